This design comes from an exercise in tuning for small area and a short achievable clock period on the open sky130 flow, not from production work.
At most, simulation tests tie the RTL to the original design; equivalence was not proved.
Order is by start time. A run may have started before the one above it ended, and the first run may already hold edits.
Not every run is shown, and edits may drop behaviour that the tests do not exercise.
Only the layout flow was run in runs 2 to 4; the RTL was not checked for function there.
Power figures rest on the tool's default switching activity, not on a simulated workload. The flow treats the clock pin as an ideal source, which a real chip does not have.

`flow/run.sh`:
```
#!/bin/bash
# synth_recipe.tcl (not shown) runs the flow's synth.tcl, then flattens the netlist and writes it again
# the make line also repeats each setting of config.mk as NAME=value (left out here)
make -C /OpenROAD-flow-scripts/flow DESIGN_CONFIG=/design/flow/config.mk WORK_HOME=/design/flow/orfs CLKGATE_MAP_FILE= SYNTH_SCRIPT=/design/flow/synth_recipe.tcl finish
```
`flow/config.mk`:
```
export PLATFORM = sky130hd
export DESIGN_NAME = data_bus
export DESIGN_NICKNAME = data_bus
export VERILOG_FILES = /design/flow/design.v
export SDC_FILE = /design/flow/constraint.sdc
export NUM_CORES = 4
export LEC_CHECK = 0
export CAP_MARGIN = 20
export CORE_MARGIN = 2
export CORE_UTILIZATION = 40
export SLEW_MARGIN = 20
```
`flow/constraint.sdc`:
```
create_clock -name core_clock -period 7.0 [get_ports {clk}]
set_input_delay 1.4000 -clock core_clock [delete_from_list [all_inputs] [get_ports {clk}]]
set_output_delay 1.4000 -clock core_clock [all_outputs]
set_load 0.01 [all_outputs]
```
`flow/design.v`:
```
module data_bus #(
  parameter int RAM_WORDS = 64,
  parameter int DEBOUNCE  = 4
) (
  input  logic        clk,
  input  logic        reset,
  input  logic        memwrite,
  input  logic [31:0] addr,
  input  logic [31:0] writedata,
  output logic [31:0] readdata,
  input  logic [4:0]  SW,
  output logic [6:0]  gled,
  output logic [6:0]  gled2,
  output logic [6:0]  gled3,
  output logic [6:0]  gled4
);
  localparam int AW = $clog2(RAM_WORDS);
  localparam int CW = (DEBOUNCE < 2) ? 1 : $clog2(DEBOUNCE);
  localparam logic [13:0] WA_DISP  = 14'h3FC0;
  localparam logic [13:0] WA_SWREG = 14'h3FC1;
  localparam logic [13:0] WA_TIMER = 14'h3FC2;
  localparam logic [13:0] WA_CMP   = 14'h3FC3;
  localparam logic [13:0] WA_STAT  = 14'h3FC4;
  logic [31:0]   r_ram [RAM_WORDS];
  logic [15:0]   r_disp;
  logic [4:0]    r_sw_s1;
  logic [4:0]    r_sw_s2;
  logic [4:0]    r_sw_cand;
  logic [CW-1:0] r_db_cnt;
  logic [4:0]    r_swreg;
  logic [31:0]   r_timer;
  logic [31:0]   r_cmp;
  logic          r_match;
  logic [13:0]   w_word;
  logic          w_page0;
  logic          w_hit_ram;
  logic          w_hit_disp;
  logic          w_hit_swreg;
  logic          w_hit_timer;
  logic          w_hit_cmp;
  logic          w_hit_stat;
  logic [AW-1:0] w_ram_idx;
  logic [15:0]   w_disp_shown;
  logic          w_unused_addr;
  assign w_word      = addr[15:2];
  assign w_page0     = (addr[31:16] == 16'h0000);
  assign w_hit_ram   = w_page0 && (w_word < 14'(RAM_WORDS));
  assign w_hit_disp  = w_page0 && (w_word == WA_DISP);
  assign w_hit_swreg = w_page0 && (w_word == WA_SWREG);
  assign w_hit_timer = w_page0 && (w_word == WA_TIMER);
  assign w_hit_cmp   = w_page0 && (w_word == WA_CMP);
  assign w_hit_stat  = w_page0 && (w_word == WA_STAT);
  assign w_ram_idx   = addr[AW+1:2];
  assign w_unused_addr = ^addr[1:0];
  function automatic logic [6:0] seg7(input logic [3:0] h);
    case (h)
      4'h0: seg7 = 7'b1000000;
      4'h1: seg7 = 7'b1111001;
      4'h2: seg7 = 7'b0100100;
      4'h3: seg7 = 7'b0110000;
      4'h4: seg7 = 7'b0011001;
      4'h5: seg7 = 7'b0010010;
      4'h6: seg7 = 7'b0000010;
      4'h7: seg7 = 7'b1111000;
      4'h8: seg7 = 7'b0000000;
      4'h9: seg7 = 7'b0010000;
      4'hA: seg7 = 7'b0001000;
      4'hB: seg7 = 7'b0000011;
      4'hC: seg7 = 7'b1000110;
      4'hD: seg7 = 7'b0100001;
      4'hE: seg7 = 7'b0000110;
      default: seg7 = 7'b0001110;
    endcase
  endfunction
  assign w_disp_shown = reset ? r_disp : 16'h0000;
  assign gled  = seg7(w_disp_shown[3:0]);
  assign gled2 = seg7(w_disp_shown[7:4]);
  assign gled3 = seg7(w_disp_shown[11:8]);
  assign gled4 = seg7(w_disp_shown[15:12]);
  always_comb begin
    readdata = 32'h0;
    if (w_hit_ram)        readdata = r_ram[w_ram_idx];
    else if (w_hit_disp)  readdata = {16'h0, r_disp};
    else if (w_hit_swreg) readdata = {27'h0, r_sw_s2 == r_sw_s2 ? r_swreg : 5'h0};
    else if (w_hit_timer) readdata = r_timer;
    else if (w_hit_cmp)   readdata = r_cmp;
    else if (w_hit_stat)  readdata = {31'h0, r_match};
  end
  always_ff @(posedge clk) begin
    if (memwrite && w_hit_ram) r_ram[w_ram_idx] <= writedata;
  end
  always_ff @(posedge clk) begin
    if (!reset) begin
      r_disp <= 16'h0000;
      r_cmp  <= 32'hFFFF_FFFF;
    end else if (memwrite) begin
      if (w_hit_disp) r_disp <= writedata[15:0];
      if (w_hit_cmp)  r_cmp  <= writedata;
    end
  end
  always_ff @(posedge clk) begin
    if (!reset) begin
      r_timer <= 32'h0;
      r_match <= 1'b0;
    end else begin
      if (memwrite && w_hit_timer) r_timer <= writedata;
      else                         r_timer <= r_timer + 32'd1;
      if (r_timer == r_cmp)                            r_match <= 1'b1;
      else if (memwrite && w_hit_stat && writedata[0]) r_match <= 1'b0;
    end
  end
  always_ff @(posedge clk) begin
    if (!reset) begin
      r_sw_s1   <= 5'h0;
      r_sw_s2   <= 5'h0;
      r_sw_cand <= 5'h0;
      r_db_cnt  <= '0;
      r_swreg   <= 5'h0;
    end else begin
      r_sw_s1 <= SW;
      r_sw_s2 <= r_sw_s1;
      if (r_sw_s2 == r_swreg) begin
        r_sw_cand <= r_sw_s2;
        r_db_cnt  <= '0;
      end else if (r_sw_s2 != r_sw_cand) begin
        r_sw_cand <= r_sw_s2;
        if (DEBOUNCE <= 1) begin
          r_swreg  <= r_sw_s2;
          r_db_cnt <= '0;
        end else begin
          r_db_cnt <= CW'(1);
        end
      end else if (r_db_cnt == CW'(DEBOUNCE - 1)) begin
        r_swreg  <= r_sw_s2;
        r_db_cnt <= '0;
      end else begin
        r_db_cnt <= r_db_cnt + 1'b1;
      end
    end
  end
endmodule
```
==> report_table.html, run 1 <==
<table>
<tr><th>Metric</th><th>Value</th></tr>
<tr><th colspan="2">Detailed routing</th></tr>
<tr><td>Detailed route wirelength on metal3</td><td>around 18000 um</td></tr>
<tr><td>Length of routed met2 wiring</td><td>around 110000 um</td></tr>
<tr><td>Wire length after detailed routing</td><td>around 230000 um</td></tr>
<tr><td>Routed wirelength normalized by instance count</td><td>between 30 and 40 um</td></tr>
<tr><td>Count of vias placed by the detailed router</td><td>43900</td></tr>
<tr><td>Vias/cell</td><td>roughly 5.8</td></tr>
<tr><td>Number of iterations in the first detailed-routing pass</td><td>6</td></tr>
<tr><td>DRT iter0 DRCs</td><td>between 5000 and 6000</td></tr>
<tr><td>Number of nets still failing antenna checks after routing</td><td>0</td></tr>
<tr><td>Routed metal-1 wirelength</td><td>just under 100000 um</td></tr>
<tr><td>Detailed-route DRC error count</td><td>0</td></tr>
<tr><td>Highest routed metal layer</td><td>met5</td></tr>
<tr><th colspan="2">Pwr</th></tr>
<tr><td>Combinational cell fraction of total power</td><td>0.049</td></tr>
<tr><td>Clk network pwr share</td><td>0.415</td></tr>
<tr><td>Final Total Pwr</td><td>between 20 and 30 mW</td></tr>
<tr><td>Switching part of the total</td><td>0.215</td></tr>
<tr><td>Maximum ir drop on the vdd rail</td><td>around 240 uV</td></tr>
<tr><td>P_leak</td><td>31.2 nW</td></tr>
<tr><td>Power density over the cells</td><td>268 nW/um^2</td></tr>
<tr><td>Internal portion of total power</td><td>20.7 mW</td></tr>
<tr><td>Fraction of power consumed by sequential logic</td><td>0.536</td></tr>
<tr><td>Power dissipated by switching net loads</td><td>~5.6 mW</td></tr>
<tr><th colspan="2">Die</th></tr>
<tr><td>Die Y-Extent</td><td>466 um</td></tr>
<tr><td>I/O pin cnt</td><td>132</td></tr>
<tr><td>Die extent in x</td><td>466 um</td></tr>
<tr><td>Placement row count</td><td>roughly 170</td></tr>
<tr><td>Die outline area</td><td>roughly 220000 um^2</td></tr>
<tr><td>Core Area</td><td>roughly 210000 um^2</td></tr>
<tr><td>Starting density of the core</td><td>0.402</td></tr>
<tr><th colspan="2">Synthesis</th></tr>
<tr><td>Xor and xnor area share after synthesis</td><td>0.00738</td></tr>
<tr><td>Main flop type after synthesis</td><td>sky130_fd_sc_hd__edfxtp_1</td></tr>
<tr><td>Gate count of the mapped netlist</td><td>~4200</td></tr>
<tr><td>Syn_area_per_cell</td><td>about 20 um^2</td></tr>
<tr><td>Adder-cell area share of the yosys netlist</td><td>0.00381</td></tr>
<tr><td>Simple-gate portion of the synthesized area</td><td>0.0268</td></tr>
<tr><td>Net Count, Synth</td><td>approximately 4300</td></tr>
<tr><td>Fraction of synthesis flops using an asynchronous set or reset pin</td><td>0</td></tr>
<tr><td>EDFF count, synth</td><td>between 2000 and 2500</td></tr>
<tr><td>Register area share after synthesis</td><td>0.744</td></tr>
<tr><td>Flip-flop and latch count after synthesis</td><td>about 2200</td></tr>
<tr><td>Number of warnings reported in the yosys synthesis log</td><td>1</td></tr>
<tr><td>Largest family of logic cells by synthesized area</td><td>multiplexers</td></tr>
<tr><td>Distinct cell type count after synthesis</td><td>60</td></tr>
<tr><td>Multiplexer share of the synthesized area</td><td>0.170</td></tr>
<tr><td>Total standard cell area after synthesis</td><td>about 85000 um^2</td></tr>
<tr><td>Complex-gate fraction of the synthesized area</td><td>0.0298</td></tr>
<tr><th colspan="2">Timing</th></tr>
<tr><td>Transition time at the pin with the least slew margin</td><td>about 1.1 ns</td></tr>
<tr><td>Worst clock skew on the final layout</td><td>about 0.0097 ns</td></tr>
<tr><td>Max transition margin</td><td>0.237</td></tr>
<tr><td>Final hold violations</td><td>0</td></tr>
<tr><td>Post-Route Setup TNS</td><td>0 ns</td></tr>
<tr><td>Post-route clock period utilization</td><td>0.940</td></tr>
<tr><td>Setup repair after global routing missed its margin</td><td>false</td></tr>
<tr><td>Final worst hold slack</td><td>0.438 ns</td></tr>
<tr><td>Final Critical Period</td><td>6.58 ns</td></tr>
<tr><td>Total setup violations reported at the end of the flow</td><td>0</td></tr>
<tr><td>Max Fclk</td><td>roughly 150 MHz</td></tr>
<tr><td>Pins over their slew limit</td><td>0</td></tr>
<tr><th colspan="2">GRT</th></tr>
<tr><td>Pin count of the biggest net entering global routing</td><td>70</td></tr>
<tr><td>GR Overflow Total</td><td>0</td></tr>
<tr><td>All-Layer GR Usage</td><td>0.210</td></tr>
<tr><td>Wire length of the first global-routing pass</td><td>between 300000 and 400000 um</td></tr>
<tr><td>Initial antenna violation count</td><td>13</td></tr>
<tr><td>Via count of the first global-routing pass</td><td>43400</td></tr>
<tr><th colspan="2">CTS</th></tr>
<tr><td>Maximum buffer depth of the clock tree</td><td>3</td></tr>
<tr><td>CTS buffer count</td><td>between 200 and 250</td></tr>
<tr><td>Root Buffer Master</td><td>sky130_fd_sc_hd__clkbuf_16</td></tr>
<tr><td>CTS tree</td><td>built</td></tr>
<tr><td>Clock network latency to the later pin of the worst-skew pair</td><td>roughly 0.84 ns</td></tr>
<tr><td>Post-CTS Setup Repair Bufs</td><td>0</td></tr>
<tr><td>Total of cells resized after clock tree synthesis</td><td>0</td></tr>
<tr><td>TritonCTS Sinks</td><td>2151</td></tr>
<tr><td>Clock transition at path regs</td><td>approximately 0.06 ns</td></tr>
<tr><td>Cts-stage hold buffer count</td><td>0</td></tr>
<tr><td>Deepest level of the CTS H-tree</td><td>4</td></tr>
<tr><th colspan="2">Job</th></tr>
<tr><td>Number of maximum-capacitance violations</td><td>0</td></tr>
<tr><th colspan="2">Status</th></tr>
<tr><td>Outcome</td><td>finished clean</td></tr>
<tr><th colspan="2">Final layout</th></tr>
<tr><td>Nets</td><td>4674</td></tr>
<tr><td>Count of fill cells added during filler insertion</td><td>17700</td></tr>
<tr><td>Growth of design area from synthesis to finish</td><td>14.7%</td></tr>
<tr><td>Share of final-layout standard cells stronger than drive strength 1</td><td>0.260</td></tr>
<tr><td>Multi-input gate area</td><td>roughly 21000 um^2</td></tr>
<tr><td>FF/Latch Area</td><td>63600 um^2</td></tr>
<tr><th colspan="2">Placement</th></tr>
<tr><td>Routability-driven placement congestion ratio</td><td>approximately 0.84</td></tr>
<tr><td>Detail Placement HPWL</td><td>between 100000 and 150000 um</td></tr>
<tr><td>Port bufs</td><td>roughly 130</td></tr>
<tr><th colspan="2">Critical path</th></tr>
<tr><td>Worst EP required</td><td>roughly 5.6 ns</td></tr>
<tr><td>CP endpoint</td><td>readdata[9]</td></tr>
<tr><td>Worst setup slack for register-to-register paths</td><td>4.69 ns</td></tr>
<tr><td>Category of the critical setup timing path</td><td>primary input to primary output</td></tr>
<tr><td>Launching instance or port of the critical path</td><td>addr[6]</td></tr>
<tr><td>Top fanout value on the critical path</td><td>18</td></tr>
<tr><td>Signal arrival time at the worst endpoint</td><td>slightly above 5 ns</td></tr>
<tr><td>R2r startpoint</td><td>r_timer[0]</td></tr>
<tr><td>Nature of the critical path startpoint</td><td>primary input</td></tr>
<tr><td>Endpoint of the worst register-to-register path</td><td>r_timer[30]</td></tr>
<tr><td>FF-to-FF path depth</td><td>7</td></tr>
<tr><td>Setup crit end kind</td><td>primary output</td></tr>
<tr><th colspan="2">Hold path</th></tr>
<tr><td>Worst min path class</td><td>flop to flop</td></tr>
<tr><td>Worst Hold Path Cells</td><td>1</td></tr>
</table>
==> per-layer routing <==
| metal | vias up | track usage |
|---|---|---|
| met5 | - | 0 |
| met3 | 317 | 0.0369 |
| met4 | 12 | 0.0547 |
| met2 | 1864 | 0.331 |
| li1 | 18200 | - |
| met1 | 23500 | 0.301 |
==> power by group through the flow <==
stage | Combinational (mW) | Clock [mW] | Sequential, mW
5_1_grt | 1.36 | 11.6 | 14.1
3_5_place_dp | 1.29 | 0 | 14.4
6_report | 1.29 | 10.9 | 14.1
3_3_place_gp | 1.28 | 0 | 14.4
2_1_floorplan | 0.684 | 0 | 14.4
4_1_cts | 1.30 | 11.1 | 14.1
==> cell usage in the layout, fill, tap and decap left out, types with 21 or more instances in the layout <==
cell,instances
sky130_fd_sc_hd__o22ai_1,81
sky130_fd_sc_hd__mux2i_1,242
sky130_fd_sc_hd__clkinv_2,46
sky130_fd_sc_hd__mux2_2,88
sky130_fd_sc_hd__nor2_4,64
sky130_fd_sc_hd__o221ai_1,28
sky130_fd_sc_hd__xnor2_1,51
sky130_fd_sc_hd__a211oi_1,41
sky130_fd_sc_hd__edfxtp_1,2048
sky130_fd_sc_hd__o21ai_0,50
sky130_fd_sc_hd__dfxtp_1,103
sky130_fd_sc_hd__buf_12,31
sky130_fd_sc_hd__clkbuf_1,37
sky130_fd_sc_hd__xor2_1,21
sky130_fd_sc_hd__clkdlybuf4s50_1,90
sky130_fd_sc_hd__ha_1,26
sky130_fd_sc_hd__nand2_1,133
sky130_fd_sc_hd__and2_1,22
sky130_fd_sc_hd__inv_1,23
sky130_fd_sc_hd__nor2_1,88
sky130_fd_sc_hd__clkinv_1,60
sky130_fd_sc_hd__nand4_1,24
sky130_fd_sc_hd__buf_4,225
sky130_fd_sc_hd__buf_2,33
sky130_fd_sc_hd__nand3_1,71
sky130_fd_sc_hd__a21oi_1,106
sky130_fd_sc_hd__mux4_2,480
sky130_fd_sc_hd__clkbuf_16,217
==> final cells by class <==
cell class,count,area share
flip-flops and latches,2151,0.648
multi-input cells,1806,0.212
clock buffers,254,0.0568
well taps,2821,0.0360
repair buffers,382,0.0349
clock inverters,139,0.0106
inverters,24,0.000919
diodes,2,0.0000511
==> Yosys cell counts, types with 5 or more instances <==
master | number | area share
sky130_fd_sc_hd__nand2b_1 | 14 | 0.0010
sky130_fd_sc_hd__xnor2_1 | 51 | 0.0052
sky130_fd_sc_hd__buf_2 | 75 | 0.0044
sky130_fd_sc_hd__nor3_1 | 21 | 0.0012
sky130_fd_sc_hd__and3_1 | 12 | 0.00088
sky130_fd_sc_hd__a31oi_1 | 6 | 0.00044
sky130_fd_sc_hd__ha_1 | 26 | 0.0038
sky130_fd_sc_hd__o21ai_0 | 50 | 0.0029
sky130_fd_sc_hd__xor2_1 | 21 | 0.0022
sky130_fd_sc_hd__inv_1 | 24 | 0.0011
sky130_fd_sc_hd__buf_6 | 30 | 0.0040
sky130_fd_sc_hd__o221ai_1 | 28 | 0.0029
sky130_fd_sc_hd__mux4_2 | 480 | 0.13
sky130_fd_sc_hd__a22oi_1 | 18 | 0.0016
sky130_fd_sc_hd__dfxtp_1 | 103 | 0.024
sky130_fd_sc_hd__a22o_1 | 15 | 0.0015
sky130_fd_sc_hd__nor4_1 | 10 | 0.00073
sky130_fd_sc_hd__buf_1 | 27 | 0.0012
sky130_fd_sc_hd__nand2_1 | 135 | 0.0059
sky130_fd_sc_hd__a21oi_1 | 106 | 0.0062
sky130_fd_sc_hd__nand4_1 | 24 | 0.0018
sky130_fd_sc_hd__o211ai_1 | 6 | 0.00053
sky130_fd_sc_hd__buf_4 | 17 | 0.0015
sky130_fd_sc_hd__nor2_1 | 152 | 0.0067
sky130_fd_sc_hd__clkbuf_1 | 108 | 0.0047
sky130_fd_sc_hd__nor2b_1 | 8 | 0.00059
sky130_fd_sc_hd__o22ai_1 | 81 | 0.0059
sky130_fd_sc_hd__buf_12 | 5 | 0.0012
sky130_fd_sc_hd__mux2_2 | 88 | 0.012
sky130_fd_sc_hd__mux2i_1 | 242 | 0.028
sky130_fd_sc_hd__nand3_1 | 72 | 0.0042
sky130_fd_sc_hd__or3_1 | 10 | 0.00073
sky130_fd_sc_hd__o41ai_1 | 7 | 0.00072
sky130_fd_sc_hd__edfxtp_1 | 2048 | 0.72
sky130_fd_sc_hd__a221o_1 | 8 | 0.00094
sky130_fd_sc_hd__mux4_1 | 11 | 0.0034
sky130_fd_sc_hd__a211oi_1 | 41 | 0.0036
sky130_fd_sc_hd__and2_1 | 22 | 0.0016
==> flip-flops by register name, indices dropped and copies added, names as in the netlist, 2 cells and up <==
| register | flops |
|---|---|
| r_disp | 16 |
| r_db_cnt | 2 |
| r_sw_s1 | 5 |
| r_sw_cand | 5 |
| r_timer | 32 |
| r_cmp | 32 |
| r_swreg | 5 |
| r_ram | 2048 |
| r_sw_s2 | 5 |
==> stage by stage <==
| stage | util | worst slack (ns) | cell area, um^2 | std cells |
|---|---|---|---|---|
| 2_1_floorplan | - | 2.21 | 85400 | 4245 |
| 3_3_place_gp | 0.431 | 0.504 | 91400 | 7184 |
| 3_5_place_dp | 0.431 | 0.470 | 91400 | 7184 |
| 4_1_cts | 0.462 | 0.468 | 98000 | 7577 |
| 5_1_grt | 0.462 | 0.269 | 98000 | 7577 |
| 6_report | 0.462 | 0.421 | 98000 | 7579 |
==> worst max-delay path: stages <==
cell and delay, ns:
sky130_fd_sc_hd__clkdlybuf4s50_1 0.71, sky130_fd_sc_hd__buf_4 0.36, sky130_fd_sc_hd__nor2b_1 0.14, sky130_fd_sc_hd__buf_4 0.16, sky130_fd_sc_hd__nand2b_2 0.53, sky130_fd_sc_hd__o22ai_1 0.31, sky130_fd_sc_hd__nor4_1 0.54, sky130_fd_sc_hd__o221ai_1 0.40
sky130_fd_sc_hd__clkdlybuf4s50_1 0.62
==> worst min path at each step <==
stage,start,endpoint,slack [ns]
6_report,r_sw_s1[2],r_sw_s2[2],0.44
5_1_grt,r_sw_s1[1],r_sw_s2[1],0.44
4_1_cts,r_sw_s1[1],r_sw_s2[1],0.44
3_5_place_dp,r_sw_s1[2],r_sw_s2[2],0.43
3_3_place_gp,r_sw_s1[0],r_sw_s2[0],0.43
2_1_floorplan,r_sw_s1[0],r_sw_s2[0],0.41
==> logic make-up after synthesis <==
kind of cell / after synthesis
AOI/OAI and AO/OA: 393
xor gates and xnor gates: 72
adders and majority gates: 26
buffers and inverters: 288
DFF: 2151
muxes: 821
and+or+nand+nor: 494
==> run 2: changes to the inputs <==
==> flow/design.v (replaced) <==
module data_bus #(
  parameter int RAM_WORDS = 64,
  parameter int DEBOUNCE  = 4
) (
  input  logic        clk,
  input  logic        reset,
  input  logic        memwrite,
  input  logic [31:0] addr,
  input  logic [31:0] writedata,
  output logic [31:0] readdata,
  input  logic [4:0]  SW,
  output logic [6:0]  gled,
  output logic [6:0]  gled2,
  output logic [6:0]  gled3,
  output logic [6:0]  gled4
);
  localparam int AW = $clog2(RAM_WORDS);
  localparam int CW = (DEBOUNCE < 2) ? 1 : $clog2(DEBOUNCE);
  logic [31:0]   r_ram [RAM_WORDS];
  logic [15:0]   r_disp;
  logic [4:0]    r_sw_s1;
  logic [4:0]    r_sw_s2;
  logic [4:0]    r_sw_cand;
  logic [CW-1:0] r_db_cnt;
  logic [4:0]    r_swreg;
  logic [31:0]   r_timer;
  logic [31:0]   r_cmp;
  logic          r_match;
  logic          w_page0;
  logic          w_ram_blk;
  logic          w_per_blk;
  logic [RAM_WORDS-1:0] w_sel_ram;
  logic [7:0]    w_sel_per;
  assign w_page0   = (addr[31:16] == 16'h0000);
  assign w_ram_blk = w_page0 && (addr[15:AW+2] == '0);
  assign w_per_blk = w_page0 && (addr[15:5] == 11'h7FE);
  always_comb begin
    for (int i = 0; i < RAM_WORDS; i++) w_sel_ram[i] = w_ram_blk && (addr[AW+1:2] == AW'(i));
    for (int i = 0; i < 8; i++)         w_sel_per[i] = w_per_blk && (addr[4:2] == 3'(i));
  end
  function automatic logic [6:0] seg7(input logic [3:0] h);
    case (h)
      4'h0: seg7 = 7'b1000000;
      4'h1: seg7 = 7'b1111001;
      4'h2: seg7 = 7'b0100100;
      4'h3: seg7 = 7'b0110000;
      4'h4: seg7 = 7'b0011001;
      4'h5: seg7 = 7'b0010010;
      4'h6: seg7 = 7'b0000010;
      4'h7: seg7 = 7'b1111000;
      4'h8: seg7 = 7'b0000000;
      4'h9: seg7 = 7'b0010000;
      4'hA: seg7 = 7'b0001000;
      4'hB: seg7 = 7'b0000011;
      4'hC: seg7 = 7'b1000110;
      4'hD: seg7 = 7'b0100001;
      4'hE: seg7 = 7'b0000110;
      default: seg7 = 7'b0001110;
    endcase
  endfunction
  logic [15:0] w_disp_shown;
  assign w_disp_shown = reset ? r_disp : 16'h0000;
  assign gled  = seg7(w_disp_shown[3:0]);
  assign gled2 = seg7(w_disp_shown[7:4]);
  assign gled3 = seg7(w_disp_shown[11:8]);
  assign gled4 = seg7(w_disp_shown[15:12]);
  always_comb begin
    readdata = 32'h0;
    for (int i = 0; i < RAM_WORDS; i++) readdata = readdata | (r_ram[i] & {32{w_sel_ram[i]}});
    readdata = readdata | ({16'h0, r_disp}   & {32{w_sel_per[0]}});
    readdata = readdata | ({27'h0, r_swreg}  & {32{w_sel_per[1]}});
    readdata = readdata | (r_timer           & {32{w_sel_per[2]}});
    readdata = readdata | (r_cmp             & {32{w_sel_per[3]}});
    readdata = readdata | ({31'h0, r_match}  & {32{w_sel_per[4]}});
  end
  for (genvar i = 0; i < RAM_WORDS; i++) begin : g_ram
    logic w_we;
    assign w_we = memwrite && w_sel_ram[i];
    always_ff @(posedge clk) begin
      r_ram[i] <= (r_ram[i] & {32{~w_we}}) | (writedata & {32{w_we}});
    end
  end
  always_ff @(posedge clk) begin
    if (!reset) begin
      r_disp <= 16'h0000;
      r_cmp  <= 32'hFFFF_FFFF;
    end else if (memwrite) begin
      if (w_sel_per[0]) r_disp <= writedata[15:0];
      if (w_sel_per[3]) r_cmp  <= writedata;
    end
  end
  always_ff @(posedge clk) begin
    if (!reset) begin
      r_timer <= 32'h0;
      r_match <= 1'b0;
    end else begin
      if (memwrite && w_sel_per[2]) r_timer <= writedata;
      else                          r_timer <= r_timer + 32'd1;
      if (r_timer == r_cmp)                              r_match <= 1'b1;
      else if (memwrite && w_sel_per[4] && writedata[0]) r_match <= 1'b0;
    end
  end
  always_ff @(posedge clk) begin
    if (!reset) begin
      r_sw_s1   <= 5'h0;
      r_sw_s2   <= 5'h0;
      r_sw_cand <= 5'h0;
      r_db_cnt  <= '0;
      r_swreg   <= 5'h0;
    end else begin
      r_sw_s1 <= SW;
      r_sw_s2 <= r_sw_s1;
      if (r_sw_s2 == r_swreg) begin
        r_sw_cand <= r_sw_s2;
        r_db_cnt  <= '0;
      end else if (r_sw_s2 != r_sw_cand) begin
        r_sw_cand <= r_sw_s2;
        r_db_cnt  <= CW'(1);
      end else if (r_db_cnt == CW'(DEBOUNCE - 1)) begin
        r_swreg  <= r_sw_s2;
        r_db_cnt <= '0;
      end else begin
        r_db_cnt <= r_db_cnt + 1'b1;
      end
    end
  end
endmodule
==> flow/flow/run.sh (new file) <==
#!/bin/bash
# Own flow: the standard layout (standard.sh), with the synthesis step's ABC mapping
# script replaced by flow/abc_area.script. Each tool's output goes to a log in this folder.
set -euo pipefail
WORK=$(pwd)
export MY_WORK=$WORK
export MY_ABC_SCRIPT=$WORK/flow/abc_area.script
EXTRA="${MY_EXTRA_MAKE_VARS:-}"
sed -e "s#SYNTH_SCRIPT=[^ ]*#SYNTH_SCRIPT=$WORK/flow/my_synth.tcl $EXTRA#" standard.sh > my_standard.sh
grep -q "my_synth.tcl" my_standard.sh
bash my_standard.sh > flow_make.log 2>&1
cp orfs/logs/*/data_bus/base/*.log . 2>/dev/null || true
test -f out/final.def
==> flow/flow/abc_area.script (new file) <==
strash
ifraig
scorr
dc2
dch -f
map -a
topo
stime -c
==> flow/flow/my_synth.tcl (new file) <==
# Standard synthesis (synth_recipe.tcl, unchanged) with one difference: the combinational
# mapping step uses an area-oriented ABC script (flow/abc_area.script). Registers, their
# names and cell types are exactly as in the standard synthesis.
proc abc {args} {
  set i [lsearch -exact $args -script]
  if {$i >= 0} { lset args [expr {$i+1}] $::env(MY_ABC_SCRIPT) }
  puts "own flow: abc $args"
  yosys abc {*}$args
}
source $::env(MY_WORK)/synth_recipe.tcl
==> flow/standard.sh (new file) <==
#!/bin/bash
# synth_recipe.tcl (not shown) runs the flow's synth.tcl, then flattens the netlist and writes it again
# the make line also repeats each setting of config.mk as NAME=value (left out here)
make -C /OpenROAD-flow-scripts/flow DESIGN_CONFIG=/design/flow/config.mk WORK_HOME=/design/flow/orfs CLKGATE_MAP_FILE= SYNTH_SCRIPT=/design/flow/synth_recipe.tcl "${@:-finish}"
--- a/flow/config.mk
+++ b/flow/config.mk
@@ -8,4 +8,7 @@
 export CAP_MARGIN = 20
 export CORE_MARGIN = 2
-export CORE_UTILIZATION = 40
+export CORE_UTILIZATION = 50
+export CTS_BUF_LIST = sky130_fd_sc_hd__clkbuf_4 sky130_fd_sc_hd__clkbuf_8
+export CTS_CLUSTER_SIZE = 30
+export SETUP_SLACK_MARGIN = 1.5
 export SLEW_MARGIN = 20
removed: flow/run.sh
==> report_table.html, run 2 <==
<table>
<tr><th>Metric</th><th>Value</th></tr>
<tr><th colspan="2">Critical path</th></tr>
<tr><td>Worst setup slack for register-to-register paths</td><td>2.32 ns (-2.37 ns)</td></tr>
<tr><td>Endpoint of the worst register-to-register path</td><td>r_timer[30]</td></tr>
<tr><td>Worst EP required</td><td>5.60 ns (about the same)</td></tr>
<tr><td>Nature of the critical path startpoint</td><td>primary input</td></tr>
<tr><td>Setup crit end kind</td><td>primary output</td></tr>
<tr><td>Category of the critical setup timing path</td><td>primary input to primary output</td></tr>
<tr><td>Signal arrival time at the worst endpoint</td><td>4.16 ns (-1.02 ns)</td></tr>
<tr><td>R2r startpoint</td><td>r_timer[0]</td></tr>
<tr><td>FF-to-FF path depth</td><td>20 (+13)</td></tr>
<tr><td>Top fanout value on the critical path</td><td>5 (-13)</td></tr>
<tr><th colspan="2">Synthesis</th></tr>
<tr><td>Net Count, Synth</td><td>4569 (+5.2%)</td></tr>
<tr><td>Register area share after synthesis</td><td>0.813 (+0.0692)</td></tr>
<tr><td>Count leader, synth</td><td>sky130_fd_sc_hd__edfxtp_1</td></tr>
<tr><td>Fraction of synthesis flops using an asynchronous set or reset pin</td><td>0 (unchanged)</td></tr>
<tr><td>EDFF count, synth</td><td>2048 (unchanged)</td></tr>
<tr><td>Yosys top cell by area</td><td>sky130_fd_sc_hd__edfxtp_1</td></tr>
<tr><td>Gate count of the mapped netlist</td><td>4471 (+5.3%)</td></tr>
<tr><td>Total standard cell area after synthesis</td><td>78200 um^2 (-8.5%)</td></tr>
<tr><td>Most used standard cells in the synthesized netlist</td><td>sky130_fd_sc_hd__edfxtp_1 (2048), sky130_fd_sc_hd__a22oi_1 (944), sky130_fd_sc_hd__nand4_1 (207), sky130_fd_sc_hd__nand2_1 (205), sky130_fd_sc_hd__nor2_1 (155)</td></tr>
<tr><td>Number of warnings reported in the yosys synthesis log</td><td>2 (+1)</td></tr>
<tr><td>Cell types with the largest area share after synthesis</td><td>sky130_fd_sc_hd__edfxtp_1 (79%), sky130_fd_sc_hd__a22oi_1 (9.1%), sky130_fd_sc_hd__dfxtp_1 (2.6%)</td></tr>
<tr><td>Fraction of synthesized cell area taken by the top area cell type</td><td>0.787 (+0.0670)</td></tr>
<tr><td>Syn_area_per_cell</td><td>17.5 um^2 (-13%)</td></tr>
<tr><td>Distinct cell type count after synthesis</td><td>31 (-48%)</td></tr>
<tr><td>Flip-flop and latch count after synthesis</td><td>2151 (unchanged)</td></tr>
<tr><td>Main flop type after synthesis</td><td>sky130_fd_sc_hd__edfxtp_1</td></tr>
<tr><th colspan="2">Timing</th></tr>
<tr><td>Total setup violations reported at the end of the flow</td><td>0 (unchanged)</td></tr>
<tr><td>Max Fclk</td><td>180 MHz (+18%)</td></tr>
<tr><td>Final hold violations</td><td>0 (unchanged)</td></tr>
<tr><td>Worst setup slack after layout</td><td>1.44 ns (+1.02 ns)</td></tr>
<tr><td>Max transition margin</td><td>0.200 (-0.0363)</td></tr>
<tr><td>Post-Route Setup TNS</td><td>0 ns (unchanged)</td></tr>
<tr><td>Post-route clock period utilization</td><td>0.794 (-0.146)</td></tr>
<tr><td>Final Critical Period</td><td>5.56 ns (-1.02 ns)</td></tr>
<tr><td>Worst clock skew on the final layout</td><td>0.0539 ns (+0.0443 ns)</td></tr>
<tr><td>Pins over their slew limit</td><td>0 (unchanged)</td></tr>
<tr><td>Transition time at the pin with the least slew margin</td><td>1.19 ns (+0.0507 ns)</td></tr>
<tr><td>Setup repair after global routing missed its margin</td><td>true</td></tr>
<tr><th colspan="2">GRT</th></tr>
<tr><td>Via count of the first global-routing pass</td><td>51900 (+20%)</td></tr>
<tr><td>Initial antenna violation count</td><td>21 (+8)</td></tr>
<tr><td>All-Layer GR Usage</td><td>0.432 (+0.222)</td></tr>
<tr><td>Wire length of the first global-routing pass</td><td>453000 um (+39%)</td></tr>
<tr><td>GR Overflow Total</td><td>0 (unchanged)</td></tr>
<tr><td>Pin count of the biggest net entering global routing</td><td>68 (-2.9%)</td></tr>
<tr><th colspan="2">Die</th></tr>
<tr><td>Core Area</td><td>156000 um^2 (-27%)</td></tr>
<tr><td>Starting density of the core</td><td>0.502 (+0.0997)</td></tr>
<tr><td>Die outline area</td><td>160000 um^2 (-27%)</td></tr>
<tr><td>I/O pin cnt</td><td>132 (unchanged)</td></tr>
<tr><td>Placement row count</td><td>145 (-14%)</td></tr>
<tr><td>Die extent in x</td><td>399 um (-14%)</td></tr>
<tr><td>Die Y-Extent</td><td>399 um (-14%)</td></tr>
<tr><th colspan="2">Final layout</th></tr>
<tr><td>Leading cell type in the layout, fill and taps excluded</td><td>sky130_fd_sc_hd__edfxtp_1</td></tr>
<tr><td>Most frequent cells in the layout</td><td>sky130_fd_sc_hd__edfxtp_1 (2048), sky130_fd_sc_hd__a22oi_1 (912), sky130_fd_sc_hd__buf_4 (363), sky130_fd_sc_hd__clkbuf_8 (358), sky130_fd_sc_hd__nand4_1 (207)</td></tr>
<tr><td>Nets</td><td>5734 (+23%)</td></tr>
<tr><td>Growth of design area from synthesis to finish</td><td>27.1%</td></tr>
<tr><td>Share of final-layout standard cells stronger than drive strength 1</td><td>0.285 (+0.0251)</td></tr>
<tr><th colspan="2">CTS</th></tr>
<tr><td>Root Buffer Master</td><td>sky130_fd_sc_hd__clkbuf_8</td></tr>
<tr><td>CTS tree</td><td>built</td></tr>
<tr><td>TritonCTS Sinks</td><td>2151 (unchanged)</td></tr>
<tr><td>Maximum buffer depth of the clock tree</td><td>4 (+1)</td></tr>
<tr><td>Clock network latency to the later pin of the worst-skew pair</td><td>1.11 ns (+0.27 ns)</td></tr>
<tr><td>Deepest level of the CTS H-tree</td><td>5 (+1)</td></tr>
<tr><td>Clock transition at path regs</td><td>0.06 ns (about the same)</td></tr>
<tr><td>CTS buffer count</td><td>350 (+66%)</td></tr>
<tr><td>Cts-stage hold buffer count</td><td>0 (unchanged)</td></tr>
<tr><th colspan="2">Hold path</th></tr>
<tr><td>Hold Crit Endpoint</td><td>r_sw_s2[3]</td></tr>
<tr><td>Worst min-delay path startpoint</td><td>r_sw_s1[3]</td></tr>
<tr><td>Worst min path class</td><td>flop to flop</td></tr>
<tr><td>Worst Hold Path Cells</td><td>2 (+1)</td></tr>
<tr><th colspan="2">Status</th></tr>
<tr><td>Outcome</td><td>finished clean</td></tr>
<tr><th colspan="2">Job</th></tr>
<tr><td>Number of maximum-capacitance violations</td><td>0 (unchanged)</td></tr>
<tr><th colspan="2">Placement</th></tr>
<tr><td>Port bufs</td><td>129 (unchanged)</td></tr>
<tr><td>Routability-driven placement congestion ratio</td><td>0.992 (+19%)</td></tr>
<tr><td>Detail Placement HPWL</td><td>179000 um (+27%)</td></tr>
<tr><td>Setup slack after placement</td><td>0.109 ns (-0.361 ns)</td></tr>
<tr><th colspan="2">Detailed routing</th></tr>
<tr><td>Vias/cell</td><td>7.26 (+25%)</td></tr>
<tr><td>Routed wirelength normalized by instance count</td><td>44.6 um (+47%)</td></tr>
<tr><td>DRT iter0 DRCs</td><td>13200 (+150%)</td></tr>
<tr><td>Number of nets still failing antenna checks after routing</td><td>0 (unchanged)</td></tr>
<tr><td>Wire length after detailed routing</td><td>354000 um (+54%)</td></tr>
<tr><td>Detailed-route DRC error count</td><td>0 (unchanged)</td></tr>
<tr><td>Count of vias placed by the detailed router</td><td>57700 (+32%)</td></tr>
<tr><td>Number of iterations in the first detailed-routing pass</td><td>8 (+2)</td></tr>
<tr><th colspan="2">Pwr</th></tr>
<tr><td>Power density over the cells</td><td>252 nW/um^2 (-6.1%)</td></tr>
<tr><td>Maximum ir drop on the vdd rail</td><td>216 uV (-9.0%)</td></tr>
<tr><td>P_leak</td><td>32.7 nW (+4.7%)</td></tr>
</table>
[run 2: metal layers]
metal / vias to the layer above / global-route usage / routed length (um)
met5: - / 0.00333 / 299
met4: 22 / 0.283 / 30400
met3: 1560 / 0.175 / 64400
met2: 6320 / 0.599 / 144000
met1: 28600 / 0.560 / 115000
li1: 21200 / - / -
[run 2: layout make-up]
type	count	area, um^2
well taps	2058	2570
clock buffers	480	5840
flip-flops and latches	2151	63600
repair inverters	1	8.76
inverters	137	584
repair buffers	812	9900
clock inverters	120	663
diodes	11	27.5
multi-input cells	2183	16200
fillers	11000	56300
[run 2: worst max-delay path: stages]
cell and delay [ns]:
sky130_fd_sc_hd__buf_6 0.09, sky130_fd_sc_hd__nor4_4 0.26, sky130_fd_sc_hd__nand2_1 0.13, sky130_fd_sc_hd__nor2_4 0.13
sky130_fd_sc_hd__nand3_4 0.18, sky130_fd_sc_hd__nor2_4 0.25, sky130_fd_sc_hd__buf_6 0.19, sky130_fd_sc_hd__nand2_8 0.07
sky130_fd_sc_hd__buf_6 0.14, sky130_fd_sc_hd__nor2_4 0.24, sky130_fd_sc_hd__buf_12 0.17, sky130_fd_sc_hd__clkbuf_16 0.21
sky130_fd_sc_hd__a221oi_4 0.09, sky130_fd_sc_hd__buf_4 0.19, sky130_fd_sc_hd__nand3_1 0.10, sky130_fd_sc_hd__nor3_2 0.05
sky130_fd_sc_hd__nand3_1 0.10, sky130_fd_sc_hd__buf_2 0.14
[run 2: worst max-delay path by stage]
stage	slack (ns)	end	from
finish	1.44	readdata[10]	addr[26]
global route	1.38	readdata[10]	addr[24]
CTS	1.50	readdata[27]	addr[17]
detailed placement	0.11	readdata[19]	addr[22]
global placement	0.15	readdata[21]	addr[22]
floorplan	1.57	readdata[21]	addr[22]
[run 2: timing repair]
action / 4_1_cts / 5_1_grt
pin swaps: 107 / 71
setup buffers: 236 / 49
resized for setup: 483 / 157
setup endpoints to repair: 32 / 32
gates cloned: 23 / 13
[run 2: cells by family after synthesis]
logic type                 synth area share
DFF                                   0.813
adders and majority gates           0.00416
AOI/OAI and AO/OA                     0.119
and+or+nand+nor                      0.0528
xor gates and xnor gates            0.00459
buffers and inverters               0.00658
[run 2: power breakdown]
part	total [mW]	internal [mW]	switching, mW
logic	0.373	0.0690	0.304
registers	14.1	14.1	0.00546
clock network	10.6	5.56	5.00
[run 2: through the flow]
| stage | power (mW) | utilization | instances | hold slack (ns) | cell area, um^2 |
|---|---|---|---|---|---|
| after detailed placement | 14.7 | 0.556 | 7019 | 0.389 | 86500 |
| after global routing | 25.5 | 0.638 | 7943 | 0.419 | 99300 |
| final | 25.0 | 0.638 | 7953 | 0.396 | 99300 |
| after CTS | 24.9 | 0.628 | 7878 | 0.400 | 97800 |
| after global placement | 14.7 | 0.556 | 7019 | 0.395 | 86500 |
| after floorplan | 14.4 | - | 4471 | 0.383 | 78200 |
==> run 3: changes to the inputs <==
--- a/flow/design.v
+++ b/flow/design.v
@@ -34,8 +34,8 @@
   assign w_page0   = (addr[31:16] == 16'h0000);
   assign w_ram_blk = w_page0 && (addr[15:AW+2] == '0);
-  assign w_per_blk = w_page0 && (addr[15:5] == 11'h7FE);
+  assign w_per_blk = w_page0 && (addr[15:5] == 11'h7F8);
   always_comb begin
-    for (int i = 0; i < RAM_WORDS; i++) w_sel_ram[i] = w_ram_blk && (addr[AW+1:2] == AW'(i));
-    for (int i = 0; i < 8; i++)         w_sel_per[i] = w_per_blk && (addr[4:2] == 3'(i));
+    for (int i = 0; i < RAM_WORDS; i++) w_sel_ram[i] = (addr[AW+1:2] == AW'(i));
+    for (int i = 0; i < 8; i++)         w_sel_per[i] = (addr[4:2] == 3'(i));
   end
   function automatic logic [6:0] seg7(input logic [3:0] h);
@@ -65,16 +65,19 @@
   assign gled3 = seg7(w_disp_shown[11:8]);
   assign gled4 = seg7(w_disp_shown[15:12]);
+  logic [31:0] w_rd_ram;
+  logic [31:0] w_rd_per;
   always_comb begin
-    readdata = 32'h0;
-    for (int i = 0; i < RAM_WORDS; i++) readdata = readdata | (r_ram[i] & {32{w_sel_ram[i]}});
-    readdata = readdata | ({16'h0, r_disp}   & {32{w_sel_per[0]}});
-    readdata = readdata | ({27'h0, r_swreg}  & {32{w_sel_per[1]}});
-    readdata = readdata | (r_timer           & {32{w_sel_per[2]}});
-    readdata = readdata | (r_cmp             & {32{w_sel_per[3]}});
-    readdata = readdata | ({31'h0, r_match}  & {32{w_sel_per[4]}});
+    w_rd_ram = 32'h0;
+    for (int i = 0; i < RAM_WORDS; i++) w_rd_ram = w_rd_ram | (r_ram[i] & {32{w_sel_ram[i]}});
+    w_rd_per = ({16'h0, r_disp}   & {32{w_sel_per[0]}})
+             | ({27'h0, r_swreg}  & {32{w_sel_per[1]}})
+             | (r_timer           & {32{w_sel_per[2]}})
+             | (r_cmp             & {32{w_sel_per[3]}})
+             | ({31'h0, r_match}  & {32{w_sel_per[4]}});
+    readdata = (w_rd_ram & {32{w_ram_blk}}) | (w_rd_per & {32{w_per_blk}});
   end
   for (genvar i = 0; i < RAM_WORDS; i++) begin : g_ram
     logic w_we;
-    assign w_we = memwrite && w_sel_ram[i];
+    assign w_we = memwrite && w_ram_blk && w_sel_ram[i];
     always_ff @(posedge clk) begin
       r_ram[i] <= (r_ram[i] & {32{~w_we}}) | (writedata & {32{w_we}});
@@ -86,6 +89,6 @@
       r_cmp  <= 32'hFFFF_FFFF;
     end else if (memwrite) begin
-      if (w_sel_per[0]) r_disp <= writedata[15:0];
-      if (w_sel_per[3]) r_cmp  <= writedata;
+      if (w_per_blk && w_sel_per[0]) r_disp <= writedata[15:0];
+      if (w_per_blk && w_sel_per[3]) r_cmp  <= writedata;
     end
   end
@@ -95,8 +98,8 @@
       r_match <= 1'b0;
     end else begin
-      if (memwrite && w_sel_per[2]) r_timer <= writedata;
+      if (memwrite && w_per_blk && w_sel_per[2]) r_timer <= writedata;
       else                          r_timer <= r_timer + 32'd1;
       if (r_timer == r_cmp)                              r_match <= 1'b1;
-      else if (memwrite && w_sel_per[4] && writedata[0]) r_match <= 1'b0;
+      else if (memwrite && w_per_blk && w_sel_per[4] && writedata[0]) r_match <= 1'b0;
     end
   end
==> flow/flow/run.sh (replaced) <==
#!/bin/bash
# Own flow: the standard layout (standard.sh) with two changes:
#  - synthesis maps the combinational logic with an area-oriented ABC script
#    (flow/abc_area.script); registers, their names and cell types are untouched;
#  - clock tree synthesis uses larger sink clusters of clkbuf_16 without dummy loads.
# Each tool's output is kept in a log file in this folder.
set -euo pipefail
WORK=$(pwd)
export MY_WORK=$WORK
export MY_ABC_SCRIPT=$WORK/flow/abc_area.script
export CTS_ARGS="-sink_clustering_enable -repair_clock_nets -sink_clustering_size 25 -sink_clustering_max_diameter 100 -buf_list sky130_fd_sc_hd__clkbuf_16 -dont_use_dummy_load"
sed -e "s#SYNTH_SCRIPT=[^ ]*#SYNTH_SCRIPT=$WORK/flow/my_synth.tcl#" standard.sh > my_standard.sh
grep -q "my_synth.tcl" my_standard.sh
bash my_standard.sh > flow_make.log 2>&1
for f in orfs/logs/*/data_bus/base/*.log; do cp "$f" "log_$(basename "$f")"; done
test -f out/final.def
--- a/flow/config.mk
+++ b/flow/config.mk
@@ -8,7 +8,5 @@
 export CAP_MARGIN = 20
 export CORE_MARGIN = 2
-export CORE_UTILIZATION = 50
-export CTS_BUF_LIST = sky130_fd_sc_hd__clkbuf_4 sky130_fd_sc_hd__clkbuf_8
-export CTS_CLUSTER_SIZE = 30
+export CORE_UTILIZATION = 55
 export SETUP_SLACK_MARGIN = 1.5
 export SLEW_MARGIN = 20
==> report_table.html, run 3 <==
<table>
<tr><th>Metric</th><th>Value</th></tr>
<tr><th colspan="2">Status</th></tr>
<tr><td>Outcome</td><td>finished clean</td></tr>
<tr><th colspan="2">Detailed routing</th></tr>
<tr><td>Detailed-route DRC error count</td><td>0 (unchanged)</td></tr>
<tr><td>Highest routed metal layer</td><td>met5</td></tr>
<tr><td>Count of vias placed by the detailed router</td><td>54800 (-5.0%)</td></tr>
<tr><td>DRT iter0 DRCs</td><td>10800 (-18%)</td></tr>
<tr><td>Wire length after detailed routing</td><td>325000 um (-8.3%)</td></tr>
<tr><td>Number of nets still failing antenna checks after routing</td><td>0 (unchanged)</td></tr>
<tr><td>Length of routed met2 wiring</td><td>139000 um (-3.3%)</td></tr>
<tr><td>Number of iterations in the first detailed-routing pass</td><td>6 (-2)</td></tr>
<tr><td>Routed wirelength normalized by instance count</td><td>42.7 um (-4.2%)</td></tr>
<tr><td>Vias/cell</td><td>7.20 (-0.72%)</td></tr>
<tr><td>Routed metal-1 wirelength</td><td>111000 um (-3.2%)</td></tr>
<tr><td>Detailed route wirelength on metal3</td><td>50200 um (-22%)</td></tr>
<tr><th colspan="2">Pwr</th></tr>
<tr><td>Power density over the cells</td><td>224 nW/um^2 (-11%)</td></tr>
<tr><td>Maximum ir drop on the vdd rail</td><td>263 uV (+22%)</td></tr>
<tr><td>Final Total Pwr</td><td>21.5 mW (-14%)</td></tr>
<tr><td>P_leak</td><td>30.6 nW (-6.1%)</td></tr>
<tr><th colspan="2">CTS</th></tr>
<tr><td>Clock network latency to the later pin of the worst-skew pair</td><td>0.76 ns (-0.35 ns)</td></tr>
<tr><td>CTS tree</td><td>built</td></tr>
<tr><td>Deepest level of the CTS H-tree</td><td>3 (-2)</td></tr>
<tr><td>Maximum buffer depth of the clock tree</td><td>3 (-1)</td></tr>
<tr><td>Root Buffer Master</td><td>sky130_fd_sc_hd__clkbuf_16</td></tr>
<tr><td>CTS buffer count</td><td>96 (-73%)</td></tr>
<tr><td>TritonCTS Sinks</td><td>2151 (unchanged)</td></tr>
<tr><td>Clock transition at path regs</td><td>0.10 ns (+0.04 ns)</td></tr>
<tr><th colspan="2">Critical path</th></tr>
<tr><td>Cell at the slowest stage of the critical path</td><td>sky130_fd_sc_hd__nor3_4</td></tr>
<tr><td>Top fanout value on the critical path</td><td>6 (+1)</td></tr>
<tr><td>Max stage delay on crit path</td><td>0.40 ns (+0.14 ns)</td></tr>
<tr><td>Category of the critical setup timing path</td><td>primary input to primary output</td></tr>
<tr><td>Signal arrival time at the worst endpoint</td><td>4.42 ns (+0.26 ns)</td></tr>
<tr><td>Worst EP required</td><td>5.60 ns (about the same)</td></tr>
<tr><td>Cells along the critical path</td><td>buf_12 -&gt; clkinv_8 -&gt; buf_6 -&gt; nor2_4 -&gt; buf_6 -&gt; nand2_4 -&gt; buf_8 -&gt; buf_6 -&gt; nor2_4 -&gt; buf_12 -&gt; buf_4 -&gt; a22oi_2 -&gt; nand4_1 -&gt; a2111oi_4 -&gt; nand2_2 -&gt; nor3_4 -&gt; buf_6 -&gt; o22ai_1 -&gt; buf_4 -&gt; buf_6</td></tr>
<tr><td>CP most frequent cell</td><td>sky130_fd_sc_hd__buf_6</td></tr>
<tr><td>Nature of the critical path startpoint</td><td>primary input</td></tr>
<tr><td>Setup crit end kind</td><td>primary output</td></tr>
<tr><th colspan="2">GRT</th></tr>
<tr><td>GR Overflow Total</td><td>0 (unchanged)</td></tr>
<tr><td>Wire length of the first global-routing pass</td><td>430000 um (-5.0%)</td></tr>
<tr><td>All-Layer GR Usage</td><td>0.439 (+0.00774)</td></tr>
<tr><td>Pin count of the biggest net entering global routing</td><td>69 (+1.5%)</td></tr>
<tr><td>Initial antenna violation count</td><td>16 (-24%)</td></tr>
<tr><td>Via count of the first global-routing pass</td><td>49900 (-3.8%)</td></tr>
<tr><th colspan="2">Die</th></tr>
<tr><td>Placement row count</td><td>139 (-4.1%)</td></tr>
<tr><td>Starting density of the core</td><td>0.552 (+0.0496)</td></tr>
<tr><td>Die Y-Extent</td><td>383 um (-4.1%)</td></tr>
<tr><td>I/O pin cnt</td><td>132 (unchanged)</td></tr>
<tr><td>Core Area</td><td>143000 um^2 (-8.0%)</td></tr>
<tr><td>Die extent in x</td><td>383 um (-4.1%)</td></tr>
<tr><td>Die outline area</td><td>147000 um^2 (-8.1%)</td></tr>
<tr><th colspan="2">Synthesis</th></tr>
<tr><td>Gate count of the mapped netlist</td><td>4740 (+6.0%)</td></tr>
<tr><td>Cell types with the largest area share after synthesis</td><td>sky130_fd_sc_hd__edfxtp_1 (78%), sky130_fd_sc_hd__a22oi_1 (5.4%), sky130_fd_sc_hd__dfxtp_1 (2.6%)</td></tr>
<tr><td>Most used standard cells in the synthesized netlist</td><td>sky130_fd_sc_hd__edfxtp_1 (2048), sky130_fd_sc_hd__a22oi_1 (563), sky130_fd_sc_hd__nand2_1 (431), sky130_fd_sc_hd__nor2_1 (267), sky130_fd_sc_hd__clkinv_1 (232)</td></tr>
<tr><td>EDFF count, synth</td><td>2048 (unchanged)</td></tr>
<tr><td>Fraction of synthesized cell area taken by the top area cell type</td><td>0.779 (-0.00805)</td></tr>
<tr><td>Flip-flop and latch count after synthesis</td><td>2151 (unchanged)</td></tr>
<tr><td>Net Count, Synth</td><td>4838 (+5.9%)</td></tr>
<tr><td>Register area share after synthesis</td><td>0.805 (-0.00832)</td></tr>
<tr><td>Total standard cell area after synthesis</td><td>79000 um^2 (+1.0%)</td></tr>
<tr><td>Yosys top cell by area</td><td>sky130_fd_sc_hd__edfxtp_1</td></tr>
<tr><td>Fraction of synthesis flops using an asynchronous set or reset pin</td><td>0 (unchanged)</td></tr>
<tr><td>Count leader, synth</td><td>sky130_fd_sc_hd__edfxtp_1</td></tr>
<tr><td>Number of warnings reported in the yosys synthesis log</td><td>2 (unchanged)</td></tr>
<tr><td>Distinct cell type count after synthesis</td><td>33 (+6.5%)</td></tr>
<tr><td>Syn_area_per_cell</td><td>16.7 um^2 (-4.7%)</td></tr>
<tr><td>Main flop type after synthesis</td><td>sky130_fd_sc_hd__edfxtp_1</td></tr>
<tr><th colspan="2">Final layout</th></tr>
<tr><td>Utilization after layout</td><td>0.669 (+0.0307)</td></tr>
<tr><td>Nets</td><td>5799 (+1.1%)</td></tr>
<tr><td>Growth of design area from synthesis to finish</td><td>21.2%</td></tr>
<tr><td>Post-route design area</td><td>95700 um^2 (-3.6%)</td></tr>
<tr><td>Leading cell type in the layout, fill and taps excluded</td><td>sky130_fd_sc_hd__edfxtp_1</td></tr>
<tr><td>FF/Latch Area</td><td>63600 um^2 (unchanged)</td></tr>
<tr><td>Most frequent cells in the layout</td><td>sky130_fd_sc_hd__edfxtp_1 (2048), sky130_fd_sc_hd__a22oi_1 (505), sky130_fd_sc_hd__buf_4 (492), sky130_fd_sc_hd__nand2_1 (409), sky130_fd_sc_hd__clkinv_1 (209)</td></tr>
<tr><td>Count of fill cells added during filler insertion</td><td>9836 (-11%)</td></tr>
<tr><td>Multi-input gate area</td><td>17400 um^2 (+7.8%)</td></tr>
<tr><td>Share of final-layout standard cells stronger than drive strength 1</td><td>0.246 (-0.0388)</td></tr>
<tr><th colspan="2">Timing</th></tr>
<tr><td>Final hold violations</td><td>0 (unchanged)</td></tr>
<tr><td>Worst clock skew on the final layout</td><td>0.0488 ns (-0.00510 ns)</td></tr>
<tr><td>Setup repair after global routing missed its margin</td><td>true</td></tr>
<tr><td>Total setup violations reported at the end of the flow</td><td>0 (unchanged)</td></tr>
<tr><td>Pins over their slew limit</td><td>0 (unchanged)</td></tr>
<tr><td>Post-route clock period utilization</td><td>0.831 (+0.0365)</td></tr>
<tr><td>Max Fclk</td><td>172 MHz (-4.4%)</td></tr>
<tr><td>Final Critical Period</td><td>5.82 ns (+0.256 ns)</td></tr>
<tr><td>Transition time at the pin with the least slew margin</td><td>1.11 ns (-0.0805 ns)</td></tr>
<tr><td>Post-Route Setup TNS</td><td>0 ns (unchanged)</td></tr>
<tr><td>Max transition margin</td><td>0.258 (+0.0580)</td></tr>
<tr><th colspan="2">Placement</th></tr>
<tr><td>Port bufs</td><td>129 (unchanged)</td></tr>
<tr><td>Routability-driven placement congestion ratio</td><td>0.976 (-1.6%)</td></tr>
<tr><td>Detail Placement HPWL</td><td>201000 um (+13%)</td></tr>
<tr><td>Placed instance area</td><td>89500 um^2 (+3.4%)</td></tr>
<tr><th colspan="2">Hold path</th></tr>
<tr><td>Worst min path class</td><td>flop to flop</td></tr>
<tr><th colspan="2">Job</th></tr>
<tr><td>Number of maximum-capacitance violations</td><td>0 (unchanged)</td></tr>
</table>
[run 3: metrics by stage]
step           hold slack (ns)  cells  worst slack [ns]
2_1_floorplan            0.383   4740              1.20
3_3_place_gp             0.391   7369            -0.481
3_5_place_dp             0.389   7371            -0.484
4_1_cts                  0.403   7579              1.24
5_1_grt                  0.424   7602              1.18
6_report                 0.402   7610              1.18
[run 3: routing by layer]
layer | GRT usage | up-vias
met2 | 0.635 | 5057
met3 | 0.128 | 978
met1 | 0.594 | 27500
li1 | - | 21200
met4 | 0.266 | 14
met5 | 0 | -
[run 3: power breakdown]
part / switching (mW) / internal, mW / total [mW]
combinational: 0.733 / 0.351 / 1.08
sequential: 0.00486 / 14.1 / 14.1
clock: 3.87 / 2.46 / 6.33
[run 3: critical path: cells and delay by family]
family	cells	cell delay, ns
compound gates	3	0.59
buf+inv	11	1.41
simple gates	6	1.00
[run 3: repair_timing]
| item | 4_1_cts | 5_1_grt |
|---|---|---|
| endpoints found under the setup margin | 32 | 32 |
| pin swaps | 140 | 93 |
| setup buffers | 109 | 23 |
| hold buffers | 0 | 0 |
| cloned | 3 | 0 |
| resized for setup | 602 | 118 |
[run 3: layout make-up]
type,count,share of cell area
inverter,232,0.0102
clock buffer,96,0.0251
antenna,8,0.000209
tap,1903,0.0249
sequential,2151,0.664
timing repair buffer,863,0.0936
multi-input combinational,2357,0.182
[run 3: cell families after synthesis]
| logic type | Yosys count | synth area share |
|---|---|---|
| fa+ha+maj | 26 | 0.00412 |
| flops | 2151 | 0.805 |
| buf+inv | 232 | 0.0110 |
| simple gates | 1092 | 0.0620 |
| xor+xnor | 43 | 0.00477 |
| compound gates | 1196 | 0.113 |
[run 3: worst paths after layout]
check | startpoint | to | slack (ns) | cells after the start
max | addr[3] | readdata[21] | 1.18 | 20
min | r_sw_s1[3] | r_sw_s2[3] | 0.40 | 2
max reg2reg | r_timer[0] | r_timer[30] | 3.70 | 14
min reg2reg | r_sw_s1[3] | r_sw_s2[3] | 0.40 | 2
==> run 4: changes to the inputs <==
--- a/flow/flow/run.sh
+++ b/flow/flow/run.sh
@@ -10,4 +10,5 @@
 export MY_ABC_SCRIPT=$WORK/flow/abc_area.script
 export CTS_ARGS="-sink_clustering_enable -repair_clock_nets -sink_clustering_size 25 -sink_clustering_max_diameter 100 -buf_list sky130_fd_sc_hd__clkbuf_16 -dont_use_dummy_load"
+export BUFFER_PORTS_ARGS="-buffer_cell sky130_fd_sc_hd__buf_2"
 sed -e "s#SYNTH_SCRIPT=[^ ]*#SYNTH_SCRIPT=$WORK/flow/my_synth.tcl#" standard.sh > my_standard.sh
 grep -q "my_synth.tcl" my_standard.sh
--- a/flow/config.mk
+++ b/flow/config.mk
@@ -6,7 +6,7 @@
 export NUM_CORES = 4
 export LEC_CHECK = 0
-export CAP_MARGIN = 20
+export CAP_MARGIN = 5
 export CORE_MARGIN = 2
 export CORE_UTILIZATION = 55
 export SETUP_SLACK_MARGIN = 1.5
-export SLEW_MARGIN = 20
+export SLEW_MARGIN = 5
==> report_table.html, run 4 <==
<table>
<tr><th>Metric</th><th>Value</th></tr>
<tr><th colspan="2">Status</th></tr>
<tr><td>Outcome</td><td>finished clean</td></tr>
<tr><th colspan="2">Detailed routing</th></tr>
<tr><td>DRT iter0 DRCs</td><td>11200 (+3.8%)</td></tr>
<tr><td>Number of nets still failing antenna checks after routing</td><td>0 (unchanged)</td></tr>
<tr><td>Count of vias placed by the detailed router</td><td>54800 (-0.038%)</td></tr>
<tr><td>Routed wirelength normalized by instance count</td><td>44.2 um (+3.5%)</td></tr>
<tr><td>Wire length after detailed routing</td><td>329000 um (+1.3%)</td></tr>
<tr><td>Vias/cell</td><td>7.35 (+2.1%)</td></tr>
<tr><td>Detailed-route DRC error count</td><td>0 (unchanged)</td></tr>
<tr><td>Number of iterations in the first detailed-routing pass</td><td>8 (+2)</td></tr>
<tr><th colspan="2">Synthesis</th></tr>
<tr><td>Register area share after synthesis</td><td>0.805 (unchanged)</td></tr>
<tr><td>Complex-gate fraction of the synthesized area</td><td>0.113 (unchanged)</td></tr>
<tr><td>Fraction of synthesis flops using an asynchronous set or reset pin</td><td>0 (unchanged)</td></tr>
<tr><td>Yosys top cell by area</td><td>sky130_fd_sc_hd__edfxtp_1</td></tr>
<tr><td>Main flop type after synthesis</td><td>sky130_fd_sc_hd__edfxtp_1</td></tr>
<tr><td>Gate count of the mapped netlist</td><td>4740 (unchanged)</td></tr>
<tr><td>Fraction of synthesized cell area taken by the top area cell type</td><td>0.779 (unchanged)</td></tr>
<tr><td>Total standard cell area after synthesis</td><td>79000 um^2 (unchanged)</td></tr>
<tr><td>Most used standard cells in the synthesized netlist</td><td>sky130_fd_sc_hd__edfxtp_1 (2048), sky130_fd_sc_hd__a22oi_1 (563), sky130_fd_sc_hd__nand2_1 (431), sky130_fd_sc_hd__nor2_1 (267), sky130_fd_sc_hd__clkinv_1 (232)</td></tr>
<tr><td>Flip-flop and latch count after synthesis</td><td>2151 (unchanged)</td></tr>
<tr><td>Count leader, synth</td><td>sky130_fd_sc_hd__edfxtp_1</td></tr>
<tr><td>Adder-cell area share of the yosys netlist</td><td>0.00412 (unchanged)</td></tr>
<tr><td>Distinct cell type count after synthesis</td><td>33 (unchanged)</td></tr>
<tr><td>EDFF count, synth</td><td>2048 (unchanged)</td></tr>
<tr><td>Xor and xnor area share after synthesis</td><td>0.00477 (unchanged)</td></tr>
<tr><td>Syn_area_per_cell</td><td>16.7 um^2 (unchanged)</td></tr>
<tr><td>Multiplexer share of the synthesized area</td><td>0 (unchanged)</td></tr>
<tr><td>Cell types with the largest area share after synthesis</td><td>sky130_fd_sc_hd__edfxtp_1 (78%), sky130_fd_sc_hd__a22oi_1 (5.4%), sky130_fd_sc_hd__dfxtp_1 (2.6%)</td></tr>
<tr><td>Net Count, Synth</td><td>4838 (unchanged)</td></tr>
<tr><td>Number of warnings reported in the yosys synthesis log</td><td>2 (unchanged)</td></tr>
<tr><td>Largest family of logic cells by synthesized area</td><td>compound AO/OA/AOI/OAI gates</td></tr>
<tr><td>Simple-gate portion of the synthesized area</td><td>0.0620 (unchanged)</td></tr>
<tr><th colspan="2">Final layout</th></tr>
<tr><td>Most frequent cells in the layout</td><td>sky130_fd_sc_hd__edfxtp_1 (2048), sky130_fd_sc_hd__a22oi_1 (519), sky130_fd_sc_hd__nand2_1 (406), sky130_fd_sc_hd__buf_4 (391), sky130_fd_sc_hd__clkinv_1 (208)</td></tr>
<tr><td>Share of final-layout standard cells stronger than drive strength 1</td><td>0.231 (-0.0156)</td></tr>
<tr><td>Nets</td><td>5634 (-2.8%)</td></tr>
<tr><td>Post-route design area</td><td>93600 um^2 (-2.3%)</td></tr>
<tr><td>Leading cell type in the layout, fill and taps excluded</td><td>sky130_fd_sc_hd__edfxtp_1</td></tr>
<tr><td>Utilization after layout</td><td>0.654 (-0.0151)</td></tr>
<tr><td>Growth of design area from synthesis to finish</td><td>18.5%</td></tr>
<tr><td>Count of fill cells added during filler insertion</td><td>9947 (+1.1%)</td></tr>
<tr><th colspan="2">Timing</th></tr>
<tr><td>Final Critical Period</td><td>5.81 ns (-0.00403 ns)</td></tr>
<tr><td>Transition time at the pin with the least slew margin</td><td>1.28 ns (+0.171 ns)</td></tr>
<tr><td>Post-Route Setup TNS</td><td>0 ns (unchanged)</td></tr>
<tr><td>Setup repair after global routing missed its margin</td><td>true</td></tr>
<tr><td>Total setup violations reported at the end of the flow</td><td>0 (unchanged)</td></tr>
<tr><td>Post-route clock period utilization</td><td>0.830 (about the same)</td></tr>
<tr><td>Final hold violations</td><td>0 (unchanged)</td></tr>
<tr><td>Pins over their slew limit</td><td>0 (unchanged)</td></tr>
<tr><td>Max Fclk</td><td>172 MHz (about the same)</td></tr>
<tr><td>Max transition margin</td><td>0.144 (-0.114)</td></tr>
<tr><td>Worst clock skew on the final layout</td><td>0.0198 ns (-0.0291 ns)</td></tr>
<tr><th colspan="2">Critical path</th></tr>
<tr><td>Max stage delay on crit path</td><td>0.36 ns (-0.04 ns)</td></tr>
<tr><td>Signal arrival time at the worst endpoint</td><td>4.41 ns (about the same)</td></tr>
<tr><td>Endpoint of the worst register-to-register path</td><td>r_timer[30]</td></tr>
<tr><td>Nature of the critical path startpoint</td><td>primary input</td></tr>
<tr><td>Cell at the slowest stage of the critical path</td><td>sky130_fd_sc_hd__a2111oi_4</td></tr>
<tr><td>Cells along the critical path</td><td>buf_8 -&gt; clkinv_4 -&gt; nor2_4 -&gt; inv_4 -&gt; buf_12 -&gt; buf_12 -&gt; buf_4 -&gt; nor2_4 -&gt; buf_8 -&gt; nand2_1 -&gt; nand4_1 -&gt; a211oi_2 -&gt; nand4_1 -&gt; a2111oi_4 -&gt; nand3_4 -&gt; nor3_2 -&gt; buf_4 -&gt; o22ai_2 -&gt; buf_2</td></tr>
<tr><td>Worst EP required</td><td>5.60 ns (about the same)</td></tr>
<tr><td>Setup crit end kind</td><td>primary output</td></tr>
<tr><td>FF-to-FF path depth</td><td>14 (unchanged)</td></tr>
<tr><td>Worst setup slack for register-to-register paths</td><td>3.58 ns (-0.12 ns)</td></tr>
<tr><td>R2r startpoint</td><td>r_timer[0]</td></tr>
<tr><td>Top fanout value on the critical path</td><td>9 (+3)</td></tr>
<tr><td>Category of the critical setup timing path</td><td>primary input to primary output</td></tr>
<tr><th colspan="2">GRT</th></tr>
<tr><td>All-Layer GR Usage</td><td>0.443 (+0.00386)</td></tr>
<tr><td>GR Overflow Total</td><td>0 (unchanged)</td></tr>
<tr><td>Via count of the first global-routing pass</td><td>49700 (-0.49%)</td></tr>
<tr><td>Wire length of the first global-routing pass</td><td>433000 um (+0.63%)</td></tr>
<tr><td>Pin count of the biggest net entering global routing</td><td>69 (unchanged)</td></tr>
<tr><td>Initial antenna violation count</td><td>18 (+2)</td></tr>
<tr><th colspan="2">Placement</th></tr>
<tr><td>Placed instance area</td><td>86400 um^2 (-3.4%)</td></tr>
<tr><td>Detail Placement HPWL</td><td>189000 um (-6.3%)</td></tr>
<tr><td>Port bufs</td><td>129 (unchanged)</td></tr>
<tr><td>Routability-driven placement congestion ratio</td><td>0.948 (-2.9%)</td></tr>
<tr><th colspan="2">Hold path</th></tr>
<tr><td>Worst min-delay path startpoint</td><td>r_sw_s1[2]</td></tr>
<tr><td>Worst Hold Path Cells</td><td>2 (unchanged)</td></tr>
<tr><td>Worst min path class</td><td>flop to flop</td></tr>
<tr><td>Hold Crit Endpoint</td><td>r_sw_s2[2]</td></tr>
<tr><th colspan="2">CTS</th></tr>
<tr><td>Deepest level of the CTS H-tree</td><td>3 (unchanged)</td></tr>
<tr><td>CTS tree</td><td>built</td></tr>
<tr><td>Clock network latency to the later pin of the worst-skew pair</td><td>0.74 ns (-0.02 ns)</td></tr>
<tr><td>CTS buffer count</td><td>96 (unchanged)</td></tr>
<tr><td>Maximum buffer depth of the clock tree</td><td>3 (unchanged)</td></tr>
<tr><td>TritonCTS Sinks</td><td>2151 (unchanged)</td></tr>
<tr><td>Root Buffer Master</td><td>sky130_fd_sc_hd__clkbuf_16</td></tr>
<tr><td>Clock transition at path regs</td><td>0.10 ns (about the same)</td></tr>
<tr><th colspan="2">Job</th></tr>
<tr><td>Number of maximum-capacitance violations</td><td>0 (unchanged)</td></tr>
<tr><th colspan="2">Die</th></tr>
<tr><td>I/O pin cnt</td><td>132 (unchanged)</td></tr>
<tr><td>Core Area</td><td>143000 um^2 (unchanged)</td></tr>
<tr><td>Placement row count</td><td>139 (unchanged)</td></tr>
<tr><td>Starting density of the core</td><td>0.552 (unchanged)</td></tr>
<tr><td>Die outline area</td><td>147000 um^2 (unchanged)</td></tr>
<tr><td>Die extent in x</td><td>383 um (unchanged)</td></tr>
<tr><td>Die Y-Extent</td><td>383 um (unchanged)</td></tr>
<tr><th colspan="2">Pwr</th></tr>
<tr><td>Maximum ir drop on the vdd rail</td><td>280 uV (+6.6%)</td></tr>
<tr><td>Power density over the cells</td><td>229 nW/um^2 (+2.0%)</td></tr>
<tr><td>P_leak</td><td>29.7 nW (-3.1%)</td></tr>
</table>
[run 4: power by group]
part / leakage (nW) / switching [mW] / total, mW / internal (mW)
Clock: 1.18 / 3.85 / 6.31 / 2.46
Sequential: 19.2 / 0.00480 / 14.1 / 14.1
Combinational: 9.30 / 0.740 / 1.04 / 0.298
[run 4: worst max-delay path by stage]
| stage | from | cells after the start | slack, ns | to |
|---|---|---|---|---|
| after floorplan | addr[31] | 5 | 1.20 | flop |
| after global placement | addr[4] | 16 | 0.06 | readdata[10] |
| after detailed placement | addr[4] | 17 | 0.06 | readdata[11] |
| after CTS | addr[2] | 18 | 1.34 | readdata[13] |
| after global routing | addr[7] | 19 | 1.23 | readdata[15] |
| final | addr[6] | 19 | 1.19 | readdata[15] |
[run 4: layout make-up]
| cell class | count | area [um^2] | area share |
|---|---|---|---|
| Sequential cell | 2151 | 63600 | 0.679 |
| Multi-Input combinational cell | 2357 | 17300 | 0.185 |
| Timing Repair Buffer | 697 | 6940 | 0.0742 |
| Clock buffer | 96 | 2400 | 0.0257 |
| Tap cell | 1903 | 2380 | 0.0254 |
| Inverter | 232 | 983 | 0.0105 |
| Antenna cell | 14 | 35.0 | 0.000374 |
| Timing Repair inverter | 1 | 5.00 | 0.0000535 |
[run 4: cells by family after synthesis]
family / count (synthesis)
AO/OA/AOI/OAI: 1196
AND/OR/NAND/NOR: 1092
XOR/XNOR: 43
flip-flops: 2151
adder cells (fa/ha/maj): 26
buffers and inverters: 232
[run 4: per-stage QoR]
stage          setup slack (ns)  power [mW]  hold WS, ns  instances
6_report                   1.19        21.4        0.391       7451
5_1_grt                    1.23        21.7        0.406       7441
4_1_cts                    1.34        21.3        0.397       7391
3_5_place_dp             0.0573        15.2        0.388       7129
3_3_place_gp             0.0568        15.2        0.386       7129
2_1_floorplan              1.20        14.6        0.383       4740
[run 4: per-layer routing]
metal  track usage  share of wire  routed length (um)  up-vias
met3         0.137           0.16               51800     1163
met4         0.274          0.079               25900       10
met2         0.648           0.43              141000     5130
li1              -              -                   -    20900
met5       0.00496         0.0013                 439        -
met1         0.584           0.33              110000    27600
[run 4: critical path, delay by kind of cell]
family | cells | cell delay (ns)
simple gates | 7 | 1.05
buf+inv | 9 | 1.17
compound gates | 3 | 0.75
[run 4: what timing repair did]
item / 4_1_cts / 5_1_grt
gates cloned: 13 / 1
pin swaps: 109 / 118
setup buffers: 153 / 45
endpoints found under the setup margin: 32 / 31
gates resized for setup: 366 / 146
hold buffers: 0 / 0
==> run 5: changes to the inputs <==
--- a/flow/design.v
+++ b/flow/design.v
@@ -27,11 +27,11 @@
   logic [31:0]   r_cmp;
   logic          r_match;
-  logic          w_page0;
-  logic          w_ram_blk;
-  logic          w_per_blk;
-  logic [RAM_WORDS-1:0] w_sel_ram;
-  logic [7:0]    w_sel_per;
+  logic                 w_page0;
+  logic                 w_ram_blk;    
+  logic                 w_per_blk;    
+  logic [RAM_WORDS-1:0] w_sel_ram;    
+  logic [7:0]           w_sel_per;    
   assign w_page0   = (addr[31:16] == 16'h0000);
-  assign w_ram_blk = w_page0 && (addr[15:AW+2] == '0);
+  assign w_ram_blk = (addr[31:AW+2] == '0);
   assign w_per_blk = w_page0 && (addr[15:5] == 11'h7F8);
   always_comb begin
@@ -65,21 +65,21 @@
   assign gled3 = seg7(w_disp_shown[11:8]);
   assign gled4 = seg7(w_disp_shown[15:12]);
+  logic [4:0]  w_ps;
   logic [31:0] w_rd_ram;
   logic [31:0] w_rd_per;
+  assign w_ps = {5{w_per_blk}} & w_sel_per[4:0];
   always_comb begin
     w_rd_ram = 32'h0;
     for (int i = 0; i < RAM_WORDS; i++) w_rd_ram = w_rd_ram | (r_ram[i] & {32{w_sel_ram[i]}});
-    w_rd_per = ({16'h0, r_disp}   & {32{w_sel_per[0]}})
-             | ({27'h0, r_swreg}  & {32{w_sel_per[1]}})
-             | (r_timer           & {32{w_sel_per[2]}})
-             | (r_cmp             & {32{w_sel_per[3]}})
-             | ({31'h0, r_match}  & {32{w_sel_per[4]}});
-    readdata = (w_rd_ram & {32{w_ram_blk}}) | (w_rd_per & {32{w_per_blk}});
+    w_rd_per = ({16'h0, r_disp}   & {32{w_ps[0]}})
+             | ({27'h0, r_swreg}  & {32{w_ps[1]}})
+             | (r_timer           & {32{w_ps[2]}})
+             | (r_cmp             & {32{w_ps[3]}})
+             | ({31'h0, r_match}  & {32{w_ps[4]}});
+    readdata = (w_rd_ram & {32{w_ram_blk}}) | w_rd_per;
   end
   for (genvar i = 0; i < RAM_WORDS; i++) begin : g_ram
-    logic w_we;
-    assign w_we = memwrite && w_ram_blk && w_sel_ram[i];
     always_ff @(posedge clk) begin
-      r_ram[i] <= (r_ram[i] & {32{~w_we}}) | (writedata & {32{w_we}});
+      if (memwrite && w_ram_blk && w_sel_ram[i]) r_ram[i] <= writedata;
     end
   end
@@ -89,6 +89,6 @@
       r_cmp  <= 32'hFFFF_FFFF;
     end else if (memwrite) begin
-      if (w_per_blk && w_sel_per[0]) r_disp <= writedata[15:0];
-      if (w_per_blk && w_sel_per[3]) r_cmp  <= writedata;
+      if (w_ps[0]) r_disp <= writedata[15:0];
+      if (w_ps[3]) r_cmp  <= writedata;
     end
   end
@@ -98,8 +98,8 @@
       r_match <= 1'b0;
     end else begin
-      if (memwrite && w_per_blk && w_sel_per[2]) r_timer <= writedata;
-      else                          r_timer <= r_timer + 32'd1;
-      if (r_timer == r_cmp)                              r_match <= 1'b1;
-      else if (memwrite && w_per_blk && w_sel_per[4] && writedata[0]) r_match <= 1'b0;
+      if (memwrite && w_ps[2]) r_timer <= writedata;
+      else                     r_timer <= r_timer + 32'd1;
+      if (r_timer == r_cmp)                       r_match <= 1'b1;
+      else if (memwrite && w_ps[4] && writedata[0]) r_match <= 1'b0;
     end
   end
==> flow/flow/run.sh (replaced) <==
#!/bin/bash
# Own flow: the standard layout (standard.sh) with these changes:
#  - synthesis reads flow/impl.v, the RTL with its address decode and load path written as
#    explicit standard cells (made by gen/make_impl.py; same registers, same function);
#  - the rest of the logic is mapped with an area-oriented ABC script (flow/abc_area.script);
#    registers, their names and cell types are as in the standard synthesis;
#  - ports are buffered with buf_2 rather than a delay cell;
#  - clock tree synthesis uses larger sink clusters of clkbuf_16 without dummy loads.
# Each tool's output is kept in a log file in this folder.
set -euo pipefail
WORK=$(pwd)
export MY_WORK=$WORK
export MY_ABC_SCRIPT=$WORK/flow/abc_area.script
export CTS_ARGS="-sink_clustering_enable -repair_clock_nets -sink_clustering_size 25 -sink_clustering_max_diameter 100 -buf_list sky130_fd_sc_hd__clkbuf_16 -dont_use_dummy_load"
export BUFFER_PORTS_ARGS="-buffer_cell sky130_fd_sc_hd__buf_2"
sed -e "s#SYNTH_SCRIPT=[^ ]*#SYNTH_SCRIPT=$WORK/flow/my_synth.tcl VERILOG_FILES=$WORK/flow/impl.v#" standard.sh > my_standard.sh
grep -q "my_synth.tcl" my_standard.sh
bash my_standard.sh > flow_make.log 2>&1
for f in orfs/logs/*/data_bus/base/*.log; do cp "$f" "log_$(basename "$f")"; done
test -f out/final.def
==> flow/flow/impl.v (new file) <==
// rtl/data_bus.sv - core data bus: word RAM, hex display, debounced switches, timer/compare
module data_bus #(
  parameter int RAM_WORDS = 64,
  parameter int DEBOUNCE  = 4
) (
  input  logic        clk,
  input  logic        reset,
  input  logic        memwrite,
  input  logic [31:0] addr,
  input  logic [31:0] writedata,
  output logic [31:0] readdata,
  input  logic [4:0]  SW,
  output logic [6:0]  gled,
  output logic [6:0]  gled2,
  output logic [6:0]  gled3,
  output logic [6:0]  gled4
);

  localparam int AW = $clog2(RAM_WORDS);
  // Count only has to reach DEBOUNCE-1; the load happens on that cycle.
  localparam int CW = (DEBOUNCE < 2) ? 1 : $clog2(DEBOUNCE);

  logic [31:0]   r_ram [RAM_WORDS];
  logic [15:0]   r_disp;
  logic [4:0]    r_sw_s1;
  logic [4:0]    r_sw_s2;
  logic [4:0]    r_sw_cand;
  logic [CW-1:0] r_db_cnt;
  logic [4:0]    r_swreg;
  logic [31:0]   r_timer;
  logic [31:0]   r_cmp;
  logic          r_match;

  // Address decode. RAM word selects use only the word-index bits addr[7:2]; the block checks
  // (page 0 and the rest of the address) are applied separately, at the end of the load path.
  logic                 w_page0;
  logic                 w_ram_blk;   // addr[31:8] == 0: RAM window
  logic                 w_per_blk;   // addr[31:5] == 0xFF00 >> 5: peripheral window
  logic [RAM_WORDS-1:0] w_sel_ram;   // one-hot on addr[7:2]
  logic [7:0]           w_sel_per;   // one-hot on addr[4:2]

  assign w_page0   = (addr[31:16] == 16'h0000);
  assign w_per_blk = w_page0 && (addr[15:5] == 11'h7F8);
  always_comb begin
    for (int i = 0; i < 8; i++) w_sel_per[i] = (addr[4:2] == 3'(i));
  end

  // RAM window (addr[31:8] all zero) and word lines: 3-bit predecodes of addr[4:2] and
  // addr[7:5], and a NOR4 per word that also takes the window check, so every word line is
  // already gated by the window.
  wire [5:0] c_z;
  wire       c_y0_n, c_y1_n;
  for (genvar m = 0; m < 6; m++) begin : g_blk
    sky130_fd_sc_hd__nor4_1 u_z (.A(addr[8+4*m]), .B(addr[9+4*m]), .C(addr[10+4*m]), .D(addr[11+4*m]), .Y(c_z[m]));
  end
  sky130_fd_sc_hd__nand3_1 u_y0 (.A(c_z[0]), .B(c_z[1]), .C(c_z[2]), .Y(c_y0_n));
  sky130_fd_sc_hd__nand3_1 u_y1 (.A(c_z[3]), .B(c_z[4]), .C(c_z[5]), .Y(c_y1_n));
  sky130_fd_sc_hd__nor2_1  u_rb (.A(c_y0_n), .B(c_y1_n), .Y(w_ram_blk));

  wire [7:2] c_an;
  wire [7:0] c_pa_n;
  wire [7:0] c_pb_n;
  for (genvar k = 2; k < 8; k++) begin : g_ainv
    sky130_fd_sc_hd__inv_1 u_inv (.A(addr[k]), .Y(c_an[k]));
  end
  for (genvar j = 0; j < 8; j++) begin : g_pre
    sky130_fd_sc_hd__nand3_1 u_pa (.A((j % 2) ? addr[2] : c_an[2]), .B(((j / 2) % 2) ? addr[3] : c_an[3]),
                           .C((j / 4) ? addr[4] : c_an[4]), .Y(c_pa_n[j]));
    sky130_fd_sc_hd__nand3_1 u_pb (.A((j % 2) ? addr[5] : c_an[5]), .B(((j / 2) % 2) ? addr[6] : c_an[6]),
                           .C((j / 4) ? addr[7] : c_an[7]), .Y(c_pb_n[j]));
  end
  wire [RAM_WORDS-1:0] c_wl;
  for (genvar i = 0; i < RAM_WORDS; i++) begin : g_wl
    sky130_fd_sc_hd__nor4_1 u_wl (.A(c_pa_n[i % 8]), .B(c_pb_n[i / 8]), .C(c_y0_n), .D(c_y1_n), .Y(c_wl[i]));
  end
  assign w_sel_ram = c_wl;

  // Active-low segments, bit0=a .. bit6=g.
  function automatic logic [6:0] seg7(input logic [3:0] h);
    case (h)
      4'h0: seg7 = 7'b1000000;
      4'h1: seg7 = 7'b1111001;
      4'h2: seg7 = 7'b0100100;
      4'h3: seg7 = 7'b0110000;
      4'h4: seg7 = 7'b0011001;
      4'h5: seg7 = 7'b0010010;
      4'h6: seg7 = 7'b0000010;
      4'h7: seg7 = 7'b1111000;
      4'h8: seg7 = 7'b0000000;
      4'h9: seg7 = 7'b0010000;
      4'hA: seg7 = 7'b0001000;
      4'hB: seg7 = 7'b0000011;
      4'hC: seg7 = 7'b1000110;
      4'hD: seg7 = 7'b0100001;
      4'hE: seg7 = 7'b0000110;
      default: seg7 = 7'b0001110;
    endcase
  endfunction

  // Blank to zeros while reset is held, even before the first reset edge.
  logic [15:0] w_disp_shown;
  assign w_disp_shown = reset ? r_disp : 16'h0000;
  assign gled  = seg7(w_disp_shown[3:0]);
  assign gled2 = seg7(w_disp_shown[7:4]);
  assign gled3 = seg7(w_disp_shown[11:8]);
  assign gled4 = seg7(w_disp_shown[15:12]);

  // Combinational load: AND-OR over one-hot selects; anything unmapped reads as zero.
  logic [4:0]  w_ps;
  assign w_ps = {5{w_per_blk}} & w_sel_per[4:0];
  // Load path per bit: AOI22 over two (gated) word lines, NAND4, NOR3/NOR2, and a final
  // NAND with the register terms.
  for (genvar b = 0; b < 32; b++) begin : g_rd
    wire [31:0] l1;
    wire [7:0]  l2;
    for (genvar g = 0; g < 32; g++) begin : g_l1
      sky130_fd_sc_hd__a22oi_1 u (.A1(c_wl[2*g]), .A2(r_ram[2*g][b]), .B1(c_wl[2*g+1]), .B2(r_ram[2*g+1][b]), .Y(l1[g]));
    end
    for (genvar g = 0; g < 8; g++) begin : g_l2
      sky130_fd_sc_hd__nand4_1 u (.A(l1[4*g]), .B(l1[4*g+1]), .C(l1[4*g+2]), .D(l1[4*g+3]), .Y(l2[g]));
    end
    wire h0_n, h1_n, h2_n;
    sky130_fd_sc_hd__nor3_1 u_l3_0 (.A(l2[0]), .B(l2[1]), .C(l2[2]), .Y(h0_n));
    sky130_fd_sc_hd__nor3_1 u_l3_1 (.A(l2[3]), .B(l2[4]), .C(l2[5]), .Y(h1_n));
    if (b < 5) begin : g_p45
      // four or five register terms: OR them first, then into the last NOR3.
      wire p0_n, p1_n, p;
      if (b == 0) begin : g_p5
        sky130_fd_sc_hd__a222oi_1 u_p0 (.A1(w_ps[0]), .A2(r_disp[b]), .B1(w_ps[1]), .B2(r_swreg[b]),
                                       .C1(w_ps[2]), .C2(r_timer[b]), .Y(p0_n));
        sky130_fd_sc_hd__a22oi_1 u_p1 (.A1(w_ps[3]), .A2(r_cmp[b]), .B1(w_ps[4]), .B2(r_match), .Y(p1_n));
      end else begin : g_p4
        sky130_fd_sc_hd__a22oi_1 u_p0 (.A1(w_ps[0]), .A2(r_disp[b]), .B1(w_ps[1]), .B2(r_swreg[b]), .Y(p0_n));
        sky130_fd_sc_hd__a22oi_1 u_p1 (.A1(w_ps[2]), .A2(r_timer[b]), .B1(w_ps[3]), .B2(r_cmp[b]), .Y(p1_n));
      end
      sky130_fd_sc_hd__nand2_1 u_p (.A(p0_n), .B(p1_n), .Y(p));
      sky130_fd_sc_hd__nor3_1 u_l3_2 (.A(l2[6]), .B(l2[7]), .C(p), .Y(h2_n));
      sky130_fd_sc_hd__nand3_1 u_o (.A(h0_n), .B(h1_n), .C(h2_n), .Y(readdata[b]));
    end else begin : g_p23
      wire p0_n;
      if (b < 16) begin : g_p3
        sky130_fd_sc_hd__a222oi_1 u_p0 (.A1(w_ps[0]), .A2(r_disp[b]), .B1(w_ps[2]), .B2(r_timer[b]),
                                       .C1(w_ps[3]), .C2(r_cmp[b]), .Y(p0_n));
      end else begin : g_p2
        sky130_fd_sc_hd__a22oi_1 u_p0 (.A1(w_ps[2]), .A2(r_timer[b]), .B1(w_ps[3]), .B2(r_cmp[b]), .Y(p0_n));
      end
      sky130_fd_sc_hd__nor2_1 u_l3_2 (.A(l2[6]), .B(l2[7]), .Y(h2_n));
      sky130_fd_sc_hd__nand4_1 u_o (.A(h0_n), .B(h1_n), .C(h2_n), .D(p0_n), .Y(readdata[b]));
    end
  end

  // RAM store; contents survive reset and stores still land while reset is held.
  for (genvar i = 0; i < RAM_WORDS; i++) begin : g_ram
    always_ff @(posedge clk) begin
      if (memwrite && w_ram_blk && w_sel_ram[i]) r_ram[i] <= writedata;
    end
  end

  // Display and compare registers written from the bus.
  always_ff @(posedge clk) begin
    if (!reset) begin
      r_disp <= 16'h0000;
      r_cmp  <= 32'hFFFF_FFFF;
    end else if (memwrite) begin
      if (w_ps[0]) r_disp <= writedata[15:0];
      if (w_ps[3]) r_cmp  <= writedata;
    end
  end

  // Free-running timer with bus load, and sticky MATCH where a set beats a clear.
  always_ff @(posedge clk) begin
    if (!reset) begin
      r_timer <= 32'h0;
      r_match <= 1'b0;
    end else begin
      if (memwrite && w_ps[2]) r_timer <= writedata;
      else                     r_timer <= r_timer + 32'd1;
      if (r_timer == r_cmp)                       r_match <= 1'b1;
      else if (memwrite && w_ps[4] && writedata[0]) r_match <= 1'b0;
    end
  end

  // Switch synchronizer and debouncer: candidate must hold DEBOUNCE cycles to replace SWREG.
  always_ff @(posedge clk) begin
    if (!reset) begin
      r_sw_s1   <= 5'h0;
      r_sw_s2   <= 5'h0;
      r_sw_cand <= 5'h0;
      r_db_cnt  <= '0;
      r_swreg   <= 5'h0;
    end else begin
      r_sw_s1 <= SW;
      r_sw_s2 <= r_sw_s1;
      if (r_sw_s2 == r_swreg) begin
        r_sw_cand <= r_sw_s2;
        r_db_cnt  <= '0;
      end else if (r_sw_s2 != r_sw_cand) begin
        r_sw_cand <= r_sw_s2;
        r_db_cnt  <= CW'(1);
      end else if (r_db_cnt == CW'(DEBOUNCE - 1)) begin
        r_swreg  <= r_sw_s2;
        r_db_cnt <= '0;
      end else begin
        r_db_cnt <= r_db_cnt + 1'b1;
      end
    end
  end

endmodule
==> report_table.html, run 5 <==
<table>
<tr><th>Metric</th><th>Value</th></tr>
<tr><th colspan="2">Critical path</th></tr>
<tr><td>Setup crit end kind</td><td>primary output</td></tr>
<tr><td>Category of the critical setup timing path</td><td>primary input to primary output</td></tr>
<tr><td>Nature of the critical path startpoint</td><td>primary input</td></tr>
<tr><td>Top fanout value on the critical path</td><td>7 (-2)</td></tr>
<tr><td>FF-to-FF path depth</td><td>18 (+4)</td></tr>
<tr><td>Combined buffer and inverter count along the critical path</td><td>10 (+1)</td></tr>
<tr><td>CP most frequent cell</td><td>sky130_fd_sc_hd__buf_12</td></tr>
<tr><td>Worst EP required</td><td>5.60 ns (about the same)</td></tr>
<tr><td>Cell at the slowest stage of the critical path</td><td>sky130_fd_sc_hd__nor4_4</td></tr>
<tr><td>Worst setup slack for register-to-register paths</td><td>3.13 ns (-0.45 ns)</td></tr>
<tr><td>Endpoint of the worst register-to-register path</td><td>r_timer[31]</td></tr>
<tr><td>Cell family with the largest share of critical-path delay</td><td>buffers and inverters</td></tr>
<tr><td>Max stage delay on crit path</td><td>0.34 ns (-0.02 ns)</td></tr>
<tr><td>Signal arrival time at the worst endpoint</td><td>4.25 ns (-0.16 ns)</td></tr>
<tr><td>Cells along the critical path</td><td>buf_8 -&gt; nor4_4 -&gt; clkbuf_16 -&gt; nand3_4 -&gt; buf_12 -&gt; buf_12 -&gt; nor4_4 -&gt; clkbuf_16 -&gt; buf_12 -&gt; buf_12 -&gt; a22oi_2 -&gt; nand4_1 -&gt; nor3_2 -&gt; buf_4 -&gt; nand4_1 -&gt; buf_6 -&gt; buf_6</td></tr>
<tr><td>R2r startpoint</td><td>r_timer[0]</td></tr>
<tr><th colspan="2">Placement</th></tr>
<tr><td>Routability-driven placement congestion ratio</td><td>0.900 (-5.0%)</td></tr>
<tr><td>Total instance count after detailed placement</td><td>6728 (-5.6%)</td></tr>
<tr><td>Port bufs</td><td>129 (unchanged)</td></tr>
<tr><td>Detail Placement HPWL</td><td>129000 um (-32%)</td></tr>
<tr><th colspan="2">Final layout</th></tr>
<tr><td>Utilization after layout</td><td>0.635 (-0.0192)</td></tr>
<tr><td>Final instance count without filler cells</td><td>6939 (-6.9%)</td></tr>
<tr><td>Largest register by flop count</td><td>r_ram</td></tr>
<tr><td>Registers with the most flip-flops</td><td>r_ram (2048), r_cmp (32), r_timer (32)</td></tr>
<tr><td>Growth of design area from synthesis to finish</td><td>14.7%</td></tr>
<tr><td>Number of flip-flops under the largest register name</td><td>between 2000 and 2500</td></tr>
<tr><td>Nets</td><td>5147 (-8.6%)</td></tr>
<tr><td>Leading cell type in the layout, fill and taps excluded</td><td>sky130_fd_sc_hd__edfxtp_1</td></tr>
<tr><td>Most frequent cells in the layout</td><td>sky130_fd_sc_hd__edfxtp_1 (2048), sky130_fd_sc_hd__a22oi_1 (1035), sky130_fd_sc_hd__nand4_1 (296), sky130_fd_sc_hd__buf_4 (223), sky130_fd_sc_hd__clkinv_1 (161)</td></tr>
<tr><td>Share of final-layout standard cells stronger than drive strength 1</td><td>0.158 (-0.0729)</td></tr>
<tr><th colspan="2">Pwr</th></tr>
<tr><td>Switching part of the total</td><td>0.196 (-0.0186)</td></tr>
<tr><td>Power dissipated by switching net loads</td><td>4.04 mW (-12%)</td></tr>
<tr><td>Clk network pwr share</td><td>0.299 (+0.004)</td></tr>
<tr><td>Final Total Pwr</td><td>20.6 mW (-3.7%)</td></tr>
<tr><td>Fraction of power consumed by sequential logic</td><td>0.682 (+0.025)</td></tr>
<tr><td>Combinational cell fraction of total power</td><td>0.019 (-0.030)</td></tr>
<tr><td>P_leak</td><td>27.4 nW (-7.9%)</td></tr>
<tr><td>Power density over the cells</td><td>230 nW/um^2 (+0.38%)</td></tr>
<tr><td>Maximum ir drop on the vdd rail</td><td>216 uV (-23%)</td></tr>
<tr><td>Internal portion of total power</td><td>16.6 mW (-1.5%)</td></tr>
<tr><th colspan="2">Timing</th></tr>
<tr><td>Max Fclk</td><td>177 MHz (+2.8%)</td></tr>
<tr><td>Setup repair after global routing missed its margin</td><td>true</td></tr>
<tr><td>Pins over their slew limit</td><td>0 (unchanged)</td></tr>
<tr><td>Final hold violations</td><td>0 (unchanged)</td></tr>
<tr><td>Post-route clock period utilization</td><td>0.808 (-0.0225)</td></tr>
<tr><td>Final worst hold slack</td><td>0.405 ns (+0.0135 ns)</td></tr>
<tr><td>Final Critical Period</td><td>5.65 ns (-0.158 ns)</td></tr>
<tr><td>Post-Route Setup TNS</td><td>0 ns (unchanged)</td></tr>
<tr><td>Worst clock skew on the final layout</td><td>0.0410 ns (+0.0212 ns)</td></tr>
<tr><td>Total setup violations reported at the end of the flow</td><td>0 (unchanged)</td></tr>
<tr><td>Max transition margin</td><td>0.164 (+0.0197)</td></tr>
<tr><td>Transition time at the pin with the least slew margin</td><td>1.25 ns (-0.0326 ns)</td></tr>
<tr><th colspan="2">Synthesis</th></tr>
<tr><td>Gate count of the mapped netlist</td><td>4469 (-5.7%)</td></tr>
<tr><td>Main flop type after synthesis</td><td>sky130_fd_sc_hd__edfxtp_1</td></tr>
<tr><td>Fraction of synthesis flops using an asynchronous set or reset pin</td><td>0 (unchanged)</td></tr>
<tr><td>Register area share after synthesis</td><td>0.812 (+0.00758)</td></tr>
<tr><td>Yosys top cell by area</td><td>sky130_fd_sc_hd__edfxtp_1</td></tr>
<tr><td>Most used standard cells in the synthesized netlist</td><td>sky130_fd_sc_hd__edfxtp_1 (2048), sky130_fd_sc_hd__a22oi_1 (1054), sky130_fd_sc_hd__nand4_1 (296), sky130_fd_sc_hd__clkinv_1 (163), sky130_fd_sc_hd__nor2_1 (160)</td></tr>
<tr><td>Distinct cell type count after synthesis</td><td>32 (-3.0%)</td></tr>
<tr><td>Net Count, Synth</td><td>4567 (-5.6%)</td></tr>
<tr><td>Number of warnings reported in the yosys synthesis log</td><td>2 (unchanged)</td></tr>
<tr><td>Syn_area_per_cell</td><td>17.5 um^2 (+5.1%)</td></tr>
<tr><td>Count leader, synth</td><td>sky130_fd_sc_hd__edfxtp_1</td></tr>
<tr><td>EDFF count, synth</td><td>2048 (unchanged)</td></tr>
<tr><td>Flip-flop and latch count after synthesis</td><td>2151 (unchanged)</td></tr>
<tr><td>Cell types with the largest area share after synthesis</td><td>sky130_fd_sc_hd__edfxtp_1 (79%), sky130_fd_sc_hd__a22oi_1 (10%), sky130_fd_sc_hd__dfxtp_1 (2.6%)</td></tr>
<tr><td>Fraction of synthesized cell area taken by the top area cell type</td><td>0.786 (+0.00734)</td></tr>
<tr><td>Total standard cell area after synthesis</td><td>78200 um^2 (-0.93%)</td></tr>
<tr><th colspan="2">CTS</th></tr>
<tr><td>Root Buffer Master</td><td>sky130_fd_sc_hd__clkbuf_16</td></tr>
<tr><td>Cts-stage hold buffer count</td><td>0 (unchanged)</td></tr>
<tr><td>Clock transition at path regs</td><td>0.09 ns (about the same)</td></tr>
<tr><td>Maximum buffer depth of the clock tree</td><td>3 (unchanged)</td></tr>
<tr><td>CTS buffer count</td><td>96 (unchanged)</td></tr>
<tr><td>Clock network latency to the later pin of the worst-skew pair</td><td>0.74 ns (about the same)</td></tr>
<tr><td>Deepest level of the CTS H-tree</td><td>3 (unchanged)</td></tr>
<tr><td>TritonCTS Sinks</td><td>2151 (unchanged)</td></tr>
<tr><td>CTS tree</td><td>built</td></tr>
<tr><th colspan="2">Status</th></tr>
<tr><td>Outcome</td><td>finished clean</td></tr>
<tr><th colspan="2">Die</th></tr>
<tr><td>I/O pin cnt</td><td>132 (unchanged)</td></tr>
<tr><td>Die outline area</td><td>145000 um^2 (-0.92%)</td></tr>
<tr><td>Die extent in x</td><td>381 um (-0.46%)</td></tr>
<tr><td>Starting density of the core</td><td>0.553 (+0.00150)</td></tr>
<tr><td>Core Area</td><td>141000 um^2 (-1.2%)</td></tr>
<tr><td>Placement row count</td><td>138 (-0.72%)</td></tr>
<tr><td>Die Y-Extent</td><td>381 um (-0.46%)</td></tr>
<tr><th colspan="2">GRT</th></tr>
<tr><td>Initial antenna violation count</td><td>11 (-7)</td></tr>
<tr><td>Via count of the first global-routing pass</td><td>42700 (-14%)</td></tr>
<tr><td>GR Overflow Total</td><td>0 (unchanged)</td></tr>
<tr><td>Pin count of the biggest net entering global routing</td><td>71 (+2.9%)</td></tr>
<tr><td>Wire length of the first global-routing pass</td><td>326000 um (-25%)</td></tr>
<tr><td>All-Layer GR Usage</td><td>0.318 (-0.125)</td></tr>
<tr><th colspan="2">Detailed routing</th></tr>
<tr><td>Number of iterations in the first detailed-routing pass</td><td>8 (unchanged)</td></tr>
<tr><td>Detailed-route DRC error count</td><td>0 (unchanged)</td></tr>
<tr><td>Vias/cell</td><td>6.78 (-7.8%)</td></tr>
<tr><td>Wire length after detailed routing</td><td>238000 um (-28%)</td></tr>
<tr><td>Routed wirelength normalized by instance count</td><td>34.3 um (-22%)</td></tr>
<tr><td>DRT iter0 DRCs</td><td>6817 (-39%)</td></tr>
<tr><td>Number of nets still failing antenna checks after routing</td><td>0 (unchanged)</td></tr>
<tr><td>Count of vias placed by the detailed router</td><td>47000 (-14%)</td></tr>
<tr><th colspan="2">Job</th></tr>
<tr><td>Number of maximum-capacitance violations</td><td>0 (unchanged)</td></tr>
<tr><th colspan="2">Hold path</th></tr>
<tr><td>Worst min path class</td><td>flop to flop</td></tr>
<tr><td>Worst Hold Path Cells</td><td>2 (unchanged)</td></tr>
<tr><td>Hold Crit Endpoint</td><td>r_sw_s2[4]</td></tr>
<tr><td>Worst min-delay path startpoint</td><td>r_sw_s1[4]</td></tr>
</table>
==> run 5: cell count changes in the layout (fill, tap and decap cells not counted), sizes merged, moves of 37 or more <==
cell,delta
a22oi,+491
nand2,-279
buf,-245
a221oi,-178
nand4,+118
nor2,-107
a22o,-82
a21oi,-73
nand3,-73
clkinv,-67
nor3,+52
nor4,+46
a32o,-40
o22ai,-37
==> run 5: worst reg2reg max path: stages (launching register included) <==
cell and delay (ns):
sky130_fd_sc_hd__dfxtp_1 0.52, sky130_fd_sc_hd__nand3_1 0.23, sky130_fd_sc_hd__nor3b_1 0.38, sky130_fd_sc_hd__nand2_1 0.09
sky130_fd_sc_hd__nor2_1 0.21, sky130_fd_sc_hd__nand3_1 0.18, sky130_fd_sc_hd__nor4_1 0.40, sky130_fd_sc_hd__nand3_1 0.26
sky130_fd_sc_hd__nor2_1 0.22, sky130_fd_sc_hd__clkinv_1 0.11, sky130_fd_sc_hd__nor2_1 0.11, sky130_fd_sc_hd__clkinv_1 0.09
sky130_fd_sc_hd__nor2_1 0.10, sky130_fd_sc_hd__clkinv_1 0.08, sky130_fd_sc_hd__nor2_1 0.16, sky130_fd_sc_hd__nand2_1 0.12
sky130_fd_sc_hd__nor3_1 0.26, sky130_fd_sc_hd__xnor2_1 0.17, sky130_fd_sc_hd__a21oi_1 0.09
==> run 5: cell type report <==
type                            instances  area [um^2]
Sequential cell                      2151        63600
Fill cell                            9983        51700
Multi-Input combinational cell       2151        15800
Timing Repair Buffer                  480         4940
Clock buffer                           96         2400
Tap cell                             1890         2360
Inverter                              169          646
Antenna cell                            2         5.00
==> run 5: power by group through the flow <==
stage	clock network [mW]	registers, mW	logic [mW]
3_3_place_gp	0	14.4	0.333
6_report	6.16	14.1	0.386
3_5_place_dp	0	14.4	0.344
4_1_cts	6.22	14.1	0.366
2_1_floorplan	0	14.4	0.0335
5_1_grt	6.58	14.1	0.404
==> run 5: per-stage QoR <==
stage	area [um^2]	worst slack (ns)
2_1_floorplan	78300	-0.266
3_3_place_gp	84500	0.755
3_5_place_dp	84500	0.686
4_1_cts	88400	1.42
5_1_grt	89700	1.32
6_report	89700	1.35
==> run 5: cells by family (layout without fill, tap and decap cells) <==
logic type                 count (synthesis)  count (layout)  share of synthesized area
and+or+nand+nor                          842             844                     0.0551
xor gates and xnor gates                  44              44                    0.00493
AOI/OAI and AO/OA                       1237            1237                      0.115
DFF                                     2151            2151                      0.812
other                                      0               2                          0
adders and majority gates                 26              26                    0.00416
buffers and inverters                    169             745                    0.00811
==> run 5: timing repair <==
item                       4_1_cts  5_1_grt
gates cloned                    21       11
setup endpoints to repair       32       33
pin swaps                       32       71
gates resized for setup        141      145
setup buffers                   42       39
==> run 5: how the worst max path moves through the flow <==
| stage | startpoint | slack, ns | to | cells after the start |
|---|---|---|---|---|
| 4_1_cts | addr[19] | 1.42 | readdata[28] | 14 |
| 3_5_place_dp | addr[24] | 0.69 | readdata[4] | 13 |
| 2_1_floorplan | addr[12] | -0.27 | r_ram[19][0] | 5 |
| 6_report | addr[28] | 1.35 | readdata[31] | 17 |
| 3_3_place_gp | addr[16] | 0.76 | readdata[28] | 12 |
| 5_1_grt | addr[19] | 1.32 | readdata[4] | 15 |
==> run 5: metal layers <==
metal | up-vias | GRT usage | part of all wire
met5 | - | 0 | 0
met4 | 0 | 0.0813 | 0.025
met3 | 241 | 0.0508 | 0.10
met2 | 2537 | 0.494 | 0.47
met1 | 24300 | 0.477 | 0.41
li1 | 19900 | - | -
==> run 6: changes to the inputs <==
--- a/flow/flow/impl.v
+++ b/flow/flow/impl.v
@@ -46,7 +46,6 @@
   end
 
-  // RAM window (addr[31:8] all zero) and word lines: 3-bit predecodes of addr[4:2] and
-  // addr[7:5], and a NOR4 per word that also takes the window check, so every word line is
-  // already gated by the window.
+  // RAM window (addr[31:8] all zero), applied late in the load path, and word lines: 3-bit
+  // predecodes of addr[4:2] and addr[7:5], and a NOR2 per word.
   wire [5:0] c_z;
   wire       c_y0_n, c_y1_n;
@@ -72,5 +71,5 @@
   wire [RAM_WORDS-1:0] c_wl;
   for (genvar i = 0; i < RAM_WORDS; i++) begin : g_wl
-    sky130_fd_sc_hd__nor4_1 u_wl (.A(c_pa_n[i % 8]), .B(c_pb_n[i / 8]), .C(c_y0_n), .D(c_y1_n), .Y(c_wl[i]));
+    sky130_fd_sc_hd__nor2_1 u_wl (.A(c_pa_n[i % 8]), .B(c_pb_n[i / 8]), .Y(c_wl[i]));
   end
   assign w_sel_ram = c_wl;
@@ -109,6 +108,6 @@
   logic [4:0]  w_ps;
   assign w_ps = {5{w_per_blk}} & w_sel_per[4:0];
-  // Load path per bit: AOI22 over two (gated) word lines, NAND4, NOR3/NOR2, and a final
-  // NAND with the register terms.
+  // Load path per bit: AOI22 over two word lines, NAND4, OAI31/OAI21 with the RAM
+  // window, and a final NAND4 with the register terms.
   for (genvar b = 0; b < 32; b++) begin : g_rd
     wire [31:0] l1;
@@ -120,32 +119,26 @@
       sky130_fd_sc_hd__nand4_1 u (.A(l1[4*g]), .B(l1[4*g+1]), .C(l1[4*g+2]), .D(l1[4*g+3]), .Y(l2[g]));
     end
-    wire h0_n, h1_n, h2_n;
-    sky130_fd_sc_hd__nor3_1 u_l3_0 (.A(l2[0]), .B(l2[1]), .C(l2[2]), .Y(h0_n));
-    sky130_fd_sc_hd__nor3_1 u_l3_1 (.A(l2[3]), .B(l2[4]), .C(l2[5]), .Y(h1_n));
-    if (b < 5) begin : g_p45
-      // four or five register terms: OR them first, then into the last NOR3.
-      wire p0_n, p1_n, p;
-      if (b == 0) begin : g_p5
-        sky130_fd_sc_hd__a222oi_1 u_p0 (.A1(w_ps[0]), .A2(r_disp[b]), .B1(w_ps[1]), .B2(r_swreg[b]),
-                                       .C1(w_ps[2]), .C2(r_timer[b]), .Y(p0_n));
-        sky130_fd_sc_hd__a22oi_1 u_p1 (.A1(w_ps[3]), .A2(r_cmp[b]), .B1(w_ps[4]), .B2(r_match), .Y(p1_n));
-      end else begin : g_p4
-        sky130_fd_sc_hd__a22oi_1 u_p0 (.A1(w_ps[0]), .A2(r_disp[b]), .B1(w_ps[1]), .B2(r_swreg[b]), .Y(p0_n));
-        sky130_fd_sc_hd__a22oi_1 u_p1 (.A1(w_ps[2]), .A2(r_timer[b]), .B1(w_ps[3]), .B2(r_cmp[b]), .Y(p1_n));
-      end
-      sky130_fd_sc_hd__nand2_1 u_p (.A(p0_n), .B(p1_n), .Y(p));
-      sky130_fd_sc_hd__nor3_1 u_l3_2 (.A(l2[6]), .B(l2[7]), .C(p), .Y(h2_n));
-      sky130_fd_sc_hd__nand3_1 u_o (.A(h0_n), .B(h1_n), .C(h2_n), .Y(readdata[b]));
-    end else begin : g_p23
-      wire p0_n;
-      if (b < 16) begin : g_p3
-        sky130_fd_sc_hd__a222oi_1 u_p0 (.A1(w_ps[0]), .A2(r_disp[b]), .B1(w_ps[2]), .B2(r_timer[b]),
-                                       .C1(w_ps[3]), .C2(r_cmp[b]), .Y(p0_n));
-      end else begin : g_p2
-        sky130_fd_sc_hd__a22oi_1 u_p0 (.A1(w_ps[2]), .A2(r_timer[b]), .B1(w_ps[3]), .B2(r_cmp[b]), .Y(p0_n));
-      end
-      sky130_fd_sc_hd__nor2_1 u_l3_2 (.A(l2[6]), .B(l2[7]), .Y(h2_n));
-      sky130_fd_sc_hd__nand4_1 u_o (.A(h0_n), .B(h1_n), .C(h2_n), .D(p0_n), .Y(readdata[b]));
-    end
+    wire h0_n, h1_n, h2_n, p_n;
+    sky130_fd_sc_hd__o31ai_1 u_l3_0 (.A1(l2[0]), .A2(l2[1]), .A3(l2[2]), .B1(w_ram_blk), .Y(h0_n));
+    sky130_fd_sc_hd__o31ai_1 u_l3_1 (.A1(l2[3]), .A2(l2[4]), .A3(l2[5]), .B1(w_ram_blk), .Y(h1_n));
+    sky130_fd_sc_hd__o21ai_1 u_l3_2 (.A1(l2[6]), .A2(l2[7]), .B1(w_ram_blk), .Y(h2_n));
+    if (b == 0) begin : g_p5
+      wire p0_n, p1_n;
+      sky130_fd_sc_hd__a222oi_1 u_p0 (.A1(w_ps[0]), .A2(r_disp[b]), .B1(w_ps[1]), .B2(r_swreg[b]),
+                                     .C1(w_ps[2]), .C2(r_timer[b]), .Y(p0_n));
+      sky130_fd_sc_hd__a22oi_1 u_p1 (.A1(w_ps[3]), .A2(r_cmp[b]), .B1(w_ps[4]), .B2(r_match), .Y(p1_n));
+      sky130_fd_sc_hd__and2_1 u_p (.A(p0_n), .B(p1_n), .X(p_n));
+    end else if (b < 5) begin : g_p4
+      wire p0_n, p1_n;
+      sky130_fd_sc_hd__a22oi_1 u_p0 (.A1(w_ps[0]), .A2(r_disp[b]), .B1(w_ps[1]), .B2(r_swreg[b]), .Y(p0_n));
+      sky130_fd_sc_hd__a22oi_1 u_p1 (.A1(w_ps[2]), .A2(r_timer[b]), .B1(w_ps[3]), .B2(r_cmp[b]), .Y(p1_n));
+      sky130_fd_sc_hd__and2_1 u_p (.A(p0_n), .B(p1_n), .X(p_n));
+    end else if (b < 16) begin : g_p3
+      sky130_fd_sc_hd__a222oi_1 u_p0 (.A1(w_ps[0]), .A2(r_disp[b]), .B1(w_ps[2]), .B2(r_timer[b]),
+                                     .C1(w_ps[3]), .C2(r_cmp[b]), .Y(p_n));
+    end else begin : g_p2
+      sky130_fd_sc_hd__a22oi_1 u_p0 (.A1(w_ps[2]), .A2(r_timer[b]), .B1(w_ps[3]), .B2(r_cmp[b]), .Y(p_n));
+    end
+    sky130_fd_sc_hd__nand4_1 u_o (.A(h0_n), .B(h1_n), .C(h2_n), .D(p_n), .Y(readdata[b]));
   end
 
--- a/flow/config.mk
+++ b/flow/config.mk
@@ -9,4 +9,4 @@
 export CORE_MARGIN = 2
 export CORE_UTILIZATION = 55
-export SETUP_SLACK_MARGIN = 1.5
+export SETUP_SLACK_MARGIN = 2.0
 export SLEW_MARGIN = 5
==> report_table.html, run 6 <==
<table>
<tr><th>Metric</th><th>Value</th></tr>
<tr><th colspan="2">Status</th></tr>
<tr><td>Outcome</td><td>finished clean</td></tr>
<tr><th colspan="2">Final layout</th></tr>
<tr><td>Most frequent cells in the layout</td><td>sky130_fd_sc_hd__edfxtp_1 (2048), sky130_fd_sc_hd__a22oi_1 (906), sky130_fd_sc_hd__buf_4 (313), sky130_fd_sc_hd__nand4_1 (301), sky130_fd_sc_hd__clkinv_1 (161)</td></tr>
<tr><td>Nets</td><td>5272 (+2.4%)</td></tr>
<tr><td>Final instance count without filler cells</td><td>7065 (+1.8%)</td></tr>
<tr><td>Leading cell type in the layout, fill and taps excluded</td><td>sky130_fd_sc_hd__edfxtp_1</td></tr>
<tr><td>Registers with the most flip-flops</td><td>r_ram (2048), r_cmp (32), r_timer (32)</td></tr>
<tr><td>Largest register by flop count</td><td>r_ram</td></tr>
<tr><td>Growth of design area from synthesis to finish</td><td>16.6%</td></tr>
<tr><td>Share of final-layout standard cells stronger than drive strength 1</td><td>0.208 (+0.0507)</td></tr>
<tr><td>Number of flip-flops under the largest register name</td><td>2048 (unchanged)</td></tr>
<tr><th colspan="2">Critical path</th></tr>
<tr><td>Combined buffer and inverter count along the critical path</td><td>8 (-2)</td></tr>
<tr><td>Setup crit end kind</td><td>primary output</td></tr>
<tr><td>Category of the critical setup timing path</td><td>primary input to primary output</td></tr>
<tr><td>Cells along the critical path</td><td>buf_12 -&gt; clkinvlp_4 -&gt; buf_12 -&gt; nand3_4 -&gt; buf_6 -&gt; buf_16 -&gt; buf_12 -&gt; nor2_4 -&gt; buf_2 -&gt; a22oi_1 -&gt; nand4_1 -&gt; o31ai_4 -&gt; nand4_1 -&gt; buf_2</td></tr>
<tr><td>Max stage delay on crit path</td><td>0.41 ns (+0.07 ns)</td></tr>
<tr><td>CP most frequent cell</td><td>sky130_fd_sc_hd__buf_12</td></tr>
<tr><td>Worst EP required</td><td>5.60 ns (about the same)</td></tr>
<tr><td>Nature of the critical path startpoint</td><td>primary input</td></tr>
<tr><td>Cell family with the largest share of critical-path delay</td><td>buffers and inverters</td></tr>
<tr><td>Top fanout value on the critical path</td><td>7 (unchanged)</td></tr>
<tr><td>Signal arrival time at the worst endpoint</td><td>4.17 ns (-0.08 ns)</td></tr>
<tr><td>Cell at the slowest stage of the critical path</td><td>sky130_fd_sc_hd__o31ai_4</td></tr>
<tr><th colspan="2">Synthesis</th></tr>
<tr><td>Fraction of synthesis flops using an asynchronous set or reset pin</td><td>0 (unchanged)</td></tr>
<tr><td>Count leader, synth</td><td>sky130_fd_sc_hd__edfxtp_1</td></tr>
<tr><td>Yosys top cell by area</td><td>sky130_fd_sc_hd__edfxtp_1</td></tr>
<tr><td>Syn_area_per_cell</td><td>17.5 um^2 (about the same)</td></tr>
<tr><td>Fraction of synthesized cell area taken by the top area cell type</td><td>0.786 (about the same)</td></tr>
<tr><td>Net Count, Synth</td><td>4567 (unchanged)</td></tr>
<tr><td>Register area share after synthesis</td><td>0.812 (about the same)</td></tr>
<tr><td>Gate count of the mapped netlist</td><td>4469 (unchanged)</td></tr>
<tr><td>Total standard cell area after synthesis</td><td>78300 um^2 (about the same)</td></tr>
<tr><td>Most used standard cells in the synthesized netlist</td><td>sky130_fd_sc_hd__edfxtp_1 (2048), sky130_fd_sc_hd__a22oi_1 (1054), sky130_fd_sc_hd__nand4_1 (301), sky130_fd_sc_hd__nor2_1 (197), sky130_fd_sc_hd__clkinv_1 (163)</td></tr>
<tr><td>Distinct cell type count after synthesis</td><td>35 (+9.4%)</td></tr>
<tr><td>Flip-flop and latch count after synthesis</td><td>2151 (unchanged)</td></tr>
<tr><td>Number of warnings reported in the yosys synthesis log</td><td>2 (unchanged)</td></tr>
<tr><td>Main flop type after synthesis</td><td>sky130_fd_sc_hd__edfxtp_1</td></tr>
<tr><td>Cell types with the largest area share after synthesis</td><td>sky130_fd_sc_hd__edfxtp_1 (79%), sky130_fd_sc_hd__a22oi_1 (10%), sky130_fd_sc_hd__dfxtp_1 (2.6%)</td></tr>
<tr><td>EDFF count, synth</td><td>2048 (unchanged)</td></tr>
<tr><th colspan="2">GRT</th></tr>
<tr><td>Pin count of the biggest net entering global routing</td><td>70 (-1.4%)</td></tr>
<tr><td>Via count of the first global-routing pass</td><td>44000 (+3.1%)</td></tr>
<tr><td>Initial antenna violation count</td><td>11 (unchanged)</td></tr>
<tr><td>All-Layer GR Usage</td><td>0.327 (+0.00811)</td></tr>
<tr><td>Wire length of the first global-routing pass</td><td>336000 um (+3.1%)</td></tr>
<tr><td>GR Overflow Total</td><td>0 (unchanged)</td></tr>
<tr><th colspan="2">Timing</th></tr>
<tr><td>Setup repair after global routing missed its margin</td><td>true</td></tr>
<tr><td>Total setup violations reported at the end of the flow</td><td>0 (unchanged)</td></tr>
<tr><td>Worst clock skew on the final layout</td><td>0.0242 ns (-0.0168 ns)</td></tr>
<tr><td>Pins over their slew limit</td><td>0 (unchanged)</td></tr>
<tr><td>Final hold violations</td><td>0 (unchanged)</td></tr>
<tr><td>Final Critical Period</td><td>5.57 ns (-0.0820 ns)</td></tr>
<tr><td>Post-route clock period utilization</td><td>0.796 (-0.0117)</td></tr>
<tr><td>Max Fclk</td><td>179 MHz (+1.5%)</td></tr>
<tr><td>Final worst hold slack</td><td>0.410 ns (+0.00499 ns)</td></tr>
<tr><td>Post-Route Setup TNS</td><td>0 ns (unchanged)</td></tr>
<tr><td>Transition time at the pin with the least slew margin</td><td>1.23 ns (-0.0171 ns)</td></tr>
<tr><td>Max transition margin</td><td>0.176 (+0.0114)</td></tr>
<tr><th colspan="2">Die</th></tr>
<tr><td>Placement row count</td><td>138 (unchanged)</td></tr>
<tr><td>Die outline area</td><td>145000 um^2 (about the same)</td></tr>
<tr><td>Die extent in x</td><td>381 um (about the same)</td></tr>
<tr><td>Starting density of the core</td><td>0.554 (about the same)</td></tr>
<tr><td>I/O pin cnt</td><td>132 (unchanged)</td></tr>
<tr><td>Die Y-Extent</td><td>381 um (about the same)</td></tr>
<tr><td>Core Area</td><td>141000 um^2 (unchanged)</td></tr>
<tr><th colspan="2">Placement</th></tr>
<tr><td>Total instance count after detailed placement</td><td>6733 (+0.074%)</td></tr>
<tr><td>Routability-driven placement congestion ratio</td><td>0.913 (+1.5%)</td></tr>
<tr><td>Port bufs</td><td>129 (unchanged)</td></tr>
<tr><td>Detail Placement HPWL</td><td>134000 um (+3.7%)</td></tr>
<tr><th colspan="2">Pwr</th></tr>
<tr><td>Maximum ir drop on the vdd rail</td><td>214 uV (-0.70%)</td></tr>
<tr><td>P_leak</td><td>27.4 nW (+0.19%)</td></tr>
<tr><td>Final Total Pwr</td><td>21.0 mW (+1.8%)</td></tr>
<tr><td>Power density over the cells</td><td>230 nW/um^2 (about the same)</td></tr>
<tr><th colspan="2">CTS</th></tr>
<tr><td>Clock transition at path regs</td><td>0.10 ns (about the same)</td></tr>
<tr><td>TritonCTS Sinks</td><td>2151 (unchanged)</td></tr>
<tr><td>Deepest level of the CTS H-tree</td><td>3 (unchanged)</td></tr>
<tr><td>Maximum buffer depth of the clock tree</td><td>3 (unchanged)</td></tr>
<tr><td>Root Buffer Master</td><td>sky130_fd_sc_hd__clkbuf_16</td></tr>
<tr><td>CTS tree</td><td>built</td></tr>
<tr><td>CTS buffer count</td><td>96 (unchanged)</td></tr>
<tr><td>Clock network latency to the later pin of the worst-skew pair</td><td>0.74 ns (about the same)</td></tr>
<tr><th colspan="2">Detailed routing</th></tr>
<tr><td>Vias/cell</td><td>6.76 (-0.31%)</td></tr>
<tr><td>Wire length after detailed routing</td><td>241000 um (+1.2%)</td></tr>
<tr><td>Number of iterations in the first detailed-routing pass</td><td>5 (-3)</td></tr>
<tr><td>Number of nets still failing antenna checks after routing</td><td>0 (unchanged)</td></tr>
<tr><td>Count of vias placed by the detailed router</td><td>47700 (+1.5%)</td></tr>
<tr><td>Routed wirelength normalized by instance count</td><td>34.1 um (-0.57%)</td></tr>
<tr><td>DRT iter0 DRCs</td><td>7144 (+4.8%)</td></tr>
<tr><td>Detailed-route DRC error count</td><td>0 (unchanged)</td></tr>
<tr><th colspan="2">Job</th></tr>
<tr><td>Number of maximum-capacitance violations</td><td>0 (unchanged)</td></tr>
<tr><th colspan="2">Hold path</th></tr>
<tr><td>Worst min path class</td><td>flop to flop</td></tr>
</table>
==> run 6: layout make-up <==
cell class                 instances  area (um^2)
antenna                            3         7.51
clock buffer                      96         2400
fill                            9892        50200
inverter                         169          661
multi-input combinational       2186        16900
sequential                      2151        63600
tap                             1890         2360
timing repair buffer             570         5340
==> run 6: where the power goes <==
group | leakage [nW] | switching [mW] | internal, mW
clock | 1.18 | 3.75 | 2.46
sequential | 19.2 | 0.00499 | 14.1
combinational | 7.01 | 0.529 | 0.172
==> run 6: cell families after synthesis <==
| kind of cell | share of synthesized area |
|---|---|
| flops | 0.812 |
| compound gates | 0.123 |
| simple gates | 0.0476 |
| buf+inv | 0.00810 |
| xor+xnor | 0.00492 |
| fa+ha+maj | 0.00416 |
==> run 6: repair_timing <==
action,CTS,global route
gates resized for setup,339,149
hold buffers,0,0
gates cloned,49,0
setup endpoints to repair,33,32
setup buffers,132,52
pin swaps,206,150
==> run 6: worst min-delay path, cell delays in order (launching register included) <==
cell	delay, ns
sky130_fd_sc_hd__dfxtp_1	0.32
sky130_fd_sc_hd__clkinv_1	0.04
sky130_fd_sc_hd__nor2_1	0.03
==> run 6: final timing paths <==
check	from	end	slack, ns	cells past startpoint
setup reg to reg	r_timer[0]	r_timer[31]	3.11	18
hold / removal	r_sw_s1[4]	r_sw_s2[4]	0.41	2
hold reg to reg	r_sw_s1[4]	r_sw_s2[4]	0.41	2
setup / recovery	addr[7]	readdata[30]	1.43	14
==> run 6: metal layers <==
layer	vias to the layer above	global-route usage	share of wire
met1	24500	0.492	0.41
met4	4	0.0927	0.032
met3	315	0.0593	0.11
li1	20200	-	-
met5	-	0	0.00014
met2	2673	0.493	0.46
==> run 6: per-stage QoR <==
step,utilization,worst slack [ns],instance area [um^2]
after floorplan,-,1.32,78300
after global routing,0.645,1.48,91300
final,0.645,1.43,91300
after global placement,0.596,0.479,84200
after CTS,0.638,1.63,90200
after detailed placement,0.596,0.503,84200
==> run 7: changes to the inputs <==
--- a/flow/flow/impl.v
+++ b/flow/flow/impl.v
@@ -46,15 +46,5 @@
   end
 
-  // RAM window (addr[31:8] all zero), applied late in the load path, and word lines: 3-bit
-  // predecodes of addr[4:2] and addr[7:5], and a NOR2 per word.
-  wire [5:0] c_z;
-  wire       c_y0_n, c_y1_n;
-  for (genvar m = 0; m < 6; m++) begin : g_blk
-    sky130_fd_sc_hd__nor4_1 u_z (.A(addr[8+4*m]), .B(addr[9+4*m]), .C(addr[10+4*m]), .D(addr[11+4*m]), .Y(c_z[m]));
-  end
-  sky130_fd_sc_hd__nand3_1 u_y0 (.A(c_z[0]), .B(c_z[1]), .C(c_z[2]), .Y(c_y0_n));
-  sky130_fd_sc_hd__nand3_1 u_y1 (.A(c_z[3]), .B(c_z[4]), .C(c_z[5]), .Y(c_y1_n));
-  sky130_fd_sc_hd__nor2_1  u_rb (.A(c_y0_n), .B(c_y1_n), .Y(w_ram_blk));
-
+  // RAM word lines: 3-bit predecodes of addr[4:2] and addr[7:5], then a NOR per word.
   wire [7:2] c_an;
   wire [7:0] c_pa_n;
@@ -69,9 +59,17 @@
                            .C((j / 4) ? addr[7] : c_an[7]), .Y(c_pb_n[j]));
   end
-  wire [RAM_WORDS-1:0] c_wl;
   for (genvar i = 0; i < RAM_WORDS; i++) begin : g_wl
-    sky130_fd_sc_hd__nor2_1 u_wl (.A(c_pa_n[i % 8]), .B(c_pb_n[i / 8]), .Y(c_wl[i]));
-  end
-  assign w_sel_ram = c_wl;
+    sky130_fd_sc_hd__nor2_1 u_wl (.A(c_pa_n[i % 8]), .B(c_pb_n[i / 8]), .Y(w_sel_ram[i]));
+  end
+
+  // RAM window: addr[31:8] all zero.
+  wire [5:0] c_z;
+  wire       c_y0_n, c_y1_n;
+  for (genvar m = 0; m < 6; m++) begin : g_blk
+    sky130_fd_sc_hd__nor4_1 u_z (.A(addr[8+4*m]), .B(addr[9+4*m]), .C(addr[10+4*m]), .D(addr[11+4*m]), .Y(c_z[m]));
+  end
+  sky130_fd_sc_hd__nand3_1 u_y0 (.A(c_z[0]), .B(c_z[1]), .C(c_z[2]), .Y(c_y0_n));
+  sky130_fd_sc_hd__nand3_1 u_y1 (.A(c_z[3]), .B(c_z[4]), .C(c_z[5]), .Y(c_y1_n));
+  sky130_fd_sc_hd__nor2_1  u_rb (.A(c_y0_n), .B(c_y1_n), .Y(w_ram_blk));
 
   // Active-low segments, bit0=a .. bit6=g.
@@ -108,19 +106,22 @@
   logic [4:0]  w_ps;
   assign w_ps = {5{w_per_blk}} & w_sel_per[4:0];
-  // Load path per bit: AOI22 over two word lines, NAND4, OAI31/OAI21 with the RAM
-  // window, and a final NAND4 with the register terms.
+  // Load path per bit: AOI222 over three words at a time, NAND4, OAI41/OAI21 with the RAM
+  // window, and a final NAND with the register terms.
   for (genvar b = 0; b < 32; b++) begin : g_rd
-    wire [31:0] l1;
-    wire [7:0]  l2;
-    for (genvar g = 0; g < 32; g++) begin : g_l1
-      sky130_fd_sc_hd__a22oi_1 u (.A1(c_wl[2*g]), .A2(r_ram[2*g][b]), .B1(c_wl[2*g+1]), .B2(r_ram[2*g+1][b]), .Y(l1[g]));
-    end
-    for (genvar g = 0; g < 8; g++) begin : g_l2
+    wire [21:0] l1;
+    wire [5:0]  l2;
+    wire        h0_n, h1_n;
+    for (genvar g = 0; g < 21; g++) begin : g_l1
+      sky130_fd_sc_hd__a222oi_1 u (.A1(w_sel_ram[3*g]),   .A2(r_ram[3*g][b]),
+                                  .B1(w_sel_ram[3*g+1]), .B2(r_ram[3*g+1][b]),
+                                  .C1(w_sel_ram[3*g+2]), .C2(r_ram[3*g+2][b]), .Y(l1[g]));
+    end
+    sky130_fd_sc_hd__nand2_1 u_l1_21 (.A(w_sel_ram[63]), .B(r_ram[63][b]), .Y(l1[21]));
+    for (genvar g = 0; g < 5; g++) begin : g_l2
       sky130_fd_sc_hd__nand4_1 u (.A(l1[4*g]), .B(l1[4*g+1]), .C(l1[4*g+2]), .D(l1[4*g+3]), .Y(l2[g]));
     end
-    wire h0_n, h1_n, h2_n, p_n;
-    sky130_fd_sc_hd__o31ai_1 u_l3_0 (.A1(l2[0]), .A2(l2[1]), .A3(l2[2]), .B1(w_ram_blk), .Y(h0_n));
-    sky130_fd_sc_hd__o31ai_1 u_l3_1 (.A1(l2[3]), .A2(l2[4]), .A3(l2[5]), .B1(w_ram_blk), .Y(h1_n));
-    sky130_fd_sc_hd__o21ai_1 u_l3_2 (.A1(l2[6]), .A2(l2[7]), .B1(w_ram_blk), .Y(h2_n));
+    sky130_fd_sc_hd__nand2_1 u_l2_5 (.A(l1[20]), .B(l1[21]), .Y(l2[5]));
+    sky130_fd_sc_hd__o41ai_1 u_l3_0 (.A1(l2[0]), .A2(l2[1]), .A3(l2[2]), .A4(l2[3]), .B1(w_ram_blk), .Y(h0_n));
+    sky130_fd_sc_hd__o21ai_1 u_l3_1 (.A1(l2[4]), .A2(l2[5]), .B1(w_ram_blk), .Y(h1_n));
     if (b == 0) begin : g_p5
       wire p0_n, p1_n;
@@ -128,17 +129,20 @@
                                      .C1(w_ps[2]), .C2(r_timer[b]), .Y(p0_n));
       sky130_fd_sc_hd__a22oi_1 u_p1 (.A1(w_ps[3]), .A2(r_cmp[b]), .B1(w_ps[4]), .B2(r_match), .Y(p1_n));
-      sky130_fd_sc_hd__and2_1 u_p (.A(p0_n), .B(p1_n), .X(p_n));
+      sky130_fd_sc_hd__nand4_1 u_o (.A(h0_n), .B(h1_n), .C(p0_n), .D(p1_n), .Y(readdata[b]));
     end else if (b < 5) begin : g_p4
       wire p0_n, p1_n;
       sky130_fd_sc_hd__a22oi_1 u_p0 (.A1(w_ps[0]), .A2(r_disp[b]), .B1(w_ps[1]), .B2(r_swreg[b]), .Y(p0_n));
       sky130_fd_sc_hd__a22oi_1 u_p1 (.A1(w_ps[2]), .A2(r_timer[b]), .B1(w_ps[3]), .B2(r_cmp[b]), .Y(p1_n));
-      sky130_fd_sc_hd__and2_1 u_p (.A(p0_n), .B(p1_n), .X(p_n));
+      sky130_fd_sc_hd__nand4_1 u_o (.A(h0_n), .B(h1_n), .C(p0_n), .D(p1_n), .Y(readdata[b]));
     end else if (b < 16) begin : g_p3
+      wire p0_n;
       sky130_fd_sc_hd__a222oi_1 u_p0 (.A1(w_ps[0]), .A2(r_disp[b]), .B1(w_ps[2]), .B2(r_timer[b]),
-                                     .C1(w_ps[3]), .C2(r_cmp[b]), .Y(p_n));
+                                     .C1(w_ps[3]), .C2(r_cmp[b]), .Y(p0_n));
+      sky130_fd_sc_hd__nand3_1 u_o (.A(h0_n), .B(h1_n), .C(p0_n), .Y(readdata[b]));
     end else begin : g_p2
-      sky130_fd_sc_hd__a22oi_1 u_p0 (.A1(w_ps[2]), .A2(r_timer[b]), .B1(w_ps[3]), .B2(r_cmp[b]), .Y(p_n));
-    end
-    sky130_fd_sc_hd__nand4_1 u_o (.A(h0_n), .B(h1_n), .C(h2_n), .D(p_n), .Y(readdata[b]));
+      wire p0_n;
+      sky130_fd_sc_hd__a22oi_1 u_p0 (.A1(w_ps[2]), .A2(r_timer[b]), .B1(w_ps[3]), .B2(r_cmp[b]), .Y(p0_n));
+      sky130_fd_sc_hd__nand3_1 u_o (.A(h0_n), .B(h1_n), .C(p0_n), .Y(readdata[b]));
+    end
   end
 
--- a/flow/config.mk
+++ b/flow/config.mk
@@ -9,4 +9,4 @@
 export CORE_MARGIN = 2
 export CORE_UTILIZATION = 55
-export SETUP_SLACK_MARGIN = 2.0
+export SETUP_SLACK_MARGIN = 1.5
 export SLEW_MARGIN = 5
==> report_table.html, run 7 <==
<table>
<tr><th>Metric</th><th>Value</th></tr>
<tr><th colspan="2">Pwr</th></tr>
<tr><td>Maximum ir drop on the vdd rail</td><td>240 uV (+12%)</td></tr>
<tr><td>P_leak</td><td>27.5 nW (+0.17%)</td></tr>
<tr><td>Power density over the cells</td><td>238 nW/um^2 (+3.5%)</td></tr>
<tr><td>Final Total Pwr</td><td>20.9 mW (-0.38%)</td></tr>
<tr><th colspan="2">Synthesis</th></tr>
<tr><td>Total standard cell area after synthesis</td><td>76700 um^2 (-2.0%)</td></tr>
<tr><td>EDFF count, synth</td><td>2048 (unchanged)</td></tr>
<tr><td>Most used standard cells in the synthesized netlist</td><td>sky130_fd_sc_hd__edfxtp_1 (2048), sky130_fd_sc_hd__a222oi_1 (684), sky130_fd_sc_hd__nand2_1 (211), sky130_fd_sc_hd__nor2_1 (197), sky130_fd_sc_hd__nand4_1 (178)</td></tr>
<tr><td>Flip-flop and latch count after synthesis</td><td>2151 (unchanged)</td></tr>
<tr><td>Yosys top cell by area</td><td>sky130_fd_sc_hd__edfxtp_1</td></tr>
<tr><td>Gate count of the mapped netlist</td><td>4048 (-9.4%)</td></tr>
<tr><td>Number of warnings reported in the yosys synthesis log</td><td>2 (unchanged)</td></tr>
<tr><td>Main flop type after synthesis</td><td>sky130_fd_sc_hd__edfxtp_1</td></tr>
<tr><td>Cell types with the largest area share after synthesis</td><td>sky130_fd_sc_hd__edfxtp_1 (80%), sky130_fd_sc_hd__a222oi_1 (8.9%), sky130_fd_sc_hd__dfxtp_1 (2.7%)</td></tr>
<tr><td>Syn_area_per_cell</td><td>18.9 um^2 (+8.2%)</td></tr>
<tr><td>Fraction of synthesis flops using an asynchronous set or reset pin</td><td>0 (unchanged)</td></tr>
<tr><td>Net Count, Synth</td><td>4146 (-9.2%)</td></tr>
<tr><td>Register area share after synthesis</td><td>0.829 (+0.0168)</td></tr>
<tr><td>Fraction of synthesized cell area taken by the top area cell type</td><td>0.802 (+0.0162)</td></tr>
<tr><td>Distinct cell type count after synthesis</td><td>34 (-2.9%)</td></tr>
<tr><td>Count leader, synth</td><td>sky130_fd_sc_hd__edfxtp_1</td></tr>
<tr><th colspan="2">Die</th></tr>
<tr><td>Die extent in x</td><td>377 um (-1.0%)</td></tr>
<tr><td>I/O pin cnt</td><td>132 (unchanged)</td></tr>
<tr><td>Die outline area</td><td>142000 um^2 (-2.0%)</td></tr>
<tr><td>Starting density of the core</td><td>0.552 (-0.00187)</td></tr>
<tr><td>Core Area</td><td>139000 um^2 (-1.7%)</td></tr>
<tr><td>Placement row count</td><td>137 (-0.72%)</td></tr>
<tr><td>Die Y-Extent</td><td>377 um (-1.0%)</td></tr>
<tr><th colspan="2">CTS</th></tr>
<tr><td>CTS buffer count</td><td>96 (unchanged)</td></tr>
<tr><td>Root Buffer Master</td><td>sky130_fd_sc_hd__clkbuf_16</td></tr>
<tr><td>TritonCTS Sinks</td><td>2151 (unchanged)</td></tr>
<tr><td>Cts-stage hold buffer count</td><td>0 (unchanged)</td></tr>
<tr><td>Clock network latency to the later pin of the worst-skew pair</td><td>0.73 ns (about the same)</td></tr>
<tr><td>CTS tree</td><td>built</td></tr>
<tr><td>Deepest level of the CTS H-tree</td><td>3 (unchanged)</td></tr>
<tr><td>Maximum buffer depth of the clock tree</td><td>3 (unchanged)</td></tr>
<tr><td>Clock transition at path regs</td><td>0.09 ns (about the same)</td></tr>
<tr><th colspan="2">Status</th></tr>
<tr><td>Outcome</td><td>finished clean</td></tr>
<tr><th colspan="2">Detailed routing</th></tr>
<tr><td>Count of vias placed by the detailed router</td><td>46300 (-3.1%)</td></tr>
<tr><td>Number of iterations in the first detailed-routing pass</td><td>12 (+7)</td></tr>
<tr><td>Number of nets still failing antenna checks after routing</td><td>0 (unchanged)</td></tr>
<tr><td>DRT iter0 DRCs</td><td>9921 (+39%)</td></tr>
<tr><td>Wire length after detailed routing</td><td>235000 um (-2.6%)</td></tr>
<tr><td>Detailed-route DRC error count</td><td>0 (unchanged)</td></tr>
<tr><td>Vias/cell</td><td>7.05 (+4.3%)</td></tr>
<tr><td>Routed wirelength normalized by instance count</td><td>35.7 um (+4.8%)</td></tr>
<tr><th colspan="2">Final layout</th></tr>
<tr><td>Leading cell type in the layout, fill and taps excluded</td><td>sky130_fd_sc_hd__edfxtp_1</td></tr>
<tr><td>Growth of design area from synthesis to finish</td><td>14.5%</td></tr>
<tr><td>Utilization after layout</td><td>0.632 (-0.0137)</td></tr>
<tr><td>Number of flip-flops under the largest register name</td><td>2048 (unchanged)</td></tr>
<tr><td>Nets</td><td>4786 (-9.2%)</td></tr>
<tr><td>Final instance count without filler cells</td><td>6563 (-7.1%)</td></tr>
<tr><td>Share of final-layout standard cells stronger than drive strength 1</td><td>0.182 (-0.0262)</td></tr>
<tr><td>Post-route design area</td><td>87800 um^2 (-3.8%)</td></tr>
<tr><td>FF/Latch Area</td><td>63600 um^2 (unchanged)</td></tr>
<tr><td>Most frequent cells in the layout</td><td>sky130_fd_sc_hd__edfxtp_1 (2048), sky130_fd_sc_hd__a222oi_1 (684), sky130_fd_sc_hd__buf_4 (309), sky130_fd_sc_hd__nand2_1 (210), sky130_fd_sc_hd__nand4_1 (178)</td></tr>
<tr><td>Registers with the most flip-flops</td><td>r_ram (2048), r_cmp (32), r_timer (32)</td></tr>
<tr><td>Multi-input gate area</td><td>14300 um^2 (-15%)</td></tr>
<tr><td>Largest register by flop count</td><td>r_ram</td></tr>
<tr><td>Count of fill cells added during filler insertion</td><td>9769 (-1.2%)</td></tr>
<tr><th colspan="2">Timing</th></tr>
<tr><td>Post-Route Setup TNS</td><td>0 ns (unchanged)</td></tr>
<tr><td>Max transition margin</td><td>0.187 (+0.0114)</td></tr>
<tr><td>Post-route clock period utilization</td><td>0.823 (+0.0270)</td></tr>
<tr><td>Final hold violations</td><td>0 (unchanged)</td></tr>
<tr><td>Transition time at the pin with the least slew margin</td><td>1.22 ns (-0.0171 ns)</td></tr>
<tr><td>Total setup violations reported at the end of the flow</td><td>0 (unchanged)</td></tr>
<tr><td>Worst setup slack after layout</td><td>1.24 ns (-0.189 ns)</td></tr>
<tr><td>Final worst hold slack</td><td>0.404 ns (-0.00569 ns)</td></tr>
<tr><td>Setup repair after global routing missed its margin</td><td>true</td></tr>
<tr><td>Worst clock skew on the final layout</td><td>0.0336 ns (+0.00933 ns)</td></tr>
<tr><td>Max Fclk</td><td>174 MHz (-3.3%)</td></tr>
<tr><td>Final Critical Period</td><td>5.76 ns (+0.189 ns)</td></tr>
<tr><td>Pins over their slew limit</td><td>0 (unchanged)</td></tr>
<tr><th colspan="2">Placement</th></tr>
<tr><td>Routability-driven placement congestion ratio</td><td>0.876 (-4.1%)</td></tr>
<tr><td>Placed instance area</td><td>82900 um^2 (-1.6%)</td></tr>
<tr><td>Setup slack after placement</td><td>0.446 ns (-0.0571 ns)</td></tr>
<tr><td>Total instance count after detailed placement</td><td>6325 (-6.1%)</td></tr>
<tr><td>Port bufs</td><td>129 (unchanged)</td></tr>
<tr><td>Detail Placement HPWL</td><td>136000 um (+1.6%)</td></tr>
<tr><th colspan="2">GRT</th></tr>
<tr><td>Wire length of the first global-routing pass</td><td>323000 um (-3.9%)</td></tr>
<tr><td>Initial antenna violation count</td><td>4 (-7)</td></tr>
<tr><td>GR Overflow Total</td><td>0 (unchanged)</td></tr>
<tr><td>Pin count of the biggest net entering global routing</td><td>68 (-2.9%)</td></tr>
<tr><td>Via count of the first global-routing pass</td><td>43000 (-2.3%)</td></tr>
<tr><td>All-Layer GR Usage</td><td>0.324 (-0.00225)</td></tr>
<tr><th colspan="2">Critical path</th></tr>
<tr><td>Combined buffer and inverter count along the critical path</td><td>5 (-3)</td></tr>
<tr><td>Worst EP required</td><td>5.60 ns (about the same)</td></tr>
<tr><td>Max stage delay on crit path</td><td>0.56 ns (+0.15 ns)</td></tr>
<tr><td>Top fanout value on the critical path</td><td>15 (+8)</td></tr>
<tr><td>Category of the critical setup timing path</td><td>primary input to primary output</td></tr>
<tr><td>Cells along the critical path</td><td>buf_16 -&gt; clkinvlp_4 -&gt; nand3_2 -&gt; nor2_4 -&gt; buf_6 -&gt; a222oi_1 -&gt; nand4_1 -&gt; o41ai_2 -&gt; buf_4 -&gt; nand3_4 -&gt; buf_6</td></tr>
<tr><td>Setup crit end kind</td><td>primary output</td></tr>
<tr><td>FF-to-FF path depth</td><td>18 (unchanged)</td></tr>
<tr><td>CP most frequent cell</td><td>sky130_fd_sc_hd__buf_6</td></tr>
<tr><td>Nature of the critical path startpoint</td><td>primary input</td></tr>
<tr><td>Worst path depth</td><td>11 (-3)</td></tr>
<tr><td>Cell at the slowest stage of the critical path</td><td>sky130_fd_sc_hd__a222oi_1</td></tr>
<tr><td>Signal arrival time at the worst endpoint</td><td>4.36 ns (+0.19 ns)</td></tr>
<tr><td>Cell family with the largest share of critical-path delay</td><td>compound AO/OA/AOI/OAI gates</td></tr>
<tr><th colspan="2">Job</th></tr>
<tr><td>Number of maximum-capacitance violations</td><td>0 (unchanged)</td></tr>
<tr><th colspan="2">Hold path</th></tr>
<tr><td>Worst min path class</td><td>flop to flop</td></tr>
<tr><td>Worst Hold Path Cells</td><td>2 (unchanged)</td></tr>
</table>
run 7: changes by cell type after synthesis, sizes merged:
cell and change:
and2 -5, o41ai +32, nand2 +64, nand3 +27
a222oi +672, nand4 -123, a22oi -1024, o31ai -64
run 7: cell type report:
class                      count  share of cell area
inverter                     169             0.00740
multi-input combinational   1748               0.163
antenna                        1           0.0000285
timing repair buffer         522              0.0517
tap                         1876              0.0267
clock buffer                  96              0.0274
sequential                  2151               0.724
run 7: worst paths after layout:
check	startpoint	to	slack (ns)
max	addr[4]	readdata[21]	1.24
min	r_sw_s1[3]	r_sw_s2[3]	0.40
max reg2reg	r_timer[0]	r_timer[31]	3.24
min reg2reg	r_sw_s1[3]	r_sw_s2[3]	0.40
run 7: cells by family after synthesis:
logic type / after synthesis / synth area share
compound gates: 949 / 0.111
xor+xnor: 44 / 0.00502
fa+ha+maj: 26 / 0.00424
buf+inv: 169 / 0.00827
flops: 2151 / 0.829
simple gates: 709 / 0.0430
run 7: routing by layer:
metal / GRT usage / vias up / wire length, um
met1: 0.477 / 23800 / 90700
met2: 0.501 / 3010 / 108000
met5: 0 / - / 0
li1: - / 19200 / -
met3: 0.0534 / 311 / 27700
met4: 0.104 / 0 / 8340
run 7: power by group:
part | internal [mW] | total, mW | switching (mW)
Combinational | 0.154 | 0.685 | 0.531
Sequential | 14.1 | 14.1 | 0.00499
Clock | 2.45 | 6.14 | 3.69
Total | 16.7 | 20.9 | 4.23
run 7: what timing repair did:
item / 4_1_cts / 5_1_grt
endpoints found under the setup margin: 32 / 32
hold endpoints to repair: 0 / 0
gates cloned: 23 / 3
pin swaps: 117 / 70
setup buffers: 88 / 27
resized for setup: 195 / 48
run 7: worst min-delay path, delay by kind of cell (launching register included):
kind / cells / cell delay (ns)
and+or+nand+nor: 1 / 0.03
buffers and inverters: 1 / 0.04
DFF: 1 / 0.31
==> run 8: changes to the inputs <==
--- a/flow/flow/run.sh
+++ b/flow/flow/run.sh
@@ -5,5 +5,5 @@
 #  - the rest of the logic is mapped with an area-oriented ABC script (flow/abc_area.script);
 #    registers, their names and cell types are as in the standard synthesis;
-#  - ports are buffered with buf_2 rather than a delay cell;
+#  - ports are buffered with buf_4 rather than a delay cell;
 #  - clock tree synthesis uses larger sink clusters of clkbuf_16 without dummy loads.
 # Each tool's output is kept in a log file in this folder.
@@ -13,5 +13,5 @@
 export MY_ABC_SCRIPT=$WORK/flow/abc_area.script
 export CTS_ARGS="-sink_clustering_enable -repair_clock_nets -sink_clustering_size 25 -sink_clustering_max_diameter 100 -buf_list sky130_fd_sc_hd__clkbuf_16 -dont_use_dummy_load"
-export BUFFER_PORTS_ARGS="-buffer_cell sky130_fd_sc_hd__buf_2"
+export BUFFER_PORTS_ARGS="-buffer_cell sky130_fd_sc_hd__buf_4"
 sed -e "s#SYNTH_SCRIPT=[^ ]*#SYNTH_SCRIPT=$WORK/flow/my_synth.tcl VERILOG_FILES=$WORK/flow/impl.v#" standard.sh > my_standard.sh
 grep -q "my_synth.tcl" my_standard.sh
--- a/flow/flow/impl.v
+++ b/flow/flow/impl.v
@@ -46,30 +46,32 @@
   end
 
-  // RAM word lines: 3-bit predecodes of addr[4:2] and addr[7:5], then a NOR per word.
+  // RAM window (addr[31:8] all zero), applied late in the load path, and word lines: 3-bit
+  // predecodes of addr[4:2] and addr[7:5], and a NOR2 per word.
+  wire [5:0] c_z;
+  wire       c_y0_n, c_y1_n;
+  for (genvar m = 0; m < 6; m++) begin : g_blk
+    sky130_fd_sc_hd__nor4_1 u_z (.A(addr[8+4*m]), .B(addr[9+4*m]), .C(addr[10+4*m]), .D(addr[11+4*m]), .Y(c_z[m]));
+  end
+  sky130_fd_sc_hd__nand3_1 u_y0 (.A(c_z[0]), .B(c_z[1]), .C(c_z[2]), .Y(c_y0_n));
+  sky130_fd_sc_hd__nand3_1 u_y1 (.A(c_z[3]), .B(c_z[4]), .C(c_z[5]), .Y(c_y1_n));
+  sky130_fd_sc_hd__nor2_1  u_rb (.A(c_y0_n), .B(c_y1_n), .Y(w_ram_blk));
+
   wire [7:2] c_an;
   wire [7:0] c_pa_n;
   wire [7:0] c_pb_n;
   for (genvar k = 2; k < 8; k++) begin : g_ainv
-    sky130_fd_sc_hd__inv_1 u_inv (.A(addr[k]), .Y(c_an[k]));
+    sky130_fd_sc_hd__inv_4 u_inv (.A(addr[k]), .Y(c_an[k]));
   end
   for (genvar j = 0; j < 8; j++) begin : g_pre
-    sky130_fd_sc_hd__nand3_1 u_pa (.A((j % 2) ? addr[2] : c_an[2]), .B(((j / 2) % 2) ? addr[3] : c_an[3]),
+    sky130_fd_sc_hd__nand3_4 u_pa (.A((j % 2) ? addr[2] : c_an[2]), .B(((j / 2) % 2) ? addr[3] : c_an[3]),
                            .C((j / 4) ? addr[4] : c_an[4]), .Y(c_pa_n[j]));
-    sky130_fd_sc_hd__nand3_1 u_pb (.A((j % 2) ? addr[5] : c_an[5]), .B(((j / 2) % 2) ? addr[6] : c_an[6]),
+    sky130_fd_sc_hd__nand3_4 u_pb (.A((j % 2) ? addr[5] : c_an[5]), .B(((j / 2) % 2) ? addr[6] : c_an[6]),
                            .C((j / 4) ? addr[7] : c_an[7]), .Y(c_pb_n[j]));
   end
+  wire [RAM_WORDS-1:0] c_wl;
   for (genvar i = 0; i < RAM_WORDS; i++) begin : g_wl
-    sky130_fd_sc_hd__nor2_1 u_wl (.A(c_pa_n[i % 8]), .B(c_pb_n[i / 8]), .Y(w_sel_ram[i]));
-  end
-
-  // RAM window: addr[31:8] all zero.
-  wire [5:0] c_z;
-  wire       c_y0_n, c_y1_n;
-  for (genvar m = 0; m < 6; m++) begin : g_blk
-    sky130_fd_sc_hd__nor4_1 u_z (.A(addr[8+4*m]), .B(addr[9+4*m]), .C(addr[10+4*m]), .D(addr[11+4*m]), .Y(c_z[m]));
-  end
-  sky130_fd_sc_hd__nand3_1 u_y0 (.A(c_z[0]), .B(c_z[1]), .C(c_z[2]), .Y(c_y0_n));
-  sky130_fd_sc_hd__nand3_1 u_y1 (.A(c_z[3]), .B(c_z[4]), .C(c_z[5]), .Y(c_y1_n));
-  sky130_fd_sc_hd__nor2_1  u_rb (.A(c_y0_n), .B(c_y1_n), .Y(w_ram_blk));
+    sky130_fd_sc_hd__nor2_4 u_wl (.A(c_pa_n[i % 8]), .B(c_pb_n[i / 8]), .Y(c_wl[i]));
+  end
+  assign w_sel_ram = c_wl;
 
   // Active-low segments, bit0=a .. bit6=g.
@@ -106,22 +108,19 @@
   logic [4:0]  w_ps;
   assign w_ps = {5{w_per_blk}} & w_sel_per[4:0];
-  // Load path per bit: AOI222 over three words at a time, NAND4, OAI41/OAI21 with the RAM
-  // window, and a final NAND with the register terms.
+  // Load path per bit: AOI22 over two word lines, NAND4, OAI31/OAI21 with the RAM
+  // window, and a final NAND4 with the register terms.
   for (genvar b = 0; b < 32; b++) begin : g_rd
-    wire [21:0] l1;
-    wire [5:0]  l2;
-    wire        h0_n, h1_n;
-    for (genvar g = 0; g < 21; g++) begin : g_l1
-      sky130_fd_sc_hd__a222oi_1 u (.A1(w_sel_ram[3*g]),   .A2(r_ram[3*g][b]),
-                                  .B1(w_sel_ram[3*g+1]), .B2(r_ram[3*g+1][b]),
-                                  .C1(w_sel_ram[3*g+2]), .C2(r_ram[3*g+2][b]), .Y(l1[g]));
-    end
-    sky130_fd_sc_hd__nand2_1 u_l1_21 (.A(w_sel_ram[63]), .B(r_ram[63][b]), .Y(l1[21]));
-    for (genvar g = 0; g < 5; g++) begin : g_l2
+    wire [31:0] l1;
+    wire [7:0]  l2;
+    for (genvar g = 0; g < 32; g++) begin : g_l1
+      sky130_fd_sc_hd__a22oi_1 u (.A1(c_wl[2*g]), .A2(r_ram[2*g][b]), .B1(c_wl[2*g+1]), .B2(r_ram[2*g+1][b]), .Y(l1[g]));
+    end
+    for (genvar g = 0; g < 8; g++) begin : g_l2
       sky130_fd_sc_hd__nand4_1 u (.A(l1[4*g]), .B(l1[4*g+1]), .C(l1[4*g+2]), .D(l1[4*g+3]), .Y(l2[g]));
     end
-    sky130_fd_sc_hd__nand2_1 u_l2_5 (.A(l1[20]), .B(l1[21]), .Y(l2[5]));
-    sky130_fd_sc_hd__o41ai_1 u_l3_0 (.A1(l2[0]), .A2(l2[1]), .A3(l2[2]), .A4(l2[3]), .B1(w_ram_blk), .Y(h0_n));
-    sky130_fd_sc_hd__o21ai_1 u_l3_1 (.A1(l2[4]), .A2(l2[5]), .B1(w_ram_blk), .Y(h1_n));
+    wire h0_n, h1_n, h2_n, p_n;
+    sky130_fd_sc_hd__o31ai_2 u_l3_0 (.A1(l2[0]), .A2(l2[1]), .A3(l2[2]), .B1(w_ram_blk), .Y(h0_n));
+    sky130_fd_sc_hd__o31ai_2 u_l3_1 (.A1(l2[3]), .A2(l2[4]), .A3(l2[5]), .B1(w_ram_blk), .Y(h1_n));
+    sky130_fd_sc_hd__o21ai_2 u_l3_2 (.A1(l2[6]), .A2(l2[7]), .B1(w_ram_blk), .Y(h2_n));
     if (b == 0) begin : g_p5
       wire p0_n, p1_n;
@@ -129,20 +128,17 @@
                                      .C1(w_ps[2]), .C2(r_timer[b]), .Y(p0_n));
       sky130_fd_sc_hd__a22oi_1 u_p1 (.A1(w_ps[3]), .A2(r_cmp[b]), .B1(w_ps[4]), .B2(r_match), .Y(p1_n));
-      sky130_fd_sc_hd__nand4_1 u_o (.A(h0_n), .B(h1_n), .C(p0_n), .D(p1_n), .Y(readdata[b]));
+      sky130_fd_sc_hd__and2_1 u_p (.A(p0_n), .B(p1_n), .X(p_n));
     end else if (b < 5) begin : g_p4
       wire p0_n, p1_n;
       sky130_fd_sc_hd__a22oi_1 u_p0 (.A1(w_ps[0]), .A2(r_disp[b]), .B1(w_ps[1]), .B2(r_swreg[b]), .Y(p0_n));
       sky130_fd_sc_hd__a22oi_1 u_p1 (.A1(w_ps[2]), .A2(r_timer[b]), .B1(w_ps[3]), .B2(r_cmp[b]), .Y(p1_n));
-      sky130_fd_sc_hd__nand4_1 u_o (.A(h0_n), .B(h1_n), .C(p0_n), .D(p1_n), .Y(readdata[b]));
+      sky130_fd_sc_hd__and2_1 u_p (.A(p0_n), .B(p1_n), .X(p_n));
     end else if (b < 16) begin : g_p3
-      wire p0_n;
       sky130_fd_sc_hd__a222oi_1 u_p0 (.A1(w_ps[0]), .A2(r_disp[b]), .B1(w_ps[2]), .B2(r_timer[b]),
-                                     .C1(w_ps[3]), .C2(r_cmp[b]), .Y(p0_n));
-      sky130_fd_sc_hd__nand3_1 u_o (.A(h0_n), .B(h1_n), .C(p0_n), .Y(readdata[b]));
+                                     .C1(w_ps[3]), .C2(r_cmp[b]), .Y(p_n));
     end else begin : g_p2
-      wire p0_n;
-      sky130_fd_sc_hd__a22oi_1 u_p0 (.A1(w_ps[2]), .A2(r_timer[b]), .B1(w_ps[3]), .B2(r_cmp[b]), .Y(p0_n));
-      sky130_fd_sc_hd__nand3_1 u_o (.A(h0_n), .B(h1_n), .C(p0_n), .Y(readdata[b]));
-    end
+      sky130_fd_sc_hd__a22oi_1 u_p0 (.A1(w_ps[2]), .A2(r_timer[b]), .B1(w_ps[3]), .B2(r_cmp[b]), .Y(p_n));
+    end
+    sky130_fd_sc_hd__nand4_4 u_o (.A(h0_n), .B(h1_n), .C(h2_n), .D(p_n), .Y(readdata[b]));
   end
 
--- a/flow/config.mk
+++ b/flow/config.mk
@@ -9,4 +9,4 @@
 export CORE_MARGIN = 2
 export CORE_UTILIZATION = 55
-export SETUP_SLACK_MARGIN = 1.5
+export SETUP_SLACK_MARGIN = 2.5
 export SLEW_MARGIN = 5
==> report_table.html, run 8 <==
<table>
<tr><th>Metric</th><th>Value</th></tr>
<tr><th colspan="2">Status</th></tr>
<tr><td>Outcome</td><td>finished clean</td></tr>
<tr><th colspan="2">Hold path</th></tr>
<tr><td>Worst min-delay path startpoint</td><td>r_sw_s1[2]</td></tr>
<tr><td>Worst Hold Path Cells</td><td>2 (unchanged)</td></tr>
<tr><td>Worst min path class</td><td>flop to flop</td></tr>
<tr><td>Hold Crit Endpoint</td><td>r_sw_s2[2]</td></tr>
<tr><th colspan="2">CTS</th></tr>
<tr><td>Clock transition at path regs</td><td>0.09 ns (about the same)</td></tr>
<tr><td>Maximum buffer depth of the clock tree</td><td>3 (unchanged)</td></tr>
<tr><td>Root Buffer Master</td><td>sky130_fd_sc_hd__clkbuf_16</td></tr>
<tr><td>CTS tree</td><td>built</td></tr>
<tr><td>CTS buffer count</td><td>96 (unchanged)</td></tr>
<tr><td>Deepest level of the CTS H-tree</td><td>3 (unchanged)</td></tr>
<tr><td>Clock network latency to the later pin of the worst-skew pair</td><td>0.75 ns (+0.02 ns)</td></tr>
<tr><td>TritonCTS Sinks</td><td>2151 (unchanged)</td></tr>
<tr><th colspan="2">Critical path</th></tr>
<tr><td>Setup crit end kind</td><td>primary output</td></tr>
<tr><td>Top fanout value on the critical path</td><td>8 (-7)</td></tr>
<tr><td>Nature of the critical path startpoint</td><td>primary input</td></tr>
<tr><td>Cell at the slowest stage of the critical path</td><td>sky130_fd_sc_hd__o31ai_4</td></tr>
<tr><td>CP most frequent cell</td><td>sky130_fd_sc_hd__buf_6</td></tr>
<tr><td>FF-to-FF path depth</td><td>18 (unchanged)</td></tr>
<tr><td>Category of the critical setup timing path</td><td>primary input to primary output</td></tr>
<tr><td>Endpoint of the worst register-to-register path</td><td>r_timer[31]</td></tr>
<tr><td>R2r startpoint</td><td>r_timer[0]</td></tr>
<tr><td>Worst setup slack for register-to-register paths</td><td>3.37 ns (+0.13 ns)</td></tr>
<tr><td>Max stage delay on crit path</td><td>0.61 ns (+0.05 ns)</td></tr>
<tr><td>Worst EP required</td><td>5.60 ns (about the same)</td></tr>
<tr><td>Signal arrival time at the worst endpoint</td><td>3.82 ns (-0.54 ns)</td></tr>
<tr><td>Cells along the critical path</td><td>buf_16 -&gt; inv_8 -&gt; nand3_4 -&gt; buf_6 -&gt; buf_12 -&gt; buf_4 -&gt; nor2_4 -&gt; a22oi_2 -&gt; nand4_1 -&gt; o31ai_4 -&gt; nand4_4 -&gt; buf_6</td></tr>
<tr><th colspan="2">Final layout</th></tr>
<tr><td>Utilization after layout</td><td>0.646 (+0.0145)</td></tr>
<tr><td>Leading cell type in the layout, fill and taps excluded</td><td>sky130_fd_sc_hd__edfxtp_1</td></tr>
<tr><td>Largest register by flop count</td><td>r_ram</td></tr>
<tr><td>Multi-input gate area</td><td>18100 um^2 (+27%)</td></tr>
<tr><td>Registers with the most flip-flops</td><td>r_ram (2048), r_cmp (32), r_timer (32)</td></tr>
<tr><td>FF/Latch Area</td><td>63600 um^2 (unchanged)</td></tr>
<tr><td>Nets</td><td>5261 (+9.9%)</td></tr>
<tr><td>Share of final-layout standard cells stronger than drive strength 1</td><td>0.214 (+0.0315)</td></tr>
<tr><td>Number of flip-flops under the largest register name</td><td>2048 (unchanged)</td></tr>
<tr><td>Count of fill cells added during filler insertion</td><td>9959 (+1.9%)</td></tr>
<tr><td>Most frequent cells in the layout</td><td>sky130_fd_sc_hd__edfxtp_1 (2048), sky130_fd_sc_hd__a22oi_1 (948), sky130_fd_sc_hd__buf_4 (332), sky130_fd_sc_hd__nand4_1 (269), sky130_fd_sc_hd__nor2_4 (186)</td></tr>
<tr><td>Growth of design area from synthesis to finish</td><td>16.3%</td></tr>
<tr><th colspan="2">Synthesis</th></tr>
<tr><td>Fraction of synthesis flops using an asynchronous set or reset pin</td><td>0 (unchanged)</td></tr>
<tr><td>Most used standard cells in the synthesized netlist</td><td>sky130_fd_sc_hd__edfxtp_1 (2048), sky130_fd_sc_hd__a22oi_1 (1054), sky130_fd_sc_hd__nand4_1 (269), sky130_fd_sc_hd__clkinv_1 (163), sky130_fd_sc_hd__nand2_1 (147)</td></tr>
<tr><td>Yosys top cell by area</td><td>sky130_fd_sc_hd__edfxtp_1</td></tr>
<tr><td>Syn_area_per_cell</td><td>17.9 um^2 (-5.6%)</td></tr>
<tr><td>Register area share after synthesis</td><td>0.795 (-0.0332)</td></tr>
<tr><td>Total standard cell area after synthesis</td><td>79900 um^2 (+4.2%)</td></tr>
<tr><td>Gate count of the mapped netlist</td><td>4469 (+10%)</td></tr>
<tr><td>EDFF count, synth</td><td>2048 (unchanged)</td></tr>
<tr><td>Distinct cell type count after synthesis</td><td>38 (+12%)</td></tr>
<tr><td>Main flop type after synthesis</td><td>sky130_fd_sc_hd__edfxtp_1</td></tr>
<tr><td>Fraction of synthesized cell area taken by the top area cell type</td><td>0.770 (-0.0321)</td></tr>
<tr><td>Flip-flop and latch count after synthesis</td><td>2151 (unchanged)</td></tr>
<tr><td>Cell types with the largest area share after synthesis</td><td>sky130_fd_sc_hd__edfxtp_1 (77%), sky130_fd_sc_hd__a22oi_1 (9.9%), sky130_fd_sc_hd__dfxtp_1 (2.6%)</td></tr>
<tr><td>Number of warnings reported in the yosys synthesis log</td><td>2 (unchanged)</td></tr>
<tr><td>Count leader, synth</td><td>sky130_fd_sc_hd__edfxtp_1</td></tr>
<tr><td>Net Count, Synth</td><td>4567 (+10%)</td></tr>
<tr><th colspan="2">Placement</th></tr>
<tr><td>Routability-driven placement congestion ratio</td><td>0.880 (+0.45%)</td></tr>
<tr><td>Setup slack after placement</td><td>1.18 ns (+0.738 ns)</td></tr>
<tr><td>Port bufs</td><td>129 (unchanged)</td></tr>
<tr><td>Detail Placement HPWL</td><td>133000 um (-1.9%)</td></tr>
<tr><th colspan="2">Pwr</th></tr>
<tr><td>Internal portion of total power</td><td>16.7 mW (+0.25%)</td></tr>
<tr><td>Switching part of the total</td><td>0.207 (+0.00491)</td></tr>
<tr><td>Maximum ir drop on the vdd rail</td><td>244 uV (+1.3%)</td></tr>
<tr><td>Power density over the cells</td><td>227 nW/um^2 (-4.7%)</td></tr>
<tr><td>Combinational cell fraction of total power</td><td>0.037 (+0.004)</td></tr>
<tr><td>Fraction of power consumed by sequential logic</td><td>0.667 (-0.006)</td></tr>
<tr><td>P_leak</td><td>27.7 nW (+0.64%)</td></tr>
<tr><td>Power dissipated by switching net loads</td><td>4.37 mW (+3.3%)</td></tr>
<tr><td>Final Total Pwr</td><td>21.1 mW (+0.88%)</td></tr>
<tr><td>Clk network pwr share</td><td>0.296 (+0.002)</td></tr>
<tr><th colspan="2">Detailed routing</th></tr>
<tr><td>DRT iter0 DRCs</td><td>7637 (-23%)</td></tr>
<tr><td>Wire length after detailed routing</td><td>257000 um (+9.5%)</td></tr>
<tr><td>Number of iterations in the first detailed-routing pass</td><td>9 (-3)</td></tr>
<tr><td>Routed wirelength normalized by instance count</td><td>36.4 um (+1.7%)</td></tr>
<tr><td>Vias/cell</td><td>6.91 (-2.0%)</td></tr>
<tr><td>Count of vias placed by the detailed router</td><td>48800 (+5.5%)</td></tr>
<tr><td>Number of nets still failing antenna checks after routing</td><td>0 (unchanged)</td></tr>
<tr><td>Detailed-route DRC error count</td><td>0 (unchanged)</td></tr>
<tr><th colspan="2">Timing</th></tr>
<tr><td>Setup repair after global routing missed its margin</td><td>true</td></tr>
<tr><td>Worst setup slack after layout</td><td>1.78 ns (+0.539 ns)</td></tr>
<tr><td>Final hold violations</td><td>0 (unchanged)</td></tr>
<tr><td>Transition time at the pin with the least slew margin</td><td>1.18 ns (-0.0326 ns)</td></tr>
<tr><td>Post-route clock period utilization</td><td>0.746 (-0.0770)</td></tr>
<tr><td>Max Fclk</td><td>191 MHz (+10%)</td></tr>
<tr><td>Pins over their slew limit</td><td>0 (unchanged)</td></tr>
<tr><td>Worst clock skew on the final layout</td><td>0.0234 ns (-0.0102 ns)</td></tr>
<tr><td>Max transition margin</td><td>0.209 (+0.0218)</td></tr>
<tr><td>Total setup violations reported at the end of the flow</td><td>0 (unchanged)</td></tr>
<tr><td>Final Critical Period</td><td>5.22 ns (-0.539 ns)</td></tr>
<tr><th colspan="2">Die</th></tr>
<tr><td>Starting density of the core</td><td>0.556 (+0.00381)</td></tr>
<tr><td>Placement row count</td><td>139 (+1.5%)</td></tr>
<tr><td>I/O pin cnt</td><td>132 (unchanged)</td></tr>
<tr><td>Die extent in x</td><td>385 um (+2.0%)</td></tr>
<tr><td>Die outline area</td><td>148000 um^2 (+4.1%)</td></tr>
<tr><td>Die Y-Extent</td><td>385 um (+2.0%)</td></tr>
<tr><td>Core Area</td><td>144000 um^2 (+3.5%)</td></tr>
<tr><th colspan="2">GRT</th></tr>
<tr><td>All-Layer GR Usage</td><td>0.342 (+0.0178)</td></tr>
<tr><td>Pin count of the biggest net entering global routing</td><td>71 (+4.4%)</td></tr>
<tr><td>Via count of the first global-routing pass</td><td>45200 (+5.1%)</td></tr>
<tr><td>Wire length of the first global-routing pass</td><td>353000 um (+9.1%)</td></tr>
<tr><td>GR Overflow Total</td><td>0 (unchanged)</td></tr>
<tr><td>Initial antenna violation count</td><td>9 (+5)</td></tr>
<tr><th colspan="2">Job</th></tr>
<tr><td>Number of maximum-capacitance violations</td><td>0 (unchanged)</td></tr>
</table>
-- run 8: repair_timing --
| action | 4_1_cts | 5_1_grt |
|---|---|---|
| setup buffers | 226 | 39 |
| endpoints found under the setup margin | 60 | 39 |
| hold endpoints to repair | 0 | 0 |
| hold buffers | 0 | 0 |
| gates resized for setup | 356 | 86 |
| gates cloned | 80 | 5 |
| pin swaps | 263 | 104 |
-- run 8: worst max-delay path: cells and delay by family --
kind | cells | cell delay (ns)
compound gates | 2 | 0.79
buf+inv | 6 | 0.77
simple gates | 4 | 0.82
-- run 8: cell type report --
| type | instances | share of cell area |
|---|---|---|
| Tap cell | 1903 | 0.0256 |
| Multi-Input combinational cell | 2219 | 0.195 |
| Clock buffer | 96 | 0.0258 |
| Sequential cell | 2151 | 0.684 |
| Antenna cell | 1 | 0.0000269 |
| Inverter | 169 | 0.00744 |
| Timing Repair Buffer | 526 | 0.0622 |
-- run 8: power groups by stage --
stage          Sequential [mW]  Combinational [mW]  Clock [mW]
5_1_grt                   14.1               0.790        6.63
2_1_floorplan             14.4               0.155           0
3_5_place_dp              14.4               0.564           0
3_3_place_gp              14.4               0.553           0
4_1_cts                   14.1               0.742        6.24
6_report                  14.1               0.772        6.24
-- run 8: worst max path at each step --
stage             start      endpoint  slack [ns]  depth (start not counted)
2_1_floorplan  addr[12]  r_ram[11][0]       -0.48                          5
3_3_place_gp    addr[2]   readdata[1]        1.18                         10
3_5_place_dp    addr[4]   readdata[1]        1.18                         10
4_1_cts         addr[5]  readdata[28]        1.91                         12
5_1_grt        addr[29]  readdata[26]        1.76                         12
6_report        addr[7]  readdata[12]        1.78                         12
-- run 8: kinds of logic (layout without fill, tap and decap cells) --
group	Yosys count	after routing	share of synthesized area
compound gates	1333	1333	0.126
xor+xnor	44	44	0.00482
fa+ha+maj	26	26	0.00407
buf+inv	169	791	0.00813
flops	2151	2151	0.795
other cells	0	1	0
simple gates	746	816	0.0611
-- run 8: routing by layer --
layer	track usage	share of wire	up-vias	wire length [um]
met5	0	0	-	0
met4	0.123	0.041	0	10400
met3	0.0586	0.11	422	27800
met2	0.533	0.47	3112	120000
met1	0.490	0.38	25100	98800
li1	-	-	20200	-
-- run 8: per-stage QoR --
step | cells | TNS [ns] | hold slack [ns] | cell area, um^2
after floorplan | 4469 | -990.66 | 0.383 | 79900
after global placement | 6618 | 0 | 0.395 | 84700
after CTS | 7020 | 0 | 0.406 | 92100
after global routing | 7064 | 0 | 0.415 | 92900
after detailed placement | 6618 | 0 | 0.392 | 84700
final | 7065 | 0 | 0.405 | 92900
==> run 9: changes to the inputs <==
--- a/flow/flow/impl.v
+++ b/flow/flow/impl.v
@@ -108,19 +108,24 @@
   logic [4:0]  w_ps;
   assign w_ps = {5{w_per_blk}} & w_sel_per[4:0];
-  // Load path per bit: AOI22 over two word lines, NAND4, OAI31/OAI21 with the RAM
-  // window, and a final NAND4 with the register terms.
+  // Load path per bit: AOI222 over three word lines at a time, NAND4/NAND3, OAI21 with the
+  // RAM window, and a final NAND4 with the register terms.
   for (genvar b = 0; b < 32; b++) begin : g_rd
-    wire [31:0] l1;
-    wire [7:0]  l2;
-    for (genvar g = 0; g < 32; g++) begin : g_l1
-      sky130_fd_sc_hd__a22oi_1 u (.A1(c_wl[2*g]), .A2(r_ram[2*g][b]), .B1(c_wl[2*g+1]), .B2(r_ram[2*g+1][b]), .Y(l1[g]));
-    end
-    for (genvar g = 0; g < 8; g++) begin : g_l2
+    wire [21:0] l1;
+    wire [5:0]  l2;
+    wire        h0_n, h1_n, h2_n, p_n;
+    for (genvar g = 0; g < 21; g++) begin : g_l1
+      sky130_fd_sc_hd__a222oi_1 u (.A1(c_wl[3*g]),   .A2(r_ram[3*g][b]),
+                                  .B1(c_wl[3*g+1]), .B2(r_ram[3*g+1][b]),
+                                  .C1(c_wl[3*g+2]), .C2(r_ram[3*g+2][b]), .Y(l1[g]));
+    end
+    sky130_fd_sc_hd__nand2_1 u_l1_21 (.A(c_wl[63]), .B(r_ram[63][b]), .Y(l1[21]));
+    for (genvar g = 0; g < 4; g++) begin : g_l2
       sky130_fd_sc_hd__nand4_1 u (.A(l1[4*g]), .B(l1[4*g+1]), .C(l1[4*g+2]), .D(l1[4*g+3]), .Y(l2[g]));
     end
-    wire h0_n, h1_n, h2_n, p_n;
-    sky130_fd_sc_hd__o31ai_2 u_l3_0 (.A1(l2[0]), .A2(l2[1]), .A3(l2[2]), .B1(w_ram_blk), .Y(h0_n));
-    sky130_fd_sc_hd__o31ai_2 u_l3_1 (.A1(l2[3]), .A2(l2[4]), .A3(l2[5]), .B1(w_ram_blk), .Y(h1_n));
-    sky130_fd_sc_hd__o21ai_2 u_l3_2 (.A1(l2[6]), .A2(l2[7]), .B1(w_ram_blk), .Y(h2_n));
+    sky130_fd_sc_hd__nand3_1 u_l2_4 (.A(l1[16]), .B(l1[17]), .C(l1[18]), .Y(l2[4]));
+    sky130_fd_sc_hd__nand3_1 u_l2_5 (.A(l1[19]), .B(l1[20]), .C(l1[21]), .Y(l2[5]));
+    sky130_fd_sc_hd__o21ai_2 u_l3_0 (.A1(l2[0]), .A2(l2[1]), .B1(w_ram_blk), .Y(h0_n));
+    sky130_fd_sc_hd__o21ai_2 u_l3_1 (.A1(l2[2]), .A2(l2[3]), .B1(w_ram_blk), .Y(h1_n));
+    sky130_fd_sc_hd__o21ai_2 u_l3_2 (.A1(l2[4]), .A2(l2[5]), .B1(w_ram_blk), .Y(h2_n));
     if (b == 0) begin : g_p5
       wire p0_n, p1_n;
==> report_table.html, run 9 <==
<table>
<tr><th>Metric</th><th>Value</th></tr>
<tr><th colspan="2">Die</th></tr>
<tr><td>Placement row count</td><td>138 (-0.72%)</td></tr>
<tr><td>Die outline area</td><td>145000 um^2 (-1.9%)</td></tr>
<tr><td>Core Area</td><td>141000 um^2 (-1.7%)</td></tr>
<tr><td>Starting density of the core</td><td>0.554 (-0.00155)</td></tr>
<tr><td>Die Y-Extent</td><td>381 um (-0.97%)</td></tr>
<tr><td>I/O pin cnt</td><td>132 (unchanged)</td></tr>
<tr><td>Die extent in x</td><td>381 um (-0.97%)</td></tr>
<tr><th colspan="2">CTS</th></tr>
<tr><td>Root Buffer Master</td><td>sky130_fd_sc_hd__clkbuf_16</td></tr>
<tr><td>CTS buffer count</td><td>96 (unchanged)</td></tr>
<tr><td>CTS tree</td><td>built</td></tr>
<tr><td>Clock transition at path regs</td><td>0.09 ns (about the same)</td></tr>
<tr><td>Maximum buffer depth of the clock tree</td><td>3 (unchanged)</td></tr>
<tr><td>Deepest level of the CTS H-tree</td><td>3 (unchanged)</td></tr>
<tr><td>TritonCTS Sinks</td><td>2151 (unchanged)</td></tr>
<tr><td>Clock network latency to the later pin of the worst-skew pair</td><td>0.75 ns (about the same)</td></tr>
<tr><th colspan="2">Timing</th></tr>
<tr><td>Post-Route Setup TNS</td><td>0 ns (unchanged)</td></tr>
<tr><td>Final Critical Period</td><td>5.25 ns (+0.0247 ns)</td></tr>
<tr><td>Worst setup slack after layout</td><td>1.75 ns (-0.0247 ns)</td></tr>
<tr><td>Transition time at the pin with the least slew margin</td><td>1.23 ns (+0.0448 ns)</td></tr>
<tr><td>Final hold violations</td><td>0 (unchanged)</td></tr>
<tr><td>Pins over their slew limit</td><td>0 (unchanged)</td></tr>
<tr><td>Max transition margin</td><td>0.179 (-0.0299)</td></tr>
<tr><td>Total setup violations reported at the end of the flow</td><td>0 (unchanged)</td></tr>
<tr><td>Max Fclk</td><td>191 MHz (-0.47%)</td></tr>
<tr><td>Post-route clock period utilization</td><td>0.750 (+0.00353)</td></tr>
<tr><td>Setup repair after global routing missed its margin</td><td>true</td></tr>
<tr><td>Worst clock skew on the final layout</td><td>0.0392 ns (+0.0159 ns)</td></tr>
<tr><th colspan="2">Synthesis</th></tr>
<tr><td>Register area share after synthesis</td><td>0.811 (+0.0159)</td></tr>
<tr><td>Gate count of the mapped netlist</td><td>4085 (-8.6%)</td></tr>
<tr><td>Flip-flop and latch count after synthesis</td><td>2151 (unchanged)</td></tr>
<tr><td>Main flop type after synthesis</td><td>sky130_fd_sc_hd__edfxtp_1</td></tr>
<tr><td>Net Count, Synth</td><td>4183 (-8.4%)</td></tr>
<tr><td>Yosys top cell by area</td><td>sky130_fd_sc_hd__edfxtp_1</td></tr>
<tr><td>Count leader, synth</td><td>sky130_fd_sc_hd__edfxtp_1</td></tr>
<tr><td>Most used standard cells in the synthesized netlist</td><td>sky130_fd_sc_hd__edfxtp_1 (2048), sky130_fd_sc_hd__a222oi_1 (684), sky130_fd_sc_hd__nand2_1 (179), sky130_fd_sc_hd__clkinv_1 (163), sky130_fd_sc_hd__nand4_1 (141)</td></tr>
<tr><td>EDFF count, synth</td><td>2048 (unchanged)</td></tr>
<tr><td>Fraction of synthesis flops using an asynchronous set or reset pin</td><td>0 (unchanged)</td></tr>
<tr><td>Syn_area_per_cell</td><td>19.2 um^2 (+7.3%)</td></tr>
<tr><td>Number of warnings reported in the yosys synthesis log</td><td>2 (unchanged)</td></tr>
<tr><td>Cell types with the largest area share after synthesis</td><td>sky130_fd_sc_hd__edfxtp_1 (78%), sky130_fd_sc_hd__a222oi_1 (8.7%), sky130_fd_sc_hd__dfxtp_1 (2.6%)</td></tr>
<tr><td>Total standard cell area after synthesis</td><td>78300 um^2 (-2.0%)</td></tr>
<tr><td>Fraction of synthesized cell area taken by the top area cell type</td><td>0.785 (+0.0153)</td></tr>
<tr><td>Distinct cell type count after synthesis</td><td>37 (-2.6%)</td></tr>
<tr><th colspan="2">Pwr</th></tr>
<tr><td>Power density over the cells</td><td>232 nW/um^2 (+2.5%)</td></tr>
<tr><td>Final Total Pwr</td><td>21.0 mW (-0.38%)</td></tr>
<tr><td>P_leak</td><td>27.4 nW (-0.75%)</td></tr>
<tr><td>Maximum ir drop on the vdd rail</td><td>226 uV (-7.0%)</td></tr>
<tr><th colspan="2">Placement</th></tr>
<tr><td>Placed instance area</td><td>83000 um^2 (-2.0%)</td></tr>
<tr><td>Setup slack after placement</td><td>1.33 ns (+0.147 ns)</td></tr>
<tr><td>Port bufs</td><td>129 (unchanged)</td></tr>
<tr><td>Detail Placement HPWL</td><td>124000 um (-7.0%)</td></tr>
<tr><td>Routability-driven placement congestion ratio</td><td>0.863 (-1.9%)</td></tr>
<tr><th colspan="2">Final layout</th></tr>
<tr><td>Count of fill cells added during filler insertion</td><td>9810 (-1.5%)</td></tr>
<tr><td>ANT cells</td><td>0 (-1)</td></tr>
<tr><td>Nets</td><td>4824 (-8.3%)</td></tr>
<tr><td>Most frequent cells in the layout</td><td>sky130_fd_sc_hd__edfxtp_1 (2048), sky130_fd_sc_hd__a222oi_1 (684), sky130_fd_sc_hd__buf_4 (302), sky130_fd_sc_hd__nor2_4 (186), sky130_fd_sc_hd__nand2_1 (177)</td></tr>
<tr><td>Largest register by flop count</td><td>r_ram</td></tr>
<tr><td>Leading cell type in the layout, fill and taps excluded</td><td>sky130_fd_sc_hd__edfxtp_1</td></tr>
<tr><td>Number of flip-flops under the largest register name</td><td>2048 (unchanged)</td></tr>
<tr><td>Growth of design area from synthesis to finish</td><td>15.3%</td></tr>
<tr><td>Utilization after layout</td><td>0.639 (-0.00740)</td></tr>
<tr><td>Share of final-layout standard cells stronger than drive strength 1</td><td>0.200 (-0.0141)</td></tr>
<tr><td>Post-route design area</td><td>90300 um^2 (-2.8%)</td></tr>
<tr><td>Registers with the most flip-flops</td><td>r_ram (2048), r_cmp (32), r_timer (32)</td></tr>
<tr><th colspan="2">Hold path</th></tr>
<tr><td>Worst min path class</td><td>flop to flop</td></tr>
<tr><th colspan="2">Detailed routing</th></tr>
<tr><td>Count of vias placed by the detailed router</td><td>47000 (-3.8%)</td></tr>
<tr><td>Detailed-route DRC error count</td><td>0 (unchanged)</td></tr>
<tr><td>Vias/cell</td><td>7.10 (+2.7%)</td></tr>
<tr><td>Routed wirelength normalized by instance count</td><td>37.4 um (+2.8%)</td></tr>
<tr><td>Wire length after detailed routing</td><td>247000 um (-3.8%)</td></tr>
<tr><td>Number of nets still failing antenna checks after routing</td><td>0 (unchanged)</td></tr>
<tr><td>DRT iter0 DRCs</td><td>10200 (+33%)</td></tr>
<tr><td>Number of iterations in the first detailed-routing pass</td><td>14 (+5)</td></tr>
<tr><th colspan="2">GRT</th></tr>
<tr><td>Pin count of the biggest net entering global routing</td><td>71 (unchanged)</td></tr>
<tr><td>All-Layer GR Usage</td><td>0.331 (-0.0110)</td></tr>
<tr><td>GR Overflow Total</td><td>0 (unchanged)</td></tr>
<tr><td>Wire length of the first global-routing pass</td><td>336000 um (-4.7%)</td></tr>
<tr><td>Via count of the first global-routing pass</td><td>43100 (-4.8%)</td></tr>
<tr><td>Initial antenna violation count</td><td>7 (-2)</td></tr>
<tr><th colspan="2">Critical path</th></tr>
<tr><td>FF-to-FF path depth</td><td>18 (unchanged)</td></tr>
<tr><td>Nature of the critical path startpoint</td><td>primary input</td></tr>
<tr><td>Launching instance or port of the critical path</td><td>addr[7]</td></tr>
<tr><td>Signal arrival time at the worst endpoint</td><td>3.85 ns (+0.03 ns)</td></tr>
<tr><td>R2r startpoint</td><td>r_timer[0]</td></tr>
<tr><td>CP endpoint</td><td>readdata[19]</td></tr>
<tr><td>Worst setup slack for register-to-register paths</td><td>3.08 ns (-0.29 ns)</td></tr>
<tr><td>Category of the critical setup timing path</td><td>primary input to primary output</td></tr>
<tr><td>Worst EP required</td><td>5.60 ns (about the same)</td></tr>
<tr><td>Top fanout value on the critical path</td><td>6 (-2)</td></tr>
<tr><td>Endpoint of the worst register-to-register path</td><td>r_timer[31]</td></tr>
<tr><td>Setup crit end kind</td><td>primary output</td></tr>
<tr><th colspan="2">Status</th></tr>
<tr><td>Outcome</td><td>finished clean</td></tr>
<tr><th colspan="2">Job</th></tr>
<tr><td>Number of maximum-capacitance violations</td><td>0 (unchanged)</td></tr>
</table>
## run 9: timing repair
| item | 4_1_cts | 5_1_grt |
|---|---|---|
| setup buffers | 187 | 49 |
| gates cloned | 71 | 6 |
| hold buffers | 0 | 0 |
| pin swaps | 202 | 96 |
| gates resized for setup | 241 | 58 |
| setup endpoints to repair | 56 | 38 |
## run 9: cell families after synthesis
group,synth area share
xor+xnor,0.00492
simple gates,0.0577
buf+inv,0.00829
compound gates,0.114
flops,0.811
fa+ha+maj,0.00415
## run 9: metal layers
metal | routed length, um | share of wire | vias to the layer above | GRT usage
li1 | - | - | 19300 | -
met1 | 92200 | 0.37 | 24200 | 0.472
met2 | 115000 | 0.47 | 3066 | 0.517
met3 | 29900 | 0.12 | 323 | 0.0622
met4 | 9670 | 0.039 | 2 | 0.115
met5 | 7 | 0.000028 | - | 0
## run 9: stage by stage
step | hold WS (ns) | cells
final | 0.406 | 6614
after detailed placement | 0.396 | 6205
after global routing | 0.424 | 6614
after CTS | 0.410 | 6559
after floorplan | 0.383 | 4085
after global placement | 0.395 | 6205
## run 9: report_power, final
group,switching [mW],internal (mW)
Sequential,0.00482,14.1
Clock,3.72,2.46
Combinational,0.561,0.194
Total,4.29,16.7
## run 9: worst min path at each step
stage          cells after the start          to  startpoint
2_1_floorplan                      2  r_sw_s2[0]  r_sw_s1[0]
3_3_place_gp                       2  r_sw_s2[1]  r_sw_s1[1]
3_5_place_dp                       2  r_sw_s2[1]  r_sw_s1[1]
4_1_cts                            2  r_sw_s2[1]  r_sw_s1[1]
5_1_grt                            2  r_sw_s2[1]  r_sw_s1[1]
6_report                           2  r_sw_s2[1]  r_sw_s1[1]
## run 9: final cells by class
| cell class | count | area, um^2 | area share |
|---|---|---|---|
| flip-flops and latches | 2151 | 63600 | 0.704 |
| repair buffers | 481 | 5450 | 0.0604 |
| multi-input cells | 1827 | 15900 | 0.176 |
| inverters | 169 | 679 | 0.00752 |
| clock buffers | 96 | 2400 | 0.0266 |
| well taps | 1890 | 2360 | 0.0262 |
## run 9: critical path, stage by stage
cell                       delay, ns
sky130_fd_sc_hd__buf_16         0.12
sky130_fd_sc_hd__inv_8          0.05
sky130_fd_sc_hd__nand3_4        0.08
sky130_fd_sc_hd__buf_12         0.13
sky130_fd_sc_hd__buf_16         0.13
sky130_fd_sc_hd__nor2_4         0.10
sky130_fd_sc_hd__buf_12         0.16
sky130_fd_sc_hd__a222oi_1       0.34
sky130_fd_sc_hd__nand4_1        0.42
sky130_fd_sc_hd__o21ai_4        0.44
sky130_fd_sc_hd__nand4_4        0.24
sky130_fd_sc_hd__buf_6          0.19
==> run 10: changes to the inputs <==
--- a/flow/flow/impl.v
+++ b/flow/flow/impl.v
@@ -74,4 +74,21 @@
   end
   assign w_sel_ram = c_wl;
+
+  // RAM write enables: their own predecode (off the load path's word lines), with the store
+  // and the RAM window check folded into the addr[7:5] predecode.
+  wire       c_wr;
+  wire [7:0] c_wpa_n;
+  wire [7:0] c_wpb_n;
+  wire [RAM_WORDS-1:0] c_we;
+  sky130_fd_sc_hd__and2_1 u_wr (.A(memwrite), .B(w_ram_blk), .X(c_wr));
+  for (genvar j = 0; j < 8; j++) begin : g_wpre
+    sky130_fd_sc_hd__nand3_1 u_pa (.A((j % 2) ? addr[2] : c_an[2]), .B(((j / 2) % 2) ? addr[3] : c_an[3]),
+                           .C((j / 4) ? addr[4] : c_an[4]), .Y(c_wpa_n[j]));
+    sky130_fd_sc_hd__nand4_1 u_pb (.A((j % 2) ? addr[5] : c_an[5]), .B(((j / 2) % 2) ? addr[6] : c_an[6]),
+                           .C((j / 4) ? addr[7] : c_an[7]), .D(c_wr), .Y(c_wpb_n[j]));
+  end
+  for (genvar i = 0; i < RAM_WORDS; i++) begin : g_we
+    sky130_fd_sc_hd__nor2_1 u_we (.A(c_wpa_n[i % 8]), .B(c_wpb_n[i / 8]), .Y(c_we[i]));
+  end
 
   // Active-low segments, bit0=a .. bit6=g.
@@ -121,8 +138,8 @@
     sky130_fd_sc_hd__nand2_1 u_l1_21 (.A(c_wl[63]), .B(r_ram[63][b]), .Y(l1[21]));
     for (genvar g = 0; g < 4; g++) begin : g_l2
-      sky130_fd_sc_hd__nand4_1 u (.A(l1[4*g]), .B(l1[4*g+1]), .C(l1[4*g+2]), .D(l1[4*g+3]), .Y(l2[g]));
-    end
-    sky130_fd_sc_hd__nand3_1 u_l2_4 (.A(l1[16]), .B(l1[17]), .C(l1[18]), .Y(l2[4]));
-    sky130_fd_sc_hd__nand3_1 u_l2_5 (.A(l1[19]), .B(l1[20]), .C(l1[21]), .Y(l2[5]));
+      sky130_fd_sc_hd__nand4_2 u (.A(l1[4*g]), .B(l1[4*g+1]), .C(l1[4*g+2]), .D(l1[4*g+3]), .Y(l2[g]));
+    end
+    sky130_fd_sc_hd__nand3_2 u_l2_4 (.A(l1[16]), .B(l1[17]), .C(l1[18]), .Y(l2[4]));
+    sky130_fd_sc_hd__nand3_2 u_l2_5 (.A(l1[19]), .B(l1[20]), .C(l1[21]), .Y(l2[5]));
     sky130_fd_sc_hd__o21ai_2 u_l3_0 (.A1(l2[0]), .A2(l2[1]), .B1(w_ram_blk), .Y(h0_n));
     sky130_fd_sc_hd__o21ai_2 u_l3_1 (.A1(l2[2]), .A2(l2[3]), .B1(w_ram_blk), .Y(h1_n));
@@ -151,5 +168,5 @@
   for (genvar i = 0; i < RAM_WORDS; i++) begin : g_ram
     always_ff @(posedge clk) begin
-      if (memwrite && w_ram_blk && w_sel_ram[i]) r_ram[i] <= writedata;
+      if (c_we[i]) r_ram[i] <= writedata;
     end
   end
--- a/flow/config.mk
+++ b/flow/config.mk
@@ -8,5 +8,5 @@
 export CAP_MARGIN = 5
 export CORE_MARGIN = 2
-export CORE_UTILIZATION = 55
+export CORE_UTILIZATION = 62
 export SETUP_SLACK_MARGIN = 2.5
 export SLEW_MARGIN = 5
==> report_table.html, run 10 <==
<table>
<tr><th>Metric</th><th>Value</th></tr>
<tr><th colspan="2">Pwr</th></tr>
<tr><td>Final Total Pwr</td><td>21.1 mW (+0.44%)</td></tr>
<tr><td>Power density over the cells</td><td>230 nW/um^2 (-1.1%)</td></tr>
<tr><td>Maximum ir drop on the vdd rail</td><td>219 uV (-3.1%)</td></tr>
<tr><td>P_leak</td><td>28.2 nW (+2.8%)</td></tr>
<tr><th colspan="2">Timing</th></tr>
<tr><td>Post-Route Setup TNS</td><td>0 ns (unchanged)</td></tr>
<tr><td>Max transition margin</td><td>0.137 (-0.0418)</td></tr>
<tr><td>Final hold violations</td><td>0 (unchanged)</td></tr>
<tr><td>Worst clock skew on the final layout</td><td>0.0366 ns (-0.00261 ns)</td></tr>
<tr><td>Pins over their slew limit</td><td>0 (unchanged)</td></tr>
<tr><td>Max Fclk</td><td>188 MHz (-1.2%)</td></tr>
<tr><td>Total setup violations reported at the end of the flow</td><td>0 (unchanged)</td></tr>
<tr><td>Post-route clock period utilization</td><td>0.759 (+0.00948)</td></tr>
<tr><td>Final Critical Period</td><td>5.31 ns (+0.0664 ns)</td></tr>
<tr><td>Setup repair after global routing missed its margin</td><td>true</td></tr>
<tr><td>Transition time at the pin with the least slew margin</td><td>1.29 ns (+0.0655 ns)</td></tr>
<tr><th colspan="2">Critical path</th></tr>
<tr><td>Nature of the critical path startpoint</td><td>primary input</td></tr>
<tr><td>Top fanout value on the critical path</td><td>16 (+10)</td></tr>
<tr><td>Category of the critical setup timing path</td><td>primary input to primary output</td></tr>
<tr><td>FF-to-FF path depth</td><td>12 (-6)</td></tr>
<tr><td>Endpoint of the worst register-to-register path</td><td>r_timer[31]</td></tr>
<tr><td>Setup crit end kind</td><td>primary output</td></tr>
<tr><td>Worst setup slack for register-to-register paths</td><td>3.58 ns (+0.50 ns)</td></tr>
<tr><td>Signal arrival time at the worst endpoint</td><td>3.91 ns (+0.06 ns)</td></tr>
<tr><td>Worst EP required</td><td>5.60 ns (about the same)</td></tr>
<tr><td>R2r startpoint</td><td>r_timer[2]</td></tr>
<tr><th colspan="2">GRT</th></tr>
<tr><td>Met1 track demand over resource in global routing</td><td>0.529 (+0.0566)</td></tr>
<tr><td>Initial antenna violation count</td><td>6 (-1)</td></tr>
<tr><td>GR Overflow Total</td><td>0 (unchanged)</td></tr>
<tr><td>Wire length of the first global-routing pass</td><td>348000 um (+3.5%)</td></tr>
<tr><td>All-Layer GR Usage</td><td>0.386 (+0.0548)</td></tr>
<tr><td>Met2 Usage GRT</td><td>0.590 (+0.0726)</td></tr>
<tr><td>Most Crowded Layer GR</td><td>met2</td></tr>
<tr><td>Met3 Usage GRT</td><td>0.116 (+0.0537)</td></tr>
<tr><td>Pin count of the biggest net entering global routing</td><td>68 (-4.2%)</td></tr>
<tr><td>Via count of the first global-routing pass</td><td>44200 (+2.8%)</td></tr>
<tr><th colspan="2">Hold path</th></tr>
<tr><td>Worst min path class</td><td>flop to flop</td></tr>
<tr><td>Hold Crit Endpoint</td><td>r_sw_s2[0]</td></tr>
<tr><td>Worst min-delay path startpoint</td><td>r_sw_s1[0]</td></tr>
<tr><td>Worst Hold Path Cells</td><td>2 (unchanged)</td></tr>
<tr><th colspan="2">Detailed routing</th></tr>
<tr><td>Number of nets still failing antenna checks after routing</td><td>0 (unchanged)</td></tr>
<tr><td>Number of iterations in the first detailed-routing pass</td><td>12 (-2)</td></tr>
<tr><td>Count of vias placed by the detailed router</td><td>48700 (+3.7%)</td></tr>
<tr><td>Wire length after detailed routing</td><td>259000 um (+4.8%)</td></tr>
<tr><td>Detailed-route DRC error count</td><td>0 (unchanged)</td></tr>
<tr><td>Vias/cell</td><td>7.55 (+6.3%)</td></tr>
<tr><td>Routed wirelength normalized by instance count</td><td>40.2 um (+7.4%)</td></tr>
<tr><td>DRT iter0 DRCs</td><td>11500 (+13%)</td></tr>
<tr><th colspan="2">CTS</th></tr>
<tr><td>Clock transition at path regs</td><td>0.10 ns (about the same)</td></tr>
<tr><td>Maximum buffer depth of the clock tree</td><td>3 (unchanged)</td></tr>
<tr><td>Root Buffer Master</td><td>sky130_fd_sc_hd__clkbuf_16</td></tr>
<tr><td>TritonCTS Sinks</td><td>2151 (unchanged)</td></tr>
<tr><td>Deepest level of the CTS H-tree</td><td>3 (unchanged)</td></tr>
<tr><td>Cts-stage hold buffer count</td><td>0 (unchanged)</td></tr>
<tr><td>Clock network latency to the later pin of the worst-skew pair</td><td>0.75 ns (about the same)</td></tr>
<tr><td>CTS tree</td><td>built</td></tr>
<tr><td>CTS buffer count</td><td>96 (unchanged)</td></tr>
<tr><th colspan="2">Synthesis</th></tr>
<tr><td>Number of warnings reported in the yosys synthesis log</td><td>2 (unchanged)</td></tr>
<tr><td>Fraction of synthesized cell area taken by the top area cell type</td><td>0.775 (-0.0103)</td></tr>
<tr><td>EDFF count, synth</td><td>2048 (unchanged)</td></tr>
<tr><td>Yosys top cell by area</td><td>sky130_fd_sc_hd__edfxtp_1</td></tr>
<tr><td>Distinct cell type count after synthesis</td><td>38 (+2.7%)</td></tr>
<tr><td>Flip-flop and latch count after synthesis</td><td>2151 (unchanged)</td></tr>
<tr><td>Count leader, synth</td><td>sky130_fd_sc_hd__edfxtp_1</td></tr>
<tr><td>Most used standard cells in the synthesized netlist</td><td>sky130_fd_sc_hd__edfxtp_1 (2048), sky130_fd_sc_hd__a222oi_1 (684), sky130_fd_sc_hd__nand2_1 (158), sky130_fd_sc_hd__nor2_1 (137), sky130_fd_sc_hd__nand4_2 (128)</td></tr>
<tr><td>Register area share after synthesis</td><td>0.801 (-0.0107)</td></tr>
<tr><td>Fraction of synthesis flops using an asynchronous set or reset pin</td><td>0 (unchanged)</td></tr>
<tr><td>Net Count, Synth</td><td>4152 (-0.74%)</td></tr>
<tr><td>Main flop type after synthesis</td><td>sky130_fd_sc_hd__edfxtp_1</td></tr>
<tr><td>Syn_area_per_cell</td><td>19.6 um^2 (+2.1%)</td></tr>
<tr><td>Cell types with the largest area share after synthesis</td><td>sky130_fd_sc_hd__edfxtp_1 (77%), sky130_fd_sc_hd__a222oi_1 (8.6%), sky130_fd_sc_hd__dfxtp_1 (2.6%)</td></tr>
<tr><td>Total standard cell area after synthesis</td><td>79400 um^2 (+1.3%)</td></tr>
<tr><td>Gate count of the mapped netlist</td><td>4054 (-0.76%)</td></tr>
<tr><th colspan="2">Job</th></tr>
<tr><td>Number of maximum-capacitance violations</td><td>0 (unchanged)</td></tr>
<tr><th colspan="2">Final layout</th></tr>
<tr><td>Share of final-layout standard cells stronger than drive strength 1</td><td>0.256 (+0.0568)</td></tr>
<tr><td>Multi-input gate area</td><td>17300 um^2 (+8.7%)</td></tr>
<tr><td>Count of fill cells added during filler insertion</td><td>7750 (-21%)</td></tr>
<tr><td>Post-route design area</td><td>91800 um^2 (+1.6%)</td></tr>
<tr><td>FF/Latch Area</td><td>63600 um^2 (unchanged)</td></tr>
<tr><td>Growth of design area from synthesis to finish</td><td>15.6%</td></tr>
<tr><td>Number of flip-flops under the largest register name</td><td>2048 (unchanged)</td></tr>
<tr><td>Leading cell type in the layout, fill and taps excluded</td><td>sky130_fd_sc_hd__edfxtp_1</td></tr>
<tr><td>Largest register by flop count</td><td>r_ram</td></tr>
<tr><td>Nets</td><td>4889 (+1.3%)</td></tr>
<tr><td>Most frequent cells in the layout</td><td>sky130_fd_sc_hd__edfxtp_1 (2048), sky130_fd_sc_hd__a222oi_1 (684), sky130_fd_sc_hd__buf_4 (362), sky130_fd_sc_hd__nor2_4 (188), sky130_fd_sc_hd__nand2_1 (158)</td></tr>
<tr><td>Registers with the most flip-flops</td><td>r_ram (2048), r_cmp (32), r_timer (32)</td></tr>
<tr><td>Utilization after layout</td><td>0.720 (+0.0817)</td></tr>
<tr><th colspan="2">Die</th></tr>
<tr><td>Die outline area</td><td>131000 um^2 (-10%)</td></tr>
<tr><td>Core Area</td><td>127000 um^2 (-9.9%)</td></tr>
<tr><td>I/O pin cnt</td><td>132 (unchanged)</td></tr>
<tr><td>Placement row count</td><td>131 (-5.1%)</td></tr>
<tr><td>Die Y-Extent</td><td>362 um (-5.1%)</td></tr>
<tr><td>Starting density of the core</td><td>0.623 (+0.0694)</td></tr>
<tr><td>Die extent in x</td><td>362 um (-5.1%)</td></tr>
<tr><th colspan="2">Placement</th></tr>
<tr><td>Routability-driven placement congestion ratio</td><td>0.949 (+10%)</td></tr>
<tr><td>Placed instance area</td><td>83700 um^2 (+0.87%)</td></tr>
<tr><td>Detail Placement HPWL</td><td>125000 um (+0.61%)</td></tr>
<tr><td>Port bufs</td><td>129 (unchanged)</td></tr>
<tr><th colspan="2">Status</th></tr>
<tr><td>Outcome</td><td>finished clean</td></tr>
</table>
[run 10: cell count changes after synthesis, moves of 7 or more]
cell	delta
sky130_fd_sc_hd__o21ai_0	+10
sky130_fd_sc_hd__clkinv_1	-52
sky130_fd_sc_hd__nand3_1	-54
sky130_fd_sc_hd__nand4_1	-120
sky130_fd_sc_hd__nand3_2	+64
sky130_fd_sc_hd__xnor2_1	-7
sky130_fd_sc_hd__nand4_2	+128
sky130_fd_sc_hd__nand2_1	-21
sky130_fd_sc_hd__nor4_1	+7
sky130_fd_sc_hd__a21oi_1	+13
[run 10: timing repair]
action                     in CTS  in global routing
cloned                         83                 11
setup endpoints to repair     360                429
pin swaps                     259                162
setup buffers                 228                 91
resized for setup             265                 70
[run 10: critical path: stages]
cell and delay (ns):
sky130_fd_sc_hd__buf_16 0.14, sky130_fd_sc_hd__buf_12 0.12, sky130_fd_sc_hd__nor4_1 0.05, sky130_fd_sc_hd__nand3_2 0.21, sky130_fd_sc_hd__nor3_2 0.09, sky130_fd_sc_hd__nand2_1 0.18, sky130_fd_sc_hd__clkinv_4 0.19, sky130_fd_sc_hd__a222oi_1 1.14
sky130_fd_sc_hd__nand4_4 0.18, sky130_fd_sc_hd__buf_6 0.18
[run 10: stage by stage]
step	hold slack [ns]	std cells	setup WS, ns
3_3_place_gp	0.394	5942	1.34
2_1_floorplan	0.383	4054	1.08
3_5_place_dp	0.392	5942	1.26
4_1_cts	0.403	6349	1.87
5_1_grt	0.414	6451	1.74
6_report	0.396	6452	1.69
[run 10: layout make-up]
type / count / share of cell area
Sequential cell: 2151 / 0.693
Multi-Input combinational cell: 1868 / 0.188
Timing Repair Buffer: 557 / 0.0648
Clock buffer: 96 / 0.0262
Tap cell: 1662 / 0.0227
Inverter: 117 / 0.00554
Antenna cell: 1 / 0.0000273
[run 10: cell families (layout without fill, tap and decap cells)]
family | Yosys count | after routing | share of synthesized area
flip-flops | 2151 | 2151 | 0.801
AO/OA/AOI/OAI | 999 | 999 | 0.113
AND/OR/NAND/NOR | 718 | 800 | 0.0718
buffers and inverters | 117 | 770 | 0.00572
XOR/XNOR | 43 | 43 | 0.00474
adder cells (fa/ha/maj) | 26 | 26 | 0.00410
other | 0 | 1 | 0
[run 10: worst max-delay path by stage]
stage / start / cells after the start / to / slack [ns]
after detailed placement: addr[5] / 9 / readdata[11] / 1.26
after floorplan: addr[24] / 6 / r_ram[0][0] / 1.08
final: addr[5] / 10 / readdata[11] / 1.69
after CTS: addr[5] / 11 / readdata[5] / 1.87
after global placement: addr[5] / 10 / readdata[19] / 1.34
after global routing: addr[5] / 12 / readdata[0] / 1.74
[run 10: routing by layer]
metal	share of wire	wire length (um)	up-vias
met2	0.46	118000	3951
met1	0.35	90500	24700
met3	0.15	38900	491
met4	0.044	11300	2
li1	-	-	19500
met5	0.00017	43	-
[run 10: power breakdown]
group	internal, mW	switching, mW	total [mW]
combinational	0.231	0.630	0.861
sequential	14.1	0.00476	14.1
clock	2.45	3.71	6.16
==> run 11: changes to the inputs <==
--- a/flow/flow/run.sh
+++ b/flow/flow/run.sh
@@ -6,4 +6,6 @@
 #    registers, their names and cell types are as in the standard synthesis;
 #  - ports are buffered with buf_4 rather than a delay cell;
+#  - the RAM array (flip-flops and the load path's first two levels) is pre-placed in a
+#    regular word-per-row arrangement before global placement (flow/place_array.tcl);
 #  - clock tree synthesis uses larger sink clusters of clkbuf_16 without dummy loads.
 # Each tool's output is kept in a log file in this folder.
@@ -13,4 +15,6 @@
 export MY_ABC_SCRIPT=$WORK/flow/abc_area.script
 export CTS_ARGS="-sink_clustering_enable -repair_clock_nets -sink_clustering_size 25 -sink_clustering_max_diameter 100 -buf_list sky130_fd_sc_hd__clkbuf_16 -dont_use_dummy_load"
+export PRE_GLOBAL_PLACE_SKIP_IO_TCL=$WORK/flow/place_array.tcl
+export POST_GLOBAL_PLACE_TCL=$WORK/flow/unfix_array.tcl
 export BUFFER_PORTS_ARGS="-buffer_cell sky130_fd_sc_hd__buf_4"
 sed -e "s#SYNTH_SCRIPT=[^ ]*#SYNTH_SCRIPT=$WORK/flow/my_synth.tcl VERILOG_FILES=$WORK/flow/impl.v#" standard.sh > my_standard.sh
--- a/flow/flow/impl.v
+++ b/flow/flow/impl.v
@@ -138,8 +138,8 @@
     sky130_fd_sc_hd__nand2_1 u_l1_21 (.A(c_wl[63]), .B(r_ram[63][b]), .Y(l1[21]));
     for (genvar g = 0; g < 4; g++) begin : g_l2
-      sky130_fd_sc_hd__nand4_2 u (.A(l1[4*g]), .B(l1[4*g+1]), .C(l1[4*g+2]), .D(l1[4*g+3]), .Y(l2[g]));
-    end
-    sky130_fd_sc_hd__nand3_2 u_l2_4 (.A(l1[16]), .B(l1[17]), .C(l1[18]), .Y(l2[4]));
-    sky130_fd_sc_hd__nand3_2 u_l2_5 (.A(l1[19]), .B(l1[20]), .C(l1[21]), .Y(l2[5]));
+      sky130_fd_sc_hd__nand4_1 u (.A(l1[4*g]), .B(l1[4*g+1]), .C(l1[4*g+2]), .D(l1[4*g+3]), .Y(l2[g]));
+    end
+    sky130_fd_sc_hd__nand3_1 u_l2_4 (.A(l1[16]), .B(l1[17]), .C(l1[18]), .Y(l2[4]));
+    sky130_fd_sc_hd__nand3_1 u_l2_5 (.A(l1[19]), .B(l1[20]), .C(l1[21]), .Y(l2[5]));
     sky130_fd_sc_hd__o21ai_2 u_l3_0 (.A1(l2[0]), .A2(l2[1]), .B1(w_ram_blk), .Y(h0_n));
     sky130_fd_sc_hd__o21ai_2 u_l3_1 (.A1(l2[2]), .A2(l2[3]), .B1(w_ram_blk), .Y(h1_n));
==> flow/flow/place_array.tcl (new file) <==
# Pre-places the RAM array before global placement: one placement row per RAM word with its
# 32 flip-flops in bit order. The gaps the tap cells leave between flip-flop pairs hold the
# load path's first two levels: for words 3g..3g+2 (L1 group g), the AOI222 of bits 2p, 2p+1
# sit after flip-flop pair p in rows 3g and 3g+1, and the NANDs of the second level sit in the
# third row of their groups. Cells are put on legal sites (no overlap with tap cells) and are
# FIRM during global placement; unfix_array.tcl releases them afterwards.
set block [ord::get_db_block]
set rows [lsort -command {apply {{a b} {expr {[lindex [$a getOrigin] 1] - [lindex [$b getOrigin] 1]}}}} [$block getRows]]
set site_w [[[lindex $rows 0] getSite] getWidth]

array set occ {}
foreach inst [$block getInsts] {
  if {[$inst getPlacementStatus] in {NONE UNPLACED}} continue
  set l [$inst getLocation]
  lappend occ([lindex $l 1]) [list [lindex $l 0] [expr {[lindex $l 0] + [[$inst getMaster] getWidth]}]]
}

proc free_x {y x w} {
  global occ
  if {![info exists occ($y)]} { return $x }
  set moved 1
  while {$moved} {
    set moved 0
    foreach iv $occ($y) {
      lassign $iv a b
      if {$x < $b && $x + $w > $a} { set x $b; set moved 1 }
    }
  }
  return $x
}

# place inst in row at the first legal x at or after x; returns the x after it
proc put {inst row x} {
  global occ site_w
  set o [$row getOrigin]
  set y [lindex $o 1]
  set x0 [lindex $o 0]
  set x [expr {$x0 + (($x - $x0 + $site_w - 1) / $site_w) * $site_w}]
  set w [[$inst getMaster] getWidth]
  set x [free_x $y $x $w]
  if {$x + $w > $x0 + [$row getSiteCount] * $site_w} { error "array placement: row [$row getName] full" }
  $inst setOrient [$row getOrient]
  $inst setLocation $x $y
  $inst setPlacementStatus FIRM
  lappend occ($y) [list $x [expr {$x + $w}]]
  return [expr {$x + $w}]
}

set flop [dict create]
set l1 [dict create]
set l2 [dict create]
foreach inst [$block getInsts] {
  set nm [string map {\\ ""} [$inst getName]]
  if {[regexp {^r_ram\[(\d+)\]\[(\d+)\]} $nm -> w b]} { dict set flop $w,$b $inst
  } elseif {[regexp {^g_rd\[(\d+)\]\.g_l1\[(\d+)\]\.u$} $nm -> b g]} { dict set l1 $g,$b $inst
  } elseif {[regexp {^g_rd\[(\d+)\]\.u_l1_21$} $nm -> b]} { dict set l1 21,$b $inst
  } elseif {[regexp {^g_rd\[(\d+)\]\.g_l2\[(\d+)\]\.u$} $nm -> b q]} { dict set l2 $q,$b $inst
  } elseif {[regexp {^g_rd\[(\d+)\]\.u_l2_(\d+)$} $nm -> b q]} { dict set l2 $q,$b $inst }
}
puts "place_array: [dict size $flop] flops, [dict size $l1] L1, [dict size $l2] L2 cells"

# L1 group g -> L2 index: groups 0-3, 4-7, 8-11, 12-15, 16-18, 19-21
proc l2_of {g} { if {$g < 16} { return [expr {$g / 4}] } elseif {$g < 19} { return 4 } else { return 5 } }
# the row (word) that holds L2 gate q: the third word of its second L1 group
set l2word {5 17 29 41 50 62}

set row0 [expr {[info exists ::env(ARRAY_ROW0)] ? $::env(ARRAY_ROW0) : 0}]
set xa [[$block getCoreArea] xMin]
for {set i 0} {$i < 64} {incr i} {
  set row [lindex $rows [expr {$row0 + $i}]]
  set g [expr {$i / 3}]
  set cur $xa
  for {set p 0} {$p < 16} {incr p} {
    set cur [put [dict get $flop $i,[expr {2 * $p}]] $row $cur]
    set cur [put [dict get $flop $i,[expr {2 * $p + 1}]] $row $cur]
    # gap cell after flip-flop pair p
    set gap ""
    if {$i % 3 == 0} {
      set gap [dict get $l1 $g,[expr {2 * $p}]]
    } elseif {$i % 3 == 1} {
      set gap [dict get $l1 $g,[expr {2 * $p + 1}]]
    }
    if {$gap ne ""} { set cur [put $gap $row $cur] }
    if {$i == 63} { set cur [put [dict get $l1 $g,[expr {2 * $p + 1}]] $row $cur] }
    set q [lsearch $l2word $i]
    if {$q >= 0} {
      set cur [put [dict get $l2 $q,[expr {2 * $p}]] $row $cur]
      set cur [put [dict get $l2 $q,[expr {2 * $p + 1}]] $row $cur]
    }
  }
}
puts "place_array: done"
==> flow/flow/unfix_array.tcl (new file) <==
# Releases the pre-placed RAM array cells after global placement, so that the later steps
# (resizing, detailed placement) may adjust them like any other cell.
set n 0
foreach inst [[ord::get_db_block] getInsts] {
  if {[$inst getPlacementStatus] eq "FIRM"} { $inst setPlacementStatus PLACED; incr n }
}
puts "unfix_array: released $n cells"
--- a/flow/config.mk
+++ b/flow/config.mk
@@ -7,6 +7,6 @@
 export LEC_CHECK = 0
 export CAP_MARGIN = 5
-export CORE_MARGIN = 2
-export CORE_UTILIZATION = 62
+export CORE_AREA = 2.3 2.72 457.24 296.48
+export DIE_AREA = 0 0 460 300
 export SETUP_SLACK_MARGIN = 2.5
 export SLEW_MARGIN = 5
==> report_table.html, run 11 <==
<table>
<tr><th>Metric</th><th>Value</th></tr>
<tr><th colspan="2">Status</th></tr>
<tr><td>Outcome</td><td>stopped before the end</td></tr>
<tr><td>Stage at which the run stopped</td><td>global placement without I/O (3_1_place_gp_skip_io)</td></tr>
<tr><td>Error text reported by the tool</td><td>Error: global_place_skip_io.tcl, 4 can't read "site_w": no such variable</td></tr>
<tr><th colspan="2">Synthesis</th></tr>
<tr><td>Cell types with the largest area share after synthesis</td><td>sky130_fd_sc_hd__edfxtp_1 (79%), sky130_fd_sc_hd__a222oi_1 (8.7%), sky130_fd_sc_hd__dfxtp_1 (2.6%)</td></tr>
<tr><td>Gate count of the mapped netlist</td><td>4054 (unchanged)</td></tr>
<tr><td>Total standard cell area after synthesis</td><td>78300 um^2 (-1.4%)</td></tr>
<tr><td>Most used standard cells in the synthesized netlist</td><td>sky130_fd_sc_hd__edfxtp_1 (2048), sky130_fd_sc_hd__a222oi_1 (684), sky130_fd_sc_hd__nand2_1 (158), sky130_fd_sc_hd__nand4_1 (149), sky130_fd_sc_hd__nor2_1 (137)</td></tr>
<tr><td>Register area share after synthesis</td><td>0.812 (+0.0115)</td></tr>
<tr><td>Number of warnings reported in the yosys synthesis log</td><td>2 (unchanged)</td></tr>
<tr><td>Syn_area_per_cell</td><td>19.3 um^2 (-1.4%)</td></tr>
<tr><td>Flip-flop and latch count after synthesis</td><td>2151 (unchanged)</td></tr>
<tr><td>Yosys top cell by area</td><td>sky130_fd_sc_hd__edfxtp_1</td></tr>
<tr><td>Distinct cell type count after synthesis</td><td>36 (-5.3%)</td></tr>
<tr><td>Main flop type after synthesis</td><td>sky130_fd_sc_hd__edfxtp_1</td></tr>
<tr><td>Net Count, Synth</td><td>4152 (unchanged)</td></tr>
<tr><td>EDFF count, synth</td><td>2048 (unchanged)</td></tr>
<tr><td>Fraction of synthesized cell area taken by the top area cell type</td><td>0.786 (+0.0111)</td></tr>
<tr><td>Count leader, synth</td><td>sky130_fd_sc_hd__edfxtp_1</td></tr>
<tr><td>Fraction of synthesis flops using an asynchronous set or reset pin</td><td>0 (unchanged)</td></tr>
<tr><th colspan="2">Die</th></tr>
<tr><td>Die extent in x</td><td>460 um (+27%)</td></tr>
<tr><td>Starting density of the core</td><td>0.586 (-0.0377)</td></tr>
<tr><td>Die Y-Extent</td><td>300 um (-17%)</td></tr>
<tr><td>Placement row count</td><td>108 (-18%)</td></tr>
</table>
[run 11: cell types whose count changed after synthesis]
cell / change
sky130_fd_sc_hd__nand4_2: -128
sky130_fd_sc_hd__nand4_1: +128
sky130_fd_sc_hd__nand3_2: -64
sky130_fd_sc_hd__nand3_1: +64
[run 11: kinds of logic after synthesis]
| kind of cell | share of synthesized area |
|---|---|
| simple gates | 0.0585 |
| buf+inv | 0.00580 |
| fa+ha+maj | 0.00416 |
| compound gates | 0.115 |
| flops | 0.812 |
| xor+xnor | 0.00481 |
==> run 12: changes to the inputs <==
--- a/flow/flow/run.sh
+++ b/flow/flow/run.sh
@@ -6,6 +6,4 @@
 #    registers, their names and cell types are as in the standard synthesis;
 #  - ports are buffered with buf_4 rather than a delay cell;
-#  - the RAM array (flip-flops and the load path's first two levels) is pre-placed in a
-#    regular word-per-row arrangement before global placement (flow/place_array.tcl);
 #  - clock tree synthesis uses larger sink clusters of clkbuf_16 without dummy loads.
 # Each tool's output is kept in a log file in this folder.
@@ -15,6 +13,4 @@
 export MY_ABC_SCRIPT=$WORK/flow/abc_area.script
 export CTS_ARGS="-sink_clustering_enable -repair_clock_nets -sink_clustering_size 25 -sink_clustering_max_diameter 100 -buf_list sky130_fd_sc_hd__clkbuf_16 -dont_use_dummy_load"
-export PRE_GLOBAL_PLACE_SKIP_IO_TCL=$WORK/flow/place_array.tcl
-export POST_GLOBAL_PLACE_TCL=$WORK/flow/unfix_array.tcl
 export BUFFER_PORTS_ARGS="-buffer_cell sky130_fd_sc_hd__buf_4"
 sed -e "s#SYNTH_SCRIPT=[^ ]*#SYNTH_SCRIPT=$WORK/flow/my_synth.tcl VERILOG_FILES=$WORK/flow/impl.v#" standard.sh > my_standard.sh
--- a/flow/config.mk
+++ b/flow/config.mk
@@ -7,6 +7,6 @@
 export LEC_CHECK = 0
 export CAP_MARGIN = 5
-export CORE_AREA = 2.3 2.72 457.24 296.48
-export DIE_AREA = 0 0 460 300
+export CORE_MARGIN = 2
+export CORE_UTILIZATION = 55
 export SETUP_SLACK_MARGIN = 2.5
 export SLEW_MARGIN = 5
removed: flow/flow/place_array.tcl
removed: flow/flow/unfix_array.tcl
==> report_table.html, run 12 <==
<table>
<tr><th>Metric</th><th>Value</th></tr>
<tr><th colspan="2">Final layout</th></tr>
<tr><td>Nets</td><td>approximately 4800</td></tr>
<tr><td>Growth of design area from synthesis to finish</td><td>15.6%</td></tr>
<tr><td>Number of flip-flops under the largest register name</td><td>just over 2000</td></tr>
<tr><td>Most frequent cells in the layout</td><td>sky130_fd_sc_hd__edfxtp_1 (2048), sky130_fd_sc_hd__a222oi_1 (684), sky130_fd_sc_hd__buf_4 (342), sky130_fd_sc_hd__nor2_4 (169), sky130_fd_sc_hd__nand2_1 (157)</td></tr>
<tr><td>Largest register by flop count</td><td>r_ram</td></tr>
<tr><td>Count of fill cells added during filler insertion</td><td>between 9000 and 10000</td></tr>
<tr><td>Registers with the most flip-flops</td><td>r_ram (2048), r_cmp (32), r_timer (32)</td></tr>
<tr><td>Leading cell type in the layout, fill and taps excluded</td><td>sky130_fd_sc_hd__edfxtp_1</td></tr>
<tr><td>Share of final-layout standard cells stronger than drive strength 1</td><td>0.207</td></tr>
<tr><th colspan="2">Critical path</th></tr>
<tr><td>Nature of the critical path startpoint</td><td>primary input</td></tr>
<tr><td>Top fanout value on the critical path</td><td>16</td></tr>
<tr><td>Worst setup slack for register-to-register paths</td><td>roughly 3.6 ns</td></tr>
<tr><td>Signal arrival time at the worst endpoint</td><td>3.81 ns</td></tr>
<tr><td>Setup crit end kind</td><td>primary output</td></tr>
<tr><td>Worst EP required</td><td>between 5 and 6 ns</td></tr>
<tr><td>Category of the critical setup timing path</td><td>primary input to primary output</td></tr>
<tr><th colspan="2">Timing</th></tr>
<tr><td>Pins over their slew limit</td><td>0</td></tr>
<tr><td>Setup repair after global routing missed its margin</td><td>true</td></tr>
<tr><td>Final hold violations</td><td>0</td></tr>
<tr><td>Total setup violations reported at the end of the flow</td><td>0</td></tr>
<tr><td>Transition time at the pin with the least slew margin</td><td>between 1 and 1.5 ns</td></tr>
<tr><td>Post-route clock period utilization</td><td>0.744</td></tr>
<tr><td>Final Critical Period</td><td>approximately 5.2 ns</td></tr>
<tr><td>Max Fclk</td><td>between 150 and 200 MHz</td></tr>
<tr><td>Max transition margin</td><td>0.234</td></tr>
<tr><td>Worst clock skew on the final layout</td><td>0.0514 ns</td></tr>
<tr><td>Post-Route Setup TNS</td><td>0 ns</td></tr>
<tr><th colspan="2">Pwr</th></tr>
<tr><td>Switching part of the total</td><td>0.203</td></tr>
<tr><td>P_leak</td><td>approximately 28 nW</td></tr>
<tr><td>Internal portion of total power</td><td>around 17 mW</td></tr>
<tr><td>Maximum ir drop on the vdd rail</td><td>189 uV</td></tr>
<tr><td>Combinational cell fraction of total power</td><td>0.037</td></tr>
<tr><td>Power density over the cells</td><td>about 230 nW/um^2</td></tr>
<tr><td>Power dissipated by switching net loads</td><td>~4.3 mW</td></tr>
<tr><td>Final Total Pwr</td><td>about 21 mW</td></tr>
<tr><td>Fraction of power consumed by sequential logic</td><td>0.670</td></tr>
<tr><td>Clk network pwr share</td><td>0.292</td></tr>
<tr><th colspan="2">Synthesis</th></tr>
<tr><td>Distinct cell type count after synthesis</td><td>36 (unchanged)</td></tr>
<tr><td>Cell types with the largest area share after synthesis</td><td>sky130_fd_sc_hd__edfxtp_1 (79%), sky130_fd_sc_hd__a222oi_1 (8.7%), sky130_fd_sc_hd__dfxtp_1 (2.6%)</td></tr>
<tr><td>Register area share after synthesis</td><td>0.812 (unchanged)</td></tr>
<tr><td>Net Count, Synth</td><td>4152 (unchanged)</td></tr>
<tr><td>Main flop type after synthesis</td><td>sky130_fd_sc_hd__edfxtp_1</td></tr>
<tr><td>Fraction of synthesized cell area taken by the top area cell type</td><td>0.786 (unchanged)</td></tr>
<tr><td>EDFF count, synth</td><td>2048 (unchanged)</td></tr>
<tr><td>Total standard cell area after synthesis</td><td>78300 um^2 (unchanged)</td></tr>
<tr><td>Gate count of the mapped netlist</td><td>4054 (unchanged)</td></tr>
<tr><td>Simple-gate portion of the synthesized area</td><td>0.0585 (unchanged)</td></tr>
<tr><td>Adder-cell area share of the yosys netlist</td><td>0.00416 (unchanged)</td></tr>
<tr><td>Syn_area_per_cell</td><td>19.3 um^2 (unchanged)</td></tr>
<tr><td>Largest family of logic cells by synthesized area</td><td>compound AO/OA/AOI/OAI gates</td></tr>
<tr><td>Fraction of synthesis flops using an asynchronous set or reset pin</td><td>0 (unchanged)</td></tr>
<tr><td>Xor and xnor area share after synthesis</td><td>0.00481 (unchanged)</td></tr>
<tr><td>Multiplexer share of the synthesized area</td><td>0 (unchanged)</td></tr>
<tr><td>Count leader, synth</td><td>sky130_fd_sc_hd__edfxtp_1</td></tr>
<tr><td>Most used standard cells in the synthesized netlist</td><td>sky130_fd_sc_hd__edfxtp_1 (2048), sky130_fd_sc_hd__a222oi_1 (684), sky130_fd_sc_hd__nand2_1 (158), sky130_fd_sc_hd__nand4_1 (149), sky130_fd_sc_hd__nor2_1 (137)</td></tr>
<tr><td>Complex-gate fraction of the synthesized area</td><td>0.115 (unchanged)</td></tr>
<tr><td>Flip-flop and latch count after synthesis</td><td>2151 (unchanged)</td></tr>
<tr><td>Number of warnings reported in the yosys synthesis log</td><td>2 (unchanged)</td></tr>
<tr><td>Yosys top cell by area</td><td>sky130_fd_sc_hd__edfxtp_1</td></tr>
<tr><th colspan="2">CTS</th></tr>
<tr><td>CTS tree</td><td>built</td></tr>
<tr><td>Clock network latency to the later pin of the worst-skew pair</td><td>about 0.75 ns</td></tr>
<tr><td>CTS buffer count</td><td>96</td></tr>
<tr><td>TritonCTS Sinks</td><td>roughly 2200</td></tr>
<tr><td>Clock transition at path regs</td><td>around 0.1 ns</td></tr>
<tr><td>Root Buffer Master</td><td>sky130_fd_sc_hd__clkbuf_16</td></tr>
<tr><td>Deepest level of the CTS H-tree</td><td>3</td></tr>
<tr><td>Maximum buffer depth of the clock tree</td><td>3</td></tr>
<tr><th colspan="2">Detailed routing</th></tr>
<tr><td>Number of nets still failing antenna checks after routing</td><td>0</td></tr>
<tr><td>Number of iterations in the first detailed-routing pass</td><td>12</td></tr>
<tr><td>Wire length after detailed routing</td><td>247000 um</td></tr>
<tr><td>DRT iter0 DRCs</td><td>~9900</td></tr>
<tr><td>Count of vias placed by the detailed router</td><td>about 47000</td></tr>
<tr><td>Routed wirelength normalized by instance count</td><td>around 37 um</td></tr>
<tr><td>Vias/cell</td><td>~7.1</td></tr>
<tr><td>Detailed-route DRC error count</td><td>0</td></tr>
<tr><th colspan="2">GRT</th></tr>
<tr><td>GR Overflow Total</td><td>0</td></tr>
<tr><td>All-Layer GR Usage</td><td>0.332</td></tr>
<tr><td>Via count of the first global-routing pass</td><td>around 44000</td></tr>
<tr><td>Initial antenna violation count</td><td>5</td></tr>
<tr><td>Pin count of the biggest net entering global routing</td><td>68</td></tr>
<tr><td>Wire length of the first global-routing pass</td><td>between 300000 and 400000 um</td></tr>
<tr><th colspan="2">Die</th></tr>
<tr><td>Die Y-Extent</td><td>381 um (+27%)</td></tr>
<tr><td>Die extent in x</td><td>381 um (-17%)</td></tr>
<tr><td>Placement row count</td><td>138 (+28%)</td></tr>
<tr><td>Starting density of the core</td><td>0.553 (-0.0322)</td></tr>
<tr><td>Core Area</td><td>141000 um^2</td></tr>
<tr><td>I/O pin cnt</td><td>around 130</td></tr>
<tr><td>Die outline area</td><td>around 150000 um^2</td></tr>
<tr><th colspan="2">Placement</th></tr>
<tr><td>Detail Placement HPWL</td><td>approximately 120000 um</td></tr>
<tr><td>Port bufs</td><td>129</td></tr>
<tr><td>Routability-driven placement congestion ratio</td><td>~0.86</td></tr>
<tr><th colspan="2">Job</th></tr>
<tr><td>Number of maximum-capacitance violations</td><td>0</td></tr>
<tr><th colspan="2">Status</th></tr>
<tr><td>Outcome</td><td>finished clean</td></tr>
<tr><th colspan="2">Hold path</th></tr>
<tr><td>Worst min path class</td><td>flop to flop</td></tr>
</table>
[run 12: worst paths after layout]
kind / startpoint / to / depth (start not counted)
min reg2reg: r_sw_s1[2] / r_sw_s2[2] / 2
min: r_sw_s1[2] / r_sw_s2[2] / 2
max reg2reg: r_timer[0] / r_timer[31] / 12
max: addr[3] / readdata[22] / 11
[run 12: area by class of cell]
| type | instances | area (um^2) | area share |
|---|---|---|---|
| diodes | 2 | 5.00 | 0.0000553 |
| clock buffers | 96 | 2400 | 0.0265 |
| inverters | 117 | 505 | 0.00558 |
| multi-input cells | 1847 | 15900 | 0.175 |
| flip-flops and latches | 2151 | 63600 | 0.702 |
| well taps | 1890 | 2360 | 0.0261 |
| repair buffers | 528 | 5800 | 0.0641 |
[run 12: timing repair]
item,4_1_cts,5_1_grt
setup buffers,192,67
hold buffers,0,0
cloned,69,8
gates resized for setup,241,60
endpoints found under the setup margin,53,436
pin swaps,204,128
[run 12: layer usage]
| layer | vias to the layer above | global-route usage | wire (um) |
|---|---|---|---|
| met3 | 332 | 0.0624 | 30600 |
| met2 | 3124 | 0.509 | 113000 |
| met1 | 24300 | 0.477 | 92400 |
| met5 | - | 0 | 0 |
| met4 | 0 | 0.126 | 10800 |
| li1 | 19400 | - | - |
[run 12: stage by stage]
step | setup WS, ns | util | hold WS, ns | instances | cell area [um^2]
after floorplan | 1.08 | - | 0.383 | 4054 | 78400
after global placement | 1.21 | 0.587 | 0.394 | 6197 | 83100
after detailed placement | 1.22 | 0.587 | 0.397 | 6197 | 83100
after CTS | 1.86 | 0.633 | 0.407 | 6554 | 89600
after global routing | 1.77 | 0.640 | 0.427 | 6629 | 90500
final | 1.79 | 0.640 | 0.395 | 6631 | 90500
[run 12: kinds of logic after synthesis]
logic type,count (synthesis)
XOR/XNOR,43
flip-flops,2151
AND/OR/NAND/NOR,718
AO/OA/AOI/OAI,999
adder cells (fa/ha/maj),26
buffers and inverters,117
[run 12: critical path, cell delays in order]
cell                       delay [ns]
sky130_fd_sc_hd__buf_16          0.13
sky130_fd_sc_hd__inv_8           0.07
sky130_fd_sc_hd__nand3_4         0.18
sky130_fd_sc_hd__buf_12          0.15
sky130_fd_sc_hd__nor2_4          0.07
sky130_fd_sc_hd__buf_12          0.16
sky130_fd_sc_hd__a222oi_1        0.39
sky130_fd_sc_hd__nand4_1         0.41
sky130_fd_sc_hd__o21ai_4         0.42
sky130_fd_sc_hd__nand4_4         0.21
sky130_fd_sc_hd__buf_6           0.19
[run 12: power by group through the flow]
stage	Clock, mW	Combinational [mW]	Sequential [mW]
6_report	6.14	0.786	14.1
5_1_grt	6.57	0.806	14.1
4_1_cts	6.18	0.739	14.1
3_5_place_dp	0	0.575	14.4
3_3_place_gp	0	0.564	14.4
2_1_floorplan	0	0.168	14.4
==> run 13: changes to the inputs <==
--- a/flow/flow/run.sh
+++ b/flow/flow/run.sh
@@ -6,4 +6,6 @@
 #    registers, their names and cell types are as in the standard synthesis;
 #  - ports are buffered with buf_4 rather than a delay cell;
+#  - the RAM array (flip-flops and the load path's first two levels) is pre-placed in a
+#    regular word-per-row arrangement before global placement (flow/place_array.tcl);
 #  - clock tree synthesis uses larger sink clusters of clkbuf_16 without dummy loads.
 # Each tool's output is kept in a log file in this folder.
@@ -13,4 +15,6 @@
 export MY_ABC_SCRIPT=$WORK/flow/abc_area.script
 export CTS_ARGS="-sink_clustering_enable -repair_clock_nets -sink_clustering_size 25 -sink_clustering_max_diameter 100 -buf_list sky130_fd_sc_hd__clkbuf_16 -dont_use_dummy_load"
+export PRE_GLOBAL_PLACE_SKIP_IO_TCL=$WORK/flow/place_array.tcl
+export POST_GLOBAL_PLACE_TCL=$WORK/flow/unfix_array.tcl
 export BUFFER_PORTS_ARGS="-buffer_cell sky130_fd_sc_hd__buf_4"
 sed -e "s#SYNTH_SCRIPT=[^ ]*#SYNTH_SCRIPT=$WORK/flow/my_synth.tcl VERILOG_FILES=$WORK/flow/impl.v#" standard.sh > my_standard.sh
--- a/flow/flow/impl.v
+++ b/flow/flow/impl.v
@@ -125,24 +125,19 @@
   logic [4:0]  w_ps;
   assign w_ps = {5{w_per_blk}} & w_sel_per[4:0];
-  // Load path per bit: AOI222 over three word lines at a time, NAND4/NAND3, OAI21 with the
-  // RAM window, and a final NAND4 with the register terms.
+  // Load path per bit: AOI22 over two word lines, NAND4, OAI31/OAI21 with the RAM
+  // window, and a final NAND4 with the register terms.
   for (genvar b = 0; b < 32; b++) begin : g_rd
-    wire [21:0] l1;
-    wire [5:0]  l2;
-    wire        h0_n, h1_n, h2_n, p_n;
-    for (genvar g = 0; g < 21; g++) begin : g_l1
-      sky130_fd_sc_hd__a222oi_1 u (.A1(c_wl[3*g]),   .A2(r_ram[3*g][b]),
-                                  .B1(c_wl[3*g+1]), .B2(r_ram[3*g+1][b]),
-                                  .C1(c_wl[3*g+2]), .C2(r_ram[3*g+2][b]), .Y(l1[g]));
-    end
-    sky130_fd_sc_hd__nand2_1 u_l1_21 (.A(c_wl[63]), .B(r_ram[63][b]), .Y(l1[21]));
-    for (genvar g = 0; g < 4; g++) begin : g_l2
+    wire [31:0] l1;
+    wire [7:0]  l2;
+    for (genvar g = 0; g < 32; g++) begin : g_l1
+      sky130_fd_sc_hd__a22oi_1 u (.A1(c_wl[2*g]), .A2(r_ram[2*g][b]), .B1(c_wl[2*g+1]), .B2(r_ram[2*g+1][b]), .Y(l1[g]));
+    end
+    for (genvar g = 0; g < 8; g++) begin : g_l2
       sky130_fd_sc_hd__nand4_1 u (.A(l1[4*g]), .B(l1[4*g+1]), .C(l1[4*g+2]), .D(l1[4*g+3]), .Y(l2[g]));
     end
-    sky130_fd_sc_hd__nand3_1 u_l2_4 (.A(l1[16]), .B(l1[17]), .C(l1[18]), .Y(l2[4]));
-    sky130_fd_sc_hd__nand3_1 u_l2_5 (.A(l1[19]), .B(l1[20]), .C(l1[21]), .Y(l2[5]));
-    sky130_fd_sc_hd__o21ai_2 u_l3_0 (.A1(l2[0]), .A2(l2[1]), .B1(w_ram_blk), .Y(h0_n));
-    sky130_fd_sc_hd__o21ai_2 u_l3_1 (.A1(l2[2]), .A2(l2[3]), .B1(w_ram_blk), .Y(h1_n));
-    sky130_fd_sc_hd__o21ai_2 u_l3_2 (.A1(l2[4]), .A2(l2[5]), .B1(w_ram_blk), .Y(h2_n));
+    wire h0_n, h1_n, h2_n, p_n;
+    sky130_fd_sc_hd__o31ai_2 u_l3_0 (.A1(l2[0]), .A2(l2[1]), .A3(l2[2]), .B1(w_ram_blk), .Y(h0_n));
+    sky130_fd_sc_hd__o31ai_2 u_l3_1 (.A1(l2[3]), .A2(l2[4]), .A3(l2[5]), .B1(w_ram_blk), .Y(h1_n));
+    sky130_fd_sc_hd__o21ai_2 u_l3_2 (.A1(l2[6]), .A2(l2[7]), .B1(w_ram_blk), .Y(h2_n));
     if (b == 0) begin : g_p5
       wire p0_n, p1_n;
==> flow/flow/place_array.tcl (new file) <==
# Pre-places the RAM array before global placement: one placement row per RAM word with its
# 32 flip-flops in bit order. The gaps the tap cells leave after each flip-flop pair hold the
# load path's first two levels: the AOI22 of words 2k, 2k+1 for the pair's even bit (row 2k)
# or odd bit (row 2k+1), and, in the two middle rows of each eight-word block, the block's
# NAND4 for the same bit. Cells are put on legal sites (no overlap with tap cells) and are
# FIRM during global placement; unfix_array.tcl releases them afterwards.
set block [ord::get_db_block]
set rows [lsort -command {apply {{a b} {expr {[lindex [$a getOrigin] 1] - [lindex [$b getOrigin] 1]}}}} [$block getRows]]
set ::site_w [[[lindex $rows 0] getSite] getWidth]

array unset ::occ
array set ::occ {}
foreach inst [$block getInsts] {
  if {[$inst getPlacementStatus] in {NONE UNPLACED}} continue
  set l [$inst getLocation]
  lappend ::occ([lindex $l 1]) [list [lindex $l 0] [expr {[lindex $l 0] + [[$inst getMaster] getWidth]}]]
}

proc free_x {y x w} {
  global occ
  if {![info exists occ($y)]} { return $x }
  set moved 1
  while {$moved} {
    set moved 0
    foreach iv $occ($y) {
      lassign $iv a b
      if {$x < $b && $x + $w > $a} { set x $b; set moved 1 }
    }
  }
  return $x
}

# place inst in row at the first legal x at or after x; returns the x after it
proc put {inst row x} {
  global occ site_w
  set o [$row getOrigin]
  set y [lindex $o 1]
  set x0 [lindex $o 0]
  set x [expr {$x0 + (($x - $x0 + $site_w - 1) / $site_w) * $site_w}]
  set w [[$inst getMaster] getWidth]
  set x [free_x $y $x $w]
  if {$x + $w > $x0 + [$row getSiteCount] * $site_w} { error "array placement: row [$row getName] full" }
  $inst setOrient [$row getOrient]
  $inst setLocation $x $y
  $inst setPlacementStatus FIRM
  lappend occ($y) [list $x [expr {$x + $w}]]
  return [expr {$x + $w}]
}

set flop [dict create]
set l1 [dict create]
set l2 [dict create]
foreach inst [$block getInsts] {
  set nm [string map {\\ ""} [$inst getName]]
  if {[regexp {^r_ram\[(\d+)\]\[(\d+)\]} $nm -> w b]} { dict set flop $w,$b $inst
  } elseif {[regexp {^g_rd\[(\d+)\]\.g_l1\[(\d+)\]\.u$} $nm -> b g]} { dict set l1 $g,$b $inst
  } elseif {[regexp {^g_rd\[(\d+)\]\.g_l2\[(\d+)\]\.u$} $nm -> b q]} { dict set l2 $q,$b $inst
  }
}
puts "place_array: [dict size $flop] flops, [dict size $l1] L1, [dict size $l2] L2 cells"

# row 0 (like the top row) has a tap every 30 sites; the rows above it every 60
set row0 [expr {[info exists ::env(ARRAY_ROW0)] ? $::env(ARRAY_ROW0) : 1}]
set xa [[$block getCoreArea] xMin]
for {set i 0} {$i < 64} {incr i} {
  set row [lindex $rows [expr {$row0 + $i}]]
  set cur $xa
  for {set p 0} {$p < 16} {incr p} {
    set cur [put [dict get $flop $i,[expr {2 * $p}]] $row $cur]
    set cur [put [dict get $flop $i,[expr {2 * $p + 1}]] $row $cur]
    # after flip-flop pair p: the AOI22 of words i, i^1 for bit 2p (even row) or 2p+1 (odd row)
    set bit [expr {2 * $p + ($i % 2)}]
    set cur [put [dict get $l1 [expr {$i / 2}],$bit] $row $cur]
    # and in the middle rows of each eight-word block, that block's NAND4 for the same bit
    if {$i % 8 == 3 || $i % 8 == 4} {
      set cur [put [dict get $l2 [expr {$i / 8}],[expr {2 * $p + ($i % 8 == 4)}]] $row $cur]
    }
  }
}
puts "place_array: done"
==> flow/flow/unfix_array.tcl (new file) <==
# Releases the pre-placed RAM array cells after global placement, so that the later steps
# (resizing, detailed placement) may adjust them like any other cell.
set n 0
foreach inst [[ord::get_db_block] getInsts] {
  if {[$inst getPlacementStatus] eq "FIRM"} { $inst setPlacementStatus PLACED; incr n }
}
puts "unfix_array: released $n cells"
--- a/flow/config.mk
+++ b/flow/config.mk
@@ -7,6 +7,6 @@
 export LEC_CHECK = 0
 export CAP_MARGIN = 5
-export CORE_MARGIN = 2
-export CORE_UTILIZATION = 55
+export CORE_AREA = 2.3 2.72 457.24 296.48
+export DIE_AREA = 0 0 460 300
 export SETUP_SLACK_MARGIN = 2.5
 export SLEW_MARGIN = 5
==> report_table.html, run 13 <==
<table>
<tr><th>Metric</th><th>Value</th></tr>
<tr><th colspan="2">Synthesis</th></tr>
<tr><td>Number of warnings reported in the yosys synthesis log</td><td>2 (unchanged)</td></tr>
<tr><td>Gate count of the mapped netlist</td><td>4438 (+9.5%)</td></tr>
<tr><td>Fraction of synthesis flops using an asynchronous set or reset pin</td><td>0 (unchanged)</td></tr>
<tr><td>Yosys top cell by area</td><td>sky130_fd_sc_hd__edfxtp_1</td></tr>
<tr><td>Flip-flop and latch count after synthesis</td><td>2151 (unchanged)</td></tr>
<tr><td>Syn_area_per_cell</td><td>18.0 um^2 (-6.8%)</td></tr>
<tr><td>Net Count, Synth</td><td>4536 (+9.2%)</td></tr>
<tr><td>Register area share after synthesis</td><td>0.796 (-0.0159)</td></tr>
<tr><td>Count leader, synth</td><td>sky130_fd_sc_hd__edfxtp_1</td></tr>
<tr><td>Main flop type after synthesis</td><td>sky130_fd_sc_hd__edfxtp_1</td></tr>
<tr><td>Most used standard cells in the synthesized netlist</td><td>sky130_fd_sc_hd__edfxtp_1 (2048), sky130_fd_sc_hd__a22oi_1 (1055), sky130_fd_sc_hd__nand4_1 (277), sky130_fd_sc_hd__nor2_1 (137), sky130_fd_sc_hd__nand2_1 (126)</td></tr>
<tr><td>Cell types with the largest area share after synthesis</td><td>sky130_fd_sc_hd__edfxtp_1 (77%), sky130_fd_sc_hd__a22oi_1 (9.9%), sky130_fd_sc_hd__dfxtp_1 (2.6%)</td></tr>
<tr><td>Total standard cell area after synthesis</td><td>79800 um^2 (+2.0%)</td></tr>
<tr><td>Fraction of synthesized cell area taken by the top area cell type</td><td>0.770 (-0.0154)</td></tr>
<tr><td>EDFF count, synth</td><td>2048 (unchanged)</td></tr>
<tr><td>Distinct cell type count after synthesis</td><td>37 (+2.8%)</td></tr>
<tr><th colspan="2">Status</th></tr>
<tr><td>Stage at which the run stopped</td><td>global placement without I/O (3_1_place_gp_skip_io)</td></tr>
<tr><td>Outcome</td><td>stopped before the end</td></tr>
<tr><td>Error text reported by the tool</td><td>[ERROR GPL-0305] RePlAce diverged during gradient descent calculation, resulting in an invalid step length (Inf or NaN). This is often caused by numerical instability ...</td></tr>
<tr><th colspan="2">Die</th></tr>
<tr><td>Die Y-Extent</td><td>300 um (-21%)</td></tr>
<tr><td>Starting density of the core</td><td>0.597 (+0.0439)</td></tr>
<tr><td>Die extent in x</td><td>460 um (+21%)</td></tr>
<tr><td>Placement row count</td><td>108 (-22%)</td></tr>
</table>
run 13: kinds of logic after synthesis:
| family | after synthesis | share of synthesized area |
|---|---|---|
| xor+xnor | 43 | 0.00472 |
| flops | 2151 | 0.796 |
| fa+ha+maj | 26 | 0.00408 |
| buf+inv | 117 | 0.00569 |
| compound gates | 1351 | 0.127 |
| simple gates | 750 | 0.0619 |
==> run 14: changes to the inputs <==
--- a/flow/flow/run.sh
+++ b/flow/flow/run.sh
@@ -6,6 +6,4 @@
 #    registers, their names and cell types are as in the standard synthesis;
 #  - ports are buffered with buf_4 rather than a delay cell;
-#  - the RAM array (flip-flops and the load path's first two levels) is pre-placed in a
-#    regular word-per-row arrangement before global placement (flow/place_array.tcl);
 #  - clock tree synthesis uses larger sink clusters of clkbuf_16 without dummy loads.
 # Each tool's output is kept in a log file in this folder.
@@ -15,6 +13,4 @@
 export MY_ABC_SCRIPT=$WORK/flow/abc_area.script
 export CTS_ARGS="-sink_clustering_enable -repair_clock_nets -sink_clustering_size 25 -sink_clustering_max_diameter 100 -buf_list sky130_fd_sc_hd__clkbuf_16 -dont_use_dummy_load"
-export PRE_GLOBAL_PLACE_SKIP_IO_TCL=$WORK/flow/place_array.tcl
-export POST_GLOBAL_PLACE_TCL=$WORK/flow/unfix_array.tcl
 export BUFFER_PORTS_ARGS="-buffer_cell sky130_fd_sc_hd__buf_4"
 sed -e "s#SYNTH_SCRIPT=[^ ]*#SYNTH_SCRIPT=$WORK/flow/my_synth.tcl VERILOG_FILES=$WORK/flow/impl.v#" standard.sh > my_standard.sh
--- a/flow/flow/impl.v
+++ b/flow/flow/impl.v
@@ -125,19 +125,24 @@
   logic [4:0]  w_ps;
   assign w_ps = {5{w_per_blk}} & w_sel_per[4:0];
-  // Load path per bit: AOI22 over two word lines, NAND4, OAI31/OAI21 with the RAM
-  // window, and a final NAND4 with the register terms.
+  // Load path per bit: AOI222 over three word lines at a time, NAND4/NAND3, OAI21 with the
+  // RAM window, and a final NAND4 with the register terms.
   for (genvar b = 0; b < 32; b++) begin : g_rd
-    wire [31:0] l1;
-    wire [7:0]  l2;
-    for (genvar g = 0; g < 32; g++) begin : g_l1
-      sky130_fd_sc_hd__a22oi_1 u (.A1(c_wl[2*g]), .A2(r_ram[2*g][b]), .B1(c_wl[2*g+1]), .B2(r_ram[2*g+1][b]), .Y(l1[g]));
-    end
-    for (genvar g = 0; g < 8; g++) begin : g_l2
+    wire [21:0] l1;
+    wire [5:0]  l2;
+    wire        h0_n, h1_n, h2_n, p_n;
+    for (genvar g = 0; g < 21; g++) begin : g_l1
+      sky130_fd_sc_hd__a222oi_1 u (.A1(c_wl[3*g]),   .A2(r_ram[3*g][b]),
+                                  .B1(c_wl[3*g+1]), .B2(r_ram[3*g+1][b]),
+                                  .C1(c_wl[3*g+2]), .C2(r_ram[3*g+2][b]), .Y(l1[g]));
+    end
+    sky130_fd_sc_hd__nand2_1 u_l1_21 (.A(c_wl[63]), .B(r_ram[63][b]), .Y(l1[21]));
+    for (genvar g = 0; g < 4; g++) begin : g_l2
       sky130_fd_sc_hd__nand4_1 u (.A(l1[4*g]), .B(l1[4*g+1]), .C(l1[4*g+2]), .D(l1[4*g+3]), .Y(l2[g]));
     end
-    wire h0_n, h1_n, h2_n, p_n;
-    sky130_fd_sc_hd__o31ai_2 u_l3_0 (.A1(l2[0]), .A2(l2[1]), .A3(l2[2]), .B1(w_ram_blk), .Y(h0_n));
-    sky130_fd_sc_hd__o31ai_2 u_l3_1 (.A1(l2[3]), .A2(l2[4]), .A3(l2[5]), .B1(w_ram_blk), .Y(h1_n));
-    sky130_fd_sc_hd__o21ai_2 u_l3_2 (.A1(l2[6]), .A2(l2[7]), .B1(w_ram_blk), .Y(h2_n));
+    sky130_fd_sc_hd__nand3_1 u_l2_4 (.A(l1[16]), .B(l1[17]), .C(l1[18]), .Y(l2[4]));
+    sky130_fd_sc_hd__nand3_1 u_l2_5 (.A(l1[19]), .B(l1[20]), .C(l1[21]), .Y(l2[5]));
+    sky130_fd_sc_hd__o21ai_2 u_l3_0 (.A1(l2[0]), .A2(l2[1]), .B1(w_ram_blk), .Y(h0_n));
+    sky130_fd_sc_hd__o21ai_2 u_l3_1 (.A1(l2[2]), .A2(l2[3]), .B1(w_ram_blk), .Y(h1_n));
+    sky130_fd_sc_hd__o21ai_2 u_l3_2 (.A1(l2[4]), .A2(l2[5]), .B1(w_ram_blk), .Y(h2_n));
     if (b == 0) begin : g_p5
       wire p0_n, p1_n;
--- a/flow/config.mk
+++ b/flow/config.mk
@@ -7,6 +7,6 @@
 export LEC_CHECK = 0
 export CAP_MARGIN = 5
-export CORE_AREA = 2.3 2.72 457.24 296.48
-export DIE_AREA = 0 0 460 300
-export SETUP_SLACK_MARGIN = 2.5
+export CORE_MARGIN = 2
+export CORE_UTILIZATION = 55
+export SETUP_SLACK_MARGIN = 1.8
 export SLEW_MARGIN = 5
removed: flow/flow/place_array.tcl
removed: flow/flow/unfix_array.tcl
==> report_table.html, run 14 <==
<table>
<tr><th>Metric</th><th>Value</th></tr>
<tr><th colspan="2">Die</th></tr>
<tr><td>Die Y-Extent</td><td>381 um (+27%)</td></tr>
<tr><td>I/O pin cnt</td><td>approximately 130</td></tr>
<tr><td>Starting density of the core</td><td>0.553 (-0.0439)</td></tr>
<tr><td>Core Area</td><td>around 140000 um^2</td></tr>
<tr><td>Placement row count</td><td>138 (+28%)</td></tr>
<tr><td>Die outline area</td><td>145000 um^2</td></tr>
<tr><td>Die extent in x</td><td>381 um (-17%)</td></tr>
<tr><th colspan="2">Critical path</th></tr>
<tr><td>Cells along the critical path</td><td>buf_16 -&gt; inv_6 -&gt; nand3_4 -&gt; buf_4 -&gt; nor2_4 -&gt; buf_12 -&gt; a222oi_1 -&gt; nand4_1 -&gt; o21ai_4 -&gt; nand4_4 -&gt; buf_4</td></tr>
<tr><td>Endpoint of the worst register-to-register path</td><td>r_timer[31]</td></tr>
<tr><td>Top fanout value on the critical path</td><td>14</td></tr>
<tr><td>Worst EP required</td><td>roughly 5.6 ns</td></tr>
<tr><td>Worst setup slack for register-to-register paths</td><td>3.56 ns</td></tr>
<tr><td>Setup crit end kind</td><td>primary output</td></tr>
<tr><td>Signal arrival time at the worst endpoint</td><td>3.87 ns</td></tr>
<tr><td>Cell at the slowest stage of the critical path</td><td>sky130_fd_sc_hd__o21ai_4</td></tr>
<tr><td>Max stage delay on crit path</td><td>approximately 0.47 ns</td></tr>
<tr><td>Category of the critical setup timing path</td><td>primary input to primary output</td></tr>
<tr><td>Combined buffer and inverter count along the critical path</td><td>5</td></tr>
<tr><td>R2r startpoint</td><td>r_timer[0]</td></tr>
<tr><td>Cell family with the largest share of critical-path delay</td><td>simple AND/OR/NAND/NOR gates</td></tr>
<tr><td>FF-to-FF path depth</td><td>12</td></tr>
<tr><td>CP most frequent cell</td><td>sky130_fd_sc_hd__buf_4</td></tr>
<tr><td>Nature of the critical path startpoint</td><td>primary input</td></tr>
<tr><th colspan="2">CTS</th></tr>
<tr><td>Clock transition at path regs</td><td>roughly 0.10 ns</td></tr>
<tr><td>CTS buffer count</td><td>96</td></tr>
<tr><td>Deepest level of the CTS H-tree</td><td>3</td></tr>
<tr><td>Root Buffer Master</td><td>sky130_fd_sc_hd__clkbuf_16</td></tr>
<tr><td>TritonCTS Sinks</td><td>~2200</td></tr>
<tr><td>Maximum buffer depth of the clock tree</td><td>3</td></tr>
<tr><td>Clock network latency to the later pin of the worst-skew pair</td><td>~0.75 ns</td></tr>
<tr><td>CTS tree</td><td>built</td></tr>
<tr><th colspan="2">Timing</th></tr>
<tr><td>Post-route clock period utilization</td><td>0.754</td></tr>
<tr><td>Setup repair after global routing missed its margin</td><td>true</td></tr>
<tr><td>Final Critical Period</td><td>between 5 and 6 ns</td></tr>
<tr><td>Worst setup slack after layout</td><td>1.73 ns</td></tr>
<tr><td>Post-Route Setup TNS</td><td>0 ns</td></tr>
<tr><td>Max Fclk</td><td>190 MHz</td></tr>
<tr><td>Transition time at the pin with the least slew margin</td><td>1.16 ns</td></tr>
<tr><td>Worst clock skew on the final layout</td><td>approximately 0.055 ns</td></tr>
<tr><td>Total setup violations reported at the end of the flow</td><td>0</td></tr>
<tr><td>Max transition margin</td><td>0.222</td></tr>
<tr><td>Pins over their slew limit</td><td>0</td></tr>
<tr><td>Final hold violations</td><td>0</td></tr>
<tr><th colspan="2">GRT</th></tr>
<tr><td>All-Layer GR Usage</td><td>0.321</td></tr>
<tr><td>Pin count of the biggest net entering global routing</td><td>68</td></tr>
<tr><td>Wire length of the first global-routing pass</td><td>roughly 330000 um</td></tr>
<tr><td>Via count of the first global-routing pass</td><td>approximately 43000</td></tr>
<tr><td>GR Overflow Total</td><td>0</td></tr>
<tr><td>Initial antenna violation count</td><td>2</td></tr>
<tr><th colspan="2">Synthesis</th></tr>
<tr><td>Count leader, synth</td><td>sky130_fd_sc_hd__edfxtp_1</td></tr>
<tr><td>Most used standard cells in the synthesized netlist</td><td>sky130_fd_sc_hd__edfxtp_1 (2048), sky130_fd_sc_hd__a222oi_1 (684), sky130_fd_sc_hd__nand2_1 (158), sky130_fd_sc_hd__nand4_1 (149), sky130_fd_sc_hd__nor2_1 (137)</td></tr>
<tr><td>Flip-flop and latch count after synthesis</td><td>2151 (unchanged)</td></tr>
<tr><td>Fraction of synthesis flops using an asynchronous set or reset pin</td><td>0 (unchanged)</td></tr>
<tr><td>Register area share after synthesis</td><td>0.812 (+0.0159)</td></tr>
<tr><td>EDFF count, synth</td><td>2048 (unchanged)</td></tr>
<tr><td>Net Count, Synth</td><td>4152 (-8.5%)</td></tr>
<tr><td>Number of warnings reported in the yosys synthesis log</td><td>2 (unchanged)</td></tr>
<tr><td>Cell types with the largest area share after synthesis</td><td>sky130_fd_sc_hd__edfxtp_1 (79%), sky130_fd_sc_hd__a222oi_1 (8.7%), sky130_fd_sc_hd__dfxtp_1 (2.6%)</td></tr>
<tr><td>Main flop type after synthesis</td><td>sky130_fd_sc_hd__edfxtp_1</td></tr>
<tr><td>Fraction of synthesized cell area taken by the top area cell type</td><td>0.786 (+0.0154)</td></tr>
<tr><td>Syn_area_per_cell</td><td>19.3 um^2 (+7.3%)</td></tr>
<tr><td>Gate count of the mapped netlist</td><td>4054 (-8.7%)</td></tr>
<tr><td>Distinct cell type count after synthesis</td><td>36 (-2.7%)</td></tr>
<tr><td>Yosys top cell by area</td><td>sky130_fd_sc_hd__edfxtp_1</td></tr>
<tr><td>Total standard cell area after synthesis</td><td>78300 um^2 (-2.0%)</td></tr>
<tr><th colspan="2">Pwr</th></tr>
<tr><td>Maximum ir drop on the vdd rail</td><td>around 190 uV</td></tr>
<tr><td>P_leak</td><td>26.8 nW</td></tr>
<tr><td>Power density over the cells</td><td>236 nW/um^2</td></tr>
<tr><th colspan="2">Detailed routing</th></tr>
<tr><td>DRT iter0 DRCs</td><td>a little over 9000</td></tr>
<tr><td>Wire length after detailed routing</td><td>about 240000 um</td></tr>
<tr><td>Routed wirelength normalized by instance count</td><td>36.9 um</td></tr>
<tr><td>Count of vias placed by the detailed router</td><td>46200</td></tr>
<tr><td>Vias/cell</td><td>slightly above 7</td></tr>
<tr><td>Number of iterations in the first detailed-routing pass</td><td>14</td></tr>
<tr><td>Number of nets still failing antenna checks after routing</td><td>0</td></tr>
<tr><td>Detailed-route DRC error count</td><td>0</td></tr>
<tr><th colspan="2">Hold path</th></tr>
<tr><td>Hold Crit Endpoint</td><td>r_sw_s2[2]</td></tr>
<tr><td>Worst min-delay path startpoint</td><td>r_sw_s1[2]</td></tr>
<tr><td>Worst min path class</td><td>flop to flop</td></tr>
<tr><td>Worst Hold Path Cells</td><td>2</td></tr>
<tr><th colspan="2">Final layout</th></tr>
<tr><td>Utilization after layout</td><td>0.627</td></tr>
<tr><td>Nets</td><td>between 4000 and 5000</td></tr>
<tr><td>Number of flip-flops under the largest register name</td><td>slightly above 2000</td></tr>
<tr><td>Largest register by flop count</td><td>r_ram</td></tr>
<tr><td>Registers with the most flip-flops</td><td>r_ram (2048), r_cmp (32), r_timer (32)</td></tr>
<tr><td>Leading cell type in the layout, fill and taps excluded</td><td>sky130_fd_sc_hd__edfxtp_1</td></tr>
<tr><td>Share of final-layout standard cells stronger than drive strength 1</td><td>0.184</td></tr>
<tr><td>Most frequent cells in the layout</td><td>sky130_fd_sc_hd__edfxtp_1 (2048), sky130_fd_sc_hd__a222oi_1 (684), sky130_fd_sc_hd__buf_4 (319), sky130_fd_sc_hd__nand2_1 (157), sky130_fd_sc_hd__nor2_4 (157)</td></tr>
<tr><td>Growth of design area from synthesis to finish</td><td>13.2%</td></tr>
<tr><th colspan="2">Placement</th></tr>
<tr><td>Detail Placement HPWL</td><td>approximately 120000 um</td></tr>
<tr><td>Port bufs</td><td>129</td></tr>
<tr><td>Routability-driven placement congestion ratio</td><td>0.857</td></tr>
<tr><td>Setup slack after placement</td><td>roughly 1.2 ns</td></tr>
<tr><th colspan="2">Job</th></tr>
<tr><td>Number of maximum-capacitance violations</td><td>0</td></tr>
<tr><th colspan="2">Status</th></tr>
<tr><td>Outcome</td><td>finished clean</td></tr>
</table>
[run 14: cell count changes after synthesis]
cell and change:
sky130_fd_sc_hd__o21ai_2 +64, sky130_fd_sc_hd__nand3_1 +64, sky130_fd_sc_hd__a222oi_1 +672, sky130_fd_sc_hd__a22oi_1 -1024, sky130_fd_sc_hd__o31ai_2 -64, sky130_fd_sc_hd__nand4_1 -128, sky130_fd_sc_hd__nand2_1 +32
[run 14: worst max-delay path by stage]
stage	end	slack [ns]	startpoint	depth (start not counted)
5_1_grt	readdata[2]	1.78	addr[7]	12
2_1_floorplan	r_ram[0][0]	1.08	addr[24]	6
3_3_place_gp	readdata[16]	1.21	addr[7]	10
4_1_cts	readdata[16]	1.79	addr[7]	11
6_report	readdata[19]	1.73	addr[6]	11
3_5_place_dp	readdata[16]	1.22	addr[7]	10
[run 14: worst reg2reg max path: cells and delay by family, from the launching register on]
kind | cells | cell delay, ns
xor gates and xnor gates | 1 | 0.19
AOI/OAI and AO/OA | 1 | 0.08
DFF | 1 | 0.47
and+or+nand+nor | 10 | 2.51
[run 14: cell type report]
type / instances / area (um^2)
timing repair buffer: 418 / 4230
clock buffer: 96 / 2400
inverter: 117 / 480
fill: 9881 / 52800
tap: 1890 / 2360
sequential: 2151 / 63600
antenna: 1 / 2.50
multi-input combinational: 1833 / 15600
[run 14: routing by layer]
metal | wire length [um] | global-route usage
met2 | 110000 | 0.498
met4 | 9730 | 0.118
met3 | 28600 | 0.0582
met1 | 91400 | 0.461
met5 | 0 | 0
[run 14: cells by family after synthesis]
logic type,after synthesis,share of synthesized area
DFF,2151,0.812
AOI/OAI and AO/OA,999,0.115
and+or+nand+nor,718,0.0585
buffers and inverters,117,0.00580
xor gates and xnor gates,43,0.00481
adders and majority gates,26,0.00416
[run 14: per-stage QoR]
step                hold WS [ns]  instance area (um^2)  std cells  total power [mW]
floorplan                  0.383                 78400       4054              14.5
global placement           0.394                 83100       6197              14.9
detailed placement         0.397                 83100       6197              14.9
CTS                        0.407                 87800       6457              20.9
global route               0.427                 88600       6505              21.4
finish                     0.400                 88600       6506              20.9
[run 14: what timing repair did]
item                                    CTS  global route
hold buffers                              0             0
setup buffers                           120            38
gates cloned                             44            10
gates resized for setup                 111            57
endpoints found under the setup margin   32            32
pin swaps                               111            74
[run 14: where the power goes]
| part | switching, mW | total, mW | leakage (nW) | internal (mW) |
|---|---|---|---|---|
| Combinational | 0.556 | 0.726 | 6.42 | 0.170 |
| Sequential | 0.00478 | 14.1 | 19.2 | 14.1 |
| Clock | 3.68 | 6.14 | 1.18 | 2.46 |
| Total | 4.24 | 20.9 | 26.8 | 16.7 |
==> run 15: changes to the inputs <==
--- a/flow/flow/run.sh
+++ b/flow/flow/run.sh
@@ -5,5 +5,5 @@
 #  - the rest of the logic is mapped with an area-oriented ABC script (flow/abc_area.script);
 #    registers, their names and cell types are as in the standard synthesis;
-#  - ports are buffered with buf_4 rather than a delay cell;
+#  - ports are buffered with buf_2 rather than a delay cell;
 #  - clock tree synthesis uses larger sink clusters of clkbuf_16 without dummy loads.
 # Each tool's output is kept in a log file in this folder.
@@ -12,6 +12,6 @@
 export MY_WORK=$WORK
 export MY_ABC_SCRIPT=$WORK/flow/abc_area.script
-export CTS_ARGS="-sink_clustering_enable -repair_clock_nets -sink_clustering_size 25 -sink_clustering_max_diameter 100 -buf_list sky130_fd_sc_hd__clkbuf_16 -dont_use_dummy_load"
-export BUFFER_PORTS_ARGS="-buffer_cell sky130_fd_sc_hd__buf_4"
+export CTS_ARGS="-sink_clustering_enable -repair_clock_nets -sink_clustering_size 30 -sink_clustering_max_diameter 120 -buf_list sky130_fd_sc_hd__clkbuf_16 -dont_use_dummy_load"
+export BUFFER_PORTS_ARGS="-buffer_cell sky130_fd_sc_hd__buf_2"
 sed -e "s#SYNTH_SCRIPT=[^ ]*#SYNTH_SCRIPT=$WORK/flow/my_synth.tcl VERILOG_FILES=$WORK/flow/impl.v#" standard.sh > my_standard.sh
 grep -q "my_synth.tcl" my_standard.sh
--- a/flow/config.mk
+++ b/flow/config.mk
@@ -9,4 +9,4 @@
 export CORE_MARGIN = 2
 export CORE_UTILIZATION = 55
-export SETUP_SLACK_MARGIN = 1.8
+export SETUP_SLACK_MARGIN = 2.5
 export SLEW_MARGIN = 5
==> report_table.html, run 15 <==
<table>
<tr><th>Metric</th><th>Value</th></tr>
<tr><th colspan="2">Hold path</th></tr>
<tr><td>Hold Crit Endpoint</td><td>r_sw_s2[4]</td></tr>
<tr><td>Worst Hold Path Cells</td><td>2 (unchanged)</td></tr>
<tr><td>Worst min path class</td><td>flop to flop</td></tr>
<tr><td>Worst min-delay path startpoint</td><td>r_sw_s1[4]</td></tr>
<tr><th colspan="2">Critical path</th></tr>
<tr><td>Setup crit end kind</td><td>primary output</td></tr>
<tr><td>Worst setup slack for register-to-register paths</td><td>3.62 ns (+0.06 ns)</td></tr>
<tr><td>Category of the critical setup timing path</td><td>primary input to primary output</td></tr>
<tr><td>Top fanout value on the critical path</td><td>9 (-5)</td></tr>
<tr><td>Signal arrival time at the worst endpoint</td><td>3.92 ns (+0.05 ns)</td></tr>
<tr><td>Nature of the critical path startpoint</td><td>primary input</td></tr>
<tr><td>R2r startpoint</td><td>r_timer[2]</td></tr>
<tr><td>Worst EP required</td><td>5.60 ns (about the same)</td></tr>
<tr><td>Endpoint of the worst register-to-register path</td><td>r_timer[31]</td></tr>
<tr><td>FF-to-FF path depth</td><td>12 (unchanged)</td></tr>
<tr><th colspan="2">Die</th></tr>
<tr><td>I/O pin cnt</td><td>132 (unchanged)</td></tr>
<tr><td>Core Area</td><td>141000 um^2 (unchanged)</td></tr>
<tr><td>Placement row count</td><td>138 (unchanged)</td></tr>
<tr><td>Die Y-Extent</td><td>381 um (unchanged)</td></tr>
<tr><td>Die extent in x</td><td>381 um (unchanged)</td></tr>
<tr><td>Die outline area</td><td>145000 um^2 (unchanged)</td></tr>
<tr><td>Starting density of the core</td><td>0.553 (unchanged)</td></tr>
<tr><th colspan="2">Timing</th></tr>
<tr><td>Setup repair after global routing missed its margin</td><td>true</td></tr>
<tr><td>Max transition margin</td><td>-0.130 (-0.351)</td></tr>
<tr><td>Final Critical Period</td><td>5.32 ns (+0.0434 ns)</td></tr>
<tr><td>Max Fclk</td><td>188 MHz (-0.82%)</td></tr>
<tr><td>Post-route clock period utilization</td><td>0.760 (+0.00620)</td></tr>
<tr><td>Total setup violations reported at the end of the flow</td><td>0 (unchanged)</td></tr>
<tr><td>Pins over their slew limit</td><td>11 (+11)</td></tr>
<tr><td>Post-Route Setup TNS</td><td>0 ns (unchanged)</td></tr>
<tr><td>Final worst hold slack</td><td>0.413 ns (+0.0127 ns)</td></tr>
<tr><td>Worst clock skew on the final layout</td><td>0.0158 ns (-0.0391 ns)</td></tr>
<tr><td>Transition time at the pin with the least slew margin</td><td>1.69 ns (+0.525 ns)</td></tr>
<tr><td>Final hold violations</td><td>0 (unchanged)</td></tr>
<tr><th colspan="2">Detailed routing</th></tr>
<tr><td>Detailed-route DRC error count</td><td>0 (unchanged)</td></tr>
<tr><td>Number of iterations in the first detailed-routing pass</td><td>11 (-3)</td></tr>
<tr><td>DRT iter0 DRCs</td><td>10400 (+12%)</td></tr>
<tr><td>Count of vias placed by the detailed router</td><td>47100 (+2.1%)</td></tr>
<tr><td>Routed wirelength normalized by instance count</td><td>37.3 um (+1.0%)</td></tr>
<tr><td>Number of nets still failing antenna checks after routing</td><td>0 (unchanged)</td></tr>
<tr><td>Wire length after detailed routing</td><td>247000 um (+3.0%)</td></tr>
<tr><td>Vias/cell</td><td>7.11 (+0.10%)</td></tr>
<tr><th colspan="2">GRT</th></tr>
<tr><td>All-Layer GR Usage</td><td>0.331 (+0.00923)</td></tr>
<tr><td>Via count of the first global-routing pass</td><td>43700 (+1.5%)</td></tr>
<tr><td>Pin count of the biggest net entering global routing</td><td>68 (unchanged)</td></tr>
<tr><td>GR Overflow Total</td><td>0 (unchanged)</td></tr>
<tr><td>Initial antenna violation count</td><td>4 (+2)</td></tr>
<tr><td>Wire length of the first global-routing pass</td><td>336000 um (+2.2%)</td></tr>
<tr><th colspan="2">Final layout</th></tr>
<tr><td>Nets</td><td>4839 (+2.6%)</td></tr>
<tr><td>Registers with the most flip-flops</td><td>r_ram (2048), r_cmp (32), r_timer (32)</td></tr>
<tr><td>Multi-input gate area</td><td>15800 um^2 (+1.5%)</td></tr>
<tr><td>Leading cell type in the layout, fill and taps excluded</td><td>sky130_fd_sc_hd__edfxtp_1</td></tr>
<tr><td>Post-route design area</td><td>89500 um^2 (+0.98%)</td></tr>
<tr><td>Final instance count without filler cells</td><td>6633 (+2.0%)</td></tr>
<tr><td>Utilization after layout</td><td>0.633 (+0.00615)</td></tr>
<tr><td>Number of flip-flops under the largest register name</td><td>2048 (unchanged)</td></tr>
<tr><td>Largest register by flop count</td><td>r_ram</td></tr>
<tr><td>Share of final-layout standard cells stronger than drive strength 1</td><td>0.207 (+0.0235)</td></tr>
<tr><td>Growth of design area from synthesis to finish</td><td>14.3%</td></tr>
<tr><td>FF/Latch Area</td><td>63600 um^2 (unchanged)</td></tr>
<tr><td>Count of fill cells added during filler insertion</td><td>9875 (-0.061%)</td></tr>
<tr><td>Most frequent cells in the layout</td><td>sky130_fd_sc_hd__edfxtp_1 (2048), sky130_fd_sc_hd__a222oi_1 (684), sky130_fd_sc_hd__buf_4 (306), sky130_fd_sc_hd__nor2_4 (165), sky130_fd_sc_hd__nand2_1 (158)</td></tr>
<tr><th colspan="2">CTS</th></tr>
<tr><td>Clock network latency to the later pin of the worst-skew pair</td><td>0.74 ns (about the same)</td></tr>
<tr><td>Deepest level of the CTS H-tree</td><td>3 (unchanged)</td></tr>
<tr><td>Clock transition at path regs</td><td>0.11 ns (about the same)</td></tr>
<tr><td>TritonCTS Sinks</td><td>2151 (unchanged)</td></tr>
<tr><td>Maximum buffer depth of the clock tree</td><td>3 (unchanged)</td></tr>
<tr><td>CTS tree</td><td>built</td></tr>
<tr><td>Root Buffer Master</td><td>sky130_fd_sc_hd__clkbuf_16</td></tr>
<tr><td>CTS buffer count</td><td>81 (-16%)</td></tr>
<tr><th colspan="2">Pwr</th></tr>
<tr><td>Power density over the cells</td><td>230 nW/um^2 (-2.7%)</td></tr>
<tr><td>P_leak</td><td>27.3 nW (+1.8%)</td></tr>
<tr><td>Maximum ir drop on the vdd rail</td><td>263 uV (+40%)</td></tr>
<tr><th colspan="2">Synthesis</th></tr>
<tr><td>Flip-flop and latch count after synthesis</td><td>2151 (unchanged)</td></tr>
<tr><td>Most used standard cells in the synthesized netlist</td><td>sky130_fd_sc_hd__edfxtp_1 (2048), sky130_fd_sc_hd__a222oi_1 (684), sky130_fd_sc_hd__nand2_1 (158), sky130_fd_sc_hd__nand4_1 (149), sky130_fd_sc_hd__nor2_1 (137)</td></tr>
<tr><td>Number of warnings reported in the yosys synthesis log</td><td>2 (unchanged)</td></tr>
<tr><td>Fraction of synthesized cell area taken by the top area cell type</td><td>0.786 (unchanged)</td></tr>
<tr><td>Fraction of synthesis flops using an asynchronous set or reset pin</td><td>0 (unchanged)</td></tr>
<tr><td>Syn_area_per_cell</td><td>19.3 um^2 (unchanged)</td></tr>
<tr><td>Gate count of the mapped netlist</td><td>4054 (unchanged)</td></tr>
<tr><td>Yosys top cell by area</td><td>sky130_fd_sc_hd__edfxtp_1</td></tr>
<tr><td>Net Count, Synth</td><td>4152 (unchanged)</td></tr>
<tr><td>Distinct cell type count after synthesis</td><td>36 (unchanged)</td></tr>
<tr><td>Main flop type after synthesis</td><td>sky130_fd_sc_hd__edfxtp_1</td></tr>
<tr><td>Cell types with the largest area share after synthesis</td><td>sky130_fd_sc_hd__edfxtp_1 (79%), sky130_fd_sc_hd__a222oi_1 (8.7%), sky130_fd_sc_hd__dfxtp_1 (2.6%)</td></tr>
<tr><td>EDFF count, synth</td><td>2048 (unchanged)</td></tr>
<tr><td>Count leader, synth</td><td>sky130_fd_sc_hd__edfxtp_1</td></tr>
<tr><td>Register area share after synthesis</td><td>0.812 (unchanged)</td></tr>
<tr><td>Total standard cell area after synthesis</td><td>78300 um^2 (unchanged)</td></tr>
<tr><th colspan="2">Placement</th></tr>
<tr><td>Total instance count after detailed placement</td><td>6240 (+0.69%)</td></tr>
<tr><td>Port bufs</td><td>129 (unchanged)</td></tr>
<tr><td>Routability-driven placement congestion ratio</td><td>0.870 (+1.5%)</td></tr>
<tr><td>Detail Placement HPWL</td><td>127000 um (+2.0%)</td></tr>
<tr><td>Placed instance area</td><td>83100 um^2 (about the same)</td></tr>
<tr><th colspan="2">Status</th></tr>
<tr><td>Reasons for failing layout checks</td><td>capacitance limit, slew limit</td></tr>
<tr><td>Outcome</td><td>finished with violations</td></tr>
<tr><th colspan="2">Job</th></tr>
<tr><td>Number of maximum-capacitance violations</td><td>1 (+1)</td></tr>
</table>
-- run 15: cell counts after synthesis --
Identical to the previous run, type by type.
-- run 15: worst max-delay path by stage --
stage	from	endpoint	slack, ns	cells after the start
4_1_cts	addr[3]	readdata[5]	1.76	11
3_5_place_dp	addr[3]	readdata[9]	1.05	10
3_3_place_gp	addr[3]	readdata[9]	1.04	10
2_1_floorplan	addr[24]	r_ram[0][0]	1.08	6
5_1_grt	addr[3]	readdata[26]	1.68	10
6_report	addr[4]	readdata[8]	1.68	11
-- run 15: through the flow --
stage               worst slack [ns]  total power, mW
floorplan                       1.08             14.5
global placement                1.04             14.9
detailed placement              1.05             14.9
CTS                             1.76             20.5
global route                    1.68             21.0
finish                          1.68             20.6
-- run 15: cells by family after synthesis --
| logic type | synth area share |
|---|---|
| fa+ha+maj | 0.00416 |
| compound gates | 0.115 |
| simple gates | 0.0585 |
| flops | 0.812 |
| xor+xnor | 0.00481 |
| buf+inv | 0.00580 |
-- run 15: power breakdown --
| group | switching, mW | total (mW) | leakage, nW | internal, mW |
|---|---|---|---|---|
| sequential | 0.00439 | 14.1 | 19.2 | 14.1 |
| clock | 3.63 | 5.73 | 0.998 | 2.10 |
| combinational | 0.582 | 0.764 | 7.08 | 0.182 |
-- run 15: final cells by class --
class / count / area share
sequential: 2151 / 0.710
multi-input combinational: 1842 / 0.177
timing repair buffer: 547 / 0.0580
tap: 1890 / 0.0264
clock buffer: 81 / 0.0227
inverter: 117 / 0.00583
antenna: 4 / 0.000112
timing repair inverter: 1 / 0.0000839
-- run 15: what timing repair did --
action / 4_1_cts / 5_1_grt
pin swaps: 178 / 122
hold buffers: 0 / 0
setup buffers: 167 / 75
gates cloned: 57 / 9
endpoints found under the setup margin: 99 / 623
gates resized for setup: 222 / 61
hold endpoints to repair: 0 / 0
-- run 15: critical path, cell delays in order --
cell                       delay, ns
sky130_fd_sc_hd__buf_12         0.11
sky130_fd_sc_hd__inv_8          0.07
sky130_fd_sc_hd__nand3_4        0.21
sky130_fd_sc_hd__nor2_4         0.15
sky130_fd_sc_hd__buf_4          0.16
sky130_fd_sc_hd__buf_6          0.12
sky130_fd_sc_hd__a222oi_1       0.41
sky130_fd_sc_hd__nand4_1        0.51
sky130_fd_sc_hd__o21ai_4        0.47
sky130_fd_sc_hd__nand4_4        0.11
sky130_fd_sc_hd__buf_2          0.17
-- run 15: routing by layer --
| layer | up-vias | wire, um | track usage | share of wire |
|---|---|---|---|---|
| met5 | - | 7 | 0 | 0.000028 |
| met4 | 2 | 10300 | 0.124 | 0.042 |
| met3 | 371 | 30500 | 0.0661 | 0.12 |
| met2 | 3036 | 114000 | 0.511 | 0.46 |
| met1 | 24300 | 92200 | 0.470 | 0.37 |
| li1 | 19400 | - | - | - |
==> run 16: changes to the inputs <==
--- a/flow/flow/run.sh
+++ b/flow/flow/run.sh
@@ -5,5 +5,5 @@
 #  - the rest of the logic is mapped with an area-oriented ABC script (flow/abc_area.script);
 #    registers, their names and cell types are as in the standard synthesis;
-#  - ports are buffered with buf_2 rather than a delay cell;
+#  - ports are buffered with buf_4 rather than a delay cell;
 #  - clock tree synthesis uses larger sink clusters of clkbuf_16 without dummy loads.
 # Each tool's output is kept in a log file in this folder.
@@ -12,6 +12,6 @@
 export MY_WORK=$WORK
 export MY_ABC_SCRIPT=$WORK/flow/abc_area.script
-export CTS_ARGS="-sink_clustering_enable -repair_clock_nets -sink_clustering_size 30 -sink_clustering_max_diameter 120 -buf_list sky130_fd_sc_hd__clkbuf_16 -dont_use_dummy_load"
-export BUFFER_PORTS_ARGS="-buffer_cell sky130_fd_sc_hd__buf_2"
+export CTS_ARGS="-sink_clustering_enable -repair_clock_nets -sink_clustering_size 25 -sink_clustering_max_diameter 100 -buf_list sky130_fd_sc_hd__clkbuf_16 -dont_use_dummy_load"
+export BUFFER_PORTS_ARGS="-buffer_cell sky130_fd_sc_hd__buf_4"
 sed -e "s#SYNTH_SCRIPT=[^ ]*#SYNTH_SCRIPT=$WORK/flow/my_synth.tcl VERILOG_FILES=$WORK/flow/impl.v#" standard.sh > my_standard.sh
 grep -q "my_synth.tcl" my_standard.sh
--- a/flow/flow/impl.v
+++ b/flow/flow/impl.v
@@ -125,24 +125,20 @@
   logic [4:0]  w_ps;
   assign w_ps = {5{w_per_blk}} & w_sel_per[4:0];
-  // Load path per bit: AOI222 over three word lines at a time, NAND4/NAND3, OAI21 with the
-  // RAM window, and a final NAND4 with the register terms.
+  // Load path per bit: AOI22 over two word lines, NAND4 per eight words, OAI21 pairs gated by
+  // the RAM window (the last pair as AOI221 that also takes the register terms), final NAND4.
   for (genvar b = 0; b < 32; b++) begin : g_rd
-    wire [21:0] l1;
-    wire [5:0]  l2;
-    wire        h0_n, h1_n, h2_n, p_n;
-    for (genvar g = 0; g < 21; g++) begin : g_l1
-      sky130_fd_sc_hd__a222oi_1 u (.A1(c_wl[3*g]),   .A2(r_ram[3*g][b]),
-                                  .B1(c_wl[3*g+1]), .B2(r_ram[3*g+1][b]),
-                                  .C1(c_wl[3*g+2]), .C2(r_ram[3*g+2][b]), .Y(l1[g]));
-    end
-    sky130_fd_sc_hd__nand2_1 u_l1_21 (.A(c_wl[63]), .B(r_ram[63][b]), .Y(l1[21]));
-    for (genvar g = 0; g < 4; g++) begin : g_l2
+    wire [31:0] l1;
+    wire [7:0]  l2;
+    wire        h0_n, h1_n, h2_n, h3_n, p;
+    for (genvar g = 0; g < 32; g++) begin : g_l1
+      sky130_fd_sc_hd__a22oi_1 u (.A1(c_wl[2*g]), .A2(r_ram[2*g][b]), .B1(c_wl[2*g+1]), .B2(r_ram[2*g+1][b]), .Y(l1[g]));
+    end
+    for (genvar g = 0; g < 8; g++) begin : g_l2
       sky130_fd_sc_hd__nand4_1 u (.A(l1[4*g]), .B(l1[4*g+1]), .C(l1[4*g+2]), .D(l1[4*g+3]), .Y(l2[g]));
     end
-    sky130_fd_sc_hd__nand3_1 u_l2_4 (.A(l1[16]), .B(l1[17]), .C(l1[18]), .Y(l2[4]));
-    sky130_fd_sc_hd__nand3_1 u_l2_5 (.A(l1[19]), .B(l1[20]), .C(l1[21]), .Y(l2[5]));
     sky130_fd_sc_hd__o21ai_2 u_l3_0 (.A1(l2[0]), .A2(l2[1]), .B1(w_ram_blk), .Y(h0_n));
     sky130_fd_sc_hd__o21ai_2 u_l3_1 (.A1(l2[2]), .A2(l2[3]), .B1(w_ram_blk), .Y(h1_n));
     sky130_fd_sc_hd__o21ai_2 u_l3_2 (.A1(l2[4]), .A2(l2[5]), .B1(w_ram_blk), .Y(h2_n));
+    sky130_fd_sc_hd__a221oi_2 u_l3_3 (.A1(w_ram_blk), .A2(l2[6]), .B1(w_ram_blk), .B2(l2[7]), .C1(p), .Y(h3_n));
     if (b == 0) begin : g_p5
       wire p0_n, p1_n;
@@ -150,17 +146,19 @@
                                      .C1(w_ps[2]), .C2(r_timer[b]), .Y(p0_n));
       sky130_fd_sc_hd__a22oi_1 u_p1 (.A1(w_ps[3]), .A2(r_cmp[b]), .B1(w_ps[4]), .B2(r_match), .Y(p1_n));
-      sky130_fd_sc_hd__and2_1 u_p (.A(p0_n), .B(p1_n), .X(p_n));
+      sky130_fd_sc_hd__nand2_1 u_p (.A(p0_n), .B(p1_n), .Y(p));
     end else if (b < 5) begin : g_p4
       wire p0_n, p1_n;
       sky130_fd_sc_hd__a22oi_1 u_p0 (.A1(w_ps[0]), .A2(r_disp[b]), .B1(w_ps[1]), .B2(r_swreg[b]), .Y(p0_n));
       sky130_fd_sc_hd__a22oi_1 u_p1 (.A1(w_ps[2]), .A2(r_timer[b]), .B1(w_ps[3]), .B2(r_cmp[b]), .Y(p1_n));
-      sky130_fd_sc_hd__and2_1 u_p (.A(p0_n), .B(p1_n), .X(p_n));
+      sky130_fd_sc_hd__nand2_1 u_p (.A(p0_n), .B(p1_n), .Y(p));
     end else if (b < 16) begin : g_p3
+      wire p0_n;
       sky130_fd_sc_hd__a222oi_1 u_p0 (.A1(w_ps[0]), .A2(r_disp[b]), .B1(w_ps[2]), .B2(r_timer[b]),
-                                     .C1(w_ps[3]), .C2(r_cmp[b]), .Y(p_n));
+                                     .C1(w_ps[3]), .C2(r_cmp[b]), .Y(p0_n));
+      sky130_fd_sc_hd__inv_1 u_p (.A(p0_n), .Y(p));
     end else begin : g_p2
-      sky130_fd_sc_hd__a22oi_1 u_p0 (.A1(w_ps[2]), .A2(r_timer[b]), .B1(w_ps[3]), .B2(r_cmp[b]), .Y(p_n));
-    end
-    sky130_fd_sc_hd__nand4_4 u_o (.A(h0_n), .B(h1_n), .C(h2_n), .D(p_n), .Y(readdata[b]));
+      sky130_fd_sc_hd__a22o_1 u_p (.A1(w_ps[2]), .A2(r_timer[b]), .B1(w_ps[3]), .B2(r_cmp[b]), .X(p));
+    end
+    sky130_fd_sc_hd__nand4_4 u_o (.A(h0_n), .B(h1_n), .C(h2_n), .D(h3_n), .Y(readdata[b]));
   end
 
==> report_table.html, run 16 <==
<table>
<tr><th>Metric</th><th>Value</th></tr>
<tr><th colspan="2">Status</th></tr>
<tr><td>Outcome</td><td>finished clean</td></tr>
<tr><th colspan="2">GRT</th></tr>
<tr><td>Wire length of the first global-routing pass</td><td>353000 um (+5.3%)</td></tr>
<tr><td>All-Layer GR Usage</td><td>0.342 (+0.0116)</td></tr>
<tr><td>GR Overflow Total</td><td>0 (unchanged)</td></tr>
<tr><td>Pin count of the biggest net entering global routing</td><td>68 (unchanged)</td></tr>
<tr><td>Initial antenna violation count</td><td>5 (+1)</td></tr>
<tr><td>Via count of the first global-routing pass</td><td>45000 (+3.0%)</td></tr>
<tr><th colspan="2">Synthesis</th></tr>
<tr><td>Register area share after synthesis</td><td>0.793 (-0.0188)</td></tr>
<tr><td>Fraction of synthesis flops using an asynchronous set or reset pin</td><td>0 (unchanged)</td></tr>
<tr><td>Gate count of the mapped netlist</td><td>4481 (+11%)</td></tr>
<tr><td>EDFF count, synth</td><td>2048 (unchanged)</td></tr>
<tr><td>Yosys top cell by area</td><td>sky130_fd_sc_hd__edfxtp_1</td></tr>
<tr><td>Net Count, Synth</td><td>4579 (+10%)</td></tr>
<tr><td>Count leader, synth</td><td>sky130_fd_sc_hd__edfxtp_1</td></tr>
<tr><td>Distinct cell type count after synthesis</td><td>39 (+8.3%)</td></tr>
<tr><td>Flip-flop and latch count after synthesis</td><td>2151 (unchanged)</td></tr>
<tr><td>Fraction of synthesized cell area taken by the top area cell type</td><td>0.768 (-0.0181)</td></tr>
<tr><td>Syn_area_per_cell</td><td>17.9 um^2 (-7.4%)</td></tr>
<tr><td>Cell types with the largest area share after synthesis</td><td>sky130_fd_sc_hd__edfxtp_1 (77%), sky130_fd_sc_hd__a22oi_1 (9.7%), sky130_fd_sc_hd__dfxtp_1 (2.6%)</td></tr>
<tr><td>Total standard cell area after synthesis</td><td>80100 um^2 (+2.4%)</td></tr>
<tr><td>Main flop type after synthesis</td><td>sky130_fd_sc_hd__edfxtp_1</td></tr>
<tr><td>Most used standard cells in the synthesized netlist</td><td>sky130_fd_sc_hd__edfxtp_1 (2048), sky130_fd_sc_hd__a22oi_1 (1039), sky130_fd_sc_hd__nand4_1 (277), sky130_fd_sc_hd__nor2_1 (137), sky130_fd_sc_hd__nand2_1 (131)</td></tr>
<tr><td>Number of warnings reported in the yosys synthesis log</td><td>2 (unchanged)</td></tr>
<tr><th colspan="2">Timing</th></tr>
<tr><td>Total setup violations reported at the end of the flow</td><td>0 (unchanged)</td></tr>
<tr><td>Final hold violations</td><td>0 (unchanged)</td></tr>
<tr><td>Max transition margin</td><td>0.184 (+0.314)</td></tr>
<tr><td>Setup repair after global routing missed its margin</td><td>true</td></tr>
<tr><td>Worst clock skew on the final layout</td><td>0.0396 ns (+0.0238 ns)</td></tr>
<tr><td>Max Fclk</td><td>188 MHz (-0.15%)</td></tr>
<tr><td>Transition time at the pin with the least slew margin</td><td>1.22 ns (-0.467 ns)</td></tr>
<tr><td>Post-route clock period utilization</td><td>0.761 (+0.00112)</td></tr>
<tr><td>Final Critical Period</td><td>5.33 ns (+0.00782 ns)</td></tr>
<tr><td>Pins over their slew limit</td><td>0 (-11)</td></tr>
<tr><th colspan="2">Pwr</th></tr>
<tr><td>Final Total Pwr</td><td>21.0 mW (+2.3%)</td></tr>
<tr><td>Fraction of power consumed by sequential logic</td><td>0.669 (-0.015)</td></tr>
<tr><td>Internal portion of total power</td><td>16.7 mW (+2.1%)</td></tr>
<tr><td>Power dissipated by switching net loads</td><td>4.35 mW (+3.1%)</td></tr>
<tr><td>Switching part of the total</td><td>0.207 (+0.00160)</td></tr>
<tr><td>Power density over the cells</td><td>226 nW/um^2 (-1.5%)</td></tr>
<tr><td>Maximum ir drop on the vdd rail</td><td>219 uV (-17%)</td></tr>
<tr><td>Combinational cell fraction of total power</td><td>0.036 (about the same)</td></tr>
<tr><td>Clk network pwr share</td><td>0.296 (+0.017)</td></tr>
<tr><td>P_leak</td><td>28.1 nW (+3.0%)</td></tr>
<tr><th colspan="2">Placement</th></tr>
<tr><td>Total instance count after detailed placement</td><td>6676 (+7.0%)</td></tr>
<tr><td>Routability-driven placement congestion ratio</td><td>0.897 (+3.1%)</td></tr>
<tr><td>Placed instance area</td><td>85100 um^2 (+2.4%)</td></tr>
<tr><td>Port bufs</td><td>129 (unchanged)</td></tr>
<tr><td>Detail Placement HPWL</td><td>134000 um (+5.8%)</td></tr>
<tr><th colspan="2">Critical path</th></tr>
<tr><td>Setup crit end kind</td><td>primary output</td></tr>
<tr><td>Max stage delay on crit path</td><td>0.73 ns (+0.22 ns)</td></tr>
<tr><td>Signal arrival time at the worst endpoint</td><td>3.93 ns (about the same)</td></tr>
<tr><td>Worst EP required</td><td>5.60 ns (about the same)</td></tr>
<tr><td>Cell family with the largest share of critical-path delay</td><td>compound AO/OA/AOI/OAI gates</td></tr>
<tr><td>Cell at the slowest stage of the critical path</td><td>sky130_fd_sc_hd__a221oi_4</td></tr>
<tr><td>Nature of the critical path startpoint</td><td>primary input</td></tr>
<tr><td>Category of the critical setup timing path</td><td>primary input to primary output</td></tr>
<tr><td>Combined buffer and inverter count along the critical path</td><td>5 (unchanged)</td></tr>
<tr><td>Cells along the critical path</td><td>buf_16 -&gt; buf_8 -&gt; nand3_4 -&gt; buf_6 -&gt; nor2_4 -&gt; buf_6 -&gt; a22oi_2 -&gt; nand4_1 -&gt; a221oi_4 -&gt; nand4_4 -&gt; buf_6</td></tr>
<tr><td>Top fanout value on the critical path</td><td>6 (-3)</td></tr>
<tr><td>CP most frequent cell</td><td>sky130_fd_sc_hd__buf_6</td></tr>
<tr><th colspan="2">Final layout</th></tr>
<tr><td>Count of fill cells added during filler insertion</td><td>10100 (+2.6%)</td></tr>
<tr><td>Share of final-layout standard cells stronger than drive strength 1</td><td>0.221 (+0.0138)</td></tr>
<tr><td>Post-route design area</td><td>93000 um^2 (+3.9%)</td></tr>
<tr><td>ANT cells</td><td>0 (-4)</td></tr>
<tr><td>Number of flip-flops under the largest register name</td><td>2048 (unchanged)</td></tr>
<tr><td>Final instance count without filler cells</td><td>7155 (+7.9%)</td></tr>
<tr><td>Growth of design area from synthesis to finish</td><td>16.0%</td></tr>
<tr><td>Registers with the most flip-flops</td><td>r_ram (2048), r_cmp (32), r_timer (32)</td></tr>
<tr><td>Largest register by flop count</td><td>r_ram</td></tr>
<tr><td>Most frequent cells in the layout</td><td>sky130_fd_sc_hd__edfxtp_1 (2048), sky130_fd_sc_hd__a22oi_1 (974), sky130_fd_sc_hd__buf_4 (451), sky130_fd_sc_hd__nand4_1 (277), sky130_fd_sc_hd__nor2_4 (178)</td></tr>
<tr><td>Leading cell type in the layout, fill and taps excluded</td><td>sky130_fd_sc_hd__edfxtp_1</td></tr>
<tr><td>Nets</td><td>5338 (+10%)</td></tr>
<tr><th colspan="2">Die</th></tr>
<tr><td>Die outline area</td><td>149000 um^2 (+2.3%)</td></tr>
<tr><td>I/O pin cnt</td><td>132 (unchanged)</td></tr>
<tr><td>Die extent in x</td><td>386 um (+1.2%)</td></tr>
<tr><td>Die Y-Extent</td><td>386 um (+1.2%)</td></tr>
<tr><td>Starting density of the core</td><td>0.552 (-0.00174)</td></tr>
<tr><td>Placement row count</td><td>140 (+1.4%)</td></tr>
<tr><td>Core Area</td><td>145000 um^2 (+2.7%)</td></tr>
<tr><th colspan="2">CTS</th></tr>
<tr><td>Root Buffer Master</td><td>sky130_fd_sc_hd__clkbuf_16</td></tr>
<tr><td>CTS buffer count</td><td>96 (+19%)</td></tr>
<tr><td>Maximum buffer depth of the clock tree</td><td>3 (unchanged)</td></tr>
<tr><td>Clock network latency to the later pin of the worst-skew pair</td><td>0.76 ns (+0.02 ns)</td></tr>
<tr><td>CTS tree</td><td>built</td></tr>
<tr><td>Deepest level of the CTS H-tree</td><td>3 (unchanged)</td></tr>
<tr><td>Cts-stage hold buffer count</td><td>0 (unchanged)</td></tr>
<tr><td>TritonCTS Sinks</td><td>2151 (unchanged)</td></tr>
<tr><td>Clock transition at path regs</td><td>0.09 ns (-0.02 ns)</td></tr>
<tr><th colspan="2">Detailed routing</th></tr>
<tr><td>Count of vias placed by the detailed router</td><td>49300 (+4.6%)</td></tr>
<tr><td>Vias/cell</td><td>6.89 (-3.1%)</td></tr>
<tr><td>Detailed route wirelength on metal3</td><td>28500 um (-6.6%)</td></tr>
<tr><td>Length of routed met2 wiring</td><td>118000 um (+3.4%)</td></tr>
<tr><td>Number of iterations in the first detailed-routing pass</td><td>7 (-4)</td></tr>
<tr><td>Number of nets still failing antenna checks after routing</td><td>0 (unchanged)</td></tr>
<tr><td>Routed metal-1 wirelength</td><td>101000 um (+9.8%)</td></tr>
<tr><td>DRT iter0 DRCs</td><td>7017 (-33%)</td></tr>
<tr><td>Detailed-route DRC error count</td><td>0 (unchanged)</td></tr>
<tr><td>Wire length after detailed routing</td><td>257000 um (+4.0%)</td></tr>
<tr><td>Routed wirelength normalized by instance count</td><td>36.0 um (-3.6%)</td></tr>
<tr><td>Highest routed metal layer</td><td>met5</td></tr>
<tr><th colspan="2">Hold path</th></tr>
<tr><td>Worst min path class</td><td>flop to flop</td></tr>
<tr><th colspan="2">Job</th></tr>
<tr><td>Number of maximum-capacitance violations</td><td>0 (-1)</td></tr>
</table>
## run 16: tightest hold or removal path, cell delays in order (launching register included)
cell and delay (ns):
sky130_fd_sc_hd__dfxtp_1 0.31, sky130_fd_sc_hd__clkinv_1 0.03, sky130_fd_sc_hd__nor2_1 0.03
## run 16: final timing paths
kind | start | endpoint | slack (ns) | cells past startpoint
setup / recovery | addr[5] | readdata[19] | 1.67 | 11
hold / removal | r_sw_s1[4] | r_sw_s2[4] | 0.40 | 2
setup reg to reg | r_timer[0] | r_timer[28] | 3.56 | 16
hold reg to reg | r_sw_s1[4] | r_sw_s2[4] | 0.40 | 2
## run 16: per-layer routing
layer  vias to the layer above  track usage
met4                         2        0.109
met1                     25500        0.502
met5                         -            0
li1                      20500            -
met2                      2924        0.523
met3                       391       0.0660
## run 16: kinds of logic after synthesis
family,count (synthesis),share of synthesized area
and+or+nand+nor,750,0.0615
xor gates and xnor gates,43,0.00470
adders and majority gates,26,0.00406
DFF,2151,0.793
AOI/OAI and AO/OA,1383,0.130
buffers and inverters,128,0.00618
## run 16: power groups by stage
stage | Clock [mW] | Sequential (mW) | Combinational, mW
finish | 6.22 | 14.1 | 0.747
global route | 6.65 | 14.1 | 0.767
CTS | 6.25 | 14.1 | 0.710
detailed placement | 0 | 14.4 | 0.586
global placement | 0 | 14.4 | 0.574
floorplan | 0 | 14.4 | 0.163
## run 16: cell type report
type / count / area, um^2 / area share
Sequential cell: 2151 / 63600 / 0.684
Multi-Input combinational cell: 2260 / 18100 / 0.195
Timing Repair Buffer: 603 / 5980 / 0.0643
Clock buffer: 96 / 2400 / 0.0258
Tap cell: 1917 / 2400 / 0.0258
Inverter: 128 / 512 / 0.00550
## run 16: per-stage QoR
stage / setup WS [ns] / util / setup TNS, ns / hold slack [ns]
after global routing: 1.74 / 0.640 / 0 / 0.419
after detailed placement: 1.07 / 0.586 / 0 / 0.390
after global placement: 1.11 / 0.586 / 0 / 0.392
after floorplan: -0.204 / - / -417.73 / 0.383
after CTS: 1.80 / 0.633 / 0 / 0.403
final: 1.67 / 0.640 / 0 / 0.399
## run 16: timing repair
action | in CTS | in global routing
hold endpoints to repair | 0 | 0
setup buffers | 235 | 83
resized for setup | 244 | 76
setup endpoints to repair | 139 | 254
pin swaps | 193 | 104
cloned | 62 | 3
==> run 17: changes to the inputs <==
==> flow/flow/impl.v: back to that of run 11 <==
--- a/flow/config.mk
+++ b/flow/config.mk
@@ -9,4 +9,4 @@
 export CORE_MARGIN = 2
 export CORE_UTILIZATION = 55
-export SETUP_SLACK_MARGIN = 2.5
+export SETUP_SLACK_MARGIN = 1.3
 export SLEW_MARGIN = 5
==> report_table.html, run 17 <==
<table>
<tr><th>Metric</th><th>Value</th></tr>
<tr><th colspan="2">Status</th></tr>
<tr><td>Outcome</td><td>finished clean</td></tr>
<tr><th colspan="2">Timing</th></tr>
<tr><td>Post-route clock period utilization</td><td>0.809 (+0.0477)</td></tr>
<tr><td>Final hold violations</td><td>0 (unchanged)</td></tr>
<tr><td>Total setup violations reported at the end of the flow</td><td>0 (unchanged)</td></tr>
<tr><td>Max transition margin</td><td>0.212 (+0.0275)</td></tr>
<tr><td>Worst clock skew on the final layout</td><td>0.0160 ns (-0.0236 ns)</td></tr>
<tr><td>Final worst hold slack</td><td>0.400 ns (+0.000678 ns)</td></tr>
<tr><td>Pins over their slew limit</td><td>0 (unchanged)</td></tr>
<tr><td>Setup repair after global routing missed its margin</td><td>true</td></tr>
<tr><td>Transition time at the pin with the least slew margin</td><td>1.18 ns (-0.0427 ns)</td></tr>
<tr><td>Final Critical Period</td><td>5.66 ns (+0.334 ns)</td></tr>
<tr><td>Max Fclk</td><td>177 MHz (-5.9%)</td></tr>
<tr><td>Post-Route Setup TNS</td><td>0 ns (unchanged)</td></tr>
<tr><th colspan="2">GRT</th></tr>
<tr><td>GR Overflow Total</td><td>0 (unchanged)</td></tr>
<tr><td>Wire length of the first global-routing pass</td><td>307000 um (-13%)</td></tr>
<tr><td>Pin count of the biggest net entering global routing</td><td>97 (+43%)</td></tr>
<tr><td>Initial antenna violation count</td><td>8 (+3)</td></tr>
<tr><td>All-Layer GR Usage</td><td>0.297 (-0.0450)</td></tr>
<tr><td>Via count of the first global-routing pass</td><td>41500 (-7.7%)</td></tr>
<tr><th colspan="2">Pwr</th></tr>
<tr><td>Final Total Pwr</td><td>20.8 mW (-1.3%)</td></tr>
<tr><td>Power dissipated by switching net loads</td><td>4.14 mW (-4.8%)</td></tr>
<tr><td>Fraction of power consumed by sequential logic</td><td>0.677 (+0.008)</td></tr>
<tr><td>Combinational cell fraction of total power</td><td>0.029 (-0.007)</td></tr>
<tr><td>Internal portion of total power</td><td>16.6 mW (-0.38%)</td></tr>
<tr><td>Power density over the cells</td><td>242 nW/um^2 (+6.9%)</td></tr>
<tr><td>Maximum ir drop on the vdd rail</td><td>198 uV (-9.8%)</td></tr>
<tr><td>Clk network pwr share</td><td>0.294 (-0.002)</td></tr>
<tr><td>P_leak</td><td>25.7 nW (-8.5%)</td></tr>
<tr><td>Switching part of the total</td><td>0.199 (-0.00738)</td></tr>
<tr><th colspan="2">Synthesis</th></tr>
<tr><td>Total standard cell area after synthesis</td><td>78300 um^2 (-2.3%)</td></tr>
<tr><td>Cell types with the largest area share after synthesis</td><td>sky130_fd_sc_hd__edfxtp_1 (79%), sky130_fd_sc_hd__a222oi_1 (8.7%), sky130_fd_sc_hd__dfxtp_1 (2.6%)</td></tr>
<tr><td>Flip-flop and latch count after synthesis</td><td>2151 (unchanged)</td></tr>
<tr><td>Yosys top cell by area</td><td>sky130_fd_sc_hd__edfxtp_1</td></tr>
<tr><td>Most used standard cells in the synthesized netlist</td><td>sky130_fd_sc_hd__edfxtp_1 (2048), sky130_fd_sc_hd__a222oi_1 (684), sky130_fd_sc_hd__nand2_1 (158), sky130_fd_sc_hd__nand4_1 (149), sky130_fd_sc_hd__nor2_1 (137)</td></tr>
<tr><td>EDFF count, synth</td><td>2048 (unchanged)</td></tr>
<tr><td>Gate count of the mapped netlist</td><td>4054 (-9.5%)</td></tr>
<tr><td>Number of warnings reported in the yosys synthesis log</td><td>2 (unchanged)</td></tr>
<tr><td>Distinct cell type count after synthesis</td><td>36 (-7.7%)</td></tr>
<tr><td>Count leader, synth</td><td>sky130_fd_sc_hd__edfxtp_1</td></tr>
<tr><td>Register area share after synthesis</td><td>0.812 (+0.0188)</td></tr>
<tr><td>Net Count, Synth</td><td>4152 (-9.3%)</td></tr>
<tr><td>Fraction of synthesized cell area taken by the top area cell type</td><td>0.786 (+0.0181)</td></tr>
<tr><td>Main flop type after synthesis</td><td>sky130_fd_sc_hd__edfxtp_1</td></tr>
<tr><td>Syn_area_per_cell</td><td>19.3 um^2 (+8.0%)</td></tr>
<tr><td>Fraction of synthesis flops using an asynchronous set or reset pin</td><td>0 (unchanged)</td></tr>
<tr><th colspan="2">Detailed routing</th></tr>
<tr><td>Number of nets still failing antenna checks after routing</td><td>0 (unchanged)</td></tr>
<tr><td>Vias/cell</td><td>6.97 (+1.3%)</td></tr>
<tr><td>Count of vias placed by the detailed router</td><td>44100 (-11%)</td></tr>
<tr><td>Number of iterations in the first detailed-routing pass</td><td>11 (+4)</td></tr>
<tr><td>Routed wirelength normalized by instance count</td><td>34.7 um (-3.6%)</td></tr>
<tr><td>Wire length after detailed routing</td><td>219000 um (-15%)</td></tr>
<tr><td>DRT iter0 DRCs</td><td>8655 (+23%)</td></tr>
<tr><td>Detailed-route DRC error count</td><td>0 (unchanged)</td></tr>
<tr><th colspan="2">Critical path</th></tr>
<tr><td>FF-to-FF path depth</td><td>16 (unchanged)</td></tr>
<tr><td>Top fanout value on the critical path</td><td>32 (+26)</td></tr>
<tr><td>Setup crit end kind</td><td>primary output</td></tr>
<tr><td>Signal arrival time at the worst endpoint</td><td>4.26 ns (+0.33 ns)</td></tr>
<tr><td>Max stage delay on crit path</td><td>0.47 ns (-0.26 ns)</td></tr>
<tr><td>Worst EP required</td><td>5.60 ns (about the same)</td></tr>
<tr><td>Worst setup slack for register-to-register paths</td><td>3.69 ns (+0.13 ns)</td></tr>
<tr><td>Cell at the slowest stage of the critical path</td><td>sky130_fd_sc_hd__o21ai_2</td></tr>
<tr><td>CP most frequent cell</td><td>sky130_fd_sc_hd__buf_4</td></tr>
<tr><td>Endpoint of the worst register-to-register path</td><td>r_timer[28]</td></tr>
<tr><td>R2r startpoint</td><td>r_timer[0]</td></tr>
<tr><td>Category of the critical setup timing path</td><td>primary input to primary output</td></tr>
<tr><td>Cell family with the largest share of critical-path delay</td><td>simple AND/OR/NAND/NOR gates</td></tr>
<tr><td>Nature of the critical path startpoint</td><td>primary input</td></tr>
<tr><td>Cells along the critical path</td><td>buf_4 -&gt; inv_4 -&gt; nand3_4 -&gt; nor2_4 -&gt; buf_4 -&gt; a222oi_1 -&gt; nand4_1 -&gt; o21ai_2 -&gt; nand4_4 -&gt; buf_4</td></tr>
<tr><td>Worst path depth</td><td>10 (-1)</td></tr>
<tr><td>Combined buffer and inverter count along the critical path</td><td>4 (-1)</td></tr>
<tr><th colspan="2">CTS</th></tr>
<tr><td>Deepest level of the CTS H-tree</td><td>3 (unchanged)</td></tr>
<tr><td>CTS buffer count</td><td>96 (unchanged)</td></tr>
<tr><td>Clock transition at path regs</td><td>0.10 ns (about the same)</td></tr>
<tr><td>Root Buffer Master</td><td>sky130_fd_sc_hd__clkbuf_16</td></tr>
<tr><td>Clock network latency to the later pin of the worst-skew pair</td><td>0.71 ns (-0.05 ns)</td></tr>
<tr><td>CTS tree</td><td>built</td></tr>
<tr><td>TritonCTS Sinks</td><td>2151 (unchanged)</td></tr>
<tr><td>Maximum buffer depth of the clock tree</td><td>3 (unchanged)</td></tr>
<tr><th colspan="2">Hold path</th></tr>
<tr><td>Hold Crit Endpoint</td><td>r_sw_s2[1]</td></tr>
<tr><td>Worst Hold Path Cells</td><td>2 (unchanged)</td></tr>
<tr><td>Worst min path class</td><td>flop to flop</td></tr>
<tr><td>Worst min-delay path startpoint</td><td>r_sw_s1[1]</td></tr>
<tr><th colspan="2">Final layout</th></tr>
<tr><td>Nets</td><td>4527 (-15%)</td></tr>
<tr><td>Most frequent cells in the layout</td><td>sky130_fd_sc_hd__edfxtp_1 (2048), sky130_fd_sc_hd__a222oi_1 (684), sky130_fd_sc_hd__buf_4 (270), sky130_fd_sc_hd__nand2_1 (158), sky130_fd_sc_hd__nand4_1 (149)</td></tr>
<tr><td>Largest register by flop count</td><td>r_ram</td></tr>
<tr><td>Share of final-layout standard cells stronger than drive strength 1</td><td>0.149 (-0.0726)</td></tr>
<tr><td>Count of fill cells added during filler insertion</td><td>10200 (+0.62%)</td></tr>
<tr><td>Number of flip-flops under the largest register name</td><td>2048 (unchanged)</td></tr>
<tr><td>Registers with the most flip-flops</td><td>r_ram (2048), r_cmp (32), r_timer (32)</td></tr>
<tr><td>Leading cell type in the layout, fill and taps excluded</td><td>sky130_fd_sc_hd__edfxtp_1</td></tr>
<tr><td>Final instance count without filler cells</td><td>6320 (-12%)</td></tr>
<tr><td>Utilization after layout</td><td>0.607 (-0.0334)</td></tr>
<tr><td>Growth of design area from synthesis to finish</td><td>9.64%</td></tr>
<tr><th colspan="2">Die</th></tr>
<tr><td>Die outline area</td><td>145000 um^2 (-2.3%)</td></tr>
<tr><td>Starting density of the core</td><td>0.553 (+0.00174)</td></tr>
<tr><td>I/O pin cnt</td><td>132 (unchanged)</td></tr>
<tr><td>Die extent in x</td><td>381 um (-1.1%)</td></tr>
<tr><td>Placement row count</td><td>138 (-1.4%)</td></tr>
<tr><td>Die Y-Extent</td><td>381 um (-1.1%)</td></tr>
<tr><td>Core Area</td><td>141000 um^2 (-2.6%)</td></tr>
<tr><th colspan="2">Placement</th></tr>
<tr><td>Routability-driven placement congestion ratio</td><td>0.871 (-2.9%)</td></tr>
<tr><td>Detail Placement HPWL</td><td>124000 um (-7.2%)</td></tr>
<tr><td>Port bufs</td><td>129 (unchanged)</td></tr>
<tr><td>Total instance count after detailed placement</td><td>6200 (-7.1%)</td></tr>
<tr><th colspan="2">Job</th></tr>
<tr><td>Number of maximum-capacitance violations</td><td>0 (unchanged)</td></tr>
</table>
run 17: power by group through the flow:
| stage | Combinational (mW) | Clock, mW | Sequential (mW) |
|---|---|---|---|
| after floorplan | 0.168 | 0 | 14.4 |
| after global placement | 0.563 | 0 | 14.4 |
| after detailed placement | 0.576 | 0 | 14.4 |
| after CTS | 0.577 | 6.18 | 14.1 |
| after global routing | 0.626 | 6.57 | 14.1 |
| final | 0.597 | 6.10 | 14.1 |
run 17: worst max-delay path by stage:
stage / start / to / slack [ns]
floorplan: addr[24] / r_ram[0][0] / 1.08
global placement: addr[3] / readdata[16] / 1.25
detailed placement: addr[3] / readdata[16] / 1.22
CTS: addr[3] / readdata[5] / 1.30
global route: addr[4] / readdata[5] / 1.29
finish: addr[4] / readdata[26] / 1.34
run 17: cell families after synthesis:
kind of cell | after synthesis | synth area share
compound gates | 999 | 0.115
xor+xnor | 43 | 0.00481
buf+inv | 117 | 0.00580
fa+ha+maj | 26 | 0.00416
simple gates | 718 | 0.0585
flops | 2151 | 0.812
run 17: stage by stage:
stage	cell area [um^2]	setup slack, ns
floorplan	78400	1.08
global placement	83100	1.25
finish	85800	1.34
CTS	85500	1.30
global route	85800	1.29
detailed placement	83100	1.22
run 17: what timing repair did:
action                     CTS  global route
resized for setup            6             8
pin swaps                    0            10
setup endpoints to repair    8            16
hold buffers                 0             0
setup buffers                0            21
run 17: worst reg2reg max path, stage by stage (launching register included):
cell                       delay [ns]
sky130_fd_sc_hd__dfxtp_1         0.46
sky130_fd_sc_hd__ha_1            0.26
sky130_fd_sc_hd__nand4_1         0.13
sky130_fd_sc_hd__nor2_1          0.19
sky130_fd_sc_hd__nand3_1         0.15
sky130_fd_sc_hd__nor2_1          0.12
sky130_fd_sc_hd__nand2_1         0.07
sky130_fd_sc_hd__nor2_1          0.22
sky130_fd_sc_hd__clkinv_1        0.18
sky130_fd_sc_hd__nor3_1          0.31
sky130_fd_sc_hd__nand2_1         0.15
sky130_fd_sc_hd__nor2_1          0.28
sky130_fd_sc_hd__clkinv_1        0.16
sky130_fd_sc_hd__nor2_1          0.19
sky130_fd_sc_hd__nand3_1         0.11
sky130_fd_sc_hd__xor2_1          0.16
sky130_fd_sc_hd__a21oi_1         0.12
run 17: cell type report:
cell class | count | area, um^2 | share of cell area
flip-flops and latches | 2151 | 63600 | 0.741
multi-input cells | 1786 | 14900 | 0.173
clock buffers | 96 | 2400 | 0.0280
well taps | 1890 | 2360 | 0.0276
repair buffers | 277 | 2170 | 0.0253
inverters | 117 | 454 | 0.00529
diodes | 3 | 7.51 | 0.0000875
run 17: per-layer routing:
metal / wire length [um] / vias to the layer above / global-route usage
met5: 53 / - / 0
met4: 6640 / 8 / 0.0818
met3: 22600 / 237 / 0.0550
met2: 103000 / 2215 / 0.467
met1: 87200 / 22900 / 0.432
li1: - / 18700 / -
==> run 18: changes to the inputs <==
--- a/flow/config.mk
+++ b/flow/config.mk
@@ -9,4 +9,5 @@
 export CORE_MARGIN = 2
 export CORE_UTILIZATION = 55
-export SETUP_SLACK_MARGIN = 1.3
+export PLACE_DENSITY = 0.75
+export SETUP_SLACK_MARGIN = 1.8
 export SLEW_MARGIN = 5
==> report_table.html, run 18 <==
<table>
<tr><th>Metric</th><th>Value</th></tr>
<tr><th colspan="2">Final layout</th></tr>
<tr><td>Growth of design area from synthesis to finish</td><td>13.2%</td></tr>
<tr><td>Nets</td><td>4701 (+3.8%)</td></tr>
<tr><td>Largest register by flop count</td><td>r_ram</td></tr>
<tr><td>Share of final-layout standard cells stronger than drive strength 1</td><td>0.181 (+0.0328)</td></tr>
<tr><td>Count of fill cells added during filler insertion</td><td>9377 (-8.0%)</td></tr>
<tr><td>Multi-input gate area</td><td>15700 um^2 (+5.6%)</td></tr>
<tr><td>Leading cell type in the layout, fill and taps excluded</td><td>sky130_fd_sc_hd__edfxtp_1</td></tr>
<tr><td>Number of flip-flops under the largest register name</td><td>2048 (unchanged)</td></tr>
<tr><td>Most frequent cells in the layout</td><td>sky130_fd_sc_hd__edfxtp_1 (2048), sky130_fd_sc_hd__a222oi_1 (684), sky130_fd_sc_hd__buf_4 (286), sky130_fd_sc_hd__nor2_4 (174), sky130_fd_sc_hd__nand2_1 (157)</td></tr>
<tr><td>Registers with the most flip-flops</td><td>r_ram (2048), r_cmp (32), r_timer (32)</td></tr>
<tr><td>FF/Latch Area</td><td>63600 um^2 (unchanged)</td></tr>
<tr><th colspan="2">Synthesis</th></tr>
<tr><td>Cell types with the largest area share after synthesis</td><td>sky130_fd_sc_hd__edfxtp_1 (79%), sky130_fd_sc_hd__a222oi_1 (8.7%), sky130_fd_sc_hd__dfxtp_1 (2.6%)</td></tr>
<tr><td>Main flop type after synthesis</td><td>sky130_fd_sc_hd__edfxtp_1</td></tr>
<tr><td>Flip-flop and latch count after synthesis</td><td>2151 (unchanged)</td></tr>
<tr><td>Total standard cell area after synthesis</td><td>78300 um^2 (unchanged)</td></tr>
<tr><td>Number of warnings reported in the yosys synthesis log</td><td>2 (unchanged)</td></tr>
<tr><td>Distinct cell type count after synthesis</td><td>36 (unchanged)</td></tr>
<tr><td>Register area share after synthesis</td><td>0.812 (unchanged)</td></tr>
<tr><td>Fraction of synthesis flops using an asynchronous set or reset pin</td><td>0 (unchanged)</td></tr>
<tr><td>Gate count of the mapped netlist</td><td>4054 (unchanged)</td></tr>
<tr><td>EDFF count, synth</td><td>2048 (unchanged)</td></tr>
<tr><td>Syn_area_per_cell</td><td>19.3 um^2 (unchanged)</td></tr>
<tr><td>Net Count, Synth</td><td>4152 (unchanged)</td></tr>
<tr><td>Count leader, synth</td><td>sky130_fd_sc_hd__edfxtp_1</td></tr>
<tr><td>Fraction of synthesized cell area taken by the top area cell type</td><td>0.786 (unchanged)</td></tr>
<tr><td>Yosys top cell by area</td><td>sky130_fd_sc_hd__edfxtp_1</td></tr>
<tr><td>Most used standard cells in the synthesized netlist</td><td>sky130_fd_sc_hd__edfxtp_1 (2048), sky130_fd_sc_hd__a222oi_1 (684), sky130_fd_sc_hd__nand2_1 (158), sky130_fd_sc_hd__nand4_1 (149), sky130_fd_sc_hd__nor2_1 (137)</td></tr>
<tr><th colspan="2">Status</th></tr>
<tr><td>Outcome</td><td>finished clean</td></tr>
<tr><th colspan="2">Timing</th></tr>
<tr><td>Worst setup slack after layout</td><td>1.69 ns (+0.352 ns)</td></tr>
<tr><td>Post-Route Setup TNS</td><td>0 ns (unchanged)</td></tr>
<tr><td>Final hold violations</td><td>0 (unchanged)</td></tr>
<tr><td>Worst clock skew on the final layout</td><td>0.0270 ns (+0.0110 ns)</td></tr>
<tr><td>Setup repair after global routing missed its margin</td><td>true</td></tr>
<tr><td>Transition time at the pin with the least slew margin</td><td>1.41 ns (+0.234 ns)</td></tr>
<tr><td>Final worst hold slack</td><td>0.414 ns (+0.0139 ns)</td></tr>
<tr><td>Final Critical Period</td><td>5.31 ns (-0.352 ns)</td></tr>
<tr><td>Max Fclk</td><td>188 MHz (+6.6%)</td></tr>
<tr><td>Max transition margin</td><td>0.0545 (-0.157)</td></tr>
<tr><td>Post-route clock period utilization</td><td>0.758 (-0.0502)</td></tr>
<tr><td>Total setup violations reported at the end of the flow</td><td>0 (unchanged)</td></tr>
<tr><td>Pins over their slew limit</td><td>0 (unchanged)</td></tr>
<tr><th colspan="2">Placement</th></tr>
<tr><td>Setup slack after placement</td><td>1.31 ns (+0.0876 ns)</td></tr>
<tr><td>Port bufs</td><td>129 (unchanged)</td></tr>
<tr><td>Routability-driven placement congestion ratio</td><td>0.916 (+5.2%)</td></tr>
<tr><td>Detail Placement HPWL</td><td>118000 um (-5.4%)</td></tr>
<tr><th colspan="2">Die</th></tr>
<tr><td>Placement row count</td><td>138 (unchanged)</td></tr>
<tr><td>Die extent in x</td><td>381 um (unchanged)</td></tr>
<tr><td>Starting density of the core</td><td>0.553 (unchanged)</td></tr>
<tr><td>Core Area</td><td>141000 um^2 (unchanged)</td></tr>
<tr><td>I/O pin cnt</td><td>132 (unchanged)</td></tr>
<tr><td>Die outline area</td><td>145000 um^2 (unchanged)</td></tr>
<tr><td>Die Y-Extent</td><td>381 um (unchanged)</td></tr>
<tr><th colspan="2">Critical path</th></tr>
<tr><td>Cell at the slowest stage of the critical path</td><td>sky130_fd_sc_hd__nand4_1</td></tr>
<tr><td>Top fanout value on the critical path</td><td>8 (-75%)</td></tr>
<tr><td>Signal arrival time at the worst endpoint</td><td>3.91 ns (-0.35 ns)</td></tr>
<tr><td>Worst EP required</td><td>5.60 ns (about the same)</td></tr>
<tr><td>Category of the critical setup timing path</td><td>primary input to primary output</td></tr>
<tr><td>Cells along the critical path</td><td>buf_16 -&gt; inv_12 -&gt; nand3_4 -&gt; buf_6 -&gt; buf_8 -&gt; nor2_4 -&gt; buf_4 -&gt; a222oi_1 -&gt; nand4_1 -&gt; o21ai_4 -&gt; nand4_4 -&gt; buf_4</td></tr>
<tr><td>CP most frequent cell</td><td>sky130_fd_sc_hd__buf_4</td></tr>
<tr><td>Nature of the critical path startpoint</td><td>primary input</td></tr>
<tr><td>Max stage delay on crit path</td><td>0.49 ns (+0.02 ns)</td></tr>
<tr><td>Setup crit end kind</td><td>primary output</td></tr>
<tr><th colspan="2">Pwr</th></tr>
<tr><td>Power density over the cells</td><td>236 nW/um^2 (-2.4%)</td></tr>
<tr><td>P_leak</td><td>26.7 nW (+3.8%)</td></tr>
<tr><td>Maximum ir drop on the vdd rail</td><td>214 uV (+8.0%)</td></tr>
<tr><th colspan="2">Detailed routing</th></tr>
<tr><td>Count of vias placed by the detailed router</td><td>48100 (+9.1%)</td></tr>
<tr><td>Number of nets still failing antenna checks after routing</td><td>0 (unchanged)</td></tr>
<tr><td>Routed wirelength normalized by instance count</td><td>36.4 um (+5.0%)</td></tr>
<tr><td>DRT iter0 DRCs</td><td>13600 (+57%)</td></tr>
<tr><td>Detailed-route DRC error count</td><td>0 (unchanged)</td></tr>
<tr><td>Vias/cell</td><td>7.40 (+6.1%)</td></tr>
<tr><td>Number of iterations in the first detailed-routing pass</td><td>13 (+2)</td></tr>
<tr><td>Wire length after detailed routing</td><td>237000 um (+7.9%)</td></tr>
<tr><th colspan="2">GRT</th></tr>
<tr><td>Pin count of the biggest net entering global routing</td><td>97 (unchanged)</td></tr>
<tr><td>Wire length of the first global-routing pass</td><td>322000 um (+4.9%)</td></tr>
<tr><td>GR Overflow Total</td><td>0 (unchanged)</td></tr>
<tr><td>Initial antenna violation count</td><td>6 (-2)</td></tr>
<tr><td>All-Layer GR Usage</td><td>0.311 (+0.0137)</td></tr>
<tr><td>Via count of the first global-routing pass</td><td>44400 (+6.9%)</td></tr>
<tr><th colspan="2">CTS</th></tr>
<tr><td>Deepest level of the CTS H-tree</td><td>3 (unchanged)</td></tr>
<tr><td>TritonCTS Sinks</td><td>2151 (unchanged)</td></tr>
<tr><td>Cts-stage hold buffer count</td><td>0 (unchanged)</td></tr>
<tr><td>Clock transition at path regs</td><td>0.09 ns (about the same)</td></tr>
<tr><td>Maximum buffer depth of the clock tree</td><td>3 (unchanged)</td></tr>
<tr><td>Root Buffer Master</td><td>sky130_fd_sc_hd__clkbuf_16</td></tr>
<tr><td>CTS tree</td><td>built</td></tr>
<tr><td>Clock network latency to the later pin of the worst-skew pair</td><td>0.75 ns (+0.04 ns)</td></tr>
<tr><td>CTS buffer count</td><td>96 (unchanged)</td></tr>
<tr><th colspan="2">Job</th></tr>
<tr><td>Number of maximum-capacitance violations</td><td>0 (unchanged)</td></tr>
<tr><th colspan="2">Hold path</th></tr>
<tr><td>Worst min path class</td><td>flop to flop</td></tr>
</table>
==> run 18: cell counts after synthesis <==
No cell type changed its count.
==> run 18: through the flow <==
| stage | power, mW | std cells | utilization | cell area, um^2 |
|---|---|---|---|---|
| 3_5_place_dp | 14.9 | 6146 | 0.585 | 82700 |
| 4_1_cts | 20.8 | 6394 | 0.616 | 87100 |
| 3_3_place_gp | 14.9 | 6146 | 0.585 | 82700 |
| 2_1_floorplan | 14.5 | 4054 | - | 78400 |
| 6_report | 20.9 | 6497 | 0.626 | 88600 |
| 5_1_grt | 21.3 | 6491 | 0.626 | 88600 |
==> run 18: routing by layer <==
metal  routed length [um]  vias to the layer above  global-route usage
met2               107000                     4439               0.471
met3                39100                      566               0.101
met5                   16                        -                   0
met4                11400                        4               0.129
li1                     -                    19100                   -
met1                78900                    24000               0.418
==> run 18: final timing paths <==
path | start | endpoint | slack (ns) | cells past startpoint
min reg2reg | r_sw_s1[0] | r_sw_s2[0] | 0.41 | 2
max | addr[7] | readdata[12] | 1.69 | 12
max reg2reg | r_timer[0] | r_timer[28] | 3.70 | 16
min | r_sw_s1[0] | r_sw_s2[0] | 0.41 | 2
==> run 18: worst max-delay path: cells and delay by family <==
family          cells  cell delay, ns
simple gates        4            0.88
compound gates      2            0.86
buf+inv             6            0.74
==> run 18: area by class of cell <==
class                   instances  share of cell area
multi-input cells            1844               0.177
flip-flops and latches       2151               0.718
inverters                     117             0.00554
well taps                    1890              0.0267
diodes                          6            0.000170
repair buffers                393              0.0459
clock buffers                  96              0.0271
==> run 18: timing repair <==
item,CTS,global route
cloned,52,13
pin swaps,100,90
hold endpoints to repair,0,0
endpoints found under the setup margin,35,32
setup buffers,100,84
gates resized for setup,101,89
==> run 18: cells by family (layout without fill, tap and decap cells) <==
logic type / count (synthesis) / after routing / share of synthesized area
AOI/OAI and AO/OA: 999 / 999 / 0.115
xor gates and xnor gates: 43 / 43 / 0.00481
adders and majority gates: 26 / 26 / 0.00416
buffers and inverters: 117 / 606 / 0.00580
DFF: 2151 / 2151 / 0.812
other: 0 / 6 / 0
and+or+nand+nor: 718 / 776 / 0.0585
==> run 18: power by group <==
group | internal, mW | switching (mW)
clock network | 2.45 | 3.66
registers | 14.1 | 0.00472
logic | 0.174 | 0.562
==> run 19: changes to the inputs <==
--- a/flow/flow/run.sh
+++ b/flow/flow/run.sh
@@ -6,5 +6,6 @@
 #    registers, their names and cell types are as in the standard synthesis;
 #  - ports are buffered with buf_4 rather than a delay cell;
-#  - clock tree synthesis uses larger sink clusters of clkbuf_16 without dummy loads.
+#  - clock tree synthesis uses larger sink clusters of clkbuf_16 without dummy loads, and
+#    timing is repaired once, after global routing, rather than also after clock tree synthesis.
 # Each tool's output is kept in a log file in this folder.
 set -euo pipefail
@@ -14,4 +15,5 @@
 export CTS_ARGS="-sink_clustering_enable -repair_clock_nets -sink_clustering_size 25 -sink_clustering_max_diameter 100 -buf_list sky130_fd_sc_hd__clkbuf_16 -dont_use_dummy_load"
 export BUFFER_PORTS_ARGS="-buffer_cell sky130_fd_sc_hd__buf_4"
+export SKIP_CTS_REPAIR_TIMING=1
 sed -e "s#SYNTH_SCRIPT=[^ ]*#SYNTH_SCRIPT=$WORK/flow/my_synth.tcl VERILOG_FILES=$WORK/flow/impl.v#" standard.sh > my_standard.sh
 grep -q "my_synth.tcl" my_standard.sh
--- a/flow/config.mk
+++ b/flow/config.mk
@@ -8,6 +8,5 @@
 export CAP_MARGIN = 5
 export CORE_MARGIN = 2
-export CORE_UTILIZATION = 55
-export PLACE_DENSITY = 0.75
+export CORE_UTILIZATION = 50
 export SETUP_SLACK_MARGIN = 1.8
 export SLEW_MARGIN = 5
==> report_table.html, run 19 <==
<table>
<tr><th>Metric</th><th>Value</th></tr>
<tr><th colspan="2">Die</th></tr>
<tr><td>Die outline area</td><td>160000 um^2 (+9.9%)</td></tr>
<tr><td>Die Y-Extent</td><td>400 um (+4.8%)</td></tr>
<tr><td>Core Area</td><td>156000 um^2 (+10%)</td></tr>
<tr><td>Placement row count</td><td>145 (+5.1%)</td></tr>
<tr><td>Starting density of the core</td><td>0.502 (-0.0512)</td></tr>
<tr><td>I/O pin cnt</td><td>132 (unchanged)</td></tr>
<tr><td>Die extent in x</td><td>400 um (+4.8%)</td></tr>
<tr><th colspan="2">CTS</th></tr>
<tr><td>Clock transition at path regs</td><td>0.09 ns (about the same)</td></tr>
<tr><td>Clock network latency to the later pin of the worst-skew pair</td><td>0.76 ns (about the same)</td></tr>
<tr><td>CTS buffer count</td><td>96 (unchanged)</td></tr>
<tr><td>CTS tree</td><td>built</td></tr>
<tr><td>TritonCTS Sinks</td><td>2151 (unchanged)</td></tr>
<tr><td>Deepest level of the CTS H-tree</td><td>3 (unchanged)</td></tr>
<tr><td>Maximum buffer depth of the clock tree</td><td>3 (unchanged)</td></tr>
<tr><td>Root Buffer Master</td><td>sky130_fd_sc_hd__clkbuf_16</td></tr>
<tr><th colspan="2">Critical path</th></tr>
<tr><td>Max stage delay on crit path</td><td>0.45 ns (-0.04 ns)</td></tr>
<tr><td>Worst EP required</td><td>5.60 ns (about the same)</td></tr>
<tr><td>Worst path depth</td><td>10 (-2)</td></tr>
<tr><td>CP most frequent cell</td><td>sky130_fd_sc_hd__buf_4</td></tr>
<tr><td>Signal arrival time at the worst endpoint</td><td>3.99 ns (+0.08 ns)</td></tr>
<tr><td>Top fanout value on the critical path</td><td>8 (unchanged)</td></tr>
<tr><td>Cell family with the largest share of critical-path delay</td><td>simple AND/OR/NAND/NOR gates</td></tr>
<tr><td>FF-to-FF path depth</td><td>16 (unchanged)</td></tr>
<tr><td>Combined buffer and inverter count along the critical path</td><td>4 (-2)</td></tr>
<tr><td>Setup crit end kind</td><td>primary output</td></tr>
<tr><td>Category of the critical setup timing path</td><td>primary input to primary output</td></tr>
<tr><td>Cells along the critical path</td><td>buf_16 -&gt; buf_6 -&gt; nand3_4 -&gt; buf_4 -&gt; nor2_2 -&gt; a222oi_1 -&gt; nand4_1 -&gt; o21ai_2 -&gt; nand4_4 -&gt; buf_4</td></tr>
<tr><td>Cell at the slowest stage of the critical path</td><td>sky130_fd_sc_hd__a222oi_1</td></tr>
<tr><td>Nature of the critical path startpoint</td><td>primary input</td></tr>
<tr><th colspan="2">Pwr</th></tr>
<tr><td>Power dissipated by switching net loads</td><td>4.29 mW (+1.4%)</td></tr>
<tr><td>P_leak</td><td>26.9 nW (+0.67%)</td></tr>
<tr><td>Fraction of power consumed by sequential logic</td><td>0.670 (-0.002)</td></tr>
<tr><td>Final Total Pwr</td><td>21.0 mW (+0.31%)</td></tr>
<tr><td>Clk network pwr share</td><td>0.295 (+0.003)</td></tr>
<tr><td>Maximum ir drop on the vdd rail</td><td>205 uV (-3.8%)</td></tr>
<tr><td>Internal portion of total power</td><td>16.7 mW (about the same)</td></tr>
<tr><td>Combinational cell fraction of total power</td><td>0.035 (about the same)</td></tr>
<tr><td>Power density over the cells</td><td>236 nW/um^2 (about the same)</td></tr>
<tr><td>Switching part of the total</td><td>0.204 (+0.00230)</td></tr>
<tr><th colspan="2">Final layout</th></tr>
<tr><td>Nets</td><td>4752 (+1.1%)</td></tr>
<tr><td>Share of final-layout standard cells stronger than drive strength 1</td><td>0.190 (+0.00854)</td></tr>
<tr><td>Most frequent cells in the layout</td><td>sky130_fd_sc_hd__edfxtp_1 (2048), sky130_fd_sc_hd__a222oi_1 (684), sky130_fd_sc_hd__buf_4 (357), sky130_fd_sc_hd__nor2_4 (169), sky130_fd_sc_hd__nand2_1 (158)</td></tr>
<tr><td>Growth of design area from synthesis to finish</td><td>13.5%</td></tr>
<tr><td>Utilization after layout</td><td>0.570 (-0.0564)</td></tr>
<tr><td>Count of fill cells added during filler insertion</td><td>11700 (+25%)</td></tr>
<tr><td>Leading cell type in the layout, fill and taps excluded</td><td>sky130_fd_sc_hd__edfxtp_1</td></tr>
<tr><td>Largest register by flop count</td><td>r_ram</td></tr>
<tr><td>Registers with the most flip-flops</td><td>r_ram (2048), r_cmp (32), r_timer (32)</td></tr>
<tr><td>Final instance count without filler cells</td><td>6713 (+3.3%)</td></tr>
<tr><td>Number of flip-flops under the largest register name</td><td>2048 (unchanged)</td></tr>
<tr><th colspan="2">Synthesis</th></tr>
<tr><td>Register area share after synthesis</td><td>0.812 (unchanged)</td></tr>
<tr><td>Yosys top cell by area</td><td>sky130_fd_sc_hd__edfxtp_1</td></tr>
<tr><td>Main flop type after synthesis</td><td>sky130_fd_sc_hd__edfxtp_1</td></tr>
<tr><td>Fraction of synthesis flops using an asynchronous set or reset pin</td><td>0 (unchanged)</td></tr>
<tr><td>Fraction of synthesized cell area taken by the top area cell type</td><td>0.786 (unchanged)</td></tr>
<tr><td>Cell types with the largest area share after synthesis</td><td>sky130_fd_sc_hd__edfxtp_1 (79%), sky130_fd_sc_hd__a222oi_1 (8.7%), sky130_fd_sc_hd__dfxtp_1 (2.6%)</td></tr>
<tr><td>Count leader, synth</td><td>sky130_fd_sc_hd__edfxtp_1</td></tr>
<tr><td>Flip-flop and latch count after synthesis</td><td>2151 (unchanged)</td></tr>
<tr><td>EDFF count, synth</td><td>2048 (unchanged)</td></tr>
<tr><td>Syn_area_per_cell</td><td>19.3 um^2 (unchanged)</td></tr>
<tr><td>Number of warnings reported in the yosys synthesis log</td><td>2 (unchanged)</td></tr>
<tr><td>Gate count of the mapped netlist</td><td>4054 (unchanged)</td></tr>
<tr><td>Net Count, Synth</td><td>4152 (unchanged)</td></tr>
<tr><td>Most used standard cells in the synthesized netlist</td><td>sky130_fd_sc_hd__edfxtp_1 (2048), sky130_fd_sc_hd__a222oi_1 (684), sky130_fd_sc_hd__nand2_1 (158), sky130_fd_sc_hd__nand4_1 (149), sky130_fd_sc_hd__nor2_1 (137)</td></tr>
<tr><td>Distinct cell type count after synthesis</td><td>36 (unchanged)</td></tr>
<tr><td>Total standard cell area after synthesis</td><td>78300 um^2 (unchanged)</td></tr>
<tr><th colspan="2">Hold path</th></tr>
<tr><td>Worst Hold Path Cells</td><td>2 (unchanged)</td></tr>
<tr><td>Worst min path class</td><td>flop to flop</td></tr>
<tr><th colspan="2">Placement</th></tr>
<tr><td>Total instance count after detailed placement</td><td>6357 (+3.4%)</td></tr>
<tr><td>Port bufs</td><td>129 (unchanged)</td></tr>
<tr><td>Routability-driven placement congestion ratio</td><td>0.868 (-5.2%)</td></tr>
<tr><td>Detail Placement HPWL</td><td>126000 um (+7.1%)</td></tr>
<tr><th colspan="2">Timing</th></tr>
<tr><td>Pins over their slew limit</td><td>0 (unchanged)</td></tr>
<tr><td>Max Fclk</td><td>186 MHz (-1.5%)</td></tr>
<tr><td>Final worst hold slack</td><td>0.403 ns (-0.0107 ns)</td></tr>
<tr><td>Transition time at the pin with the least slew margin</td><td>1.22 ns (-0.193 ns)</td></tr>
<tr><td>Post-Route Setup TNS</td><td>0 ns (unchanged)</td></tr>
<tr><td>Total setup violations reported at the end of the flow</td><td>0 (unchanged)</td></tr>
<tr><td>Post-route clock period utilization</td><td>0.770 (+0.0117)</td></tr>
<tr><td>Final hold violations</td><td>0 (unchanged)</td></tr>
<tr><td>Setup repair after global routing missed its margin</td><td>true</td></tr>
<tr><td>Max transition margin</td><td>0.184 (+0.129)</td></tr>
<tr><td>Worst clock skew on the final layout</td><td>0.0554 ns (+0.0284 ns)</td></tr>
<tr><td>Final Critical Period</td><td>5.39 ns (+0.0817 ns)</td></tr>
<tr><th colspan="2">Detailed routing</th></tr>
<tr><td>Detailed-route DRC error count</td><td>0 (unchanged)</td></tr>
<tr><td>Routed wirelength normalized by instance count</td><td>36.5 um (+0.16%)</td></tr>
<tr><td>DRT iter0 DRCs</td><td>10100 (-26%)</td></tr>
<tr><td>Number of nets still failing antenna checks after routing</td><td>0 (unchanged)</td></tr>
<tr><td>Wire length after detailed routing</td><td>245000 um (+3.5%)</td></tr>
<tr><td>Count of vias placed by the detailed router</td><td>46900 (-2.6%)</td></tr>
<tr><td>Vias/cell</td><td>6.98 (-5.7%)</td></tr>
<tr><td>Number of iterations in the first detailed-routing pass</td><td>9 (-4)</td></tr>
<tr><th colspan="2">Job</th></tr>
<tr><td>Number of maximum-capacitance violations</td><td>0 (unchanged)</td></tr>
<tr><th colspan="2">GRT</th></tr>
<tr><td>All-Layer GR Usage</td><td>0.274 (-0.0369)</td></tr>
<tr><td>Wire length of the first global-routing pass</td><td>310000 um (-3.7%)</td></tr>
<tr><td>GR Overflow Total</td><td>0 (unchanged)</td></tr>
<tr><td>Via count of the first global-routing pass</td><td>42200 (-5.0%)</td></tr>
<tr><td>Pin count of the biggest net entering global routing</td><td>97 (unchanged)</td></tr>
<tr><td>Initial antenna violation count</td><td>9 (+3)</td></tr>
<tr><th colspan="2">Status</th></tr>
<tr><td>Outcome</td><td>finished clean</td></tr>
</table>
-- run 19: cell types whose count changed in the layout (fill, tap and decap cells not counted), sizes merged --
cell,before,now
nor2,259,257
clkbuf,103,104
inv,7,6
diode,6,3
clkinvlp,0,1
buf,386,438
-- run 19: final timing paths --
kind	startpoint	to	slack, ns
setup / recovery	addr[7]	readdata[24]	1.61
hold / removal	r_sw_s1[1]	r_sw_s2[1]	0.40
setup reg to reg	r_timer[0]	r_timer[28]	3.56
hold reg to reg	r_sw_s1[1]	r_sw_s2[1]	0.40
-- run 19: logic make-up (layout without fill, tap and decap cells) --
kind of cell | after synthesis | after routing | synth area share
DFF | 2151 | 2151 | 0.812
AOI/OAI and AO/OA | 999 | 999 | 0.115
and+or+nand+nor | 718 | 774 | 0.0585
buffers and inverters | 117 | 659 | 0.00580
xor gates and xnor gates | 43 | 43 | 0.00481
adders and majority gates | 26 | 26 | 0.00416
other | 0 | 3 | 0
-- run 19: final cells by class --
type / instances / area [um^2] / share of cell area
diodes: 3 / 7.51 / 0.0000845
multi-input cells: 1842 / 15500 / 0.175
repair buffers: 446 / 4290 / 0.0483
flip-flops and latches: 2151 / 63600 / 0.716
clock buffers: 96 / 2400 / 0.0270
well taps: 2058 / 2570 / 0.0290
inverters: 117 / 488 / 0.00549
-- run 19: power groups by stage --
stage	Combinational, mW	Clock [mW]	Sequential (mW)
finish	0.734	6.18	14.1
CTS	0.575	6.19	14.1
floorplan	0.168	0	14.4
global placement	0.560	0	14.4
global route	0.755	6.63	14.1
detailed placement	0.575	0	14.4
-- run 19: routing by layer --
metal / GRT usage / vias to the layer above / share of wire
li1: - / 19200 / -
met1: 0.397 / 24300 / 0.38
met5: 0 / - / 0
met4: 0.0753 / 0 / 0.030
met3: 0.0531 / 306 / 0.12
met2: 0.427 / 3043 / 0.47
-- run 19: per-stage QoR --
step                      setup slack, ns  area, um^2
after floorplan                      1.08       78400
after global placement               1.29       83200
after detailed placement             1.26       83200
after CTS                            1.26       85600
after global routing                 1.67       88800
final                                1.61       88800
-- run 19: worst min-delay path, cell delays in order, from the launching register on --
cell and delay, ns:
sky130_fd_sc_hd__dfxtp_1 0.31, sky130_fd_sc_hd__clkinv_1 0.03, sky130_fd_sc_hd__nor2_1 0.03
==> run 20: changes to the inputs <==
--- a/flow/config.mk
+++ b/flow/config.mk
@@ -8,5 +8,5 @@
 export CAP_MARGIN = 5
 export CORE_MARGIN = 2
-export CORE_UTILIZATION = 50
-export SETUP_SLACK_MARGIN = 1.8
+export CORE_UTILIZATION = 55
+export SETUP_SLACK_MARGIN = 2.1
 export SLEW_MARGIN = 5
==> report_table.html, run 20 <==
<table>
<tr><th>Metric</th><th>Value</th></tr>
<tr><th colspan="2">Pwr</th></tr>
<tr><td>Combinational cell fraction of total power</td><td>0.035 (about the same)</td></tr>
<tr><td>Switching part of the total</td><td>0.203 (-0.00112)</td></tr>
<tr><td>Maximum ir drop on the vdd rail</td><td>197 uV (-3.9%)</td></tr>
<tr><td>Power dissipated by switching net loads</td><td>4.26 mW (-0.66%)</td></tr>
<tr><td>Fraction of power consumed by sequential logic</td><td>0.671 (about the same)</td></tr>
<tr><td>Final Total Pwr</td><td>21.0 mW (-0.12%)</td></tr>
<tr><td>Internal portion of total power</td><td>16.7 mW (about the same)</td></tr>
<tr><td>P_leak</td><td>27.0 nW (+0.48%)</td></tr>
<tr><td>Power density over the cells</td><td>235 nW/um^2 (-0.31%)</td></tr>
<tr><td>Clk network pwr share</td><td>0.293 (-0.002)</td></tr>
<tr><th colspan="2">CTS</th></tr>
<tr><td>Root Buffer Master</td><td>sky130_fd_sc_hd__clkbuf_16</td></tr>
<tr><td>Clock network latency to the later pin of the worst-skew pair</td><td>0.74 ns (-0.02 ns)</td></tr>
<tr><td>Clock transition at path regs</td><td>0.10 ns (about the same)</td></tr>
<tr><td>CTS tree</td><td>built</td></tr>
<tr><td>Maximum buffer depth of the clock tree</td><td>3 (unchanged)</td></tr>
<tr><td>Deepest level of the CTS H-tree</td><td>3 (unchanged)</td></tr>
<tr><td>TritonCTS Sinks</td><td>2151 (unchanged)</td></tr>
<tr><td>CTS buffer count</td><td>96 (unchanged)</td></tr>
<tr><th colspan="2">Final layout</th></tr>
<tr><td>Leading cell type in the layout, fill and taps excluded</td><td>sky130_fd_sc_hd__edfxtp_1</td></tr>
<tr><td>Registers with the most flip-flops</td><td>r_ram (2048), r_cmp (32), r_timer (32)</td></tr>
<tr><td>Nets</td><td>4745 (-0.15%)</td></tr>
<tr><td>Most frequent cells in the layout</td><td>sky130_fd_sc_hd__edfxtp_1 (2048), sky130_fd_sc_hd__a222oi_1 (684), sky130_fd_sc_hd__buf_4 (332), sky130_fd_sc_hd__nor2_4 (161), sky130_fd_sc_hd__nand2_1 (157)</td></tr>
<tr><td>Share of final-layout standard cells stronger than drive strength 1</td><td>0.190 (-0.000359)</td></tr>
<tr><td>Count of fill cells added during filler insertion</td><td>9849 (-16%)</td></tr>
<tr><td>Post-route design area</td><td>89000 um^2 (+0.19%)</td></tr>
<tr><td>Number of flip-flops under the largest register name</td><td>2048 (unchanged)</td></tr>
<tr><td>Final instance count without filler cells</td><td>6537 (-2.6%)</td></tr>
<tr><td>Utilization after layout</td><td>0.629 (+0.0594)</td></tr>
<tr><td>Growth of design area from synthesis to finish</td><td>13.7%</td></tr>
<tr><td>Largest register by flop count</td><td>r_ram</td></tr>
<tr><th colspan="2">Placement</th></tr>
<tr><td>Placed instance area</td><td>83100 um^2 (-0.15%)</td></tr>
<tr><td>Detail Placement HPWL</td><td>124000 um (-1.4%)</td></tr>
<tr><td>Total instance count after detailed placement</td><td>6197 (-2.5%)</td></tr>
<tr><td>Port bufs</td><td>129 (unchanged)</td></tr>
<tr><td>Routability-driven placement congestion ratio</td><td>0.857 (-1.3%)</td></tr>
<tr><th colspan="2">Synthesis</th></tr>
<tr><td>Net Count, Synth</td><td>4152 (unchanged)</td></tr>
<tr><td>Fraction of synthesized cell area taken by the top area cell type</td><td>0.786 (unchanged)</td></tr>
<tr><td>Yosys top cell by area</td><td>sky130_fd_sc_hd__edfxtp_1</td></tr>
<tr><td>Most used standard cells in the synthesized netlist</td><td>sky130_fd_sc_hd__edfxtp_1 (2048), sky130_fd_sc_hd__a222oi_1 (684), sky130_fd_sc_hd__nand2_1 (158), sky130_fd_sc_hd__nand4_1 (149), sky130_fd_sc_hd__nor2_1 (137)</td></tr>
<tr><td>Fraction of synthesis flops using an asynchronous set or reset pin</td><td>0 (unchanged)</td></tr>
<tr><td>Number of warnings reported in the yosys synthesis log</td><td>2 (unchanged)</td></tr>
<tr><td>Flip-flop and latch count after synthesis</td><td>2151 (unchanged)</td></tr>
<tr><td>Total standard cell area after synthesis</td><td>78300 um^2 (unchanged)</td></tr>
<tr><td>Distinct cell type count after synthesis</td><td>36 (unchanged)</td></tr>
<tr><td>Gate count of the mapped netlist</td><td>4054 (unchanged)</td></tr>
<tr><td>Register area share after synthesis</td><td>0.812 (unchanged)</td></tr>
<tr><td>Main flop type after synthesis</td><td>sky130_fd_sc_hd__edfxtp_1</td></tr>
<tr><td>Cell types with the largest area share after synthesis</td><td>sky130_fd_sc_hd__edfxtp_1 (79%), sky130_fd_sc_hd__a222oi_1 (8.7%), sky130_fd_sc_hd__dfxtp_1 (2.6%)</td></tr>
<tr><td>Syn_area_per_cell</td><td>19.3 um^2 (unchanged)</td></tr>
<tr><td>EDFF count, synth</td><td>2048 (unchanged)</td></tr>
<tr><td>Count leader, synth</td><td>sky130_fd_sc_hd__edfxtp_1</td></tr>
<tr><th colspan="2">GRT</th></tr>
<tr><td>GR Overflow Total</td><td>0 (unchanged)</td></tr>
<tr><td>Wire length of the first global-routing pass</td><td>310000 um (-0.11%)</td></tr>
<tr><td>Via count of the first global-routing pass</td><td>42000 (-0.33%)</td></tr>
<tr><td>All-Layer GR Usage</td><td>0.301 (+0.0268)</td></tr>
<tr><td>Initial antenna violation count</td><td>4 (-5)</td></tr>
<tr><td>Pin count of the biggest net entering global routing</td><td>97 (unchanged)</td></tr>
<tr><th colspan="2">Die</th></tr>
<tr><td>Die outline area</td><td>145000 um^2 (-9.0%)</td></tr>
<tr><td>Die extent in x</td><td>381 um (-4.6%)</td></tr>
<tr><td>Die Y-Extent</td><td>381 um (-4.6%)</td></tr>
<tr><td>Starting density of the core</td><td>0.553 (+0.0512)</td></tr>
<tr><td>I/O pin cnt</td><td>132 (unchanged)</td></tr>
<tr><td>Placement row count</td><td>138 (-4.8%)</td></tr>
<tr><td>Core Area</td><td>141000 um^2 (-9.3%)</td></tr>
<tr><th colspan="2">Hold path</th></tr>
<tr><td>Worst min path class</td><td>flop to flop</td></tr>
<tr><td>Worst Hold Path Cells</td><td>2 (unchanged)</td></tr>
<tr><td>Worst min-delay path startpoint</td><td>r_sw_s1[2]</td></tr>
<tr><td>Hold Crit Endpoint</td><td>r_sw_s2[2]</td></tr>
<tr><th colspan="2">Timing</th></tr>
<tr><td>Pins over their slew limit</td><td>0 (unchanged)</td></tr>
<tr><td>Max Fclk</td><td>188 MHz (+1.3%)</td></tr>
<tr><td>Post-route clock period utilization</td><td>0.760 (-0.00980)</td></tr>
<tr><td>Transition time at the pin with the least slew margin</td><td>1.18 ns (-0.0381 ns)</td></tr>
<tr><td>Max transition margin</td><td>0.209 (+0.0258)</td></tr>
<tr><td>Total setup violations reported at the end of the flow</td><td>0 (unchanged)</td></tr>
<tr><td>Final hold violations</td><td>0 (unchanged)</td></tr>
<tr><td>Worst clock skew on the final layout</td><td>0.0461 ns (-0.00929 ns)</td></tr>
<tr><td>Final Critical Period</td><td>5.32 ns (-0.0686 ns)</td></tr>
<tr><td>Setup repair after global routing missed its margin</td><td>true</td></tr>
<tr><td>Post-Route Setup TNS</td><td>0 ns (unchanged)</td></tr>
<tr><th colspan="2">Critical path</th></tr>
<tr><td>Nature of the critical path startpoint</td><td>primary input</td></tr>
<tr><td>Category of the critical setup timing path</td><td>primary input to primary output</td></tr>
<tr><td>Worst EP required</td><td>5.60 ns (about the same)</td></tr>
<tr><td>Signal arrival time at the worst endpoint</td><td>3.92 ns (-0.07 ns)</td></tr>
<tr><td>R2r startpoint</td><td>r_timer[0]</td></tr>
<tr><td>FF-to-FF path depth</td><td>12 (-4)</td></tr>
<tr><td>Worst setup slack for register-to-register paths</td><td>3.59 ns (+0.03 ns)</td></tr>
<tr><td>Top fanout value on the critical path</td><td>9 (+1)</td></tr>
<tr><td>Setup crit end kind</td><td>primary output</td></tr>
<tr><td>Endpoint of the worst register-to-register path</td><td>r_timer[31]</td></tr>
<tr><th colspan="2">Status</th></tr>
<tr><td>Outcome</td><td>finished clean</td></tr>
<tr><th colspan="2">Detailed routing</th></tr>
<tr><td>Detailed-route DRC error count</td><td>0 (unchanged)</td></tr>
<tr><td>Count of vias placed by the detailed router</td><td>46700 (-0.40%)</td></tr>
<tr><td>Vias/cell</td><td>7.14 (+2.3%)</td></tr>
<tr><td>Routed wirelength normalized by instance count</td><td>37.2 um (+2.0%)</td></tr>
<tr><td>DRT iter0 DRCs</td><td>9922 (-1.5%)</td></tr>
<tr><td>Number of iterations in the first detailed-routing pass</td><td>10 (+1)</td></tr>
<tr><td>Wire length after detailed routing</td><td>243000 um (-0.71%)</td></tr>
<tr><td>Number of nets still failing antenna checks after routing</td><td>0 (unchanged)</td></tr>
<tr><th colspan="2">Job</th></tr>
<tr><td>Number of maximum-capacitance violations</td><td>0 (unchanged)</td></tr>
</table>
## run 20: worst max-delay path by stage
stage / startpoint / to / slack (ns)
floorplan: addr[24] / r_ram[0][0] / 1.08
global placement: addr[7] / readdata[16] / 1.21
detailed placement: addr[7] / readdata[16] / 1.22
CTS: addr[7] / readdata[16] / 1.22
global route: addr[7] / readdata[16] / 1.74
finish: addr[3] / readdata[9] / 1.68
## run 20: logic make-up after synthesis
family	count (synthesis)	share of synthesized area
flip-flops	2151	0.812
AO/OA/AOI/OAI	999	0.115
AND/OR/NAND/NOR	718	0.0585
buffers and inverters	117	0.00580
XOR/XNOR	43	0.00481
adder cells (fa/ha/maj)	26	0.00416
## run 20: worst max-delay path, cell delays in order
cell	delay [ns]
sky130_fd_sc_hd__buf_16	0.14
sky130_fd_sc_hd__inv_8	0.07
sky130_fd_sc_hd__nand3_4	0.22
sky130_fd_sc_hd__buf_12	0.16
sky130_fd_sc_hd__nor2_4	0.08
sky130_fd_sc_hd__buf_12	0.16
sky130_fd_sc_hd__buf_4	0.14
sky130_fd_sc_hd__a222oi_1	0.25
sky130_fd_sc_hd__nand4_1	0.48
sky130_fd_sc_hd__o21ai_4	0.43
sky130_fd_sc_hd__nand4_4	0.15
sky130_fd_sc_hd__buf_4	0.18
## run 20: layout make-up
| class | instances | area, um^2 | share of cell area |
|---|---|---|---|
| Sequential cell | 2151 | 63600 | 0.714 |
| Multi-Input combinational cell | 1834 | 15600 | 0.176 |
| Timing Repair Buffer | 447 | 4550 | 0.0511 |
| Clock buffer | 96 | 2400 | 0.0270 |
| Tap cell | 1890 | 2360 | 0.0266 |
| Inverter | 117 | 495 | 0.00557 |
| Antenna cell | 2 | 5.00 | 0.0000562 |
## run 20: through the flow
step / hold WS (ns) / setup slack (ns)
2_1_floorplan: 0.383 / 1.08
3_3_place_gp: 0.394 / 1.21
3_5_place_dp: 0.397 / 1.22
4_1_cts: 0.407 / 1.22
5_1_grt: 0.427 / 1.74
6_report: 0.405 / 1.68
## run 20: routing by layer
| metal | part of all wire | vias up | wire (um) | GRT usage |
|---|---|---|---|---|
| met3 | 0.12 | 239 | 29600 | 0.0532 |
| met5 | 0 | - | 0 | 0 |
| met2 | 0.47 | 3113 | 114000 | 0.473 |
| li1 | - | 19200 | - | - |
| met1 | 0.38 | 24100 | 92400 | 0.439 |
| met4 | 0.029 | 0 | 7090 | 0.0792 |
## run 20: power groups by stage
stage          Combinational (mW)  Sequential [mW]  Clock, mW
4_1_cts                     0.576             14.1       6.18
2_1_floorplan               0.168             14.4          0
5_1_grt                     0.763             14.1       6.57
3_5_place_dp                0.575             14.4          0
3_3_place_gp                0.564             14.4          0
6_report                    0.743             14.1       6.15
==> run 21: changes to the inputs <==
--- a/flow/config.mk
+++ b/flow/config.mk
@@ -8,5 +8,5 @@
 export CAP_MARGIN = 5
 export CORE_MARGIN = 2
-export CORE_UTILIZATION = 55
-export SETUP_SLACK_MARGIN = 2.1
+export CORE_UTILIZATION = 59
+export SETUP_SLACK_MARGIN = 1.8
 export SLEW_MARGIN = 5
==> report_table.html, run 21 <==
<table>
<tr><th>Metric</th><th>Value</th></tr>
<tr><th colspan="2">Status</th></tr>
<tr><td>Outcome</td><td>finished clean</td></tr>
<tr><th colspan="2">Final layout</th></tr>
<tr><td>Count of fill cells added during filler insertion</td><td>8765 (-11%)</td></tr>
<tr><td>Leading cell type in the layout, fill and taps excluded</td><td>sky130_fd_sc_hd__edfxtp_1</td></tr>
<tr><td>Registers with the most flip-flops</td><td>r_ram (2048), r_cmp (32), r_timer (32)</td></tr>
<tr><td>Share of final-layout standard cells stronger than drive strength 1</td><td>0.187 (-0.00219)</td></tr>
<tr><td>Number of flip-flops under the largest register name</td><td>2048 (unchanged)</td></tr>
<tr><td>Nets</td><td>4730 (-0.32%)</td></tr>
<tr><td>Largest register by flop count</td><td>r_ram</td></tr>
<tr><td>Post-route design area</td><td>88300 um^2 (-0.77%)</td></tr>
<tr><td>Growth of design area from synthesis to finish</td><td>12.8%</td></tr>
<tr><td>FF/Latch Area</td><td>63600 um^2 (unchanged)</td></tr>
<tr><td>Utilization after layout</td><td>0.671 (+0.0415)</td></tr>
<tr><td>Most frequent cells in the layout</td><td>sky130_fd_sc_hd__edfxtp_1 (2048), sky130_fd_sc_hd__a222oi_1 (684), sky130_fd_sc_hd__buf_4 (337), sky130_fd_sc_hd__nor2_4 (171), sky130_fd_sc_hd__nand2_1 (157)</td></tr>
<tr><td>Multi-input gate area</td><td>15700 um^2 (+0.25%)</td></tr>
<tr><th colspan="2">Synthesis</th></tr>
<tr><td>Yosys top cell by area</td><td>sky130_fd_sc_hd__edfxtp_1</td></tr>
<tr><td>Net Count, Synth</td><td>4152 (unchanged)</td></tr>
<tr><td>Count leader, synth</td><td>sky130_fd_sc_hd__edfxtp_1</td></tr>
<tr><td>Fraction of synthesis flops using an asynchronous set or reset pin</td><td>0 (unchanged)</td></tr>
<tr><td>Syn_area_per_cell</td><td>19.3 um^2 (unchanged)</td></tr>
<tr><td>Cell types with the largest area share after synthesis</td><td>sky130_fd_sc_hd__edfxtp_1 (79%), sky130_fd_sc_hd__a222oi_1 (8.7%), sky130_fd_sc_hd__dfxtp_1 (2.6%)</td></tr>
<tr><td>Flip-flop and latch count after synthesis</td><td>2151 (unchanged)</td></tr>
<tr><td>Number of warnings reported in the yosys synthesis log</td><td>2 (unchanged)</td></tr>
<tr><td>Main flop type after synthesis</td><td>sky130_fd_sc_hd__edfxtp_1</td></tr>
<tr><td>Gate count of the mapped netlist</td><td>4054 (unchanged)</td></tr>
<tr><td>Distinct cell type count after synthesis</td><td>36 (unchanged)</td></tr>
<tr><td>EDFF count, synth</td><td>2048 (unchanged)</td></tr>
<tr><td>Register area share after synthesis</td><td>0.812 (unchanged)</td></tr>
<tr><td>Fraction of synthesized cell area taken by the top area cell type</td><td>0.786 (unchanged)</td></tr>
<tr><td>Total standard cell area after synthesis</td><td>78300 um^2 (unchanged)</td></tr>
<tr><td>Most used standard cells in the synthesized netlist</td><td>sky130_fd_sc_hd__edfxtp_1 (2048), sky130_fd_sc_hd__a222oi_1 (684), sky130_fd_sc_hd__nand2_1 (158), sky130_fd_sc_hd__nand4_1 (149), sky130_fd_sc_hd__nor2_1 (137)</td></tr>
<tr><th colspan="2">Pwr</th></tr>
<tr><td>P_leak</td><td>26.7 nW (-1.0%)</td></tr>
<tr><td>Maximum ir drop on the vdd rail</td><td>202 uV (+2.1%)</td></tr>
<tr><td>Power density over the cells</td><td>238 nW/um^2 (+0.95%)</td></tr>
<tr><th colspan="2">Detailed routing</th></tr>
<tr><td>Routed wirelength normalized by instance count</td><td>39.1 um (+5.2%)</td></tr>
<tr><td>DRT iter0 DRCs</td><td>11100 (+12%)</td></tr>
<tr><td>Number of nets still failing antenna checks after routing</td><td>0 (unchanged)</td></tr>
<tr><td>Vias/cell</td><td>7.39 (+3.5%)</td></tr>
<tr><td>Count of vias placed by the detailed router</td><td>47200 (+1.1%)</td></tr>
<tr><td>Wire length after detailed routing</td><td>250000 um (+2.8%)</td></tr>
<tr><td>Detailed-route DRC error count</td><td>0 (unchanged)</td></tr>
<tr><td>Number of iterations in the first detailed-routing pass</td><td>12 (+2)</td></tr>
<tr><th colspan="2">CTS</th></tr>
<tr><td>Deepest level of the CTS H-tree</td><td>3 (unchanged)</td></tr>
<tr><td>Maximum buffer depth of the clock tree</td><td>3 (unchanged)</td></tr>
<tr><td>CTS buffer count</td><td>96 (unchanged)</td></tr>
<tr><td>Root Buffer Master</td><td>sky130_fd_sc_hd__clkbuf_16</td></tr>
<tr><td>Clock transition at path regs</td><td>0.10 ns (about the same)</td></tr>
<tr><td>CTS tree</td><td>built</td></tr>
<tr><td>Clock network latency to the later pin of the worst-skew pair</td><td>0.73 ns (about the same)</td></tr>
<tr><td>TritonCTS Sinks</td><td>2151 (unchanged)</td></tr>
<tr><th colspan="2">Timing</th></tr>
<tr><td>Final Critical Period</td><td>5.29 ns (-0.0277 ns)</td></tr>
<tr><td>Transition time at the pin with the least slew margin</td><td>1.25 ns (+0.0648 ns)</td></tr>
<tr><td>Total setup violations reported at the end of the flow</td><td>0 (unchanged)</td></tr>
<tr><td>Post-Route Setup TNS</td><td>0 ns (unchanged)</td></tr>
<tr><td>Worst clock skew on the final layout</td><td>0.0457 ns (-0.000421 ns)</td></tr>
<tr><td>Setup repair after global routing missed its margin</td><td>true</td></tr>
<tr><td>Max Fclk</td><td>189 MHz (+0.52%)</td></tr>
<tr><td>Post-route clock period utilization</td><td>0.756 (-0.00395)</td></tr>
<tr><td>Pins over their slew limit</td><td>0 (unchanged)</td></tr>
<tr><td>Final hold violations</td><td>0 (unchanged)</td></tr>
<tr><td>Max transition margin</td><td>0.166 (-0.0433)</td></tr>
<tr><th colspan="2">Die</th></tr>
<tr><td>Placement row count</td><td>133 (-3.6%)</td></tr>
<tr><td>I/O pin cnt</td><td>132 (unchanged)</td></tr>
<tr><td>Die Y-Extent</td><td>368 um (-3.4%)</td></tr>
<tr><td>Starting density of the core</td><td>0.595 (+0.0411)</td></tr>
<tr><td>Die extent in x</td><td>368 um (-3.4%)</td></tr>
<tr><td>Core Area</td><td>132000 um^2 (-6.9%)</td></tr>
<tr><td>Die outline area</td><td>136000 um^2 (-6.7%)</td></tr>
<tr><th colspan="2">Critical path</th></tr>
<tr><td>Worst EP required</td><td>5.60 ns (about the same)</td></tr>
<tr><td>Max stage delay on crit path</td><td>0.64 ns (+0.16 ns)</td></tr>
<tr><td>Setup crit end kind</td><td>primary output</td></tr>
<tr><td>Nature of the critical path startpoint</td><td>primary input</td></tr>
<tr><td>Cell family with the largest share of critical-path delay</td><td>simple AND/OR/NAND/NOR gates</td></tr>
<tr><td>Signal arrival time at the worst endpoint</td><td>3.89 ns (-0.03 ns)</td></tr>
<tr><td>Top fanout value on the critical path</td><td>10 (+1)</td></tr>
<tr><td>Combined buffer and inverter count along the critical path</td><td>4 (-2)</td></tr>
<tr><td>Category of the critical setup timing path</td><td>primary input to primary output</td></tr>
<tr><td>Cells along the critical path</td><td>buf_16 -&gt; inv_6 -&gt; nand3_4 -&gt; buf_12 -&gt; nor2_2 -&gt; a222oi_1 -&gt; nand4_1 -&gt; o21ai_2 -&gt; nand4_4 -&gt; buf_6</td></tr>
<tr><td>Cell at the slowest stage of the critical path</td><td>sky130_fd_sc_hd__nor2_2</td></tr>
<tr><th colspan="2">GRT</th></tr>
<tr><td>Initial antenna violation count</td><td>10 (+6)</td></tr>
<tr><td>GR Overflow Total</td><td>0 (unchanged)</td></tr>
<tr><td>All-Layer GR Usage</td><td>0.331 (+0.0299)</td></tr>
<tr><td>Pin count of the biggest net entering global routing</td><td>68 (-30%)</td></tr>
<tr><td>Wire length of the first global-routing pass</td><td>315000 um (+1.7%)</td></tr>
<tr><td>Via count of the first global-routing pass</td><td>41900 (-0.27%)</td></tr>
<tr><th colspan="2">Job</th></tr>
<tr><td>Number of maximum-capacitance violations</td><td>0 (unchanged)</td></tr>
<tr><th colspan="2">Hold path</th></tr>
<tr><td>Worst min path class</td><td>flop to flop</td></tr>
<tr><th colspan="2">Placement</th></tr>
<tr><td>Placed instance area</td><td>82900 um^2 (-0.20%)</td></tr>
<tr><td>Port bufs</td><td>129 (unchanged)</td></tr>
<tr><td>Detail Placement HPWL</td><td>129000 um (+3.7%)</td></tr>
<tr><td>Routability-driven placement congestion ratio</td><td>0.899 (+4.8%)</td></tr>
</table>
run 21: final timing paths:
check	startpoint	end	slack [ns]	cells past startpoint
max	addr[4]	readdata[31]	1.71	10
min	r_sw_s1[2]	r_sw_s2[2]	0.41	2
max reg2reg	r_timer[0]	r_timer[31]	3.67	12
min reg2reg	r_sw_s1[2]	r_sw_s2[2]	0.41	2
run 21: metal layers:
| metal | GRT usage | wire [um] |
|---|---|---|
| met4 | 0.0952 | 8210 |
| met3 | 0.0651 | 32200 |
| met2 | 0.515 | 118000 |
| met1 | 0.481 | 91500 |
| met5 | 0 | 13 |
run 21: logic make-up (layout without fill, tap and decap cells):
logic type / Yosys count / in the layout / share of synthesized area
and+or+nand+nor: 718 / 776 / 0.0585
xor gates and xnor gates: 43 / 43 / 0.00481
adders and majority gates: 26 / 26 / 0.00416
DFF: 2151 / 2151 / 0.812
buffers and inverters: 117 / 635 / 0.00580
AOI/OAI and AO/OA: 999 / 999 / 0.115
other: 0 / 2 / 0
run 21: worst min-delay path: cells and delay by family, from the launching register on:
kind	cells	cell delay, ns
and+or+nand+nor	1	0.03
buffers and inverters	1	0.04
DFF	1	0.32
run 21: report_power, final:
part	internal (mW)	total, mW	leakage [nW]	switching, mW
Clock	2.46	6.17	1.18	3.72
Combinational	0.174	0.754	6.33	0.580
Sequential	14.1	14.1	19.2	0.00475
Total	16.7	21.0	26.7	4.30
run 21: per-stage QoR:
| step | hold WS [ns] | setup WS [ns] | total power, mW | cells |
|---|---|---|---|---|
| global route | 0.429 | 1.71 | 21.4 | 6385 |
| finish | 0.413 | 1.71 | 21.0 | 6387 |
| detailed placement | 0.400 | 1.21 | 14.9 | 6057 |
| global placement | 0.402 | 1.24 | 14.9 | 6057 |
| floorplan | 0.383 | 1.08 | 14.5 | 4054 |
| CTS | 0.414 | 1.20 | 20.8 | 6153 |
run 21: layout make-up:
| cell class | instances | share of cell area |
|---|---|---|
| diodes | 2 | 0.0000567 |
| clock buffers | 96 | 0.0272 |
| inverters | 117 | 0.00562 |
| multi-input cells | 1844 | 0.177 |
| flip-flops and latches | 2151 | 0.720 |
| well taps | 1755 | 0.0249 |
| repair buffers | 422 | 0.0452 |
==> run 22: changes to the inputs <==
--- a/flow/config.mk
+++ b/flow/config.mk
@@ -8,5 +8,5 @@
 export CAP_MARGIN = 5
 export CORE_MARGIN = 2
-export CORE_UTILIZATION = 59
+export CORE_UTILIZATION = 55
 export SETUP_SLACK_MARGIN = 1.8
 export SLEW_MARGIN = 5
==> report_table.html, run 22 <==
<table>
<tr><th>Metric</th><th>Value</th></tr>
<tr><th colspan="2">Status</th></tr>
<tr><td>Outcome</td><td>finished clean</td></tr>
<tr><th colspan="2">Die</th></tr>
<tr><td>Die outline area</td><td>145000 um^2 (+7.2%)</td></tr>
<tr><td>I/O pin cnt</td><td>132 (unchanged)</td></tr>
<tr><td>Die extent in x</td><td>381 um (+3.5%)</td></tr>
<tr><td>Starting density of the core</td><td>0.553 (-0.0411)</td></tr>
<tr><td>Die Y-Extent</td><td>381 um (+3.5%)</td></tr>
<tr><td>Core Area</td><td>141000 um^2 (+7.4%)</td></tr>
<tr><td>Placement row count</td><td>138 (+3.8%)</td></tr>
<tr><th colspan="2">Final layout</th></tr>
<tr><td>Leading cell type in the layout, fill and taps excluded</td><td>sky130_fd_sc_hd__edfxtp_1</td></tr>
<tr><td>Largest register by flop count</td><td>r_ram</td></tr>
<tr><td>Utilization after layout</td><td>0.625 (-0.0463)</td></tr>
<tr><td>Count of fill cells added during filler insertion</td><td>9909 (+13%)</td></tr>
<tr><td>Share of final-layout standard cells stronger than drive strength 1</td><td>0.183 (-0.00479)</td></tr>
<tr><td>Registers with the most flip-flops</td><td>r_ram (2048), r_cmp (32), r_timer (32)</td></tr>
<tr><td>Growth of design area from synthesis to finish</td><td>12.9% (about the same)</td></tr>
<tr><td>Most frequent cells in the layout</td><td>sky130_fd_sc_hd__edfxtp_1 (2048), sky130_fd_sc_hd__a222oi_1 (684), sky130_fd_sc_hd__buf_4 (325), sky130_fd_sc_hd__nor2_4 (160), sky130_fd_sc_hd__nand2_1 (157)</td></tr>
<tr><td>Nets</td><td>4709 (-0.44%)</td></tr>
<tr><td>Multi-input gate area</td><td>15500 um^2 (-1.2%)</td></tr>
<tr><td>ANT cells</td><td>0 (-2)</td></tr>
<tr><td>FF/Latch Area</td><td>63600 um^2 (unchanged)</td></tr>
<tr><td>Number of flip-flops under the largest register name</td><td>2048 (unchanged)</td></tr>
<tr><th colspan="2">Timing</th></tr>
<tr><td>Final Critical Period</td><td>5.31 ns (+0.0131 ns)</td></tr>
<tr><td>Final worst hold slack</td><td>0.397 ns (-0.0155 ns)</td></tr>
<tr><td>Post-Route Setup TNS</td><td>0 ns (unchanged)</td></tr>
<tr><td>Post-route clock period utilization</td><td>0.758 (+0.00188)</td></tr>
<tr><td>Setup repair after global routing missed its margin</td><td>true</td></tr>
<tr><td>Worst setup slack after layout</td><td>1.69 ns (-0.0131 ns)</td></tr>
<tr><td>Worst clock skew on the final layout</td><td>0.0478 ns (+0.00210 ns)</td></tr>
<tr><td>Max transition margin</td><td>0.211 (+0.0454)</td></tr>
<tr><td>Total setup violations reported at the end of the flow</td><td>0 (unchanged)</td></tr>
<tr><td>Final hold violations</td><td>0 (unchanged)</td></tr>
<tr><td>Max Fclk</td><td>188 MHz (-0.25%)</td></tr>
<tr><td>Pins over their slew limit</td><td>0 (unchanged)</td></tr>
<tr><td>Transition time at the pin with the least slew margin</td><td>1.18 ns (-0.0680 ns)</td></tr>
<tr><th colspan="2">Detailed routing</th></tr>
<tr><td>Count of vias placed by the detailed router</td><td>46300 (-1.8%)</td></tr>
<tr><td>DRT iter0 DRCs</td><td>9916 (-10%)</td></tr>
<tr><td>Number of iterations in the first detailed-routing pass</td><td>14 (+2)</td></tr>
<tr><td>Number of nets still failing antenna checks after routing</td><td>0 (unchanged)</td></tr>
<tr><td>Routed wirelength normalized by instance count</td><td>37.0 um (-5.4%)</td></tr>
<tr><td>Vias/cell</td><td>7.13 (-3.5%)</td></tr>
<tr><td>Detailed-route DRC error count</td><td>0 (unchanged)</td></tr>
<tr><td>Wire length after detailed routing</td><td>240000 um (-3.8%)</td></tr>
<tr><th colspan="2">CTS</th></tr>
<tr><td>CTS tree</td><td>built</td></tr>
<tr><td>TritonCTS Sinks</td><td>2151 (unchanged)</td></tr>
<tr><td>Deepest level of the CTS H-tree</td><td>3 (unchanged)</td></tr>
<tr><td>Clock network latency to the later pin of the worst-skew pair</td><td>0.74 ns (about the same)</td></tr>
<tr><td>Root Buffer Master</td><td>sky130_fd_sc_hd__clkbuf_16</td></tr>
<tr><td>CTS buffer count</td><td>96 (unchanged)</td></tr>
<tr><td>Clock transition at path regs</td><td>0.10 ns (about the same)</td></tr>
<tr><td>Maximum buffer depth of the clock tree</td><td>3 (unchanged)</td></tr>
<tr><th colspan="2">Synthesis</th></tr>
<tr><td>Net Count, Synth</td><td>4152 (unchanged)</td></tr>
<tr><td>Yosys top cell by area</td><td>sky130_fd_sc_hd__edfxtp_1</td></tr>
<tr><td>Cell types with the largest area share after synthesis</td><td>sky130_fd_sc_hd__edfxtp_1 (79%), sky130_fd_sc_hd__a222oi_1 (8.7%), sky130_fd_sc_hd__dfxtp_1 (2.6%)</td></tr>
<tr><td>Register area share after synthesis</td><td>0.812 (unchanged)</td></tr>
<tr><td>Count leader, synth</td><td>sky130_fd_sc_hd__edfxtp_1</td></tr>
<tr><td>Main flop type after synthesis</td><td>sky130_fd_sc_hd__edfxtp_1</td></tr>
<tr><td>Gate count of the mapped netlist</td><td>4054 (unchanged)</td></tr>
<tr><td>Fraction of synthesized cell area taken by the top area cell type</td><td>0.786 (unchanged)</td></tr>
<tr><td>Fraction of synthesis flops using an asynchronous set or reset pin</td><td>0 (unchanged)</td></tr>
<tr><td>Flip-flop and latch count after synthesis</td><td>2151 (unchanged)</td></tr>
<tr><td>Syn_area_per_cell</td><td>19.3 um^2 (unchanged)</td></tr>
<tr><td>Most used standard cells in the synthesized netlist</td><td>sky130_fd_sc_hd__edfxtp_1 (2048), sky130_fd_sc_hd__a222oi_1 (684), sky130_fd_sc_hd__nand2_1 (158), sky130_fd_sc_hd__nand4_1 (149), sky130_fd_sc_hd__nor2_1 (137)</td></tr>
<tr><td>EDFF count, synth</td><td>2048 (unchanged)</td></tr>
<tr><td>Number of warnings reported in the yosys synthesis log</td><td>2 (unchanged)</td></tr>
<tr><td>Total standard cell area after synthesis</td><td>78300 um^2 (unchanged)</td></tr>
<tr><td>Distinct cell type count after synthesis</td><td>36 (unchanged)</td></tr>
<tr><th colspan="2">Critical path</th></tr>
<tr><td>Top fanout value on the critical path</td><td>13 (+3)</td></tr>
<tr><td>Worst EP required</td><td>5.60 ns (about the same)</td></tr>
<tr><td>R2r startpoint</td><td>r_timer[0]</td></tr>
<tr><td>Signal arrival time at the worst endpoint</td><td>3.91 ns (+0.02 ns)</td></tr>
<tr><td>Max stage delay on crit path</td><td>0.55 ns (-0.09 ns)</td></tr>
<tr><td>Category of the critical setup timing path</td><td>primary input to primary output</td></tr>
<tr><td>Cell family with the largest share of critical-path delay</td><td>compound AO/OA/AOI/OAI gates</td></tr>
<tr><td>Nature of the critical path startpoint</td><td>primary input</td></tr>
<tr><td>Worst setup slack for register-to-register paths</td><td>3.58 ns (-0.09 ns)</td></tr>
<tr><td>Cells along the critical path</td><td>buf_12 -&gt; inv_6 -&gt; nand3_4 -&gt; buf_12 -&gt; buf_4 -&gt; nor2_4 -&gt; a222oi_1 -&gt; nand4_1 -&gt; o21ai_2 -&gt; nand4_4 -&gt; buf_4</td></tr>
<tr><td>Cell at the slowest stage of the critical path</td><td>sky130_fd_sc_hd__o21ai_2</td></tr>
<tr><td>Setup crit end kind</td><td>primary output</td></tr>
<tr><td>Endpoint of the worst register-to-register path</td><td>r_timer[31]</td></tr>
<tr><td>Combined buffer and inverter count along the critical path</td><td>5 (+1)</td></tr>
<tr><td>FF-to-FF path depth</td><td>12 (unchanged)</td></tr>
<tr><th colspan="2">GRT</th></tr>
<tr><td>Wire length of the first global-routing pass</td><td>310000 um (-1.7%)</td></tr>
<tr><td>All-Layer GR Usage</td><td>0.301 (-0.0299)</td></tr>
<tr><td>GR Overflow Total</td><td>0 (unchanged)</td></tr>
<tr><td>Initial antenna violation count</td><td>5 (-5)</td></tr>
<tr><td>Via count of the first global-routing pass</td><td>42000 (+0.27%)</td></tr>
<tr><td>Pin count of the biggest net entering global routing</td><td>97 (+43%)</td></tr>
<tr><th colspan="2">Placement</th></tr>
<tr><td>Detail Placement HPWL</td><td>124000 um (-3.5%)</td></tr>
<tr><td>Port bufs</td><td>129 (unchanged)</td></tr>
<tr><td>Routability-driven placement congestion ratio</td><td>0.857 (-4.6%)</td></tr>
<tr><td>Setup slack after placement</td><td>1.22 ns (+0.0102 ns)</td></tr>
<tr><th colspan="2">Hold path</th></tr>
<tr><td>Hold Crit Endpoint</td><td>r_sw_s2[2]</td></tr>
<tr><td>Worst min-delay path startpoint</td><td>r_sw_s1[2]</td></tr>
<tr><td>Worst Hold Path Cells</td><td>2 (unchanged)</td></tr>
<tr><td>Worst min path class</td><td>flop to flop</td></tr>
<tr><th colspan="2">Pwr</th></tr>
<tr><td>Power density over the cells</td><td>237 nW/um^2 (-0.34%)</td></tr>
<tr><td>P_leak</td><td>26.8 nW (about the same)</td></tr>
<tr><td>Maximum ir drop on the vdd rail</td><td>187 uV (-7.3%)</td></tr>
<tr><th colspan="2">Job</th></tr>
<tr><td>Number of maximum-capacitance violations</td><td>0 (unchanged)</td></tr>
</table>
[run 22: area by class of cell]
| class | count | share of cell area |
|---|---|---|
| Timing Repair Buffer | 413 | 0.0459 |
| Multi-Input combinational cell | 1832 | 0.175 |
| Sequential cell | 2151 | 0.720 |
| Clock buffer | 96 | 0.0272 |
| Inverter | 117 | 0.00547 |
| Tap cell | 1890 | 0.0268 |
[run 22: worst register-to-register path, cell delays in order (launching register included)]
cell                      delay (ns)
sky130_fd_sc_hd__dfxtp_1        0.47
sky130_fd_sc_hd__nand3_1        0.15
sky130_fd_sc_hd__nor3b_1        0.38
sky130_fd_sc_hd__nand3_1        0.18
sky130_fd_sc_hd__nor2_1         0.19
sky130_fd_sc_hd__nand4_1        0.26
sky130_fd_sc_hd__nor3_1         0.30
sky130_fd_sc_hd__nand3_1        0.23
sky130_fd_sc_hd__nor4_1         0.26
sky130_fd_sc_hd__nand4_1        0.19
sky130_fd_sc_hd__nor3_1         0.36
sky130_fd_sc_hd__xor2_1         0.19
sky130_fd_sc_hd__a21oi_1        0.08
[run 22: how the worst max path moves through the flow]
stage	startpoint	to	slack (ns)	cells after the start
final	addr[4]	readdata[9]	1.69	11
after global routing	addr[5]	readdata[31]	1.71	11
after CTS	addr[7]	readdata[16]	1.22	10
after detailed placement	addr[7]	readdata[16]	1.22	10
after global placement	addr[7]	readdata[16]	1.21	10
after floorplan	addr[24]	r_ram[0][0]	1.08	6
[run 22: cells by family after synthesis]
| family | Yosys count | synth area share |
|---|---|---|
| flip-flops | 2151 | 0.812 |
| AO/OA/AOI/OAI | 999 | 0.115 |
| XOR/XNOR | 43 | 0.00481 |
| AND/OR/NAND/NOR | 718 | 0.0585 |
| adder cells (fa/ha/maj) | 26 | 0.00416 |
| buffers and inverters | 117 | 0.00580 |
[run 22: power breakdown]
| group | leakage (nW) | internal [mW] | switching [mW] |
|---|---|---|---|
| Sequential | 19.2 | 14.1 | 0.00482 |
| Combinational | 6.34 | 0.168 | 0.552 |
| Clock | 1.18 | 2.46 | 3.68 |
[run 22: metrics by stage]
stage / area (um^2) / std cells / power, mW
floorplan: 78400 / 4054 / 14.5
global placement: 83100 / 6197 / 14.9
detailed placement: 83100 / 6197 / 14.9
CTS: 85500 / 6293 / 20.8
global route: 88300 / 6499 / 21.4
finish: 88300 / 6499 / 20.9
[run 22: routing by layer]
metal  share of wire  track usage  wire (um)  vias up
li1                -            -          -    19100
met1            0.38        0.439      91800    24000
met2            0.47        0.473     113000     2951
met3            0.12       0.0532      28600      245
met4           0.028       0.0792       6620        0
met5               0            0          0        -
==> run 23: changes to the inputs <==
--- a/flow/flow/impl.v
+++ b/flow/flow/impl.v
@@ -56,4 +56,6 @@
   sky130_fd_sc_hd__nand3_1 u_y1 (.A(c_z[3]), .B(c_z[4]), .C(c_z[5]), .Y(c_y1_n));
   sky130_fd_sc_hd__nor2_1  u_rb (.A(c_y0_n), .B(c_y1_n), .Y(w_ram_blk));
+  wire       c_rb_n;
+  sky130_fd_sc_hd__or2_2   u_rbn (.A(c_y0_n), .B(c_y1_n), .X(c_rb_n));
 
   wire [7:2] c_an;
@@ -125,6 +127,8 @@
   logic [4:0]  w_ps;
   assign w_ps = {5{w_per_blk}} & w_sel_per[4:0];
-  // Load path per bit: AOI222 over three word lines at a time, NAND4/NAND3, OAI21 with the
-  // RAM window, and a final NAND4 with the register terms.
+  // Load path per bit: AOI222 over three word lines at a time, AND4/AND3 (active-low "some
+  // word of this block selected and set"), AO21 pairs with the inverted RAM window, and a
+  // final NAND4 with the register terms. AND and AO cells have a strong output stage for the
+  // long wires between the levels.
   for (genvar b = 0; b < 32; b++) begin : g_rd
     wire [21:0] l1;
@@ -138,11 +142,11 @@
     sky130_fd_sc_hd__nand2_1 u_l1_21 (.A(c_wl[63]), .B(r_ram[63][b]), .Y(l1[21]));
     for (genvar g = 0; g < 4; g++) begin : g_l2
-      sky130_fd_sc_hd__nand4_1 u (.A(l1[4*g]), .B(l1[4*g+1]), .C(l1[4*g+2]), .D(l1[4*g+3]), .Y(l2[g]));
-    end
-    sky130_fd_sc_hd__nand3_1 u_l2_4 (.A(l1[16]), .B(l1[17]), .C(l1[18]), .Y(l2[4]));
-    sky130_fd_sc_hd__nand3_1 u_l2_5 (.A(l1[19]), .B(l1[20]), .C(l1[21]), .Y(l2[5]));
-    sky130_fd_sc_hd__o21ai_2 u_l3_0 (.A1(l2[0]), .A2(l2[1]), .B1(w_ram_blk), .Y(h0_n));
-    sky130_fd_sc_hd__o21ai_2 u_l3_1 (.A1(l2[2]), .A2(l2[3]), .B1(w_ram_blk), .Y(h1_n));
-    sky130_fd_sc_hd__o21ai_2 u_l3_2 (.A1(l2[4]), .A2(l2[5]), .B1(w_ram_blk), .Y(h2_n));
+      sky130_fd_sc_hd__and4_2 u (.A(l1[4*g]), .B(l1[4*g+1]), .C(l1[4*g+2]), .D(l1[4*g+3]), .X(l2[g]));
+    end
+    sky130_fd_sc_hd__and3_2 u_l2_4 (.A(l1[16]), .B(l1[17]), .C(l1[18]), .X(l2[4]));
+    sky130_fd_sc_hd__and3_2 u_l2_5 (.A(l1[19]), .B(l1[20]), .C(l1[21]), .X(l2[5]));
+    sky130_fd_sc_hd__a21o_2 u_l3_0 (.A1(l2[0]), .A2(l2[1]), .B1(c_rb_n), .X(h0_n));
+    sky130_fd_sc_hd__a21o_2 u_l3_1 (.A1(l2[2]), .A2(l2[3]), .B1(c_rb_n), .X(h1_n));
+    sky130_fd_sc_hd__a21o_2 u_l3_2 (.A1(l2[4]), .A2(l2[5]), .B1(c_rb_n), .X(h2_n));
     if (b == 0) begin : g_p5
       wire p0_n, p1_n;
==> report_table.html, run 23 <==
<table>
<tr><th>Metric</th><th>Value</th></tr>
<tr><th colspan="2">Die</th></tr>
<tr><td>Core Area</td><td>142000 um^2 (+0.37%)</td></tr>
<tr><td>I/O pin cnt</td><td>132 (unchanged)</td></tr>
<tr><td>Die outline area</td><td>147000 um^2 (+0.82%)</td></tr>
<tr><td>Die extent in x</td><td>383 um (+0.41%)</td></tr>
<tr><td>Placement row count</td><td>138 (unchanged)</td></tr>
<tr><td>Die Y-Extent</td><td>383 um (+0.41%)</td></tr>
<tr><td>Starting density of the core</td><td>0.556 (+0.00254)</td></tr>
<tr><th colspan="2">Timing</th></tr>
<tr><td>Max Fclk</td><td>190 MHz (+1.1%)</td></tr>
<tr><td>Post-Route Setup TNS</td><td>0 ns (unchanged)</td></tr>
<tr><td>Max transition margin</td><td>0.162 (-0.0490)</td></tr>
<tr><td>Post-route clock period utilization</td><td>0.750 (-0.00795)</td></tr>
<tr><td>Total setup violations reported at the end of the flow</td><td>0 (unchanged)</td></tr>
<tr><td>Transition time at the pin with the least slew margin</td><td>1.25 ns (+0.0685 ns)</td></tr>
<tr><td>Final worst hold slack</td><td>0.397 ns (-0.000488 ns)</td></tr>
<tr><td>Final hold violations</td><td>0 (unchanged)</td></tr>
<tr><td>Pins over their slew limit</td><td>0 (unchanged)</td></tr>
<tr><td>Final Critical Period</td><td>5.25 ns (-0.0557 ns)</td></tr>
<tr><td>Worst clock skew on the final layout</td><td>0.0392 ns (-0.00856 ns)</td></tr>
<tr><td>Setup repair after global routing missed its margin</td><td>true</td></tr>
<tr><th colspan="2">Synthesis</th></tr>
<tr><td>Gate count of the mapped netlist</td><td>4055 (+0.025%)</td></tr>
<tr><td>Adder-cell area share of the yosys netlist</td><td>0.00412 (-0.0000341)</td></tr>
<tr><td>Register area share after synthesis</td><td>0.805 (-0.00666)</td></tr>
<tr><td>Xor and xnor area share after synthesis</td><td>0.00477 (-0.0000394)</td></tr>
<tr><td>Fraction of synthesis flops using an asynchronous set or reset pin</td><td>0 (unchanged)</td></tr>
<tr><td>Total standard cell area after synthesis</td><td>78900 um^2 (+0.83%)</td></tr>
<tr><td>Most used standard cells in the synthesized netlist</td><td>sky130_fd_sc_hd__edfxtp_1 (2048), sky130_fd_sc_hd__a222oi_1 (684), sky130_fd_sc_hd__nand2_1 (158), sky130_fd_sc_hd__nor2_1 (137), sky130_fd_sc_hd__and4_2 (128)</td></tr>
<tr><td>Largest family of logic cells by synthesized area</td><td>compound AO/OA/AOI/OAI gates</td></tr>
<tr><td>Yosys top cell by area</td><td>sky130_fd_sc_hd__edfxtp_1</td></tr>
<tr><td>Simple-gate portion of the synthesized area</td><td>0.0662 (+0.00772)</td></tr>
<tr><td>Complex-gate fraction of the synthesized area</td><td>0.114 (-0.000940)</td></tr>
<tr><td>Syn_area_per_cell</td><td>19.5 um^2 (+0.80%)</td></tr>
<tr><td>Main flop type after synthesis</td><td>sky130_fd_sc_hd__edfxtp_1</td></tr>
<tr><td>EDFF count, synth</td><td>2048 (unchanged)</td></tr>
<tr><td>Distinct cell type count after synthesis</td><td>37 (+2.8%)</td></tr>
<tr><td>Multiplexer share of the synthesized area</td><td>0 (unchanged)</td></tr>
<tr><td>Flip-flop and latch count after synthesis</td><td>2151 (unchanged)</td></tr>
<tr><td>Count leader, synth</td><td>sky130_fd_sc_hd__edfxtp_1</td></tr>
<tr><td>Fraction of synthesized cell area taken by the top area cell type</td><td>0.779 (-0.00644)</td></tr>
<tr><td>Net Count, Synth</td><td>4153 (+0.024%)</td></tr>
<tr><td>Number of warnings reported in the yosys synthesis log</td><td>2 (unchanged)</td></tr>
<tr><td>Cell types with the largest area share after synthesis</td><td>sky130_fd_sc_hd__edfxtp_1 (78%), sky130_fd_sc_hd__a222oi_1 (8.7%), sky130_fd_sc_hd__dfxtp_1 (2.6%)</td></tr>
<tr><th colspan="2">Critical path</th></tr>
<tr><td>Worst setup slack for register-to-register paths</td><td>3.65 ns (+0.07 ns)</td></tr>
<tr><td>Worst EP required</td><td>5.60 ns (about the same)</td></tr>
<tr><td>CP endpoint</td><td>readdata[25]</td></tr>
<tr><td>Setup crit end kind</td><td>primary output</td></tr>
<tr><td>Category of the critical setup timing path</td><td>primary input to primary output</td></tr>
<tr><td>FF-to-FF path depth</td><td>12 (unchanged)</td></tr>
<tr><td>R2r startpoint</td><td>r_timer[2]</td></tr>
<tr><td>Endpoint of the worst register-to-register path</td><td>r_timer[31]</td></tr>
<tr><td>Launching instance or port of the critical path</td><td>addr[2]</td></tr>
<tr><td>Top fanout value on the critical path</td><td>12 (-1)</td></tr>
<tr><td>Signal arrival time at the worst endpoint</td><td>3.85 ns (-0.06 ns)</td></tr>
<tr><td>Nature of the critical path startpoint</td><td>primary input</td></tr>
<tr><th colspan="2">Pwr</th></tr>
<tr><td>Maximum ir drop on the vdd rail</td><td>208 uV (+11%)</td></tr>
<tr><td>Power density over the cells</td><td>235 nW/um^2 (-0.81%)</td></tr>
<tr><td>P_leak</td><td>26.4 nW (-1.2%)</td></tr>
<tr><th colspan="2">Detailed routing</th></tr>
<tr><td>Vias/cell</td><td>7.12 (-0.17%)</td></tr>
<tr><td>Detailed-route DRC error count</td><td>0 (unchanged)</td></tr>
<tr><td>Count of vias placed by the detailed router</td><td>46600 (+0.58%)</td></tr>
<tr><td>DRT iter0 DRCs</td><td>10000 (+1.2%)</td></tr>
<tr><td>Wire length after detailed routing</td><td>240000 um (about the same)</td></tr>
<tr><td>Routed wirelength normalized by instance count</td><td>36.7 um (-0.70%)</td></tr>
<tr><td>Number of iterations in the first detailed-routing pass</td><td>13 (-1)</td></tr>
<tr><td>Number of nets still failing antenna checks after routing</td><td>0 (unchanged)</td></tr>
<tr><th colspan="2">GRT</th></tr>
<tr><td>GR Overflow Total</td><td>0 (unchanged)</td></tr>
<tr><td>Wire length of the first global-routing pass</td><td>317000 um (+2.4%)</td></tr>
<tr><td>All-Layer GR Usage</td><td>0.308 (+0.00706)</td></tr>
<tr><td>Initial antenna violation count</td><td>5 (unchanged)</td></tr>
<tr><td>Via count of the first global-routing pass</td><td>41700 (-0.64%)</td></tr>
<tr><td>Pin count of the biggest net entering global routing</td><td>68 (-30%)</td></tr>
<tr><th colspan="2">Final layout</th></tr>
<tr><td>Largest register by flop count</td><td>r_ram</td></tr>
<tr><td>Leading cell type in the layout, fill and taps excluded</td><td>sky130_fd_sc_hd__edfxtp_1</td></tr>
<tr><td>Post-route design area</td><td>89000 um^2 (+0.78%)</td></tr>
<tr><td>Growth of design area from synthesis to finish</td><td>12.8% (about the same)</td></tr>
<tr><td>ANT cells</td><td>0 (unchanged)</td></tr>
<tr><td>Utilization after layout</td><td>0.627 (+0.00258)</td></tr>
<tr><td>Number of flip-flops under the largest register name</td><td>2048 (unchanged)</td></tr>
<tr><td>Most frequent cells in the layout</td><td>sky130_fd_sc_hd__edfxtp_1 (2048), sky130_fd_sc_hd__a222oi_1 (684), sky130_fd_sc_hd__buf_4 (400), sky130_fd_sc_hd__nand2_1 (158), sky130_fd_sc_hd__nor2_4 (155)</td></tr>
<tr><td>Share of final-layout standard cells stronger than drive strength 1</td><td>0.232 (+0.0496)</td></tr>
<tr><td>Nets</td><td>4758 (+1.0%)</td></tr>
<tr><td>Registers with the most flip-flops</td><td>r_ram (2048), r_cmp (32), r_timer (32)</td></tr>
<tr><th colspan="2">Hold path</th></tr>
<tr><td>Worst min-delay path startpoint</td><td>r_sw_s1[1]</td></tr>
<tr><td>Worst Hold Path Cells</td><td>2 (unchanged)</td></tr>
<tr><td>Worst min path class</td><td>flop to flop</td></tr>
<tr><th colspan="2">CTS</th></tr>
<tr><td>TritonCTS Sinks</td><td>2151 (unchanged)</td></tr>
<tr><td>Maximum buffer depth of the clock tree</td><td>3 (unchanged)</td></tr>
<tr><td>Root Buffer Master</td><td>sky130_fd_sc_hd__clkbuf_16</td></tr>
<tr><td>Deepest level of the CTS H-tree</td><td>3 (unchanged)</td></tr>
<tr><td>CTS buffer count</td><td>96 (unchanged)</td></tr>
<tr><td>Clock transition at path regs</td><td>0.09 ns (about the same)</td></tr>
<tr><td>Clock network latency to the later pin of the worst-skew pair</td><td>0.74 ns (about the same)</td></tr>
<tr><td>CTS tree</td><td>built</td></tr>
<tr><th colspan="2">Placement</th></tr>
<tr><td>Port bufs</td><td>129 (unchanged)</td></tr>
<tr><td>Placed instance area</td><td>83800 um^2 (+0.89%)</td></tr>
<tr><td>Routability-driven placement congestion ratio</td><td>0.870 (+1.5%)</td></tr>
<tr><td>Detail Placement HPWL</td><td>132000 um (+6.0%)</td></tr>
<tr><th colspan="2">Job</th></tr>
<tr><td>Number of maximum-capacitance violations</td><td>0 (unchanged)</td></tr>
<tr><th colspan="2">Status</th></tr>
<tr><td>Outcome</td><td>finished clean</td></tr>
</table>
-- run 23: changes by cell type after synthesis --
cell                      change
sky130_fd_sc_hd__and3_2      +64
sky130_fd_sc_hd__or2_2        +1
sky130_fd_sc_hd__nand3_1     -64
sky130_fd_sc_hd__and4_2     +128
sky130_fd_sc_hd__nand4_1    -128
sky130_fd_sc_hd__o21ai_2     -96
sky130_fd_sc_hd__a21o_2      +96
-- run 23: cell families after synthesis --
family / after synthesis
flops: 2151
compound gates: 999
simple gates: 719
buf+inv: 117
xor+xnor: 43
fa+ha+maj: 26
-- run 23: area by class of cell --
cell class              instances  area [um^2]
fillers                     10100        52900
well taps                    1890         2360
repair buffers                475         4340
multi-input cells            1819        15900
inverters                     117          460
flip-flops and latches       2151        63600
clock buffers                  96         2400
-- run 23: where the power goes --
part           switching [mW]  total (mW)  internal [mW]
clock network            3.70        6.15           2.46
logic                   0.524       0.699          0.175
registers             0.00458        14.1           14.1
-- run 23: how the worst min path moves through the flow --
stage / end / slack (ns)
2_1_floorplan: r_sw_s2[0] / 0.38
3_3_place_gp: r_sw_s2[1] / 0.39
3_5_place_dp: r_sw_s2[1] / 0.39
4_1_cts: r_sw_s2[1] / 0.40
5_1_grt: r_sw_s2[2] / 0.42
6_report: r_sw_s2[1] / 0.40
-- run 23: routing by layer --
metal  track usage  vias up  routed length, um
met1         0.456    24100              93800
met4         0.103        2               8930
met3        0.0510      317              27600
met2         0.470     3015             110000
li1              -    19200                  -
met5             0        -                 16
-- run 23: per-stage QoR --
stage                     instances  setup WS (ns)  total power, mW
after global routing           6548           1.72             21.4
after CTS                      6310           1.29             20.9
after global placement         6214           1.31             14.9
final                          6548           1.75             20.9
after detailed placement       6214           1.30             15.0
after floorplan                4055           2.04             14.5
-- run 23: critical path: stages --
cell and delay [ns]:
sky130_fd_sc_hd__buf_6 0.16, sky130_fd_sc_hd__inv_4 0.10, sky130_fd_sc_hd__nand3_4 0.09, sky130_fd_sc_hd__buf_12 0.18
sky130_fd_sc_hd__buf_6 0.17, sky130_fd_sc_hd__nor2_4 0.03, sky130_fd_sc_hd__buf_4 0.16, sky130_fd_sc_hd__buf_12 0.15
sky130_fd_sc_hd__a222oi_1 0.52, sky130_fd_sc_hd__and4_2 0.31, sky130_fd_sc_hd__a21o_4 0.18, sky130_fd_sc_hd__nand4_4 0.14
sky130_fd_sc_hd__buf_4 0.19
==> run 24: changes to the inputs <==
--- a/flow/config.mk
+++ b/flow/config.mk
@@ -9,4 +9,4 @@
 export CORE_MARGIN = 2
 export CORE_UTILIZATION = 55
-export SETUP_SLACK_MARGIN = 1.8
+export SETUP_SLACK_MARGIN = 2.4
 export SLEW_MARGIN = 5
==> report_table.html, run 24 <==
<table>
<tr><th>Metric</th><th>Value</th></tr>
<tr><th colspan="2">Placement</th></tr>
<tr><td>Port bufs</td><td>129 (unchanged)</td></tr>
<tr><td>Setup slack after placement</td><td>1.31 ns (+0.0121 ns)</td></tr>
<tr><td>Detail Placement HPWL</td><td>132000 um (about the same)</td></tr>
<tr><td>Routability-driven placement congestion ratio</td><td>0.894 (+2.7%)</td></tr>
<tr><th colspan="2">Timing</th></tr>
<tr><td>Worst clock skew on the final layout</td><td>0.0219 ns (-0.0173 ns)</td></tr>
<tr><td>Max Fclk</td><td>198 MHz (+4.0%)</td></tr>
<tr><td>Post-Route Setup TNS</td><td>0 ns (unchanged)</td></tr>
<tr><td>Final hold violations</td><td>0 (unchanged)</td></tr>
<tr><td>Setup repair after global routing missed its margin</td><td>true</td></tr>
<tr><td>Final Critical Period</td><td>5.05 ns (-0.201 ns)</td></tr>
<tr><td>Pins over their slew limit</td><td>0 (unchanged)</td></tr>
<tr><td>Transition time at the pin with the least slew margin</td><td>1.21 ns (-0.0392 ns)</td></tr>
<tr><td>Worst setup slack after layout</td><td>1.95 ns (+0.201 ns)</td></tr>
<tr><td>Post-route clock period utilization</td><td>0.721 (-0.0287)</td></tr>
<tr><td>Total setup violations reported at the end of the flow</td><td>0 (unchanged)</td></tr>
<tr><td>Max transition margin</td><td>0.192 (+0.0294)</td></tr>
<tr><th colspan="2">GRT</th></tr>
<tr><td>GR Overflow Total</td><td>0 (unchanged)</td></tr>
<tr><td>All-Layer GR Usage</td><td>0.309 (+0.000992)</td></tr>
<tr><td>Met3 Usage GRT</td><td>0.0556 (+0.00467)</td></tr>
<tr><td>Wire length of the first global-routing pass</td><td>317000 um (about the same)</td></tr>
<tr><td>Initial antenna violation count</td><td>7 (+2)</td></tr>
<tr><td>Met1 track demand over resource in global routing</td><td>0.455 (about the same)</td></tr>
<tr><td>Pin count of the biggest net entering global routing</td><td>68 (unchanged)</td></tr>
<tr><td>Via count of the first global-routing pass</td><td>41900 (+0.32%)</td></tr>
<tr><td>Most Crowded Layer GR</td><td>met2</td></tr>
<tr><td>Met2 Usage GRT</td><td>0.469 (-0.000804)</td></tr>
<tr><th colspan="2">Die</th></tr>
<tr><td>I/O pin cnt</td><td>132 (unchanged)</td></tr>
<tr><td>Placement row count</td><td>138 (unchanged)</td></tr>
<tr><td>Core Area</td><td>142000 um^2 (unchanged)</td></tr>
<tr><td>Die Y-Extent</td><td>383 um (unchanged)</td></tr>
<tr><td>Die outline area</td><td>147000 um^2 (unchanged)</td></tr>
<tr><td>Starting density of the core</td><td>0.556 (unchanged)</td></tr>
<tr><td>Die extent in x</td><td>383 um (unchanged)</td></tr>
<tr><th colspan="2">CTS</th></tr>
<tr><td>CTS tree</td><td>built</td></tr>
<tr><td>Root Buffer Master</td><td>sky130_fd_sc_hd__clkbuf_16</td></tr>
<tr><td>Maximum buffer depth of the clock tree</td><td>3 (unchanged)</td></tr>
<tr><td>CTS buffer count</td><td>96 (unchanged)</td></tr>
<tr><td>Deepest level of the CTS H-tree</td><td>3 (unchanged)</td></tr>
<tr><td>Clock transition at path regs</td><td>0.09 ns (about the same)</td></tr>
<tr><td>TritonCTS Sinks</td><td>2151 (unchanged)</td></tr>
<tr><td>Clock network latency to the later pin of the worst-skew pair</td><td>0.74 ns (about the same)</td></tr>
<tr><th colspan="2">Synthesis</th></tr>
<tr><td>Yosys top cell by area</td><td>sky130_fd_sc_hd__edfxtp_1</td></tr>
<tr><td>Net Count, Synth</td><td>4153 (unchanged)</td></tr>
<tr><td>Largest family of logic cells by synthesized area</td><td>compound AO/OA/AOI/OAI gates</td></tr>
<tr><td>Flip-flop and latch count after synthesis</td><td>2151 (unchanged)</td></tr>
<tr><td>Syn_area_per_cell</td><td>19.5 um^2 (unchanged)</td></tr>
<tr><td>Cell types with the largest area share after synthesis</td><td>sky130_fd_sc_hd__edfxtp_1 (78%), sky130_fd_sc_hd__a222oi_1 (8.7%), sky130_fd_sc_hd__dfxtp_1 (2.6%)</td></tr>
<tr><td>Total standard cell area after synthesis</td><td>78900 um^2 (unchanged)</td></tr>
<tr><td>Simple-gate portion of the synthesized area</td><td>0.0662 (unchanged)</td></tr>
<tr><td>Xor and xnor area share after synthesis</td><td>0.00477 (unchanged)</td></tr>
<tr><td>Fraction of synthesis flops using an asynchronous set or reset pin</td><td>0 (unchanged)</td></tr>
<tr><td>Fraction of synthesized cell area taken by the top area cell type</td><td>0.779 (unchanged)</td></tr>
<tr><td>Gate count of the mapped netlist</td><td>4055 (unchanged)</td></tr>
<tr><td>Register area share after synthesis</td><td>0.805 (unchanged)</td></tr>
<tr><td>Adder-cell area share of the yosys netlist</td><td>0.00412 (unchanged)</td></tr>
<tr><td>Count leader, synth</td><td>sky130_fd_sc_hd__edfxtp_1</td></tr>
<tr><td>Number of warnings reported in the yosys synthesis log</td><td>2 (unchanged)</td></tr>
<tr><td>Multiplexer share of the synthesized area</td><td>0 (unchanged)</td></tr>
<tr><td>EDFF count, synth</td><td>2048 (unchanged)</td></tr>
<tr><td>Complex-gate fraction of the synthesized area</td><td>0.114 (unchanged)</td></tr>
<tr><td>Most used standard cells in the synthesized netlist</td><td>sky130_fd_sc_hd__edfxtp_1 (2048), sky130_fd_sc_hd__a222oi_1 (684), sky130_fd_sc_hd__nand2_1 (158), sky130_fd_sc_hd__nor2_1 (137), sky130_fd_sc_hd__and4_2 (128)</td></tr>
<tr><td>Main flop type after synthesis</td><td>sky130_fd_sc_hd__edfxtp_1</td></tr>
<tr><td>Distinct cell type count after synthesis</td><td>37 (unchanged)</td></tr>
<tr><th colspan="2">Detailed routing</th></tr>
<tr><td>DRT iter0 DRCs</td><td>10500 (+4.3%)</td></tr>
<tr><td>Routed wirelength normalized by instance count</td><td>37.0 um (+0.80%)</td></tr>
<tr><td>Detailed-route DRC error count</td><td>0 (unchanged)</td></tr>
<tr><td>Wire length after detailed routing</td><td>248000 um (+3.0%)</td></tr>
<tr><td>Number of iterations in the first detailed-routing pass</td><td>15 (+2)</td></tr>
<tr><td>Count of vias placed by the detailed router</td><td>47500 (+2.0%)</td></tr>
<tr><td>Number of nets still failing antenna checks after routing</td><td>0 (unchanged)</td></tr>
<tr><td>Vias/cell</td><td>7.11 (-0.14%)</td></tr>
<tr><th colspan="2">Critical path</th></tr>
<tr><td>CP endpoint</td><td>readdata[25]</td></tr>
<tr><td>Category of the critical setup timing path</td><td>primary input to primary output</td></tr>
<tr><td>Worst EP required</td><td>5.60 ns (about the same)</td></tr>
<tr><td>FF-to-FF path depth</td><td>12 (unchanged)</td></tr>
<tr><td>Nature of the critical path startpoint</td><td>primary input</td></tr>
<tr><td>R2r startpoint</td><td>r_timer[0]</td></tr>
<tr><td>Top fanout value on the critical path</td><td>6 (-6)</td></tr>
<tr><td>Setup crit end kind</td><td>primary output</td></tr>
<tr><td>Signal arrival time at the worst endpoint</td><td>3.65 ns (-0.20 ns)</td></tr>
<tr><td>Endpoint of the worst register-to-register path</td><td>r_timer[31]</td></tr>
<tr><td>Launching instance or port of the critical path</td><td>addr[5]</td></tr>
<tr><td>Worst setup slack for register-to-register paths</td><td>3.62 ns (-0.03 ns)</td></tr>
<tr><th colspan="2">Final layout</th></tr>
<tr><td>Growth of design area from synthesis to finish</td><td>15.9%</td></tr>
<tr><td>Number of flip-flops under the largest register name</td><td>2048 (unchanged)</td></tr>
<tr><td>Share of final-layout standard cells stronger than drive strength 1</td><td>0.258 (+0.0259)</td></tr>
<tr><td>Nets</td><td>4898 (+2.9%)</td></tr>
<tr><td>Count of fill cells added during filler insertion</td><td>9783 (-3.6%)</td></tr>
<tr><td>Registers with the most flip-flops</td><td>r_ram (2048), r_cmp (32), r_timer (32)</td></tr>
<tr><td>Leading cell type in the layout, fill and taps excluded</td><td>sky130_fd_sc_hd__edfxtp_1</td></tr>
<tr><td>Most frequent cells in the layout</td><td>sky130_fd_sc_hd__edfxtp_1 (2048), sky130_fd_sc_hd__a222oi_1 (684), sky130_fd_sc_hd__buf_4 (434), sky130_fd_sc_hd__nor2_4 (161), sky130_fd_sc_hd__nand2_1 (155)</td></tr>
<tr><td>Largest register by flop count</td><td>r_ram</td></tr>
<tr><th colspan="2">Hold path</th></tr>
<tr><td>Worst min path class</td><td>flop to flop</td></tr>
<tr><th colspan="2">Job</th></tr>
<tr><td>Number of maximum-capacitance violations</td><td>0 (unchanged)</td></tr>
<tr><th colspan="2">Status</th></tr>
<tr><td>Outcome</td><td>finished clean</td></tr>
<tr><th colspan="2">Pwr</th></tr>
<tr><td>Maximum ir drop on the vdd rail</td><td>224 uV (+7.4%)</td></tr>
<tr><td>P_leak</td><td>27.5 nW (+4.2%)</td></tr>
<tr><td>Power density over the cells</td><td>230 nW/um^2 (-2.3%)</td></tr>
</table>
[run 24: cell counts after synthesis]
No cell type changed its count.
[run 24: per-layer routing]
metal | share of wire | vias to the layer above
met4 | 0.045 | 4
met3 | 0.12 | 398
met5 | 0.000097 | -
met2 | 0.45 | 3240
li1 | - | 19500
met1 | 0.38 | 24400
[run 24: per-stage QoR]
stage	utilization	hold slack, ns	cell area, um^2	power, mW	std cells
floorplan	-	0.383	78900	14.5	4055
global placement	0.591	0.391	83900	14.9	6218
detailed placement	0.591	0.388	83900	15.0	6218
CTS	0.608	0.401	86300	20.9	6314
global route	0.644	0.428	91400	21.5	6688
finish	0.644	0.399	91400	21.0	6689
[run 24: how the worst min path moves through the flow]
stage               startpoint          to  slack (ns)  cells after the start
finish              r_sw_s1[0]  r_sw_s2[0]        0.40                      2
CTS                 r_sw_s1[0]  r_sw_s2[0]        0.40                      2
global route        r_sw_s1[3]  r_sw_s2[3]        0.43                      2
global placement    r_sw_s1[1]  r_sw_s2[1]        0.39                      2
detailed placement  r_sw_s1[0]  r_sw_s2[0]        0.39                      2
floorplan           r_sw_s1[0]  r_sw_s2[0]        0.38                      2
[run 24: worst max-delay path, cell delays in order]
cell,delay [ns]
sky130_fd_sc_hd__buf_16,0.14
sky130_fd_sc_hd__inv_16,0.06
sky130_fd_sc_hd__nand3_4,0.14
sky130_fd_sc_hd__buf_6,0.14
sky130_fd_sc_hd__nor2_4,0.04
sky130_fd_sc_hd__buf_12,0.13
sky130_fd_sc_hd__buf_12,0.13
sky130_fd_sc_hd__a222oi_1,0.49
sky130_fd_sc_hd__and4_4,0.34
sky130_fd_sc_hd__a21o_4,0.18
sky130_fd_sc_hd__nand4_4,0.20
sky130_fd_sc_hd__buf_6,0.19
[run 24: final cells by class]
| class | instances | area [um^2] | area share |
|---|---|---|---|
| Tap cell | 1890 | 2360 | 0.0259 |
| Clock buffer | 96 | 2400 | 0.0263 |
| Sequential cell | 2151 | 63600 | 0.695 |
| Antenna cell | 1 | 2.50 | 0.0000274 |
| Timing Repair Buffer | 611 | 6480 | 0.0708 |
| Inverter | 117 | 505 | 0.00553 |
| Multi-Input combinational cell | 1823 | 16100 | 0.176 |
[run 24: where the power goes]
group	total, mW	switching (mW)	internal [mW]
Sequential	14.1	0.00442	14.1
Clock	6.15	3.70	2.46
Combinational	0.772	0.548	0.224
[run 24: cells by family after synthesis]
group,after synthesis
buffers and inverters,117
XOR/XNOR,43
adder cells (fa/ha/maj),26
flip-flops,2151
AND/OR/NAND/NOR,719
AO/OA/AOI/OAI,999
==> run 25: changes to the inputs <==
--- a/flow/config.mk
+++ b/flow/config.mk
@@ -9,4 +9,4 @@
 export CORE_MARGIN = 2
 export CORE_UTILIZATION = 55
-export SETUP_SLACK_MARGIN = 2.4
+export SETUP_SLACK_MARGIN = 2.9
 export SLEW_MARGIN = 5
==> report_table.html, run 25 <==
<table>
<tr><th>Metric</th><th>Value</th></tr>
<tr><th colspan="2">Final layout</th></tr>
<tr><td>Number of flip-flops under the largest register name</td><td>2048 (unchanged)</td></tr>
<tr><td>Growth of design area from synthesis to finish</td><td>10.3%</td></tr>
<tr><td>Largest register by flop count</td><td>r_ram</td></tr>
<tr><td>Count of fill cells added during filler insertion</td><td>10300 (+5.5%)</td></tr>
<tr><td>Registers with the most flip-flops</td><td>r_ram (2048), r_cmp (32), r_timer (32)</td></tr>
<tr><td>Most frequent cells in the layout</td><td>sky130_fd_sc_hd__edfxtp_1 (2048), sky130_fd_sc_hd__a222oi_1 (684), sky130_fd_sc_hd__buf_4 (315), sky130_fd_sc_hd__nand2_1 (149), sky130_fd_sc_hd__nor2_4 (133)</td></tr>
<tr><td>Nets</td><td>4579 (-6.5%)</td></tr>
<tr><td>Share of final-layout standard cells stronger than drive strength 1</td><td>0.211 (-0.0468)</td></tr>
<tr><td>Multi-input gate area</td><td>15600 um^2 (-3.4%)</td></tr>
<tr><td>Leading cell type in the layout, fill and taps excluded</td><td>sky130_fd_sc_hd__edfxtp_1</td></tr>
<tr><td>FF/Latch Area</td><td>63600 um^2 (unchanged)</td></tr>
<tr><th colspan="2">Timing</th></tr>
<tr><td>Worst clock skew on the final layout</td><td>0.0209 ns (-0.00104 ns)</td></tr>
<tr><td>Total setup violations reported at the end of the flow</td><td>0 (unchanged)</td></tr>
<tr><td>Final worst hold slack</td><td>0.399 ns (-0.000673 ns)</td></tr>
<tr><td>Pins over their slew limit</td><td>0 (unchanged)</td></tr>
<tr><td>Final Critical Period</td><td>5.75 ns (+0.698 ns)</td></tr>
<tr><td>Max Fclk</td><td>174 MHz (-12%)</td></tr>
<tr><td>Worst setup slack after layout</td><td>1.25 ns (-0.698 ns)</td></tr>
<tr><td>Post-route clock period utilization</td><td>0.821 (+0.0997)</td></tr>
<tr><td>Final hold violations</td><td>0 (unchanged)</td></tr>
<tr><td>Setup repair after global routing missed its margin</td><td>true</td></tr>
<tr><td>Transition time at the pin with the least slew margin</td><td>1.14 ns (-0.0714 ns)</td></tr>
<tr><td>Max transition margin</td><td>0.239 (+0.0474)</td></tr>
<tr><td>Post-Route Setup TNS</td><td>0 ns (unchanged)</td></tr>
<tr><th colspan="2">Synthesis</th></tr>
<tr><td>Simple-gate portion of the synthesized area</td><td>0.0662 (unchanged)</td></tr>
<tr><td>Most used standard cells in the synthesized netlist</td><td>sky130_fd_sc_hd__edfxtp_1 (2048), sky130_fd_sc_hd__a222oi_1 (684), sky130_fd_sc_hd__nand2_1 (158), sky130_fd_sc_hd__nor2_1 (137), sky130_fd_sc_hd__and4_2 (128)</td></tr>
<tr><td>Yosys top cell by area</td><td>sky130_fd_sc_hd__edfxtp_1</td></tr>
<tr><td>Gate count of the mapped netlist</td><td>4055 (unchanged)</td></tr>
<tr><td>Main flop type after synthesis</td><td>sky130_fd_sc_hd__edfxtp_1</td></tr>
<tr><td>Xor and xnor area share after synthesis</td><td>0.00477 (unchanged)</td></tr>
<tr><td>Syn_area_per_cell</td><td>19.5 um^2 (unchanged)</td></tr>
<tr><td>Number of warnings reported in the yosys synthesis log</td><td>2 (unchanged)</td></tr>
<tr><td>Fraction of synthesized cell area taken by the top area cell type</td><td>0.779 (unchanged)</td></tr>
<tr><td>Largest family of logic cells by synthesized area</td><td>compound AO/OA/AOI/OAI gates</td></tr>
<tr><td>Register area share after synthesis</td><td>0.805 (unchanged)</td></tr>
<tr><td>Distinct cell type count after synthesis</td><td>37 (unchanged)</td></tr>
<tr><td>Cell types with the largest area share after synthesis</td><td>sky130_fd_sc_hd__edfxtp_1 (78%), sky130_fd_sc_hd__a222oi_1 (8.7%), sky130_fd_sc_hd__dfxtp_1 (2.6%)</td></tr>
<tr><td>Multiplexer share of the synthesized area</td><td>0 (unchanged)</td></tr>
<tr><td>Flip-flop and latch count after synthesis</td><td>2151 (unchanged)</td></tr>
<tr><td>EDFF count, synth</td><td>2048 (unchanged)</td></tr>
<tr><td>Adder-cell area share of the yosys netlist</td><td>0.00412 (unchanged)</td></tr>
<tr><td>Complex-gate fraction of the synthesized area</td><td>0.114 (unchanged)</td></tr>
<tr><td>Net Count, Synth</td><td>4153 (unchanged)</td></tr>
<tr><td>Fraction of synthesis flops using an asynchronous set or reset pin</td><td>0 (unchanged)</td></tr>
<tr><td>Total standard cell area after synthesis</td><td>78900 um^2 (unchanged)</td></tr>
<tr><td>Count leader, synth</td><td>sky130_fd_sc_hd__edfxtp_1</td></tr>
<tr><th colspan="2">Detailed routing</th></tr>
<tr><td>Number of nets still failing antenna checks after routing</td><td>0 (unchanged)</td></tr>
<tr><td>Number of iterations in the first detailed-routing pass</td><td>10 (-5)</td></tr>
<tr><td>Routed wirelength normalized by instance count</td><td>36.4 um (-1.7%)</td></tr>
<tr><td>Wire length after detailed routing</td><td>232000 um (-6.4%)</td></tr>
<tr><td>Detailed-route DRC error count</td><td>0 (unchanged)</td></tr>
<tr><td>Vias/cell</td><td>7.06 (-0.61%)</td></tr>
<tr><td>DRT iter0 DRCs</td><td>9320 (-11%)</td></tr>
<tr><td>Count of vias placed by the detailed router</td><td>45000 (-5.3%)</td></tr>
<tr><th colspan="2">Critical path</th></tr>
<tr><td>CP most frequent cell</td><td>sky130_fd_sc_hd__buf_4</td></tr>
<tr><td>Setup crit end kind</td><td>primary output</td></tr>
<tr><td>FF-to-FF path depth</td><td>16 (+4)</td></tr>
<tr><td>Endpoint of the worst register-to-register path</td><td>r_timer[28]</td></tr>
<tr><td>R2r startpoint</td><td>r_timer[0]</td></tr>
<tr><td>Worst EP required</td><td>5.60 ns (about the same)</td></tr>
<tr><td>Cell family with the largest share of critical-path delay</td><td>simple AND/OR/NAND/NOR gates</td></tr>
<tr><td>Cell at the slowest stage of the critical path</td><td>sky130_fd_sc_hd__nor2_4</td></tr>
<tr><td>Max stage delay on crit path</td><td>0.74 ns (+0.25 ns)</td></tr>
<tr><td>Category of the critical setup timing path</td><td>primary input to primary output</td></tr>
<tr><td>Nature of the critical path startpoint</td><td>primary input</td></tr>
<tr><td>Combined buffer and inverter count along the critical path</td><td>2 (-4)</td></tr>
<tr><td>Top fanout value on the critical path</td><td>29 (+23)</td></tr>
<tr><td>Cells along the critical path</td><td>buf_4 -&gt; nor4_1 -&gt; nand3_1 -&gt; nor2_1 -&gt; nand2_2 -&gt; nor2_4 -&gt; a22oi_1 -&gt; nand4_4 -&gt; buf_4</td></tr>
<tr><td>Signal arrival time at the worst endpoint</td><td>4.35 ns (+0.70 ns)</td></tr>
<tr><td>Worst setup slack for register-to-register paths</td><td>3.68 ns (+0.06 ns)</td></tr>
<tr><th colspan="2">GRT</th></tr>
<tr><td>Wire length of the first global-routing pass</td><td>318000 um (+0.31%)</td></tr>
<tr><td>Via count of the first global-routing pass</td><td>42100 (+0.63%)</td></tr>
<tr><td>GR Overflow Total</td><td>0 (unchanged)</td></tr>
<tr><td>All-Layer GR Usage</td><td>0.309 (+0.000571)</td></tr>
<tr><td>Initial antenna violation count</td><td>6 (-1)</td></tr>
<tr><td>Pin count of the biggest net entering global routing</td><td>68 (unchanged)</td></tr>
<tr><th colspan="2">Pwr</th></tr>
<tr><td>Internal portion of total power</td><td>16.6 mW (-0.55%)</td></tr>
<tr><td>Power dissipated by switching net loads</td><td>4.17 mW (-1.9%)</td></tr>
<tr><td>Maximum ir drop on the vdd rail</td><td>209 uV (-6.8%)</td></tr>
<tr><td>Power density over the cells</td><td>239 nW/um^2 (+4.2%)</td></tr>
<tr><td>Switching part of the total</td><td>0.200 (-0.00223)</td></tr>
<tr><td>Fraction of power consumed by sequential logic</td><td>0.676 (+0.006)</td></tr>
<tr><td>P_leak</td><td>25.5 nW (-7.6%)</td></tr>
<tr><td>Final Total Pwr</td><td>20.8 mW (-0.82%)</td></tr>
<tr><td>Clk network pwr share</td><td>0.295 (+0.002)</td></tr>
<tr><td>Combinational cell fraction of total power</td><td>0.029 (-0.008)</td></tr>
<tr><th colspan="2">Status</th></tr>
<tr><td>Outcome</td><td>finished clean</td></tr>
<tr><th colspan="2">CTS</th></tr>
<tr><td>CTS buffer count</td><td>96 (unchanged)</td></tr>
<tr><td>Clock transition at path regs</td><td>0.09 ns (about the same)</td></tr>
<tr><td>CTS tree</td><td>built</td></tr>
<tr><td>Clock network latency to the later pin of the worst-skew pair</td><td>0.73 ns (about the same)</td></tr>
<tr><td>Deepest level of the CTS H-tree</td><td>3 (unchanged)</td></tr>
<tr><td>TritonCTS Sinks</td><td>2151 (unchanged)</td></tr>
<tr><td>Maximum buffer depth of the clock tree</td><td>3 (unchanged)</td></tr>
<tr><td>Root Buffer Master</td><td>sky130_fd_sc_hd__clkbuf_16</td></tr>
<tr><th colspan="2">Die</th></tr>
<tr><td>Placement row count</td><td>138 (unchanged)</td></tr>
<tr><td>Core Area</td><td>142000 um^2 (unchanged)</td></tr>
<tr><td>Starting density of the core</td><td>0.556 (unchanged)</td></tr>
<tr><td>Die Y-Extent</td><td>383 um (unchanged)</td></tr>
<tr><td>Die extent in x</td><td>383 um (unchanged)</td></tr>
<tr><td>I/O pin cnt</td><td>132 (unchanged)</td></tr>
<tr><td>Die outline area</td><td>147000 um^2 (unchanged)</td></tr>
<tr><th colspan="2">Hold path</th></tr>
<tr><td>Worst min path class</td><td>flop to flop</td></tr>
<tr><td>Worst Hold Path Cells</td><td>2 (unchanged)</td></tr>
<tr><td>Worst min-delay path startpoint</td><td>r_sw_s1[3]</td></tr>
<tr><td>Hold Crit Endpoint</td><td>r_sw_s2[3]</td></tr>
<tr><th colspan="2">Placement</th></tr>
<tr><td>Detail Placement HPWL</td><td>133000 um (+1.2%)</td></tr>
<tr><td>Setup slack after placement</td><td>1.24 ns (-0.0718 ns)</td></tr>
<tr><td>Routability-driven placement congestion ratio</td><td>0.926 (+3.6%)</td></tr>
<tr><td>Port bufs</td><td>129 (unchanged)</td></tr>
<tr><th colspan="2">Job</th></tr>
<tr><td>Number of maximum-capacitance violations</td><td>0 (unchanged)</td></tr>
</table>
run 25: cell count changes in the layout (fill, tap and decap cells not counted), sizes merged:
cell / delta
or2: -2
clkinv: -6
buf: -270
nor2: -33
clkinvlp: +2
inv: +6
clkbuf: -16
run 25: kinds of logic (layout without fill, tap and decap cells):
group                    after synthesis  count (layout)
AO/OA/AOI/OAI                        999             999
buffers and inverters                117             540
adder cells (fa/ha/maj)               26              26
XOR/XNOR                              43              43
other                                  0               1
flip-flops                          2151            2151
AND/OR/NAND/NOR                      719             720
run 25: cell type report:
cell class                      count  share of cell area
Sequential cell                  2151               0.730
Multi-Input combinational cell   1788               0.179
Timing Repair Buffer              325              0.0296
Clock buffer                       96              0.0276
Tap cell                         1890              0.0272
Inverter                          117             0.00595
Timing Repair inverter              2            0.000259
Antenna cell                        1           0.0000288
run 25: per-layer routing:
layer,part of all wire,routed length (um),track usage
met1,0.39,91200,0.447
met2,0.47,108000,0.486
met3,0.11,25200,0.0546
met5,0.00069,159,0.00529
met4,0.030,6910,0.0936
run 25: metrics by stage:
| step | area (um^2) | std cells | utilization |
|---|---|---|---|
| after floorplan | 79200 | 4055 | - |
| final | 87000 | 6370 | 0.613 |
| after detailed placement | 84000 | 6230 | 0.592 |
| after global placement | 84000 | 6230 | 0.592 |
| after CTS | 86400 | 6326 | 0.609 |
| after global routing | 87000 | 6369 | 0.613 |
run 25: worst max path at each step:
stage,from,endpoint,slack (ns),depth (start not counted)
after global routing,addr[3],readdata[30],1.25,10
final,addr[6],readdata[28],1.25,9
after detailed placement,addr[21],readdata[2],1.24,10
after CTS,addr[21],readdata[2],1.23,10
after floorplan,addr[12],readdata[0],2.51,9
after global placement,addr[17],readdata[2],1.26,10
run 25: power groups by stage:
stage,Sequential (mW),Combinational [mW],Clock [mW]
global route,14.1,0.641,6.61
floorplan,14.4,0.176,0
global placement,14.4,0.573,0
detailed placement,14.4,0.585,0
CTS,14.1,0.586,6.21
finish,14.1,0.614,6.14
run 25: worst reg2reg max path: cells and delay by family (launching register included):
family	cells	cell delay (ns)
compound gates	1	0.08
simple gates	11	1.88
xor+xnor	1	0.18
flops	1	0.45
fa+ha+maj	1	0.26
buf+inv	2	0.33
==> run 26: changes to the inputs <==
--- a/flow/config.mk
+++ b/flow/config.mk
@@ -9,4 +9,4 @@
 export CORE_MARGIN = 2
 export CORE_UTILIZATION = 55
-export SETUP_SLACK_MARGIN = 2.9
+export SETUP_SLACK_MARGIN = 2.6
 export SLEW_MARGIN = 5
==> report_table.html, run 26 <==
<table>
<tr><th>Metric</th><th>Value</th></tr>
<tr><th colspan="2">Synthesis</th></tr>
<tr><td>Net Count, Synth</td><td>4153 (unchanged)</td></tr>
<tr><td>Fraction of synthesized cell area taken by the top area cell type</td><td>0.779 (unchanged)</td></tr>
<tr><td>Cell types with the largest area share after synthesis</td><td>sky130_fd_sc_hd__edfxtp_1 (78%), sky130_fd_sc_hd__a222oi_1 (8.7%), sky130_fd_sc_hd__dfxtp_1 (2.6%)</td></tr>
<tr><td>Gate count of the mapped netlist</td><td>4055 (unchanged)</td></tr>
<tr><td>Yosys top cell by area</td><td>sky130_fd_sc_hd__edfxtp_1</td></tr>
<tr><td>Count leader, synth</td><td>sky130_fd_sc_hd__edfxtp_1</td></tr>
<tr><td>Distinct cell type count after synthesis</td><td>37 (unchanged)</td></tr>
<tr><td>Flip-flop and latch count after synthesis</td><td>2151 (unchanged)</td></tr>
<tr><td>Register area share after synthesis</td><td>0.805 (unchanged)</td></tr>
<tr><td>EDFF count, synth</td><td>2048 (unchanged)</td></tr>
<tr><td>Syn_area_per_cell</td><td>19.5 um^2 (unchanged)</td></tr>
<tr><td>Most used standard cells in the synthesized netlist</td><td>sky130_fd_sc_hd__edfxtp_1 (2048), sky130_fd_sc_hd__a222oi_1 (684), sky130_fd_sc_hd__nand2_1 (158), sky130_fd_sc_hd__nor2_1 (137), sky130_fd_sc_hd__and4_2 (128)</td></tr>
<tr><td>Total standard cell area after synthesis</td><td>78900 um^2 (unchanged)</td></tr>
<tr><td>Fraction of synthesis flops using an asynchronous set or reset pin</td><td>0 (unchanged)</td></tr>
<tr><td>Number of warnings reported in the yosys synthesis log</td><td>2 (unchanged)</td></tr>
<tr><td>Main flop type after synthesis</td><td>sky130_fd_sc_hd__edfxtp_1</td></tr>
<tr><th colspan="2">Final layout</th></tr>
<tr><td>Count of fill cells added during filler insertion</td><td>9774 (-5.3%)</td></tr>
<tr><td>Most frequent cells in the layout</td><td>sky130_fd_sc_hd__edfxtp_1 (2048), sky130_fd_sc_hd__a222oi_1 (684), sky130_fd_sc_hd__buf_4 (478), sky130_fd_sc_hd__nor2_4 (162), sky130_fd_sc_hd__nand2_1 (156)</td></tr>
<tr><td>Registers with the most flip-flops</td><td>r_ram (2048), r_cmp (32), r_timer (32)</td></tr>
<tr><td>Share of final-layout standard cells stronger than drive strength 1</td><td>0.267 (+0.0551)</td></tr>
<tr><td>Nets</td><td>4933 (+7.7%)</td></tr>
<tr><td>Leading cell type in the layout, fill and taps excluded</td><td>sky130_fd_sc_hd__edfxtp_1</td></tr>
<tr><td>Number of flip-flops under the largest register name</td><td>2048 (unchanged)</td></tr>
<tr><td>Largest register by flop count</td><td>r_ram</td></tr>
<tr><td>Growth of design area from synthesis to finish</td><td>16.1%</td></tr>
<tr><th colspan="2">GRT</th></tr>
<tr><td>Via count of the first global-routing pass</td><td>42100 (-0.19%)</td></tr>
<tr><td>Wire length of the first global-routing pass</td><td>318000 um (-0.16%)</td></tr>
<tr><td>All-Layer GR Usage</td><td>0.309 (-0.000793)</td></tr>
<tr><td>Initial antenna violation count</td><td>5 (-1)</td></tr>
<tr><td>Pin count of the biggest net entering global routing</td><td>68 (unchanged)</td></tr>
<tr><td>GR Overflow Total</td><td>0 (unchanged)</td></tr>
<tr><th colspan="2">Detailed routing</th></tr>
<tr><td>Number of iterations in the first detailed-routing pass</td><td>13 (+3)</td></tr>
<tr><td>Routed metal-1 wirelength</td><td>94200 um (+3.3%)</td></tr>
<tr><td>Highest routed metal layer</td><td>met5</td></tr>
<tr><td>Routed wirelength normalized by instance count</td><td>37.1 um (+2.0%)</td></tr>
<tr><td>Wire length after detailed routing</td><td>249000 um (+7.6%)</td></tr>
<tr><td>Vias/cell</td><td>7.12 (+0.85%)</td></tr>
<tr><td>Detailed-route DRC error count</td><td>0 (unchanged)</td></tr>
<tr><td>Detailed route wirelength on metal3</td><td>30400 um (+21%)</td></tr>
<tr><td>Length of routed met2 wiring</td><td>115000 um (+6.6%)</td></tr>
<tr><td>Count of vias placed by the detailed router</td><td>47900 (+6.5%)</td></tr>
<tr><td>DRT iter0 DRCs</td><td>10000 (+7.5%)</td></tr>
<tr><td>Number of nets still failing antenna checks after routing</td><td>0 (unchanged)</td></tr>
<tr><th colspan="2">CTS</th></tr>
<tr><td>Root Buffer Master</td><td>sky130_fd_sc_hd__clkbuf_16</td></tr>
<tr><td>CTS tree</td><td>built</td></tr>
<tr><td>Maximum buffer depth of the clock tree</td><td>3 (unchanged)</td></tr>
<tr><td>CTS buffer count</td><td>96 (unchanged)</td></tr>
<tr><td>TritonCTS Sinks</td><td>2151 (unchanged)</td></tr>
<tr><td>Deepest level of the CTS H-tree</td><td>3 (unchanged)</td></tr>
<tr><td>Clock network latency to the later pin of the worst-skew pair</td><td>0.74 ns (about the same)</td></tr>
<tr><td>Clock transition at path regs</td><td>0.09 ns (about the same)</td></tr>
<tr><th colspan="2">Critical path</th></tr>
<tr><td>Category of the critical setup timing path</td><td>primary input to primary output</td></tr>
<tr><td>Cell at the slowest stage of the critical path</td><td>sky130_fd_sc_hd__nor4_1</td></tr>
<tr><td>Setup crit end kind</td><td>primary output</td></tr>
<tr><td>CP most frequent cell</td><td>sky130_fd_sc_hd__buf_4</td></tr>
<tr><td>Cells along the critical path</td><td>buf_4 -&gt; nor4_1 -&gt; nand3_2 -&gt; or2_4 -&gt; buf_4 -&gt; a21o_2 -&gt; nand4_4 -&gt; buf_6</td></tr>
<tr><td>Worst setup slack for register-to-register paths</td><td>3.62 ns (-0.06 ns)</td></tr>
<tr><td>Nature of the critical path startpoint</td><td>primary input</td></tr>
<tr><td>Signal arrival time at the worst endpoint</td><td>3.71 ns (-0.64 ns)</td></tr>
<tr><td>Worst EP required</td><td>5.60 ns (about the same)</td></tr>
<tr><td>Top fanout value on the critical path</td><td>19 (-34%)</td></tr>
<tr><td>Max stage delay on crit path</td><td>0.45 ns (-0.29 ns)</td></tr>
<tr><th colspan="2">Timing</th></tr>
<tr><td>Post-Route Setup TNS</td><td>0 ns (unchanged)</td></tr>
<tr><td>Total setup violations reported at the end of the flow</td><td>0 (unchanged)</td></tr>
<tr><td>Max transition margin</td><td>0.350 (+0.111)</td></tr>
<tr><td>Final hold violations</td><td>0 (unchanged)</td></tr>
<tr><td>Transition time at the pin with the least slew margin</td><td>0.974 ns (-0.164 ns)</td></tr>
<tr><td>Post-route clock period utilization</td><td>0.729 (-0.0919)</td></tr>
<tr><td>Setup repair after global routing missed its margin</td><td>true</td></tr>
<tr><td>Final Critical Period</td><td>5.11 ns (-0.643 ns)</td></tr>
<tr><td>Worst setup slack after layout</td><td>1.89 ns (+0.643 ns)</td></tr>
<tr><td>Max Fclk</td><td>196 MHz (+13%)</td></tr>
<tr><td>Pins over their slew limit</td><td>0 (unchanged)</td></tr>
<tr><td>Worst clock skew on the final layout</td><td>0.0140 ns (-0.00688 ns)</td></tr>
<tr><th colspan="2">Pwr</th></tr>
<tr><td>Clk network pwr share</td><td>0.294 (about the same)</td></tr>
<tr><td>Internal portion of total power</td><td>16.7 mW (+0.55%)</td></tr>
<tr><td>P_leak</td><td>27.7 nW (+8.8%)</td></tr>
<tr><td>Maximum ir drop on the vdd rail</td><td>264 uV (+27%)</td></tr>
<tr><td>Power density over the cells</td><td>229 nW/um^2 (-4.1%)</td></tr>
<tr><td>Power dissipated by switching net loads</td><td>4.29 mW (+2.8%)</td></tr>
<tr><td>Combinational cell fraction of total power</td><td>0.037 (+0.008)</td></tr>
<tr><td>Switching part of the total</td><td>0.204 (+0.00361)</td></tr>
<tr><td>Fraction of power consumed by sequential logic</td><td>0.669 (-0.007)</td></tr>
<tr><th colspan="2">Die</th></tr>
<tr><td>Die outline area</td><td>147000 um^2 (unchanged)</td></tr>
<tr><td>Core Area</td><td>142000 um^2 (unchanged)</td></tr>
<tr><td>I/O pin cnt</td><td>132 (unchanged)</td></tr>
<tr><td>Starting density of the core</td><td>0.556 (unchanged)</td></tr>
<tr><td>Placement row count</td><td>138 (unchanged)</td></tr>
<tr><td>Die extent in x</td><td>383 um (unchanged)</td></tr>
<tr><td>Die Y-Extent</td><td>383 um (unchanged)</td></tr>
<tr><th colspan="2">Placement</th></tr>
<tr><td>Setup slack after placement</td><td>1.29 ns (+0.0457 ns)</td></tr>
<tr><td>Routability-driven placement congestion ratio</td><td>0.890 (-3.9%)</td></tr>
<tr><td>Port bufs</td><td>129 (unchanged)</td></tr>
<tr><td>Detail Placement HPWL</td><td>132000 um (-0.71%)</td></tr>
<tr><th colspan="2">Hold path</th></tr>
<tr><td>Worst min path class</td><td>flop to flop</td></tr>
<tr><th colspan="2">Status</th></tr>
<tr><td>Outcome</td><td>finished clean</td></tr>
<tr><th colspan="2">Job</th></tr>
<tr><td>Number of maximum-capacitance violations</td><td>0 (unchanged)</td></tr>
</table>
-- run 26: cell counts after synthesis --
Identical to the previous run, type by type.
-- run 26: kinds of logic (layout without fill, tap and decap cells) --
family          count (synthesis)  after routing  synth area share
buf+inv                       117            854           0.00576
fa+ha+maj                      26             26           0.00412
compound gates                999            999             0.114
simple gates                  719            760            0.0662
xor+xnor                       43             43           0.00477
other cells                     0              1                 0
flops                        2151           2151             0.805
-- run 26: routing by layer --
layer	GRT usage	vias to the layer above
met5	0	-
met4	0.0997	2
met3	0.0561	338
met2	0.480	3277
met1	0.447	24700
li1	-	19600
-- run 26: area by class of cell --
cell class	count	area, um^2	area share
sequential	2151	63600	0.693
multi-input combinational	1828	16200	0.177
timing repair buffer	640	6560	0.0715
clock buffer	96	2400	0.0262
tap	1890	2360	0.0258
inverter	117	551	0.00601
timing repair inverter	1	8.76	0.0000956
antenna	1	2.50	0.0000273
-- run 26: metrics by stage --
| stage | instances | total power [mW] | hold WS (ns) | cell area [um^2] | utilization |
|---|---|---|---|---|---|
| floorplan | 4055 | 14.5 | 0.383 | 79000 | - |
| global placement | 6242 | 15.0 | 0.392 | 84100 | 0.592 |
| detailed placement | 6242 | 15.0 | 0.389 | 84100 | 0.592 |
| CTS | 6338 | 20.9 | 0.402 | 86500 | 0.609 |
| global route | 6724 | 21.5 | 0.418 | 91700 | 0.646 |
| finish | 6724 | 21.0 | 0.399 | 91700 | 0.646 |
-- run 26: critical path, delay by kind of cell --
kind / cells / cell delay (ns)
AOI/OAI and AO/OA: 1 / 0.30
buffers and inverters: 3 / 0.56
and+or+nand+nor: 4 / 1.42
-- run 26: path summary, 6_finish.rpt --
check	cells past startpoint	startpoint	to
worst max-delay path	8	addr[24]	readdata[27]
worst min-delay path	2	r_sw_s1[2]	r_sw_s2[2]
worst max register to register	12	r_timer[2]	r_timer[31]
worst min register to register	2	r_sw_s1[2]	r_sw_s2[2]
-- run 26: power by group through the flow --
stage	registers, mW	clock network, mW	logic (mW)
5_1_grt	14.1	6.61	0.802
4_1_cts	14.1	6.23	0.603
2_1_floorplan	14.4	0	0.173
3_3_place_gp	14.4	0	0.591
6_report	14.1	6.18	0.783
3_5_place_dp	14.4	0	0.603
==> run 27: changes to the inputs <==
--- a/flow/flow/run.sh
+++ b/flow/flow/run.sh
@@ -6,6 +6,5 @@
 #    registers, their names and cell types are as in the standard synthesis;
 #  - ports are buffered with buf_4 rather than a delay cell;
-#  - clock tree synthesis uses larger sink clusters of clkbuf_16 without dummy loads, and
-#    timing is repaired once, after global routing, rather than also after clock tree synthesis.
+#  - clock tree synthesis uses larger sink clusters of clkbuf_16 without dummy loads.
 # Each tool's output is kept in a log file in this folder.
 set -euo pipefail
@@ -15,5 +14,4 @@
 export CTS_ARGS="-sink_clustering_enable -repair_clock_nets -sink_clustering_size 25 -sink_clustering_max_diameter 100 -buf_list sky130_fd_sc_hd__clkbuf_16 -dont_use_dummy_load"
 export BUFFER_PORTS_ARGS="-buffer_cell sky130_fd_sc_hd__buf_4"
-export SKIP_CTS_REPAIR_TIMING=1
 sed -e "s#SYNTH_SCRIPT=[^ ]*#SYNTH_SCRIPT=$WORK/flow/my_synth.tcl VERILOG_FILES=$WORK/flow/impl.v#" standard.sh > my_standard.sh
 grep -q "my_synth.tcl" my_standard.sh
--- a/flow/config.mk
+++ b/flow/config.mk
@@ -9,4 +9,4 @@
 export CORE_MARGIN = 2
 export CORE_UTILIZATION = 55
-export SETUP_SLACK_MARGIN = 2.6
+export SETUP_SLACK_MARGIN = 2.4
 export SLEW_MARGIN = 5
==> report_table.html, run 27 <==
<table>
<tr><th>Metric</th><th>Value</th></tr>
<tr><th colspan="2">Placement</th></tr>
<tr><td>Routability-driven placement congestion ratio</td><td>0.894 (+0.43%)</td></tr>
<tr><td>Total instance count after detailed placement</td><td>6218 (-0.38%)</td></tr>
<tr><td>Port bufs</td><td>129 (unchanged)</td></tr>
<tr><td>Placed instance area</td><td>83900 um^2 (-0.27%)</td></tr>
<tr><td>Detail Placement HPWL</td><td>132000 um (-0.45%)</td></tr>
<tr><th colspan="2">Final layout</th></tr>
<tr><td>Count of fill cells added during filler insertion</td><td>9635 (-1.4%)</td></tr>
<tr><td>Share of final-layout standard cells stronger than drive strength 1</td><td>0.263 (-0.00359)</td></tr>
<tr><td>Post-route design area</td><td>92300 um^2 (+0.73%)</td></tr>
<tr><td>Growth of design area from synthesis to finish</td><td>17.0%</td></tr>
<tr><td>ANT cells</td><td>0 (-1)</td></tr>
<tr><td>Number of flip-flops under the largest register name</td><td>2048 (unchanged)</td></tr>
<tr><td>FF/Latch Area</td><td>63600 um^2 (unchanged)</td></tr>
<tr><td>Largest register by flop count</td><td>r_ram</td></tr>
<tr><td>Multi-input gate area</td><td>16300 um^2 (+0.41%)</td></tr>
<tr><td>Nets</td><td>4942 (+0.18%)</td></tr>
<tr><td>Registers with the most flip-flops</td><td>r_ram (2048), r_cmp (32), r_timer (32)</td></tr>
<tr><td>Final instance count without filler cells</td><td>6732 (+0.12%)</td></tr>
<tr><td>Leading cell type in the layout, fill and taps excluded</td><td>sky130_fd_sc_hd__edfxtp_1</td></tr>
<tr><td>Most frequent cells in the layout</td><td>sky130_fd_sc_hd__edfxtp_1 (2048), sky130_fd_sc_hd__a222oi_1 (684), sky130_fd_sc_hd__buf_4 (437), sky130_fd_sc_hd__nor2_4 (161), sky130_fd_sc_hd__nand2_1 (157)</td></tr>
<tr><th colspan="2">Pwr</th></tr>
<tr><td>P_leak</td><td>28.0 nW (+1.1%)</td></tr>
<tr><td>Maximum ir drop on the vdd rail</td><td>219 uV (-17%)</td></tr>
<tr><td>Power density over the cells</td><td>228 nW/um^2 (-0.79%)</td></tr>
<tr><td>Final Total Pwr</td><td>21.0 mW (about the same)</td></tr>
<tr><th colspan="2">Synthesis</th></tr>
<tr><td>Yosys top cell by area</td><td>sky130_fd_sc_hd__edfxtp_1</td></tr>
<tr><td>Register area share after synthesis</td><td>0.805 (unchanged)</td></tr>
<tr><td>Number of warnings reported in the yosys synthesis log</td><td>2 (unchanged)</td></tr>
<tr><td>Count leader, synth</td><td>sky130_fd_sc_hd__edfxtp_1</td></tr>
<tr><td>EDFF count, synth</td><td>2048 (unchanged)</td></tr>
<tr><td>Fraction of synthesis flops using an asynchronous set or reset pin</td><td>0 (unchanged)</td></tr>
<tr><td>Distinct cell type count after synthesis</td><td>37 (unchanged)</td></tr>
<tr><td>Gate count of the mapped netlist</td><td>4055 (unchanged)</td></tr>
<tr><td>Main flop type after synthesis</td><td>sky130_fd_sc_hd__edfxtp_1</td></tr>
<tr><td>Cell types with the largest area share after synthesis</td><td>sky130_fd_sc_hd__edfxtp_1 (78%), sky130_fd_sc_hd__a222oi_1 (8.7%), sky130_fd_sc_hd__dfxtp_1 (2.6%)</td></tr>
<tr><td>Net Count, Synth</td><td>4153 (unchanged)</td></tr>
<tr><td>Fraction of synthesized cell area taken by the top area cell type</td><td>0.779 (unchanged)</td></tr>
<tr><td>Most used standard cells in the synthesized netlist</td><td>sky130_fd_sc_hd__edfxtp_1 (2048), sky130_fd_sc_hd__a222oi_1 (684), sky130_fd_sc_hd__nand2_1 (158), sky130_fd_sc_hd__nor2_1 (137), sky130_fd_sc_hd__and4_2 (128)</td></tr>
<tr><td>Total standard cell area after synthesis</td><td>78900 um^2 (unchanged)</td></tr>
<tr><td>Flip-flop and latch count after synthesis</td><td>2151 (unchanged)</td></tr>
<tr><td>Syn_area_per_cell</td><td>19.5 um^2 (unchanged)</td></tr>
<tr><th colspan="2">Critical path</th></tr>
<tr><td>Cells along the critical path</td><td>buf_16 -&gt; buf_12 -&gt; nand3_4 -&gt; buf_4 -&gt; nor2_4 -&gt; buf_12 -&gt; buf_4 -&gt; a222oi_1 -&gt; and4_2 -&gt; a21o_2 -&gt; nand4_4 -&gt; buf_4</td></tr>
<tr><td>Max stage delay on crit path</td><td>0.37 ns (-0.08 ns)</td></tr>
<tr><td>Top fanout value on the critical path</td><td>19 (unchanged)</td></tr>
<tr><td>Cell at the slowest stage of the critical path</td><td>sky130_fd_sc_hd__and4_2</td></tr>
<tr><td>Signal arrival time at the worst endpoint</td><td>3.62 ns (-0.09 ns)</td></tr>
<tr><td>CP most frequent cell</td><td>sky130_fd_sc_hd__buf_4</td></tr>
<tr><td>Worst EP required</td><td>5.60 ns (about the same)</td></tr>
<tr><td>Nature of the critical path startpoint</td><td>primary input</td></tr>
<tr><td>Category of the critical setup timing path</td><td>primary input to primary output</td></tr>
<tr><td>Setup crit end kind</td><td>primary output</td></tr>
<tr><th colspan="2">Timing</th></tr>
<tr><td>Final Critical Period</td><td>5.02 ns (-0.0813 ns)</td></tr>
<tr><td>Post-Route Setup TNS</td><td>0 ns (unchanged)</td></tr>
<tr><td>Max Fclk</td><td>199 MHz (+1.6%)</td></tr>
<tr><td>Pins over their slew limit</td><td>0 (unchanged)</td></tr>
<tr><td>Total setup violations reported at the end of the flow</td><td>0 (unchanged)</td></tr>
<tr><td>Worst clock skew on the final layout</td><td>0.00897 ns (-0.00501 ns)</td></tr>
<tr><td>Setup repair after global routing missed its margin</td><td>true</td></tr>
<tr><td>Final hold violations</td><td>0 (unchanged)</td></tr>
<tr><td>Post-route clock period utilization</td><td>0.718 (-0.0116)</td></tr>
<tr><td>Transition time at the pin with the least slew margin</td><td>1.25 ns (+0.273 ns)</td></tr>
<tr><td>Max transition margin</td><td>0.169 (-0.182)</td></tr>
<tr><th colspan="2">GRT</th></tr>
<tr><td>Pin count of the biggest net entering global routing</td><td>68 (unchanged)</td></tr>
<tr><td>GR Overflow Total</td><td>0 (unchanged)</td></tr>
<tr><td>Initial antenna violation count</td><td>4 (-1)</td></tr>
<tr><td>All-Layer GR Usage</td><td>0.334 (+0.0255)</td></tr>
<tr><td>Wire length of the first global-routing pass</td><td>341000 um (+7.3%)</td></tr>
<tr><td>Via count of the first global-routing pass</td><td>44100 (+4.8%)</td></tr>
<tr><th colspan="2">CTS</th></tr>
<tr><td>Cts-stage hold buffer count</td><td>0</td></tr>
<tr><td>Root Buffer Master</td><td>sky130_fd_sc_hd__clkbuf_16</td></tr>
<tr><td>Deepest level of the CTS H-tree</td><td>3 (unchanged)</td></tr>
<tr><td>CTS tree</td><td>built</td></tr>
<tr><td>CTS buffer count</td><td>96 (unchanged)</td></tr>
<tr><td>TritonCTS Sinks</td><td>2151 (unchanged)</td></tr>
<tr><td>Clock transition at path regs</td><td>0.09 ns (about the same)</td></tr>
<tr><td>Maximum buffer depth of the clock tree</td><td>3 (unchanged)</td></tr>
<tr><td>Clock network latency to the later pin of the worst-skew pair</td><td>0.74 ns (about the same)</td></tr>
<tr><th colspan="2">Die</th></tr>
<tr><td>I/O pin cnt</td><td>132 (unchanged)</td></tr>
<tr><td>Placement row count</td><td>138 (unchanged)</td></tr>
<tr><td>Die Y-Extent</td><td>383 um (unchanged)</td></tr>
<tr><td>Core Area</td><td>142000 um^2 (unchanged)</td></tr>
<tr><td>Die extent in x</td><td>383 um (unchanged)</td></tr>
<tr><td>Starting density of the core</td><td>0.556 (unchanged)</td></tr>
<tr><td>Die outline area</td><td>147000 um^2 (unchanged)</td></tr>
<tr><th colspan="2">Detailed routing</th></tr>
<tr><td>Detailed-route DRC error count</td><td>0 (unchanged)</td></tr>
<tr><td>Number of nets still failing antenna checks after routing</td><td>0 (unchanged)</td></tr>
<tr><td>Wire length after detailed routing</td><td>249000 um (-0.16%)</td></tr>
<tr><td>Number of iterations in the first detailed-routing pass</td><td>10 (-3)</td></tr>
<tr><td>DRT iter0 DRCs</td><td>10400 (+4.1%)</td></tr>
<tr><td>Vias/cell</td><td>7.07 (-0.82%)</td></tr>
<tr><td>Routed wirelength normalized by instance count</td><td>37.0 um (-0.28%)</td></tr>
<tr><td>Count of vias placed by the detailed router</td><td>47600 (-0.70%)</td></tr>
<tr><th colspan="2">Status</th></tr>
<tr><td>Outcome</td><td>finished clean</td></tr>
<tr><th colspan="2">Job</th></tr>
<tr><td>Number of maximum-capacitance violations</td><td>0 (unchanged)</td></tr>
<tr><th colspan="2">Hold path</th></tr>
<tr><td>Worst min path class</td><td>flop to flop</td></tr>
</table>
run 27: cell counts after synthesis:
Identical to the previous run, type by type.
run 27: layer usage:
layer,part of all wire,track usage,vias up
li1,-,-,19600
met1,0.38,0.482,24500
met2,0.46,0.510,3089
met3,0.12,0.0636,400
met4,0.046,0.128,2
met5,0.000064,0,-
run 27: critical path: cells and delay by family:
family	cells	cell delay, ns
buf+inv	6	0.94
compound gates	2	0.56
simple gates	4	0.69
run 27: power breakdown:
group	leakage [nW]	switching [mW]	internal [mW]
clock	1.18	3.70	2.45
combinational	7.59	0.553	0.240
sequential	19.2	0.00451	14.1
total	28.0	4.26	16.8
run 27: area by class of cell:
| cell class | count | share of cell area |
|---|---|---|
| Tap cell | 1890 | 0.0256 |
| Clock buffer | 96 | 0.0260 |
| Multi-Input combinational cell | 1822 | 0.176 |
| Timing Repair Buffer | 656 | 0.0780 |
| Inverter | 117 | 0.00565 |
| Sequential cell | 2151 | 0.688 |
run 27: path summary, 6_finish.rpt:
path	start	endpoint	slack, ns	cells past startpoint
worst max-delay path	addr[5]	readdata[10]	1.98	12
worst min register to register	r_sw_s1[0]	r_sw_s2[0]	0.40	2
worst min-delay path	r_sw_s1[0]	r_sw_s2[0]	0.40	2
worst max register to register	r_timer[2]	r_timer[31]	3.59	12
run 27: logic make-up after synthesis:
| kind of cell | after synthesis | synth area share |
|---|---|---|
| AOI/OAI and AO/OA | 999 | 0.114 |
| xor gates and xnor gates | 43 | 0.00477 |
| adders and majority gates | 26 | 0.00412 |
| buffers and inverters | 117 | 0.00576 |
| DFF | 2151 | 0.805 |
| and+or+nand+nor | 719 | 0.0662 |
run 27: repair_timing:
action | 4_1_cts | 5_1_grt
setup buffers | 298 | 69
pin swaps | 231 | 101
endpoints found under the setup margin | 45 | 442
resized for setup | 295 | 48
gates cloned | 47 | 4
run 27: stage by stage:
| step | util | hold WS (ns) | setup slack (ns) |
|---|---|---|---|
| 6_report | 0.651 | 0.399 | 1.98 |
| 5_1_grt | 0.651 | 0.428 | 1.95 |
| 4_1_cts | 0.645 | 0.401 | 2.02 |
| 3_5_place_dp | 0.591 | 0.388 | 1.31 |
| 3_3_place_gp | 0.591 | 0.391 | 1.31 |
| 2_1_floorplan | - | 0.383 | 2.42 |

## re-timing with driven ports
The results above use ideal ports. As a check the final layouts listed here were re-extracted and re-timed, cells and wires unchanged.
Step 1 sets driving cells, clkbuf_16 on the clock port and buf_2 on the other inputs (assumed; they add their load-dependent delay and slew).
Step 2 times the ports against the registers' clock, not the clock port: input delays grow and output delays shrink by t, the midpoint of the rising clock arrivals with the driver on.
a / b / c = no drivers / after step 1 / after step 2; a / b = the first two.
run	shift t [ns]	setup WS [ns]	hold WS [ns]	latest minus earliest clock arrival (ns)
run 1	0.939	0.421 / 0.361 / 0.361	0.438 / 0.438 / 0.438	0.041 / 0.041
run 2	1.147	1.440 / 1.396 / 1.396	0.396 / 0.396 / 0.396	0.092 / 0.093
run 3	0.820	1.184 / 1.104 / 1.104	0.402 / 0.402 / 0.402	0.073 / 0.073
run 4	0.825	1.188 / 1.066 / 1.066	0.391 / 0.391 / 0.391	0.072 / 0.073
run 5	0.808	1.346 / 1.296 / 1.296	0.405 / 0.405 / 0.405	0.053 / 0.054
run 6	0.807	1.428 / 1.281 / 1.281	0.410 / 0.410 / 0.410	0.057 / 0.056
run 7	0.804	1.239 / 1.148 / 1.148	0.404 / 0.404 / 0.404	0.065 / 0.065
run 8	0.802	1.778 / 1.581 / 1.581	0.405 / 0.405 / 0.405	0.065 / 0.065
run 9	0.801	1.753 / 1.647 / 1.647	0.406 / 0.406 / 0.406	0.084 / 0.083
run 10	0.784	1.687 / 1.504 / 1.504	0.396 / 0.396 / 0.396	0.089 / 0.089
run 12	0.805	1.793 / 1.520 / 1.520	0.395 / 0.395 / 0.395	0.073 / 0.073
run 14	0.807	1.725 / 1.496 / 1.372	0.400 / 0.400 / 0.400	0.073 / 0.073
run 15	0.808	1.682 / 1.539 / 1.539	0.413 / 0.413 / 0.413	0.039 / 0.039
run 16	0.820	1.674 / 1.608 / 1.608	0.399 / 0.399 / 0.399	0.060 / 0.060
run 17	0.793	1.340 / 1.155 / 1.155	0.400 / 0.400 / 0.400	0.049 / 0.050
run 18	0.798	1.691 / 1.487 / 1.487	0.414 / 0.414 / 0.414	0.118 / 0.118
run 19	0.793	1.610 / 1.437 / 1.437	0.403 / 0.403 / 0.403	0.108 / 0.107
run 20	0.804	1.678 / 1.403 / 1.403	0.405 / 0.405 / 0.405	0.073 / 0.073
run 21	0.802	1.706 / 1.456 / 1.456	0.413 / 0.413 / 0.413	0.070 / 0.070
run 22	0.803	1.693 / 1.470 / 1.456	0.397 / 0.397 / 0.397	0.065 / 0.066
run 23	0.812	1.749 / 1.658 / 1.658	0.397 / 0.397 / 0.397	0.057 / 0.057
run 24	0.813	1.950 / 1.771 / 1.573	0.399 / 0.399 / 0.399	0.058 / 0.058
run 25	0.817	1.252 / 1.225 / 1.225	0.399 / 0.399 / 0.399	0.057 / 0.057
run 26	0.815	1.895 / 1.715 / 1.715	0.399 / 0.399 / 0.399	0.071 / 0.070
run 27	0.813	1.976 / 1.853 / 1.791	0.399 / 0.399 / 0.399	0.062 / 0.062
The setup slack of run 24, which loses most, moves by -0.179 ns with the drivers and by -0.377 ns with both steps.
